From an optimization exercise on the open Yosys and OpenROAD flow, aimed at small area, a short achievable clock period and few clock cycles per item; shortcuts taken in it are not production practice. Where RTL was checked, it was by simulation tests only, not by an equivalence proof against the original. Runs are listed by start time; runs that overlapped did not see each other's results, and the first one shown may already differ from the original design. Some runs may be left out. An edit can pass the tests and still lose a function that they never use. For runs 11 and 12, only the layout was checked, not whether the RTL still works. No activity file was given, so power comes from the tool's default toggle rates.

<file path="flow/design.v">
module matrix_op_engine #(
  parameter int DW      = 32,
  parameter int AW      = 8,
  parameter int MAX_DIM = 5,
  parameter int A_BASE  = 0,
  parameter int B_BASE  = 32,
  parameter int C_BASE  = 64
) (
  input  logic                clk,
  input  logic                rst_n,
  input  logic                start,
  input  logic [2:0]          op,
  input  logic [DW-1:0]       scalar,
  output logic                busy,
  output logic                done,
  output logic                err,
  output logic [31:0]         cycle_cnt,
  output logic                mem_we,
  output logic [AW-1:0]       mem_addr,
  output logic [DW-1:0]       mem_wdata,
  input  logic [DW-1:0]       mem_rdata
);
  localparam int REGION = MAX_DIM * MAX_DIM + 2;
  localparam int IW     = $clog2(MAX_DIM + 1);
  localparam int SPACE  = 2 ** AW;
  localparam logic [2:0] OP_TRANS  = 3'd0;
  localparam logic [2:0] OP_ADD    = 3'd1;
  localparam logic [2:0] OP_SCALAR = 3'd2;
  localparam logic [2:0] OP_MULT   = 3'd3;
  localparam logic [2:0] OP_CONV   = 3'd4;
  localparam bit AB_OK = (A_BASE + REGION <= B_BASE) || (B_BASE + REGION <= A_BASE);
  localparam bit AC_OK = (A_BASE + REGION <= C_BASE) || (C_BASE + REGION <= A_BASE);
  localparam bit BC_OK = (B_BASE + REGION <= C_BASE) || (C_BASE + REGION <= B_BASE);
  localparam bit FIT_OK = (A_BASE >= 0) && (B_BASE >= 0) && (C_BASE >= 0) &&
                          (A_BASE + REGION <= SPACE) && (B_BASE + REGION <= SPACE) &&
                          (C_BASE + REGION <= SPACE);
  if (!(AB_OK && AC_OK && BC_OK && FIT_OK)) begin : g_region_check
    $error("matrix_op_engine: matrix regions overlap or exceed the address space");
  end
  typedef enum logic [3:0] {
    S_IDLE,
    S_HDR,
    S_CHECK,
    S_WDIM,
    S_FETCH_A,
    S_FETCH_B,
    S_WRITE,
    S_DONE
  } state_t;
  state_t        state_q, state_d;
  logic          phase_q, phase_d;
  logic [1:0]    hdr_idx_q, hdr_idx_d;
  logic [2:0]    op_q, op_d;
  logic [DW-1:0] scalar_q, scalar_d;
  logic [DW-1:0] a_rows_q, a_rows_d, a_cols_q, a_cols_d;
  logic [DW-1:0] b_rows_q, b_rows_d, b_cols_q, b_cols_d;
  logic [IW-1:0] i_q, i_d, j_q, j_d, u_q, u_d, v_q, v_d;
  logic [DW-1:0] acc_q, acc_d, a_hold_q, a_hold_d;
  logic [31:0]   run_cnt_q, run_cnt_d, cycle_cnt_q, cycle_cnt_d;
  logic          busy_q, busy_d, done_q, done_d, err_q, err_d;
  logic          mem_we_q, mem_we_d;
  logic [AW-1:0] mem_addr_q, mem_addr_d;
  logic [DW-1:0] mem_wdata_q, mem_wdata_d;
  logic [IW-1:0] am, an, bm, bn, c_rows, c_cols;
  logic [IW-1:0] i_nx, j_nx, u_nx, v_nx;
  logic          last_inner, last_elem, dims_bad;
  logic [DW-1:0] prod, sum, scaled;
  function automatic logic dim_ok(input logic [DW-1:0] x);
    dim_ok = (x != '0) && (x <= DW'(MAX_DIM));
  endfunction
  function automatic logic [AW-1:0] a_addr(input logic [2:0] o, input logic [IW-1:0] ii,
                                           input logic [IW-1:0] jj, input logic [IW-1:0] uu,
                                           input logic [IW-1:0] vv, input logic [IW-1:0] ncols);
    int r, c;
    case (o)
      OP_TRANS: begin r = jj; c = ii; end
      OP_MULT:  begin r = ii; c = uu; end
      OP_CONV:  begin r = ii + uu; c = jj + vv; end
      default:  begin r = ii; c = jj; end
    endcase
    a_addr = AW'(A_BASE + 2 + r * ncols + c);
  endfunction
  function automatic logic [AW-1:0] b_addr(input logic [2:0] o, input logic [IW-1:0] ii,
                                           input logic [IW-1:0] jj, input logic [IW-1:0] uu,
                                           input logic [IW-1:0] vv, input logic [IW-1:0] ncols);
    int r, c;
    case (o)
      OP_MULT: begin r = uu; c = jj; end
      OP_CONV: begin r = uu; c = vv; end
      default: begin r = ii; c = jj; end
    endcase
    b_addr = AW'(B_BASE + 2 + r * ncols + c);
  endfunction
  function automatic logic [AW-1:0] c_addr(input logic [IW-1:0] ii, input logic [IW-1:0] jj,
                                           input logic [IW-1:0] ncols);
    c_addr = AW'(C_BASE + 2 + ii * ncols + jj);
  endfunction
  always_comb begin
    am = a_rows_q[IW-1:0];
    an = a_cols_q[IW-1:0];
    bm = b_rows_q[IW-1:0];
    bn = b_cols_q[IW-1:0];
    case (op_q)
      OP_TRANS: begin c_rows = an; c_cols = am; end
      OP_MULT:  begin c_rows = am; c_cols = bn; end
      OP_CONV:  begin c_rows = am - bm + IW'(1); c_cols = an - bn + IW'(1); end
      default:  begin c_rows = am; c_cols = an; end
    endcase
    case (op_q)
      OP_TRANS, OP_SCALAR: dims_bad = !(dim_ok(a_rows_q) && dim_ok(a_cols_q));
      OP_ADD:  dims_bad = !(dim_ok(a_rows_q) && dim_ok(a_cols_q) && dim_ok(b_rows_q) &&
                            dim_ok(b_cols_q) && (a_rows_q == b_rows_q) && (a_cols_q == b_cols_q));
      OP_MULT: dims_bad = !(dim_ok(a_rows_q) && dim_ok(a_cols_q) && dim_ok(b_rows_q) &&
                            dim_ok(b_cols_q) && (a_cols_q == b_rows_q));
      OP_CONV: dims_bad = !(dim_ok(a_rows_q) && dim_ok(a_cols_q) && dim_ok(b_rows_q) &&
                            dim_ok(b_cols_q) && (b_rows_q <= a_rows_q) && (b_cols_q <= a_cols_q));
      default: dims_bad = 1'b1;
    endcase
    last_elem = (i_q == c_rows - IW'(1)) && (j_q == c_cols - IW'(1));
    if (j_q == c_cols - IW'(1)) begin
      i_nx = i_q + IW'(1);
      j_nx = '0;
    end else begin
      i_nx = i_q;
      j_nx = j_q + IW'(1);
    end
    if (op_q == OP_CONV) begin
      last_inner = (u_q == bm - IW'(1)) && (v_q == bn - IW'(1));
      if (v_q == bn - IW'(1)) begin
        u_nx = u_q + IW'(1);
        v_nx = '0;
      end else begin
        u_nx = u_q;
        v_nx = v_q + IW'(1);
      end
    end else begin
      last_inner = (u_q == an - IW'(1));
      u_nx = u_q + IW'(1);
      v_nx = '0;
    end
    prod   = a_hold_q * mem_rdata;
    sum    = acc_q + prod;
    scaled = mem_rdata * scalar_q;
  end
  always_comb begin
    state_d     = state_q;
    phase_d     = phase_q;
    hdr_idx_d   = hdr_idx_q;
    op_d        = op_q;
    scalar_d    = scalar_q;
    a_rows_d    = a_rows_q;
    a_cols_d    = a_cols_q;
    b_rows_d    = b_rows_q;
    b_cols_d    = b_cols_q;
    i_d         = i_q;
    j_d         = j_q;
    u_d         = u_q;
    v_d         = v_q;
    acc_d       = acc_q;
    a_hold_d    = a_hold_q;
    run_cnt_d   = (state_q == S_IDLE) ? run_cnt_q : run_cnt_q + 32'd1;
    cycle_cnt_d = cycle_cnt_q;
    busy_d      = busy_q;
    done_d      = 1'b0;
    err_d       = err_q;
    mem_we_d    = 1'b0;
    mem_addr_d  = mem_addr_q;
    mem_wdata_d = mem_wdata_q;
    case (state_q)
      S_IDLE: begin
        if (start) begin
          state_d    = S_HDR;
          phase_d    = 1'b0;
          hdr_idx_d  = 2'd0;
          op_d       = op;
          scalar_d   = scalar;
          err_d      = 1'b0;
          busy_d     = 1'b1;
          run_cnt_d  = 32'd1;
          mem_addr_d = AW'(A_BASE);
        end
      end
      S_HDR: begin
        if (!phase_q) begin
          phase_d = 1'b1;
        end else begin
          phase_d   = 1'b0;
          hdr_idx_d = hdr_idx_q + 2'd1;
          case (hdr_idx_q)
            2'd0: begin a_rows_d = mem_rdata; mem_addr_d = AW'(A_BASE + 1); end
            2'd1: begin a_cols_d = mem_rdata; mem_addr_d = AW'(B_BASE); end
            2'd2: begin b_rows_d = mem_rdata; mem_addr_d = AW'(B_BASE + 1); end
            default: begin b_cols_d = mem_rdata; state_d = S_CHECK; end
          endcase
        end
      end
      S_CHECK: begin
        if (dims_bad) begin
          state_d     = S_DONE;
          err_d       = 1'b1;
          done_d      = 1'b1;
          busy_d      = 1'b0;
          cycle_cnt_d = run_cnt_q + 32'd1;
        end else begin
          state_d     = S_WDIM;
          phase_d     = 1'b0;
          mem_we_d    = 1'b1;
          mem_addr_d  = AW'(C_BASE);
          mem_wdata_d = DW'(c_rows);
        end
      end
      S_WDIM: begin
        if (!phase_q) begin
          phase_d     = 1'b1;
          mem_we_d    = 1'b1;
          mem_addr_d  = AW'(C_BASE + 1);
          mem_wdata_d = DW'(c_cols);
        end else begin
          state_d    = S_FETCH_A;
          phase_d    = 1'b0;
          i_d        = '0;
          j_d        = '0;
          u_d        = '0;
          v_d        = '0;
          acc_d      = '0;
          mem_addr_d = a_addr(op_q, '0, '0, '0, '0, an);
        end
      end
      S_FETCH_A: begin
        if (!phase_q) begin
          phase_d = 1'b1;
        end else begin
          phase_d = 1'b0;
          if (op_q == OP_TRANS || op_q == OP_SCALAR) begin
            state_d     = S_WRITE;
            mem_we_d    = 1'b1;
            mem_addr_d  = c_addr(i_q, j_q, c_cols);
            mem_wdata_d = (op_q == OP_SCALAR) ? scaled : mem_rdata;
          end else begin
            state_d    = S_FETCH_B;
            a_hold_d   = mem_rdata;
            mem_addr_d = b_addr(op_q, i_q, j_q, u_q, v_q, bn);
          end
        end
      end
      S_FETCH_B: begin
        if (!phase_q) begin
          phase_d = 1'b1;
        end else begin
          phase_d = 1'b0;
          if (op_q == OP_ADD) begin
            state_d     = S_WRITE;
            mem_we_d    = 1'b1;
            mem_addr_d  = c_addr(i_q, j_q, c_cols);
            mem_wdata_d = a_hold_q + mem_rdata;
          end else if (last_inner) begin
            state_d     = S_WRITE;
            mem_we_d    = 1'b1;
            mem_addr_d  = c_addr(i_q, j_q, c_cols);
            mem_wdata_d = sum;
          end else begin
            state_d    = S_FETCH_A;
            acc_d      = sum;
            u_d        = u_nx;
            v_d        = v_nx;
            mem_addr_d = a_addr(op_q, i_q, j_q, u_nx, v_nx, an);
          end
        end
      end
      S_WRITE: begin
        if (last_elem) begin
          state_d     = S_DONE;
          done_d      = 1'b1;
          busy_d      = 1'b0;
          cycle_cnt_d = run_cnt_q + 32'd1;
        end else begin
          state_d    = S_FETCH_A;
          phase_d    = 1'b0;
          i_d        = i_nx;
          j_d        = j_nx;
          u_d        = '0;
          v_d        = '0;
          acc_d      = '0;
          mem_addr_d = a_addr(op_q, i_nx, j_nx, '0, '0, an);
        end
      end
      S_DONE: begin
        state_d = S_IDLE;
      end
      default: begin
        state_d = S_IDLE;
        busy_d  = 1'b0;
      end
    endcase
  end
  always_ff @(posedge clk or negedge rst_n) begin
    if (!rst_n) begin
      state_q     <= S_IDLE;
      phase_q     <= 1'b0;
      hdr_idx_q   <= 2'd0;
      op_q        <= 3'd0;
      scalar_q    <= '0;
      a_rows_q    <= '0;
      a_cols_q    <= '0;
      b_rows_q    <= '0;
      b_cols_q    <= '0;
      i_q         <= '0;
      j_q         <= '0;
      u_q         <= '0;
      v_q         <= '0;
      acc_q       <= '0;
      a_hold_q    <= '0;
      run_cnt_q   <= '0;
      cycle_cnt_q <= '0;
      busy_q      <= 1'b0;
      done_q      <= 1'b0;
      err_q       <= 1'b0;
      mem_we_q    <= 1'b0;
      mem_addr_q  <= '0;
      mem_wdata_q <= '0;
    end else begin
      state_q     <= state_d;
      phase_q     <= phase_d;
      hdr_idx_q   <= hdr_idx_d;
      op_q        <= op_d;
      scalar_q    <= scalar_d;
      a_rows_q    <= a_rows_d;
      a_cols_q    <= a_cols_d;
      b_rows_q    <= b_rows_d;
      b_cols_q    <= b_cols_d;
      i_q         <= i_d;
      j_q         <= j_d;
      u_q         <= u_d;
      v_q         <= v_d;
      acc_q       <= acc_d;
      a_hold_q    <= a_hold_d;
      run_cnt_q   <= run_cnt_d;
      cycle_cnt_q <= cycle_cnt_d;
      busy_q      <= busy_d;
      done_q      <= done_d;
      err_q       <= err_d;
      mem_we_q    <= mem_we_d;
      mem_addr_q  <= mem_addr_d;
      mem_wdata_q <= mem_wdata_d;
    end
  end
  assign busy          = busy_q;
  assign done          = done_q;
  assign err           = err_q;
  assign cycle_cnt     = cycle_cnt_q;
  assign mem_we    = mem_we_q;
  assign mem_addr  = mem_addr_q;
  assign mem_wdata = mem_wdata_q;
endmodule
</file>
<file path="flow/run.sh">
#!/bin/bash
# synth_recipe.tcl (not shown) runs the flow's synth.tcl, then flattens the netlist and writes it again
# the make line also repeats each setting of config.mk as NAME=value (left out here)
make -C /OpenROAD-flow-scripts/flow DESIGN_CONFIG=/design/flow/config.mk WORK_HOME=/design/flow/orfs CLKGATE_MAP_FILE= SYNTH_SCRIPT=/design/flow/synth_recipe.tcl finish
</file>
<file path="flow/config.mk">
export PLATFORM = sky130hd
export DESIGN_NAME = matrix_op_engine
export DESIGN_NICKNAME = matrix_op_engine
export VERILOG_FILES = /design/flow/design.v
export SDC_FILE = /design/flow/constraint.sdc
export NUM_CORES = 4
export LEC_CHECK = 0
export CAP_MARGIN = 20
export CORE_MARGIN = 2
export CORE_UTILIZATION = 40
export SLEW_MARGIN = 20
</file>
<file path="flow/constraint.sdc">
create_clock -name core_clock -period 10.0 [get_ports {clk}]
set_input_delay 2.0000 -clock core_clock [delete_from_list [all_inputs] [get_ports {clk}]]
set_output_delay 2.0000 -clock core_clock [all_outputs]
set_load 0.01 [all_outputs]
</file>
==> run notes, run 1 <==
grt ovf 0; clk slew on worst S/H paths 0.06 ns; WL final ~170 mm; # port buffers around 150; startpoint types primary input; synth top area cells fa_1 32%, dfrtp_1 16%, ha_1 9.3%; cell depth of the worst flop-to-flop path 26; worst slew pin tran between 1 and 1.5 ns; Clock Sinks ~350; initial antenna violation count 20; commonest non-fill, non-tap cells in the layout 995 x inv_1, 868 x fa_1, 768 x nand2_1; Die Y roughly 370 µm; Resize count post-CTS 0; Avg WL per Cell 22.5 µm; CTS max path bufs 3; FFs w/ async S/R, synth 100%; TritonCTS Buffers 42; mapped cell area approximately 54000 µm²; Finish-stage setup viols 0; area share of the largest cell type after synthesis about a third; yosys warns 1; Final Skew ~0.033 ns; Hold WS approximately 0.48 ns; Initial Utilization between 40 and 50%; boundary pin count between 100 and 150; core region area around 140000 µm²; area grow syn2layout 9.09%; post-CTS setup buffer count 0; routability-driven placement congestion ratio approximately 0.94; num rows roughly 140; fin crit share between 90 and 100%; vias post-DR 41605; # DRC 0; RR Endpoint mem_wdata_q[29]; final worst slack around 0.64 ns; worst reg2reg startpoint a_hold_q[7]; first-pass GRT wire length 271 mm; TritonRoute pass-1 iters 7; CTS Root Cell clkbuf_16; Final Hold Vio Count 0; Hold EP mem_wdata_q[1]; Top FF cell, synth dfrtp_1; register area share after synthesis 16.2%; Worst EP arrival ~9.9 ns; worst hold path startpoint mem_wdata_q[1]; most frequent CP cell fa_1; Die X roughly 370 µm; largest net degree at the start of global routing about 130; max-slew violations 0; Achievable Freq approximately 0.11 GHz; drt via density ~5.4; Crit path required time 10.50 ns; Hold Crit Class flop to flop; unique cell type count in the Yosys netlist between 70 and 80; Yosys reg bits 353; Crit. End Element flop; status no timing/DRC/antenna violations; H-Tree Depth 2; Max-slew headroom between 20% and 30%; CP Max Fanout 19; Clock Latency Late Sink 0.62 ns; leading cell type in the layout, fill and taps excluded inv_1; drt initial violations about 3400; unrepaired setup endpoints after global routing false; Final ANT Viol Nets 0; reg2reg setup slack around 1.5 ns; worst stage delay on the critical path slightly below 0.7 ns; Hold Path Cell Cnt 2; Largest delay share family, worst path adder cells; area leader, netlist fa_1; Post-synth EDFFs 0; Tmin final between 9 and 10 ns; max-cap violations 0; Nets ~7200; Die Area around 140000 µm²; Total GRT Usage ~25%; Fin Setup TNS 0 ns; Syn Area/Cell about 9 µm²; Hold Buf Count CTS 0; dpl hpwl 135 mm; number of global-route vias before repair 44185; layout cell share with drive strength beyond 1 7.34%; Worst Setup Path Type primary input to flop; CTS tree built; critical path's slowest cell a211oi_1; Place WS about 0.24 ns; CP Buf/Inv Count 7; Cells after Synth 5908
[sequential cells by signal, indices dropped and copies added (netlist names), 3 cells and up]
signal / count
a_cols_q: 32
mem_addr_q: 8
cycle_cnt_q: 32
run_cnt_q: 32
a_rows_q: 32
acc_q: 32
i_q: 3
a_hold_q: 32
u_q: 3
b_cols_q: 32
state_q: 3
scalar_q: 32
b_rows_q: 32
op_q: 3
v_q: 3
mem_wdata_q: 32
j_q: 3
[Yosys cell counts (all sizes together), types with 20 or more instances]
library cell and number:
inv 995, fa 868, nand2 770, and2 642, ha 406, dfrtp 353, clkbuf 287, xnor2 230
o21ai 211, mux2 177, a21oi 147, nor2 139, xor2 73, a21o 53, nor4 44, nor3 39
buf 37, a22o 35, nand4 31, nand3 30, and3 24, o31ai 24, mux2i 23, a211oi 22
a31oi 22, o21a 22, o211ai 20
[routing by layer]
metal | global-route usage [%] | vias up | share of wire (%)
met5 | 0 | - | 0.045
met4 | 7.39 | 12 | 3.2
met3 | 3.41 | 258 | 7.1
met2 | 40.8 | 1455 | 46
met1 | 35.8 | 21488 | 44
li1 | - | 18392 | -
[through the flow]
step | cells | utilization, % | cell area (µm²)
final | 7720 | 43.9 | 59300
after detailed placement | 7640 | 42.8 | 57900
after CTS | 7718 | 43.9 | 59300
after floorplan | 5908 | - | 54400
after global routing | 7718 | 43.9 | 59300
after global placement | 7640 | 42.8 | 57900
[worst max path at each step]
stage,start,end,cells past startpoint
2_1_floorplan,mem_rdata[0],mem_wdata_q[30],26
3_3_place_gp,mem_rdata[5],mem_wdata_q[29],27
3_5_place_dp,mem_rdata[5],mem_wdata_q[29],27
4_1_cts,mem_rdata[5],mem_wdata_q[29],27
5_1_grt,mem_rdata[5],mem_wdata_q[29],27
6_report,mem_rdata[5],mem_wdata_q[29],27
[cells by family (layout without fill, tap and decap cells)]
logic type	Yosys count	count (layout)	share of synthesized area (%)
compound gates	663	663	7.79
xor+xnor	306	306	5.01
mux	200	200	4.09
flops	353	353	16.2
other cells	0	2	0
simple gates	1793	1793	16.4
fa+ha+maj	1274	1274	41.3
buf+inv	1319	1348	9.14
[area by class of cell]
class	instances	area, µm²
Multi-Input combinational cell	4236	40600
Fill cell	13218	75800
Timing Repair Buffer	275	2450
Antenna cell	2	5.00
Sequential cell	353	8840
Clock buffer	52	1180
Inverter	995	3730
Tap cell	1781	2230
Clock inverter	26	274
[tightest hold or removal path, cell delays in order, from the launching register on]
cell     delay [ns]
dfrtp_1        0.34
nand2_1        0.05
o21ai_0        0.06
Testbench counts, summed over its fixed seeds: cycles 31,253, ops 480.
Power of run 1 is not shown: default switching activity piles up to over one toggle a cycle in this logic, so the estimate is an artifact.
==> run 2, diff against run 1 <==
==> flow/design.v (replaced) <==
module matrix_op_engine #(
  parameter int DW      = 32,
  parameter int AW      = 8,
  parameter int MAX_DIM = 5,
  parameter int A_BASE  = 0,
  parameter int B_BASE  = 32,
  parameter int C_BASE  = 64
) (
  input  logic                clk,
  input  logic                rst_n,
  input  logic                start,
  input  logic [2:0]          op,
  input  logic [DW-1:0]       scalar,
  output logic                busy,
  output logic                done,
  output logic                err,
  output logic [31:0]         cycle_cnt,
  output logic                mem_we,
  output logic [AW-1:0]       mem_addr,
  output logic [DW-1:0]       mem_wdata,
  input  logic [DW-1:0]       mem_rdata
);
  localparam logic [2:0] OP_TRANS  = 3'd0;
  localparam logic [2:0] OP_ADD    = 3'd1;
  localparam logic [2:0] OP_SCALAR = 3'd2;
  localparam logic [2:0] OP_MULT   = 3'd3;
  localparam logic [2:0] OP_CONV   = 3'd4;
  localparam int CW = 9;    
  logic          busy_q, done_q, err_q, fin_q;
  logic [2:0]    op_q;
  logic [CW-1:0] run_q, cnt_q;
  logic          mem_we_q;
  logic [AW-1:0] mem_addr_q;
  logic [1:0]    hreq_q;           
  logic          hdr_v_q;          
  logic [1:0]    hdr_k_q;          
  logic [2:0]    am_q, an_q, bm_q, bn_q;
  logic          amok_q, anok_q, bmok_q, bnok_q;
  logic          known_q;          
  logic [2:0]    i_q, j_q, u_q, v_q;
  logic          h_q;              
  logic          rdone_q;          
  logic          rlast_q;          
  logic [4:0]    widx_q;           
  logic          hw0_q, hw1_q;     
  logic          ewdone_q;         
  logic          t_ldp_q, t_ldq_q, t_ldw_q, t_mac_q, t_clr_q, t_ph1_q, t_last_q, t_fin_q;
  logic          r_ldp_q, r_ldq_q, r_ldw_q, r_mac_q, r_clr_q, r_ph1_q, r_last_q, r_fin_q;
  logic          m0_q, m0_clr_q, m0_ph1_q, m0_last_q, m0_fin_q;
  logic          m1_q, m1_last_q, m1_fin_q;
  logic          cpa_q, cpa_fin_q;
  logic [31:0]   p_q, q_q, acc_q, w_q;
  logic [2:0] c_rows, c_cols, imax, jmax, umax, vmax;
  logic       legal, two_rd;
  always_comb begin
    case (op_q)
      OP_TRANS: begin c_rows = an_q; c_cols = am_q; end
      OP_MULT:  begin c_rows = am_q; c_cols = bn_q; end
      OP_CONV:  begin c_rows = am_q - bm_q + 3'd1; c_cols = an_q - bn_q + 3'd1; end
      default:  begin c_rows = am_q; c_cols = an_q; end
    endcase
    imax = c_rows - 3'd1;
    jmax = c_cols - 3'd1;
    vmax = (op_q == OP_MULT) ? an_q - 3'd1 : (op_q == OP_CONV) ? bn_q - 3'd1 : 3'd0;
    umax = (op_q == OP_CONV) ? bm_q - 3'd1 : 3'd0;
    two_rd = (op_q == OP_ADD) || (op_q == OP_MULT) || (op_q == OP_CONV);
    case (op_q)
      OP_TRANS, OP_SCALAR: legal = amok_q && anok_q;
      OP_ADD:  legal = amok_q && anok_q && bmok_q && bnok_q && am_q == bm_q && an_q == bn_q;
      OP_MULT: legal = amok_q && anok_q && bmok_q && bnok_q && an_q == bm_q;
      OP_CONV: legal = amok_q && anok_q && bmok_q && bnok_q && bm_q <= am_q && bn_q <= an_q;
      default: legal = 1'b0;
    endcase
  end
  logic [2:0] ar, ac, br, bc, rr, rc, rn;
  logic [5:0] rprod;
  logic [AW-1:0] raddr;
  always_comb begin
    ar = ((op_q == OP_TRANS) ? j_q : i_q) + u_q;
    ac = ((op_q == OP_MULT) ? 3'd0 : (op_q == OP_TRANS) ? i_q : j_q) + v_q;
    br = (op_q == OP_MULT) ? v_q : (op_q == OP_CONV) ? u_q : i_q;
    bc = (op_q == OP_CONV) ? v_q : j_q;
    rr = h_q ? br : ar;
    rc = h_q ? bc : ac;
    rn = h_q ? bn_q : an_q;
    rprod = rr * rn;
    raddr = (h_q ? AW'(B_BASE + 2) : AW'(A_BASE + 2)) + AW'(rprod) + AW'(rc);
  end
  logic       in_last, el_last, r_final;
  logic [2:0] i_n, j_n, u_n, v_n;
  logic       h_n;
  always_comb begin
    i_n = i_q; j_n = j_q; u_n = u_q; v_n = v_q; h_n = 1'b0;
    in_last = (v_q == vmax) && (u_q == umax);
    el_last = in_last && (!two_rd || h_q);
    r_final = el_last && (j_q == jmax) && (i_q == imax);
    if (two_rd && !h_q) begin
      h_n = 1'b1;
    end else if (v_q != vmax) begin
      v_n = v_q + 3'd1;
    end else begin
      v_n = 3'd0;
      if (u_q != umax) begin
        u_n = u_q + 3'd1;
      end else begin
        u_n = 3'd0;
        if (j_q != jmax) begin
          j_n = j_q + 3'd1;
        end else begin
          j_n = 3'd0;
          i_n = i_q + 3'd1;
        end
      end
    end
  end
  logic [31:0] mx, prod, acc_in, acc_n;
  logic [15:0] my;
  always_comb begin
    mx     = m1_q ? {q_q[15:0], 16'd0} : p_q;
    my     = m1_q ? q_q[31:16] : q_q[15:0];
    prod   = mx * my;
    acc_in = (m0_q && m0_clr_q) ? 32'd0 : acc_q;
    acc_n  = acc_in + prod;
  end
  function automatic logic dim_ok(input logic [31:0] x);
    dim_ok = (x[31:3] == 29'd0) && (x[2:0] != 3'd0) && (x[2:0] <= 3'd5);
  endfunction
  logic issue, tok, hw_go, fin_n;
  always_comb begin
    tok   = (t_ldw_q && busy_q) || cpa_q;
    issue = busy_q && known_q && legal && !rdone_q && !tok &&
            !(op_q == OP_SCALAR && rlast_q);
    hw_go = busy_q && known_q && legal && !tok && !issue && !(hw0_q && hw1_q);
    fin_n = (tok && ((cpa_q && cpa_fin_q) || (t_ldw_q && t_fin_q) || ewdone_q) && hw0_q && hw1_q) ||
            (hw_go && ewdone_q && (hw0_q || hw1_q));
  end
  always_ff @(posedge clk or negedge rst_n) begin
    if (!rst_n) begin
      busy_q     <= 1'b0;
      done_q     <= 1'b0;
      err_q      <= 1'b0;
      fin_q      <= 1'b0;
      op_q       <= 3'd0;
      run_q      <= '0;
      cnt_q      <= '0;
      mem_we_q   <= 1'b0;
      mem_addr_q <= AW'(A_BASE);
      hreq_q     <= 2'd0;
      hdr_v_q    <= 1'b0;
      hdr_k_q    <= 2'd0;
      known_q    <= 1'b0;
      rdone_q    <= 1'b0;
      rlast_q    <= 1'b0;
      t_ldp_q    <= 1'b0;
      t_ldq_q    <= 1'b0;
      t_ldw_q    <= 1'b0;
      t_mac_q    <= 1'b0;
      r_ldp_q    <= 1'b0;
      r_ldq_q    <= 1'b0;
      r_ldw_q    <= 1'b0;
      r_mac_q    <= 1'b0;
      m0_q       <= 1'b0;
      m1_q       <= 1'b0;
      cpa_q      <= 1'b0;
      ewdone_q   <= 1'b0;
      hw0_q      <= 1'b0;
      hw1_q      <= 1'b0;
    end else begin
      done_q   <= 1'b0;
      mem_we_q <= 1'b0;
      run_q    <= run_q + CW'(1);
      hdr_v_q  <= 1'b0;
      t_ldp_q  <= r_ldp_q;
      t_ldq_q  <= r_ldq_q;
      t_ldw_q  <= r_ldw_q;
      t_mac_q  <= r_mac_q;
      r_ldp_q  <= 1'b0;
      r_ldq_q  <= 1'b0;
      r_ldw_q  <= 1'b0;
      r_mac_q  <= 1'b0;
      m0_q     <= t_mac_q;
      m1_q     <= m0_q && m0_ph1_q;
      cpa_q    <= (m0_q && !m0_ph1_q && m0_last_q) || (m1_q && m1_last_q);
      rlast_q  <= 1'b0;
      if (!busy_q) begin
        mem_addr_q <= AW'(A_BASE);
        if (start && !done_q) begin
          busy_q     <= 1'b1;
          err_q      <= 1'b0;
          op_q       <= op;
          run_q      <= CW'(1);
          mem_addr_q <= AW'(A_BASE + 1);
          hreq_q     <= 2'd1;
          hdr_v_q    <= 1'b1;
          hdr_k_q    <= 2'd0;
          known_q    <= 1'b0;
          rdone_q    <= 1'b0;
          ewdone_q   <= 1'b0;
          hw0_q      <= 1'b0;
          hw1_q      <= 1'b0;
          fin_q      <= 1'b0;
          m0_q       <= 1'b0;
          m1_q       <= 1'b0;
          cpa_q      <= 1'b0;
        end
      end else begin
        if (hreq_q != 2'd0) begin
          hdr_v_q <= 1'b1;
          hdr_k_q <= hreq_q;
          if (hreq_q == 2'd1) begin
            if (op_q == OP_TRANS || op_q == OP_SCALAR) hreq_q <= 2'd0;
            else begin hreq_q <= 2'd2; mem_addr_q <= AW'(B_BASE); end
          end else if (hreq_q == 2'd2) begin
            hreq_q <= 2'd3; mem_addr_q <= AW'(B_BASE + 1);
          end else begin
            hreq_q <= 2'd0;
          end
        end
        if (hdr_v_q) begin
          if ((hdr_k_q == 2'd1 && (op_q == OP_TRANS || op_q == OP_SCALAR)) || hdr_k_q == 2'd3)
            known_q <= 1'b1;
        end
        if (known_q && !legal) begin
          busy_q <= 1'b0;
          done_q <= 1'b1;
          err_q  <= 1'b1;
          cnt_q  <= run_q + CW'(1);
        end else if (fin_q) begin
          busy_q <= 1'b0;
          done_q <= 1'b1;
          cnt_q  <= run_q + CW'(1);
        end
        fin_q <= fin_n;
        if (tok) begin
          mem_we_q   <= 1'b1;
          mem_addr_q <= AW'(C_BASE + 2) + AW'(widx_q);
          if ((cpa_q && cpa_fin_q) || (t_ldw_q && t_fin_q)) ewdone_q <= 1'b1;
        end else if (issue) begin
          mem_addr_q <= raddr;
          rlast_q    <= 1'b1;
          if (r_final) rdone_q <= 1'b1;
          case (op_q)
            OP_TRANS:  r_ldw_q <= 1'b1;
            OP_SCALAR: begin r_ldq_q <= 1'b1; r_mac_q <= 1'b1; end
            OP_ADD:    begin r_ldp_q <= 1'b1; r_mac_q <= 1'b1; end
            default:   begin
              r_ldp_q <= !h_q;
              r_ldq_q <= h_q;
              r_mac_q <= h_q;
            end
          endcase
        end else if (hw_go) begin
          mem_we_q   <= 1'b1;
          mem_addr_q <= hw0_q ? AW'(C_BASE + 1) : AW'(C_BASE);
          if (hw0_q) hw1_q <= 1'b1;
          else hw0_q <= 1'b1;
        end
      end
    end
  end
  always_ff @(posedge clk) begin
    if (!busy_q && start) begin
      i_q <= '0; j_q <= '0; u_q <= '0; v_q <= '0; h_q <= 1'b0;
      widx_q <= '0;
      p_q <= scalar;
      q_q <= 32'd1;
    end else begin
      if (issue) begin
        i_q <= i_n; j_q <= j_n; u_q <= u_n; v_q <= v_n; h_q <= h_n;
        r_clr_q  <= (op_q == OP_SCALAR) || ((op_q == OP_ADD) ? !h_q : (u_q == 3'd0 && v_q == 3'd0));
        r_ph1_q  <= (op_q != OP_ADD);
        r_last_q <= el_last;
        r_fin_q  <= r_final;
      end
      if (tok) widx_q <= widx_q + 5'd1;
    end
    if (hdr_v_q) begin
      case (hdr_k_q)
        2'd0: begin am_q <= mem_rdata[2:0]; amok_q <= dim_ok(mem_rdata); end
        2'd1: begin an_q <= mem_rdata[2:0]; anok_q <= dim_ok(mem_rdata); end
        2'd2: begin bm_q <= mem_rdata[2:0]; bmok_q <= dim_ok(mem_rdata); end
        default: begin bn_q <= mem_rdata[2:0]; bnok_q <= dim_ok(mem_rdata); end
      endcase
    end
    t_clr_q   <= r_clr_q;
    t_ph1_q   <= r_ph1_q;
    t_last_q  <= r_last_q;
    t_fin_q   <= r_fin_q;
    m0_clr_q  <= t_clr_q;
    m0_ph1_q  <= t_ph1_q;
    m0_last_q <= t_last_q;
    m0_fin_q  <= t_fin_q;
    m1_last_q <= m0_last_q;
    m1_fin_q  <= m0_fin_q;
    cpa_fin_q <= m1_q ? m1_fin_q : m0_fin_q;
    if (t_ldp_q) p_q <= mem_rdata;
    if (t_ldq_q) q_q <= mem_rdata;
    else if (m0_q && m0_ph1_q) q_q <= {q_q[31:16], p_q[15:0]};
    if (m0_q || m1_q) acc_q <= acc_n;
    if (tok) w_q <= cpa_q ? acc_q : mem_rdata;
    else if (hw_go) w_q <= hw0_q ? 32'(c_cols) : 32'(c_rows);
  end
  assign busy      = busy_q;
  assign done      = done_q;
  assign err       = err_q;
  assign cycle_cnt = 32'(cnt_q);
  assign mem_we    = mem_we_q;
  assign mem_addr  = mem_addr_q;
  assign mem_wdata = w_q;
endmodule
==> run 2 against run 1 <==
Compared with the run above: routed wire length fell by 58%; critical path depth fell by 6; die area fell by 56%; synthesized cell count fell by 59%; worst hold slack got worse by 0.16 ns; flip-flop and latch count fell by 121; synthesized area fell by 56%; utilization rose by 1.3 points; non-clock buffer count fell by 131.
==> run notes, run 2 <==
clk slew on worst S/H paths ~0.060 ns; most frequent CP cell fa_1; DP Area approximately 26000 µm²; Final ANT Viol Nets 0; Top FF cell, synth edfxtp_1; layout cell share with drive strength beyond 1 ~6.6%; Nets between 3000 and 4000; unrepaired setup endpoints after global routing false; Initial Utilization 40.5%; Syn Area/Cell 9.88 µm²; Max-slew headroom between 20% and 30%; TritonRoute pass-1 iters 5; final worst slack 1.86 ns; fin crit share 81.4%; boundary pin count approximately 150; Worst Setup Path Type flop to flop; grt ovf 0; CP Buf/Inv Count 3; initial antenna violation count 2; unique cell type count in the Yosys netlist between 70 and 80; CTS max path bufs 3; leading cell type in the layout, fill and taps excluded inv_1; Die Area 61700 µm²; final instance area between 20000 and 30000 µm²; yosys warns 1; vias post-DR around 17000; drt initial violations 1141; Post-synth top cells 441 x inv_1, 343 x nand2_1, 340 x fa_1, 148 x edfxtp_1, 142 x and2_1; synth top area cells fa_1 28%, edfxtp_1 19%, inv_1 6.9%; drt via density ~5.2; Final Skew about 0.019 ns; Tmin final about 8 ns; Clock Sinks between 200 and 250; H-Tree Depth 1; startpoint types flop; Worst EP arrival between 8 and 9 ns; max-cap violations 0; count leader, synth inv_1; num rows ~90; # port buffers ~120; dpl hpwl ~57 mm; routability-driven placement congestion ratio between 0.9 and 1; CTS Root Cell clkbuf_16; Hold Buf Count CTS 0; Crit path required time 10.32 ns; TritonCTS Buffers 29; Avg WL per Cell 22.1 µm; Fin Setup TNS 0 ns; Hold Crit Class flop to flop; Yosys reg bits 232; worst slew pin tran 1.09 ns; Finish-stage setup viols 0; Critical Path, Cell by Cell nor2b_1 -> a21o_1 -> nand2_1 -> fa_1 -> inv_1 -> fa_1 -> fa_1 -> fa_1 -> fa_1 -> inv_1 -> fa_1 -> inv_1 -> ha_1 -> nand2_1 -> nor2_1 -> and3_1 -> or4b_2 -> a31oi_1 -> a311oi_1 -> o31ai_1 -> xnor2_1; area grow syn2layout 11.7%; largest net degree at the start of global routing between 50 and 60; CTS tree built; mapped cell area 23900 µm²; Post-synth EDFFs about 150; Total GRT Usage approximately a quarter; area leader, netlist fa_1; first-pass GRT wire length ~110 mm; Place WS slightly below 2 ns; register area share after synthesis around 27%; Die Y between 200 and 250 µm; commonest non-fill, non-tap cells in the layout 441 x inv_1, 343 x nand2_1, 340 x fa_1; Clock Latency Late Sink between 0.5 and 0.6 ns; WL final between 70 and 80 mm; FFs w/ async S/R, synth 23.7%; core region area between 50000 and 60000 µm²; CP Max Fanout 14; Cells after Synth ~2400; worst stage delay on the critical path 0.92 ns; critical path's slowest cell edfxtp_1; Crit. End Element flop; area share of the largest cell type after synthesis roughly 28%; status no timing/DRC/antenna violations; Achievable Freq between 0.1 and 0.15 GHz; post-CTS setup buffer count 0; Final Hold Vio Count 0; Largest delay share family, worst path adder cells; # DRC 0; number of global-route vias before repair between 15000 and 20000; Resize count post-CTS 0; Die X between 200 and 250 µm; max-slew violations 0
[run 2: cell count changes after synthesis, moves of 203 or more]
cell	change
clkbuf_1	-203
dfrtp_1	-298
ha_1	-298
and2_1	-500
inv_1	-554
fa_1	-528
nand2_1	-427
[run 2: path summary, 6_finish.rpt]
| path | end | cells after the start | slack, ns | from |
|---|---|---|---|---|
| hold / removal | m0_last_q | 0 | 0.33 | t_last_q |
| setup reg to reg | acc_q[31] | 21 | 1.86 | q_q[2] |
| max in group asynchronous | m1_q | 2 | 7.90 | rst_n |
| hold reg to reg | m0_last_q | 0 | 0.33 | t_last_q |
| setup / recovery | acc_q[31] | 21 | 1.86 | q_q[2] |
| min in group asynchronous | mem_we_q | 2 | 1.55 | rst_n |
[run 2: cells by family after synthesis]
kind of cell,after synthesis,share of synthesized area (%)
buf+inv,565,9.38
fa+ha+maj,448,34.1
xor+xnor,101,3.82
compound gates,248,7.14
flops,232,26.8
other cells,1,0.0157
simple gates,736,14.7
mux,87,3.97
[run 2: through the flow]
step | util (%) | std cells | hold WS, ns
2_1_floorplan | - | 2441 | 0.310
3_3_place_gp | 43.6 | 3233 | 0.315
3_5_place_dp | 43.6 | 3234 | 0.312
4_1_cts | 45.2 | 3288 | 0.327
5_1_grt | 45.2 | 3289 | 0.338
6_report | 45.2 | 3289 | 0.327
[run 2: cell type report]
type                    count  area (µm²)
diodes                      1        2.50
fillers                  5674       32300
flip-flops and latches    232        6400
well taps                 773         967
inverters                 441        1660
repair buffers            144        1390
multi-input cells        1644       15400
clock buffers              35         758
clock inverters            19         165
[run 2: per-layer routing]
layer	vias to the layer above	routed length, µm	track usage [%]
li1	7721	-	-
met1	8679	30400	30.4
met2	579	34200	39.0
met3	139	5500	5.73
met4	0	2460	7.58
met5	-	0	0
Testbench counts for the RTL of run 2, summed over its fixed seeds: cycles 18,820, ops 480.
Power of run 2 is left out for the same reason.
==> run 3, diff against run 2 <==
--- a/flow/design.v
+++ b/flow/design.v
@@ -50,5 +50,5 @@
   logic          m1_q, m1_last_q, m1_fin_q;
   logic          cpa_q, cpa_fin_q;
-  logic [31:0]   p_q, q_q, acc_q, w_q;
+  logic [31:0]   p_q, q_q, s_q, c_q, w_q;
   logic [2:0] c_rows, c_cols, imax, jmax, umax, vmax;
   logic       legal, two_rd;
@@ -114,13 +114,1236 @@
     end
   end
-  logic [31:0] mx, prod, acc_in, acc_n;
+  logic [31:0] mx, sa, ca, ns, nc;
   logic [15:0] my;
   always_comb begin
-    mx     = m1_q ? {q_q[15:0], 16'd0} : p_q;
-    my     = m1_q ? q_q[31:16] : q_q[15:0];
-    prod   = mx * my;
-    acc_in = (m0_q && m0_clr_q) ? 32'd0 : acc_q;
-    acc_n  = acc_in + prod;
+    mx = m1_q ? {q_q[31:16], 16'd0} : p_q;
+    my = q_q[15:0];
+    sa = (m0_q && m0_clr_q) ? 32'd0 : s_q;
+    ca = (m0_q && m0_clr_q) ? 32'd0 : c_q;
   end
+  wire mt_0 = mx[0] & my[0];
+  wire mt_1 = mx[1] & my[0];
+  wire mt_2 = mx[2] & my[0];
+  wire mt_3 = mx[3] & my[0];
+  wire mt_4 = mx[4] & my[0];
+  wire mt_5 = mx[5] & my[0];
+  wire mt_6 = mx[6] & my[0];
+  wire mt_7 = mx[7] & my[0];
+  wire mt_8 = mx[8] & my[0];
+  wire mt_9 = mx[9] & my[0];
+  wire mt_10 = mx[10] & my[0];
+  wire mt_11 = mx[11] & my[0];
+  wire mt_12 = mx[12] & my[0];
+  wire mt_13 = mx[13] & my[0];
+  wire mt_14 = mx[14] & my[0];
+  wire mt_15 = mx[15] & my[0];
+  wire mt_16 = mx[16] & my[0];
+  wire mt_17 = mx[17] & my[0];
+  wire mt_18 = mx[18] & my[0];
+  wire mt_19 = mx[19] & my[0];
+  wire mt_20 = mx[20] & my[0];
+  wire mt_21 = mx[21] & my[0];
+  wire mt_22 = mx[22] & my[0];
+  wire mt_23 = mx[23] & my[0];
+  wire mt_24 = mx[24] & my[0];
+  wire mt_25 = mx[25] & my[0];
+  wire mt_26 = mx[26] & my[0];
+  wire mt_27 = mx[27] & my[0];
+  wire mt_28 = mx[28] & my[0];
+  wire mt_29 = mx[29] & my[0];
+  wire mt_30 = mx[30] & my[0];
+  wire mt_31 = mx[31] & my[0];
+  wire mt_32 = mx[0] & my[1];
+  wire mt_33 = mx[1] & my[1];
+  wire mt_34 = mx[2] & my[1];
+  wire mt_35 = mx[3] & my[1];
+  wire mt_36 = mx[4] & my[1];
+  wire mt_37 = mx[5] & my[1];
+  wire mt_38 = mx[6] & my[1];
+  wire mt_39 = mx[7] & my[1];
+  wire mt_40 = mx[8] & my[1];
+  wire mt_41 = mx[9] & my[1];
+  wire mt_42 = mx[10] & my[1];
+  wire mt_43 = mx[11] & my[1];
+  wire mt_44 = mx[12] & my[1];
+  wire mt_45 = mx[13] & my[1];
+  wire mt_46 = mx[14] & my[1];
+  wire mt_47 = mx[15] & my[1];
+  wire mt_48 = mx[16] & my[1];
+  wire mt_49 = mx[17] & my[1];
+  wire mt_50 = mx[18] & my[1];
+  wire mt_51 = mx[19] & my[1];
+  wire mt_52 = mx[20] & my[1];
+  wire mt_53 = mx[21] & my[1];
+  wire mt_54 = mx[22] & my[1];
+  wire mt_55 = mx[23] & my[1];
+  wire mt_56 = mx[24] & my[1];
+  wire mt_57 = mx[25] & my[1];
+  wire mt_58 = mx[26] & my[1];
+  wire mt_59 = mx[27] & my[1];
+  wire mt_60 = mx[28] & my[1];
+  wire mt_61 = mx[29] & my[1];
+  wire mt_62 = mx[30] & my[1];
+  wire mt_63 = mx[0] & my[2];
+  wire mt_64 = mx[1] & my[2];
+  wire mt_65 = mx[2] & my[2];
+  wire mt_66 = mx[3] & my[2];
+  wire mt_67 = mx[4] & my[2];
+  wire mt_68 = mx[5] & my[2];
+  wire mt_69 = mx[6] & my[2];
+  wire mt_70 = mx[7] & my[2];
+  wire mt_71 = mx[8] & my[2];
+  wire mt_72 = mx[9] & my[2];
+  wire mt_73 = mx[10] & my[2];
+  wire mt_74 = mx[11] & my[2];
+  wire mt_75 = mx[12] & my[2];
+  wire mt_76 = mx[13] & my[2];
+  wire mt_77 = mx[14] & my[2];
+  wire mt_78 = mx[15] & my[2];
+  wire mt_79 = mx[16] & my[2];
+  wire mt_80 = mx[17] & my[2];
+  wire mt_81 = mx[18] & my[2];
+  wire mt_82 = mx[19] & my[2];
+  wire mt_83 = mx[20] & my[2];
+  wire mt_84 = mx[21] & my[2];
+  wire mt_85 = mx[22] & my[2];
+  wire mt_86 = mx[23] & my[2];
+  wire mt_87 = mx[24] & my[2];
+  wire mt_88 = mx[25] & my[2];
+  wire mt_89 = mx[26] & my[2];
+  wire mt_90 = mx[27] & my[2];
+  wire mt_91 = mx[28] & my[2];
+  wire mt_92 = mx[29] & my[2];
+  wire mt_93 = mx[0] & my[3];
+  wire mt_94 = mx[1] & my[3];
+  wire mt_95 = mx[2] & my[3];
+  wire mt_96 = mx[3] & my[3];
+  wire mt_97 = mx[4] & my[3];
+  wire mt_98 = mx[5] & my[3];
+  wire mt_99 = mx[6] & my[3];
+  wire mt_100 = mx[7] & my[3];
+  wire mt_101 = mx[8] & my[3];
+  wire mt_102 = mx[9] & my[3];
+  wire mt_103 = mx[10] & my[3];
+  wire mt_104 = mx[11] & my[3];
+  wire mt_105 = mx[12] & my[3];
+  wire mt_106 = mx[13] & my[3];
+  wire mt_107 = mx[14] & my[3];
+  wire mt_108 = mx[15] & my[3];
+  wire mt_109 = mx[16] & my[3];
+  wire mt_110 = mx[17] & my[3];
+  wire mt_111 = mx[18] & my[3];
+  wire mt_112 = mx[19] & my[3];
+  wire mt_113 = mx[20] & my[3];
+  wire mt_114 = mx[21] & my[3];
+  wire mt_115 = mx[22] & my[3];
+  wire mt_116 = mx[23] & my[3];
+  wire mt_117 = mx[24] & my[3];
+  wire mt_118 = mx[25] & my[3];
+  wire mt_119 = mx[26] & my[3];
+  wire mt_120 = mx[27] & my[3];
+  wire mt_121 = mx[28] & my[3];
+  wire mt_122 = mx[0] & my[4];
+  wire mt_123 = mx[1] & my[4];
+  wire mt_124 = mx[2] & my[4];
+  wire mt_125 = mx[3] & my[4];
+  wire mt_126 = mx[4] & my[4];
+  wire mt_127 = mx[5] & my[4];
+  wire mt_128 = mx[6] & my[4];
+  wire mt_129 = mx[7] & my[4];
+  wire mt_130 = mx[8] & my[4];
+  wire mt_131 = mx[9] & my[4];
+  wire mt_132 = mx[10] & my[4];
+  wire mt_133 = mx[11] & my[4];
+  wire mt_134 = mx[12] & my[4];
+  wire mt_135 = mx[13] & my[4];
+  wire mt_136 = mx[14] & my[4];
+  wire mt_137 = mx[15] & my[4];
+  wire mt_138 = mx[16] & my[4];
+  wire mt_139 = mx[17] & my[4];
+  wire mt_140 = mx[18] & my[4];
+  wire mt_141 = mx[19] & my[4];
+  wire mt_142 = mx[20] & my[4];
+  wire mt_143 = mx[21] & my[4];
+  wire mt_144 = mx[22] & my[4];
+  wire mt_145 = mx[23] & my[4];
+  wire mt_146 = mx[24] & my[4];
+  wire mt_147 = mx[25] & my[4];
+  wire mt_148 = mx[26] & my[4];
+  wire mt_149 = mx[27] & my[4];
+  wire mt_150 = mx[0] & my[5];
+  wire mt_151 = mx[1] & my[5];
+  wire mt_152 = mx[2] & my[5];
+  wire mt_153 = mx[3] & my[5];
+  wire mt_154 = mx[4] & my[5];
+  wire mt_155 = mx[5] & my[5];
+  wire mt_156 = mx[6] & my[5];
+  wire mt_157 = mx[7] & my[5];
+  wire mt_158 = mx[8] & my[5];
+  wire mt_159 = mx[9] & my[5];
+  wire mt_160 = mx[10] & my[5];
+  wire mt_161 = mx[11] & my[5];
+  wire mt_162 = mx[12] & my[5];
+  wire mt_163 = mx[13] & my[5];
+  wire mt_164 = mx[14] & my[5];
+  wire mt_165 = mx[15] & my[5];
+  wire mt_166 = mx[16] & my[5];
+  wire mt_167 = mx[17] & my[5];
+  wire mt_168 = mx[18] & my[5];
+  wire mt_169 = mx[19] & my[5];
+  wire mt_170 = mx[20] & my[5];
+  wire mt_171 = mx[21] & my[5];
+  wire mt_172 = mx[22] & my[5];
+  wire mt_173 = mx[23] & my[5];
+  wire mt_174 = mx[24] & my[5];
+  wire mt_175 = mx[25] & my[5];
+  wire mt_176 = mx[26] & my[5];
+  wire mt_177 = mx[0] & my[6];
+  wire mt_178 = mx[1] & my[6];
+  wire mt_179 = mx[2] & my[6];
+  wire mt_180 = mx[3] & my[6];
+  wire mt_181 = mx[4] & my[6];
+  wire mt_182 = mx[5] & my[6];
+  wire mt_183 = mx[6] & my[6];
+  wire mt_184 = mx[7] & my[6];
+  wire mt_185 = mx[8] & my[6];
+  wire mt_186 = mx[9] & my[6];
+  wire mt_187 = mx[10] & my[6];
+  wire mt_188 = mx[11] & my[6];
+  wire mt_189 = mx[12] & my[6];
+  wire mt_190 = mx[13] & my[6];
+  wire mt_191 = mx[14] & my[6];
+  wire mt_192 = mx[15] & my[6];
+  wire mt_193 = mx[16] & my[6];
+  wire mt_194 = mx[17] & my[6];
+  wire mt_195 = mx[18] & my[6];
+  wire mt_196 = mx[19] & my[6];
+  wire mt_197 = mx[20] & my[6];
+  wire mt_198 = mx[21] & my[6];
+  wire mt_199 = mx[22] & my[6];
+  wire mt_200 = mx[23] & my[6];
+  wire mt_201 = mx[24] & my[6];
+  wire mt_202 = mx[25] & my[6];
+  wire mt_203 = mx[0] & my[7];
+  wire mt_204 = mx[1] & my[7];
+  wire mt_205 = mx[2] & my[7];
+  wire mt_206 = mx[3] & my[7];
+  wire mt_207 = mx[4] & my[7];
+  wire mt_208 = mx[5] & my[7];
+  wire mt_209 = mx[6] & my[7];
+  wire mt_210 = mx[7] & my[7];
+  wire mt_211 = mx[8] & my[7];
+  wire mt_212 = mx[9] & my[7];
+  wire mt_213 = mx[10] & my[7];
+  wire mt_214 = mx[11] & my[7];
+  wire mt_215 = mx[12] & my[7];
+  wire mt_216 = mx[13] & my[7];
+  wire mt_217 = mx[14] & my[7];
+  wire mt_218 = mx[15] & my[7];
+  wire mt_219 = mx[16] & my[7];
+  wire mt_220 = mx[17] & my[7];
+  wire mt_221 = mx[18] & my[7];
+  wire mt_222 = mx[19] & my[7];
+  wire mt_223 = mx[20] & my[7];
+  wire mt_224 = mx[21] & my[7];
+  wire mt_225 = mx[22] & my[7];
+  wire mt_226 = mx[23] & my[7];
+  wire mt_227 = mx[24] & my[7];
+  wire mt_228 = mx[0] & my[8];
+  wire mt_229 = mx[1] & my[8];
+  wire mt_230 = mx[2] & my[8];
+  wire mt_231 = mx[3] & my[8];
+  wire mt_232 = mx[4] & my[8];
+  wire mt_233 = mx[5] & my[8];
+  wire mt_234 = mx[6] & my[8];
+  wire mt_235 = mx[7] & my[8];
+  wire mt_236 = mx[8] & my[8];
+  wire mt_237 = mx[9] & my[8];
+  wire mt_238 = mx[10] & my[8];
+  wire mt_239 = mx[11] & my[8];
+  wire mt_240 = mx[12] & my[8];
+  wire mt_241 = mx[13] & my[8];
+  wire mt_242 = mx[14] & my[8];
+  wire mt_243 = mx[15] & my[8];
+  wire mt_244 = mx[16] & my[8];
+  wire mt_245 = mx[17] & my[8];
+  wire mt_246 = mx[18] & my[8];
+  wire mt_247 = mx[19] & my[8];
+  wire mt_248 = mx[20] & my[8];
+  wire mt_249 = mx[21] & my[8];
+  wire mt_250 = mx[22] & my[8];
+  wire mt_251 = mx[23] & my[8];
+  wire mt_252 = mx[0] & my[9];
+  wire mt_253 = mx[1] & my[9];
+  wire mt_254 = mx[2] & my[9];
+  wire mt_255 = mx[3] & my[9];
+  wire mt_256 = mx[4] & my[9];
+  wire mt_257 = mx[5] & my[9];
+  wire mt_258 = mx[6] & my[9];
+  wire mt_259 = mx[7] & my[9];
+  wire mt_260 = mx[8] & my[9];
+  wire mt_261 = mx[9] & my[9];
+  wire mt_262 = mx[10] & my[9];
+  wire mt_263 = mx[11] & my[9];
+  wire mt_264 = mx[12] & my[9];
+  wire mt_265 = mx[13] & my[9];
+  wire mt_266 = mx[14] & my[9];
+  wire mt_267 = mx[15] & my[9];
+  wire mt_268 = mx[16] & my[9];
+  wire mt_269 = mx[17] & my[9];
+  wire mt_270 = mx[18] & my[9];
+  wire mt_271 = mx[19] & my[9];
+  wire mt_272 = mx[20] & my[9];
+  wire mt_273 = mx[21] & my[9];
+  wire mt_274 = mx[22] & my[9];
+  wire mt_275 = mx[0] & my[10];
+  wire mt_276 = mx[1] & my[10];
+  wire mt_277 = mx[2] & my[10];
+  wire mt_278 = mx[3] & my[10];
+  wire mt_279 = mx[4] & my[10];
+  wire mt_280 = mx[5] & my[10];
+  wire mt_281 = mx[6] & my[10];
+  wire mt_282 = mx[7] & my[10];
+  wire mt_283 = mx[8] & my[10];
+  wire mt_284 = mx[9] & my[10];
+  wire mt_285 = mx[10] & my[10];
+  wire mt_286 = mx[11] & my[10];
+  wire mt_287 = mx[12] & my[10];
+  wire mt_288 = mx[13] & my[10];
+  wire mt_289 = mx[14] & my[10];
+  wire mt_290 = mx[15] & my[10];
+  wire mt_291 = mx[16] & my[10];
+  wire mt_292 = mx[17] & my[10];
+  wire mt_293 = mx[18] & my[10];
+  wire mt_294 = mx[19] & my[10];
+  wire mt_295 = mx[20] & my[10];
+  wire mt_296 = mx[21] & my[10];
+  wire mt_297 = mx[0] & my[11];
+  wire mt_298 = mx[1] & my[11];
+  wire mt_299 = mx[2] & my[11];
+  wire mt_300 = mx[3] & my[11];
+  wire mt_301 = mx[4] & my[11];
+  wire mt_302 = mx[5] & my[11];
+  wire mt_303 = mx[6] & my[11];
+  wire mt_304 = mx[7] & my[11];
+  wire mt_305 = mx[8] & my[11];
+  wire mt_306 = mx[9] & my[11];
+  wire mt_307 = mx[10] & my[11];
+  wire mt_308 = mx[11] & my[11];
+  wire mt_309 = mx[12] & my[11];
+  wire mt_310 = mx[13] & my[11];
+  wire mt_311 = mx[14] & my[11];
+  wire mt_312 = mx[15] & my[11];
+  wire mt_313 = mx[16] & my[11];
+  wire mt_314 = mx[17] & my[11];
+  wire mt_315 = mx[18] & my[11];
+  wire mt_316 = mx[19] & my[11];
+  wire mt_317 = mx[20] & my[11];
+  wire mt_318 = mx[0] & my[12];
+  wire mt_319 = mx[1] & my[12];
+  wire mt_320 = mx[2] & my[12];
+  wire mt_321 = mx[3] & my[12];
+  wire mt_322 = mx[4] & my[12];
+  wire mt_323 = mx[5] & my[12];
+  wire mt_324 = mx[6] & my[12];
+  wire mt_325 = mx[7] & my[12];
+  wire mt_326 = mx[8] & my[12];
+  wire mt_327 = mx[9] & my[12];
+  wire mt_328 = mx[10] & my[12];
+  wire mt_329 = mx[11] & my[12];
+  wire mt_330 = mx[12] & my[12];
+  wire mt_331 = mx[13] & my[12];
+  wire mt_332 = mx[14] & my[12];
+  wire mt_333 = mx[15] & my[12];
+  wire mt_334 = mx[16] & my[12];
+  wire mt_335 = mx[17] & my[12];
+  wire mt_336 = mx[18] & my[12];
+  wire mt_337 = mx[19] & my[12];
+  wire mt_338 = mx[0] & my[13];
+  wire mt_339 = mx[1] & my[13];
+  wire mt_340 = mx[2] & my[13];
+  wire mt_341 = mx[3] & my[13];
+  wire mt_342 = mx[4] & my[13];
+  wire mt_343 = mx[5] & my[13];
+  wire mt_344 = mx[6] & my[13];
+  wire mt_345 = mx[7] & my[13];
+  wire mt_346 = mx[8] & my[13];
+  wire mt_347 = mx[9] & my[13];
+  wire mt_348 = mx[10] & my[13];
+  wire mt_349 = mx[11] & my[13];
+  wire mt_350 = mx[12] & my[13];
+  wire mt_351 = mx[13] & my[13];
+  wire mt_352 = mx[14] & my[13];
+  wire mt_353 = mx[15] & my[13];
+  wire mt_354 = mx[16] & my[13];
+  wire mt_355 = mx[17] & my[13];
+  wire mt_356 = mx[18] & my[13];
+  wire mt_357 = mx[0] & my[14];
+  wire mt_358 = mx[1] & my[14];
+  wire mt_359 = mx[2] & my[14];
+  wire mt_360 = mx[3] & my[14];
+  wire mt_361 = mx[4] & my[14];
+  wire mt_362 = mx[5] & my[14];
+  wire mt_363 = mx[6] & my[14];
+  wire mt_364 = mx[7] & my[14];
+  wire mt_365 = mx[8] & my[14];
+  wire mt_366 = mx[9] & my[14];
+  wire mt_367 = mx[10] & my[14];
+  wire mt_368 = mx[11] & my[14];
+  wire mt_369 = mx[12] & my[14];
+  wire mt_370 = mx[13] & my[14];
+  wire mt_371 = mx[14] & my[14];
+  wire mt_372 = mx[15] & my[14];
+  wire mt_373 = mx[16] & my[14];
+  wire mt_374 = mx[17] & my[14];
+  wire mt_375 = mx[0] & my[15];
+  wire mt_376 = mx[1] & my[15];
+  wire mt_377 = mx[2] & my[15];
+  wire mt_378 = mx[3] & my[15];
+  wire mt_379 = mx[4] & my[15];
+  wire mt_380 = mx[5] & my[15];
+  wire mt_381 = mx[6] & my[15];
+  wire mt_382 = mx[7] & my[15];
+  wire mt_383 = mx[8] & my[15];
+  wire mt_384 = mx[9] & my[15];
+  wire mt_385 = mx[10] & my[15];
+  wire mt_386 = mx[11] & my[15];
+  wire mt_387 = mx[12] & my[15];
+  wire mt_388 = mx[13] & my[15];
+  wire mt_389 = mx[14] & my[15];
+  wire mt_390 = mx[15] & my[15];
+  wire mt_391 = mx[16] & my[15];
+  wire fs_0 = ca[11] ^ sa[11];
+  wire fc_0 = ca[11] & sa[11];
+  wire fs_1 = ca[12] ^ sa[12] ^ mt_102;
+  wire fc_1 = (ca[12] & sa[12]) | (mt_102 & (ca[12] ^ sa[12]));
+  wire fs_2 = mt_12 ^ mt_130;
+  wire fc_2 = mt_12 & mt_130;
+  wire fs_3 = ca[13] ^ sa[13] ^ mt_103;
+  wire fc_3 = (ca[13] & sa[13]) | (mt_103 & (ca[13] ^ sa[13]));
+  wire fs_4 = mt_13 ^ mt_131 ^ mt_158;
+  wire fc_4 = (mt_13 & mt_131) | (mt_158 & (mt_13 ^ mt_131));
+  wire fs_5 = mt_184 ^ mt_209;
+  wire fc_5 = mt_184 & mt_209;
+  wire fs_6 = ca[14] ^ sa[14] ^ mt_104;
+  wire fc_6 = (ca[14] & sa[14]) | (mt_104 & (ca[14] ^ sa[14]));
+  wire fs_7 = mt_132 ^ mt_14 ^ mt_159;
+  wire fc_7 = (mt_132 & mt_14) | (mt_159 & (mt_132 ^ mt_14));
+  wire fs_8 = mt_185 ^ mt_210 ^ mt_234;
+  wire fc_8 = (mt_185 & mt_210) | (mt_234 & (mt_185 ^ mt_210));
+  wire fs_9 = mt_257 ^ mt_279;
+  wire fc_9 = mt_257 & mt_279;
+  wire fs_10 = ca[15] ^ sa[15] ^ mt_105;
+  wire fc_10 = (ca[15] & sa[15]) | (mt_105 & (ca[15] ^ sa[15]));
+  wire fs_11 = mt_133 ^ mt_15 ^ mt_160;
+  wire fc_11 = (mt_133 & mt_15) | (mt_160 & (mt_133 ^ mt_15));
+  wire fs_12 = mt_186 ^ mt_211 ^ mt_235;
+  wire fc_12 = (mt_186 & mt_211) | (mt_235 & (mt_186 ^ mt_211));
+  wire fs_13 = mt_258 ^ mt_280 ^ mt_301;
+  wire fc_13 = (mt_258 & mt_280) | (mt_301 & (mt_258 ^ mt_280));
+  wire fs_14 = mt_321 ^ mt_340;
+  wire fc_14 = mt_321 & mt_340;
+  wire fs_15 = ca[16] ^ sa[16] ^ mt_106;
+  wire fc_15 = (ca[16] & sa[16]) | (mt_106 & (ca[16] ^ sa[16]));
+  wire fs_16 = mt_134 ^ mt_16 ^ mt_161;
+  wire fc_16 = (mt_134 & mt_16) | (mt_161 & (mt_134 ^ mt_16));
+  wire fs_17 = mt_187 ^ mt_212 ^ mt_236;
+  wire fc_17 = (mt_187 & mt_212) | (mt_236 & (mt_187 ^ mt_212));
+  wire fs_18 = mt_259 ^ mt_281 ^ mt_302;
+  wire fc_18 = (mt_259 & mt_281) | (mt_302 & (mt_259 ^ mt_281));
+  wire fs_19 = mt_322 ^ mt_341 ^ mt_359;
+  wire fc_19 = (mt_322 & mt_341) | (mt_359 & (mt_322 ^ mt_341));
+  wire fs_20 = ca[17] ^ sa[17] ^ mt_107;
+  wire fc_20 = (ca[17] & sa[17]) | (mt_107 & (ca[17] ^ sa[17]));
+  wire fs_21 = mt_135 ^ mt_162 ^ mt_17;
+  wire fc_21 = (mt_135 & mt_162) | (mt_17 & (mt_135 ^ mt_162));
+  wire fs_22 = mt_188 ^ mt_213 ^ mt_237;
+  wire fc_22 = (mt_188 & mt_213) | (mt_237 & (mt_188 ^ mt_213));
+  wire fs_23 = mt_260 ^ mt_282 ^ mt_303;
+  wire fc_23 = (mt_260 & mt_282) | (mt_303 & (mt_260 ^ mt_282));
+  wire fs_24 = mt_323 ^ mt_342 ^ mt_360;
+  wire fc_24 = (mt_323 & mt_342) | (mt_360 & (mt_323 ^ mt_342));
+  wire fs_25 = ca[18] ^ sa[18] ^ mt_108;
+  wire fc_25 = (ca[18] & sa[18]) | (mt_108 & (ca[18] ^ sa[18]));
+  wire fs_26 = mt_136 ^ mt_163 ^ mt_18;
+  wire fc_26 = (mt_136 & mt_163) | (mt_18 & (mt_136 ^ mt_163));
+  wire fs_27 = mt_189 ^ mt_214 ^ mt_238;
+  wire fc_27 = (mt_189 & mt_214) | (mt_238 & (mt_189 ^ mt_214));
+  wire fs_28 = mt_261 ^ mt_283 ^ mt_304;
+  wire fc_28 = (mt_261 & mt_283) | (mt_304 & (mt_261 ^ mt_283));
+  wire fs_29 = mt_324 ^ mt_343 ^ mt_361;
+  wire fc_29 = (mt_324 & mt_343) | (mt_361 & (mt_324 ^ mt_343));
+  wire fs_30 = ca[19] ^ sa[19] ^ mt_109;
+  wire fc_30 = (ca[19] & sa[19]) | (mt_109 & (ca[19] ^ sa[19]));
+  wire fs_31 = mt_137 ^ mt_164 ^ mt_19;
+  wire fc_31 = (mt_137 & mt_164) | (mt_19 & (mt_137 ^ mt_164));
+  wire fs_32 = mt_190 ^ mt_215 ^ mt_239;
+  wire fc_32 = (mt_190 & mt_215) | (mt_239 & (mt_190 ^ mt_215));
+  wire fs_33 = mt_262 ^ mt_284 ^ mt_305;
+  wire fc_33 = (mt_262 & mt_284) | (mt_305 & (mt_262 ^ mt_284));
+  wire fs_34 = mt_325 ^ mt_344 ^ mt_362;
+  wire fc_34 = (mt_325 & mt_344) | (mt_362 & (mt_325 ^ mt_344));
+  wire fs_35 = ca[20] ^ sa[20] ^ mt_110;
+  wire fc_35 = (ca[20] & sa[20]) | (mt_110 & (ca[20] ^ sa[20]));
+  wire fs_36 = mt_138 ^ mt_165 ^ mt_191;
+  wire fc_36 = (mt_138 & mt_165) | (mt_191 & (mt_138 ^ mt_165));
+  wire fs_37 = mt_20 ^ mt_216 ^ mt_240;
+  wire fc_37 = (mt_20 & mt_216) | (mt_240 & (mt_20 ^ mt_216));
+  wire fs_38 = mt_263 ^ mt_285 ^ mt_306;
+  wire fc_38 = (mt_263 & mt_285) | (mt_306 & (mt_263 ^ mt_285));
+  wire fs_39 = mt_326 ^ mt_345 ^ mt_363;
+  wire fc_39 = (mt_326 & mt_345) | (mt_363 & (mt_326 ^ mt_345));
+  wire fs_40 = ca[21] ^ sa[21] ^ mt_111;
+  wire fc_40 = (ca[21] & sa[21]) | (mt_111 & (ca[21] ^ sa[21]));
+  wire fs_41 = mt_139 ^ mt_166 ^ mt_192;
+  wire fc_41 = (mt_139 & mt_166) | (mt_192 & (mt_139 ^ mt_166));
+  wire fs_42 = mt_21 ^ mt_217 ^ mt_241;
+  wire fc_42 = (mt_21 & mt_217) | (mt_241 & (mt_21 ^ mt_217));
+  wire fs_43 = mt_264 ^ mt_286 ^ mt_307;
+  wire fc_43 = (mt_264 & mt_286) | (mt_307 & (mt_264 ^ mt_286));
+  wire fs_44 = mt_327 ^ mt_346 ^ mt_364;
+  wire fc_44 = (mt_327 & mt_346) | (mt_364 & (mt_327 ^ mt_346));
+  wire fs_45 = ca[22] ^ sa[22] ^ mt_112;
+  wire fc_45 = (ca[22] & sa[22]) | (mt_112 & (ca[22] ^ sa[22]));
+  wire fs_46 = mt_140 ^ mt_167 ^ mt_193;
+  wire fc_46 = (mt_140 & mt_167) | (mt_193 & (mt_140 ^ mt_167));
+  wire fs_47 = mt_218 ^ mt_22 ^ mt_242;
+  wire fc_47 = (mt_218 & mt_22) | (mt_242 & (mt_218 ^ mt_22));
+  wire fs_48 = mt_265 ^ mt_287 ^ mt_308;
+  wire fc_48 = (mt_265 & mt_287) | (mt_308 & (mt_265 ^ mt_287));
+  wire fs_49 = mt_328 ^ mt_347 ^ mt_365;
+  wire fc_49 = (mt_328 & mt_347) | (mt_365 & (mt_328 ^ mt_347));
+  wire fs_50 = ca[23] ^ sa[23] ^ mt_113;
+  wire fc_50 = (ca[23] & sa[23]) | (mt_113 & (ca[23] ^ sa[23]));
+  wire fs_51 = mt_141 ^ mt_168 ^ mt_194;
+  wire fc_51 = (mt_141 & mt_168) | (mt_194 & (mt_141 ^ mt_168));
+  wire fs_52 = mt_219 ^ mt_23 ^ mt_243;
+  wire fc_52 = (mt_219 & mt_23) | (mt_243 & (mt_219 ^ mt_23));
+  wire fs_53 = mt_266 ^ mt_288 ^ mt_309;
+  wire fc_53 = (mt_266 & mt_288) | (mt_309 & (mt_266 ^ mt_288));
+  wire fs_54 = mt_329 ^ mt_348 ^ mt_366;
+  wire fc_54 = (mt_329 & mt_348) | (mt_366 & (mt_329 ^ mt_348));
+  wire fs_55 = ca[24] ^ sa[24] ^ mt_114;
+  wire fc_55 = (ca[24] & sa[24]) | (mt_114 & (ca[24] ^ sa[24]));
+  wire fs_56 = mt_142 ^ mt_169 ^ mt_195;
+  wire fc_56 = (mt_142 & mt_169) | (mt_195 & (mt_142 ^ mt_169));
+  wire fs_57 = mt_220 ^ mt_24 ^ mt_244;
+  wire fc_57 = (mt_220 & mt_24) | (mt_244 & (mt_220 ^ mt_24));
+  wire fs_58 = mt_267 ^ mt_289 ^ mt_310;
+  wire fc_58 = (mt_267 & mt_289) | (mt_310 & (mt_267 ^ mt_289));
+  wire fs_59 = mt_330 ^ mt_349 ^ mt_367;
+  wire fc_59 = (mt_330 & mt_349) | (mt_367 & (mt_330 ^ mt_349));
+  wire fs_60 = ca[25] ^ sa[25] ^ mt_115;
+  wire fc_60 = (ca[25] & sa[25]) | (mt_115 & (ca[25] ^ sa[25]));
+  wire fs_61 = mt_143 ^ mt_170 ^ mt_196;
+  wire fc_61 = (mt_143 & mt_170) | (mt_196 & (mt_143 ^ mt_170));
+  wire fs_62 = mt_221 ^ mt_245 ^ mt_25;
+  wire fc_62 = (mt_221 & mt_245) | (mt_25 & (mt_221 ^ mt_245));
+  wire fs_63 = mt_268 ^ mt_290 ^ mt_311;
+  wire fc_63 = (mt_268 & mt_290) | (mt_311 & (mt_268 ^ mt_290));
+  wire fs_64 = mt_331 ^ mt_350 ^ mt_368;
+  wire fc_64 = (mt_331 & mt_350) | (mt_368 & (mt_331 ^ mt_350));
+  wire fs_65 = ca[26] ^ sa[26] ^ mt_116;
+  wire fc_65 = (ca[26] & sa[26]) | (mt_116 & (ca[26] ^ sa[26]));
+  wire fs_66 = mt_144 ^ mt_171 ^ mt_197;
+  wire fc_66 = (mt_144 & mt_171) | (mt_197 & (mt_144 ^ mt_171));
+  wire fs_67 = mt_222 ^ mt_246 ^ mt_26;
+  wire fc_67 = (mt_222 & mt_246) | (mt_26 & (mt_222 ^ mt_246));
+  wire fs_68 = mt_269 ^ mt_291 ^ mt_312;
+  wire fc_68 = (mt_269 & mt_291) | (mt_312 & (mt_269 ^ mt_291));
+  wire fs_69 = mt_332 ^ mt_351 ^ mt_369;
+  wire fc_69 = (mt_332 & mt_351) | (mt_369 & (mt_332 ^ mt_351));
+  wire fs_70 = ca[27] ^ sa[27] ^ mt_117;
+  wire fc_70 = (ca[27] & sa[27]) | (mt_117 & (ca[27] ^ sa[27]));
+  wire fs_71 = mt_145 ^ mt_172 ^ mt_198;
+  wire fc_71 = (mt_145 & mt_172) | (mt_198 & (mt_145 ^ mt_172));
+  wire fs_72 = mt_223 ^ mt_247 ^ mt_27;
+  wire fc_72 = (mt_223 & mt_247) | (mt_27 & (mt_223 ^ mt_247));
+  wire fs_73 = mt_270 ^ mt_292 ^ mt_313;
+  wire fc_73 = (mt_270 & mt_292) | (mt_313 & (mt_270 ^ mt_292));
+  wire fs_74 = mt_333 ^ mt_352 ^ mt_370;
+  wire fc_74 = (mt_333 & mt_352) | (mt_370 & (mt_333 ^ mt_352));
+  wire fs_75 = ca[28] ^ sa[28] ^ mt_118;
+  wire fc_75 = (ca[28] & sa[28]) | (mt_118 & (ca[28] ^ sa[28]));
+  wire fs_76 = mt_146 ^ mt_173 ^ mt_199;
+  wire fc_76 = (mt_146 & mt_173) | (mt_199 & (mt_146 ^ mt_173));
+  wire fs_77 = mt_224 ^ mt_248 ^ mt_271;
+  wire fc_77 = (mt_224 & mt_248) | (mt_271 & (mt_224 ^ mt_248));
+  wire fs_78 = mt_28 ^ mt_293 ^ mt_314;
+  wire fc_78 = (mt_28 & mt_293) | (mt_314 & (mt_28 ^ mt_293));
+  wire fs_79 = mt_334 ^ mt_353 ^ mt_371;
+  wire fc_79 = (mt_334 & mt_353) | (mt_371 & (mt_334 ^ mt_353));
+  wire fs_80 = ca[29] ^ sa[29] ^ mt_119;
+  wire fc_80 = (ca[29] & sa[29]) | (mt_119 & (ca[29] ^ sa[29]));
+  wire fs_81 = mt_147 ^ mt_174 ^ mt_200;
+  wire fc_81 = (mt_147 & mt_174) | (mt_200 & (mt_147 ^ mt_174));
+  wire fs_82 = mt_225 ^ mt_249 ^ mt_272;
+  wire fc_82 = (mt_225 & mt_249) | (mt_272 & (mt_225 ^ mt_249));
+  wire fs_83 = mt_29 ^ mt_294 ^ mt_315;
+  wire fc_83 = (mt_29 & mt_294) | (mt_315 & (mt_29 ^ mt_294));
+  wire fs_84 = mt_335 ^ mt_354 ^ mt_372;
+  wire fc_84 = (mt_335 & mt_354) | (mt_372 & (mt_335 ^ mt_354));
+  wire fs_85 = ca[30] ^ sa[30] ^ mt_120;
+  wire fc_85 = (ca[30] & sa[30]) | (mt_120 & (ca[30] ^ sa[30]));
+  wire fs_86 = mt_148 ^ mt_175 ^ mt_201;
+  wire fc_86 = (mt_148 & mt_175) | (mt_201 & (mt_148 ^ mt_175));
+  wire fs_87 = mt_226 ^ mt_250 ^ mt_273;
+  wire fc_87 = (mt_226 & mt_250) | (mt_273 & (mt_226 ^ mt_250));
+  wire fs_88 = mt_295 ^ mt_30 ^ mt_316;
+  wire fc_88 = (mt_295 & mt_30) | (mt_316 & (mt_295 ^ mt_30));
+  wire fs_89 = mt_336 ^ mt_355 ^ mt_373;
+  wire fc_89 = (mt_336 & mt_355) | (mt_373 & (mt_336 ^ mt_355));
+  wire fs_90 = ca[31] ^ sa[31] ^ mt_121;
+  wire fs_91 = mt_149 ^ mt_176 ^ mt_202;
+  wire fs_92 = mt_227 ^ mt_251 ^ mt_274;
+  wire fs_93 = mt_296 ^ mt_31 ^ mt_317;
+  wire fs_94 = mt_337 ^ mt_356 ^ mt_374;
+  wire fs_95 = ca[7] ^ sa[7];
+  wire fc_95 = ca[7] & sa[7];
+  wire fs_96 = ca[8] ^ sa[8] ^ mt_126;
+  wire fc_96 = (ca[8] & sa[8]) | (mt_126 & (ca[8] ^ sa[8]));
+  wire fs_97 = mt_153 ^ mt_179;
+  wire fc_97 = mt_153 & mt_179;
+  wire fs_98 = ca[9] ^ sa[9] ^ mt_127;
+  wire fc_98 = (ca[9] & sa[9]) | (mt_127 & (ca[9] ^ sa[9]));
+  wire fs_99 = mt_154 ^ mt_180 ^ mt_205;
+  wire fc_99 = (mt_154 & mt_180) | (mt_205 & (mt_154 ^ mt_180));
+  wire fs_100 = mt_229 ^ mt_252;
+  wire fc_100 = mt_229 & mt_252;
+  wire fs_101 = ca[10] ^ sa[10] ^ mt_10;
+  wire fc_101 = (ca[10] & sa[10]) | (mt_10 & (ca[10] ^ sa[10]));
+  wire fs_102 = mt_100 ^ mt_128 ^ mt_155;
+  wire fc_102 = (mt_100 & mt_128) | (mt_155 & (mt_100 ^ mt_128));
+  wire fs_103 = mt_181 ^ mt_206 ^ mt_230;
+  wire fc_103 = (mt_181 & mt_206) | (mt_230 & (mt_181 ^ mt_206));
+  wire fs_104 = mt_253 ^ mt_275;
+  wire fc_104 = mt_253 & mt_275;
+  wire fs_105 = mt_101 ^ mt_11 ^ mt_129;
+  wire fc_105 = (mt_101 & mt_11) | (mt_129 & (mt_101 ^ mt_11));
+  wire fs_106 = mt_156 ^ mt_182 ^ mt_207;
+  wire fc_106 = (mt_156 & mt_182) | (mt_207 & (mt_156 ^ mt_182));
+  wire fs_107 = mt_231 ^ mt_254 ^ mt_276;
+  wire fc_107 = (mt_231 & mt_254) | (mt_276 & (mt_231 ^ mt_254));
+  wire fs_108 = mt_297 ^ mt_42 ^ mt_72;
+  wire fc_108 = (mt_297 & mt_42) | (mt_72 & (mt_297 ^ mt_42));
+  wire fs_109 = mt_157 ^ mt_183 ^ mt_208;
+  wire fc_109 = (mt_157 & mt_183) | (mt_208 & (mt_157 ^ mt_183));
+  wire fs_110 = mt_232 ^ mt_255 ^ mt_277;
+  wire fc_110 = (mt_232 & mt_255) | (mt_277 & (mt_232 ^ mt_255));
+  wire fs_111 = mt_298 ^ mt_318 ^ mt_43;
+  wire fc_111 = (mt_298 & mt_318) | (mt_43 & (mt_298 ^ mt_318));
+  wire fs_112 = mt_73 ^ fc_0 ^ fs_2;
+  wire fc_112 = (mt_73 & fc_0) | (fs_2 & (mt_73 ^ fc_0));
+  wire fs_113 = mt_233 ^ mt_256 ^ mt_278;
+  wire fc_113 = (mt_233 & mt_256) | (mt_278 & (mt_233 ^ mt_256));
+  wire fs_114 = mt_299 ^ mt_319 ^ mt_338;
+  wire fc_114 = (mt_299 & mt_319) | (mt_338 & (mt_299 ^ mt_319));
+  wire fs_115 = mt_44 ^ mt_74 ^ fc_2;
+  wire fc_115 = (mt_44 & mt_74) | (fc_2 & (mt_44 ^ mt_74));
+  wire fs_116 = fs_5 ^ fc_1 ^ fs_3;
+  wire fc_116 = (fs_5 & fc_1) | (fs_3 & (fs_5 ^ fc_1));
+  wire fs_117 = mt_300 ^ mt_320 ^ mt_339;
+  wire fc_117 = (mt_300 & mt_320) | (mt_339 & (mt_300 ^ mt_320));
+  wire fs_118 = mt_357 ^ mt_45 ^ mt_75;
+  wire fc_118 = (mt_357 & mt_45) | (mt_75 & (mt_357 ^ mt_45));
+  wire fs_119 = fc_5 ^ fs_9 ^ fc_3;
+  wire fc_119 = (fc_5 & fs_9) | (fc_3 & (fc_5 ^ fs_9));
+  wire fs_120 = fc_4 ^ fs_6 ^ fs_7;
+  wire fc_120 = (fc_4 & fs_6) | (fs_7 & (fc_4 ^ fs_6));
+  wire fs_121 = mt_358 ^ mt_375 ^ mt_46;
+  wire fc_121 = (mt_358 & mt_375) | (mt_46 & (mt_358 ^ mt_375));
+  wire fs_122 = mt_76 ^ fc_9 ^ fs_14;
+  wire fc_122 = (mt_76 & fc_9) | (fs_14 & (mt_76 ^ fc_9));
+  wire fs_123 = fc_6 ^ fc_7 ^ fc_8;
+  wire fc_123 = (fc_6 & fc_7) | (fc_8 & (fc_6 ^ fc_7));
+  wire fs_124 = fs_10 ^ fs_11 ^ fs_12;
+  wire fc_124 = (fs_10 & fs_11) | (fs_12 & (fs_10 ^ fs_11));
+  wire fs_125 = mt_376 ^ mt_47 ^ mt_77;
+  wire fc_125 = (mt_376 & mt_47) | (mt_77 & (mt_376 ^ mt_47));
+  wire fs_126 = fc_14 ^ fc_10 ^ fc_11;
+  wire fc_126 = (fc_14 & fc_10) | (fc_11 & (fc_14 ^ fc_10));
+  wire fs_127 = fc_12 ^ fc_13 ^ fs_15;
+  wire fc_127 = (fc_12 & fc_13) | (fs_15 & (fc_12 ^ fc_13));
+  wire fs_128 = fs_16 ^ fs_17 ^ fs_18;
+  wire fc_128 = (fs_16 & fs_17) | (fs_18 & (fs_16 ^ fs_17));
+  wire fs_129 = mt_377 ^ mt_48 ^ mt_78;
+  wire fc_129 = (mt_377 & mt_48) | (mt_78 & (mt_377 ^ mt_48));
+  wire fs_130 = fc_15 ^ fc_16 ^ fc_17;
+  wire fc_130 = (fc_15 & fc_16) | (fc_17 & (fc_15 ^ fc_16));
+  wire fs_131 = fc_18 ^ fc_19 ^ fs_20;
+  wire fc_131 = (fc_18 & fc_19) | (fs_20 & (fc_18 ^ fc_19));
+  wire fs_132 = fs_21 ^ fs_22 ^ fs_23;
+  wire fc_132 = (fs_21 & fs_22) | (fs_23 & (fs_21 ^ fs_22));
+  wire fs_133 = mt_378 ^ mt_49 ^ mt_79;
+  wire fc_133 = (mt_378 & mt_49) | (mt_79 & (mt_378 ^ mt_49));
+  wire fs_134 = fc_20 ^ fc_21 ^ fc_22;
+  wire fc_134 = (fc_20 & fc_21) | (fc_22 & (fc_20 ^ fc_21));
+  wire fs_135 = fc_23 ^ fc_24 ^ fs_25;
+  wire fc_135 = (fc_23 & fc_24) | (fs_25 & (fc_23 ^ fc_24));
+  wire fs_136 = fs_26 ^ fs_27 ^ fs_28;
+  wire fc_136 = (fs_26 & fs_27) | (fs_28 & (fs_26 ^ fs_27));
+  wire fs_137 = mt_379 ^ mt_50 ^ mt_80;
+  wire fc_137 = (mt_379 & mt_50) | (mt_80 & (mt_379 ^ mt_50));
+  wire fs_138 = fc_25 ^ fc_26 ^ fc_27;
+  wire fc_138 = (fc_25 & fc_26) | (fc_27 & (fc_25 ^ fc_26));
+  wire fs_139 = fc_28 ^ fc_29 ^ fs_30;
+  wire fc_139 = (fc_28 & fc_29) | (fs_30 & (fc_28 ^ fc_29));
+  wire fs_140 = fs_31 ^ fs_32 ^ fs_33;
+  wire fc_140 = (fs_31 & fs_32) | (fs_33 & (fs_31 ^ fs_32));
+  wire fs_141 = mt_380 ^ mt_51 ^ mt_81;
+  wire fc_141 = (mt_380 & mt_51) | (mt_81 & (mt_380 ^ mt_51));
+  wire fs_142 = fc_30 ^ fc_31 ^ fc_32;
+  wire fc_142 = (fc_30 & fc_31) | (fc_32 & (fc_30 ^ fc_31));
+  wire fs_143 = fc_33 ^ fc_34 ^ fs_35;
+  wire fc_143 = (fc_33 & fc_34) | (fs_35 & (fc_33 ^ fc_34));
+  wire fs_144 = fs_36 ^ fs_37 ^ fs_38;
+  wire fc_144 = (fs_36 & fs_37) | (fs_38 & (fs_36 ^ fs_37));
+  wire fs_145 = mt_381 ^ mt_52 ^ mt_82;
+  wire fc_145 = (mt_381 & mt_52) | (mt_82 & (mt_381 ^ mt_52));
+  wire fs_146 = fc_35 ^ fc_36 ^ fc_37;
+  wire fc_146 = (fc_35 & fc_36) | (fc_37 & (fc_35 ^ fc_36));
+  wire fs_147 = fc_38 ^ fc_39 ^ fs_40;
+  wire fc_147 = (fc_38 & fc_39) | (fs_40 & (fc_38 ^ fc_39));
+  wire fs_148 = fs_41 ^ fs_42 ^ fs_43;
+  wire fc_148 = (fs_41 & fs_42) | (fs_43 & (fs_41 ^ fs_42));
+  wire fs_149 = mt_382 ^ mt_53 ^ mt_83;
+  wire fc_149 = (mt_382 & mt_53) | (mt_83 & (mt_382 ^ mt_53));
+  wire fs_150 = fc_40 ^ fc_41 ^ fc_42;
+  wire fc_150 = (fc_40 & fc_41) | (fc_42 & (fc_40 ^ fc_41));
+  wire fs_151 = fc_43 ^ fc_44 ^ fs_45;
+  wire fc_151 = (fc_43 & fc_44) | (fs_45 & (fc_43 ^ fc_44));
+  wire fs_152 = fs_46 ^ fs_47 ^ fs_48;
+  wire fc_152 = (fs_46 & fs_47) | (fs_48 & (fs_46 ^ fs_47));
+  wire fs_153 = mt_383 ^ mt_54 ^ mt_84;
+  wire fc_153 = (mt_383 & mt_54) | (mt_84 & (mt_383 ^ mt_54));
+  wire fs_154 = fc_45 ^ fc_46 ^ fc_47;
+  wire fc_154 = (fc_45 & fc_46) | (fc_47 & (fc_45 ^ fc_46));
+  wire fs_155 = fc_48 ^ fc_49 ^ fs_50;
+  wire fc_155 = (fc_48 & fc_49) | (fs_50 & (fc_48 ^ fc_49));
+  wire fs_156 = fs_51 ^ fs_52 ^ fs_53;
+  wire fc_156 = (fs_51 & fs_52) | (fs_53 & (fs_51 ^ fs_52));
+  wire fs_157 = mt_384 ^ mt_55 ^ mt_85;
+  wire fc_157 = (mt_384 & mt_55) | (mt_85 & (mt_384 ^ mt_55));
+  wire fs_158 = fc_50 ^ fc_51 ^ fc_52;
+  wire fc_158 = (fc_50 & fc_51) | (fc_52 & (fc_50 ^ fc_51));
+  wire fs_159 = fc_53 ^ fc_54 ^ fs_55;
+  wire fc_159 = (fc_53 & fc_54) | (fs_55 & (fc_53 ^ fc_54));
+  wire fs_160 = fs_56 ^ fs_57 ^ fs_58;
+  wire fc_160 = (fs_56 & fs_57) | (fs_58 & (fs_56 ^ fs_57));
+  wire fs_161 = mt_385 ^ mt_56 ^ mt_86;
+  wire fc_161 = (mt_385 & mt_56) | (mt_86 & (mt_385 ^ mt_56));
+  wire fs_162 = fc_55 ^ fc_56 ^ fc_57;
+  wire fc_162 = (fc_55 & fc_56) | (fc_57 & (fc_55 ^ fc_56));
+  wire fs_163 = fc_58 ^ fc_59 ^ fs_60;
+  wire fc_163 = (fc_58 & fc_59) | (fs_60 & (fc_58 ^ fc_59));
+  wire fs_164 = fs_61 ^ fs_62 ^ fs_63;
+  wire fc_164 = (fs_61 & fs_62) | (fs_63 & (fs_61 ^ fs_62));
+  wire fs_165 = mt_386 ^ mt_57 ^ mt_87;
+  wire fc_165 = (mt_386 & mt_57) | (mt_87 & (mt_386 ^ mt_57));
+  wire fs_166 = fc_60 ^ fc_61 ^ fc_62;
+  wire fc_166 = (fc_60 & fc_61) | (fc_62 & (fc_60 ^ fc_61));
+  wire fs_167 = fc_63 ^ fc_64 ^ fs_65;
+  wire fc_167 = (fc_63 & fc_64) | (fs_65 & (fc_63 ^ fc_64));
+  wire fs_168 = fs_66 ^ fs_67 ^ fs_68;
+  wire fc_168 = (fs_66 & fs_67) | (fs_68 & (fs_66 ^ fs_67));
+  wire fs_169 = mt_387 ^ mt_58 ^ mt_88;
+  wire fc_169 = (mt_387 & mt_58) | (mt_88 & (mt_387 ^ mt_58));
+  wire fs_170 = fc_65 ^ fc_66 ^ fc_67;
+  wire fc_170 = (fc_65 & fc_66) | (fc_67 & (fc_65 ^ fc_66));
+  wire fs_171 = fc_68 ^ fc_69 ^ fs_70;
+  wire fc_171 = (fc_68 & fc_69) | (fs_70 & (fc_68 ^ fc_69));
+  wire fs_172 = fs_71 ^ fs_72 ^ fs_73;
+  wire fc_172 = (fs_71 & fs_72) | (fs_73 & (fs_71 ^ fs_72));
+  wire fs_173 = mt_388 ^ mt_59 ^ mt_89;
+  wire fc_173 = (mt_388 & mt_59) | (mt_89 & (mt_388 ^ mt_59));
+  wire fs_174 = fc_70 ^ fc_71 ^ fc_72;
+  wire fc_174 = (fc_70 & fc_71) | (fc_72 & (fc_70 ^ fc_71));
+  wire fs_175 = fc_73 ^ fc_74 ^ fs_75;
+  wire fc_175 = (fc_73 & fc_74) | (fs_75 & (fc_73 ^ fc_74));
+  wire fs_176 = fs_76 ^ fs_77 ^ fs_78;
+  wire fc_176 = (fs_76 & fs_77) | (fs_78 & (fs_76 ^ fs_77));
+  wire fs_177 = mt_389 ^ mt_60 ^ mt_90;
+  wire fc_177 = (mt_389 & mt_60) | (mt_90 & (mt_389 ^ mt_60));
+  wire fs_178 = fc_75 ^ fc_76 ^ fc_77;
+  wire fc_178 = (fc_75 & fc_76) | (fc_77 & (fc_75 ^ fc_76));
+  wire fs_179 = fc_78 ^ fc_79 ^ fs_80;
+  wire fc_179 = (fc_78 & fc_79) | (fs_80 & (fc_78 ^ fc_79));
+  wire fs_180 = fs_81 ^ fs_82 ^ fs_83;
+  wire fc_180 = (fs_81 & fs_82) | (fs_83 & (fs_81 ^ fs_82));
+  wire fs_181 = mt_390 ^ mt_61 ^ mt_91;
+  wire fc_181 = (mt_390 & mt_61) | (mt_91 & (mt_390 ^ mt_61));
+  wire fs_182 = fc_80 ^ fc_81 ^ fc_82;
+  wire fc_182 = (fc_80 & fc_81) | (fc_82 & (fc_80 ^ fc_81));
+  wire fs_183 = fc_83 ^ fc_84 ^ fs_85;
+  wire fc_183 = (fc_83 & fc_84) | (fs_85 & (fc_83 ^ fc_84));
+  wire fs_184 = fs_86 ^ fs_87 ^ fs_88;
+  wire fc_184 = (fs_86 & fs_87) | (fs_88 & (fs_86 ^ fs_87));
+  wire fs_185 = mt_391 ^ mt_62 ^ mt_92;
+  wire fs_186 = fc_85 ^ fc_86 ^ fc_87;
+  wire fs_187 = fc_88 ^ fc_89 ^ fs_90;
+  wire fs_188 = fs_91 ^ fs_92 ^ fs_93;
+  wire fs_189 = ca[4] ^ sa[4];
+  wire fc_189 = ca[4] & sa[4];
+  wire fs_190 = ca[5] ^ sa[5] ^ mt_123;
+  wire fc_190 = (ca[5] & sa[5]) | (mt_123 & (ca[5] ^ sa[5]));
+  wire fs_191 = mt_150 ^ mt_36;
+  wire fc_191 = mt_150 & mt_36;
+  wire fs_192 = ca[6] ^ sa[6] ^ mt_124;
+  wire fc_192 = (ca[6] & sa[6]) | (mt_124 & (ca[6] ^ sa[6]));
+  wire fs_193 = mt_151 ^ mt_177 ^ mt_37;
+  wire fc_193 = (mt_151 & mt_177) | (mt_37 & (mt_151 ^ mt_177));
+  wire fs_194 = mt_6 ^ mt_67;
+  wire fc_194 = mt_6 & mt_67;
+  wire fs_195 = mt_125 ^ mt_152 ^ mt_178;
+  wire fc_195 = (mt_125 & mt_152) | (mt_178 & (mt_125 ^ mt_152));
+  wire fs_196 = mt_203 ^ mt_38 ^ mt_68;
+  wire fc_196 = (mt_203 & mt_38) | (mt_68 & (mt_203 ^ mt_38));
+  wire fs_197 = mt_7 ^ mt_97 ^ fs_95;
+  wire fc_197 = (mt_7 & mt_97) | (fs_95 & (mt_7 ^ mt_97));
+  wire fs_198 = mt_204 ^ mt_228 ^ mt_39;
+  wire fc_198 = (mt_204 & mt_228) | (mt_39 & (mt_204 ^ mt_228));
+  wire fs_199 = mt_69 ^ mt_8 ^ mt_98;
+  wire fc_199 = (mt_69 & mt_8) | (mt_98 & (mt_69 ^ mt_8));
+  wire fs_200 = fc_95 ^ fs_97 ^ fs_96;
+  wire fc_200 = (fc_95 & fs_97) | (fs_96 & (fc_95 ^ fs_97));
+  wire fs_201 = mt_40 ^ mt_70 ^ mt_9;
+  wire fc_201 = (mt_40 & mt_70) | (mt_9 & (mt_40 ^ mt_70));
+  wire fs_202 = mt_99 ^ fc_97 ^ fs_100;
+  wire fc_202 = (mt_99 & fc_97) | (fs_100 & (mt_99 ^ fc_97));
+  wire fs_203 = fc_96 ^ fs_98 ^ fs_99;
+  wire fc_203 = (fc_96 & fs_98) | (fs_99 & (fc_96 ^ fs_98));
+  wire fs_204 = mt_41 ^ mt_71 ^ fc_100;
+  wire fc_204 = (mt_41 & mt_71) | (fc_100 & (mt_41 ^ mt_71));
+  wire fs_205 = fs_104 ^ fc_98 ^ fc_99;
+  wire fc_205 = (fs_104 & fc_98) | (fc_99 & (fs_104 ^ fc_98));
+  wire fs_206 = fs_101 ^ fs_102 ^ fs_103;
+  wire fc_206 = (fs_101 & fs_102) | (fs_103 & (fs_101 ^ fs_102));
+  wire fs_207 = fs_0 ^ fc_104 ^ fc_101;
+  wire fc_207 = (fs_0 & fc_104) | (fc_101 & (fs_0 ^ fc_104));
+  wire fs_208 = fc_102 ^ fc_103 ^ fs_105;
+  wire fc_208 = (fc_102 & fc_103) | (fs_105 & (fc_102 ^ fc_103));
+  wire fs_209 = fs_106 ^ fs_107 ^ fs_108;
+  wire fc_209 = (fs_106 & fs_107) | (fs_108 & (fs_106 ^ fs_107));
+  wire fs_210 = fc_105 ^ fc_106 ^ fc_107;
+  wire fc_210 = (fc_105 & fc_106) | (fc_107 & (fc_105 ^ fc_106));
+  wire fs_211 = fc_108 ^ fs_1 ^ fs_109;
+  wire fc_211 = (fc_108 & fs_1) | (fs_109 & (fc_108 ^ fs_1));
+  wire fs_212 = fs_110 ^ fs_111 ^ fs_112;
+  wire fc_212 = (fs_110 & fs_111) | (fs_112 & (fs_110 ^ fs_111));
+  wire fs_213 = fc_109 ^ fc_110 ^ fc_111;
+  wire fc_213 = (fc_109 & fc_110) | (fc_111 & (fc_109 ^ fc_110));
+  wire fs_214 = fs_113 ^ fs_114 ^ fs_4;
+  wire fc_214 = (fs_113 & fs_114) | (fs_4 & (fs_113 ^ fs_114));
+  wire fs_215 = fc_112 ^ fs_115 ^ fs_116;
+  wire fc_215 = (fc_112 & fs_115) | (fs_116 & (fc_112 ^ fs_115));
+  wire fs_216 = fc_113 ^ fc_114 ^ fs_117;
+  wire fc_216 = (fc_113 & fc_114) | (fs_117 & (fc_113 ^ fc_114));
+  wire fs_217 = fs_118 ^ fs_8 ^ fc_115;
+  wire fc_217 = (fs_118 & fs_8) | (fc_115 & (fs_118 ^ fs_8));
+  wire fs_218 = fc_116 ^ fs_119 ^ fs_120;
+  wire fc_218 = (fc_116 & fs_119) | (fs_120 & (fc_116 ^ fs_119));
+  wire fs_219 = fc_117 ^ fc_118 ^ fs_121;
+  wire fc_219 = (fc_117 & fc_118) | (fs_121 & (fc_117 ^ fc_118));
+  wire fs_220 = fs_13 ^ fc_119 ^ fs_122;
+  wire fc_220 = (fs_13 & fc_119) | (fs_122 & (fs_13 ^ fc_119));
+  wire fs_221 = fc_120 ^ fs_123 ^ fs_124;
+  wire fc_221 = (fc_120 & fs_123) | (fs_124 & (fc_120 ^ fs_123));
+  wire fs_222 = fc_121 ^ fs_125 ^ fs_19;
+  wire fc_222 = (fc_121 & fs_125) | (fs_19 & (fc_121 ^ fs_125));
+  wire fs_223 = fc_122 ^ fc_123 ^ fc_124;
+  wire fc_223 = (fc_122 & fc_123) | (fc_124 & (fc_122 ^ fc_123));
+  wire fs_224 = fs_126 ^ fs_127 ^ fs_128;
+  wire fc_224 = (fs_126 & fs_127) | (fs_128 & (fs_126 ^ fs_127));
+  wire fs_225 = fc_125 ^ fs_129 ^ fs_24;
+  wire fc_225 = (fc_125 & fs_129) | (fs_24 & (fc_125 ^ fs_129));
+  wire fs_226 = fc_126 ^ fc_127 ^ fc_128;
+  wire fc_226 = (fc_126 & fc_127) | (fc_128 & (fc_126 ^ fc_127));
+  wire fs_227 = fs_130 ^ fs_131 ^ fs_132;
+  wire fc_227 = (fs_130 & fs_131) | (fs_132 & (fs_130 ^ fs_131));
+  wire fs_228 = fc_129 ^ fs_133 ^ fs_29;
+  wire fc_228 = (fc_129 & fs_133) | (fs_29 & (fc_129 ^ fs_133));
+  wire fs_229 = fc_130 ^ fc_131 ^ fc_132;
+  wire fc_229 = (fc_130 & fc_131) | (fc_132 & (fc_130 ^ fc_131));
+  wire fs_230 = fs_134 ^ fs_135 ^ fs_136;
+  wire fc_230 = (fs_134 & fs_135) | (fs_136 & (fs_134 ^ fs_135));
+  wire fs_231 = fc_133 ^ fs_137 ^ fs_34;
+  wire fc_231 = (fc_133 & fs_137) | (fs_34 & (fc_133 ^ fs_137));
+  wire fs_232 = fc_134 ^ fc_135 ^ fc_136;
+  wire fc_232 = (fc_134 & fc_135) | (fc_136 & (fc_134 ^ fc_135));
+  wire fs_233 = fs_138 ^ fs_139 ^ fs_140;
+  wire fc_233 = (fs_138 & fs_139) | (fs_140 & (fs_138 ^ fs_139));
+  wire fs_234 = fc_137 ^ fs_141 ^ fs_39;
+  wire fc_234 = (fc_137 & fs_141) | (fs_39 & (fc_137 ^ fs_141));
+  wire fs_235 = fc_138 ^ fc_139 ^ fc_140;
+  wire fc_235 = (fc_138 & fc_139) | (fc_140 & (fc_138 ^ fc_139));
+  wire fs_236 = fs_142 ^ fs_143 ^ fs_144;
+  wire fc_236 = (fs_142 & fs_143) | (fs_144 & (fs_142 ^ fs_143));
+  wire fs_237 = fc_141 ^ fs_145 ^ fs_44;
+  wire fc_237 = (fc_141 & fs_145) | (fs_44 & (fc_141 ^ fs_145));
+  wire fs_238 = fc_142 ^ fc_143 ^ fc_144;
+  wire fc_238 = (fc_142 & fc_143) | (fc_144 & (fc_142 ^ fc_143));
+  wire fs_239 = fs_146 ^ fs_147 ^ fs_148;
+  wire fc_239 = (fs_146 & fs_147) | (fs_148 & (fs_146 ^ fs_147));
+  wire fs_240 = fc_145 ^ fs_149 ^ fs_49;
+  wire fc_240 = (fc_145 & fs_149) | (fs_49 & (fc_145 ^ fs_149));
+  wire fs_241 = fc_146 ^ fc_147 ^ fc_148;
+  wire fc_241 = (fc_146 & fc_147) | (fc_148 & (fc_146 ^ fc_147));
+  wire fs_242 = fs_150 ^ fs_151 ^ fs_152;
+  wire fc_242 = (fs_150 & fs_151) | (fs_152 & (fs_150 ^ fs_151));
+  wire fs_243 = fc_149 ^ fs_153 ^ fs_54;
+  wire fc_243 = (fc_149 & fs_153) | (fs_54 & (fc_149 ^ fs_153));
+  wire fs_244 = fc_150 ^ fc_151 ^ fc_152;
+  wire fc_244 = (fc_150 & fc_151) | (fc_152 & (fc_150 ^ fc_151));
+  wire fs_245 = fs_154 ^ fs_155 ^ fs_156;
+  wire fc_245 = (fs_154 & fs_155) | (fs_156 & (fs_154 ^ fs_155));
+  wire fs_246 = fc_153 ^ fs_157 ^ fs_59;
+  wire fc_246 = (fc_153 & fs_157) | (fs_59 & (fc_153 ^ fs_157));
+  wire fs_247 = fc_154 ^ fc_155 ^ fc_156;
+  wire fc_247 = (fc_154 & fc_155) | (fc_156 & (fc_154 ^ fc_155));
+  wire fs_248 = fs_158 ^ fs_159 ^ fs_160;
+  wire fc_248 = (fs_158 & fs_159) | (fs_160 & (fs_158 ^ fs_159));
+  wire fs_249 = fc_157 ^ fs_161 ^ fs_64;
+  wire fc_249 = (fc_157 & fs_161) | (fs_64 & (fc_157 ^ fs_161));
+  wire fs_250 = fc_158 ^ fc_159 ^ fc_160;
+  wire fc_250 = (fc_158 & fc_159) | (fc_160 & (fc_158 ^ fc_159));
+  wire fs_251 = fs_162 ^ fs_163 ^ fs_164;
+  wire fc_251 = (fs_162 & fs_163) | (fs_164 & (fs_162 ^ fs_163));
+  wire fs_252 = fc_161 ^ fs_165 ^ fs_69;
+  wire fc_252 = (fc_161 & fs_165) | (fs_69 & (fc_161 ^ fs_165));
+  wire fs_253 = fc_162 ^ fc_163 ^ fc_164;
+  wire fc_253 = (fc_162 & fc_163) | (fc_164 & (fc_162 ^ fc_163));
+  wire fs_254 = fs_166 ^ fs_167 ^ fs_168;
+  wire fc_254 = (fs_166 & fs_167) | (fs_168 & (fs_166 ^ fs_167));
+  wire fs_255 = fc_165 ^ fs_169 ^ fs_74;
+  wire fc_255 = (fc_165 & fs_169) | (fs_74 & (fc_165 ^ fs_169));
+  wire fs_256 = fc_166 ^ fc_167 ^ fc_168;
+  wire fc_256 = (fc_166 & fc_167) | (fc_168 & (fc_166 ^ fc_167));
+  wire fs_257 = fs_170 ^ fs_171 ^ fs_172;
+  wire fc_257 = (fs_170 & fs_171) | (fs_172 & (fs_170 ^ fs_171));
+  wire fs_258 = fc_169 ^ fs_173 ^ fs_79;
+  wire fc_258 = (fc_169 & fs_173) | (fs_79 & (fc_169 ^ fs_173));
+  wire fs_259 = fc_170 ^ fc_171 ^ fc_172;
+  wire fc_259 = (fc_170 & fc_171) | (fc_172 & (fc_170 ^ fc_171));
+  wire fs_260 = fs_174 ^ fs_175 ^ fs_176;
+  wire fc_260 = (fs_174 & fs_175) | (fs_176 & (fs_174 ^ fs_175));
+  wire fs_261 = fc_173 ^ fs_177 ^ fs_84;
+  wire fc_261 = (fc_173 & fs_177) | (fs_84 & (fc_173 ^ fs_177));
+  wire fs_262 = fc_174 ^ fc_175 ^ fc_176;
+  wire fc_262 = (fc_174 & fc_175) | (fc_176 & (fc_174 ^ fc_175));
+  wire fs_263 = fs_178 ^ fs_179 ^ fs_180;
+  wire fc_263 = (fs_178 & fs_179) | (fs_180 & (fs_178 ^ fs_179));
+  wire fs_264 = fc_177 ^ fs_181 ^ fs_89;
+  wire fc_264 = (fc_177 & fs_181) | (fs_89 & (fc_177 ^ fs_181));
+  wire fs_265 = fc_178 ^ fc_179 ^ fc_180;
+  wire fc_265 = (fc_178 & fc_179) | (fc_180 & (fc_178 ^ fc_179));
+  wire fs_266 = fs_182 ^ fs_183 ^ fs_184;
+  wire fc_266 = (fs_182 & fs_183) | (fs_184 & (fs_182 ^ fs_183));
+  wire fs_267 = fc_181 ^ fs_185 ^ fs_94;
+  wire fs_268 = fc_182 ^ fc_183 ^ fc_184;
+  wire fs_269 = fs_186 ^ fs_187 ^ fs_188;
+  wire fs_270 = ca[2] ^ sa[2];
+  wire fc_270 = ca[2] & sa[2];
+  wire fs_271 = ca[3] ^ sa[3] ^ mt_3;
+  wire fc_271 = (ca[3] & sa[3]) | (mt_3 & (ca[3] ^ sa[3]));
+  wire fs_272 = mt_34 ^ mt_64;
+  wire fc_272 = mt_34 & mt_64;
+  wire fs_273 = mt_122 ^ mt_35 ^ mt_4;
+  wire fc_273 = (mt_122 & mt_35) | (mt_4 & (mt_122 ^ mt_35));
+  wire fs_274 = mt_65 ^ mt_94 ^ fs_189;
+  wire fc_274 = (mt_65 & mt_94) | (fs_189 & (mt_65 ^ mt_94));
+  wire fs_275 = mt_5 ^ mt_66 ^ mt_95;
+  wire fc_275 = (mt_5 & mt_66) | (mt_95 & (mt_5 ^ mt_66));
+  wire fs_276 = fc_189 ^ fs_191 ^ fs_190;
+  wire fc_276 = (fc_189 & fs_191) | (fs_190 & (fc_189 ^ fs_191));
+  wire fs_277 = mt_96 ^ fc_191 ^ fs_194;
+  wire fc_277 = (mt_96 & fc_191) | (fs_194 & (mt_96 ^ fc_191));
+  wire fs_278 = fc_190 ^ fs_192 ^ fs_193;
+  wire fc_278 = (fc_190 & fs_192) | (fs_193 & (fc_190 ^ fs_192));
+  wire fs_279 = fc_194 ^ fc_192 ^ fc_193;
+  wire fc_279 = (fc_194 & fc_192) | (fc_193 & (fc_194 ^ fc_192));
+  wire fs_280 = fs_195 ^ fs_196 ^ fs_197;
+  wire fc_280 = (fs_195 & fs_196) | (fs_197 & (fs_195 ^ fs_196));
+  wire fs_281 = fc_195 ^ fc_196 ^ fc_197;
+  wire fc_281 = (fc_195 & fc_196) | (fc_197 & (fc_195 ^ fc_196));
+  wire fs_282 = fs_198 ^ fs_199 ^ fs_200;
+  wire fc_282 = (fs_198 & fs_199) | (fs_200 & (fs_198 ^ fs_199));
+  wire fs_283 = fc_198 ^ fc_199 ^ fs_201;
+  wire fc_283 = (fc_198 & fc_199) | (fs_201 & (fc_198 ^ fc_199));
+  wire fs_284 = fs_202 ^ fc_200 ^ fs_203;
+  wire fc_284 = (fs_202 & fc_200) | (fs_203 & (fs_202 ^ fc_200));
+  wire fs_285 = fc_201 ^ fc_202 ^ fs_204;
+  wire fc_285 = (fc_201 & fc_202) | (fs_204 & (fc_201 ^ fc_202));
+  wire fs_286 = fc_203 ^ fs_205 ^ fs_206;
+  wire fc_286 = (fc_203 & fs_205) | (fs_206 & (fc_203 ^ fs_205));
+  wire fs_287 = fc_204 ^ fc_205 ^ fc_206;
+  wire fc_287 = (fc_204 & fc_205) | (fc_206 & (fc_204 ^ fc_205));
+  wire fs_288 = fs_207 ^ fs_208 ^ fs_209;
+  wire fc_288 = (fs_207 & fs_208) | (fs_209 & (fs_207 ^ fs_208));
+  wire fs_289 = fc_207 ^ fc_208 ^ fc_209;
+  wire fc_289 = (fc_207 & fc_208) | (fc_209 & (fc_207 ^ fc_208));
+  wire fs_290 = fs_210 ^ fs_211 ^ fs_212;
+  wire fc_290 = (fs_210 & fs_211) | (fs_212 & (fs_210 ^ fs_211));
+  wire fs_291 = fc_210 ^ fc_211 ^ fs_213;
+  wire fc_291 = (fc_210 & fc_211) | (fs_213 & (fc_210 ^ fc_211));
+  wire fs_292 = fs_214 ^ fc_212 ^ fs_215;
+  wire fc_292 = (fs_214 & fc_212) | (fs_215 & (fs_214 ^ fc_212));
+  wire fs_293 = fc_213 ^ fc_214 ^ fs_216;
+  wire fc_293 = (fc_213 & fc_214) | (fs_216 & (fc_213 ^ fc_214));
+  wire fs_294 = fs_217 ^ fc_215 ^ fs_218;
+  wire fc_294 = (fs_217 & fc_215) | (fs_218 & (fs_217 ^ fc_215));
+  wire fs_295 = fc_216 ^ fs_219 ^ fc_217;
+  wire fc_295 = (fc_216 & fs_219) | (fc_217 & (fc_216 ^ fs_219));
+  wire fs_296 = fs_220 ^ fc_218 ^ fs_221;
+  wire fc_296 = (fs_220 & fc_218) | (fs_221 & (fs_220 ^ fc_218));
+  wire fs_297 = fc_219 ^ fs_222 ^ fc_220;
+  wire fc_297 = (fc_219 & fs_222) | (fc_220 & (fc_219 ^ fs_222));
+  wire fs_298 = fs_223 ^ fc_221 ^ fs_224;
+  wire fc_298 = (fs_223 & fc_221) | (fs_224 & (fs_223 ^ fc_221));
+  wire fs_299 = fc_222 ^ fs_225 ^ fc_223;
+  wire fc_299 = (fc_222 & fs_225) | (fc_223 & (fc_222 ^ fs_225));
+  wire fs_300 = fs_226 ^ fc_224 ^ fs_227;
+  wire fc_300 = (fs_226 & fc_224) | (fs_227 & (fs_226 ^ fc_224));
+  wire fs_301 = fc_225 ^ fs_228 ^ fc_226;
+  wire fc_301 = (fc_225 & fs_228) | (fc_226 & (fc_225 ^ fs_228));
+  wire fs_302 = fs_229 ^ fc_227 ^ fs_230;
+  wire fc_302 = (fs_229 & fc_227) | (fs_230 & (fs_229 ^ fc_227));
+  wire fs_303 = fc_228 ^ fs_231 ^ fc_229;
+  wire fc_303 = (fc_228 & fs_231) | (fc_229 & (fc_228 ^ fs_231));
+  wire fs_304 = fs_232 ^ fc_230 ^ fs_233;
+  wire fc_304 = (fs_232 & fc_230) | (fs_233 & (fs_232 ^ fc_230));
+  wire fs_305 = fc_231 ^ fs_234 ^ fc_232;
+  wire fc_305 = (fc_231 & fs_234) | (fc_232 & (fc_231 ^ fs_234));
+  wire fs_306 = fs_235 ^ fc_233 ^ fs_236;
+  wire fc_306 = (fs_235 & fc_233) | (fs_236 & (fs_235 ^ fc_233));
+  wire fs_307 = fc_234 ^ fs_237 ^ fc_235;
+  wire fc_307 = (fc_234 & fs_237) | (fc_235 & (fc_234 ^ fs_237));
+  wire fs_308 = fs_238 ^ fc_236 ^ fs_239;
+  wire fc_308 = (fs_238 & fc_236) | (fs_239 & (fs_238 ^ fc_236));
+  wire fs_309 = fc_237 ^ fs_240 ^ fc_238;
+  wire fc_309 = (fc_237 & fs_240) | (fc_238 & (fc_237 ^ fs_240));
+  wire fs_310 = fs_241 ^ fc_239 ^ fs_242;
+  wire fc_310 = (fs_241 & fc_239) | (fs_242 & (fs_241 ^ fc_239));
+  wire fs_311 = fc_240 ^ fs_243 ^ fc_241;
+  wire fc_311 = (fc_240 & fs_243) | (fc_241 & (fc_240 ^ fs_243));
+  wire fs_312 = fs_244 ^ fc_242 ^ fs_245;
+  wire fc_312 = (fs_244 & fc_242) | (fs_245 & (fs_244 ^ fc_242));
+  wire fs_313 = fc_243 ^ fs_246 ^ fc_244;
+  wire fc_313 = (fc_243 & fs_246) | (fc_244 & (fc_243 ^ fs_246));
+  wire fs_314 = fs_247 ^ fc_245 ^ fs_248;
+  wire fc_314 = (fs_247 & fc_245) | (fs_248 & (fs_247 ^ fc_245));
+  wire fs_315 = fc_246 ^ fs_249 ^ fc_247;
+  wire fc_315 = (fc_246 & fs_249) | (fc_247 & (fc_246 ^ fs_249));
+  wire fs_316 = fs_250 ^ fc_248 ^ fs_251;
+  wire fc_316 = (fs_250 & fc_248) | (fs_251 & (fs_250 ^ fc_248));
+  wire fs_317 = fc_249 ^ fs_252 ^ fc_250;
+  wire fc_317 = (fc_249 & fs_252) | (fc_250 & (fc_249 ^ fs_252));
+  wire fs_318 = fs_253 ^ fc_251 ^ fs_254;
+  wire fc_318 = (fs_253 & fc_251) | (fs_254 & (fs_253 ^ fc_251));
+  wire fs_319 = fc_252 ^ fs_255 ^ fc_253;
+  wire fc_319 = (fc_252 & fs_255) | (fc_253 & (fc_252 ^ fs_255));
+  wire fs_320 = fs_256 ^ fc_254 ^ fs_257;
+  wire fc_320 = (fs_256 & fc_254) | (fs_257 & (fs_256 ^ fc_254));
+  wire fs_321 = fc_255 ^ fs_258 ^ fc_256;
+  wire fc_321 = (fc_255 & fs_258) | (fc_256 & (fc_255 ^ fs_258));
+  wire fs_322 = fs_259 ^ fc_257 ^ fs_260;
+  wire fc_322 = (fs_259 & fc_257) | (fs_260 & (fs_259 ^ fc_257));
+  wire fs_323 = fc_258 ^ fs_261 ^ fc_259;
+  wire fc_323 = (fc_258 & fs_261) | (fc_259 & (fc_258 ^ fs_261));
+  wire fs_324 = fs_262 ^ fc_260 ^ fs_263;
+  wire fc_324 = (fs_262 & fc_260) | (fs_263 & (fs_262 ^ fc_260));
+  wire fs_325 = fc_261 ^ fs_264 ^ fc_262;
+  wire fc_325 = (fc_261 & fs_264) | (fc_262 & (fc_261 ^ fs_264));
+  wire fs_326 = fs_265 ^ fc_263 ^ fs_266;
+  wire fc_326 = (fs_265 & fc_263) | (fs_266 & (fs_265 ^ fc_263));
+  wire fs_327 = fc_264 ^ fs_267 ^ fc_265;
+  wire fs_328 = fs_268 ^ fc_266 ^ fs_269;
+  wire fs_329 = ca[1] ^ sa[1];
+  wire fc_329 = ca[1] & sa[1];
+  wire fs_330 = mt_2 ^ mt_33 ^ mt_63;
+  wire fc_330 = (mt_2 & mt_33) | (mt_63 & (mt_2 ^ mt_33));
+  wire fs_331 = mt_93 ^ fc_270 ^ fs_272;
+  wire fc_331 = (mt_93 & fc_270) | (fs_272 & (mt_93 ^ fc_270));
+  wire fs_332 = fc_272 ^ fc_271 ^ fs_273;
+  wire fc_332 = (fc_272 & fc_271) | (fs_273 & (fc_272 ^ fc_271));
+  wire fs_333 = fc_273 ^ fc_274 ^ fs_275;
+  wire fc_333 = (fc_273 & fc_274) | (fs_275 & (fc_273 ^ fc_274));
+  wire fs_334 = fc_275 ^ fs_277 ^ fc_276;
+  wire fc_334 = (fc_275 & fs_277) | (fc_276 & (fc_275 ^ fs_277));
+  wire fs_335 = fc_277 ^ fc_278 ^ fs_279;
+  wire fc_335 = (fc_277 & fc_278) | (fs_279 & (fc_277 ^ fc_278));
+  wire fs_336 = fc_279 ^ fc_280 ^ fs_281;
+  wire fc_336 = (fc_279 & fc_280) | (fs_281 & (fc_279 ^ fc_280));
+  wire fs_337 = fc_281 ^ fs_283 ^ fc_282;
+  wire fc_337 = (fc_281 & fs_283) | (fc_282 & (fc_281 ^ fs_283));
+  wire fs_338 = fc_283 ^ fs_285 ^ fc_284;
+  wire fc_338 = (fc_283 & fs_285) | (fc_284 & (fc_283 ^ fs_285));
+  wire fs_339 = fc_285 ^ fs_287 ^ fc_286;
+  wire fc_339 = (fc_285 & fs_287) | (fc_286 & (fc_285 ^ fs_287));
+  wire fs_340 = fc_287 ^ fs_289 ^ fc_288;
+  wire fc_340 = (fc_287 & fs_289) | (fc_288 & (fc_287 ^ fs_289));
+  wire fs_341 = fc_289 ^ fs_291 ^ fc_290;
+  wire fc_341 = (fc_289 & fs_291) | (fc_290 & (fc_289 ^ fs_291));
+  wire fs_342 = fc_291 ^ fs_293 ^ fc_292;
+  wire fc_342 = (fc_291 & fs_293) | (fc_292 & (fc_291 ^ fs_293));
+  wire fs_343 = fc_293 ^ fs_295 ^ fc_294;
+  wire fc_343 = (fc_293 & fs_295) | (fc_294 & (fc_293 ^ fs_295));
+  wire fs_344 = fc_295 ^ fs_297 ^ fc_296;
+  wire fc_344 = (fc_295 & fs_297) | (fc_296 & (fc_295 ^ fs_297));
+  wire fs_345 = fc_297 ^ fs_299 ^ fc_298;
+  wire fc_345 = (fc_297 & fs_299) | (fc_298 & (fc_297 ^ fs_299));
+  wire fs_346 = fc_299 ^ fs_301 ^ fc_300;
+  wire fc_346 = (fc_299 & fs_301) | (fc_300 & (fc_299 ^ fs_301));
+  wire fs_347 = fc_301 ^ fs_303 ^ fc_302;
+  wire fc_347 = (fc_301 & fs_303) | (fc_302 & (fc_301 ^ fs_303));
+  wire fs_348 = fc_303 ^ fs_305 ^ fc_304;
+  wire fc_348 = (fc_303 & fs_305) | (fc_304 & (fc_303 ^ fs_305));
+  wire fs_349 = fc_305 ^ fs_307 ^ fc_306;
+  wire fc_349 = (fc_305 & fs_307) | (fc_306 & (fc_305 ^ fs_307));
+  wire fs_350 = fc_307 ^ fs_309 ^ fc_308;
+  wire fc_350 = (fc_307 & fs_309) | (fc_308 & (fc_307 ^ fs_309));
+  wire fs_351 = fc_309 ^ fs_311 ^ fc_310;
+  wire fc_351 = (fc_309 & fs_311) | (fc_310 & (fc_309 ^ fs_311));
+  wire fs_352 = fc_311 ^ fs_313 ^ fc_312;
+  wire fc_352 = (fc_311 & fs_313) | (fc_312 & (fc_311 ^ fs_313));
+  wire fs_353 = fc_313 ^ fs_315 ^ fc_314;
+  wire fc_353 = (fc_313 & fs_315) | (fc_314 & (fc_313 ^ fs_315));
+  wire fs_354 = fc_315 ^ fs_317 ^ fc_316;
+  wire fc_354 = (fc_315 & fs_317) | (fc_316 & (fc_315 ^ fs_317));
+  wire fs_355 = fc_317 ^ fs_319 ^ fc_318;
+  wire fc_355 = (fc_317 & fs_319) | (fc_318 & (fc_317 ^ fs_319));
+  wire fs_356 = fc_319 ^ fs_321 ^ fc_320;
+  wire fc_356 = (fc_319 & fs_321) | (fc_320 & (fc_319 ^ fs_321));
+  wire fs_357 = fc_321 ^ fs_323 ^ fc_322;
+  wire fc_357 = (fc_321 & fs_323) | (fc_322 & (fc_321 ^ fs_323));
+  wire fs_358 = fc_323 ^ fs_325 ^ fc_324;
+  wire fc_358 = (fc_323 & fs_325) | (fc_324 & (fc_323 ^ fs_325));
+  wire fs_359 = fc_325 ^ fs_327 ^ fc_326;
+  wire fs_360 = ca[0] ^ sa[0];
+  wire fc_360 = ca[0] & sa[0];
+  wire fs_361 = mt_1 ^ mt_32 ^ fs_329;
+  wire fc_361 = (mt_1 & mt_32) | (fs_329 & (mt_1 ^ mt_32));
+  wire fs_362 = fc_329 ^ fs_270 ^ fs_330;
+  wire fc_362 = (fc_329 & fs_270) | (fs_330 & (fc_329 ^ fs_270));
+  wire fs_363 = fc_330 ^ fs_271 ^ fs_331;
+  wire fc_363 = (fc_330 & fs_271) | (fs_331 & (fc_330 ^ fs_271));
+  wire fs_364 = fs_274 ^ fc_331 ^ fs_332;
+  wire fc_364 = (fs_274 & fc_331) | (fs_332 & (fs_274 ^ fc_331));
+  wire fs_365 = fc_332 ^ fs_276 ^ fs_333;
+  wire fc_365 = (fc_332 & fs_276) | (fs_333 & (fc_332 ^ fs_276));
+  wire fs_366 = fc_333 ^ fs_278 ^ fs_334;
+  wire fc_366 = (fc_333 & fs_278) | (fs_334 & (fc_333 ^ fs_278));
+  wire fs_367 = fs_280 ^ fc_334 ^ fs_335;
+  wire fc_367 = (fs_280 & fc_334) | (fs_335 & (fs_280 ^ fc_334));
+  wire fs_368 = fc_335 ^ fs_282 ^ fs_336;
+  wire fc_368 = (fc_335 & fs_282) | (fs_336 & (fc_335 ^ fs_282));
+  wire fs_369 = fc_336 ^ fs_284 ^ fs_337;
+  wire fc_369 = (fc_336 & fs_284) | (fs_337 & (fc_336 ^ fs_284));
+  wire fs_370 = fs_286 ^ fc_337 ^ fs_338;
+  wire fc_370 = (fs_286 & fc_337) | (fs_338 & (fs_286 ^ fc_337));
+  wire fs_371 = fs_288 ^ fc_338 ^ fs_339;
+  wire fc_371 = (fs_288 & fc_338) | (fs_339 & (fs_288 ^ fc_338));
+  wire fs_372 = fc_339 ^ fs_290 ^ fs_340;
+  wire fc_372 = (fc_339 & fs_290) | (fs_340 & (fc_339 ^ fs_290));
+  wire fs_373 = fc_340 ^ fs_292 ^ fs_341;
+  wire fc_373 = (fc_340 & fs_292) | (fs_341 & (fc_340 ^ fs_292));
+  wire fs_374 = fs_294 ^ fc_341 ^ fs_342;
+  wire fc_374 = (fs_294 & fc_341) | (fs_342 & (fs_294 ^ fc_341));
+  wire fs_375 = fs_296 ^ fc_342 ^ fs_343;
+  wire fc_375 = (fs_296 & fc_342) | (fs_343 & (fs_296 ^ fc_342));
+  wire fs_376 = fs_298 ^ fc_343 ^ fs_344;
+  wire fc_376 = (fs_298 & fc_343) | (fs_344 & (fs_298 ^ fc_343));
+  wire fs_377 = fs_300 ^ fc_344 ^ fs_345;
+  wire fc_377 = (fs_300 & fc_344) | (fs_345 & (fs_300 ^ fc_344));
+  wire fs_378 = fs_302 ^ fc_345 ^ fs_346;
+  wire fc_378 = (fs_302 & fc_345) | (fs_346 & (fs_302 ^ fc_345));
+  wire fs_379 = fs_304 ^ fc_346 ^ fs_347;
+  wire fc_379 = (fs_304 & fc_346) | (fs_347 & (fs_304 ^ fc_346));
+  wire fs_380 = fs_306 ^ fc_347 ^ fs_348;
+  wire fc_380 = (fs_306 & fc_347) | (fs_348 & (fs_306 ^ fc_347));
+  wire fs_381 = fs_308 ^ fc_348 ^ fs_349;
+  wire fc_381 = (fs_308 & fc_348) | (fs_349 & (fs_308 ^ fc_348));
+  wire fs_382 = fs_310 ^ fc_349 ^ fs_350;
+  wire fc_382 = (fs_310 & fc_349) | (fs_350 & (fs_310 ^ fc_349));
+  wire fs_383 = fs_312 ^ fc_350 ^ fs_351;
+  wire fc_383 = (fs_312 & fc_350) | (fs_351 & (fs_312 ^ fc_350));
+  wire fs_384 = fs_314 ^ fc_351 ^ fs_352;
+  wire fc_384 = (fs_314 & fc_351) | (fs_352 & (fs_314 ^ fc_351));
+  wire fs_385 = fs_316 ^ fc_352 ^ fs_353;
+  wire fc_385 = (fs_316 & fc_352) | (fs_353 & (fs_316 ^ fc_352));
+  wire fs_386 = fs_318 ^ fc_353 ^ fs_354;
+  wire fc_386 = (fs_318 & fc_353) | (fs_354 & (fs_318 ^ fc_353));
+  wire fs_387 = fs_320 ^ fc_354 ^ fs_355;
+  wire fc_387 = (fs_320 & fc_354) | (fs_355 & (fs_320 ^ fc_354));
+  wire fs_388 = fs_322 ^ fc_355 ^ fs_356;
+  wire fc_388 = (fs_322 & fc_355) | (fs_356 & (fs_322 ^ fc_355));
+  wire fs_389 = fs_324 ^ fc_356 ^ fs_357;
+  wire fc_389 = (fs_324 & fc_356) | (fs_357 & (fs_324 ^ fc_356));
+  wire fs_390 = fs_326 ^ fc_357 ^ fs_358;
+  wire fc_390 = (fs_326 & fc_357) | (fs_358 & (fs_326 ^ fc_357));
+  wire fs_391 = fs_328 ^ fc_358 ^ fs_359;
+  assign ns[0] = mt_0;
+  assign nc[0] = fs_360;
+  assign ns[1] = fc_360;
+  assign nc[1] = fs_361;
+  assign ns[2] = fc_361;
+  assign nc[2] = fs_362;
+  assign ns[3] = fc_362;
+  assign nc[3] = fs_363;
+  assign ns[4] = fc_363;
+  assign nc[4] = fs_364;
+  assign ns[5] = fc_364;
+  assign nc[5] = fs_365;
+  assign ns[6] = fc_365;
+  assign nc[6] = fs_366;
+  assign ns[7] = fc_366;
+  assign nc[7] = fs_367;
+  assign ns[8] = fc_367;
+  assign nc[8] = fs_368;
+  assign ns[9] = fc_368;
+  assign nc[9] = fs_369;
+  assign ns[10] = fc_369;
+  assign nc[10] = fs_370;
+  assign ns[11] = fc_370;
+  assign nc[11] = fs_371;
+  assign ns[12] = fc_371;
+  assign nc[12] = fs_372;
+  assign ns[13] = fc_372;
+  assign nc[13] = fs_373;
+  assign ns[14] = fc_373;
+  assign nc[14] = fs_374;
+  assign ns[15] = fc_374;
+  assign nc[15] = fs_375;
+  assign ns[16] = fc_375;
+  assign nc[16] = fs_376;
+  assign ns[17] = fc_376;
+  assign nc[17] = fs_377;
+  assign ns[18] = fc_377;
+  assign nc[18] = fs_378;
+  assign ns[19] = fc_378;
+  assign nc[19] = fs_379;
+  assign ns[20] = fc_379;
+  assign nc[20] = fs_380;
+  assign ns[21] = fc_380;
+  assign nc[21] = fs_381;
+  assign ns[22] = fc_381;
+  assign nc[22] = fs_382;
+  assign ns[23] = fc_382;
+  assign nc[23] = fs_383;
+  assign ns[24] = fc_383;
+  assign nc[24] = fs_384;
+  assign ns[25] = fc_384;
+  assign nc[25] = fs_385;
+  assign ns[26] = fc_385;
+  assign nc[26] = fs_386;
+  assign ns[27] = fc_386;
+  assign nc[27] = fs_387;
+  assign ns[28] = fc_387;
+  assign nc[28] = fs_388;
+  assign ns[29] = fc_388;
+  assign nc[29] = fs_389;
+  assign ns[30] = fc_389;
+  assign nc[30] = fs_390;
+  assign ns[31] = fc_390;
+  assign nc[31] = fs_391;
   function automatic logic dim_ok(input logic [31:0] x);
     dim_ok = (x[31:3] == 29'd0) && (x[2:0] != 3'd0) && (x[2:0] <= 3'd5);
@@ -296,7 +1519,10 @@
     if (t_ldp_q) p_q <= mem_rdata;
     if (t_ldq_q) q_q <= mem_rdata;
-    else if (m0_q && m0_ph1_q) q_q <= {q_q[31:16], p_q[15:0]};
-    if (m0_q || m1_q) acc_q <= acc_n;
-    if (tok) w_q <= cpa_q ? acc_q : mem_rdata;
+    else if (m0_q && m0_ph1_q) q_q <= {p_q[15:0], q_q[31:16]};
+    if (m0_q || m1_q) begin
+      s_q <= ns;
+      c_q <= nc;
+    end
+    if (tok) w_q <= cpa_q ? s_q + c_q : mem_rdata;
     else if (hw_go) w_q <= hw0_q ? 32'(c_cols) : 32'(c_rows);
   end
==> run 3 against run 2 <==
Compared with the run above: critical path depth down 7; utilization rose by 0.071 points; worst hold slack worse by 0.0029 ns; register-to-register slack better by 2.5 ns; via count grew 5.6%; routed wire length increased by 4.4%; first-iteration DRC count grew 29%; maximum frequency grew 44%; critical endpoint is now c_q[31]; synthesized cell count rose by 0.91%; synthesized area increased by 6.0%; global-route usage about the same; final cell count grew 3.0%; critical path type unchanged.
==> run notes, run 3 <==
Die Y approximately 260 µm; H-Tree Depth 2; sequential share of power between 20% and 30%; CTS max path bufs 3; final worst slack approximately 4.4 ns; layout cell share with drive strength beyond 1 under 10%; Critical Path, Cell by Cell buf_4 -> mux2i_1 -> nor2b_1 -> fa_1 -> inv_1 -> fa_1 -> fa_1 -> fa_1 -> fa_1 -> xnor2_1 -> xnor2_1 -> xnor2_1 -> xnor2_1 -> xnor3_1; register area share after synthesis between 20 and 30%; Internal roughly 4.7 mW; worst slew pin tran roughly 1.2 ns; Resize count post-CTS 0; Tmin final around 5.6 ns; drt initial violations about 1500; TritonRoute pass-1 iters 5; Final ANT Viol Nets 0; Clock Sinks about 260; CP Buf/Inv Count 2; leading cell type in the layout, fill and taps excluded fa_1; max-cap violations 0; Cells after Synth 2440; CTS tree built; Top FF cell, synth edfxtp_1; Max-slew headroom roughly 17%; Worst IR Drop VDD ~0.00019 V; Syn Area/Cell slightly above 10 µm²; Hold Crit Class flop to flop; Achievable Freq 0.177 GHz; Avg WL per Cell around 22 µm; Largest delay share family, worst path adder cells; area leader, netlist fa_1; Post-synth EDFFs between 150 and 200; Final Skew about 0.026 ns; FFs w/ async S/R, synth 20.8%; most frequent CP cell fa_1; count leader, synth fa_1; Finish-stage setup viols 0; LEAKAGE approximately 12 nW; Die Area roughly 65000 µm²; Fin Setup TNS 0 ns; Logic pwr share between 60% and 70%; initial antenna violation count 4; clock power share between 10% and 20%; # DRC 0; Total GRT Usage a little under a quarter; first-pass GRT wire length 118 mm; CP Max Fanout 26; routability-driven placement congestion ratio slightly below 0.9; num rows between 90 and 100; fin crit share 56.4%; Post-synth top cells 368 x fa_1, 367 x inv_1, 250 x nand2_1, 244 x and2_1, 180 x edfxtp_1; area grow syn2layout 12.4%; Die X approximately 260 µm; yosys warns 1; Worst Setup Path Type flop to flop; clk slew on worst S/H paths approximately 0.06 ns; Yosys reg bits about 260; Initial Utilization between 40% and 50%; DP Area around 27000 µm²; boundary pin count approximately 150; dpl hpwl around 57 mm; grt ovf 0; synth top area cells fa_1 29%, edfxtp_1 21%, and2_1 6.0%; # port buffers approximately 120; Final Hold Vio Count 0; largest net degree at the start of global routing between 50 and 60; unrepaired setup endpoints after global routing false; mapped cell area between 20000 and 30000 µm²; WL final approximately 76 mm; startpoint types flop; TritonCTS Buffers 35; Worst EP arrival 5.95 ns; max-slew violations 0; status no timing/DRC/antenna violations; Switching Share roughly 43%; PwrDens between 200 and 300 nW/µm²; critical path's slowest cell mux2i_1; sw power approximately 3.6 mW; area share of the largest cell type after synthesis about 29%; Place WS between 4 and 5 ns; CTS Root Cell clkbuf_16; vias post-DR around 18000; Nets 3038; commonest non-fill, non-tap cells in the layout 368 x fa_1, 367 x inv_1, 250 x nand2_1; number of global-route vias before repair just under 20000; Crit. End Element flop; worst stage delay on the critical path about 0.84 ns; final instance area 28500 µm²; post-CTS setup buffer count 0; Clock Latency Late Sink around 0.57 ns; unique cell type count in the Yosys netlist 80; core region area between 60000 and 70000 µm²; Crit path required time between 10 and 15 ns; drt via density around 5.3; Hold Buf Count CTS 0
run 3: cell types whose count changed after synthesis, sizes merged, moves of 27 or more:
cell / delta
and2: +104
clkbuf: +27
edfxtp: +32
fa: +28
inv: -73
nand2: -93
nor2: -29
nor2b: +45
run 3: final cells by class:
| cell class | count | area (µm²) |
|---|---|---|
| inverter | 368 | 1380 |
| clock inverter | 18 | 169 |
| fill | 5944 | 34400 |
| clock buffer | 46 | 960 |
| timing repair buffer | 157 | 1480 |
| sequential | 264 | 7360 |
| multi-input combinational | 1688 | 16100 |
| tap | 846 | 1060 |
| antenna | 1 | 2.50 |
run 3: layer usage:
layer,vias to the layer above,routed length [µm],GRT usage [%]
met2,747,34700,37.3
li1,7897,-,-
met4,4,2460,7.37
met3,129,5940,4.70
met1,9299,32600,32.8
met5,-,20,0
run 3: kinds of logic after synthesis:
group / Yosys count / share of synthesized area (%)
AOI/OAI and AO/OA: 269 / 7.33
other: 1 / 0.0148
muxes: 67 / 2.87
adders and majority gates: 454 / 33.3
and+or+nand+nor: 775 / 15.9
DFF: 264 / 29.1
xor gates and xnor gates: 99 / 3.48
buffers and inverters: 511 / 7.99
run 3: final timing paths:
check	from	end	slack, ns	cells past startpoint
setup / recovery	m1_q	c_q[31]	4.36	14
min in group asynchronous	rst_n	fin_q	1.58	2
max in group asynchronous	rst_n	cpa_q	7.91	2
hold / removal	t_last_q	m0_last_q	0.32	0
hold reg to reg	t_last_q	m0_last_q	0.32	0
setup reg to reg	m1_q	c_q[31]	4.36	14
run 3: through the flow:
stage               hold WS, ns  util, %  total power, mW  instances
CTS                       0.326     45.3             8.34       3387
global route              0.326     45.3             9.18       3387
global placement          0.317     43.5             6.87       3322
finish                    0.324     45.3             8.26       3388
detailed placement        0.315     43.5             7.08       3323
floorplan                 0.310        -             5.54       2463
run 3: power groups by stage:
| stage | sequential [mW] | combinational [mW] | clock, mW |
|---|---|---|---|
| 2_1_floorplan | 1.85 | 3.69 | 0 |
| 3_3_place_gp | 1.93 | 4.94 | 0 |
| 3_5_place_dp | 1.94 | 5.14 | 0 |
| 4_1_cts | 1.92 | 5.15 | 1.28 |
| 5_1_grt | 1.94 | 5.92 | 1.32 |
| 6_report | 1.92 | 5.08 | 1.26 |
Testbench counts for the RTL of run 3, summed over its fixed seeds: cycles 18,820, ops 480.
==> run 4, diff against run 3 <==
--- a/flow/design.v
+++ b/flow/design.v
@@ -38,19 +38,23 @@
   logic          amok_q, anok_q, bmok_q, bnok_q;
   logic          known_q;          
-  logic [2:0]    i_q, j_q, u_q, v_q;
+  logic [4:0]    e_q;              
+  logic [2:0]    i_q, j_q, u_q, v_q;   
   logic          h_q;              
+  logic          adv_q;            
   logic          rdone_q;          
   logic          rlast_q;          
   logic [4:0]    widx_q;           
+  logic [AW-1:0] waddr_q;          
+  logic [2:0]    wi_q, wj_q;       
   logic          hw0_q, hw1_q;     
-  logic          ewdone_q;         
-  logic          t_ldp_q, t_ldq_q, t_ldw_q, t_mac_q, t_clr_q, t_ph1_q, t_last_q, t_fin_q;
-  logic          r_ldp_q, r_ldq_q, r_ldw_q, r_mac_q, r_clr_q, r_ph1_q, r_last_q, r_fin_q;
-  logic          m0_q, m0_clr_q, m0_ph1_q, m0_last_q, m0_fin_q;
-  logic          m1_q, m1_last_q, m1_fin_q;
-  logic          cpa_q, cpa_fin_q;
+  logic          r_ldp_q, r_ldq_q, r_ldw_q, r_mac_q, r_chk_q, r_clr_q, r_ph1_q, r_last_q;
+  logic          t_ldp_q, t_ldq_q, t_ldw_q, t_mac_q, t_chk_q, t_clr_q, t_ph1_q, t_last_q;
+  logic          m0_q, m0_clr_q, m0_ph1_q, m0_last_q;
+  logic          m1_q, m1_last_q;
+  logic          cpa_q;
   logic [31:0]   p_q, q_q, s_q, c_q, w_q;
   logic [2:0] c_rows, c_cols, imax, jmax, umax, vmax;
-  logic       legal, two_rd;
+  logic [4:0] n_el;
+  logic       legal, four_hdr, lin, mconv;
   always_comb begin
     case (op_q)
@@ -60,9 +64,12 @@
       default:  begin c_rows = am_q; c_cols = an_q; end
     endcase
+    n_el = c_rows * c_cols;
     imax = c_rows - 3'd1;
     jmax = c_cols - 3'd1;
-    vmax = (op_q == OP_MULT) ? an_q - 3'd1 : (op_q == OP_CONV) ? bn_q - 3'd1 : 3'd0;
+    vmax = (op_q == OP_MULT) ? an_q - 3'd1 : bn_q - 3'd1;
     umax = (op_q == OP_CONV) ? bm_q - 3'd1 : 3'd0;
-    two_rd = (op_q == OP_ADD) || (op_q == OP_MULT) || (op_q == OP_CONV);
+    four_hdr = !(op_q == OP_TRANS || op_q == OP_SCALAR);
+    lin      = (op_q == OP_TRANS) || (op_q == OP_ADD) || (op_q == OP_SCALAR);
+    mconv    = (op_q == OP_MULT) || (op_q == OP_CONV);
     case (op_q)
       OP_TRANS, OP_SCALAR: legal = amok_q && anok_q;
@@ -73,29 +80,24 @@
     endcase
   end
-  logic [2:0] ar, ac, br, bc, rr, rc, rn;
+  logic [2:0] ar, ac, rr, rc, rn;
   logic [5:0] rprod;
   logic [AW-1:0] raddr;
   always_comb begin
-    ar = ((op_q == OP_TRANS) ? j_q : i_q) + u_q;
-    ac = ((op_q == OP_MULT) ? 3'd0 : (op_q == OP_TRANS) ? i_q : j_q) + v_q;
-    br = (op_q == OP_MULT) ? v_q : (op_q == OP_CONV) ? u_q : i_q;
-    bc = (op_q == OP_CONV) ? v_q : j_q;
-    rr = h_q ? br : ar;
-    rc = h_q ? bc : ac;
+    ar = i_q + ((op_q == OP_CONV) ? u_q : 3'd0);
+    ac = ((op_q == OP_CONV) ? j_q : 3'd0) + v_q;
+    rr = h_q ? ((op_q == OP_CONV) ? u_q : v_q) : ar;
+    rc = h_q ? ((op_q == OP_CONV) ? v_q : j_q) : ac;
     rn = h_q ? bn_q : an_q;
     rprod = rr * rn;
-    raddr = (h_q ? AW'(B_BASE + 2) : AW'(A_BASE + 2)) + AW'(rprod) + AW'(rc);
+    if (lin) raddr = (h_q ? AW'(B_BASE + 2) : AW'(A_BASE + 2)) + AW'(e_q);
+    else     raddr = (h_q ? AW'(B_BASE + 2) : AW'(A_BASE + 2)) + AW'(rprod) + AW'(rc);
   end
-  logic       in_last, el_last, r_final;
+  logic       el_last, r_final;
   logic [2:0] i_n, j_n, u_n, v_n;
-  logic       h_n;
   always_comb begin
-    i_n = i_q; j_n = j_q; u_n = u_q; v_n = v_q; h_n = 1'b0;
-    in_last = (v_q == vmax) && (u_q == umax);
-    el_last = in_last && (!two_rd || h_q);
+    i_n = i_q; j_n = j_q; u_n = u_q; v_n = v_q;
+    el_last = (v_q == vmax) && (u_q == umax);
     r_final = el_last && (j_q == jmax) && (i_q == imax);
-    if (two_rd && !h_q) begin
-      h_n = 1'b1;
-    end else if (v_q != vmax) begin
+    if (v_q != vmax) begin
       v_n = v_q + 3'd1;
     end else begin
@@ -1349,12 +1351,22 @@
     dim_ok = (x[31:3] == 29'd0) && (x[2:0] != 3'd0) && (x[2:0] <= 3'd5);
   endfunction
-  logic issue, tok, hw_go, fin_n;
+  logic ok, tok, can_rd, slot_free, issue, adv_now, hw_go, fin_n, kill;
   always_comb begin
-    tok   = (t_ldw_q && busy_q) || cpa_q;
-    issue = busy_q && known_q && legal && !rdone_q && !tok &&
-            !(op_q == OP_SCALAR && rlast_q);
-    hw_go = busy_q && known_q && legal && !tok && !issue && !(hw0_q && hw1_q);
-    fin_n = (tok && ((cpa_q && cpa_fin_q) || (t_ldw_q && t_fin_q) || ewdone_q) && hw0_q && hw1_q) ||
-            (hw_go && ewdone_q && (hw0_q || hw1_q));
+    ok        = known_q && legal;
+    kill      = busy_q && known_q && !legal;
+    tok       = ok && ((t_ldw_q && (!t_chk_q || n_el != 5'd1)) || cpa_q);
+    slot_free = !(hreq_q == 2'd2 || (hreq_q == 2'd1 && four_hdr));
+    if (known_q)
+      can_rd = legal && (lin ? (e_q < n_el) : !rdone_q);
+    else if (lin)
+      can_rd = (e_q == 5'd0) || (op_q == OP_TRANS && e_q == 5'd1);
+    else
+      can_rd = (i_q == 3'd0) && (j_q == 3'd0) && (u_q == 3'd0) && (v_q == 3'd0) && !adv_q;
+    adv_now   = busy_q && adv_q && ok;
+    issue     = busy_q && slot_free && !tok && !adv_now && can_rd &&
+                !(op_q == OP_SCALAR && rlast_q);
+    hw_go     = busy_q && ok && !tok && !issue && !(hw0_q && hw1_q);
+    fin_n     = (tok && (widx_q == n_el - 5'd1) && hw0_q && hw1_q) ||
+                (hw_go && (widx_q == n_el) && (hw0_q || hw1_q));
   end
   always_ff @(posedge clk or negedge rst_n) begin
@@ -1373,18 +1385,16 @@
       hdr_k_q    <= 2'd0;
       known_q    <= 1'b0;
-      rdone_q    <= 1'b0;
       rlast_q    <= 1'b0;
-      t_ldp_q    <= 1'b0;
-      t_ldq_q    <= 1'b0;
-      t_ldw_q    <= 1'b0;
-      t_mac_q    <= 1'b0;
       r_ldp_q    <= 1'b0;
       r_ldq_q    <= 1'b0;
       r_ldw_q    <= 1'b0;
       r_mac_q    <= 1'b0;
+      t_ldp_q    <= 1'b0;
+      t_ldq_q    <= 1'b0;
+      t_ldw_q    <= 1'b0;
+      t_mac_q    <= 1'b0;
       m0_q       <= 1'b0;
       m1_q       <= 1'b0;
       cpa_q      <= 1'b0;
-      ewdone_q   <= 1'b0;
       hw0_q      <= 1'b0;
       hw1_q      <= 1'b0;
@@ -1394,4 +1404,5 @@
       run_q    <= run_q + CW'(1);
       hdr_v_q  <= 1'b0;
+      rlast_q  <= 1'b0;
       t_ldp_q  <= r_ldp_q;
       t_ldq_q  <= r_ldq_q;
@@ -1405,5 +1416,4 @@
       m1_q     <= m0_q && m0_ph1_q;
       cpa_q    <= (m0_q && !m0_ph1_q && m0_last_q) || (m1_q && m1_last_q);
-      rlast_q  <= 1'b0;
       if (!busy_q) begin
         mem_addr_q <= AW'(A_BASE);
@@ -1418,9 +1428,11 @@
           hdr_k_q    <= 2'd0;
           known_q    <= 1'b0;
-          rdone_q    <= 1'b0;
-          ewdone_q   <= 1'b0;
           hw0_q      <= 1'b0;
           hw1_q      <= 1'b0;
           fin_q      <= 1'b0;
+          t_ldp_q    <= 1'b0;
+          t_ldq_q    <= 1'b0;
+          t_ldw_q    <= 1'b0;
+          t_mac_q    <= 1'b0;
           m0_q       <= 1'b0;
           m1_q       <= 1'b0;
@@ -1432,6 +1444,6 @@
           hdr_k_q <= hreq_q;
           if (hreq_q == 2'd1) begin
-            if (op_q == OP_TRANS || op_q == OP_SCALAR) hreq_q <= 2'd0;
-            else begin hreq_q <= 2'd2; mem_addr_q <= AW'(B_BASE); end
+            if (four_hdr) begin hreq_q <= 2'd2; mem_addr_q <= AW'(B_BASE); end
+            else hreq_q <= 2'd0;
           end else if (hreq_q == 2'd2) begin
             hreq_q <= 2'd3; mem_addr_q <= AW'(B_BASE + 1);
@@ -1440,13 +1452,17 @@
           end
         end
-        if (hdr_v_q) begin
-          if ((hdr_k_q == 2'd1 && (op_q == OP_TRANS || op_q == OP_SCALAR)) || hdr_k_q == 2'd3)
-            known_q <= 1'b1;
-        end
-        if (known_q && !legal) begin
-          busy_q <= 1'b0;
-          done_q <= 1'b1;
-          err_q  <= 1'b1;
-          cnt_q  <= run_q + CW'(1);
+        if (hdr_v_q && (hdr_k_q == 2'd3 || (hdr_k_q == 2'd1 && !four_hdr))) known_q <= 1'b1;
+        if (kill) begin
+          busy_q  <= 1'b0;
+          done_q  <= 1'b1;
+          err_q   <= 1'b1;
+          cnt_q   <= run_q + CW'(1);
+          t_ldp_q <= 1'b0;
+          t_ldq_q <= 1'b0;
+          t_ldw_q <= 1'b0;
+          t_mac_q <= 1'b0;
+          m0_q    <= 1'b0;
+          m1_q    <= 1'b0;
+          cpa_q   <= 1'b0;
         end else if (fin_q) begin
           busy_q <= 1'b0;
@@ -1457,10 +1473,8 @@
         if (tok) begin
           mem_we_q   <= 1'b1;
-          mem_addr_q <= AW'(C_BASE + 2) + AW'(widx_q);
-          if ((cpa_q && cpa_fin_q) || (t_ldw_q && t_fin_q)) ewdone_q <= 1'b1;
+          mem_addr_q <= waddr_q;
         end else if (issue) begin
           mem_addr_q <= raddr;
           rlast_q    <= 1'b1;
-          if (r_final) rdone_q <= 1'b1;
           case (op_q)
             OP_TRANS:  r_ldw_q <= 1'b1;
@@ -1484,17 +1498,54 @@
   always_ff @(posedge clk) begin
     if (!busy_q && start) begin
+      e_q <= '0;
       i_q <= '0; j_q <= '0; u_q <= '0; v_q <= '0; h_q <= 1'b0;
-      widx_q <= '0;
-      p_q <= scalar;
-      q_q <= 32'd1;
+      adv_q   <= 1'b0;
+      rdone_q <= 1'b0;
+      widx_q  <= '0;
+      waddr_q <= AW'(C_BASE + 2);
+      wi_q    <= '0;
+      wj_q    <= '0;
+      p_q     <= scalar;
+      q_q     <= 32'd1;
     end else begin
       if (issue) begin
-        i_q <= i_n; j_q <= j_n; u_q <= u_n; v_q <= v_n; h_q <= h_n;
+        r_chk_q  <= !known_q && e_q == 5'd1;
         r_clr_q  <= (op_q == OP_SCALAR) || ((op_q == OP_ADD) ? !h_q : (u_q == 3'd0 && v_q == 3'd0));
         r_ph1_q  <= (op_q != OP_ADD);
-        r_last_q <= el_last;
-        r_fin_q  <= r_final;
+        r_last_q <= (op_q == OP_ADD) ? h_q : (!mconv || el_last);
+        if (op_q == OP_ADD) h_q <= !h_q;
+        if (lin && (op_q != OP_ADD || h_q)) e_q <= e_q + 5'd1;
+        if (mconv) begin
+          h_q <= !h_q;
+          if (h_q) begin
+            if (known_q) begin
+              i_q <= i_n; j_q <= j_n; u_q <= u_n; v_q <= v_n;
+              if (r_final) rdone_q <= 1'b1;
+            end else begin
+              adv_q <= 1'b1;
+            end
+          end
+        end
+      end
+      if (adv_now) begin
+        adv_q    <= 1'b0;
+        i_q <= i_n; j_q <= j_n; u_q <= u_n; v_q <= v_n;
+        if (r_final) rdone_q <= 1'b1;
+      end
+      if (tok) begin
+        widx_q <= widx_q + 5'd1;
+        if (op_q == OP_TRANS) begin
+          if (wj_q == an_q - 3'd1) begin
+            wj_q    <= '0;
+            wi_q    <= wi_q + 3'd1;
+            waddr_q <= AW'(C_BASE + 3) + AW'(wi_q);
+          end else begin
+            wj_q    <= wj_q + 3'd1;
+            waddr_q <= waddr_q + AW'(am_q);
+          end
+        end else begin
+          waddr_q <= waddr_q + AW'(1);
+        end
       end
-      if (tok) widx_q <= widx_q + 5'd1;
     end
     if (hdr_v_q) begin
@@ -1506,15 +1557,13 @@
       endcase
     end
+    t_chk_q   <= r_chk_q;
     t_clr_q   <= r_clr_q;
     t_ph1_q   <= r_ph1_q;
     t_last_q  <= r_last_q;
-    t_fin_q   <= r_fin_q;
+    if (adv_now) t_last_q <= el_last;
     m0_clr_q  <= t_clr_q;
     m0_ph1_q  <= t_ph1_q;
     m0_last_q <= t_last_q;
-    m0_fin_q  <= t_fin_q;
     m1_last_q <= m0_last_q;
-    m1_fin_q  <= m0_fin_q;
-    cpa_fin_q <= m1_q ? m1_fin_q : m0_fin_q;
     if (t_ldp_q) p_q <= mem_rdata;
     if (t_ldq_q) q_q <= mem_rdata;
==> run 4 against run 3 <==
Compared with the run above: still clean on timing, DRC and antenna; non-clock buffer count increased by 12; utilization fell by 0.15 points; register-to-register slack lost 1.0 ns; maximum frequency fell by 16%; flip-flop and latch count increased by 17; largest cell class unchanged.
==> run notes, run 4 <==
unrepaired setup endpoints after global routing false; Total GRT Usage about a quarter; Tmin final ~6.7 ns; register area share after synthesis around 27%; Largest delay share family, worst path compound AO/OA/AOI/OAI gates; CP Buf/Inv Count 4; critical path's slowest cell or2_2; TritonCTS Buffers 37; commonest non-fill, non-tap cells in the layout 484 x inv_1, 370 x fa_1, 316 x and2_1; grt peak-use layer met2; WL final 85.2 mm; synth top area cells fa_1 26%, edfxtp_1 19%, and2_1 7.1%; post-synthesis simple-gate area fraction around 17%; layout cell share with drive strength beyond 1 ~6.6%; met1 usage ~32%; Die Area between 70000 and 80000 µm²; fin crit share between 60 and 70%; Die Y 269 µm; H-Tree Depth 2; leading cell type in the layout, fill and taps excluded inv_1; largest net degree at the start of global routing 55; unique cell type count in the Yosys netlist ~80; CTS max path bufs 3; Avg WL per Cell ~22 µm; mux contribution to synthesized area between 3 and 4%; GR met3 Demand/Resource a little under 6%; TritonRoute pass-1 iters 5; register area roughly 7700 µm²; largest family of logic cells by synthesized area adder cells; yosys warns 1; # DRC 0; Crit path required time between 10 and 15 ns; Post-synth EDFFs 180; Die X around 270 µm; Resize count post-CTS 0; ant diodes 0; area leader, netlist fa_1; num rows 97; Achievable Freq 0.150 GHz; boundary pin count 146; Fin Setup TNS 0 ns; CTS tree built; Max-slew headroom about a quarter; Final ANT Viol Nets 0; drt via density around 5.3; Yosys reg bits between 200 and 300; fill count between 6000 and 7000; Crit. End Element flop; complex-gate fraction of the synthesized area slightly below 8%; Nets 3432; Worst Setup Path Type flop to flop; Clock Sinks ~280; # port buffers 122; mapped cell area roughly 28000 µm²; post-CTS setup buffer count 0; startpoint types flop; Adder-Cell Fraction of Synth Area 31.3%; Hold Crit Class flop to flop; CTS Root Cell clkbuf_16; Clock Latency Late Sink 0.58 ns; FFs w/ async S/R, synth 19.2%; area grow syn2layout 12.4%; dpl hpwl about 65 mm; Initial Utilization between 40% and 50%; first-pass GRT wire length around 130 mm; xor and xnor fraction of the mapped netlist area around 3.6%; Post-synth top cells 484 x inv_1, 370 x fa_1, 316 x and2_1, 180 x edfxtp_1, 157 x nor2b_1; worst stage delay on the critical path 0.70 ns; worst slew pin tran approximately 1.1 ns; status no timing/DRC/antenna violations; Worst EP arrival between 7 and 8 ns; Final Skew 0.0282 ns; vias post-DR between 20000 and 25000; Top FF cell, synth edfxtp_1; Finish-stage setup viols 0; drt initial violations about 1500; max-cap violations 0; number of global-route vias before repair about 22000; max-slew violations 0; CP Max Fanout 33; routability-driven placement congestion ratio 0.908; footprint of the multi-input gates roughly 18000 µm²; Syn Area/Cell between 9 and 10 µm²; Cells after Synth ~2800; clk slew on worst S/H paths ~0.060 ns; grt ovf 0; Final Hold Vio Count 0; core region area 69700 µm²; count leader, synth inv_1; met2 Resource Use GR between 30% and 40%; area share of the largest cell type after synthesis 26.5%; Critical Path, Cell by Cell inv_1 -> ha_1 -> inv_1 -> ha_1 -> a211oi_1 -> a211oi_1 -> a21oi_1 -> or2_2 -> fa_1 -> inv_1 -> ha_1 -> fa_1 -> inv_1 -> ha_1 -> a2111oi_0 -> a21oi_1 -> o31ai_1 -> a311o_1 -> a21oi_1 -> or2_2 -> and2_1; initial antenna violation count 5; Hold Buf Count CTS 0
-- run 4: metal layers --
metal	up-vias	share of wire (%)
li1	9032	-
met5	-	0.0082
met2	755	46
met3	168	8.7
met4	2	3.3
met1	10378	42
-- run 4: worst paths after layout --
path	start	to	slack (ns)	cells after the start
setup / recovery	an_q[1]	mem_we_q	3.32	21
hold reg to reg	t_clr_q	m0_clr_q	0.33	0
setup reg to reg	an_q[1]	mem_we_q	3.32	21
max in group asynchronous	rst_n	t_ldp_q	7.89	2
hold / removal	t_clr_q	m0_clr_q	0.33	0
min in group asynchronous	rst_n	cnt_q[5]	1.59	2
-- run 4: final cells by class --
type | instances | area share [%]
repair buffers | 169 | 5.01
multi-input cells | 1909 | 57.0
clock buffers | 40 | 2.98
flip-flops and latches | 281 | 24.5
well taps | 940 | 3.74
inverters | 486 | 5.80
clock inverters | 26 | 1.04
-- run 4: kinds of logic (layout without fill, tap and decap cells) --
kind of cell	after synthesis	count (layout)
simple gates	868	868
other cells	1	23
flops	281	281
compound gates	336	336
xor+xnor	112	112
mux	92	92
fa+ha+maj	478	478
buf+inv	634	721
-- run 4: metrics by stage --
stage	hold WS, ns	instances	utilization, %	setup slack, ns	cell area [µm²]
5_1_grt	0.341	3851	45.2	2.84	31500
3_3_place_gp	0.315	3784	43.3	3.36	30200
2_1_floorplan	0.310	2824	-	4.29	28100
3_5_place_dp	0.316	3784	43.3	3.20	30200
6_report	0.333	3851	45.2	3.32	31500
4_1_cts	0.331	3850	45.1	3.16	31400
Testbench counts for the RTL of run 4, summed over its fixed seeds: cycles 18,075, ops 480.
Power of run 4 is not shown: default switching activity piles up to over one toggle a cycle in this logic, so the estimate is an artifact.
==> run 5, diff against run 4 <==
--- a/flow/config.mk
+++ b/flow/config.mk
@@ -9,3 +9,4 @@
 export CORE_MARGIN = 2
 export CORE_UTILIZATION = 40
+export SETUP_SLACK_MARGIN = 5
 export SLEW_MARGIN = 20
==> run 5 against run 4 <==
Compared with the run above: still clean on timing, DRC and antenna; worst setup slack better by 1.7 ns; synthesized cell count stayed put; worst hold slack lost 0.0079 ns; routed wire length is 3.5% higher; sequential share of layout area is 0.88 points lower; via count rose by 2.9%; register-to-register slack improved by 1.7 ns; die area is the same; utilization rose by 1.8 points; highest routed layer is now met4.
==> run notes, run 5 <==
number of global-route vias before repair about 22000; Die Area about 72000 µm²; num rows slightly below 100; leading cell type in the layout, fill and taps excluded inv_1; critical path's slowest cell fa_2; WP depth 21; Critical Path, Cell by Cell ha_4 -> inv_2 -> ha_4 -> xor2_1 -> xnor2_1 -> a32oi_4 -> nand2b_1 -> fa_1 -> inv_1 -> ha_2 -> fa_2 -> inv_2 -> ha_4 -> a21oi_4 -> a21oi_2 -> o31ai_1 -> a311o_2 -> buf_12 -> a2111oi_4 -> buf_6 -> mux2_4; Syn Area/Cell 9.99 µm²; area share of the largest cell type after synthesis a little over a quarter; Final ANT Viol Nets 0; WL final a little under 90 mm; mapped cell area 28000 µm²; routability-driven placement congestion ratio about 0.9; worst reg2reg startpoint bn_q[1]; reg2reg setup slack about 5 ns; startpoint types flop; Yosys reg bits 281; Largest delay share family, worst path adder cells; FFs w/ async S/R, synth 19.2%; Tmin final roughly 5 ns; Final Hold Vio Count 0; Worst EP arrival 5.47 ns; CP Max Fanout 7; dpl hpwl about 65 mm; TritonCTS Buffers 37; count leader, synth inv_1; Post-synth EDFFs 180; Clock Sinks between 200 and 300; Crit. End Element flop; CTS Root Cell clkbuf_16; vias post-DR roughly 21000; Fin Setup TNS 0 ns; Hold Buf Count CTS 0; drt via density ~5.3; Post-synth top cells 484 x inv_1, 370 x fa_1, 316 x and2_1, 180 x edfxtp_1, 157 x nor2b_1; cell depth of the worst flop-to-flop path 21; synth top area cells fa_1 26%, edfxtp_1 19%, and2_1 7.1%; area grow syn2layout 16.7%; Nets 3505; Clock Latency Late Sink 0.60 ns; largest net degree at the start of global routing 55; CTS tree built; TritonRoute pass-1 iters 6; Initial Utilization between 40% and 50%; CTS max path bufs 3; Finish-stage setup viols 0; drt initial violations about 1600; Achievable Freq around 0.2 GHz; Crit path required time around 10 ns; # DRC 0; boundary pin count roughly 150; initial antenna violation count 2; Avg WL per Cell about 22 µm; # port buffers between 100 and 150; Worst Setup Path Type flop to flop; unique cell type count in the Yosys netlist 82; clk slew on worst S/H paths approximately 0.060 ns; RR Endpoint mem_addr_q[1]; Final Skew a little under 0.04 ns; Top FF cell, synth edfxtp_1; most frequent CP cell ha_4; Hold Path Cell Cnt 0; Die X about 270 µm; Die Y approximately 270 µm; area leader, netlist fa_1; first-pass GRT wire length 134 mm; unrepaired setup endpoints after global routing true; Cells after Synth between 2000 and 3000; worst stage delay on the critical path between 0.5 and 0.6 ns; register area share after synthesis a little over a quarter; Hold Crit Class flop to flop; status no timing/DRC/antenna violations; yosys warns 1; core region area 69700 µm²; max-slew violations 0; Total GRT Usage 24.8%; H-Tree Depth 2; CP Buf/Inv Count 5; grt ovf 0; worst slew pin tran 1.28 ns; fin crit share roughly half; commonest non-fill, non-tap cells in the layout 478 x inv_1, 369 x fa_1, 315 x and2_1; layout cell share with drive strength beyond 1 between 10% and 20%; max-cap violations 0; CP Launch Point bn_q[1]; CP endpoint mem_addr_q[1]; Max-slew headroom around 14%
[run 5: layout make-up]
| class | count | area (µm²) |
|---|---|---|
| timing repair buffer | 239 | 2310 |
| clock buffer | 49 | 1000 |
| inverter | 486 | 1830 |
| sequential | 281 | 7710 |
| antenna | 1 | 2.50 |
| multi-input combinational | 1912 | 18400 |
| fill | 6565 | 37000 |
| clock inverter | 19 | 200 |
| tap | 940 | 1180 |
[run 5: worst min-delay path by stage]
stage | to | from | slack (ns)
after global placement | m0_clr_q | t_clr_q | 0.31
after global routing | m0_last_q | t_last_q | 0.33
after detailed placement | m0_last_q | t_last_q | 0.31
after CTS | m0_last_q | t_last_q | 0.33
after floorplan | m0_clr_q | t_clr_q | 0.31
final | m0_last_q | t_last_q | 0.32
[run 5: per-stage QoR]
step,cell area (µm²),std cells,utilization (%),worst slack [ns],hold slack [ns]
floorplan,28100,2824,-,5.01,0.310
global placement,30200,3779,43.3,4.01,0.315
detailed placement,30200,3780,43.3,3.91,0.314
CTS,32100,3888,46.1,5.00,0.327
global route,32700,3926,46.9,4.88,0.329
finish,32700,3927,46.9,5.01,0.325
[run 5: cell families (layout without fill, tap and decap cells)]
kind of cell,Yosys count,in the layout,share of synthesized area (%)
flops,281,281,27.5
buf+inv,634,793,8.90
compound gates,336,337,7.94
other cells,1,24,0.0134
simple gates,868,870,17.4
xor+xnor,112,112,3.55
mux,92,92,3.48
fa+ha+maj,478,478,31.3
[run 5: what timing repair did]
item,in CTS,in global routing
pin swaps,28,34
setup buffers,36,36
endpoints found under the hold margin,0,0
gates cloned,4,2
endpoints found under the setup margin,137,116
resized for setup,70,45
[run 5: routing by layer]
| metal | global-route usage [%] | up-vias | share of wire [%] |
|---|---|---|---|
| met5 | 0 | - | 0 |
| met2 | 39.7 | 809 | 46 |
| met3 | 5.74 | 131 | 8.6 |
| li1 | - | 9196 | - |
| met1 | 33.6 | 10782 | 43 |
| met4 | 6.92 | 0 | 2.4 |
Power of run 5 is left out for the same reason.
==> run 6, diff against run 5 <==
--- a/flow/design.v
+++ b/flow/design.v
@@ -29,4 +29,5 @@
   logic          busy_q, done_q, err_q, fin_q;
   logic [2:0]    op_q;
+  logic          is_tr_q, is_add_q, is_sc_q, is_mu_q, is_cv_q;    
   logic [CW-1:0] run_q, cnt_q;
   logic          mem_we_q;
@@ -53,7 +54,10 @@
   logic          m1_q, m1_last_q;
   logic          cpa_q;
-  logic [31:0]   p_q, q_q, s_q, c_q, w_q;
+  logic [31:0]   p_q, q_q, x_q, s_q, c_q, w_q;
+  logic          t_ldx_q, r_ldx_q;    
+  logic          m0c_q;               
   logic [2:0] c_rows, c_cols, imax, jmax, umax, vmax;
-  logic [4:0] n_el;
+  logic [4:0] n_el, n_el_q;
+  logic       known2_q;        
   logic       legal, four_hdr, lin, mconv;
   always_comb begin
@@ -64,12 +68,12 @@
       default:  begin c_rows = am_q; c_cols = an_q; end
     endcase
-    n_el = c_rows * c_cols;
+    n_el = c_rows * c_cols;    
     imax = c_rows - 3'd1;
     jmax = c_cols - 3'd1;
-    vmax = (op_q == OP_MULT) ? an_q - 3'd1 : bn_q - 3'd1;
-    umax = (op_q == OP_CONV) ? bm_q - 3'd1 : 3'd0;
-    four_hdr = !(op_q == OP_TRANS || op_q == OP_SCALAR);
-    lin      = (op_q == OP_TRANS) || (op_q == OP_ADD) || (op_q == OP_SCALAR);
-    mconv    = (op_q == OP_MULT) || (op_q == OP_CONV);
+    vmax = is_mu_q ? an_q - 3'd1 : bn_q - 3'd1;
+    umax = is_cv_q ? bm_q - 3'd1 : 3'd0;
+    four_hdr = !(is_tr_q || is_sc_q);
+    lin      = is_tr_q || is_add_q || is_sc_q;
+    mconv    = is_mu_q || is_cv_q;
     case (op_q)
       OP_TRANS, OP_SCALAR: legal = amok_q && anok_q;
@@ -84,8 +88,8 @@
   logic [AW-1:0] raddr;
   always_comb begin
-    ar = i_q + ((op_q == OP_CONV) ? u_q : 3'd0);
-    ac = ((op_q == OP_CONV) ? j_q : 3'd0) + v_q;
-    rr = h_q ? ((op_q == OP_CONV) ? u_q : v_q) : ar;
-    rc = h_q ? ((op_q == OP_CONV) ? v_q : j_q) : ac;
+    ar = i_q + (is_cv_q ? u_q : 3'd0);
+    ac = (is_cv_q ? j_q : 3'd0) + v_q;
+    rr = h_q ? (is_cv_q ? u_q : v_q) : ar;
+    rc = h_q ? (is_cv_q ? v_q : j_q) : ac;
     rn = h_q ? bn_q : an_q;
     rprod = rr * rn;
@@ -119,8 +123,8 @@
   logic [15:0] my;
   always_comb begin
-    mx = m1_q ? {q_q[31:16], 16'd0} : p_q;
+    mx = x_q;
     my = q_q[15:0];
-    sa = (m0_q && m0_clr_q) ? 32'd0 : s_q;
-    ca = (m0_q && m0_clr_q) ? 32'd0 : c_q;
+    sa = m0c_q ? 32'd0 : s_q;
+    ca = m0c_q ? 32'd0 : c_q;
   end
   wire mt_0 = mx[0] & my[0];
@@ -1351,22 +1355,26 @@
     dim_ok = (x[31:3] == 29'd0) && (x[2:0] != 3'd0) && (x[2:0] <= 3'd5);
   endfunction
-  logic ok, tok, can_rd, slot_free, issue, adv_now, hw_go, fin_n, kill;
+  logic ok, tok, can_rd, slot_free, issue, adv_now, hw_go, fin_n, kill, t_void, t_mac_v;
   always_comb begin
     ok        = known_q && legal;
+    t_void      = t_chk_q && (n_el_q == 5'd1);
+    t_mac_v   = t_mac_q && !t_void;
     kill      = busy_q && known_q && !legal;
-    tok       = ok && ((t_ldw_q && (!t_chk_q || n_el != 5'd1)) || cpa_q);
+    tok       = ok && ((t_ldw_q && !t_void) || cpa_q);
     slot_free = !(hreq_q == 2'd2 || (hreq_q == 2'd1 && four_hdr));
-    if (known_q)
-      can_rd = legal && (lin ? (e_q < n_el) : !rdone_q);
+    if (lin && known2_q)
+      can_rd = legal && (e_q < n_el_q);
     else if (lin)
-      can_rd = (e_q == 5'd0) || (op_q == OP_TRANS && e_q == 5'd1);
+      can_rd = (!known_q || legal) && ((e_q == 5'd0) || (e_q == 5'd1 && (is_tr_q || known_q)));
+    else if (known_q)
+      can_rd = legal && !rdone_q;
     else
       can_rd = (i_q == 3'd0) && (j_q == 3'd0) && (u_q == 3'd0) && (v_q == 3'd0) && !adv_q;
     adv_now   = busy_q && adv_q && ok;
     issue     = busy_q && slot_free && !tok && !adv_now && can_rd &&
-                !(op_q == OP_SCALAR && rlast_q);
+                !(is_sc_q && rlast_q);
     hw_go     = busy_q && ok && !tok && !issue && !(hw0_q && hw1_q);
-    fin_n     = (tok && (widx_q == n_el - 5'd1) && hw0_q && hw1_q) ||
-                (hw_go && (widx_q == n_el) && (hw0_q || hw1_q));
+    fin_n     = (tok && (widx_q == n_el_q - 5'd1) && hw0_q && hw1_q) ||
+                (hw_go && (widx_q == n_el_q) && (hw0_q || hw1_q));
   end
   always_ff @(posedge clk or negedge rst_n) begin
@@ -1377,4 +1385,9 @@
       fin_q      <= 1'b0;
       op_q       <= 3'd0;
+      is_tr_q    <= 1'b0;
+      is_add_q   <= 1'b0;
+      is_sc_q    <= 1'b0;
+      is_mu_q    <= 1'b0;
+      is_cv_q    <= 1'b0;
       run_q      <= '0;
       cnt_q      <= '0;
@@ -1390,4 +1403,6 @@
       r_ldw_q    <= 1'b0;
       r_mac_q    <= 1'b0;
+      r_ldx_q    <= 1'b0;
+      t_ldx_q    <= 1'b0;
       t_ldp_q    <= 1'b0;
       t_ldq_q    <= 1'b0;
@@ -1409,9 +1424,11 @@
       t_ldw_q  <= r_ldw_q;
       t_mac_q  <= r_mac_q;
+      t_ldx_q  <= r_ldx_q;
+      r_ldx_q  <= 1'b0;
       r_ldp_q  <= 1'b0;
       r_ldq_q  <= 1'b0;
       r_ldw_q  <= 1'b0;
       r_mac_q  <= 1'b0;
-      m0_q     <= t_mac_q;
+      m0_q     <= t_mac_v;
       m1_q     <= m0_q && m0_ph1_q;
       cpa_q    <= (m0_q && !m0_ph1_q && m0_last_q) || (m1_q && m1_last_q);
@@ -1422,4 +1439,9 @@
           err_q      <= 1'b0;
           op_q       <= op;
+          is_tr_q    <= (op == OP_TRANS);
+          is_add_q   <= (op == OP_ADD);
+          is_sc_q    <= (op == OP_SCALAR);
+          is_mu_q    <= (op == OP_MULT);
+          is_cv_q    <= (op == OP_CONV);
           run_q      <= CW'(1);
           mem_addr_q <= AW'(A_BASE + 1);
@@ -1435,4 +1457,5 @@
           t_ldw_q    <= 1'b0;
           t_mac_q    <= 1'b0;
+          t_ldx_q    <= 1'b0;
           m0_q       <= 1'b0;
           m1_q       <= 1'b0;
@@ -1462,4 +1485,5 @@
           t_ldw_q <= 1'b0;
           t_mac_q <= 1'b0;
+          t_ldx_q <= 1'b0;
           m0_q    <= 1'b0;
           m1_q    <= 1'b0;
@@ -1480,5 +1504,5 @@
             OP_TRANS:  r_ldw_q <= 1'b1;
             OP_SCALAR: begin r_ldq_q <= 1'b1; r_mac_q <= 1'b1; end
-            OP_ADD:    begin r_ldp_q <= 1'b1; r_mac_q <= 1'b1; end
+            OP_ADD:    begin r_ldx_q <= 1'b1; r_mac_q <= 1'b1; end
             default:   begin
               r_ldp_q <= !h_q;
@@ -1510,9 +1534,9 @@
     end else begin
       if (issue) begin
-        r_chk_q  <= !known_q && e_q == 5'd1;
-        r_clr_q  <= (op_q == OP_SCALAR) || ((op_q == OP_ADD) ? !h_q : (u_q == 3'd0 && v_q == 3'd0));
-        r_ph1_q  <= (op_q != OP_ADD);
-        r_last_q <= (op_q == OP_ADD) ? h_q : (!mconv || el_last);
-        if (op_q == OP_ADD) h_q <= !h_q;
+        r_chk_q  <= !known2_q && e_q == 5'd1;
+        r_clr_q  <= is_sc_q || (is_add_q ? !h_q : (u_q == 3'd0 && v_q == 3'd0));
+        r_ph1_q  <= !is_add_q;
+        r_last_q <= is_add_q ? h_q : (!mconv || el_last);
+        if (is_add_q) h_q <= !h_q;
         if (lin && (op_q != OP_ADD || h_q)) e_q <= e_q + 5'd1;
         if (mconv) begin
@@ -1535,5 +1559,5 @@
       if (tok) begin
         widx_q <= widx_q + 5'd1;
-        if (op_q == OP_TRANS) begin
+        if (is_tr_q) begin
           if (wj_q == an_q - 3'd1) begin
             wj_q    <= '0;
@@ -1557,4 +1581,6 @@
       endcase
     end
+    n_el_q    <= n_el;
+    known2_q  <= known_q && busy_q;
     t_chk_q   <= r_chk_q;
     t_clr_q   <= r_clr_q;
@@ -1566,7 +1592,11 @@
     m0_last_q <= t_last_q;
     m1_last_q <= m0_last_q;
+    m0c_q <= t_mac_q && t_clr_q;
     if (t_ldp_q) p_q <= mem_rdata;
-    if (t_ldq_q) q_q <= mem_rdata;
-    else if (m0_q && m0_ph1_q) q_q <= {p_q[15:0], q_q[31:16]};
+    if (t_ldq_q && !t_void) q_q <= mem_rdata;
+    else if (m0_q && m0_ph1_q) q_q <= {16'd0, q_q[31:16]};
+    if (t_ldx_q && !t_void) x_q <= mem_rdata;
+    else if (t_ldq_q && !t_void) x_q <= p_q;
+    else if (m0_q && m0_ph1_q) x_q <= {x_q[15:0], 16'd0};
     if (m0_q || m1_q) begin
       s_q <= ns;
==> run 6 against run 5 <==
Compared with the run above: die area grew 4.0%; via count fell by 0.92%; still clean; first-iteration DRC count is 9.2% lower; clock skew down 0.020 ns; clock-buffer cell count grew 2; critical path type unchanged; routed wire length fell by 2.1%; register-to-register slack better by 0.29 ns; critical path depth fell by 2; synthesized cell count grew 3.1%; sequential share of layout area increased by 3.8 points.
==> run notes, run 6 <==
Final Skew around 0.019 ns; drt via density roughly 5.3; Crit path required time roughly 10 ns; Non-Filler Instances ~4000; Worst Setup Path Type flop to flop; Nets 3500; final instance area 32700 µm²; Yosys reg bits 326; Largest delay share family, worst path adder cells; TritonRoute pass-1 iters 5; grt ovf 0; TritonCTS Buffers 42; register area share after synthesis a little over 30%; # port buffers roughly 120; Worst EP arrival approximately 5.1 ns; DP Area about 31000 µm²; core region area 71700 µm²; drt initial violations 1444; commonest non-fill, non-tap cells in the layout 482 x inv_1, 377 x and2_1, 371 x fa_1; dpl hpwl 63.6 mm; CP Max Fanout 7; Avg WL per Cell between 20 and 25 µm; synth top area cells fa_1 26%, edfxtp_1 22%, and2_1 8.1%; Die Y approximately 270 µm; highest metal used met5; met3 routed WL 5.61 mm; worst slew pin tran roughly 1.1 ns; boundary pin count about 150; most frequent CP cell fa_1; Final Hold Vio Count 0; wire length on met1 roughly 36 mm; register area between 8000 and 9000 µm²; CTS Root Cell clkbuf_16; footprint of the multi-input gates between 15000 and 20000 µm²; area share of the largest cell type after synthesis 25.5%; fin crit share between 40% and 50%; worst stage delay on the critical path about 0.5 ns; CTS tree built; max-cap violations 0; Die X 274 µm; Syn Area/Cell 10.1 µm²; Finish-stage setup viols 0; startpoint types flop; initial antenna violation count 4; clk slew on worst S/H paths about 0.06 ns; max-slew violations 0; Total GRT Usage a little under a quarter; area grow syn2layout 12.2%; CP Buf/Inv Count 3; Clock Latency Late Sink ~0.59 ns; Clock Sinks approximately 330; yosys warns 1; placed insts just under 4000; num rows 98; largest net degree at the start of global routing 62; CTS max path bufs 3; Met2 Routed Length ~42 mm; count leader, synth inv_1; vias post-DR ~21000; Fin Setup TNS 0 ns; first-pass GRT wire length roughly 130 mm; Achievable Freq ~0.21 GHz; Final ANT Viol Nets 0; Die Area between 70000 and 80000 µm²; area leader, netlist fa_1; Post-synth EDFFs approximately 210; mapped cell area about 29000 µm²; H-Tree Depth 2; Top FF cell, synth edfxtp_1; critical path's slowest cell fa_1; Max-slew headroom 28.3%; # DRC 0; fill count around 6700; leading cell type in the layout, fill and taps excluded inv_1; unrepaired setup endpoints after global routing false; status no timing/DRC/antenna violations; Critical Path, Cell by Cell inv_2 -> nor2_1 -> ha_1 -> fa_1 -> xnor2_2 -> a211oi_1 -> a311oi_2 -> inv_1 -> nand2_1 -> fa_1 -> fa_1 -> inv_1 -> ha_1 -> a21o_1 -> a21o_1 -> a21oi_1 -> xnor2_1 -> a2111oi_1 -> o41ai_1; layout cell share with drive strength beyond 1 5.49%; routability-driven placement congestion ratio around 0.90; Initial Utilization around 41%; Hold Crit Class flop to flop; unique cell type count in the Yosys netlist 74; Hold Buf Count CTS 0; Tmin final 4.69 ns; number of global-route vias before repair 22504; Crit. End Element flop; Cells after Synth between 2000 and 3000; Post-synth top cells 483 x inv_1, 379 x and2_1, 371 x fa_1, 212 x edfxtp_1, 166 x nand2_1; FFs w/ async S/R, synth approximately a fifth; WL final ~86 mm
run 6: changes by cell type after synthesis, sizes merged, moves of 12 or more:
cell | previous run | this run
nor2b | 157 | 73
and2 | 316 | 379
nand2 | 110 | 166
edfxtp | 180 | 212
and3 | 5 | 25
nor2 | 128 | 145
nand3 | 33 | 49
a22o | 33 | 18
o21ai | 69 | 84
or2 | 15 | 3
run 6: timing repair:
action | 4_1_cts | 5_1_grt
setup buffers | 0 | 3
endpoints found under the setup margin | 1 | 3
pin swaps | 0 | 2
hold endpoints to repair | 0 | 0
resized for setup | 1 | 4
run 6: path summary, 6_finish.rpt:
check,start,endpoint,slack (ns),depth (start not counted)
max reg2reg,is_cv_q,mem_addr_q[5],5.31,19
max,is_cv_q,mem_addr_q[5],5.31,19
min reg2reg,t_last_q,m0_last_q,0.34,0
min in group asynchronous,rst_n,run_q[5],1.61,2
min,t_last_q,m0_last_q,0.34,0
max in group asynchronous,rst_n,t_ldp_q,7.77,2
run 6: metrics by stage:
step,util (%),hold slack [ns],setup slack (ns)
3_3_place_gp,43.4,0.312,5.11
5_1_grt,45.6,0.341,5.03
6_report,45.6,0.335,5.31
3_5_place_dp,43.5,0.317,5.05
4_1_cts,45.5,0.334,5.01
2_1_floorplan,-,0.310,5.41
run 6: layer usage:
metal  track usage (%)  vias to the layer above
met5                 0                        -
met4              7.72                        4
met3              3.68                      164
met2              40.5                      674
met1              30.7                    10644
li1                  -                     9240
run 6: cell families after synthesis:
group	Yosys count	share of synthesized area [%]
other cells	1	0.0129
compound gates	311	6.72
mux	84	3.05
xor+xnor	122	3.67
fa+ha+maj	477	30.1
buf+inv	637	8.53
simple gates	930	17.2
flops	326	30.7
run 6: area by class of cell:
cell class                 instances  share of cell area [%]
antenna                            1                 0.00766
clock buffer                      51                    3.48
clock inverter                    26                   0.907
inverter                         484                    5.56
multi-input combinational       1947                    54.5
sequential                       326                    27.4
tap                              950                    3.64
timing repair buffer             152                    4.53
Testbench counts for the RTL of run 6, summed over its fixed seeds: cycles 18,075, ops 480.
Power of run 6 is left out for the same reason.
==> run 7, diff against run 6 <==
==> flow/flow/run.sh (new file) <==
#!/bin/bash
# Standard layout (standard.sh) with the repair aiming further below the clock period.
bash standard.sh SETUP_SLACK_MARGIN=7 finish > standard.log 2>&1
==> flow/standard.sh (new file) <==
#!/bin/bash
# synth_recipe.tcl (not shown) runs the flow's synth.tcl, then flattens the netlist and writes it again
# the make line also repeats each setting of config.mk as NAME=value (left out here)
make -C /OpenROAD-flow-scripts/flow DESIGN_CONFIG=/design/flow/config.mk WORK_HOME=/design/flow/orfs CLKGATE_MAP_FILE= SYNTH_SCRIPT=/design/flow/synth_recipe.tcl "${@:-finish}"
removed: flow/run.sh
==> run 7 against run 6 <==
Compared with the run above: design area grew 15%; clock-buffer cell count is 5 higher; final cell count is 7.3% higher; clock skew rose by 0.0096 ns; utilization is 6.6 points higher; first-iteration DRC count increased by 33%; flip-flop and latch count did not move; routed wire length increased by 15%; non-clock buffer count increased by 286; sequential share of layout area is 3.4 points lower.
==> run notes, run 7 <==
# DRC 0; Hold Path Cell Cnt 0; area grow syn2layout 28.5%; num rows a little under 100; fill count 6165; number of global-route vias before repair 23780; synth top area cells fa_1 26%, edfxtp_1 22%, and2_1 8.1%; area share of the largest cell type after synthesis 25.5%; Total GRT Usage 25.8%; Yosys reg bits between 300 and 400; Achievable Freq approximately 0.23 GHz; Final ANT Viol Nets 0; Hold EP m0_ph1_q; Post-synth EDFFs between 200 and 250; H-Tree Depth 2; initial antenna violation count 2; Clock Latency Late Sink approximately 0.60 ns; first-pass GRT wire length ~150 mm; CP Max Fanout 3; routability-driven placement congestion ratio just under 0.9; Die X between 200 and 300 µm; max-cap violations 0; Cells after Synth approximately 2900; # port buffers ~120; CTS tree built; drt initial violations ~1900; clk slew on worst S/H paths ~0.06 ns; Top FF cell, synth edfxtp_1; worst slew pin tran between 1 and 1.5 ns; Final Skew 0.0284 ns; yosys warns 1; Worst EP arrival between 4 and 5 ns; CTS max path bufs 3; Syn Area/Cell about 10 µm²; drt via density about 5.4; register area share after synthesis just over 30%; ant diodes 0; leading cell type in the layout, fill and taps excluded inv_1; Avg WL per Cell roughly 23 µm; Finish-stage setup viols 0; WL final between 90 and 100 mm; dpl hpwl 63.5 mm; Crit path required time 10.48 ns; max-slew violations 0; Die Y between 200 and 300 µm; Nets between 3000 and 4000; count leader, synth inv_1; worst hold path startpoint t_ph1_q; unique cell type count in the Yosys netlist 74; boundary pin count between 100 and 150; cell depth of the worst flop-to-flop path 19; layout cell share with drive strength beyond 1 ~30%; Fin Setup TNS 0 ns; Max-slew headroom 31.9%; area leader, netlist fa_1; Clock Sinks approximately 330; Initial Utilization between 40% and 50%; vias post-DR between 20000 and 25000; largest net degree at the start of global routing between 60 and 70; Final Hold Vio Count 0; commonest non-fill, non-tap cells in the layout 380 x inv_1, 285 x and2_1, 252 x fa_1; core region area 71700 µm²; TritonRoute pass-1 iters 6; CTS Root Cell clkbuf_16; FFs w/ async S/R, synth approximately a fifth; RR Endpoint mem_addr_q[5]; status no timing/DRC/antenna violations; fin crit share a little over two fifths; Hold Crit Class flop to flop; mapped cell area around 29000 µm²; Worst Setup Path Type flop to flop; reg2reg setup slack about 5.7 ns; unrepaired setup endpoints after global routing true; Die Area 75000 µm²; worst reg2reg startpoint is_cv_q; TritonCTS Buffers 42; grt ovf 0; Crit. End Element flop; startpoint types flop; Tmin final 4.26 ns; Post-synth top cells 483 x inv_1, 379 x and2_1, 371 x fa_1, 212 x edfxtp_1, 166 x nand2_1
==> run 7: cell count changes in the layout (fill, tap and decap cells not counted), sizes merged, moves of 2 or more <==
cell / previous run / this run
clkbuf: 51 / 60
nand2: 166 / 169
bufinv: 4 / 1
buf: 31 / 364
dlymetal6s2s: 0 / 7
bufbuf: 0 / 2
dlygate4sd2: 0 / 21
clkdlybuf4s50: 121 / 40
clkinv: 19 / 14
==> run 7: kinds of logic after synthesis <==
family	synth area share [%]
AOI/OAI and AO/OA	6.72
adders and majority gates	30.1
and+or+nand+nor	17.2
muxes	3.05
xor gates and xnor gates	3.67
other	0.0129
buffers and inverters	8.53
DFF	30.7
==> run 7: routing by layer <==
metal / GRT usage (%) / vias up / wire, µm
li1: - / 9842 / -
met1: 32.4 / 11691 / 38400
met2: 43.5 / 1014 / 48100
met3: 5.58 / 248 / 8110
met4: 10.1 / 2 / 4540
met5: 0 / - / 10
==> run 7: worst max-delay path, cell delays in order (launching register included) <==
cell and delay, ns:
dfrtp_4 0.51, inv_6 0.08, nor2_4 0.04, ha_4 0.15
fa_2 0.35, xnor2_2 0.20, a211oi_2 0.08, a311oi_2 0.25
inv_1 0.10, nand2_2 0.08, fa_1 0.45, fa_1 0.52
inv_2 0.05, ha_4 0.21, a21o_1 0.18, a21o_1 0.20
a21oi_2 0.14, xnor2_1 0.17, a2111oi_2 0.11, o41ai_1 0.27
==> run 7: per-stage QoR <==
| stage | util [%] | hold WS [ns] | setup WS (ns) | cells | area [µm²] |
|---|---|---|---|---|---|
| 3_3_place_gp | 44.0 | 0.314 | 5.44 | 3853 | 31500 |
| 4_1_cts | 50.2 | 0.324 | 5.81 | 4150 | 36000 |
| 2_1_floorplan | - | 0.310 | 5.80 | 2910 | 29800 |
| 5_1_grt | 52.2 | 0.336 | 5.58 | 4224 | 37400 |
| 6_report | 52.2 | 0.323 | 5.74 | 4224 | 37400 |
| 3_5_place_dp | 44.0 | 0.314 | 5.27 | 3853 | 31500 |
==> run 7: worst max path at each step <==
stage | slack, ns | start | end
2_1_floorplan | 5.80 | is_cv_q | mem_addr_q[5]
3_3_place_gp | 5.44 | m0c_q | c_q[19]
3_5_place_dp | 5.27 | is_cv_q | mem_addr_q[5]
4_1_cts | 5.81 | is_cv_q | mem_addr_q[6]
5_1_grt | 5.58 | is_cv_q | mem_addr_q[5]
6_report | 5.74 | is_cv_q | mem_addr_q[5]
==> run 7: layout make-up <==
class                      count  area, µm²  area share, %
multi-input combinational   1952      19500           52.2
tap                          950       1190           3.18
clock inverter                18        184          0.491
timing repair buffer         438       4550           12.1
clock buffer                  56       1160           3.11
sequential                   326       8970           24.0
inverter                     484       1830           4.90
==> run 7: what timing repair did <==
action,4_1_cts,5_1_grt
gates resized for setup,568,204
gates cloned,12,9
endpoints found under the hold margin,0,0
setup endpoints to repair,348,233
hold buffers,0,0
pin swaps,168,138
setup buffers,211,65
Power of run 7 is left out for the same reason.
==> run 8, diff against run 7 <==
--- a/flow/design.v
+++ b/flow/design.v
@@ -37,5 +37,5 @@
   logic [1:0]    hdr_k_q;          
   logic [2:0]    am_q, an_q, bm_q, bn_q;
-  logic          amok_q, anok_q, bmok_q, bnok_q;
+  logic          amok_q, aok_q, pok_q, legal_q;   
   logic          known_q;          
   logic [4:0]    e_q;              
@@ -76,11 +76,5 @@
     lin      = is_tr_q || is_add_q || is_sc_q;
     mconv    = is_mu_q || is_cv_q;
-    case (op_q)
-      OP_TRANS, OP_SCALAR: legal = amok_q && anok_q;
-      OP_ADD:  legal = amok_q && anok_q && bmok_q && bnok_q && am_q == bm_q && an_q == bn_q;
-      OP_MULT: legal = amok_q && anok_q && bmok_q && bnok_q && an_q == bm_q;
-      OP_CONV: legal = amok_q && anok_q && bmok_q && bnok_q && bm_q <= am_q && bn_q <= an_q;
-      default: legal = 1'b0;
-    endcase
+    legal = legal_q;
   end
   logic [2:0] ar, ac, rr, rc, rn;
@@ -1531,5 +1525,4 @@
       wj_q    <= '0;
       p_q     <= scalar;
-      q_q     <= 32'd1;
     end else begin
       if (issue) begin
@@ -1575,8 +1568,25 @@
     if (hdr_v_q) begin
       case (hdr_k_q)
-        2'd0: begin am_q <= mem_rdata[2:0]; amok_q <= dim_ok(mem_rdata); end
-        2'd1: begin an_q <= mem_rdata[2:0]; anok_q <= dim_ok(mem_rdata); end
-        2'd2: begin bm_q <= mem_rdata[2:0]; bmok_q <= dim_ok(mem_rdata); end
-        default: begin bn_q <= mem_rdata[2:0]; bnok_q <= dim_ok(mem_rdata); end
+        2'd0: begin
+          am_q   <= mem_rdata[2:0];
+          amok_q <= dim_ok(mem_rdata);
+        end
+        2'd1: begin
+          an_q    <= mem_rdata[2:0];
+          aok_q   <= amok_q && dim_ok(mem_rdata);
+          legal_q <= amok_q && dim_ok(mem_rdata) && (is_tr_q || is_sc_q);
+        end
+        2'd2: begin
+          bm_q  <= mem_rdata[2:0];
+          pok_q <= aok_q && dim_ok(mem_rdata) &&
+                   ((is_add_q && mem_rdata[2:0] == am_q) || (is_mu_q && mem_rdata[2:0] == an_q) ||
+                    (is_cv_q && mem_rdata[2:0] <= am_q));
+        end
+        default: begin
+          bn_q    <= mem_rdata[2:0];
+          legal_q <= pok_q && dim_ok(mem_rdata) &&
+                     ((is_add_q && mem_rdata[2:0] == an_q) || is_mu_q ||
+                      (is_cv_q && mem_rdata[2:0] <= an_q));
+        end
       endcase
     end
@@ -1592,17 +1602,18 @@
     m0_last_q <= t_last_q;
     m1_last_q <= m0_last_q;
-    m0c_q <= t_mac_q && t_clr_q;
+    m0c_q <= t_mac_v && t_clr_q;
     if (t_ldp_q) p_q <= mem_rdata;
     if (t_ldq_q && !t_void) q_q <= mem_rdata;
     else if (m0_q && m0_ph1_q) q_q <= {16'd0, q_q[31:16]};
+    else q_q <= {31'd0, is_add_q};
     if (t_ldx_q && !t_void) x_q <= mem_rdata;
     else if (t_ldq_q && !t_void) x_q <= p_q;
     else if (m0_q && m0_ph1_q) x_q <= {x_q[15:0], 16'd0};
-    if (m0_q || m1_q) begin
-      s_q <= ns;
-      c_q <= nc;
-    end
-    if (tok) w_q <= cpa_q ? s_q + c_q : mem_rdata;
-    else if (hw_go) w_q <= hw0_q ? 32'(c_cols) : 32'(c_rows);
+    else x_q <= 32'd0;
+    s_q <= ns;
+    c_q <= nc;
+    if (cpa_q) w_q <= s_q + c_q;
+    else if (t_ldw_q && !t_void) w_q <= mem_rdata;
+    else w_q <= hw0_q ? 32'(c_cols) : 32'(c_rows);
   end
   assign busy      = busy_q;
==> flow/run.sh (new file) <==
#!/bin/bash
# synth_recipe.tcl (not shown) runs the flow's synth.tcl, then flattens the netlist and writes it again
# the make line also repeats each setting of config.mk as NAME=value (left out here)
make -C /OpenROAD-flow-scripts/flow DESIGN_CONFIG=/design/flow/config.mk WORK_HOME=/design/flow/orfs CLKGATE_MAP_FILE= SYNTH_SCRIPT=/design/flow/synth_recipe.tcl finish
removed: flow/flow/run.sh
removed: flow/standard.sh
==> run 8 against run 7 <==
Compared with the run above: still clean; clock-buffer cell count down 5; routed wire length decreased by 19%; clock skew is 0.016 ns higher; utilization shrank 6.8 points; sequential share of layout area grew 0.18 points; first-iteration DRC count shrank 19%; global-route usage is 2.4 points lower; critical endpoint is now mem_addr_q[6]; largest cell class unchanged.
==> run notes, run 8 <==
status no timing/DRC/antenna violations; Worst Setup Path Type flop to flop; Crit. End Element flop; CTS tree built; FFs w/ async S/R, synth 18.7%; Final Skew ~0.044 ns; sw power about 2.6 mW; Clock Latency Late Sink around 0.60 ns; TritonCTS Buffers 40; max-slew violations 0; CTS Root Cell clkbuf_16; routability-driven placement congestion ratio 0.885; Crit path required time 10.47 ns; drt initial violations between 1500 and 2000; clk slew on worst S/H paths ~0.060 ns; Total Power 6.17 mW; Initial Utilization about two fifths; leading cell type in the layout, fill and taps excluded inv_1; mapped cell area 27100 µm²; fin crit share a little under half; Fin Setup TNS 0 ns; LEAKAGE between 10 and 15 nW; placed insts roughly 3700; TritonRoute pass-1 iters 5; num rows 95; worst slew pin tran 1.16 ns; synth top area cells fa_1 27%, dfxtp_1 16%, and2_1 6.1%; unrepaired setup endpoints after global routing false; vias post-DR around 20000; H-Tree Depth 2; Die Y 264 µm; Max-slew headroom 22.3%; Worst IR Drop VDD between 0.0001 and 0.00015 V; number of global-route vias before repair between 20000 and 25000; Post-synth EDFFs 52; Top FF cell, synth dfxtp_1; Total GRT Usage 23.4%; area share of the largest cell type after synthesis a little over a quarter; WL final approximately 80 mm; Hold Crit Class flop to flop; Cells after Synth around 2900; Non-Filler Instances around 3800; Die X ~260 µm; core region area 67200 µm²; first-pass GRT wire length 126 mm; area grow syn2layout 12.4%; max-cap violations 0; commonest non-fill, non-tap cells in the layout 396 x inv_1, 370 x fa_1, 320 x nand2_1; Final ANT Viol Nets 0; Hold WS about 0.33 ns; yosys warns 1; Tmin final 4.69 ns; dpl hpwl roughly 60 mm; Final Hold Vio Count 0; clock power share 26.1%; drt via density 5.33; Clock Sinks approximately 330; Logic pwr share 37.0%; grt ovf 0; CTS max path bufs 3; # port buffers about 120; Die Area 69900 µm²; # DRC 0; sequential share of power between 30 and 40%; count leader, synth inv_1; initial antenna violation count 6; unique cell type count in the Yosys netlist 80; Syn Area/Cell around 9.5 µm²; startpoint types flop; largest net degree at the start of global routing 62; boundary pin count roughly 150; PwrDens ~200 nW/µm²; Yosys reg bits 326; Switching Share between 40% and 50%; Worst EP arrival a little over 5 ns; CP Max Fanout 15; layout cell share with drive strength beyond 1 between 5 and 6%; Nets ~3500; Post-synth top cells 397 x inv_1, 370 x fa_1, 320 x nand2_1, 263 x and2_1, 213 x dfxtp_1; Internal 3.61 mW; Avg WL per Cell roughly 21 µm; Achievable Freq between 0.2 and 0.25 GHz; area leader, netlist fa_1; register area share after synthesis approximately 27%; Finish-stage setup viols 0
-- run 8: stage by stage --
| step | worst slack, ns | area, µm² | utilization [%] |
|---|---|---|---|
| finish | 5.31 | 30500 | 45.4 |
| global route | 5.00 | 30500 | 45.4 |
| CTS | 5.11 | 30500 | 45.4 |
| detailed placement | 5.15 | 29000 | 43.2 |
| global placement | 5.27 | 29000 | 43.2 |
| floorplan | 5.68 | 27200 | - |
-- run 8: power groups by stage --
stage,logic [mW],registers (mW),clock network [mW]
final,2.29,2.28,1.61
after global routing,2.57,2.31,1.70
after CTS,2.30,2.26,1.65
after detailed placement,2.29,2.28,0
after global placement,2.23,2.28,0
after floorplan,1.72,1.93,0
-- run 8: what timing repair did --
item	in CTS	in global routing
gates resized for setup	0	2
hold endpoints to repair	0	0
setup buffers	0	0
endpoints found under the setup margin	0	2
hold buffers	0	0
-- run 8: area by class of cell --
| type | count | area, µm² |
|---|---|---|
| Fill cell | 6329 | 36700 |
| Timing Repair Buffer | 147 | 1400 |
| Multi-Input combinational cell | 1989 | 17600 |
| Sequential cell | 326 | 7360 |
| Clock inverter | 23 | 354 |
| Antenna cell | 2 | 5.00 |
| Clock buffer | 51 | 1110 |
| Inverter | 398 | 1500 |
| Tap cell | 873 | 1090 |
-- run 8: kinds of logic after synthesis --
| kind of cell | Yosys count | synth area share, % |
|---|---|---|
| multiplexers | 57 | 2.26 |
| AND/OR/NAND/NOR | 956 | 17.9 |
| other | 1 | 0.0138 |
| flip-flops | 326 | 27.1 |
| adder cells (fa/ha/maj) | 479 | 32.4 |
| buffers and inverters | 562 | 8.16 |
| XOR/XNOR | 114 | 3.71 |
| AO/OA/AOI/OAI | 360 | 8.45 |
-- run 8: per-layer routing --
layer	track usage, %	up-vias	routed length, µm
met5	0	-	39
li1	-	9100	-
met1	30.8	10215	33200
met2	38.8	837	37900
met4	7.97	6	2630
met3	4.50	147	6670
-- run 8: path summary, 6_finish.rpt --
check,start,endpoint,slack [ns],depth (start not counted)
hold / removal,t_ph1_q,m0_ph1_q,0.33,0
setup / recovery,is_cv_q,mem_addr_q[6],5.31,20
hold reg to reg,t_ph1_q,m0_ph1_q,0.33,0
min in group asynchronous,rst_n,mem_addr_q[0],1.57,2
max in group asynchronous,rst_n,t_ldp_q,7.79,2
setup reg to reg,is_cv_q,mem_addr_q[6],5.31,20
-- run 8: critical path, stage by stage, from the launching register on --
cell,delay (ns)
dfrtp_2,0.53
clkinvlp_4,0.23
nor2_1,0.10
ha_1,0.20
fa_1,0.40
xnor2_1,0.15
a211oi_1,0.22
a211oi_1,0.10
inv_1,0.11
nand2_1,0.08
fa_1,0.55
inv_1,0.05
fa_1,0.43
ha_1,0.33
a21oi_1,0.14
nor2_1,0.07
o21a_1,0.17
o21ai_0,0.16
a31oi_1,0.12
a221oi_1,0.27
o21ai_0,0.13
Testbench counts for the RTL of run 8, summed over its fixed seeds: cycles 18,075, ops 480.
==> run 9, diff against run 8 <==
==> flow/flow/run.sh (new file) <==
#!/bin/bash
# Standard layout (standard.sh) with the repair aiming further below the clock period.
bash standard.sh SETUP_SLACK_MARGIN=6.0 finish > standard.log 2>&1
==> flow/standard.sh (new file) <==
#!/bin/bash
# synth_recipe.tcl (not shown) runs the flow's synth.tcl, then flattens the netlist and writes it again
# the make line also repeats each setting of config.mk as NAME=value (left out here)
make -C /OpenROAD-flow-scripts/flow DESIGN_CONFIG=/design/flow/config.mk WORK_HOME=/design/flow/orfs CLKGATE_MAP_FILE= SYNTH_SCRIPT=/design/flow/synth_recipe.tcl "${@:-finish}"
removed: flow/run.sh
==> run 9 against run 8 <==
Compared with the run above: design area increased by 2.5%; critical path depth unchanged; critical path type unchanged; total power increased by 3.2%; sequential share of layout area decreased by 0.33 points; via count increased by 1.0%; die area unchanged; largest power group unchanged.
==> run notes, run 9 <==
sequential share of power a little over a third; CTS tree built; sw power 2.63 mW; drt via density around 5.3; Crit. End Element flop; FFs w/ async S/R, synth between 10% and 20%; area leader, netlist fa_1; CTS Root Cell clkbuf_16; mapped cell area 27100 µm²; Fin Setup TNS 0 ns; Critical Path, Cell by Cell inv_4 -> nor2_4 -> ha_4 -> fa_2 -> xnor2_2 -> a211oi_2 -> a211oi_4 -> inv_1 -> nand2_1 -> fa_1 -> inv_1 -> fa_1 -> ha_4 -> a21oi_2 -> nor2_2 -> o21a_1 -> o21ai_1 -> a31oi_1 -> a221oi_1 -> o21ai_1; yosys warns 1; worst slew pin tran between 1 and 1.5 ns; Worst EP arrival roughly 4.6 ns; worst stage delay on the critical path between 0.5 and 0.6 ns; Avg WL per Cell 21.7 µm; Syn Area/Cell 9.50 µm²; Hold EP m0_last_q; number of global-route vias before repair about 22000; Hold Crit Class flop to flop; TritonCTS Buffers 42; clock power share between 20% and 30%; cell depth of the worst flop-to-flop path 20; Hold Path Cell Cnt 0; area share of the largest cell type after synthesis between 20 and 30%; H-Tree Depth 2; drt initial violations roughly 1600; area grow syn2layout 15.2%; Total GRT Usage between 20% and 30%; Die X 264 µm; Non-Filler Instances between 3000 and 4000; final instance area 31200 µm²; grt ovf 0; Cells after Synth ~2900; num rows 95; PwrDens between 200 and 250 nW/µm²; # DRC 0; # port buffers roughly 120; Total Power about 6.4 mW; status no timing/DRC/antenna violations; worst reg2reg startpoint is_cv_q; max-cap violations 0; Yosys reg bits approximately 330; Worst Setup Path Type flop to flop; fin util between 40% and 50%; Achievable Freq approximately 0.24 GHz; reg2reg setup slack about 6 ns; Hold Buf Count CTS 0; Crit path required time 10.45 ns; placed insts 3739; Die Area 69900 µm²; DP Area between 20000 and 30000 µm²; initial antenna violation count 3; Max-slew headroom roughly 28%; Post-synth EDFFs 52; routability-driven placement congestion ratio slightly below 0.9; synth top area cells fa_1 27%, dfxtp_1 16%, and2_1 6.1%; count leader, synth inv_1; Tmin final approximately 4.1 ns; Internal around 3.7 mW; clk slew on worst S/H paths 0.06 ns; commonest non-fill, non-tap cells in the layout 389 x inv_1, 359 x fa_1, 320 x nand2_1; Logic pwr share about two fifths; unrepaired setup endpoints after global routing true; register area share after synthesis about 27%; Initial Utilization 40.4%; Nets 3490; Top FF cell, synth dfxtp_1; Die Y approximately 260 µm; max-slew violations 0; unique cell type count in the Yosys netlist 80; RR Endpoint mem_addr_q[6]; Largest delay share family, worst path adder cells; startpoint types flop; Switching Share roughly two fifths; Final Hold Vio Count 0; WL final 83.5 mm; Clock Latency Late Sink 0.59 ns; CP Launch Point is_cv_q; worst hold path startpoint t_last_q; Post-synth top cells 397 x inv_1, 370 x fa_1, 320 x nand2_1, 263 x and2_1, 213 x dfxtp_1; CP Max Fanout 3; Final Skew between 0.02 and 0.03 ns; critical path's slowest cell fa_1; LEAKAGE around 13 nW; Clock Sinks approximately 330; first-pass GRT wire length ~130 mm; boundary pin count approximately 150; dpl hpwl 60.1 mm; Final ANT Viol Nets 0; fin crit share between 40% and 50%; fill count between 6000 and 7000; Worst IR Drop VDD about 0.00016 V; largest net degree at the start of global routing 62; TritonRoute pass-1 iters 6; CTS max path bufs 3; core region area around 67000 µm²; vias post-DR approximately 21000; leading cell type in the layout, fill and taps excluded inv_1; Finish-stage setup viols 0; CP Buf/Inv Count 3; layout cell share with drive strength beyond 1 9.22%
-- run 9: worst reg2reg max path: cells and delay by family, from the launching register on --
kind            cells  cell delay (ns)
fa+ha+maj           5             1.78
compound gates      8             1.22
flops               1             0.43
buf+inv             3             0.24
simple gates        3             0.18
xor+xnor            1             0.15
-- run 9: area by class of cell --
| cell class | instances | area [µm²] | share of cell area [%] |
|---|---|---|---|
| clock inverter | 18 | 229 | 0.733 |
| clock buffer | 56 | 1200 | 3.86 |
| tap | 873 | 1090 | 3.50 |
| inverter | 398 | 1500 | 4.80 |
| sequential | 326 | 7440 | 23.8 |
| antenna | 2 | 5.00 | 0.0160 |
| timing repair buffer | 184 | 1930 | 6.19 |
| multi-input combinational | 1989 | 17800 | 57.1 |
-- run 9: worst max-delay path by stage --
stage | slack, ns | depth (start not counted) | endpoint
floorplan | 6.01 | 21 | mem_addr_q[6]
detailed placement | 5.33 | 20 | mem_addr_q[6]
finish | 5.86 | 20 | mem_addr_q[6]
global placement | 5.50 | 20 | mem_addr_q[6]
CTS | 5.88 | 20 | mem_addr_q[6]
global route | 5.71 | 20 | mem_addr_q[6]
-- run 9: repair_timing --
item / CTS / global route
gates resized for setup: 47 / 73
setup buffers: 4 / 21
cloned: 0 / 5
endpoints found under the setup margin: 42 / 41
pin swaps: 4 / 27
-- run 9: logic make-up after synthesis --
| family | synth area share (%) |
|---|---|
| buffers and inverters | 8.16 |
| AND/OR/NAND/NOR | 17.9 |
| flip-flops | 27.1 |
| AO/OA/AOI/OAI | 8.45 |
| XOR/XNOR | 3.71 |
| multiplexers | 2.26 |
| other | 0.0138 |
| adder cells (fa/ha/maj) | 32.4 |
-- run 9: power by group through the flow --
stage / registers (mW) / logic [mW] / clock network, mW
final: 2.24 / 2.54 / 1.59
after detailed placement: 2.25 / 2.35 / 0
after CTS: 2.23 / 2.40 / 1.62
after global placement: 2.24 / 2.29 / 0
after floorplan: 1.93 / 1.74 / 0
after global routing: 2.28 / 2.82 / 1.67
-- run 9: through the flow --
step                hold slack (ns)  setup WS [ns]
global route                  0.337           5.71
floorplan                     0.310           6.01
global placement              0.312           5.50
finish                        0.337           5.86
detailed placement            0.313           5.33
CTS                           0.337           5.88
-- run 9: metal layers --
metal | global-route usage [%] | share of wire [%]
met4 | 7.56 | 3.1
met5 | 0 | 0
met2 | 39.3 | 48
met3 | 4.14 | 7.8
met1 | 31.9 | 42
==> run 10, diff against run 9 <==
==> flow/flow/run.sh (replaced) <==
#!/bin/bash
# Standard layout (standard.sh) with the repair aiming further below the clock period.
bash standard.sh SETUP_SLACK_MARGIN=5.5 finish > standard.log 2>&1
==> run 10 against run 9 <==
Compared with the run above: largest cell class unchanged; final cell count shrank 0.96%; utilization is 1.1 points lower; synthesized cell count did not move; global-route usage fell by 0.37 points; clock power barely moved; design area fell by 2.3%; non-clock buffer count is 36 lower; highest routed layer is now met5.
==> run notes, run 10 <==
CTS tree built; Yosys reg bits 326; unique cell type count in the Yosys netlist 80; initial antenna violation count 6; count leader, synth inv_1; Critical Path, Cell by Cell inv_6 -> nor2_1 -> ha_1 -> fa_1 -> xnor2_2 -> a211oi_2 -> a211oi_2 -> inv_1 -> nand2_1 -> fa_1 -> inv_1 -> fa_1 -> ha_4 -> a21oi_1 -> nor2_1 -> o21a_1 -> o21ai_0 -> a31oi_1 -> a221oi_1 -> o21ai_1; H-Tree Depth 2; leading cell type in the layout, fill and taps excluded inv_1; core region area roughly 67000 µm²; Top FF cell, synth dfxtp_1; Hold Buf Count CTS 0; most frequent CP cell fa_1; Cells after Synth approximately 2900; Hold Crit Class flop to flop; unrepaired setup endpoints after global routing true; met2 Resource Use GR between 30% and 40%; Final Hold Vio Count 0; synth top area cells fa_1 27%, dfxtp_1 16%, and2_1 6.1%; register area share after synthesis a little over a quarter; Achievable Freq ~0.23 GHz; Avg WL per Cell 21.1 µm; Worst IR Drop VDD approximately 0.00014 V; startpoint types flop; drt initial violations about 1500; Crit path required time 10.47 ns; largest net degree at the start of global routing 62; Nets between 3000 and 4000; TritonCTS Buffers 40; Post-synth top cells 397 x inv_1, 370 x fa_1, 320 x nand2_1, 263 x and2_1, 213 x dfxtp_1; mapped cell area 27100 µm²; Total GRT Usage a little under a quarter; dpl hpwl ~60 mm; vias post-DR 20171; Total Power ~6.2 mW; Clock Latency Late Sink approximately 0.60 ns; Max-slew headroom around 26%; layout cell share with drive strength beyond 1 5.76%; grt ovf 0; TritonRoute pass-1 iters 5; number of global-route vias before repair 21541; CTS max path bufs 3; fin crit share a little over two fifths; drt via density between 5 and 6; LEAKAGE around 12 nW; Finish-stage setup viols 0; yosys warns 1; CTS Root Cell clkbuf_16; status no timing/DRC/antenna violations; PwrDens between 200 and 250 nW/µm²; Post-synth EDFFs 52; worst stage delay on the critical path 0.55 ns; Fin Setup TNS 0 ns; area grow syn2layout 12.5%; Syn Area/Cell about 9.5 µm²; clk slew on worst S/H paths 0.06 ns; GR met3 Demand/Resource under 10%; num rows 95; Die Y ~260 µm; grt peak-use layer met2; Die X between 200 and 300 µm; boundary pin count 146; final worst slack between 5 and 6 ns; CP Buf/Inv Count 3; Tmin final about 4.4 ns; area leader, netlist fa_1; WL final between 80 and 90 mm; fin util a little under half; Largest delay share family, worst path adder cells; Die Area 69900 µm²; CP Max Fanout 11; FFs w/ async S/R, synth 18.7%; # DRC 0; Worst Setup Path Type flop to flop; max-slew violations 0; # port buffers ~120; area share of the largest cell type after synthesis a little over a quarter; routability-driven placement congestion ratio between 0.8 and 0.9; commonest non-fill, non-tap cells in the layout 396 x inv_1, 370 x fa_1, 320 x nand2_1; first-pass GRT wire length roughly 130 mm; Final Skew roughly 0.044 ns; critical path's slowest cell fa_1; worst slew pin tran between 1 and 1.5 ns; Crit. End Element flop; Place WS approximately 5 ns; Clock Sinks 326; fill count 6330; max-cap violations 0; Initial Utilization about 40%; Final ANT Viol Nets 0; met1 usage a little under a third; Worst EP arrival 4.84 ns
[run 10: cell counts after synthesis]
Identical to the previous run, type by type.
[run 10: worst register-to-register path: cells and delay by family (launching register included)]
family,cells,cell delay [ns]
compound gates,8,1.24
xor+xnor,1,0.16
fa+ha+maj,5,1.92
buf+inv,3,0.26
flops,1,0.44
simple gates,3,0.22
[run 10: worst paths after layout]
| kind | slack [ns] | cells after the start | to | from |
|---|---|---|---|---|
| max | 5.63 | 20 | mem_addr_q[6] | is_cv_q |
| max reg2reg | 5.63 | 20 | mem_addr_q[6] | is_cv_q |
| min in group asynchronous | 1.58 | 2 | mem_addr_q[6] | rst_n |
| max in group asynchronous | 7.80 | 2 | t_ldp_q | rst_n |
| min reg2reg | 0.33 | 0 | m0_ph1_q | t_ph1_q |
| min | 0.33 | 0 | m0_ph1_q | t_ph1_q |
[run 10: through the flow]
step / instance area (µm²) / hold slack [ns] / std cells
2_1_floorplan: 27200 / 0.310 / 2877
3_3_place_gp: 29000 / 0.315 / 3733
3_5_place_dp: 29000 / 0.315 / 3733
4_1_cts: 30500 / 0.330 / 3808
5_1_grt: 30500 / 0.341 / 3808
6_report: 30500 / 0.326 / 3809
[run 10: timing repair]
action | 4_1_cts | 5_1_grt
pin swaps | 0 | 2
setup buffers | 1 | 0
endpoints found under the setup margin | 6 | 11
gates resized for setup | 4 | 9
hold endpoints to repair | 0 | 0
[run 10: area by class of cell]
class	count	area [µm²]	share of cell area [%]
clock buffer	51	1110	3.65
timing repair buffer	148	1420	4.64
sequential	326	7360	24.1
clock inverter	23	354	1.16
tap	873	1090	3.58
antenna	1	2.50	0.00820
multi-input combinational	1989	17700	57.9
inverter	398	1500	4.91
[run 10: power breakdown]
part | leakage [nW] | internal (mW) | switching, mW
Combinational | 8.63 | 0.942 | 1.37
Sequential | 3.01 | 1.72 | 0.550
Clock | 0.707 | 0.960 | 0.652
[run 10: kinds of logic (layout without fill, tap and decap cells)]
| kind of cell | after synthesis | in the layout | synth area share, % |
|---|---|---|---|
| compound gates | 360 | 360 | 8.45 |
| xor+xnor | 114 | 114 | 3.71 |
| fa+ha+maj | 479 | 479 | 32.4 |
| buf+inv | 562 | 620 | 8.16 |
| flops | 326 | 326 | 27.1 |
| mux | 57 | 57 | 2.26 |
| other cells | 1 | 24 | 0.0138 |
| simple gates | 956 | 956 | 17.9 |
[run 10: per-layer routing]
layer  routed length (µm)  share of wire [%]
met1                33900                 42
met2                37900                 47
met3                 5920                7.4
met4                 2580                3.2
met5                   39              0.049
==> run 11, diff against run 10 <==
--- a/flow/design.v
+++ b/flow/design.v
@@ -41,4 +41,5 @@
   logic [4:0]    e_q;              
   logic [2:0]    i_q, j_q, u_q, v_q;   
+  logic [2:0]    ar_q, ac_q;       
   logic          h_q;              
   logic          adv_q;            
@@ -68,5 +69,5 @@
       default:  begin c_rows = am_q; c_cols = an_q; end
     endcase
-    n_el = c_rows * c_cols;    
+    n_el = dim_mul(c_rows, c_cols);    
     imax = c_rows - 3'd1;
     jmax = c_cols - 3'd1;
@@ -78,21 +79,616 @@
     legal = legal_q;
   end
-  logic [2:0] ar, ac, rr, rc, rn;
-  logic [5:0] rprod;
+  function automatic logic [4:0] elem_off(input logic [2:0] r, input logic [2:0] n,
+                                          input logic [2:0] c);
+    case ({r, n, c})
+      9'o000: elem_off = 5'd2;
+      9'o001: elem_off = 5'd3;
+      9'o002: elem_off = 5'd4;
+      9'o003: elem_off = 5'd5;
+      9'o004: elem_off = 5'd6;
+      9'o005: elem_off = 5'd7;
+      9'o006: elem_off = 5'd8;
+      9'o007: elem_off = 5'd9;
+      9'o010: elem_off = 5'd2;
+      9'o011: elem_off = 5'd3;
+      9'o012: elem_off = 5'd4;
+      9'o013: elem_off = 5'd5;
+      9'o014: elem_off = 5'd6;
+      9'o015: elem_off = 5'd7;
+      9'o016: elem_off = 5'd8;
+      9'o017: elem_off = 5'd9;
+      9'o020: elem_off = 5'd2;
+      9'o021: elem_off = 5'd3;
+      9'o022: elem_off = 5'd4;
+      9'o023: elem_off = 5'd5;
+      9'o024: elem_off = 5'd6;
+      9'o025: elem_off = 5'd7;
+      9'o026: elem_off = 5'd8;
+      9'o027: elem_off = 5'd9;
+      9'o030: elem_off = 5'd2;
+      9'o031: elem_off = 5'd3;
+      9'o032: elem_off = 5'd4;
+      9'o033: elem_off = 5'd5;
+      9'o034: elem_off = 5'd6;
+      9'o035: elem_off = 5'd7;
+      9'o036: elem_off = 5'd8;
+      9'o037: elem_off = 5'd9;
+      9'o040: elem_off = 5'd2;
+      9'o041: elem_off = 5'd3;
+      9'o042: elem_off = 5'd4;
+      9'o043: elem_off = 5'd5;
+      9'o044: elem_off = 5'd6;
+      9'o045: elem_off = 5'd7;
+      9'o046: elem_off = 5'd8;
+      9'o047: elem_off = 5'd9;
+      9'o050: elem_off = 5'd2;
+      9'o051: elem_off = 5'd3;
+      9'o052: elem_off = 5'd4;
+      9'o053: elem_off = 5'd5;
+      9'o054: elem_off = 5'd6;
+      9'o055: elem_off = 5'd7;
+      9'o056: elem_off = 5'd8;
+      9'o057: elem_off = 5'd9;
+      9'o060: elem_off = 5'd2;
+      9'o061: elem_off = 5'd3;
+      9'o062: elem_off = 5'd4;
+      9'o063: elem_off = 5'd5;
+      9'o064: elem_off = 5'd6;
+      9'o065: elem_off = 5'd7;
+      9'o066: elem_off = 5'd8;
+      9'o067: elem_off = 5'd9;
+      9'o070: elem_off = 5'd2;
+      9'o071: elem_off = 5'd3;
+      9'o072: elem_off = 5'd4;
+      9'o073: elem_off = 5'd5;
+      9'o074: elem_off = 5'd6;
+      9'o075: elem_off = 5'd7;
+      9'o076: elem_off = 5'd8;
+      9'o077: elem_off = 5'd9;
+      9'o100: elem_off = 5'd2;
+      9'o101: elem_off = 5'd3;
+      9'o102: elem_off = 5'd4;
+      9'o103: elem_off = 5'd5;
+      9'o104: elem_off = 5'd6;
+      9'o105: elem_off = 5'd7;
+      9'o106: elem_off = 5'd8;
+      9'o107: elem_off = 5'd9;
+      9'o110: elem_off = 5'd3;
+      9'o111: elem_off = 5'd4;
+      9'o112: elem_off = 5'd5;
+      9'o113: elem_off = 5'd6;
+      9'o114: elem_off = 5'd7;
+      9'o115: elem_off = 5'd8;
+      9'o116: elem_off = 5'd9;
+      9'o117: elem_off = 5'd10;
+      9'o120: elem_off = 5'd4;
+      9'o121: elem_off = 5'd5;
+      9'o122: elem_off = 5'd6;
+      9'o123: elem_off = 5'd7;
+      9'o124: elem_off = 5'd8;
+      9'o125: elem_off = 5'd9;
+      9'o126: elem_off = 5'd10;
+      9'o127: elem_off = 5'd11;
+      9'o130: elem_off = 5'd5;
+      9'o131: elem_off = 5'd6;
+      9'o132: elem_off = 5'd7;
+      9'o133: elem_off = 5'd8;
+      9'o134: elem_off = 5'd9;
+      9'o135: elem_off = 5'd10;
+      9'o136: elem_off = 5'd11;
+      9'o137: elem_off = 5'd12;
+      9'o140: elem_off = 5'd6;
+      9'o141: elem_off = 5'd7;
+      9'o142: elem_off = 5'd8;
+      9'o143: elem_off = 5'd9;
+      9'o144: elem_off = 5'd10;
+      9'o145: elem_off = 5'd11;
+      9'o146: elem_off = 5'd12;
+      9'o147: elem_off = 5'd13;
+      9'o150: elem_off = 5'd7;
+      9'o151: elem_off = 5'd8;
+      9'o152: elem_off = 5'd9;
+      9'o153: elem_off = 5'd10;
+      9'o154: elem_off = 5'd11;
+      9'o155: elem_off = 5'd12;
+      9'o156: elem_off = 5'd13;
+      9'o157: elem_off = 5'd14;
+      9'o160: elem_off = 5'd8;
+      9'o161: elem_off = 5'd9;
+      9'o162: elem_off = 5'd10;
+      9'o163: elem_off = 5'd11;
+      9'o164: elem_off = 5'd12;
+      9'o165: elem_off = 5'd13;
+      9'o166: elem_off = 5'd14;
+      9'o167: elem_off = 5'd15;
+      9'o170: elem_off = 5'd9;
+      9'o171: elem_off = 5'd10;
+      9'o172: elem_off = 5'd11;
+      9'o173: elem_off = 5'd12;
+      9'o174: elem_off = 5'd13;
+      9'o175: elem_off = 5'd14;
+      9'o176: elem_off = 5'd15;
+      9'o177: elem_off = 5'd16;
+      9'o200: elem_off = 5'd2;
+      9'o201: elem_off = 5'd3;
+      9'o202: elem_off = 5'd4;
+      9'o203: elem_off = 5'd5;
+      9'o204: elem_off = 5'd6;
+      9'o205: elem_off = 5'd7;
+      9'o206: elem_off = 5'd8;
+      9'o207: elem_off = 5'd9;
+      9'o210: elem_off = 5'd4;
+      9'o211: elem_off = 5'd5;
+      9'o212: elem_off = 5'd6;
+      9'o213: elem_off = 5'd7;
+      9'o214: elem_off = 5'd8;
+      9'o215: elem_off = 5'd9;
+      9'o216: elem_off = 5'd10;
+      9'o217: elem_off = 5'd11;
+      9'o220: elem_off = 5'd6;
+      9'o221: elem_off = 5'd7;
+      9'o222: elem_off = 5'd8;
+      9'o223: elem_off = 5'd9;
+      9'o224: elem_off = 5'd10;
+      9'o225: elem_off = 5'd11;
+      9'o226: elem_off = 5'd12;
+      9'o227: elem_off = 5'd13;
+      9'o230: elem_off = 5'd8;
+      9'o231: elem_off = 5'd9;
+      9'o232: elem_off = 5'd10;
+      9'o233: elem_off = 5'd11;
+      9'o234: elem_off = 5'd12;
+      9'o235: elem_off = 5'd13;
+      9'o236: elem_off = 5'd14;
+      9'o237: elem_off = 5'd15;
+      9'o240: elem_off = 5'd10;
+      9'o241: elem_off = 5'd11;
+      9'o242: elem_off = 5'd12;
+      9'o243: elem_off = 5'd13;
+      9'o244: elem_off = 5'd14;
+      9'o245: elem_off = 5'd15;
+      9'o246: elem_off = 5'd16;
+      9'o247: elem_off = 5'd17;
+      9'o250: elem_off = 5'd12;
+      9'o251: elem_off = 5'd13;
+      9'o252: elem_off = 5'd14;
+      9'o253: elem_off = 5'd15;
+      9'o254: elem_off = 5'd16;
+      9'o255: elem_off = 5'd17;
+      9'o256: elem_off = 5'd18;
+      9'o257: elem_off = 5'd19;
+      9'o260: elem_off = 5'd14;
+      9'o261: elem_off = 5'd15;
+      9'o262: elem_off = 5'd16;
+      9'o263: elem_off = 5'd17;
+      9'o264: elem_off = 5'd18;
+      9'o265: elem_off = 5'd19;
+      9'o266: elem_off = 5'd20;
+      9'o267: elem_off = 5'd21;
+      9'o270: elem_off = 5'd16;
+      9'o271: elem_off = 5'd17;
+      9'o272: elem_off = 5'd18;
+      9'o273: elem_off = 5'd19;
+      9'o274: elem_off = 5'd20;
+      9'o275: elem_off = 5'd21;
+      9'o276: elem_off = 5'd22;
+      9'o277: elem_off = 5'd23;
+      9'o300: elem_off = 5'd2;
+      9'o301: elem_off = 5'd3;
+      9'o302: elem_off = 5'd4;
+      9'o303: elem_off = 5'd5;
+      9'o304: elem_off = 5'd6;
+      9'o305: elem_off = 5'd7;
+      9'o306: elem_off = 5'd8;
+      9'o307: elem_off = 5'd9;
+      9'o310: elem_off = 5'd5;
+      9'o311: elem_off = 5'd6;
+      9'o312: elem_off = 5'd7;
+      9'o313: elem_off = 5'd8;
+      9'o314: elem_off = 5'd9;
+      9'o315: elem_off = 5'd10;
+      9'o316: elem_off = 5'd11;
+      9'o317: elem_off = 5'd12;
+      9'o320: elem_off = 5'd8;
+      9'o321: elem_off = 5'd9;
+      9'o322: elem_off = 5'd10;
+      9'o323: elem_off = 5'd11;
+      9'o324: elem_off = 5'd12;
+      9'o325: elem_off = 5'd13;
+      9'o326: elem_off = 5'd14;
+      9'o327: elem_off = 5'd15;
+      9'o330: elem_off = 5'd11;
+      9'o331: elem_off = 5'd12;
+      9'o332: elem_off = 5'd13;
+      9'o333: elem_off = 5'd14;
+      9'o334: elem_off = 5'd15;
+      9'o335: elem_off = 5'd16;
+      9'o336: elem_off = 5'd17;
+      9'o337: elem_off = 5'd18;
+      9'o340: elem_off = 5'd14;
+      9'o341: elem_off = 5'd15;
+      9'o342: elem_off = 5'd16;
+      9'o343: elem_off = 5'd17;
+      9'o344: elem_off = 5'd18;
+      9'o345: elem_off = 5'd19;
+      9'o346: elem_off = 5'd20;
+      9'o347: elem_off = 5'd21;
+      9'o350: elem_off = 5'd17;
+      9'o351: elem_off = 5'd18;
+      9'o352: elem_off = 5'd19;
+      9'o353: elem_off = 5'd20;
+      9'o354: elem_off = 5'd21;
+      9'o355: elem_off = 5'd22;
+      9'o356: elem_off = 5'd23;
+      9'o357: elem_off = 5'd24;
+      9'o360: elem_off = 5'd20;
+      9'o361: elem_off = 5'd21;
+      9'o362: elem_off = 5'd22;
+      9'o363: elem_off = 5'd23;
+      9'o364: elem_off = 5'd24;
+      9'o365: elem_off = 5'd25;
+      9'o366: elem_off = 5'd26;
+      9'o367: elem_off = 5'd27;
+      9'o370: elem_off = 5'd23;
+      9'o371: elem_off = 5'd24;
+      9'o372: elem_off = 5'd25;
+      9'o373: elem_off = 5'd26;
+      9'o374: elem_off = 5'd27;
+      9'o375: elem_off = 5'd28;
+      9'o376: elem_off = 5'd29;
+      9'o377: elem_off = 5'd30;
+      9'o400: elem_off = 5'd2;
+      9'o401: elem_off = 5'd3;
+      9'o402: elem_off = 5'd4;
+      9'o403: elem_off = 5'd5;
+      9'o404: elem_off = 5'd6;
+      9'o405: elem_off = 5'd7;
+      9'o406: elem_off = 5'd8;
+      9'o407: elem_off = 5'd9;
+      9'o410: elem_off = 5'd6;
+      9'o411: elem_off = 5'd7;
+      9'o412: elem_off = 5'd8;
+      9'o413: elem_off = 5'd9;
+      9'o414: elem_off = 5'd10;
+      9'o415: elem_off = 5'd11;
+      9'o416: elem_off = 5'd12;
+      9'o417: elem_off = 5'd13;
+      9'o420: elem_off = 5'd10;
+      9'o421: elem_off = 5'd11;
+      9'o422: elem_off = 5'd12;
+      9'o423: elem_off = 5'd13;
+      9'o424: elem_off = 5'd14;
+      9'o425: elem_off = 5'd15;
+      9'o426: elem_off = 5'd16;
+      9'o427: elem_off = 5'd17;
+      9'o430: elem_off = 5'd14;
+      9'o431: elem_off = 5'd15;
+      9'o432: elem_off = 5'd16;
+      9'o433: elem_off = 5'd17;
+      9'o434: elem_off = 5'd18;
+      9'o435: elem_off = 5'd19;
+      9'o436: elem_off = 5'd20;
+      9'o437: elem_off = 5'd21;
+      9'o440: elem_off = 5'd18;
+      9'o441: elem_off = 5'd19;
+      9'o442: elem_off = 5'd20;
+      9'o443: elem_off = 5'd21;
+      9'o444: elem_off = 5'd22;
+      9'o445: elem_off = 5'd23;
+      9'o446: elem_off = 5'd24;
+      9'o447: elem_off = 5'd25;
+      9'o450: elem_off = 5'd22;
+      9'o451: elem_off = 5'd23;
+      9'o452: elem_off = 5'd24;
+      9'o453: elem_off = 5'd25;
+      9'o454: elem_off = 5'd26;
+      9'o455: elem_off = 5'd27;
+      9'o456: elem_off = 5'd28;
+      9'o457: elem_off = 5'd29;
+      9'o460: elem_off = 5'd26;
+      9'o461: elem_off = 5'd27;
+      9'o462: elem_off = 5'd28;
+      9'o463: elem_off = 5'd29;
+      9'o464: elem_off = 5'd30;
+      9'o465: elem_off = 5'd31;
+      9'o466: elem_off = 5'd0;
+      9'o467: elem_off = 5'd1;
+      9'o470: elem_off = 5'd30;
+      9'o471: elem_off = 5'd31;
+      9'o472: elem_off = 5'd0;
+      9'o473: elem_off = 5'd1;
+      9'o474: elem_off = 5'd2;
+      9'o475: elem_off = 5'd3;
+      9'o476: elem_off = 5'd4;
+      9'o477: elem_off = 5'd5;
+      9'o500: elem_off = 5'd2;
+      9'o501: elem_off = 5'd3;
+      9'o502: elem_off = 5'd4;
+      9'o503: elem_off = 5'd5;
+      9'o504: elem_off = 5'd6;
+      9'o505: elem_off = 5'd7;
+      9'o506: elem_off = 5'd8;
+      9'o507: elem_off = 5'd9;
+      9'o510: elem_off = 5'd7;
+      9'o511: elem_off = 5'd8;
+      9'o512: elem_off = 5'd9;
+      9'o513: elem_off = 5'd10;
+      9'o514: elem_off = 5'd11;
+      9'o515: elem_off = 5'd12;
+      9'o516: elem_off = 5'd13;
+      9'o517: elem_off = 5'd14;
+      9'o520: elem_off = 5'd12;
+      9'o521: elem_off = 5'd13;
+      9'o522: elem_off = 5'd14;
+      9'o523: elem_off = 5'd15;
+      9'o524: elem_off = 5'd16;
+      9'o525: elem_off = 5'd17;
+      9'o526: elem_off = 5'd18;
+      9'o527: elem_off = 5'd19;
+      9'o530: elem_off = 5'd17;
+      9'o531: elem_off = 5'd18;
+      9'o532: elem_off = 5'd19;
+      9'o533: elem_off = 5'd20;
+      9'o534: elem_off = 5'd21;
+      9'o535: elem_off = 5'd22;
+      9'o536: elem_off = 5'd23;
+      9'o537: elem_off = 5'd24;
+      9'o540: elem_off = 5'd22;
+      9'o541: elem_off = 5'd23;
+      9'o542: elem_off = 5'd24;
+      9'o543: elem_off = 5'd25;
+      9'o544: elem_off = 5'd26;
+      9'o545: elem_off = 5'd27;
+      9'o546: elem_off = 5'd28;
+      9'o547: elem_off = 5'd29;
+      9'o550: elem_off = 5'd27;
+      9'o551: elem_off = 5'd28;
+      9'o552: elem_off = 5'd29;
+      9'o553: elem_off = 5'd30;
+      9'o554: elem_off = 5'd31;
+      9'o555: elem_off = 5'd0;
+      9'o556: elem_off = 5'd1;
+      9'o557: elem_off = 5'd2;
+      9'o560: elem_off = 5'd0;
+      9'o561: elem_off = 5'd1;
+      9'o562: elem_off = 5'd2;
+      9'o563: elem_off = 5'd3;
+      9'o564: elem_off = 5'd4;
+      9'o565: elem_off = 5'd5;
+      9'o566: elem_off = 5'd6;
+      9'o567: elem_off = 5'd7;
+      9'o570: elem_off = 5'd5;
+      9'o571: elem_off = 5'd6;
+      9'o572: elem_off = 5'd7;
+      9'o573: elem_off = 5'd8;
+      9'o574: elem_off = 5'd9;
+      9'o575: elem_off = 5'd10;
+      9'o576: elem_off = 5'd11;
+      9'o577: elem_off = 5'd12;
+      9'o600: elem_off = 5'd2;
+      9'o601: elem_off = 5'd3;
+      9'o602: elem_off = 5'd4;
+      9'o603: elem_off = 5'd5;
+      9'o604: elem_off = 5'd6;
+      9'o605: elem_off = 5'd7;
+      9'o606: elem_off = 5'd8;
+      9'o607: elem_off = 5'd9;
+      9'o610: elem_off = 5'd8;
+      9'o611: elem_off = 5'd9;
+      9'o612: elem_off = 5'd10;
+      9'o613: elem_off = 5'd11;
+      9'o614: elem_off = 5'd12;
+      9'o615: elem_off = 5'd13;
+      9'o616: elem_off = 5'd14;
+      9'o617: elem_off = 5'd15;
+      9'o620: elem_off = 5'd14;
+      9'o621: elem_off = 5'd15;
+      9'o622: elem_off = 5'd16;
+      9'o623: elem_off = 5'd17;
+      9'o624: elem_off = 5'd18;
+      9'o625: elem_off = 5'd19;
+      9'o626: elem_off = 5'd20;
+      9'o627: elem_off = 5'd21;
+      9'o630: elem_off = 5'd20;
+      9'o631: elem_off = 5'd21;
+      9'o632: elem_off = 5'd22;
+      9'o633: elem_off = 5'd23;
+      9'o634: elem_off = 5'd24;
+      9'o635: elem_off = 5'd25;
+      9'o636: elem_off = 5'd26;
+      9'o637: elem_off = 5'd27;
+      9'o640: elem_off = 5'd26;
+      9'o641: elem_off = 5'd27;
+      9'o642: elem_off = 5'd28;
+      9'o643: elem_off = 5'd29;
+      9'o644: elem_off = 5'd30;
+      9'o645: elem_off = 5'd31;
+      9'o646: elem_off = 5'd0;
+      9'o647: elem_off = 5'd1;
+      9'o650: elem_off = 5'd0;
+      9'o651: elem_off = 5'd1;
+      9'o652: elem_off = 5'd2;
+      9'o653: elem_off = 5'd3;
+      9'o654: elem_off = 5'd4;
+      9'o655: elem_off = 5'd5;
+      9'o656: elem_off = 5'd6;
+      9'o657: elem_off = 5'd7;
+      9'o660: elem_off = 5'd6;
+      9'o661: elem_off = 5'd7;
+      9'o662: elem_off = 5'd8;
+      9'o663: elem_off = 5'd9;
+      9'o664: elem_off = 5'd10;
+      9'o665: elem_off = 5'd11;
+      9'o666: elem_off = 5'd12;
+      9'o667: elem_off = 5'd13;
+      9'o670: elem_off = 5'd12;
+      9'o671: elem_off = 5'd13;
+      9'o672: elem_off = 5'd14;
+      9'o673: elem_off = 5'd15;
+      9'o674: elem_off = 5'd16;
+      9'o675: elem_off = 5'd17;
+      9'o676: elem_off = 5'd18;
+      9'o677: elem_off = 5'd19;
+      9'o700: elem_off = 5'd2;
+      9'o701: elem_off = 5'd3;
+      9'o702: elem_off = 5'd4;
+      9'o703: elem_off = 5'd5;
+      9'o704: elem_off = 5'd6;
+      9'o705: elem_off = 5'd7;
+      9'o706: elem_off = 5'd8;
+      9'o707: elem_off = 5'd9;
+      9'o710: elem_off = 5'd9;
+      9'o711: elem_off = 5'd10;
+      9'o712: elem_off = 5'd11;
+      9'o713: elem_off = 5'd12;
+      9'o714: elem_off = 5'd13;
+      9'o715: elem_off = 5'd14;
+      9'o716: elem_off = 5'd15;
+      9'o717: elem_off = 5'd16;
+      9'o720: elem_off = 5'd16;
+      9'o721: elem_off = 5'd17;
+      9'o722: elem_off = 5'd18;
+      9'o723: elem_off = 5'd19;
+      9'o724: elem_off = 5'd20;
+      9'o725: elem_off = 5'd21;
+      9'o726: elem_off = 5'd22;
+      9'o727: elem_off = 5'd23;
+      9'o730: elem_off = 5'd23;
+      9'o731: elem_off = 5'd24;
+      9'o732: elem_off = 5'd25;
+      9'o733: elem_off = 5'd26;
+      9'o734: elem_off = 5'd27;
+      9'o735: elem_off = 5'd28;
+      9'o736: elem_off = 5'd29;
+      9'o737: elem_off = 5'd30;
+      9'o740: elem_off = 5'd30;
+      9'o741: elem_off = 5'd31;
+      9'o742: elem_off = 5'd0;
+      9'o743: elem_off = 5'd1;
+      9'o744: elem_off = 5'd2;
+      9'o745: elem_off = 5'd3;
+      9'o746: elem_off = 5'd4;
+      9'o747: elem_off = 5'd5;
+      9'o750: elem_off = 5'd5;
+      9'o751: elem_off = 5'd6;
+      9'o752: elem_off = 5'd7;
+      9'o753: elem_off = 5'd8;
+      9'o754: elem_off = 5'd9;
+      9'o755: elem_off = 5'd10;
+      9'o756: elem_off = 5'd11;
+      9'o757: elem_off = 5'd12;
+      9'o760: elem_off = 5'd12;
+      9'o761: elem_off = 5'd13;
+      9'o762: elem_off = 5'd14;
+      9'o763: elem_off = 5'd15;
+      9'o764: elem_off = 5'd16;
+      9'o765: elem_off = 5'd17;
+      9'o766: elem_off = 5'd18;
+      9'o767: elem_off = 5'd19;
+      9'o770: elem_off = 5'd19;
+      9'o771: elem_off = 5'd20;
+      9'o772: elem_off = 5'd21;
+      9'o773: elem_off = 5'd22;
+      9'o774: elem_off = 5'd23;
+      9'o775: elem_off = 5'd24;
+      9'o776: elem_off = 5'd25;
+      9'o777: elem_off = 5'd26;
+    endcase
+  endfunction
+  function automatic logic [4:0] dim_mul(input logic [2:0] a, input logic [2:0] b);
+    case ({a, b})
+      6'o00: dim_mul = 5'd0;
+      6'o01: dim_mul = 5'd0;
+      6'o02: dim_mul = 5'd0;
+      6'o03: dim_mul = 5'd0;
+      6'o04: dim_mul = 5'd0;
+      6'o05: dim_mul = 5'd0;
+      6'o06: dim_mul = 5'd0;
+      6'o07: dim_mul = 5'd0;
+      6'o10: dim_mul = 5'd0;
+      6'o11: dim_mul = 5'd1;
+      6'o12: dim_mul = 5'd2;
+      6'o13: dim_mul = 5'd3;
+      6'o14: dim_mul = 5'd4;
+      6'o15: dim_mul = 5'd5;
+      6'o16: dim_mul = 5'd6;
+      6'o17: dim_mul = 5'd7;
+      6'o20: dim_mul = 5'd0;
+      6'o21: dim_mul = 5'd2;
+      6'o22: dim_mul = 5'd4;
+      6'o23: dim_mul = 5'd6;
+      6'o24: dim_mul = 5'd8;
+      6'o25: dim_mul = 5'd10;
+      6'o26: dim_mul = 5'd12;
+      6'o27: dim_mul = 5'd14;
+      6'o30: dim_mul = 5'd0;
+      6'o31: dim_mul = 5'd3;
+      6'o32: dim_mul = 5'd6;
+      6'o33: dim_mul = 5'd9;
+      6'o34: dim_mul = 5'd12;
+      6'o35: dim_mul = 5'd15;
+      6'o36: dim_mul = 5'd18;
+      6'o37: dim_mul = 5'd21;
+      6'o40: dim_mul = 5'd0;
+      6'o41: dim_mul = 5'd4;
+      6'o42: dim_mul = 5'd8;
+      6'o43: dim_mul = 5'd12;
+      6'o44: dim_mul = 5'd16;
+      6'o45: dim_mul = 5'd20;
+      6'o46: dim_mul = 5'd24;
+      6'o47: dim_mul = 5'd28;
+      6'o50: dim_mul = 5'd0;
+      6'o51: dim_mul = 5'd5;
+      6'o52: dim_mul = 5'd10;
+      6'o53: dim_mul = 5'd15;
+      6'o54: dim_mul = 5'd20;
+      6'o55: dim_mul = 5'd25;
+      6'o56: dim_mul = 5'd30;
+      6'o57: dim_mul = 5'd3;
+      6'o60: dim_mul = 5'd0;
+      6'o61: dim_mul = 5'd6;
+      6'o62: dim_mul = 5'd12;
+      6'o63: dim_mul = 5'd18;
+      6'o64: dim_mul = 5'd24;
+      6'o65: dim_mul = 5'd30;
+      6'o66: dim_mul = 5'd4;
+      6'o67: dim_mul = 5'd10;
+      6'o70: dim_mul = 5'd0;
+      6'o71: dim_mul = 5'd7;
+      6'o72: dim_mul = 5'd14;
+      6'o73: dim_mul = 5'd21;
+      6'o74: dim_mul = 5'd28;
+      6'o75: dim_mul = 5'd3;
+      6'o76: dim_mul = 5'd10;
+      6'o77: dim_mul = 5'd17;
+    endcase
+  endfunction
+  logic [2:0] rr, rc, rn;
+  logic [4:0] roff;
   logic [AW-1:0] raddr;
   always_comb begin
-    ar = i_q + (is_cv_q ? u_q : 3'd0);
-    ac = (is_cv_q ? j_q : 3'd0) + v_q;
-    rr = h_q ? (is_cv_q ? u_q : v_q) : ar;
-    rc = h_q ? (is_cv_q ? v_q : j_q) : ac;
+    rr = h_q ? (is_cv_q ? u_q : v_q) : ar_q;
+    rc = h_q ? (is_cv_q ? v_q : j_q) : ac_q;
     rn = h_q ? bn_q : an_q;
-    rprod = rr * rn;
-    if (lin) raddr = (h_q ? AW'(B_BASE + 2) : AW'(A_BASE + 2)) + AW'(e_q);
-    else     raddr = (h_q ? AW'(B_BASE + 2) : AW'(A_BASE + 2)) + AW'(rprod) + AW'(rc);
+    roff = lin ? e_q + 5'd2 : elem_off(rr, rn, rc);
+    raddr = {2'b00, h_q, roff};
   end
   logic       el_last, r_final;
-  logic [2:0] i_n, j_n, u_n, v_n;
+  logic [2:0] i_n, j_n, u_n, v_n, ar_n, ac_n;
   always_comb begin
     i_n = i_q; j_n = j_q; u_n = u_q; v_n = v_q;
+    if (v_q != vmax) begin
+      ar_n = ar_q;
+      ac_n = ac_q + 3'd1;
+    end else if (is_cv_q && u_q != umax) begin
+      ar_n = ar_q + 3'd1;
+      ac_n = j_q;
+    end else if (j_q != jmax) begin
+      ar_n = i_q;
+      ac_n = is_cv_q ? j_q + 3'd1 : 3'd0;
+    end else begin
+      ar_n = i_q + 3'd1;
+      ac_n = 3'd0;
+    end
     el_last = (v_q == vmax) && (u_q == umax);
     r_final = el_last && (j_q == jmax) && (i_q == imax);
@@ -1518,4 +2114,5 @@
       e_q <= '0;
       i_q <= '0; j_q <= '0; u_q <= '0; v_q <= '0; h_q <= 1'b0;
+      ar_q <= '0; ac_q <= '0;
       adv_q   <= 1'b0;
       rdone_q <= 1'b0;
@@ -1538,4 +2135,5 @@
             if (known_q) begin
               i_q <= i_n; j_q <= j_n; u_q <= u_n; v_q <= v_n;
+              ar_q <= ar_n; ac_q <= ac_n;
               if (r_final) rdone_q <= 1'b1;
             end else begin
@@ -1548,4 +2146,5 @@
         adv_q    <= 1'b0;
         i_q <= i_n; j_q <= j_n; u_q <= u_n; v_q <= v_n;
+        ar_q <= ar_n; ac_q <= ac_n;
         if (r_final) rdone_q <= 1'b1;
       end
==> flow/flow/run.sh (replaced) <==
#!/bin/bash
bash standard.sh SETUP_SLACK_MARGIN=6.5 finish > standard.log 2>&1
==> run 11 against run 10 <==
Compared with the run above: highest routed layer unchanged; routed wire length up 12%; clock-buffer cell count is 3 lower; synthesized area increased by 1.7%; critical path type unchanged; clock skew fell by 0.025 ns; sequential power down 2%.
==> run notes, run 11 <==
Switching Share between 40% and 50%; sw power around 3.1 mW; CP Max Fanout 6; fin util 46.9%; reg2reg setup slack approximately 6.1 ns; synth top area cells fa_1 26%, dfxtp_1 16%, nand2_1 6.0%; startpoint types flop; fin crit share roughly two fifths; LEAKAGE 12.3 nW; TritonCTS Buffers 41; WP depth 12; drt via density 5.61; Total GRT Usage between 20% and 30%; CP Buf/Inv Count 5; largest net degree at the start of global routing just over 60; clock power share 22.9%; Post-synth EDFFs 52; Avg WL per Cell approximately 23 µm; drt initial violations roughly 1700; dpl hpwl 63.9 mm; boundary pin count between 100 and 150; Top FF cell, synth dfxtp_1; area grow syn2layout 16.5%; CP endpoint c_q[18]; Largest delay share family, worst path adder cells; Finish-stage setup viols 0; worst reg2reg startpoint m0c_q; CTS max path bufs 3; most frequent CP cell fa_2; Critical Path, Cell by Cell buf_12 -> buf_12 -> nand2b_4 -> fa_2 -> fa_2 -> fa_1 -> inv_1 -> fa_2 -> inv_2 -> fa_1 -> inv_1 -> fa_2; register area share after synthesis 27.1%; Hold Buf Count CTS 0; Die Area just over 70000 µm²; H-Tree Depth 2; Internal approximately 4 mW; worst stage delay on the critical path roughly 0.54 ns; core region area 68500 µm²; unrepaired setup endpoints after global routing true; Achievable Freq ~0.26 GHz; mapped cell area between 20000 and 30000 µm²; Hold Crit Class flop to flop; Clock Sinks about 330; routability-driven placement congestion ratio a little over 0.9; Die X ~270 µm; Fin Setup TNS 0 ns; initial antenna violation count 8; RR Endpoint c_q[18]; max-cap violations 0; Final Hold Vio Count 0; leading cell type in the layout, fill and taps excluded nand2_1; placed insts 3765; # DRC 0; unique cell type count in the Yosys netlist 88; Non-Filler Instances between 3000 and 4000; count leader, synth nand2_1; critical path's slowest cell fa_2; Post-synth top cells 440 x nand2_1, 362 x fa_1, 280 x inv_1, 219 x dfxtp_1, 154 x clkbuf_1; # port buffers roughly 120; worst slew pin tran between 0.9 and 1 ns; Final ANT Viol Nets 0; area leader, netlist fa_1; max-slew violations 0; WL final about 90 mm; first-pass GRT wire length 137 mm; yosys warns 1; layout cell share with drive strength beyond 1 13.7%; area share of the largest cell type after synthesis between 20% and 30%; CP Launch Point m0c_q; Worst Setup Path Type flop to flop; Final Skew 0.0192 ns; FFs w/ async S/R, synth 18.4%; Die Y about 270 µm; CTS tree built; PwrDens around 220 nW/µm²; cell depth of the worst flop-to-flop path 12; Worst IR Drop VDD between 0.0001 and 0.00015 V; Syn Area/Cell approximately 9.5 µm²; vias post-DR around 22000; number of global-route vias before repair around 23000; Max-slew headroom about two fifths; Crit. End Element flop; Yosys reg bits approximately 330; num rows between 90 and 100; grt ovf 0; Logic pwr share around 46%; commonest non-fill, non-tap cells in the layout 440 x nand2_1, 282 x fa_1, 251 x inv_1; status no timing/DRC/antenna violations; Worst EP arrival 4.33 ns; sequential share of power a little under a third; TritonRoute pass-1 iters 8; Nets roughly 3500; Cells after Synth 2908; Crit path required time ~10 ns; Clock Latency Late Sink around 0.6 ns; Initial Utilization about two fifths; Tmin final a little under 4 ns; CTS Root Cell clkbuf_16; clk slew on worst S/H paths roughly 0.060 ns
[run 11: worst reg2reg max path: cells and delay by family (launching register included)]
family                   cells  cell delay, ns
adder cells (fa/ha/maj)      6            2.66
buffers and inverters        5            0.53
flip-flops                   1            0.43
AND/OR/NAND/NOR              1            0.14
[run 11: timing repair]
| action | in CTS | in global routing |
|---|---|---|
| setup buffers | 20 | 21 |
| setup endpoints to repair | 117 | 70 |
| pin swaps | 39 | 19 |
| gates resized for setup | 143 | 48 |
| cloned | 4 | 3 |
[run 11: layout make-up]
class / count / area [µm²]
Antenna cell: 7 / 17.5
Sequential cell: 332 / 7590
Inverter: 285 / 1070
Fill cell: 6326 / 36300
Tap cell: 882 / 1100
Multi-Input combinational cell: 2120 / 18900
Timing Repair Buffer: 195 / 1990
Clock inverter: 28 / 370
Clock buffer: 48 / 1090
[run 11: cells by family after synthesis]
kind of cell	share of synthesized area, %
and+or+nand+nor	17.3
muxes	2.85
buffers and inverters	6.91
xor gates and xnor gates	3.83
other	0.0136
adders and majority gates	31.2
DFF	27.1
AOI/OAI and AO/OA	10.8
[run 11: routing by layer]
layer,share of wire (%),GRT usage (%)
met5,0.028,0
met4,4.8,10.6
met1,40,31.8
met2,47,42.4
met3,8.3,5.41
[run 11: power groups by stage]
stage / sequential, mW / clock [mW] / combinational [mW]
final: 2.23 / 1.62 / 3.23
after CTS: 2.22 / 1.65 / 3.07
after global routing: 2.27 / 1.71 / 3.53
after global placement: 2.23 / 0 / 2.85
after detailed placement: 2.24 / 0 / 2.92
after floorplan: 1.94 / 0 / 2.20
[run 11: through the flow]
stage	total power, mW	setup WS, ns	hold slack [ns]	instance area, µm²
floorplan	4.13	6.38	0.310	28300
finish	7.09	6.14	0.324	32100
global route	7.51	6.03	0.329	32100
global placement	5.08	5.69	0.311	29600
CTS	6.94	6.15	0.323	31700
detailed placement	5.16	5.61	0.312	29600
[run 11: worst min path at each step]
| stage | start | end | slack [ns] | cells past startpoint |
|---|---|---|---|---|
| 2_1_floorplan | t_last_q | m0_last_q | 0.31 | 0 |
| 6_report | t_ph1_q | m0_ph1_q | 0.32 | 0 |
| 5_1_grt | t_ph1_q | m0_ph1_q | 0.33 | 0 |
| 3_5_place_dp | t_ph1_q | m0_ph1_q | 0.31 | 0 |
| 4_1_cts | t_ph1_q | m0_ph1_q | 0.32 | 0 |
| 3_3_place_gp | t_ph1_q | m0_ph1_q | 0.31 | 0 |
==> run 12, diff against run 11 <==
==> flow/flow/run.sh (replaced) <==
#!/bin/bash
bash standard.sh SETUP_SLACK_MARGIN=6.0 finish > standard.log 2>&1
==> run 12 against run 11 <==
Compared with the run above: highest routed layer unchanged; still clean; flip-flop and latch count did not move; combinational power fell by 6%; total power down 4.7%; synthesized area is the same; sequential share of layout area is 0.62 points higher; critical endpoint is now c_q[31]; critical path type unchanged.
==> run notes, run 12 <==
status no timing/DRC/antenna violations; Hold EP m0_last_q; Adder-Cell Fraction of Synth Area between 30% and 40%; area leader, netlist fa_1; Max-slew headroom between 20% and 30%; synth top area cells fa_1 26%, dfxtp_1 16%, nand2_1 6.0%; PwrDens approximately 220 nW/µm²; core region area 68500 µm²; TritonCTS Buffers 41; Tmin final slightly below 4 ns; routability-driven placement congestion ratio between 0.9 and 1; Cells after Synth between 2000 and 3000; dpl hpwl approximately 64 mm; worst stage delay on the critical path roughly 0.54 ns; Hold Crit Class flop to flop; placed insts around 3800; critical path's slowest cell fa_1; startpoint types flop; Worst IR Drop VDD ~0.00014 V; grt ovf 0; vias post-DR roughly 22000; Avg WL per Cell approximately 23 µm; post-synthesis simple-gate area fraction 17.3%; RR Endpoint c_q[31]; Achievable Freq about 0.25 GHz; max-slew violations 0; register area share after synthesis between 20% and 30%; area grow syn2layout 12.5%; leading cell type in the layout, fill and taps excluded nand2_1; Nets about 3500; Top FF cell, synth dfxtp_1; Finish-stage setup viols 0; number of global-route vias before repair around 23000; mux contribution to synthesized area 2.85%; unique cell type count in the Yosys netlist 88; H-Tree Depth 2; Syn Area/Cell approximately 9.5 µm²; max-cap violations 0; CTS tree built; Non-Filler Instances 3863; initial antenna violation count 4; clk slew on worst S/H paths 0.06 ns; Die Area 71100 µm²; reg2reg setup slack 6.08 ns; TritonRoute pass-1 iters 6; Final Hold Vio Count 0; Worst EP arrival about 4.4 ns; Place WS roughly 5.3 ns; WL final 87.0 mm; largest family of logic cells by synthesized area adder cells; Final Skew about 0.025 ns; worst hold path startpoint t_last_q; worst slew pin tran roughly 1.1 ns; Post-synth top cells 440 x nand2_1, 362 x fa_1, 280 x inv_1, 219 x dfxtp_1, 154 x clkbuf_1; Yosys reg bits about 330; CTS Root Cell clkbuf_16; complex-gate fraction of the synthesized area ~11%; yosys warns 1; Hold Buf Count CTS 0; Crit path required time 10.51 ns; Worst Setup Path Type flop to flop; Total GRT Usage around 25%; mapped cell area between 20000 and 30000 µm²; FFs w/ async S/R, synth a little under a fifth; count leader, synth nand2_1; cell depth of the worst flop-to-flop path 13; LEAKAGE between 10 and 15 nW; Hold Path Cell Cnt 0; first-pass GRT wire length roughly 130 mm; # DRC 0; drt initial violations 1756; Initial Utilization just over 40%; num rows between 90 and 100; drt via density between 5 and 6; CP Launch Point q_q[4]; Crit. End Element flop; xor and xnor fraction of the mapped netlist area roughly 3.8%; CP Max Fanout 21; worst reg2reg startpoint q_q[4]; fill count 6419; Fin Setup TNS 0 ns; # port buffers 122; CTS max path bufs 3; largest net degree at the start of global routing 64; unrepaired setup endpoints after global routing true; fin crit share about two fifths; layout cell share with drive strength beyond 1 7.25%; commonest non-fill, non-tap cells in the layout 440 x nand2_1, 359 x fa_1, 280 x inv_1; Clock Latency Late Sink around 0.6 ns; Die Y approximately 270 µm; Die X about 270 µm; Final ANT Viol Nets 0; Critical Path, Cell by Cell buf_12 -> and2_1 -> fa_1 -> inv_1 -> fa_1 -> fa_1 -> fa_1 -> fa_1 -> xnor2_1 -> xnor2_1 -> xnor2_1 -> xnor2_1 -> xnor2_1; final worst slack roughly 6 ns; boundary pin count ~150; Post-synth EDFFs 52; area share of the largest cell type after synthesis a little over a quarter; Clock Sinks roughly 330
run 12: timing repair:
item,4_1_cts,5_1_grt
endpoints found under the setup margin,42,30
pin swaps,0,1
cloned,0,1
gates resized for setup,28,24
setup buffers,0,7
run 12: report_power, final:
| group | internal [mW] | switching [mW] |
|---|---|---|
| logic | 1.16 | 1.87 |
| clock network | 0.864 | 0.673 |
| registers | 1.73 | 0.459 |
run 12: critical path: cells and delay by family, from the launching register on:
family,cells,cell delay (ns)
XOR/XNOR,5,0.81
adder cells (fa/ha/maj),5,2.24
buffers and inverters,2,0.23
flip-flops,1,0.38
AND/OR/NAND/NOR,1,0.17
run 12: area by class of cell:
class	count	area (µm²)	area share, %
diodes	2	5.00	0.0161
multi-input cells	2119	18300	59.1
clock buffers	47	1110	3.58
flip-flops and latches	332	7520	24.2
inverters	285	1070	3.45
well taps	882	1100	3.56
clock inverters	29	268	0.863
repair buffers	167	1610	5.20
run 12: logic make-up after synthesis:
| group | count (synthesis) |
|---|---|
| compound gates | 444 |
| xor+xnor | 119 |
| fa+ha+maj | 470 |
| buf+inv | 479 |
| flops | 332 |
| mux | 73 |
| other cells | 1 |
| simple gates | 990 |
run 12: worst max path at each step:
stage / end / slack, ns / depth (start not counted)
floorplan: c_q[31] / 6.06 / 14
global placement: pok_q / 5.28 / 5
detailed placement: pok_q / 5.25 / 5
CTS: c_q[31] / 5.99 / 11
global route: c_q[31] / 5.87 / 13
finish: c_q[31] / 6.08 / 13
run 12: layer usage:
metal | routed length [µm] | global-route usage (%) | up-vias | share of wire (%)
li1 | - | - | 9590 | -
met1 | 34400 | 31.0 | 10844 | 40
met2 | 40000 | 39.7 | 1043 | 46
met3 | 8190 | 6.68 | 258 | 9.4
met4 | 4320 | 11.1 | 6 | 5.0
met5 | 92 | 0 | - | 0.11
run 12: metrics by stage:
stage	total power, mW	instance area, µm²	util [%]	hold slack [ns]
after global placement	5.06	29400	43.0	0.315
after global routing	7.16	31000	45.3	0.335
final	6.75	31000	45.3	0.331
after detailed placement	5.12	29400	43.0	0.313
after floorplan	4.05	27700	-	0.310
after CTS	6.69	30900	45.1	0.330
==> run 13, diff against run 12 <==
--- a/flow/design.v
+++ b/flow/design.v
@@ -28,5 +28,4 @@
   localparam int CW = 9;    
   logic          busy_q, done_q, err_q, fin_q;
-  logic [2:0]    op_q;
   logic          is_tr_q, is_add_q, is_sc_q, is_mu_q, is_cv_q;    
   logic [CW-1:0] run_q, cnt_q;
@@ -63,10 +62,13 @@
   logic       legal, four_hdr, lin, mconv;
   always_comb begin
-    case (op_q)
-      OP_TRANS: begin c_rows = an_q; c_cols = am_q; end
-      OP_MULT:  begin c_rows = am_q; c_cols = bn_q; end
-      OP_CONV:  begin c_rows = am_q - bm_q + 3'd1; c_cols = an_q - bn_q + 3'd1; end
-      default:  begin c_rows = am_q; c_cols = an_q; end
-    endcase
+    if (is_tr_q) begin
+      c_rows = an_q; c_cols = am_q;
+    end else if (is_mu_q) begin
+      c_rows = am_q; c_cols = bn_q;
+    end else if (is_cv_q) begin
+      c_rows = am_q - bm_q + 3'd1; c_cols = an_q - bn_q + 3'd1;
+    end else begin
+      c_rows = am_q; c_cols = an_q;
+    end
     n_el = dim_mul(c_rows, c_cols);    
     imax = c_rows - 3'd1;
@@ -1942,4 +1944,215 @@
   assign ns[31] = fc_390;
   assign nc[31] = fs_391;
+  logic [31:0] cpa_y;
+  wire bk_g0_0 = s_q[0] & c_q[0];
+  wire bk_p0_0 = s_q[0] ^ c_q[0];
+  wire bk_g0_1 = s_q[1] & c_q[1];
+  wire bk_p0_1 = s_q[1] ^ c_q[1];
+  wire bk_g0_2 = s_q[2] & c_q[2];
+  wire bk_p0_2 = s_q[2] ^ c_q[2];
+  wire bk_g0_3 = s_q[3] & c_q[3];
+  wire bk_p0_3 = s_q[3] ^ c_q[3];
+  wire bk_g0_4 = s_q[4] & c_q[4];
+  wire bk_p0_4 = s_q[4] ^ c_q[4];
+  wire bk_g0_5 = s_q[5] & c_q[5];
+  wire bk_p0_5 = s_q[5] ^ c_q[5];
+  wire bk_g0_6 = s_q[6] & c_q[6];
+  wire bk_p0_6 = s_q[6] ^ c_q[6];
+  wire bk_g0_7 = s_q[7] & c_q[7];
+  wire bk_p0_7 = s_q[7] ^ c_q[7];
+  wire bk_g0_8 = s_q[8] & c_q[8];
+  wire bk_p0_8 = s_q[8] ^ c_q[8];
+  wire bk_g0_9 = s_q[9] & c_q[9];
+  wire bk_p0_9 = s_q[9] ^ c_q[9];
+  wire bk_g0_10 = s_q[10] & c_q[10];
+  wire bk_p0_10 = s_q[10] ^ c_q[10];
+  wire bk_g0_11 = s_q[11] & c_q[11];
+  wire bk_p0_11 = s_q[11] ^ c_q[11];
+  wire bk_g0_12 = s_q[12] & c_q[12];
+  wire bk_p0_12 = s_q[12] ^ c_q[12];
+  wire bk_g0_13 = s_q[13] & c_q[13];
+  wire bk_p0_13 = s_q[13] ^ c_q[13];
+  wire bk_g0_14 = s_q[14] & c_q[14];
+  wire bk_p0_14 = s_q[14] ^ c_q[14];
+  wire bk_g0_15 = s_q[15] & c_q[15];
+  wire bk_p0_15 = s_q[15] ^ c_q[15];
+  wire bk_g0_16 = s_q[16] & c_q[16];
+  wire bk_p0_16 = s_q[16] ^ c_q[16];
+  wire bk_g0_17 = s_q[17] & c_q[17];
+  wire bk_p0_17 = s_q[17] ^ c_q[17];
+  wire bk_g0_18 = s_q[18] & c_q[18];
+  wire bk_p0_18 = s_q[18] ^ c_q[18];
+  wire bk_g0_19 = s_q[19] & c_q[19];
+  wire bk_p0_19 = s_q[19] ^ c_q[19];
+  wire bk_g0_20 = s_q[20] & c_q[20];
+  wire bk_p0_20 = s_q[20] ^ c_q[20];
+  wire bk_g0_21 = s_q[21] & c_q[21];
+  wire bk_p0_21 = s_q[21] ^ c_q[21];
+  wire bk_g0_22 = s_q[22] & c_q[22];
+  wire bk_p0_22 = s_q[22] ^ c_q[22];
+  wire bk_g0_23 = s_q[23] & c_q[23];
+  wire bk_p0_23 = s_q[23] ^ c_q[23];
+  wire bk_g0_24 = s_q[24] & c_q[24];
+  wire bk_p0_24 = s_q[24] ^ c_q[24];
+  wire bk_g0_25 = s_q[25] & c_q[25];
+  wire bk_p0_25 = s_q[25] ^ c_q[25];
+  wire bk_g0_26 = s_q[26] & c_q[26];
+  wire bk_p0_26 = s_q[26] ^ c_q[26];
+  wire bk_g0_27 = s_q[27] & c_q[27];
+  wire bk_p0_27 = s_q[27] ^ c_q[27];
+  wire bk_g0_28 = s_q[28] & c_q[28];
+  wire bk_p0_28 = s_q[28] ^ c_q[28];
+  wire bk_g0_29 = s_q[29] & c_q[29];
+  wire bk_p0_29 = s_q[29] ^ c_q[29];
+  wire bk_g0_30 = s_q[30] & c_q[30];
+  wire bk_p0_30 = s_q[30] ^ c_q[30];
+  wire bk_g0_31 = s_q[31] & c_q[31];
+  wire bk_p0_31 = s_q[31] ^ c_q[31];
+  wire bk_g0_ = bk_g0_1 | (bk_p0_1 & bk_g0_0);
+  wire bk_p0_ = bk_p0_1 & bk_p0_0;
+  wire bk_g1_ = bk_g0_3 | (bk_p0_3 & bk_g0_2);
+  wire bk_p1_ = bk_p0_3 & bk_p0_2;
+  wire bk_g2_ = bk_g0_5 | (bk_p0_5 & bk_g0_4);
+  wire bk_p2_ = bk_p0_5 & bk_p0_4;
+  wire bk_g3_ = bk_g0_7 | (bk_p0_7 & bk_g0_6);
+  wire bk_p3_ = bk_p0_7 & bk_p0_6;
+  wire bk_g4_ = bk_g0_9 | (bk_p0_9 & bk_g0_8);
+  wire bk_p4_ = bk_p0_9 & bk_p0_8;
+  wire bk_g5_ = bk_g0_11 | (bk_p0_11 & bk_g0_10);
+  wire bk_p5_ = bk_p0_11 & bk_p0_10;
+  wire bk_g6_ = bk_g0_13 | (bk_p0_13 & bk_g0_12);
+  wire bk_p6_ = bk_p0_13 & bk_p0_12;
+  wire bk_g7_ = bk_g0_15 | (bk_p0_15 & bk_g0_14);
+  wire bk_p7_ = bk_p0_15 & bk_p0_14;
+  wire bk_g8_ = bk_g0_17 | (bk_p0_17 & bk_g0_16);
+  wire bk_p8_ = bk_p0_17 & bk_p0_16;
+  wire bk_g9_ = bk_g0_19 | (bk_p0_19 & bk_g0_18);
+  wire bk_p9_ = bk_p0_19 & bk_p0_18;
+  wire bk_g10_ = bk_g0_21 | (bk_p0_21 & bk_g0_20);
+  wire bk_p10_ = bk_p0_21 & bk_p0_20;
+  wire bk_g11_ = bk_g0_23 | (bk_p0_23 & bk_g0_22);
+  wire bk_p11_ = bk_p0_23 & bk_p0_22;
+  wire bk_g12_ = bk_g0_25 | (bk_p0_25 & bk_g0_24);
+  wire bk_p12_ = bk_p0_25 & bk_p0_24;
+  wire bk_g13_ = bk_g0_27 | (bk_p0_27 & bk_g0_26);
+  wire bk_p13_ = bk_p0_27 & bk_p0_26;
+  wire bk_g14_ = bk_g0_29 | (bk_p0_29 & bk_g0_28);
+  wire bk_p14_ = bk_p0_29 & bk_p0_28;
+  wire bk_g15_ = bk_g0_31 | (bk_p0_31 & bk_g0_30);
+  wire bk_p15_ = bk_p0_31 & bk_p0_30;
+  wire bk_g16_ = bk_g1_ | (bk_p1_ & bk_g0_);
+  wire bk_p16_ = bk_p1_ & bk_p0_;
+  wire bk_g17_ = bk_g3_ | (bk_p3_ & bk_g2_);
+  wire bk_p17_ = bk_p3_ & bk_p2_;
+  wire bk_g18_ = bk_g5_ | (bk_p5_ & bk_g4_);
+  wire bk_p18_ = bk_p5_ & bk_p4_;
+  wire bk_g19_ = bk_g7_ | (bk_p7_ & bk_g6_);
+  wire bk_p19_ = bk_p7_ & bk_p6_;
+  wire bk_g20_ = bk_g9_ | (bk_p9_ & bk_g8_);
+  wire bk_p20_ = bk_p9_ & bk_p8_;
+  wire bk_g21_ = bk_g11_ | (bk_p11_ & bk_g10_);
+  wire bk_p21_ = bk_p11_ & bk_p10_;
+  wire bk_g22_ = bk_g13_ | (bk_p13_ & bk_g12_);
+  wire bk_p22_ = bk_p13_ & bk_p12_;
+  wire bk_g23_ = bk_g15_ | (bk_p15_ & bk_g14_);
+  wire bk_p23_ = bk_p15_ & bk_p14_;
+  wire bk_g24_ = bk_g17_ | (bk_p17_ & bk_g16_);
+  wire bk_p24_ = bk_p17_ & bk_p16_;
+  wire bk_g25_ = bk_g19_ | (bk_p19_ & bk_g18_);
+  wire bk_p25_ = bk_p19_ & bk_p18_;
+  wire bk_g26_ = bk_g21_ | (bk_p21_ & bk_g20_);
+  wire bk_p26_ = bk_p21_ & bk_p20_;
+  wire bk_g27_ = bk_g23_ | (bk_p23_ & bk_g22_);
+  wire bk_p27_ = bk_p23_ & bk_p22_;
+  wire bk_g28_ = bk_g25_ | (bk_p25_ & bk_g24_);
+  wire bk_p28_ = bk_p25_ & bk_p24_;
+  wire bk_g29_ = bk_g27_ | (bk_p27_ & bk_g26_);
+  wire bk_p29_ = bk_p27_ & bk_p26_;
+  wire bk_g30_ = bk_g29_ | (bk_p29_ & bk_g28_);
+  wire bk_p30_ = bk_p29_ & bk_p28_;
+  wire bk_g31_ = bk_g26_ | (bk_p26_ & bk_g28_);
+  wire bk_p31_ = bk_p26_ & bk_p28_;
+  wire bk_g32_ = bk_g18_ | (bk_p18_ & bk_g24_);
+  wire bk_p32_ = bk_p18_ & bk_p24_;
+  wire bk_g33_ = bk_g20_ | (bk_p20_ & bk_g28_);
+  wire bk_p33_ = bk_p20_ & bk_p28_;
+  wire bk_g34_ = bk_g22_ | (bk_p22_ & bk_g31_);
+  wire bk_p34_ = bk_p22_ & bk_p31_;
+  wire bk_g35_ = bk_g2_ | (bk_p2_ & bk_g16_);
+  wire bk_p35_ = bk_p2_ & bk_p16_;
+  wire bk_g36_ = bk_g4_ | (bk_p4_ & bk_g24_);
+  wire bk_p36_ = bk_p4_ & bk_p24_;
+  wire bk_g37_ = bk_g6_ | (bk_p6_ & bk_g32_);
+  wire bk_p37_ = bk_p6_ & bk_p32_;
+  wire bk_g38_ = bk_g8_ | (bk_p8_ & bk_g28_);
+  wire bk_p38_ = bk_p8_ & bk_p28_;
+  wire bk_g39_ = bk_g10_ | (bk_p10_ & bk_g33_);
+  wire bk_p39_ = bk_p10_ & bk_p33_;
+  wire bk_g40_ = bk_g12_ | (bk_p12_ & bk_g31_);
+  wire bk_p40_ = bk_p12_ & bk_p31_;
+  wire bk_g41_ = bk_g14_ | (bk_p14_ & bk_g34_);
+  wire bk_p41_ = bk_p14_ & bk_p34_;
+  wire bk_g42_ = bk_g0_2 | (bk_p0_2 & bk_g0_);
+  wire bk_p42_ = bk_p0_2 & bk_p0_;
+  wire bk_g43_ = bk_g0_4 | (bk_p0_4 & bk_g16_);
+  wire bk_p43_ = bk_p0_4 & bk_p16_;
+  wire bk_g44_ = bk_g0_6 | (bk_p0_6 & bk_g35_);
+  wire bk_p44_ = bk_p0_6 & bk_p35_;
+  wire bk_g45_ = bk_g0_8 | (bk_p0_8 & bk_g24_);
+  wire bk_p45_ = bk_p0_8 & bk_p24_;
+  wire bk_g46_ = bk_g0_10 | (bk_p0_10 & bk_g36_);
+  wire bk_p46_ = bk_p0_10 & bk_p36_;
+  wire bk_g47_ = bk_g0_12 | (bk_p0_12 & bk_g32_);
+  wire bk_p47_ = bk_p0_12 & bk_p32_;
+  wire bk_g48_ = bk_g0_14 | (bk_p0_14 & bk_g37_);
+  wire bk_p48_ = bk_p0_14 & bk_p37_;
+  wire bk_g49_ = bk_g0_16 | (bk_p0_16 & bk_g28_);
+  wire bk_p49_ = bk_p0_16 & bk_p28_;
+  wire bk_g50_ = bk_g0_18 | (bk_p0_18 & bk_g38_);
+  wire bk_p50_ = bk_p0_18 & bk_p38_;
+  wire bk_g51_ = bk_g0_20 | (bk_p0_20 & bk_g33_);
+  wire bk_p51_ = bk_p0_20 & bk_p33_;
+  wire bk_g52_ = bk_g0_22 | (bk_p0_22 & bk_g39_);
+  wire bk_p52_ = bk_p0_22 & bk_p39_;
+  wire bk_g53_ = bk_g0_24 | (bk_p0_24 & bk_g31_);
+  wire bk_p53_ = bk_p0_24 & bk_p31_;
+  wire bk_g54_ = bk_g0_26 | (bk_p0_26 & bk_g40_);
+  wire bk_p54_ = bk_p0_26 & bk_p40_;
+  wire bk_g55_ = bk_g0_28 | (bk_p0_28 & bk_g34_);
+  wire bk_p55_ = bk_p0_28 & bk_p34_;
+  wire bk_g56_ = bk_g0_30 | (bk_p0_30 & bk_g41_);
+  wire bk_p56_ = bk_p0_30 & bk_p41_;
+  assign cpa_y[0] = bk_p0_0;
+  assign cpa_y[1] = bk_p0_1 ^ bk_g0_0;
+  assign cpa_y[2] = bk_p0_2 ^ bk_g0_;
+  assign cpa_y[3] = bk_p0_3 ^ bk_g42_;
+  assign cpa_y[4] = bk_p0_4 ^ bk_g16_;
+  assign cpa_y[5] = bk_p0_5 ^ bk_g43_;
+  assign cpa_y[6] = bk_p0_6 ^ bk_g35_;
+  assign cpa_y[7] = bk_p0_7 ^ bk_g44_;
+  assign cpa_y[8] = bk_p0_8 ^ bk_g24_;
+  assign cpa_y[9] = bk_p0_9 ^ bk_g45_;
+  assign cpa_y[10] = bk_p0_10 ^ bk_g36_;
+  assign cpa_y[11] = bk_p0_11 ^ bk_g46_;
+  assign cpa_y[12] = bk_p0_12 ^ bk_g32_;
+  assign cpa_y[13] = bk_p0_13 ^ bk_g47_;
+  assign cpa_y[14] = bk_p0_14 ^ bk_g37_;
+  assign cpa_y[15] = bk_p0_15 ^ bk_g48_;
+  assign cpa_y[16] = bk_p0_16 ^ bk_g28_;
+  assign cpa_y[17] = bk_p0_17 ^ bk_g49_;
+  assign cpa_y[18] = bk_p0_18 ^ bk_g38_;
+  assign cpa_y[19] = bk_p0_19 ^ bk_g50_;
+  assign cpa_y[20] = bk_p0_20 ^ bk_g33_;
+  assign cpa_y[21] = bk_p0_21 ^ bk_g51_;
+  assign cpa_y[22] = bk_p0_22 ^ bk_g39_;
+  assign cpa_y[23] = bk_p0_23 ^ bk_g52_;
+  assign cpa_y[24] = bk_p0_24 ^ bk_g31_;
+  assign cpa_y[25] = bk_p0_25 ^ bk_g53_;
+  assign cpa_y[26] = bk_p0_26 ^ bk_g40_;
+  assign cpa_y[27] = bk_p0_27 ^ bk_g54_;
+  assign cpa_y[28] = bk_p0_28 ^ bk_g34_;
+  assign cpa_y[29] = bk_p0_29 ^ bk_g55_;
+  assign cpa_y[30] = bk_p0_30 ^ bk_g41_;
+  assign cpa_y[31] = bk_p0_31 ^ bk_g56_;
   function automatic logic dim_ok(input logic [31:0] x);
     dim_ok = (x[31:3] == 29'd0) && (x[2:0] != 3'd0) && (x[2:0] <= 3'd5);
@@ -1974,5 +2187,4 @@
       err_q      <= 1'b0;
       fin_q      <= 1'b0;
-      op_q       <= 3'd0;
       is_tr_q    <= 1'b0;
       is_add_q   <= 1'b0;
@@ -2028,5 +2240,4 @@
           busy_q     <= 1'b1;
           err_q      <= 1'b0;
-          op_q       <= op;
           is_tr_q    <= (op == OP_TRANS);
           is_add_q   <= (op == OP_ADD);
@@ -2091,14 +2302,12 @@
           mem_addr_q <= raddr;
           rlast_q    <= 1'b1;
-          case (op_q)
-            OP_TRANS:  r_ldw_q <= 1'b1;
-            OP_SCALAR: begin r_ldq_q <= 1'b1; r_mac_q <= 1'b1; end
-            OP_ADD:    begin r_ldx_q <= 1'b1; r_mac_q <= 1'b1; end
-            default:   begin
-              r_ldp_q <= !h_q;
-              r_ldq_q <= h_q;
-              r_mac_q <= h_q;
-            end
-          endcase
+          if (is_tr_q) r_ldw_q <= 1'b1;
+          else if (is_sc_q) begin r_ldq_q <= 1'b1; r_mac_q <= 1'b1; end
+          else if (is_add_q) begin r_ldx_q <= 1'b1; r_mac_q <= 1'b1; end
+          else begin
+            r_ldp_q <= !h_q;
+            r_ldq_q <= h_q;
+            r_mac_q <= h_q;
+          end
         end else if (hw_go) begin
           mem_we_q   <= 1'b1;
@@ -2129,5 +2338,5 @@
         r_last_q <= is_add_q ? h_q : (!mconv || el_last);
         if (is_add_q) h_q <= !h_q;
-        if (lin && (op_q != OP_ADD || h_q)) e_q <= e_q + 5'd1;
+        if (lin && (!is_add_q || h_q)) e_q <= e_q + 5'd1;
         if (mconv) begin
           h_q <= !h_q;
@@ -2212,5 +2421,5 @@
     s_q <= ns;
     c_q <= nc;
-    if (cpa_q) w_q <= s_q + c_q;
+    if (cpa_q) w_q <= cpa_y;
     else if (t_ldw_q && !t_void) w_q <= mem_rdata;
     else w_q <= hw0_q ? 32'(c_cols) : 32'(c_rows);
==> run 13 against run 12 <==
Compared with the run above: still clean; die area fell by 1.8%; total power increased by 1.5%; non-clock buffer count up 14; final cell count is 1.2% lower; register-to-register slack improved by 0.02 ns; worst hold slack lost 0.0031 ns; flip-flop and latch count shrank 3; critical path depth is 1 lower; largest cell class unchanged; largest power group unchanged.
==> run notes, run 13 <==
number of global-route vias before repair ~22000; Nets approximately 3500; vias post-DR ~21000; mapped cell area 27100 µm²; unrepaired setup endpoints after global routing true; Crit path required time about 10 ns; # DRC 0; Fin Setup TNS 0 ns; Finish-stage setup viols 0; largest net degree at the start of global routing 59; worst reg2reg startpoint m0c_q; Initial Utilization between 40% and 50%; yosys warns 1; Avg WL per Cell 22.2 µm; Total GRT Usage roughly 24%; core region area 67200 µm²; commonest non-fill, non-tap cells in the layout 470 x nand2_1, 368 x fa_1, 296 x inv_1; Max-slew headroom a little over a third; register area share after synthesis a little over a quarter; max-cap violations 0; TritonCTS Buffers 39; max-slew violations 0; CP Launch Point m0c_q; clk slew on worst S/H paths about 0.060 ns; Yosys reg bits 329; FFs w/ async S/R, synth 17.6%; synth top area cells fa_1 28%, dfxtp_1 16%, nand2_1 6.5%; Top FF cell, synth dfxtp_1; CP Max Fanout 10; dpl hpwl slightly above 60 mm; layout cell share with drive strength beyond 1 under 10%; Die Area ~70000 µm²; num rows 95; Hold Buf Count CTS 0; fin crit share just under 40%; boundary pin count between 100 and 150; first-pass GRT wire length approximately 130 mm; Syn Area/Cell approximately 9.5 µm²; CTS Root Cell clkbuf_16; Post-synth top cells 470 x nand2_1, 377 x fa_1, 297 x inv_1, 219 x dfxtp_1, 150 x clkbuf_1; worst slew pin tran between 0.9 and 1 ns; area share of the largest cell type after synthesis between 20% and 30%; startpoint types flop; Worst EP arrival about 4.4 ns; drt initial violations approximately 1700; Cells after Synth 2855; PwrDens ~220 nW/µm²; area grow syn2layout 13.4%; LEAKAGE around 12 nW; Clock Sinks between 300 and 400; drt via density around 5.5; # port buffers 122; Crit. End Element flop; worst hold path startpoint t_ph1_q; TritonRoute pass-1 iters 6; CTS tree built; initial antenna violation count 3; fin util between 40% and 50%; leading cell type in the layout, fill and taps excluded nand2_1; grt ovf 0; CTS max path bufs 3; area leader, netlist fa_1; fill count between 6000 and 7000; count leader, synth nand2_1; Worst Setup Path Type flop to flop; Hold Crit Class flop to flop; Tmin final slightly below 4 ns; Final Skew roughly 0.027 ns; WL final 84.8 mm; Final Hold Vio Count 0; Achievable Freq 0.256 GHz; Final ANT Viol Nets 0; status no timing/DRC/antenna violations; Die X 264 µm; H-Tree Depth 2; unique cell type count in the Yosys netlist 77; Post-synth EDFFs 52; routability-driven placement congestion ratio about 0.9; Die Y about 260 µm; Clock Latency Late Sink just under 0.6 ns; Worst IR Drop VDD approximately 0.00015 V
run 13: cell types whose count changed after synthesis, sizes merged, moves of 7 or more:
cell,before,now
nand2,440,471
o21ai,93,124
a22o,46,24
a21oi,117,96
xnor2,74,57
fa,362,377
and2,132,118
inv,285,298
a31oi,22,12
nor2,117,109
a21o,20,13
nor2b,35,28
run 13: final cells by class:
class | instances | area [µm²] | area share, %
well taps | 873 | 1090 | 3.55
clock buffers | 46 | 1040 | 3.40
flip-flops and latches | 329 | 7470 | 24.3
repair buffers | 181 | 1790 | 5.81
inverters | 299 | 1130 | 3.66
multi-input cells | 2061 | 18000 | 58.5
diodes | 1 | 2.50 | 0.00814
clock inverters | 26 | 240 | 0.782
run 13: stage by stage:
| stage | power (mW) | setup WS [ns] | std cells | hold WS (ns) | area [µm²] |
|---|---|---|---|---|---|
| 2_1_floorplan | 4.08 | 6.00 | 2877 | 0.310 | 27200 |
| 6_report | 6.85 | 6.10 | 3816 | 0.328 | 30700 |
| 4_1_cts | 6.76 | 6.00 | 3800 | 0.329 | 30400 |
| 5_1_grt | 7.26 | 5.96 | 3815 | 0.335 | 30700 |
| 3_3_place_gp | 5.15 | 5.45 | 3719 | 0.315 | 29000 |
| 3_5_place_dp | 5.22 | 5.37 | 3720 | 0.314 | 29000 |
run 13: final timing paths:
kind / endpoint / slack [ns] / depth (start not counted)
max: c_q[31] / 6.10 / 12
min: m0_ph1_q / 0.33 / 0
max reg2reg: c_q[31] / 6.10 / 12
min reg2reg: m0_ph1_q / 0.33 / 0
max in group asynchronous: mem_addr_q[7] / 7.85 / 2
min in group asynchronous: run_q[3] / 1.59 / 2
run 13: cell families (layout without fill, tap and decap cells):
family,after synthesis,in the layout,synth area share [%]
other,1,24,0.0138
and+or+nand+nor,975,975,17.0
AOI/OAI and AO/OA,396,396,9.31
xor gates and xnor gates,107,107,3.46
buffers and inverters,488,552,7.12
DFF,329,329,27.3
adders and majority gates,483,483,32.8
muxes,76,77,2.99
run 13: where the power goes:
| group | internal [mW] | switching (mW) |
|---|---|---|
| combinational | 1.19 | 1.94 |
| clock | 0.812 | 0.637 |
| sequential | 1.75 | 0.527 |
| total | 3.75 | 3.10 |
run 13: worst max-delay path, stage by stage (launching register included):
cell       delay, ns
dfxtp_4         0.41
clkbuf_16       0.20
nand2b_1        0.17
fa_1            0.46
fa_1            0.48
fa_1            0.45
fa_1            0.46
fa_2            0.37
xnor2_2         0.22
xnor2_2         0.14
xnor2_1         0.15
xnor2_1         0.15
xnor2_1         0.13
run 13: per-layer routing:
metal  vias up  part of all wire (%)  track usage [%]
met5         -                     0                0
met2       927                    48             41.0
li1       9308                     -                -
met3       152                   8.9             5.36
met1     10644                    40             31.1
met4         0                   3.0             8.02
run 13: timing repair:
action,4_1_cts,5_1_grt
endpoints found under the setup margin,64,42
gates resized for setup,43,45
gates cloned,1,3
setup buffers,7,11
pin swaps,1,10
Testbench counts for the RTL of run 13, summed over its fixed seeds: cycles 18,075, ops 480.
==> run 14, diff against run 13 <==
==> flow/flow/run.sh (replaced) <==
#!/bin/bash
bash standard.sh SETUP_SLACK_MARGIN=6.0 "BUFFER_PORTS_ARGS=-buffer_cell sky130_fd_sc_hd__buf_2" finish > standard.log 2>&1
--- a/flow/config.mk
+++ b/flow/config.mk
@@ -8,5 +8,5 @@
 export CAP_MARGIN = 20
 export CORE_MARGIN = 2
-export CORE_UTILIZATION = 40
+export CORE_UTILIZATION = 65
 export SETUP_SLACK_MARGIN = 5
 export SLEW_MARGIN = 20
==> run 14 against run 13 <==
Compared with the run above: still clean on timing, DRC and antenna; register-to-register slack lost 0.04 ns; total power shrank 3.1%; clock power shrank 4%; critical endpoint is now c_q[26]; largest cell class unchanged.
==> run notes, run 14 <==
CP Buf/Inv Count 4; Switching Share between 40% and 50%; Internal 3.65 mW; CP Max Fanout 31; Syn Area/Cell 9.49 µm²; clk slew on worst S/H paths roughly 0.06 ns; commonest non-fill, non-tap cells in the layout 470 x nand2_1, 366 x fa_1, 295 x inv_1; Worst IR Drop VDD approximately 0.00024 V; grt ovf 0; Worst EP arrival 4.37 ns; TritonCTS Buffers 37; Fin Setup TNS 0 ns; Critical Path, Cell by Cell clkbuf_16 -> nand2b_1 -> fa_1 -> fa_2 -> fa_1 -> inv_1 -> fa_1 -> inv_1 -> fa_1 -> inv_1 -> fa_1; boundary pin count about 150; CTS max path bufs 3; WL final slightly below 80 mm; Top FF cell, synth dfxtp_1; Finish-stage setup viols 0; Clock Sinks 329; H-Tree Depth 2; max-slew violations 0; Die X 208 µm; Largest delay share family, worst path adder cells; Final Hold Vio Count 0; Final Skew 0.0301 ns; # port buffers 122; Initial Utilization roughly two thirds; drt via density about 6.2; leading cell type in the layout, fill and taps excluded nand2_1; fill count 3108; Tmin final roughly 3.9 ns; LEAKAGE about 12 nW; CTS tree built; worst slew pin tran approximately 1.1 ns; initial antenna violation count 4; area share of the largest cell type after synthesis between 20 and 30%; Crit path required time around 10 ns; layout cell share with drive strength beyond 1 between 10% and 20%; startpoint types flop; TritonRoute pass-1 iters 7; Post-synth top cells 470 x nand2_1, 377 x fa_1, 297 x inv_1, 219 x dfxtp_1, 150 x clkbuf_1; routability-driven placement congestion ratio 0.935; first-pass GRT wire length about 120 mm; number of global-route vias before repair 22141; sequential share of power 34.0%; dpl hpwl roughly 58 mm; unrepaired setup endpoints after global routing true; num rows 74; Logic pwr share between 40% and 50%; sw power about 3.0 mW; mapped cell area between 20000 and 30000 µm²; Final ANT Viol Nets 0; drt initial violations 1943; largest net degree at the start of global routing between 60 and 70; Clock Latency Late Sink 0.58 ns; Die Area approximately 43000 µm²; Max-slew headroom 26.5%; yosys warns 1; PwrDens roughly 220 nW/µm²; Cells after Synth 2855; Avg WL per Cell between 20 and 25 µm; register area share after synthesis 27.3%; Total GRT Usage between 30% and 40%; max-cap violations 0; most frequent CP cell fa_1; critical path's slowest cell fa_1; Die Y approximately 210 µm; CTS Root Cell clkbuf_16; unique cell type count in the Yosys netlist between 70 and 80; fin crit share just under 40%; Nets approximately 3500; synth top area cells fa_1 28%, dfxtp_1 16%, nand2_1 6.5%; core region area between 40000 and 50000 µm²; area grow syn2layout 9.21%; Achievable Freq between 0.2 and 0.3 GHz; # DRC 0; Yosys reg bits about 330; area leader, netlist fa_1; Post-synth EDFFs 52; FFs w/ async S/R, synth 17.6%; Hold WS between 0.3 and 0.4 ns; count leader, synth nand2_1; Hold Crit Class flop to flop; status no timing/DRC/antenna violations; clock power share between 20% and 30%; vias post-DR around 21000; Crit. End Element flop; Worst Setup Path Type flop to flop; worst stage delay on the critical path ~0.57 ns
==> run 14: cell counts after synthesis <==
No cell type changed its count.
==> run 14: area by class of cell <==
class                   instances  area [µm²]  area share [%]
inverters                     299        1130            3.81
clock buffers                  52        1050            3.56
diodes                          1        2.50         0.00846
repair inverters                1        5.00          0.0169
repair buffers                169        1120            3.79
well taps                     532         666            2.25
clock inverters                16         184           0.622
flip-flops and latches        329        7470            25.3
multi-input cells            2060       18000            60.7
==> run 14: path summary, 6_finish.rpt <==
kind | depth (start not counted) | end | slack, ns | start
worst max register to register | 11 | c_q[26] | 6.06 | m0c_q
max in group asynchronous | 2 | is_cv_q | 7.88 | rst_n
worst min-delay path | 0 | t_clr_q | 0.32 | r_clr_q
worst min register to register | 0 | t_clr_q | 0.32 | r_clr_q
worst max-delay path | 11 | c_q[26] | 6.06 | m0c_q
min in group asynchronous | 2 | cnt_q[0] | 1.56 | rst_n
==> run 14: cells by family after synthesis <==
kind of cell / synth area share [%]
compound gates: 9.31
buf+inv: 7.12
other cells: 0.0138
flops: 27.3
fa+ha+maj: 32.8
xor+xnor: 3.46
simple gates: 17.0
mux: 2.99
==> run 14: timing repair <==
item / CTS / global route
gates resized for setup: 36 / 55
pin swaps: 0 / 4
hold buffers: 0 / 0
setup endpoints to repair: 63 / 38
endpoints found under the hold margin: 0 / 0
cloned: 1 / 4
setup buffers: 1 / 7
==> run 14: power by group through the flow <==
| stage | logic [mW] | registers (mW) | clock network (mW) |
|---|---|---|---|
| after floorplan | 2.13 | 1.95 | 0 |
| after global placement | 2.77 | 2.23 | 0 |
| after detailed placement | 2.85 | 2.24 | 0 |
| after CTS | 2.88 | 2.23 | 1.40 |
| after global routing | 3.29 | 2.29 | 1.44 |
| final | 3.00 | 2.26 | 1.39 |
==> run 14: per-layer routing <==
metal / wire [µm] / global-route usage (%) / up-vias
met5: 25 / 0 / -
li1: - / - / 9278
met3: 6430 / 5.63 / 308
met2: 39100 / 64.1 / 1166
met4: 4870 / 19.0 / 4
met1: 28600 / 45.3 / 10574
==> run 14: metrics by stage <==
stage                     worst slack (ns)  total power, mW  area, µm²  cells  utilization, %
final                                 6.06             6.65      29600   3459            72.1
after detailed placement              5.55             5.09      27900   3376            68.0
after global routing                  5.94             7.03      29600   3458            72.1
after global placement                5.62             5.00      27900   3375            68.0
after CTS                             6.01             6.51      29200   3446            71.3
after floorplan                       6.00             4.08      27200   2877               -
==> run 15, diff against run 14 <==
==> flow/flow/run.sh (replaced) <==
#!/bin/bash
bash standard.sh SETUP_SLACK_MARGIN=6.5 "BUFFER_PORTS_ARGS=-buffer_cell sky130_fd_sc_hd__buf_2" finish > standard.log 2>&1
==> run 15 against run 14 <==
Compared with the run above: still clean; sequential power increased by 2%; utilization increased by 3.1 points; sequential share of layout area decreased by 0.91 points; non-clock buffer count increased by 38; clock-buffer cell count decreased by 3; synthesized area unchanged; first-iteration DRC count decreased by 2.2%; highest routed layer is now met4.
==> run notes, run 15 <==
register area share after synthesis between 20% and 30%; worst reg2reg startpoint m0c_q; unrepaired setup endpoints after global routing true; worst stage delay on the critical path ~0.56 ns; max-cap violations 0; Worst EP arrival between 4 and 5 ns; # DRC 0; Post-synth EDFFs 52; Critical Path, Cell by Cell buf_4 -> buf_16 -> nand2b_4 -> fa_2 -> fa_2 -> fa_1 -> inv_1 -> fa_1 -> inv_1 -> fa_1 -> inv_1 -> fa_1; Avg WL per Cell about 23 µm; TritonCTS Buffers 39; Final Skew around 0.017 ns; CP Launch Point m0c_q; most frequent CP cell fa_1; Post-synth top cells 470 x nand2_1, 377 x fa_1, 297 x inv_1, 219 x dfxtp_1, 150 x clkbuf_1; drt initial violations ~1900; Worst Setup Path Type flop to flop; Total Power between 7 and 8 mW; WL final 81.9 mm; Crit. End Element flop; clk slew on worst S/H paths ~0.070 ns; vias post-DR ~22000; Cells after Synth 2855; CP Max Fanout 16; CTS max path bufs 3; Finish-stage setup viols 0; mapped cell area between 20000 and 30000 µm²; drt via density a little over 6; H-Tree Depth 2; Clock Latency Late Sink approximately 0.58 ns; fill count around 2900; Syn Area/Cell 9.49 µm²; boundary pin count 146; LEAKAGE around 12 nW; max-slew violations 0; startpoint types flop; leading cell type in the layout, fill and taps excluded nand2_1; unique cell type count in the Yosys netlist between 70 and 80; area share of the largest cell type after synthesis roughly 28%; CP Buf/Inv Count 5; Clock Sinks approximately 330; largest net degree at the start of global routing approximately 60; worst slew pin tran between 0.8 and 0.9 ns; Initial Utilization about 66%; number of global-route vias before repair about 23000; yosys warns 1; Largest delay share family, worst path adder cells; Max-slew headroom 44.3%; Fin Setup TNS 0 ns; Top FF cell, synth dfxtp_1; Worst IR Drop VDD between 0.00015 and 0.0002 V; area leader, netlist fa_1; dpl hpwl 57.7 mm; worst hold path startpoint t_ph1_q; Achievable Freq about 0.26 GHz; layout cell share with drive strength beyond 1 about a fifth; fin crit share about two fifths; Nets approximately 3500; routability-driven placement congestion ratio 0.956; Final Hold Vio Count 0; TritonRoute pass-1 iters 8; commonest non-fill, non-tap cells in the layout 463 x nand2_1, 274 x fa_1, 270 x inv_1; CTS Root Cell clkbuf_16; synth top area cells fa_1 28%, dfxtp_1 16%, nand2_1 6.5%; Final ANT Viol Nets 0; Die X about 210 µm; core region area roughly 41000 µm²; critical path's slowest cell fa_2; area grow syn2layout 13.9%; PwrDens ~230 nW/µm²; Hold Buf Count CTS 0; final instance area between 30000 and 40000 µm²; first-pass GRT wire length ~130 mm; status no timing/DRC/antenna violations; initial antenna violation count 5; Crit path required time ~10 ns; count leader, synth nand2_1; Hold Crit Class flop to flop; Tmin final 3.87 ns; # port buffers 122; Total GRT Usage 38.5%; num rows between 70 and 80; DP Area 28200 µm²; grt ovf 0; Die Area roughly 43000 µm²; Yosys reg bits approximately 330; Die Y about 210 µm; CTS tree built; FFs w/ async S/R, synth between 10% and 20%
==> run 15: logic make-up (layout without fill, tap and decap cells) <==
logic type,Yosys count,in the layout,share of synthesized area [%]
adder cells (fa/ha/maj),483,483,32.8
multiplexers,76,77,2.99
XOR/XNOR,107,107,3.46
flip-flops,329,329,27.3
AO/OA/AOI/OAI,396,396,9.31
buffers and inverters,488,578,7.12
AND/OR/NAND/NOR,975,975,17.0
other,1,29,0.0138
==> run 15: path summary, 6_finish.rpt <==
| kind | end | slack (ns) | cells after the start |
|---|---|---|---|
| min in group asynchronous | mem_addr_q[7] | 1.56 | 2 |
| max | c_q[19] | 6.13 | 12 |
| min reg2reg | m0_ph1_q | 0.33 | 0 |
| max reg2reg | c_q[19] | 6.13 | 12 |
| max in group asynchronous | is_mu_q | 7.85 | 2 |
| min | m0_ph1_q | 0.33 | 0 |
==> run 15: where the power goes <==
| part | internal (mW) | leakage, nW | total, mW | switching (mW) |
|---|---|---|---|---|
| clock | 0.875 | 0.661 | 1.50 | 0.628 |
| combinational | 1.28 | 8.29 | 3.25 | 1.97 |
| sequential | 1.75 | 3.05 | 2.31 | 0.562 |
| total | 3.91 | 12.0 | 7.07 | 3.16 |
==> run 15: area by class of cell <==
| cell class | count | area, µm² | area share (%) |
|---|---|---|---|
| diodes | 6 | 15.0 | 0.0487 |
| clock buffers | 49 | 1060 | 3.45 |
| clock inverters | 23 | 285 | 0.924 |
| inverters | 299 | 1120 | 3.64 |
| multi-input cells | 2061 | 18600 | 60.4 |
| flip-flops and latches | 329 | 7510 | 24.3 |
| well taps | 532 | 666 | 2.16 |
| repair buffers | 207 | 1550 | 5.03 |
==> run 15: metrics by stage <==
| stage | utilization (%) | cells | setup slack (ns) | hold WS (ns) |
|---|---|---|---|---|
| after global placement | 68.6 | 3375 | 5.68 | 0.313 |
| after detailed placement | 68.6 | 3375 | 5.65 | 0.318 |
| after CTS | 74.2 | 3482 | 6.10 | 0.332 |
| after floorplan | - | 2877 | 6.40 | 0.310 |
| after global routing | 75.2 | 3502 | 6.03 | 0.336 |
| final | 75.2 | 3506 | 6.13 | 0.330 |
==> run 15: per-layer routing <==
| layer | part of all wire [%] | vias up | GRT usage [%] |
|---|---|---|---|
| met5 | 0 | - | 0 |
| li1 | - | 9381 | - |
| met3 | 9.3 | 343 | 9.25 |
| met2 | 48 | 1157 | 64.8 |
| met4 | 6.7 | 0 | 23.0 |
| met1 | 36 | 10622 | 45.2 |
==> run 15: repair_timing <==
| item | 4_1_cts | 5_1_grt |
|---|---|---|
| endpoints found under the setup margin | 81 | 67 |
| gates cloned | 6 | 0 |
| resized for setup | 174 | 80 |
| pin swaps | 51 | 50 |
| setup buffers | 29 | 18 |
==> run 16, diff against run 15 <==
==> flow/flow/run.sh (replaced) <==
#!/bin/bash
bash standard.sh SETUP_SLACK_MARGIN=7.0 "BUFFER_PORTS_ARGS=-buffer_cell sky130_fd_sc_hd__buf_2" finish > standard.log 2>&1
==> run 16 against run 15 <==
Compared with the run above: still clean on timing, DRC and antenna; die area is the same; total power grew 7.5%; final cell count grew 2.0%; routed wire length grew 5.0%; flip-flop and latch count is the same; design area grew 5.6%; worst hold slack lost 0.0031 ns; utilization grew 4.2 points; sequential power is essentially flat; worst setup slack gained 0.014 ns; clock power shrank 4%; critical path type unchanged; highest routed layer unchanged.
==> run notes, run 16 <==
Die Area between 40000 and 50000 µm²; Tmin final 3.86 ns; final worst slack 6.14 ns; Max-slew headroom 42.0%; Finish-stage setup viols 0; FFs w/ async S/R, synth between 15 and 20%; worst stage delay on the critical path roughly 0.54 ns; xor and xnor fraction of the mapped netlist area 3.46%; largest family of logic cells by synthesized area adder cells; routability-driven placement congestion ratio 0.962; mux contribution to synthesized area roughly 3.0%; most frequent CP cell xnor2_1; Clock Latency Late Sink 0.58 ns; fill count between 2000 and 3000; mapped cell area 27100 µm²; worst slew pin tran between 0.8 and 0.9 ns; CTS Root Cell clkbuf_16; number of global-route vias before repair approximately 23000; # DRC 0; DP Area between 20000 and 30000 µm²; PwrDens between 200 and 250 nW/µm²; Top FF cell, synth dfxtp_1; max-cap violations 0; area leader, netlist fa_1; count leader, synth nand2_1; status no timing/DRC/antenna violations; placed insts 3368; grt ovf 0; Worst EP arrival roughly 4.3 ns; Fin Setup TNS 0 ns; H-Tree Depth 2; Place WS 5.58 ns; drt via density between 6 and 7; boundary pin count approximately 150; final instance area about 33000 µm²; Total GRT Usage 38.6%; Yosys reg bits 329; CP Max Fanout 4; fin util approximately four fifths; Post-synth top cells 470 x nand2_1, 377 x fa_1, 297 x inv_1, 219 x dfxtp_1, 150 x clkbuf_1; Worst IR Drop VDD roughly 0.00024 V; Post-synth EDFFs 52; TritonRoute pass-1 iters 6; Worst Setup Path Type flop to flop; vias post-DR between 20000 and 25000; drt initial violations ~2500; commonest non-fill, non-tap cells in the layout 449 x nand2_1, 242 x inv_1, 240 x fa_1; max-slew violations 0; GR met3 Demand/Resource 7.20%; Total Power approximately 7.6 mW; Final ANT Viol Nets 0; Crit path required time 10.45 ns; Clock Sinks roughly 330; LEAKAGE 12.5 nW; clk slew on worst S/H paths around 0.06 ns; Achievable Freq 0.259 GHz; area share of the largest cell type after synthesis between 20 and 30%; Non-Filler Instances 3577; grt peak-use layer met2; Avg WL per Cell around 24 µm; Cells after Synth 2855; met1 usage between 40% and 50%; Final Hold Vio Count 0; TritonCTS Buffers 37; Nets 3568; Hold WS roughly 0.33 ns; complex-gate fraction of the synthesized area 9.31%; Crit. End Element flop; num rows 74; Die X 208 µm; largest net degree at the start of global routing 59; area grow syn2layout 20.3%; first-pass GRT wire length 128 mm; initial antenna violation count 1; yosys warns 1; Critical Path, Cell by Cell buf_12 -> and2_4 -> fa_1 -> inv_2 -> fa_1 -> fa_1 -> inv_2 -> fa_2 -> xnor2_2 -> xnor2_1 -> xnor2_1 -> xnor2_1 -> xnor2_1 -> xnor2_1; Initial Utilization approximately two thirds; Hold Crit Class flop to flop; Final Skew 0.0314 ns; Die Y roughly 210 µm; fin crit share about two fifths; unique cell type count in the Yosys netlist 77; leading cell type in the layout, fill and taps excluded nand2_1; layout cell share with drive strength beyond 1 between 20% and 30%; post-synthesis simple-gate area fraction 17.0%; Adder-Cell Fraction of Synth Area approximately a third; CTS tree built; Hold Buf Count CTS 0; core region area ~40000 µm²; dpl hpwl 57.3 mm; met2 Resource Use GR roughly two thirds; startpoint types flop; critical path's slowest cell fa_1; synth top area cells fa_1 28%, dfxtp_1 16%, nand2_1 6.5%; # port buffers ~120; Syn Area/Cell 9.49 µm²; CTS max path bufs 3; register area share after synthesis 27.3%; unrepaired setup endpoints after global routing true; WL final roughly 86 mm
[run 16: path summary, 6_finish.rpt]
path / end / cells after the start / slack (ns) / start
min reg2reg: t_ph1_q / 0 / 0.33 / r_ph1_q
min in group asynchronous: mem_addr_q[6] / 2 / 1.57 / rst_n
max: c_q[31] / 14 / 6.14 / q_q[6]
max reg2reg: c_q[31] / 14 / 6.14 / q_q[6]
max in group asynchronous: is_mu_q / 2 / 7.87 / rst_n
min: t_ph1_q / 0 / 0.33 / r_ph1_q
[run 16: metal layers]
metal	part of all wire, %	up-vias
met3	10	377
met4	6.5	0
met1	35	10953
met5	0	-
met2	48	1372
li1	-	9530
[run 16: worst max-delay path: cells and delay by family, from the launching register on]
kind          cells  cell delay (ns)
xor+xnor          6             1.08
fa+ha+maj         4             1.92
buf+inv           3             0.22
flops             1             0.38
simple gates      1             0.13
[run 16: cells by family (layout without fill, tap and decap cells)]
family | after synthesis | in the layout
adders and majority gates | 483 | 483
and+or+nand+nor | 975 | 975
xor gates and xnor gates | 107 | 107
other | 1 | 24
DFF | 329 | 329
buffers and inverters | 488 | 655
AOI/OAI and AO/OA | 396 | 396
muxes | 76 | 76
[run 16: where the power goes]
group          switching (mW)  internal (mW)  leakage, nW  total, mW
Clock                   0.587          0.855        0.621       1.44
Sequential              0.563           1.76         3.06       2.32
Combinational            2.20           1.63         8.87       3.84
[run 16: layout make-up]
cell class / count / area [µm²] / area share, %
Timing Repair Buffer: 288 / 2520 / 7.73
Sequential cell: 329 / 7570 / 23.2
Antenna cell: 1 / 2.50 / 0.00768
Inverter: 299 / 1130 / 3.48
Multi-Input combinational cell: 2060 / 19400 / 59.6
Tap cell: 532 / 666 / 2.04
Clock buffer: 51 / 1030 / 3.16
Clock inverter: 17 / 234 / 0.718
[run 16: what timing repair did]
item                                    CTS  global route
pin swaps                                65           124
gates cloned                              1             7
endpoints found under the setup margin  188           147
resized for setup                       217           250
setup buffers                            50            82
==> run 17, diff against run 16 <==
==> flow/flow/run.sh (replaced) <==
#!/bin/bash
bash standard.sh SETUP_SLACK_MARGIN=6.0 "BUFFER_PORTS_ARGS=-buffer_cell sky130_fd_sc_hd__buf_2" \
  "CTS_ARGS=-sink_clustering_enable -repair_clock_nets -dont_use_dummy_load -buf_list sky130_fd_sc_hd__clkbuf_16 -sink_clustering_size 30 -sink_clustering_max_diameter 150" \
  finish > standard.log 2>&1
==> run 17 against run 16 <==
Compared with the run above: worst hold slack better by 0.011 ns; critical path depth is 3 lower; sequential share of layout area is 2.8 points higher; first-iteration DRC count is 34% lower; maximum frequency is 1.7% lower; routed wire length is 9.2% lower; register-to-register slack worse by 0.07 ns; utilization is 9.5 points lower; combinational power is 22% lower; final cell count is 4.7% lower; worst setup slack worse by 0.066 ns; flip-flop and latch count stayed put; largest cell class unchanged; largest power group unchanged.
==> run notes, run 17 <==
Cells after Synth around 2900; WP depth 11; Crit. End Element flop; placed insts about 3400; first-pass GRT wire length approximately 120 mm; worst stage delay on the critical path 0.56 ns; boundary pin count around 150; Total GRT Usage 36.5%; yosys warns 1; Top FF cell, synth dfxtp_1; status no timing/DRC/antenna violations; grt ovf 0; H-Tree Depth 1; area grow syn2layout 5.82%; Worst Setup Path Type flop to flop; max-slew violations 0; CTS Root Cell clkbuf_16; Post-synth top cells 470 x nand2_1, 377 x fa_1, 297 x inv_1, 219 x dfxtp_1, 150 x clkbuf_1; # DRC 0; Worst IR Drop VDD 0.000201 V; Worst EP arrival 4.31 ns; synth top area cells fa_1 28%, dfxtp_1 16%, nand2_1 6.5%; final worst slack slightly above 6 ns; clk slew on worst S/H paths around 0.11 ns; most frequent CP cell fa_1; Place WS 5.55 ns; Non-Filler Instances ~3400; Yosys reg bits around 330; Crit path required time 10.39 ns; fill count 3224; num rows 74; CP endpoint c_q[15]; routability-driven placement congestion ratio 0.935; CTS max path bufs 3; Critical Path, Cell by Cell buf_12 -> nand2b_1 -> fa_1 -> fa_1 -> fa_1 -> inv_1 -> fa_1 -> inv_1 -> fa_1 -> inv_1 -> fa_1; FFs w/ async S/R, synth 17.6%; register area share after synthesis between 20% and 30%; CP Buf/Inv Count 4; count leader, synth nand2_1; area share of the largest cell type after synthesis about 28%; core region area 41000 µm²; DP Area around 28000 µm²; Clock Latency Late Sink 0.56 ns; Clock Sinks approximately 330; Hold Buf Count CTS 0; fin util ~70%; drt initial violations 1689; Avg WL per Cell between 20 and 25 µm; Nets around 3400; Finish-stage setup viols 0; TritonRoute pass-1 iters 8; Total Power ~5.9 mW; Final ANT Viol Nets 0; drt via density around 6; Initial Utilization between 60 and 70%; Die Y around 210 µm; unrepaired setup endpoints after global routing true; Hold Crit Class flop to flop; reg2reg setup slack just over 6 ns; layout cell share with drive strength beyond 1 10.2%; CP Max Fanout 16; RR Endpoint c_q[15]; mapped cell area about 27000 µm²; LEAKAGE around 11 nW; cell depth of the worst flop-to-flop path 11; initial antenna violation count 1; # port buffers between 100 and 150; vias post-DR around 21000; Achievable Freq 0.255 GHz; leading cell type in the layout, fill and taps excluded nand2_1; Syn Area/Cell between 9 and 10 µm²; worst reg2reg startpoint m0c_q; Final Hold Vio Count 0; commonest non-fill, non-tap cells in the layout 470 x nand2_1, 365 x fa_1, 296 x inv_1; critical path's slowest cell fa_1; area leader, netlist fa_1; register area around 7500 µm²; Hold Path Cell Cnt 0; Largest delay share family, worst path adder cells; worst slew pin tran between 1 and 1.5 ns; Max-slew headroom about a quarter; PwrDens around 210 nW/µm²; Final Skew 0.0597 ns; CTS tree built; Die X about 210 µm; Post-synth EDFFs 52; footprint of the multi-input gates 17900 µm²; final instance area around 29000 µm²; dpl hpwl 57.6 mm; unique cell type count in the Yosys netlist 77; startpoint types flop; Hold WS approximately 0.34 ns; max-cap violations 0; TritonCTS Buffers 15; number of global-route vias before repair 21894; Fin Setup TNS 0 ns; largest net degree at the start of global routing 64; CP Launch Point m0c_q; Die Area between 40000 and 50000 µm²; WL final 78.0 mm; Tmin final roughly 3.9 ns; fin crit share 39.2%
## run 17: layout make-up
cell class	instances	area share, %
Timing Repair inverter	1	0.0175
Sequential cell	329	26.1
Multi-Input combinational cell	2060	62.6
Inverter	299	3.93
Timing Repair Buffer	171	3.78
Clock buffer	15	1.31
Tap cell	532	2.32
Antenna cell	1	0.00873
## run 17: metal layers
| metal | vias up | routed length [µm] | track usage (%) |
|---|---|---|---|
| met2 | 1100 | 38400 | 63.4 |
| met3 | 272 | 6090 | 5.18 |
| met5 | - | 10 | 0 |
| met4 | 2 | 4500 | 16.9 |
| met1 | 10413 | 29000 | 45.5 |
| li1 | 9193 | - | - |
## run 17: where the power goes
part	total (mW)	switching, mW	internal [mW]
registers	2.25	0.508	1.74
logic	2.98	1.89	1.10
clock network	0.698	0.425	0.273
## run 17: logic make-up after synthesis
logic type	count (synthesis)	share of synthesized area, %
AOI/OAI and AO/OA	396	9.31
xor gates and xnor gates	107	3.46
adders and majority gates	483	32.8
buffers and inverters	488	7.12
DFF	329	27.3
muxes	76	2.99
other	1	0.0138
and+or+nand+nor	975	17.0
## run 17: worst min path at each step
stage                        start         to  slack [ns]
after floorplan           t_last_q  m0_last_q        0.31
after global placement     t_ph1_q   m0_ph1_q        0.31
after detailed placement   t_ph1_q   m0_ph1_q        0.32
after CTS                  t_ph1_q   m0_ph1_q        0.34
after global routing       t_ph1_q   m0_ph1_q        0.35
final                      t_ph1_q   m0_ph1_q        0.34
## run 17: repair_timing
action / in CTS / in global routing
setup endpoints to repair: 61 / 37
resized for setup: 33 / 52
setup buffers: 1 / 10
pin swaps: 0 / 7
gates cloned: 1 / 3
==> run 18, diff against run 17 <==
==> flow/flow/run.sh (replaced) <==
#!/bin/bash
bash standard.sh SETUP_SLACK_MARGIN=6.0 "BUFFER_PORTS_ARGS=-buffer_cell sky130_fd_sc_hd__buf_2" \
  "CTS_ARGS=-sink_clustering_enable -repair_clock_nets -dont_use_dummy_load -buf_list sky130_fd_sc_hd__clkbuf_8 -sink_clustering_size 16 -sink_clustering_max_diameter 100" \
  finish > standard.log 2>&1
==> run 18 against run 17 <==
Compared with the run above: utilization decreased by 0.12 points; register-to-register slack about the same; routed wire length decreased by 0.19%; synthesized cell count unchanged; clock skew decreased by 0.0080 ns; flip-flop and latch count unchanged; largest cell class unchanged.
==> run notes, run 18 <==
status no timing/DRC/antenna violations; area leader, netlist fa_1; FFs w/ async S/R, synth roughly 18%; area share of the largest cell type after synthesis between 20 and 30%; final worst slack ~6 ns; Avg WL per Cell 22.8 µm; Post-synth top cells 470 x nand2_1, 377 x fa_1, 297 x inv_1, 219 x dfxtp_1, 150 x clkbuf_1; dpl hpwl 57.6 mm; PwrDens between 200 and 250 nW/µm²; layout cell share with drive strength beyond 1 10.3%; Non-Filler Instances ~3400; unique cell type count in the Yosys netlist 77; Met2 Routed Length about 39 mm; WP depth 9; Achievable Freq ~0.26 GHz; fin util between 60% and 70%; clk slew on worst S/H paths between 0.1 and 0.15 ns; Max-slew headroom 24.9%; CP Launch Point q_q[2]; fin crit share between 30 and 40%; Final Hold Vio Count 0; worst reg2reg startpoint q_q[2]; TritonCTS Buffers 25; Hold WS 0.352 ns; yosys warns 1; Crit path required time roughly 11 ns; Syn Area/Cell about 9.5 µm²; drt via density slightly above 6; first-pass GRT wire length ~120 mm; TritonRoute pass-1 iters 5; grt ovf 0; core region area slightly above 40000 µm²; most frequent CP cell fa_1; critical path's slowest cell dfxtp_1; Total GRT Usage 36.5%; worst slew pin tran between 1 and 1.5 ns; routability-driven placement congestion ratio between 0.9 and 1; Worst IR Drop VDD 0.000201 V; placed insts 3376; CP Buf/Inv Count 3; startpoint types flop; Cells after Synth between 2000 and 3000; Post-synth EDFFs 52; synth top area cells fa_1 28%, dfxtp_1 16%, nand2_1 6.5%; drt initial violations 1769; CTS max path bufs 3; Fin Setup TNS 0 ns; # port buffers approximately 120; fill count roughly 3200; Worst Setup Path Type flop to flop; unrepaired setup endpoints after global routing true; Clock Latency Late Sink ~0.66 ns; Initial Utilization between 60 and 70%; Tmin final ~3.9 ns; WL final 77.9 mm; max-cap violations 0; num rows 74; commonest non-fill, non-tap cells in the layout 470 x nand2_1, 369 x fa_1, 296 x inv_1; reg2reg setup slack between 6 and 7 ns; Hold Crit Class flop to flop; vias post-DR 21055; H-Tree Depth 1; Largest delay share family, worst path adder cells; Hold Buf Count CTS 0; RR Endpoint c_q[13]; LEAKAGE 11.2 nW; worst stage delay on the critical path 0.76 ns; Place WS roughly 5.6 ns; Clock Sinks between 300 and 400; register area 7470 µm²; Nets around 3400; CP Max Fanout 20; CTS Root Cell clkbuf_8; leading cell type in the layout, fill and taps excluded nand2_1; Crit. End Element flop; Die Area around 43000 µm²; area grow syn2layout 5.64%; Die X 208 µm; cell depth of the worst flop-to-flop path 9; CP endpoint c_q[13]; register area share after synthesis 27.3%; max-slew violations 0; Worst EP arrival about 4.4 ns; footprint of the multi-input gates approximately 18000 µm²; Yosys reg bits between 300 and 400; wire length on met1 between 20 and 30 mm; largest net degree at the start of global routing 64; Top FF cell, synth dfxtp_1; met3 routed WL approximately 6.2 mm; boundary pin count 146; count leader, synth nand2_1; Final ANT Viol Nets 0; Final Skew a little over 0.05 ns; number of global-route vias before repair around 22000; Die Y ~210 µm; mapped cell area about 27000 µm²; Finish-stage setup viols 0; Critical Path, Cell by Cell buf_4 -> and2_1 -> fa_1 -> inv_1 -> fa_1 -> fa_1 -> fa_1 -> inv_1 -> fa_1; CTS tree built; # DRC 0; initial antenna violation count 1; highest metal used met4
## run 18: metal layers
metal / vias up / track usage, %
met3: 270 / 5.78
met4: 0 / 16.6
met5: - / 0
li1: 9199 / -
met1: 10516 / 45.0
met2: 1070 / 63.6
## run 18: layout make-up
type                    count  area share, %
diodes                      1        0.00874
clock buffers              25           1.20
well taps                 532           2.33
inverters                 299           3.93
repair buffers            167           3.74
repair inverters            1         0.0175
flip-flops and latches    329           26.1
multi-input cells        2060           62.6
## run 18: stage by stage
| step | area [µm²] | total power [mW] |
|---|---|---|
| 2_1_floorplan | 27200 | 4.08 |
| 3_3_place_gp | 27900 | 5.00 |
| 3_5_place_dp | 27900 | 5.09 |
| 4_1_cts | 28300 | 5.78 |
| 5_1_grt | 28600 | 6.26 |
| 6_report | 28600 | 5.90 |
## run 18: repair_timing
action	in CTS	in global routing
gates resized for setup	32	55
cloned	1	2
pin swaps	0	4
setup buffers	1	7
setup endpoints to repair	62	42
## run 18: logic make-up after synthesis
family / after synthesis / share of synthesized area (%)
DFF: 329 / 27.3
AOI/OAI and AO/OA: 396 / 9.31
adders and majority gates: 483 / 32.8
and+or+nand+nor: 975 / 17.0
other: 1 / 0.0138
buffers and inverters: 488 / 7.12
muxes: 76 / 2.99
xor gates and xnor gates: 107 / 3.46
## run 18: how the worst min path moves through the flow
stage / slack, ns / cells after the start / start / endpoint
finish: 0.35 / 0 / r_chk_q / t_chk_q
global route: 0.36 / 0 / r_chk_q / t_chk_q
CTS: 0.35 / 0 / r_ph1_q / t_ph1_q
detailed placement: 0.32 / 0 / t_ph1_q / m0_ph1_q
global placement: 0.31 / 0 / t_ph1_q / m0_ph1_q
floorplan: 0.31 / 0 / t_last_q / m0_last_q
## run 18: where the power goes
group          internal, mW  leakage (nW)  switching (mW)
logic                  1.10          7.96            1.88
clock network         0.223         0.180           0.442
registers              1.74          3.04           0.509
total                  3.06          11.2            2.83
==> run 19, diff against run 18 <==
==> flow/flow/run.sh (replaced) <==
#!/bin/bash
bash standard.sh SETUP_SLACK_MARGIN=6.0 "BUFFER_PORTS_ARGS=-buffer_cell sky130_fd_sc_hd__buf_1" \
  "CTS_ARGS=-sink_clustering_enable -repair_clock_nets -dont_use_dummy_load -buf_list sky130_fd_sc_hd__clkbuf_8 -sink_clustering_size 16 -sink_clustering_max_diameter 100" \
  finish > standard.log 2>&1
--- a/flow/config.mk
+++ b/flow/config.mk
@@ -8,5 +8,5 @@
 export CAP_MARGIN = 20
 export CORE_MARGIN = 2
-export CORE_UTILIZATION = 65
+export CORE_UTILIZATION = 80
 export SETUP_SLACK_MARGIN = 5
 export SLEW_MARGIN = 20
==> run 19 against run 18 <==
Compared with the run above: final cell count fell by 2.5%; register-to-register slack got worse by 0.33 ns; synthesized area did not move; largest cell class unchanged; routed wire length rose by 8.6%; sequential power rose by 4%; synthesized cell count did not move; global-route usage rose by 9.3 points; clock skew rose by 0.027 ns; largest power group unchanged; still clean on timing, DRC and antenna.
==> run notes, run 19 <==
LEAKAGE 10.8 nW; CP Max Fanout 8; # DRC 0; TritonRoute pass-1 iters 9; Final Skew between 0.07 and 0.08 ns; drt via density 6.84; placed insts ~3300; Total Power around 6 mW; Nets roughly 3400; Achievable Freq 0.236 GHz; TritonCTS Buffers 25; grt ovf 0; Crit. End Element flop; final worst slack 5.76 ns; critical path's slowest cell fa_1; Total GRT Usage between 40 and 50%; num rows between 60 and 70; most frequent CP cell fa_1; PwrDens between 200 and 250 nW/µm²; leading cell type in the layout, fill and taps excluded nand2_1; Clock Latency Late Sink 0.65 ns; clk slew on worst S/H paths roughly 0.1 ns; mapped cell area between 20000 and 30000 µm²; Finish-stage setup viols 0; yosys warns 1; Cells after Synth between 2000 and 3000; initial antenna violation count 7; first-pass GRT wire length around 120 mm; unrepaired setup endpoints after global routing true; status no timing/DRC/antenna violations; Die Y roughly 190 µm; max-slew violations 0; fin util about 85%; dpl hpwl a little under 60 mm; routability-driven placement congestion ratio approximately 0.93; Initial Utilization ~81%; CTS tree built; CTS Root Cell clkbuf_8; Non-Filler Instances 3328; Fin Setup TNS 0 ns; area grow syn2layout 5.25%; register area roughly 7500 µm²; Post-synth top cells 470 x nand2_1, 377 x fa_1, 297 x inv_1, 219 x dfxtp_1, 150 x clkbuf_1; Worst Setup Path Type flop to flop; Worst IR Drop VDD about 0.00018 V; Max-slew headroom 26.5%; area leader, netlist fa_1; Final ANT Viol Nets 0; CP Buf/Inv Count 4; boundary pin count ~150; Clock Sinks roughly 330; Tmin final roughly 4.2 ns; Post-synth EDFFs 52; Yosys reg bits about 330; core region area around 33000 µm²; Hold Crit Class flop to flop; unique cell type count in the Yosys netlist just under 80; count leader, synth nand2_1; Critical Path, Cell by Cell clkbuf_16 -> nand2b_4 -> fa_1 -> fa_1 -> fa_1 -> inv_1 -> fa_2 -> inv_2 -> fa_1 -> inv_2 -> fa_1; CTS max path bufs 3; WL final between 80 and 90 mm; fill count 1822; Avg WL per Cell about 25 µm; startpoint types flop; worst stage delay on the critical path around 0.54 ns; layout cell share with drive strength beyond 1 just under 8%; max-cap violations 0; # port buffers 122; footprint of the multi-input gates around 18000 µm²; Die Area about 35000 µm²; fin crit share 42.4%; Worst EP arrival 4.69 ns; H-Tree Depth 1; drt initial violations approximately 3500; synth top area cells fa_1 28%, dfxtp_1 16%, nand2_1 6.5%; Die X between 150 and 200 µm; Crit path required time between 10 and 15 ns; largest net degree at the start of global routing 59; Final Hold Vio Count 0; Syn Area/Cell 9.49 µm²; worst slew pin tran between 1 and 1.5 ns; Top FF cell, synth dfxtp_1; number of global-route vias before repair about 24000; FFs w/ async S/R, synth roughly 18%; vias post-DR roughly 23000; register area share after synthesis ~27%; commonest non-fill, non-tap cells in the layout 470 x nand2_1, 347 x fa_1, 284 x inv_1; Largest delay share family, worst path adder cells; area share of the largest cell type after synthesis between 20% and 30%; Place WS 5.42 ns
[run 19: cell count changes in the layout (fill, tap and decap cells not counted), sizes merged]
cell | before | now
mux2i | 37 | 38
diode | 1 | 3
buf | 165 | 159
clkbuf | 27 | 28
[run 19: logic make-up after synthesis]
logic type               count (synthesis)  synth area share [%]
buffers and inverters                  488                  7.12
other                                    1                0.0138
XOR/XNOR                               107                  3.46
adder cells (fa/ha/maj)                483                  32.8
AO/OA/AOI/OAI                          396                  9.31
AND/OR/NAND/NOR                        975                  17.0
multiplexers                            76                  2.99
flip-flops                             329                  27.3
[run 19: layer usage]
layer	GRT usage [%]	up-vias	wire [µm]	share of wire, %
li1	-	9215	-	-
met1	52.4	10796	25900	31
met2	74.9	2006	38700	46
met3	11.8	744	11600	14
met4	34.1	4	8370	9.9
met5	0	-	28	0.033
[run 19: path summary, 6_finish.rpt]
check / startpoint / depth (start not counted) / slack, ns / end
setup / recovery: m0c_q / 11 / 5.76 / c_q[15]
hold / removal: t_last_q / 0 / 0.34 / m0_last_q
hold reg to reg: t_last_q / 0 / 0.34 / m0_last_q
min in group asynchronous: rst_n / 2 / 1.50 / hdr_v_q
setup reg to reg: m0c_q / 11 / 5.76 / c_q[15]
max in group asynchronous: rst_n / 2 / 7.95 / cpa_q
[run 19: layout make-up]
class | count | share of cell area (%)
Timing Repair Buffer | 162 | 3.04
Inverter | 299 | 3.95
Timing Repair inverter | 1 | 0.0176
Tap cell | 448 | 1.97
Sequential cell | 329 | 26.3
Clock buffer | 25 | 1.21
Antenna cell | 3 | 0.0263
Multi-Input combinational cell | 2061 | 63.5
[run 19: metrics by stage]
stage / hold WS (ns) / area (µm²)
floorplan: 0.310 / 27200
global placement: 0.316 / 27600
detailed placement: 0.312 / 27600
CTS: 0.335 / 28100
global route: 0.353 / 28500
finish: 0.338 / 28500
[run 19: power breakdown]
group / switching [mW] / internal, mW / total (mW)
Combinational: 1.93 / 1.11 / 3.04
Sequential: 0.600 / 1.74 / 2.34
Clock: 0.430 / 0.223 / 0.654
Total: 2.96 / 3.08 / 6.04
[run 19: repair_timing]
action | CTS | global route
hold endpoints to repair | 0 | 0
pin swaps | 5 | 46
setup buffers | 1 | 9
gates cloned | 1 | 5
hold buffers | 0 | 0
resized for setup | 59 | 76
endpoints found under the setup margin | 56 | 41
==> run 20, diff against run 19 <==
==> flow/flow/run.sh (replaced) <==
#!/bin/bash
# Standard layout (standard.sh), with:
# - synthesis by flow/synth_noabc.tcl: synth_recipe.tcl without Yosys's generic ABC pass;
# - plain buffers (not delay cells) on the ports;
# - a clock tree of fewer, smaller buffers without dummy loads.
# Full tool output goes to standard.log.
here=$(cd "$(dirname "$0")" && pwd)
bash standard.sh "SYNTH_SCRIPT=$here/synth_noabc.tcl" SETUP_SLACK_MARGIN=6.0 \
  "BUFFER_PORTS_ARGS=-buffer_cell sky130_fd_sc_hd__buf_2" \
  "CTS_ARGS=-sink_clustering_enable -repair_clock_nets -dont_use_dummy_load -buf_list sky130_fd_sc_hd__clkbuf_8 -sink_clustering_size 16 -sink_clustering_max_diameter 100" \
  finish > standard.log 2>&1
==> flow/flow/synth_noabc.tcl (new file) <==
# The standard flow's synthesis script (synth_recipe.tcl) with one change: Yosys's synth runs without its
# internal generic ABC pass, so that the full adders written in the RTL are extracted as
# they are written (the final technology mapping with ABC still runs in synth.tcl).
proc synth {args} { yosys synth -nofsm -noshare -noabc {*}$args }
source $::env(SCRIPTS_DIR)/synth.tcl
# left out here: clear keep_hierarchy, flatten, clean up, hide names made inside functions, write 1_2_yosys.v
--- a/flow/config.mk
+++ b/flow/config.mk
@@ -8,5 +8,5 @@
 export CAP_MARGIN = 20
 export CORE_MARGIN = 2
-export CORE_UTILIZATION = 80
+export CORE_UTILIZATION = 65
 export SETUP_SLACK_MARGIN = 5
 export SLEW_MARGIN = 20
==> run 20 against run 19 <==
Compared with the run above: still clean; combinational power is 15% lower; non-clock buffer count is 9 higher; maximum frequency is 7.5% higher; synthesized cell count is 8.7% lower; worst setup slack better by 0.29 ns; flip-flop and latch count stayed put; clock power is 2% higher; global-route usage is 9.4 points lower; worst hold slack hardly changed; register-to-register slack better by 0.29 ns; clock skew is 0.020 ns lower; critical path type unchanged; critical endpoint is now c_q[31].
==> run notes, run 20 <==
Post-synth EDFFs 52; worst reg2reg startpoint q_q[12]; PwrDens about 190 nW/µm²; unrepaired setup endpoints after global routing true; Die X approximately 210 µm; Syn Area/Cell 10.3 µm²; routability-driven placement congestion ratio between 0.9 and 1; TritonRoute pass-1 iters 5; layout cell share with drive strength beyond 1 between 10% and 20%; Yosys reg bits 329; Clock Latency Late Sink 0.65 ns; FFs w/ async S/R, synth between 10% and 20%; Final ANT Viol Nets 0; Finish-stage setup viols 0; # port buffers 122; Initial Utilization approximately two thirds; final worst slack ~6.1 ns; Worst EP arrival approximately 4.5 ns; LEAKAGE 13.6 nW; register area share after synthesis around 28%; Fin Setup TNS 0 ns; worst hold path startpoint t_ph1_q; worst slew pin tran ~1.0 ns; worst stage delay on the critical path approximately 0.54 ns; Worst IR Drop VDD 0.000221 V; initial antenna violation count 4; area grow syn2layout 6.13%; mapped cell area between 20000 and 30000 µm²; drt initial violations 1780; fill count about 3100; Avg WL per Cell about 24 µm; Hold Buf Count CTS 0; startpoint types flop; Place WS 5.50 ns; num rows 74; commonest non-fill, non-tap cells in the layout 392 x and2_1, 369 x fa_1, 221 x nand2_1; Tmin final 3.94 ns; Top FF cell, synth dfxtp_1; Crit. End Element flop; Achievable Freq between 0.2 and 0.3 GHz; # DRC 0; Hold Crit Class flop to flop; Nets between 3000 and 4000; count leader, synth and2_1; Clock Sinks around 330; Max-slew headroom a little under a third; Die Area about 43000 µm²; dpl hpwl roughly 56 mm; fin util between 60% and 70%; Critical Path, Cell by Cell and2_1 -> fa_1 -> fa_1 -> fa_1 -> fa_2 -> fa_2 -> xnor2_2 -> xnor2_1 -> xnor2_1 -> xnor2_1 -> xnor2_1 -> xnor2_1; critical path's slowest cell fa_1; Hold Path Cell Cnt 0; CP Max Fanout 20; TritonCTS Buffers 25; area leader, netlist fa_1; vias post-DR just under 20000; clk slew on worst S/H paths about 0.11 ns; max-slew violations 0; unique cell type count in the Yosys netlist 84; Total GRT Usage between 30% and 40%; H-Tree Depth 1; leading cell type in the layout, fill and taps excluded and2_1; number of global-route vias before repair 20913; grt ovf 0; most frequent CP cell xnor2_1; boundary pin count 146; Total Power around 5.3 mW; Die Y about 210 µm; synth top area cells fa_1 28%, dfxtp_1 16%, and2_1 9.2%; reg2reg setup slack 6.06 ns; Final Hold Vio Count 0; Worst Setup Path Type flop to flop; Crit path required time between 10 and 15 ns; fin crit share slightly below 40%; RR Endpoint c_q[31]; CTS tree built; Hold EP m0_ph1_q; area share of the largest cell type after synthesis about 28%; Met2 Routed Length between 30 and 40 mm; Cells after Synth around 2600; WL final approximately 78 mm; first-pass GRT wire length 121 mm; highest metal used met5; core region area between 40000 and 50000 µm²; max-cap violations 0; Largest delay share family, worst path adder cells; CTS Root Cell clkbuf_8; largest net degree at the start of global routing 67; yosys warns 1; CTS max path bufs 3; status no timing/DRC/antenna violations; drt via density between 6 and 7; Post-synth top cells 394 x and2_1, 377 x fa_1, 221 x nand2_1, 219 x dfxtp_1, 137 x clkbuf_1; wire length on met1 29.4 mm; CP Buf/Inv Count 0; met3 routed WL ~6.6 mm; cell depth of the worst flop-to-flop path 12; Final Skew approximately 0.059 ns
## run 20: per-layer routing
layer / track usage (%) / up-vias
li1: - / 8713
met4: 18.7 / 4
met3: 6.75 / 217
met1: 47.0 / 9953
met5: 0 / -
met2: 59.4 / 934
## run 20: per-stage QoR
stage / area (µm²) / hold WS [ns] / cells
5_1_grt: 28400 / 0.353 / 3180
4_1_cts: 28100 / 0.341 / 3163
6_report: 28400 / 0.338 / 3181
2_1_floorplan: 26900 / 0.310 / 2628
3_5_place_dp: 27600 / 0.317 / 3136
3_3_place_gp: 27600 / 0.315 / 3136
## run 20: worst reg2reg max path: stages, from the launching register on
cell	delay, ns
dfxtp_2	0.49
and2_1	0.26
fa_1	0.47
fa_1	0.54
fa_1	0.44
fa_2	0.38
fa_2	0.36
xnor2_2	0.18
xnor2_1	0.15
xnor2_1	0.15
xnor2_1	0.16
xnor2_1	0.16
xnor2_1	0.13
## run 20: logic make-up (layout without fill, tap and decap cells)
group | Yosys count | in the layout | synth area share (%)
compound gates | 377 | 377 | 9.05
xor+xnor | 116 | 116 | 3.85
fa+ha+maj | 480 | 480 | 33.0
buf+inv | 234 | 253 | 3.69
flops | 329 | 329 | 27.6
mux | 67 | 67 | 2.69
other cells | 1 | 25 | 0.0140
simple gates | 1002 | 1002 | 20.1
## run 20: power breakdown
part	internal, mW	switching, mW	total, mW
logic	0.981	1.61	2.59
registers	1.70	0.379	2.08
clock network	0.224	0.442	0.666
total	2.91	2.43	5.33
## run 20: final cells by class
class	instances	area (µm²)	area share, %
Antenna cell	2	5.00	0.0176
Clock buffer	25	344	1.21
Inverter	57	214	0.752
Multi-Input combinational cell	2065	18600	65.4
Sequential cell	329	7470	26.3
Tap cell	532	666	2.34
Timing Repair Buffer	171	1140	4.01
## run 20: what timing repair did
action / 4_1_cts / 5_1_grt
pin swaps: 0 / 14
cloned: 2 / 3
resized for setup: 34 / 54
endpoints found under the setup margin: 50 / 29
setup buffers: 0 / 13
## run 20: how the worst max path moves through the flow
| stage | startpoint | endpoint | slack (ns) | cells past startpoint |
|---|---|---|---|---|
| 2_1_floorplan | m0c_q | c_q[31] | 6.05 | 14 |
| 3_3_place_gp | q_q[6] | c_q[31] | 5.51 | 12 |
| 3_5_place_dp | q_q[6] | c_q[31] | 5.50 | 12 |
| 4_1_cts | q_q[14] | c_q[31] | 5.85 | 12 |
| 5_1_grt | q_q[4] | c_q[31] | 5.89 | 13 |
| 6_report | q_q[12] | c_q[31] | 6.06 | 12 |
==> run 21, diff against run 20 <==
==> flow/flow/run.sh (replaced) <==
#!/bin/bash
bash standard.sh SETUP_SLACK_MARGIN=5.75 "BUFFER_PORTS_ARGS=-buffer_cell sky130_fd_sc_hd__buf_2" \
  "CTS_ARGS=-sink_clustering_enable -repair_clock_nets -dont_use_dummy_load -buf_list sky130_fd_sc_hd__clkbuf_8 -sink_clustering_size 16 -sink_clustering_max_diameter 100" \
  finish > standard.log 2>&1
removed: flow/flow/synth_noabc.tcl
==> run 21 against run 20 <==
Compared with the run above: combinational power increased by 12%; synthesized cell count grew 9.6%; worst hold slack better by 0.011 ns; sequential share of layout area fell by 0.091 points.
==> run notes, run 21 <==
status no timing/DRC/antenna violations; Avg WL per Cell between 20 and 25 µm; CTS max path bufs 3; Syn Area/Cell 9.49 µm²; Place WS roughly 5.5 ns; initial antenna violation count 1; Finish-stage setup viols 0; vias post-DR 20850; PwrDens 206 nW/µm²; FFs w/ async S/R, synth 17.6%; mapped cell area approximately 27000 µm²; Nets roughly 3400; Die X around 210 µm; drt via density between 6 and 7; Post-synth top cells 470 x nand2_1, 377 x fa_1, 297 x inv_1, 219 x dfxtp_1, 150 x clkbuf_1; TritonCTS Buffers 25; LEAKAGE ~11 nW; num rows 74; worst slew pin tran roughly 1.2 ns; Top FF cell, synth dfxtp_1; Worst IR Drop VDD roughly 0.00017 V; Hold Crit Class flop to flop; Max-slew headroom a little under a fifth; Tmin final ~4.1 ns; worst reg2reg startpoint q_q[3]; area share of the largest cell type after synthesis around 28%; Worst Setup Path Type flop to flop; # port buffers between 100 and 150; # DRC 0; number of global-route vias before repair about 22000; CTS Root Cell clkbuf_8; Hold Path Cell Cnt 0; CP Max Fanout 19; routability-driven placement congestion ratio approximately 0.93; H-Tree Depth 1; max-cap violations 0; core region area 41000 µm²; Final Hold Vio Count 0; drt initial violations between 2000 and 2500; Clock Sinks around 330; CTS tree built; commonest non-fill, non-tap cells in the layout 470 x nand2_1, 377 x fa_1, 296 x inv_1; leading cell type in the layout, fill and taps excluded nand2_1; yosys warns 1; cell depth of the worst flop-to-flop path 9; Total GRT Usage about 36%; fin util between 60% and 70%; count leader, synth nand2_1; area leader, netlist fa_1; layout cell share with drive strength beyond 1 9.29%; synth top area cells fa_1 28%, dfxtp_1 16%, nand2_1 6.5%; Achievable Freq 0.243 GHz; grt ovf 0; Final ANT Viol Nets 0; Clock Latency Late Sink 0.68 ns; register area share after synthesis around 27%; boundary pin count 146; Hold Buf Count CTS 0; Worst EP arrival 4.61 ns; Die Area 43300 µm²; RR Endpoint c_q[14]; Crit path required time ~11 ns; unique cell type count in the Yosys netlist between 70 and 80; first-pass GRT wire length between 100 and 150 mm; reg2reg setup slack slightly below 6 ns; clk slew on worst S/H paths approximately 0.10 ns; dpl hpwl between 50 and 60 mm; Post-synth EDFFs 52; CP Launch Point q_q[3]; Initial Utilization between 60% and 70%; max-slew violations 0; WL final 76.9 mm; Final Skew between 0.08 and 0.09 ns; TritonRoute pass-1 iters 6; area grow syn2layout 4.71%; Die Y between 200 and 250 µm; CP endpoint c_q[14]; largest net degree at the start of global routing between 60 and 70; final worst slack 5.89 ns; unrepaired setup endpoints after global routing true; Fin Setup TNS 0 ns; Cells after Synth between 2000 and 3000; fin crit share between 40% and 50%; startpoint types flop; Yosys reg bits between 300 and 400; Crit. End Element flop
run 21: cell type report:
type	count	area [µm²]
inverters	299	1130
repair inverters	1	5.00
repair buffers	161	920
well taps	532	666
clock buffers	25	344
diodes	1	2.50
multi-input cells	2060	17900
fillers	3286	12700
flip-flops and latches	329	7420
run 21: worst min-delay path by stage:
stage / startpoint / end / slack (ns)
final: r_ph1_q / t_ph1_q / 0.35
after global routing: r_ph1_q / t_ph1_q / 0.36
after CTS: r_ph1_q / t_ph1_q / 0.35
after detailed placement: t_last_q / m0_last_q / 0.31
after global placement: t_last_q / m0_last_q / 0.31
after floorplan: t_last_q / m0_last_q / 0.31
run 21: repair_timing:
item,CTS,global route
resized for setup,9,21
setup buffers,0,3
setup endpoints to repair,23,41
gates cloned,0,1
run 21: cell families (layout without fill, tap and decap cells):
group / count (synthesis) / count (layout) / share of synthesized area, %
AOI/OAI and AO/OA: 396 / 396 / 9.31
xor gates and xnor gates: 107 / 107 / 3.46
adders and majority gates: 483 / 483 / 32.8
buffers and inverters: 488 / 486 / 7.12
DFF: 329 / 329 / 27.3
muxes: 76 / 76 / 2.99
other: 1 / 24 / 0.0138
and+or+nand+nor: 975 / 975 / 17.0
run 21: layer usage:
metal,global-route usage (%),wire [µm],up-vias
li1,-,-,9191
met1,45.1,28700,10424
met2,62.4,38100,994
met3,6.40,5980,241
met4,17.6,4080,0
met5,0,0,-
run 21: metrics by stage:
stage / area (µm²) / total power [mW] / std cells / hold WS [ns]
3_3_place_gp: 27900 / 4.99 / 3376 / 0.313
5_1_grt: 28400 / 6.22 / 3407 / 0.363
4_1_cts: 28300 / 5.76 / 3402 / 0.350
6_report: 28400 / 5.83 / 3408 / 0.349
2_1_floorplan: 27200 / 4.08 / 2877 / 0.310
3_5_place_dp: 27900 / 5.09 / 3377 / 0.312
run 21: power breakdown:
group / switching [mW] / total [mW] / internal [mW]
clock: 0.451 / 0.674 / 0.223
sequential: 0.512 / 2.24 / 1.73
combinational: 1.85 / 2.91 / 1.06
run 21: worst max-delay path, stage by stage, from the launching register on:
cell and delay, ns:
dfxtp_2 0.49, buf_4 0.33, nand2_1 0.12, fa_1 0.52, fa_1 0.52, fa_1 0.52, fa_1 0.45, fa_1 0.52
inv_1 0.06, fa_1 0.47
==> run 22, diff against run 21 <==
==> flow/flow/run.sh (replaced) <==
#!/bin/bash
bash standard.sh SETUP_SLACK_MARGIN=6.25 "BUFFER_PORTS_ARGS=-buffer_cell sky130_fd_sc_hd__buf_2" \
  "CTS_ARGS=-sink_clustering_enable -repair_clock_nets -dont_use_dummy_load -buf_list sky130_fd_sc_hd__clkbuf_8 -sink_clustering_size 16 -sink_clustering_max_diameter 100" \
  finish > standard.log 2>&1
==> run 22 against run 21 <==
Compared with the run above: design area increased by 3.1%; non-clock buffer count grew 29; utilization up 2.2 points; critical path type unchanged; critical path depth is 2 higher; flip-flop and latch count is the same; global-route usage is 0.48 points higher; clock power barely moved; still clean; sequential share of layout area shrank 0.51 points.
==> run notes, run 22 <==
status no timing/DRC/antenna violations; CTS Root Cell clkbuf_8; clk slew on worst S/H paths 0.10 ns; FFs w/ async S/R, synth between 10% and 20%; LEAKAGE ~11 nW; worst hold path startpoint t_last_q; Avg WL per Cell around 23 µm; largest net degree at the start of global routing 59; max-cap violations 0; Clock Sinks between 300 and 400; Worst EP arrival about 4.4 ns; CP Max Fanout 8; Syn Area/Cell about 9.5 µm²; area share of the largest cell type after synthesis ~28%; footprint of the multi-input gates between 15000 and 20000 µm²; CP Launch Point m0c_q; area leader, netlist fa_1; TritonRoute pass-1 iters 5; H-Tree Depth 1; core region area roughly 41000 µm²; Max-slew headroom 30.5%; Final Skew roughly 0.062 ns; drt via density about 6.2; sequential share of power between 30% and 40%; GR met3 Demand/Resource 5.03%; Initial Utilization roughly 66%; Cells after Synth approximately 2900; fill count 3118; Fin Setup TNS 0 ns; worst reg2reg startpoint m0c_q; CTS max path bufs 3; fin util between 70% and 80%; TritonCTS Buffers 25; register area share after synthesis 27.3%; # port buffers around 120; dpl hpwl roughly 57 mm; commonest non-fill, non-tap cells in the layout 470 x nand2_1, 339 x fa_1, 279 x inv_1; unrepaired setup endpoints after global routing true; Crit. End Element flop; Top FF cell, synth dfxtp_1; Worst IR Drop VDD about 0.00018 V; grt ovf 0; routability-driven placement congestion ratio approximately 0.95; ant diodes 0; layout cell share with drive strength beyond 1 between 10% and 20%; worst slew pin tran 1.04 ns; count leader, synth nand2_1; Final ANT Viol Nets 0; synth top area cells fa_1 28%, dfxtp_1 16%, nand2_1 6.5%; area grow syn2layout 8.01%; grt peak-use layer met2; sw power between 2 and 3 mW; Finish-stage setup viols 0; unique cell type count in the Yosys netlist 77; num rows 74; WL final ~80 mm; Hold Crit Class flop to flop; Nets approximately 3500; PwrDens around 210 nW/µm²; most frequent CP cell fa_1; Total Power 6.10 mW; yosys warns 1; Tmin final 3.90 ns; Critical Path, Cell by Cell clkbuf_16 -> nand2b_1 -> fa_2 -> fa_2 -> fa_1 -> inv_1 -> fa_1 -> inv_1 -> fa_1 -> inv_1 -> fa_1; max-slew violations 0; number of global-route vias before repair about 22000; drt initial violations 1857; met1 usage roughly 46%; worst stage delay on the critical path 0.59 ns; Internal around 3.2 mW; # DRC 0; met2 Resource Use GR 63.1%; Die Y between 200 and 250 µm; clock power share ~11%; fin crit share 39.0%; Achievable Freq around 0.26 GHz; Hold Buf Count CTS 0; Die X between 200 and 250 µm; Post-synth top cells 470 x nand2_1, 377 x fa_1, 297 x inv_1, 219 x dfxtp_1, 150 x clkbuf_1; startpoint types flop; leading cell type in the layout, fill and taps excluded nand2_1; Crit path required time 10.50 ns; critical path's slowest cell fa_2; Die Area ~43000 µm²; Final Hold Vio Count 0; Worst Setup Path Type flop to flop; CTS tree built; vias post-DR about 21000; Yosys reg bits roughly 330; initial antenna violation count 2; Switching Share between 40% and 50%; Post-synth EDFFs 52; register area around 7500 µm²; Logic pwr share between 50% and 60%; mapped cell area 27100 µm²; Clock Latency Late Sink approximately 0.66 ns; Total GRT Usage ~37%; boundary pin count roughly 150; first-pass GRT wire length ~120 mm
## run 22: cell counts after synthesis
Identical to the previous run, type by type.
## run 22: repair_timing
action,CTS,global route
setup endpoints to repair,79,56
cloned,4,7
setup buffers,10,18
pin swaps,10,42
hold endpoints to repair,0,0
gates resized for setup,101,81
## run 22: power groups by stage
stage / Sequential [mW] / Clock, mW / Combinational (mW)
detailed placement: 2.28 / 0 / 2.81
finish: 2.29 / 0.672 / 3.13
global route: 2.32 / 0.723 / 3.41
floorplan: 1.95 / 0 / 2.14
CTS: 2.26 / 0.683 / 2.92
global placement: 2.27 / 0 / 2.73
## run 22: kinds of logic after synthesis
kind of cell | count (synthesis) | synth area share (%)
DFF | 329 | 27.3
buffers and inverters | 488 | 7.12
xor gates and xnor gates | 107 | 3.46
other | 1 | 0.0138
adders and majority gates | 483 | 32.8
and+or+nand+nor | 975 | 17.0
AOI/OAI and AO/OA | 396 | 9.31
muxes | 76 | 2.99
## run 22: area by class of cell
class	count	area share [%]
inverter	299	3.86
multi-input combinational	2061	62.2
tap	532	2.28
timing repair inverter	1	0.0171
timing repair buffer	190	4.80
sequential	329	25.7
clock buffer	25	1.18
## run 22: metal layers
metal,up-vias,share of wire (%)
met3,313,8.8
met1,10560,36
met5,-,0.012
met2,1159,48
met4,2,6.3
li1,9263,-
## run 22: stage by stage
stage / setup slack [ns] / cell area [µm²] / instances / hold WS [ns]
6_report: 6.10 / 29300 / 3437 / 0.345
5_1_grt: 6.00 / 29300 / 3437 / 0.350
4_1_cts: 6.10 / 28700 / 3412 / 0.344
3_5_place_dp: 5.51 / 27900 / 3373 / 0.321
3_3_place_gp: 5.66 / 27900 / 3373 / 0.311
2_1_floorplan: 6.26 / 27200 / 2877 / 0.310
## run 22: worst max-delay path, delay by kind of cell, from the launching register on
family	cells	cell delay (ns)
fa+ha+maj	6	2.71
flops	1	0.44
buf+inv	4	0.41
simple gates	1	0.18
## run 22: final timing paths
| path | to | slack [ns] | cells after the start |
|---|---|---|---|
| worst max-delay path | c_q[18] | 6.10 | 11 |
| worst min-delay path | m0_last_q | 0.35 | 0 |
| worst max register to register | c_q[18] | 6.10 | 11 |
| worst min register to register | m0_last_q | 0.35 | 0 |
| max in group asynchronous | cpa_q | 7.94 | 2 |
| min in group asynchronous | mem_addr_q[1] | 1.49 | 2 |
==> run 23, diff against run 22 <==
==> flow/flow/run.sh (replaced) <==
#!/bin/bash
bash standard.sh SETUP_SLACK_MARGIN=6.0 "BUFFER_PORTS_ARGS=-buffer_cell sky130_fd_sc_hd__buf_2" \
  "CTS_ARGS=-sink_clustering_enable -repair_clock_nets -dont_use_dummy_load -buf_list sky130_fd_sc_hd__clkbuf_8 -sink_clustering_size 16 -sink_clustering_max_diameter 100" \
  finish > standard.log 2>&1
--- a/flow/config.mk
+++ b/flow/config.mk
@@ -9,4 +9,5 @@
 export CORE_MARGIN = 2
 export CORE_UTILIZATION = 65
+export PLACE_DENSITY = 0.75
 export SETUP_SLACK_MARGIN = 5
 export SLEW_MARGIN = 20
==> run 23 against run 22 <==
Compared with the run above: global-route usage is 0.75 points lower; highest routed layer unchanged; total power is 2.9% lower; non-clock buffer count is 18 lower; still clean on timing, DRC and antenna; largest power group unchanged; flip-flop and latch count unchanged; critical endpoint unchanged.
==> run notes, run 23 <==
area share of the largest cell type after synthesis 27.9%; complex-gate fraction of the synthesized area under 10%; leading cell type in the layout, fill and taps excluded nand2_1; core region area 41000 µm²; CTS Root Cell clkbuf_8; Total GRT Usage 36.2%; routability-driven placement congestion ratio 0.931; unique cell type count in the Yosys netlist 77; fin util 70.2%; vias post-DR between 20000 and 25000; count leader, synth nand2_1; largest family of logic cells by synthesized area adder cells; Adder-Cell Fraction of Synth Area roughly a third; Syn Area/Cell ~9.5 µm²; unrepaired setup endpoints after global routing true; Cells after Synth about 2900; dpl hpwl between 50 and 60 mm; number of global-route vias before repair 22126; Achievable Freq 0.252 GHz; synth top area cells fa_1 28%, dfxtp_1 16%, nand2_1 6.5%; H-Tree Depth 1; grt ovf 0; met2 Resource Use GR 61.9%; Hold Crit Class flop to flop; TritonRoute pass-1 iters 8; Tmin final around 4.0 ns; Worst Setup Path Type flop to flop; first-pass GRT wire length roughly 120 mm; Hold Buf Count CTS 0; fin crit share between 30% and 40%; worst stage delay on the critical path 0.59 ns; yosys warns 1; area grow syn2layout 6.33%; CP Max Fanout 8; CTS max path bufs 3; Crit path required time 10.49 ns; most frequent CP cell fa_1; Post-synth EDFFs 52; Finish-stage setup viols 0; Worst EP arrival 4.45 ns; Max-slew headroom roughly a third; TritonCTS Buffers 25; PwrDens between 200 and 250 nW/µm²; WL final about 78 mm; layout cell share with drive strength beyond 1 a little under an eighth; Top FF cell, synth dfxtp_1; Die Area about 43000 µm²; Final Skew around 0.078 ns; # port buffers approximately 120; GR met3 Demand/Resource 6.63%; drt via density 6.18; initial antenna violation count 4; Nets roughly 3400; # DRC 0; Die X ~210 µm; CTS tree built; LEAKAGE between 10 and 15 nW; Final Hold Vio Count 0; Critical Path, Cell by Cell buf_6 -> nand2b_1 -> fa_2 -> fa_1 -> fa_1 -> inv_1 -> fa_1 -> inv_1 -> fa_1 -> inv_1 -> fa_1; Total Power ~5.9 mW; commonest non-fill, non-tap cells in the layout 470 x nand2_1, 354 x fa_1, 292 x inv_1; Avg WL per Cell ~23 µm; mapped cell area 27100 µm²; grt peak-use layer met2; area leader, netlist fa_1; post-synthesis simple-gate area fraction around 17%; met1 usage between 40% and 50%; Initial Utilization 66.0%; xor and xnor fraction of the mapped netlist area under 10%; max-slew violations 0; num rows 74; drt initial violations between 1500 and 2000; critical path's slowest cell fa_2; register area share after synthesis about 27%; boundary pin count ~150; Die Y between 200 and 250 µm; max-cap violations 0; Yosys reg bits between 300 and 400; Worst IR Drop VDD ~0.00018 V; clk slew on worst S/H paths 0.10 ns; status no timing/DRC/antenna violations; Fin Setup TNS 0 ns; Crit. End Element flop; FFs w/ async S/R, synth between 15 and 20%; fill count about 3100; Final ANT Viol Nets 0; mux contribution to synthesized area between 2 and 3%; Clock Sinks 329; largest net degree at the start of global routing 64; startpoint types flop; Post-synth top cells 470 x nand2_1, 377 x fa_1, 297 x inv_1, 219 x dfxtp_1, 150 x clkbuf_1; Clock Latency Late Sink 0.68 ns; worst slew pin tran 1.02 ns
-- run 23: cell counts after synthesis --
No cell type changed its count.
-- run 23: power by group --
part	switching [mW]	total, mW	internal [mW]
sequential	0.532	2.27	1.74
combinational	1.86	2.98	1.11
clock	0.449	0.672	0.223
-- run 23: cell families after synthesis --
family,Yosys count
XOR/XNOR,107
buffers and inverters,488
other,1
AO/OA/AOI/OAI,396
adder cells (fa/ha/maj),483
multiplexers,76
flip-flops,329
AND/OR/NAND/NOR,975
-- run 23: final cells by class --
| cell class | instances | area (µm²) | area share [%] |
|---|---|---|---|
| Sequential cell | 329 | 7490 | 26.0 |
| Inverter | 299 | 1130 | 3.91 |
| Multi-Input combinational cell | 2060 | 18100 | 62.7 |
| Timing Repair Buffer | 172 | 1100 | 3.81 |
| Antenna cell | 5 | 12.5 | 0.0434 |
| Timing Repair inverter | 1 | 5.00 | 0.0174 |
| Tap cell | 532 | 666 | 2.31 |
| Clock buffer | 25 | 344 | 1.19 |
-- run 23: path summary, 6_finish.rpt --
| path | startpoint | end | slack, ns | cells past startpoint |
|---|---|---|---|---|
| max in group asynchronous | rst_n | hdr_k_q[0] | 7.97 | 2 |
| setup reg to reg | m0c_q | c_q[18] | 6.04 | 11 |
| setup / recovery | m0c_q | c_q[18] | 6.04 | 11 |
| min in group asynchronous | rst_n | busy_q | 1.46 | 2 |
| hold / removal | t_last_q | m0_last_q | 0.35 | 0 |
| hold reg to reg | t_last_q | m0_last_q | 0.35 | 0 |
-- run 23: timing repair --
| action | 4_1_cts | 5_1_grt |
|---|---|---|
| pin swaps | 1 | 25 |
| resized for setup | 47 | 71 |
| setup buffers | 2 | 11 |
| cloned | 1 | 5 |
| setup endpoints to repair | 62 | 38 |
-- run 23: worst max-delay path, delay by kind of cell, from the launching register on --
kind,cells,cell delay [ns]
buf+inv,4,0.41
flops,1,0.43
fa+ha+maj,6,2.75
simple gates,1,0.18
-- run 23: per-layer routing --
layer | wire length (µm) | vias to the layer above
li1 | - | 9220
met1 | 28400 | 10495
met2 | 38400 | 1136
met3 | 7050 | 305
met4 | 4450 | 2
met5 | 13 | -
-- run 23: per-stage QoR --
step,hold WS [ns],instance area [µm²],cells,worst slack (ns)
2_1_floorplan,0.310,27200,2877,6.00
3_3_place_gp,0.312,27900,3373,5.71
3_5_place_dp,0.316,27900,3373,5.53
4_1_cts,0.350,28400,3401,6.00
5_1_grt,0.352,28800,3418,5.96
6_report,0.347,28800,3423,6.04
==> run 24, diff against run 23 <==
--- a/flow/design.v
+++ b/flow/design.v
@@ -45,4 +45,5 @@
   logic          rdone_q;          
   logic          rlast_q;          
+  logic          cv1_q;            
   logic [4:0]    widx_q;           
   logic [AW-1:0] waddr_q;          
@@ -60,5 +61,5 @@
   logic [4:0] n_el, n_el_q;
   logic       known2_q;        
-  logic       legal, four_hdr, lin, mconv;
+  logic       legal, four_hdr, lin, mconv, sclike;
   always_comb begin
     if (is_tr_q) begin
@@ -77,6 +78,7 @@
     umax = is_cv_q ? bm_q - 3'd1 : 3'd0;
     four_hdr = !(is_tr_q || is_sc_q);
-    lin      = is_tr_q || is_add_q || is_sc_q;
-    mconv    = is_mu_q || is_cv_q;
+    lin      = is_tr_q || is_add_q || is_sc_q || cv1_q;
+    mconv    = (is_mu_q || is_cv_q) && !cv1_q;
+    sclike   = is_sc_q || cv1_q;
     legal = legal_q;
   end
@@ -676,4 +678,9 @@
     raddr = {2'b00, h_q, roff};
   end
+  logic a_keep, k11;
+  always_comb begin
+    a_keep = is_mu_q && an_q == 3'd1 && j_q != jmax;
+    k11    = is_cv_q && bm_q == 3'd1 && bn_q == 3'd1;
+  end
   logic       el_last, r_final;
   logic [2:0] i_n, j_n, u_n, v_n, ar_n, ac_n;
@@ -2176,5 +2183,5 @@
     adv_now   = busy_q && adv_q && ok;
     issue     = busy_q && slot_free && !tok && !adv_now && can_rd &&
-                !(is_sc_q && rlast_q);
+                !(rlast_q && (sclike || (mconv && h_q)));
     hw_go     = busy_q && ok && !tok && !issue && !(hw0_q && hw1_q);
     fin_n     = (tok && (widx_q == n_el_q - 5'd1) && hw0_q && hw1_q) ||
@@ -2207,5 +2214,4 @@
       r_ldx_q    <= 1'b0;
       t_ldx_q    <= 1'b0;
-      t_ldp_q    <= 1'b0;
       t_ldq_q    <= 1'b0;
       t_ldw_q    <= 1'b0;
@@ -2222,5 +2228,4 @@
       hdr_v_q  <= 1'b0;
       rlast_q  <= 1'b0;
-      t_ldp_q  <= r_ldp_q;
       t_ldq_q  <= r_ldq_q;
       t_ldw_q  <= r_ldw_q;
@@ -2254,5 +2259,4 @@
           hw1_q      <= 1'b0;
           fin_q      <= 1'b0;
-          t_ldp_q    <= 1'b0;
           t_ldq_q    <= 1'b0;
           t_ldw_q    <= 1'b0;
@@ -2282,5 +2286,4 @@
           err_q   <= 1'b1;
           cnt_q   <= run_q + CW'(1);
-          t_ldp_q <= 1'b0;
           t_ldq_q <= 1'b0;
           t_ldw_q <= 1'b0;
@@ -2301,7 +2304,7 @@
         end else if (issue) begin
           mem_addr_q <= raddr;
-          rlast_q    <= 1'b1;
+          rlast_q    <= sclike || (mconv && h_q);
           if (is_tr_q) r_ldw_q <= 1'b1;
-          else if (is_sc_q) begin r_ldq_q <= 1'b1; r_mac_q <= 1'b1; end
+          else if (sclike) begin r_ldq_q <= 1'b1; r_mac_q <= 1'b1; end
           else if (is_add_q) begin r_ldx_q <= 1'b1; r_mac_q <= 1'b1; end
           else begin
@@ -2326,4 +2329,5 @@
       adv_q   <= 1'b0;
       rdone_q <= 1'b0;
+      cv1_q   <= 1'b0;
       widx_q  <= '0;
       waddr_q <= AW'(C_BASE + 2);
@@ -2334,5 +2338,5 @@
       if (issue) begin
         r_chk_q  <= !known2_q && e_q == 5'd1;
-        r_clr_q  <= is_sc_q || (is_add_q ? !h_q : (u_q == 3'd0 && v_q == 3'd0));
+        r_clr_q  <= sclike || (is_add_q ? !h_q : (u_q == 3'd0 && v_q == 3'd0));
         r_ph1_q  <= !is_add_q;
         r_last_q <= is_add_q ? h_q : (!mconv || el_last);
@@ -2346,4 +2350,5 @@
               ar_q <= ar_n; ac_q <= ac_n;
               if (r_final) rdone_q <= 1'b1;
+              if (a_keep) h_q <= 1'b1;
             end else begin
               adv_q <= 1'b1;
@@ -2357,4 +2362,9 @@
         ar_q <= ar_n; ac_q <= ac_n;
         if (r_final) rdone_q <= 1'b1;
+        if (a_keep) h_q <= 1'b1;
+        if (k11) begin
+          cv1_q <= 1'b1;
+          e_q   <= 5'd1;
+        end
       end
       if (tok) begin
@@ -2406,4 +2416,5 @@
     t_last_q  <= r_last_q;
     if (adv_now) t_last_q <= el_last;
+    t_ldp_q <= r_ldp_q || (adv_now && k11);
     m0_clr_q  <= t_clr_q;
     m0_ph1_q  <= t_ph1_q;
@@ -2411,5 +2422,5 @@
     m1_last_q <= m0_last_q;
     m0c_q <= t_mac_v && t_clr_q;
-    if (t_ldp_q) p_q <= mem_rdata;
+    if (t_ldp_q && busy_q) p_q <= mem_rdata;
     if (t_ldq_q && !t_void) q_q <= mem_rdata;
     else if (m0_q && m0_ph1_q) q_q <= {16'd0, q_q[31:16]};
--- a/flow/config.mk
+++ b/flow/config.mk
@@ -9,5 +9,4 @@
 export CORE_MARGIN = 2
 export CORE_UTILIZATION = 65
-export PLACE_DENSITY = 0.75
 export SETUP_SLACK_MARGIN = 5
 export SLEW_MARGIN = 20
==> run 24 against run 23 <==
Compared with the run above: synthesized area grew 1.3%; critical path depth grew 1; worst setup slack better by 0.012 ns; first-iteration DRC count grew 0.61%; die area up 1.3%; global-route usage rose by 0.93 points; maximum frequency is 0.30% higher; clock skew up 0.017 ns; clock power up 0.9%; synthesized cell count unchanged; combinational power decreased by 5%; highest routed layer is now met4.
==> run notes, run 24 <==
Top FF cell, synth dfxtp_1; count leader, synth nand2_1; vias post-DR roughly 21000; Tmin final between 3 and 4 ns; Cells after Synth 2855; max-cap violations 0; yosys warns 1; clk slew on worst S/H paths 0.10 ns; leading cell type in the layout, fill and taps excluded nand2_1; Die Area 43900 µm²; largest net degree at the start of global routing between 50 and 60; layout cell share with drive strength beyond 1 12.5%; unrepaired setup endpoints after global routing true; Max-slew headroom 27.8%; area grow syn2layout 6.46%; worst slew pin tran between 1 and 1.5 ns; Syn Area/Cell a little under 10 µm²; Initial Utilization roughly two thirds; # port buffers around 120; routability-driven placement congestion ratio between 0.9 and 1; first-pass GRT wire length 125 mm; commonest non-fill, non-tap cells in the layout 443 x nand2_1, 342 x fa_1, 294 x inv_1; critical path's slowest cell fa_2; grt ovf 0; unique cell type count in the Yosys netlist 99; Yosys reg bits 330; Fin Setup TNS 0 ns; PwrDens between 150 and 200 nW/µm²; WL final between 70 and 80 mm; Avg WL per Cell ~23 µm; Die Y ~210 µm; Worst IR Drop VDD ~0.00021 V; num rows 75; dpl hpwl a little under 60 mm; final worst slack 6.05 ns; Post-synth top cells 443 x nand2_1, 377 x fa_1, 300 x inv_1, 221 x dfxtp_1, 131 x clkbuf_1; Post-synth EDFFs 52; CP Max Fanout 8; Hold EP m0_ph1_q; Clock Sinks 330; Die X 209 µm; Final ANT Viol Nets 0; FFs w/ async S/R, synth 17.3%; Worst Setup Path Type flop to flop; CTS tree built; CTS max path bufs 3; status no timing/DRC/antenna violations; RR Endpoint c_q[18]; register area share after synthesis roughly 27%; number of global-route vias before repair 22533; worst reg2reg startpoint m0c_q; Worst EP arrival 4.42 ns; Total GRT Usage roughly 37%; drt via density about 6.2; Clock Latency Late Sink roughly 0.65 ns; drt initial violations just under 2000; worst stage delay on the critical path 0.58 ns; Achievable Freq approximately 0.25 GHz; Critical Path, Cell by Cell buf_12 -> clkbuf_16 -> nand2b_4 -> fa_2 -> fa_1 -> fa_1 -> inv_1 -> fa_1 -> inv_1 -> fa_1 -> inv_1 -> fa_1; Final Skew 0.0954 ns; TritonCTS Buffers 26; CTS Root Cell clkbuf_8; H-Tree Depth 1; Crit path required time approximately 10 ns; area leader, netlist fa_1; Final Hold Vio Count 0; fin crit share between 30% and 40%; Hold Buf Count CTS 0; # DRC 0; worst hold path startpoint t_ph1_q; synth top area cells fa_1 27%, dfxtp_1 16%, nand2_1 6.1%; max-slew violations 0; startpoint types flop; mapped cell area 27400 µm²; LEAKAGE approximately 11 nW; Hold Path Cell Cnt 0; Crit. End Element flop; reg2reg setup slack slightly above 6 ns; TritonRoute pass-1 iters 7; most frequent CP cell fa_1; initial antenna violation count 1; area share of the largest cell type after synthesis between 20 and 30%; core region area around 42000 µm²; fill count 3268; Hold Crit Class flop to flop; cell depth of the worst flop-to-flop path 12; Place WS roughly 5.5 ns; Nets between 3000 and 4000; boundary pin count 146; Finish-stage setup viols 0
-- run 24: cell count changes after synthesis, moves of 6 or more --
cell | before | now
nand2_1 | 470 | 443
o21ai_1 | 2 | 10
clkbuf_1 | 150 | 131
buf_2 | 8 | 14
nor2_1 | 109 | 124
nand3_1 | 58 | 48
xor2_1 | 50 | 35
a211oi_1 | 17 | 26
mux2i_1 | 37 | 46
o21ai_0 | 120 | 91
o221ai_1 | 2 | 8
xnor2_1 | 57 | 68
ha_1 | 106 | 112
a31oi_1 | 12 | 18
-- run 24: stage by stage --
stage                     power (mW)  utilization [%]  instance area [µm²]  hold slack [ns]  std cells
after global placement          4.73             67.6                28300            0.314       3392
after global routing            5.95             69.8                29200            0.342       3427
after CTS                       5.50             68.9                28800            0.338       3421
final                           5.60             69.8                29200            0.339       3429
after floorplan                 3.89                -                27500            0.310       2877
after detailed placement        4.79             67.6                28300            0.315       3392
-- run 24: how the worst max path moves through the flow --
| stage | from | to | slack [ns] | cells after the start |
|---|---|---|---|---|
| 6_report | m0c_q | c_q[18] | 6.05 | 12 |
| 5_1_grt | m0c_q | c_q[18] | 5.95 | 12 |
| 4_1_cts | m0c_q | c_q[14] | 5.92 | 9 |
| 3_5_place_dp | x_q[10] | c_q[14] | 5.49 | 8 |
| 3_3_place_gp | s_q[0] | w_q[31] | 5.55 | 14 |
| 2_1_floorplan | x_q[10] | c_q[14] | 6.00 | 10 |
-- run 24: cell type report --
class	instances	area (µm²)	area share [%]
timing repair buffer	169	1150	3.92
antenna	2	5.00	0.0171
sequential	330	7480	25.6
inverter	303	1140	3.89
tap	539	674	2.31
multi-input combinational	2060	18400	63.0
clock buffer	26	358	1.22
-- run 24: report_power, final --
group          internal [mW]  switching (mW)
combinational           1.06            1.77
clock                  0.232           0.446
sequential              1.70           0.390
-- run 24: per-layer routing --
layer  global-route usage [%]  vias up  wire length, µm  part of all wire (%)
li1                         -     9255                -                     -
met1                     46.1    10738            29500                    37
met4                     19.2        0             4450                   5.6
met3                     5.48      293             6520                   8.2
met2                     63.6     1087            39300                    49
met5                        0        -                0                     0
-- run 24: logic make-up after synthesis --
logic type	count (synthesis)	synth area share, %
multiplexers	84	3.25
adder cells (fa/ha/maj)	489	32.6
buffers and inverters	487	7.18
AND/OR/NAND/NOR	964	17.0
flip-flops	330	27.0
other	1	0.0137
XOR/XNOR	105	3.46
AO/OA/AOI/OAI	395	9.53
-- run 24: critical path, delay by kind of cell (launching register included) --
kind                       cells  cell delay, ns
and+or+nand+nor                1            0.15
DFF                            1            0.42
buffers and inverters          5            0.51
adders and majority gates      6            2.69
-- run 24: timing repair --
action / 4_1_cts / 5_1_grt
resized for setup: 54 / 72
cloned: 2 / 3
endpoints found under the hold margin: 0 / 0
setup buffers: 1 / 3
pin swaps: 8 / 31
setup endpoints to repair: 54 / 33
Testbench counts for the RTL of run 24, summed over its fixed seeds: cycles 17,889, ops 480.
==> run 25, diff against run 24 <==
--- a/flow/design.v
+++ b/flow/design.v
@@ -59,4 +59,5 @@
   logic          m0c_q;               
   logic [2:0] c_rows, c_cols, imax, jmax, umax, vmax;
+  logic [2:0] imax_q, jmax_q, umax_q, vmax_q;
   logic [4:0] n_el, n_el_q;
   logic       known2_q;        
@@ -73,8 +74,8 @@
     end
     n_el = dim_mul(c_rows, c_cols);    
-    imax = c_rows - 3'd1;
-    jmax = c_cols - 3'd1;
-    vmax = is_mu_q ? an_q - 3'd1 : bn_q - 3'd1;
-    umax = is_cv_q ? bm_q - 3'd1 : 3'd0;
+    imax = imax_q;
+    jmax = jmax_q;
+    vmax = vmax_q;
+    umax = umax_q;
     four_hdr = !(is_tr_q || is_sc_q);
     lin      = is_tr_q || is_add_q || is_sc_q || cv1_q;
@@ -2389,7 +2390,10 @@
           am_q   <= mem_rdata[2:0];
           amok_q <= dim_ok(mem_rdata);
+          imax_q <= mem_rdata[2:0] - 3'd1;
+          umax_q <= 3'd0;
         end
         2'd1: begin
           an_q    <= mem_rdata[2:0];
+          vmax_q  <= mem_rdata[2:0] - 3'd1;
           aok_q   <= amok_q && dim_ok(mem_rdata);
           legal_q <= amok_q && dim_ok(mem_rdata) && (is_tr_q || is_sc_q);
@@ -2397,4 +2401,8 @@
         2'd2: begin
           bm_q  <= mem_rdata[2:0];
+          if (is_cv_q) begin
+            imax_q <= am_q - mem_rdata[2:0];
+            umax_q <= mem_rdata[2:0] - 3'd1;
+          end
           pok_q <= aok_q && dim_ok(mem_rdata) &&
                    ((is_add_q && mem_rdata[2:0] == am_q) || (is_mu_q && mem_rdata[2:0] == an_q) ||
@@ -2403,4 +2411,6 @@
         default: begin
           bn_q    <= mem_rdata[2:0];
+          jmax_q  <= is_cv_q ? an_q - mem_rdata[2:0] : mem_rdata[2:0] - 3'd1;
+          if (is_cv_q) vmax_q <= mem_rdata[2:0] - 3'd1;
           legal_q <= pok_q && dim_ok(mem_rdata) &&
                      ((is_add_q && mem_rdata[2:0] == an_q) || is_mu_q ||
==> run 25 against run 24 <==
Compared with the run above: first-iteration DRC count is 4.0% lower; routed wire length up 0.51%; flip-flop and latch count is 12 higher; synthesized cell count increased by 1.8%; via count increased by 1.0%; clock skew fell by 0.029 ns; largest power group unchanged.
==> run notes, run 25 <==
first-pass GRT wire length 126 mm; TritonRoute pass-1 iters 6; TritonCTS Buffers 26; Final ANT Viol Nets 0; max-cap violations 0; number of global-route vias before repair 22541; WP depth 13; CP Launch Point q_q[7]; critical path's slowest cell fa_1; CP endpoint c_q[31]; Die X roughly 210 µm; reg2reg setup slack about 6 ns; Critical Path, Cell by Cell buf_4 -> and2_1 -> fa_1 -> inv_1 -> fa_1 -> fa_1 -> fa_1 -> fa_1 -> xnor2_2 -> xnor2_2 -> xnor2_1 -> xnor2_1 -> xnor2_1; Top FF cell, synth dfxtp_1; synth top area cells fa_1 27%, dfxtp_1 16%, edfxtp_1 6.9%; post-synthesis simple-gate area fraction between 10% and 20%; Die Area 44400 µm²; worst slew pin tran ~1.0 ns; xor and xnor fraction of the mapped netlist area around 3.1%; DP Area between 20000 and 30000 µm²; boundary pin count approximately 150; max-slew violations 0; Max-slew headroom between 20% and 30%; Hold Crit Class flop to flop; status no timing/DRC/antenna violations; CP Max Fanout 25; Adder-Cell Fraction of Synth Area between 30 and 40%; largest family of logic cells by synthesized area adder cells; Die Y around 210 µm; CTS tree built; num rows 75; LEAKAGE approximately 11 nW; Avg WL per Cell roughly 23 µm; Final Skew approximately 0.066 ns; # DRC 0; clk slew on worst S/H paths approximately 0.1 ns; dpl hpwl between 50 and 60 mm; worst reg2reg startpoint q_q[7]; Yosys reg bits 342; Total GRT Usage approximately 37%; grt ovf 0; complex-gate fraction of the synthesized area approximately a tenth; vias post-DR about 22000; initial antenna violation count 0; Finish-stage setup viols 0; # port buffers between 100 and 150; Post-synth top cells 432 x nand2_1, 379 x fa_1, 300 x inv_1, 221 x dfxtp_1, 150 x clkbuf_1; WL final about 80 mm; Clock Latency Late Sink approximately 0.67 ns; Final Hold Vio Count 0; startpoint types flop; count leader, synth nand2_1; cell depth of the worst flop-to-flop path 13; Post-synth EDFFs between 60 and 70; most frequent CP cell fa_1; Cells after Synth a little under 3000; Worst EP arrival roughly 4.5 ns; area grow syn2layout 5.28%; PwrDens between 150 and 200 nW/µm²; largest net degree at the start of global routing 64; unrepaired setup endpoints after global routing true; Crit path required time around 11 ns; fin util approximately 70%; mapped cell area between 20000 and 30000 µm²; Syn Area/Cell 9.57 µm²; yosys warns 1; Worst IR Drop VDD between 0.00015 and 0.0002 V; routability-driven placement congestion ratio 0.958; area share of the largest cell type after synthesis between 20% and 30%; drt initial violations ~1900; Hold Buf Count CTS 0; Initial Utilization about 66%; Worst Setup Path Type flop to flop; worst stage delay on the critical path ~0.54 ns; Nets between 3000 and 4000; fin crit share roughly 40%; final instance area 29300 µm²; Clock Sinks 342; leading cell type in the layout, fill and taps excluded nand2_1; Total Power between 5 and 6 mW; commonest non-fill, non-tap cells in the layout 432 x nand2_1, 369 x fa_1, 300 x inv_1; FFs w/ async S/R, synth between 10% and 20%; Achievable Freq ~0.25 GHz; unique cell type count in the Yosys netlist 84; register area share after synthesis 28.0%; ant diodes 0; CTS max path bufs 3; drt via density just over 6; Largest delay share family, worst path adder cells; layout cell share with drive strength beyond 1 10.2%; mux contribution to synthesized area about 2.9%; RR Endpoint c_q[31]; core region area roughly 42000 µm²; CP Buf/Inv Count 2; Fin Setup TNS 0 ns; CTS Root Cell clkbuf_8; area leader, netlist fa_1; Crit. End Element flop; H-Tree Depth 1; Tmin final 3.98 ns; fill count 3302
run 25: changes by cell type in the layout (fill, tap and decap cells not counted), moves of 10 or more:
| cell | delta |
|---|---|
| a21oi_1 | +25 |
| edfxtp_1 | +12 |
| fa_1 | +27 |
| fa_2 | -25 |
| nand2_1 | -11 |
| nand2b_1 | +12 |
| nor2_1 | +19 |
| o21ai_0 | +22 |
| xnor2_1 | -10 |
run 25: worst min-delay path by stage:
stage,slack [ns],cells past startpoint,to,startpoint
3_3_place_gp,0.32,0,m0_ph1_q,t_ph1_q
3_5_place_dp,0.32,0,m0_ph1_q,t_ph1_q
2_1_floorplan,0.31,0,m0_last_q,t_last_q
5_1_grt,0.35,0,m0_ph1_q,t_ph1_q
6_report,0.34,0,m0_ph1_q,t_ph1_q
4_1_cts,0.34,0,m0_ph1_q,t_ph1_q
run 25: cells by family (layout without fill, tap and decap cells):
| family | after synthesis | count (layout) |
|---|---|---|
| buffers and inverters | 491 | 487 |
| multiplexers | 77 | 77 |
| AO/OA/AOI/OAI | 430 | 430 |
| adder cells (fa/ha/maj) | 490 | 490 |
| other | 1 | 23 |
| XOR/XNOR | 96 | 96 |
| flip-flops | 342 | 342 |
| AND/OR/NAND/NOR | 978 | 978 |
run 25: cell type report:
type                            instances  area [µm²]  share of cell area [%]
Tap cell                              539         674                    2.30
Multi-Input combinational cell       2094       18300                    62.5
Inverter                              301        1130                    3.86
Timing Repair Buffer                  160         961                    3.28
Clock buffer                           26         358                    1.22
Sequential cell                       342        7850                    26.8
run 25: report_power, final:
group,internal (mW),switching [mW]
Combinational,0.954,1.64
Clock,0.232,0.461
Sequential,1.78,0.430
run 25: stage by stage:
step	hold slack, ns	instances	setup WS (ns)
after CTS	0.343	3457	5.97
after floorplan	0.310	2927	6.06
after global placement	0.319	3430	5.61
after detailed placement	0.322	3431	5.51
after global routing	0.348	3462	5.84
final	0.341	3462	6.02
run 25: worst reg2reg max path, cell delays in order (launching register included):
cell and delay, ns:
dfxtp_1 0.31, buf_4 0.23, and2_1 0.24, fa_1 0.54, inv_1 0.05, fa_1 0.43
fa_1 0.39, fa_1 0.47, fa_1 0.45, xnor2_2 0.17, xnor2_2 0.14, xnor2_1 0.18
xnor2_1 0.15, xnor2_1 0.14
run 25: timing repair:
| item | 4_1_cts | 5_1_grt |
|---|---|---|
| hold endpoints to repair | 0 | 0 |
| cloned | 0 | 1 |
| gates resized for setup | 35 | 43 |
| setup buffers | 0 | 4 |
| pin swaps | 0 | 6 |
| setup endpoints to repair | 39 | 36 |
run 25: metal layers:
metal / vias to the layer above / wire [µm] / global-route usage (%) / part of all wire [%]
met5: - / 0 / 0 / 0
met4: 0 / 4710 / 18.6 / 5.9
met3: 284 / 7150 / 7.14 / 8.9
met2: 1103 / 38800 / 62.7 / 48
met1: 10776 / 29600 / 46.2 / 37
li1: 9423 / - / - / -
Testbench counts for the RTL of run 25, summed over its fixed seeds: cycles 17,889, ops 480.
==> run 26, diff against run 25 <==
--- a/flow/design.v
+++ b/flow/design.v
@@ -59,5 +59,4 @@
   logic          m0c_q;               
   logic [2:0] c_rows, c_cols, imax, jmax, umax, vmax;
-  logic [2:0] imax_q, jmax_q, umax_q, vmax_q;
   logic [4:0] n_el, n_el_q;
   logic       known2_q;        
@@ -74,8 +73,8 @@
     end
     n_el = dim_mul(c_rows, c_cols);    
-    imax = imax_q;
-    jmax = jmax_q;
-    vmax = vmax_q;
-    umax = umax_q;
+    imax = c_rows - 3'd1;
+    jmax = c_cols - 3'd1;
+    vmax = is_mu_q ? an_q - 3'd1 : bn_q - 3'd1;
+    umax = is_cv_q ? bm_q - 3'd1 : 3'd0;
     four_hdr = !(is_tr_q || is_sc_q);
     lin      = is_tr_q || is_add_q || is_sc_q || cv1_q;
@@ -2390,10 +2389,7 @@
           am_q   <= mem_rdata[2:0];
           amok_q <= dim_ok(mem_rdata);
-          imax_q <= mem_rdata[2:0] - 3'd1;
-          umax_q <= 3'd0;
         end
         2'd1: begin
           an_q    <= mem_rdata[2:0];
-          vmax_q  <= mem_rdata[2:0] - 3'd1;
           aok_q   <= amok_q && dim_ok(mem_rdata);
           legal_q <= amok_q && dim_ok(mem_rdata) && (is_tr_q || is_sc_q);
@@ -2401,8 +2397,4 @@
         2'd2: begin
           bm_q  <= mem_rdata[2:0];
-          if (is_cv_q) begin
-            imax_q <= am_q - mem_rdata[2:0];
-            umax_q <= mem_rdata[2:0] - 3'd1;
-          end
           pok_q <= aok_q && dim_ok(mem_rdata) &&
                    ((is_add_q && mem_rdata[2:0] == am_q) || (is_mu_q && mem_rdata[2:0] == an_q) ||
@@ -2411,6 +2403,4 @@
         default: begin
           bn_q    <= mem_rdata[2:0];
-          jmax_q  <= is_cv_q ? an_q - mem_rdata[2:0] : mem_rdata[2:0] - 3'd1;
-          if (is_cv_q) vmax_q <= mem_rdata[2:0] - 3'd1;
           legal_q <= pok_q && dim_ok(mem_rdata) &&
                      ((is_add_q && mem_rdata[2:0] == an_q) || is_mu_q ||
--- a/flow/config.mk
+++ b/flow/config.mk
@@ -8,5 +8,5 @@
 export CAP_MARGIN = 20
 export CORE_MARGIN = 2
-export CORE_UTILIZATION = 65
+export CORE_UTILIZATION = 60
 export SETUP_SLACK_MARGIN = 5
 export SLEW_MARGIN = 20
==> run 26 against run 25 <==
Compared with the run above: clock skew up 0.019 ns; worst setup slack better by 0.059 ns; die area up 6.8%; sequential share of layout area down 1.4 points; global-route usage down 2.6 points; largest cell class unchanged.
==> run notes, run 26 <==
TritonCTS Buffers 26; largest net degree at the start of global routing 64; Hold Crit Class flop to flop; Clock Sinks 330; startpoint types flop; CTS max path bufs 3; Achievable Freq around 0.25 GHz; num rows 78; H-Tree Depth 1; TritonRoute pass-1 iters 7; WL final between 80 and 90 mm; fin crit share about two fifths; layout cell share with drive strength beyond 1 about an eighth; Avg WL per Cell ~23 µm; Post-synth EDFFs between 50 and 60; met2 Resource Use GR 58.8%; Fin Setup TNS 0 ns; GR met3 Demand/Resource about 5.2%; Initial Utilization 60.6%; Worst IR Drop VDD between 0.0002 and 0.00025 V; worst slew pin tran around 1.1 ns; area grow syn2layout 6.86%; Yosys reg bits 330; drt via density 6.01; Die Area around 47000 µm²; most frequent CP cell fa_1; fill count between 3000 and 4000; yosys warns 1; Total Power roughly 5.6 mW; worst stage delay on the critical path ~0.52 ns; routability-driven placement congestion ratio between 0.9 and 1; max-cap violations 0; Tmin final 3.92 ns; area share of the largest cell type after synthesis a little over a quarter; Hold Buf Count CTS 0; dpl hpwl around 59 mm; clk slew on worst S/H paths around 0.1 ns; Die X between 200 and 250 µm; Total GRT Usage 34.6%; Final Skew 0.0856 ns; mapped cell area around 27000 µm²; commonest non-fill, non-tap cells in the layout 443 x nand2_1, 352 x fa_1, 292 x inv_1; Hold WS 0.337 ns; drt initial violations ~1900; Worst Setup Path Type flop to flop; CTS Root Cell clkbuf_8; footprint of the multi-input gates about 18000 µm²; status no timing/DRC/antenna violations; max-slew violations 0; Die Y around 220 µm; Crit path required time 10.45 ns; register area share after synthesis between 20% and 30%; first-pass GRT wire length about 130 mm; Final Hold Vio Count 0; register area between 7000 and 8000 µm²; core region area ~45000 µm²; final instance area between 20000 and 30000 µm²; met1 usage between 40 and 50%; initial antenna violation count 2; count leader, synth nand2_1; FFs w/ async S/R, synth 17.3%; boundary pin count 146; PwrDens slightly below 200 nW/µm²; critical path's slowest cell dfxtp_4; Final ANT Viol Nets 0; Cells after Synth 2855; Clock Latency Late Sink around 0.65 ns; leading cell type in the layout, fill and taps excluded nand2_1; grt ovf 0; synth top area cells fa_1 27%, dfxtp_1 16%, nand2_1 6.1%; CP Max Fanout 8; Crit. End Element flop; DP Area ~28000 µm²; ant diodes 0; Max-slew headroom 25.3%; Top FF cell, synth dfxtp_1; grt peak-use layer met2; Nets 3459; Finish-stage setup viols 0; # port buffers between 100 and 150; vias post-DR roughly 21000; Critical Path, Cell by Cell clkbuf_16 -> nand2b_4 -> fa_1 -> fa_1 -> fa_1 -> inv_1 -> fa_1 -> inv_1 -> fa_1 -> inv_1 -> fa_1; unique cell type count in the Yosys netlist 99; CTS tree built; # DRC 0; LEAKAGE 11.4 nW; Worst EP arrival between 4 and 5 ns; Post-synth top cells 443 x nand2_1, 377 x fa_1, 300 x inv_1, 221 x dfxtp_1, 131 x clkbuf_1; number of global-route vias before repair 21886; area leader, netlist fa_1; Syn Area/Cell roughly 9.6 µm²; unrepaired setup endpoints after global routing true
[run 26: changes by cell type in the layout (fill, tap and decap cells not counted), moves of 15 or more]
| cell | change |
|---|---|
| a21oi_1 | -24 |
| fa_1 | -17 |
| fa_2 | +15 |
| nand2b_1 | -18 |
| nor2_1 | -19 |
| o21ai_0 | -21 |
[run 26: cells by family after synthesis]
| family | count (synthesis) | synth area share [%] |
|---|---|---|
| AND/OR/NAND/NOR | 964 | 17.0 |
| other | 1 | 0.0137 |
| AO/OA/AOI/OAI | 395 | 9.53 |
| multiplexers | 84 | 3.25 |
| XOR/XNOR | 105 | 3.46 |
| flip-flops | 330 | 27.0 |
| buffers and inverters | 487 | 7.18 |
| adder cells (fa/ha/maj) | 489 | 32.6 |
[run 26: repair_timing]
action,in CTS,in global routing
resized for setup,28,84
setup endpoints to repair,52,31
pin swaps,0,38
hold endpoints to repair,0,0
cloned,0,6
setup buffers,0,9
[run 26: worst paths after layout]
path,cells after the start,to,slack [ns],from
worst max register to register,11,c_q[20],6.08,m0c_q
max in group asynchronous,2,hreq_q[1],7.94,rst_n
min in group asynchronous,2,cnt_q[3],1.47,rst_n
worst min register to register,0,m0_ph1_q,0.34,t_ph1_q
worst max-delay path,11,c_q[20],6.08,m0c_q
worst min-delay path,0,m0_ph1_q,0.34,t_ph1_q
[run 26: layout make-up]
class                      count  area share [%]
multi-input combinational   2060            62.8
sequential                   330            25.5
timing repair buffer         179            4.07
inverter                     303            3.88
tap                          600            2.56
clock buffer                  26            1.22
[run 26: through the flow]
| step | util (%) | setup WS (ns) | instances |
|---|---|---|---|
| after global routing | 64.8 | 5.94 | 3498 |
| after floorplan | - | 6.00 | 2877 |
| after global placement | 62.7 | 5.64 | 3457 |
| after CTS | 63.6 | 5.93 | 3483 |
| final | 64.8 | 6.08 | 3498 |
| after detailed placement | 62.7 | 5.59 | 3457 |
[run 26: power by group]
part	internal (mW)	switching [mW]	leakage, nW
sequential	1.70	0.376	3.04
clock	0.232	0.442	0.187
combinational	1.07	1.81	8.18
[run 26: critical path: cells and delay by family, from the launching register on]
family	cells	cell delay, ns
adders and majority gates	6	2.63
DFF	1	0.52
and+or+nand+nor	1	0.13
buffers and inverters	4	0.42
[run 26: routing by layer]
layer / routed length (µm) / up-vias
met5: 11 / -
met4: 3910 / 2
met3: 6340 / 244
met2: 39400 / 946
met1: 31200 / 10542
li1: - / 9280
Testbench counts for the RTL of run 26, summed over its fixed seeds: cycles 17,889, ops 480.
==> run 27, diff against run 26 <==
==> flow/flow/run.sh (replaced) <==
#!/bin/bash
bash standard.sh SETUP_SLACK_MARGIN=6.0 "BUFFER_PORTS_ARGS=-buffer_cell sky130_fd_sc_hd__buf_1" \
  "CTS_ARGS=-sink_clustering_enable -repair_clock_nets -dont_use_dummy_load -buf_list sky130_fd_sc_hd__clkbuf_8 -sink_clustering_size 16 -sink_clustering_max_diameter 100" \
  finish > standard.log 2>&1
--- a/flow/config.mk
+++ b/flow/config.mk
@@ -8,5 +8,5 @@
 export CAP_MARGIN = 20
 export CORE_MARGIN = 2
-export CORE_UTILIZATION = 60
+export CORE_UTILIZATION = 70
 export SETUP_SLACK_MARGIN = 5
 export SLEW_MARGIN = 20
==> run 27 against run 26 <==
Compared with the run above: utilization is 11 points higher; critical endpoint is now c_q[31]; non-clock buffer count is 5 lower; design area is 0.73% lower.
==> run notes, run 27 <==
status no timing/DRC/antenna violations; vias post-DR 21561; Clock Sinks between 300 and 400; Die Area 40800 µm²; final instance area ~29000 µm²; Final Skew 0.0754 ns; # DRC 0; startpoint types flop; register area share after synthesis 27.0%; Syn Area/Cell slightly below 10 µm²; complex-gate fraction of the synthesized area 9.53%; worst stage delay on the critical path ~0.52 ns; Final ANT Viol Nets 0; WL final ~80 mm; CTS Root Cell clkbuf_8; leading cell type in the layout, fill and taps excluded nand2_1; area share of the largest cell type after synthesis 27.5%; dpl hpwl about 57 mm; Clock Latency Late Sink approximately 0.66 ns; Worst EP arrival approximately 4.5 ns; area grow syn2layout 6.08%; CTS tree built; fin util about 75%; Achievable Freq between 0.2 and 0.3 GHz; ant diodes 0; Hold Buf Count CTS 0; LEAKAGE ~11 nW; yosys warns 1; drt initial violations 2284; Yosys reg bits 330; cell depth of the worst flop-to-flop path 15; footprint of the multi-input gates ~18000 µm²; routability-driven placement congestion ratio 0.945; WP depth 15; clk slew on worst S/H paths 0.10 ns; max-slew violations 0; mapped cell area around 27000 µm²; Final Hold Vio Count 0; core region area slightly below 40000 µm²; Crit. End Element flop; layout cell share with drive strength beyond 1 approximately 8%; grt ovf 0; max-cap violations 0; FFs w/ async S/R, synth approximately 17%; Hold Crit Class flop to flop; num rows between 70 and 80; Post-synth top cells 443 x nand2_1, 377 x fa_1, 300 x inv_1, 221 x dfxtp_1, 131 x clkbuf_1; largest net degree at the start of global routing 64; Largest delay share family, worst path adder cells; Critical Path, Cell by Cell buf_12 -> buf_4 -> nor2b_1 -> fa_1 -> inv_1 -> fa_1 -> fa_1 -> inv_1 -> fa_2 -> xnor2_2 -> xnor2_1 -> xnor2_1 -> xnor2_1 -> xnor2_1 -> xnor2_1; commonest non-fill, non-tap cells in the layout 443 x nand2_1, 352 x fa_1, 293 x inv_1; xor and xnor fraction of the mapped netlist area under 10%; Top FF cell, synth dfxtp_1; TritonCTS Buffers 25; CP Max Fanout 8; Avg WL per Cell ~23 µm; fill count roughly 2700; synth top area cells fa_1 27%, dfxtp_1 16%, nand2_1 6.1%; Die X 202 µm; fin crit share about two fifths; Cells after Synth 2855; CP Buf/Inv Count 4; boundary pin count roughly 150; Die Y a little over 200 µm; Total GRT Usage between 30% and 40%; TritonRoute pass-1 iters 6; drt via density 6.32; Nets about 3500; number of global-route vias before repair approximately 23000; unique cell type count in the Yosys netlist 99; PwrDens around 190 nW/µm²; CTS max path bufs 3; most frequent CP cell xnor2_1; count leader, synth nand2_1; Worst IR Drop VDD around 0.00022 V; initial antenna violation count 2; post-synthesis simple-gate area fraction 17.0%; Crit path required time approximately 11 ns; unrepaired setup endpoints after global routing true; area leader, netlist fa_1; largest family of logic cells by synthesized area adder cells; worst slew pin tran roughly 1.1 ns; H-Tree Depth 1; Finish-stage setup viols 0; first-pass GRT wire length 123 mm; register area approximately 7500 µm²; mux contribution to synthesized area under 10%; Initial Utilization between 70 and 80%; Worst Setup Path Type flop to flop; Max-slew headroom 24.1%; Tmin final between 3 and 4 ns; Adder-Cell Fraction of Synth Area between 30% and 40%; Fin Setup TNS 0 ns; Hold Path Cell Cnt 0; # port buffers around 120; critical path's slowest cell dfxtp_4; Post-synth EDFFs 52; DP Area about 28000 µm²
run 27: cell count changes in the layout (fill, tap and decap cells not counted), moves of 4 or more:
cell,before,now
buf_1,0,121
buf_2,122,0
buf_4,42,33
dfxtp_1,199,191
dfxtp_4,11,16
nand2b_1,31,35
nand2b_4,17,13
run 27: worst register-to-register path, delay by kind of cell, from the launching register on:
family,cells,cell delay [ns]
buf+inv,4,0.41
xor+xnor,6,1.02
simple gates,1,0.06
fa+ha+maj,4,1.83
flops,1,0.52
run 27: logic make-up (layout without fill, tap and decap cells):
kind of cell | count (synthesis) | count (layout)
multiplexers | 84 | 84
buffers and inverters | 487 | 502
AND/OR/NAND/NOR | 964 | 964
adder cells (fa/ha/maj) | 489 | 489
XOR/XNOR | 105 | 105
flip-flops | 330 | 330
AO/OA/AOI/OAI | 395 | 395
other | 1 | 23
run 27: worst paths after layout:
kind / start / to / slack [ns]
setup / recovery: m0c_q / c_q[31] / 6.05
hold / removal: t_ph1_q / m0_ph1_q / 0.34
setup reg to reg: m0c_q / c_q[31] / 6.05
hold reg to reg: t_ph1_q / m0_ph1_q / 0.34
max in group asynchronous: rst_n / cpa_q / 7.98
min in group asynchronous: rst_n / mem_addr_q[5] / 1.46
run 27: area by class of cell:
class	count	share of cell area (%)
inverters	303	3.92
flip-flops and latches	330	25.7
repair buffers	174	3.72
multi-input cells	2060	63.2
clock buffers	25	1.18
well taps	518	2.23
run 27: what timing repair did:
item,in CTS,in global routing
setup endpoints to repair,47,38
cloned,0,8
setup buffers,0,7
pin swaps,1,38
gates resized for setup,38,90
run 27: metrics by stage:
stage | hold WS, ns | total power, mW | std cells | worst slack [ns]
6_report | 0.336 | 5.58 | 3410 | 6.05
5_1_grt | 0.357 | 5.92 | 3410 | 5.94
4_1_cts | 0.335 | 5.43 | 3395 | 6.00
3_5_place_dp | 0.312 | 4.75 | 3370 | 5.65
3_3_place_gp | 0.313 | 4.65 | 3369 | 5.68
2_1_floorplan | 0.310 | 3.89 | 2877 | 6.00
run 27: metal layers:
layer | part of all wire (%) | global-route usage (%) | vias up
li1 | - | - | 9272
met1 | 35 | 48.5 | 10603
met2 | 48 | 66.4 | 1323
met3 | 9.9 | 6.45 | 361
met4 | 6.9 | 21.5 | 2
met5 | 0.035 | 0 | -
run 27: power by group:
part	leakage, nW	total, mW	switching [mW]	internal (mW)
Sequential	3.05	2.09	0.393	1.70
Combinational	7.78	2.82	1.77	1.05
Clock	0.180	0.669	0.446	0.223
==> run 28, diff against run 27 <==
==> flow/design.v: back to that of run 13 <==
==> flow/flow/run.sh (replaced) <==
#!/bin/bash
bash standard.sh SETUP_SLACK_MARGIN=6.0 "BUFFER_PORTS_ARGS=-buffer_cell sky130_fd_sc_hd__buf_2" \
  "CTS_ARGS=-sink_clustering_enable -repair_clock_nets -dont_use_dummy_load -buf_list sky130_fd_sc_hd__clkbuf_8 -sink_clustering_size 16 -sink_clustering_max_diameter 100" \
  finish > standard.log 2>&1
--- a/flow/config.mk
+++ b/flow/config.mk
@@ -6,7 +6,7 @@
 export NUM_CORES = 4
 export LEC_CHECK = 0
-export CAP_MARGIN = 20
+export CAP_MARGIN = 5
 export CORE_MARGIN = 2
-export CORE_UTILIZATION = 70
+export CORE_UTILIZATION = 65
 export SETUP_SLACK_MARGIN = 5
-export SLEW_MARGIN = 20
+export SLEW_MARGIN = 5
==> run 28 against run 27 <==
Compared with the run above: clock power shrank 0.6%; flip-flop and latch count decreased by 1; non-clock buffer count shrank 4; via count decreased by 2.7%; total power is 5.6% higher; synthesized area is 1.3% lower; synthesized cell count unchanged; worst hold slack improved by 0.017 ns; utilization shrank 5.4 points; critical path type unchanged.
==> run notes, run 28 <==
status no timing/DRC/antenna violations; CP Buf/Inv Count 0; Clock Latency Late Sink 0.66 ns; sw power approximately 2.8 mW; LEAKAGE 11.2 nW; ant diodes 0; DP Area around 28000 µm²; area grow syn2layout 5.85%; max-cap violations 0; TritonRoute pass-1 iters 7; worst slew pin tran about 1.2 ns; max-slew violations 0; drt initial violations 1694; Yosys reg bits 329; leading cell type in the layout, fill and taps excluded nand2_1; Post-synth top cells 470 x nand2_1, 377 x fa_1, 297 x inv_1, 219 x dfxtp_1, 150 x clkbuf_1; drt via density a little over 6; Internal 3.06 mW; commonest non-fill, non-tap cells in the layout 470 x nand2_1, 363 x fa_1, 296 x inv_1; clk slew on worst S/H paths approximately 0.10 ns; Worst Setup Path Type flop to flop; Fin Setup TNS 0 ns; initial antenna violation count 1; largest net degree at the start of global routing 64; grt ovf 0; CP Max Fanout 3; worst stage delay on the critical path 0.62 ns; Nets roughly 3400; unique cell type count in the Yosys netlist 77; PwrDens about 200 nW/µm²; # port buffers ~120; Top FF cell, synth dfxtp_1; synth top area cells fa_1 28%, dfxtp_1 16%, nand2_1 6.5%; # DRC 0; num rows 74; Worst IR Drop VDD around 0.00021 V; Largest delay share family, worst path compound AO/OA/AOI/OAI gates; Hold Crit Class flop to flop; Worst EP arrival about 4.4 ns; sequential share of power 38.2%; Total GRT Usage a little over a third; routability-driven placement congestion ratio approximately 0.93; Syn Area/Cell 9.49 µm²; Final ANT Viol Nets 0; register area share after synthesis roughly 27%; TritonCTS Buffers 25; area leader, netlist fa_1; Avg WL per Cell approximately 23 µm; clock power share between 10% and 20%; first-pass GRT wire length around 120 mm; Tmin final 3.92 ns; Die X between 200 and 250 µm; Hold Buf Count CTS 0; Logic pwr share between 50 and 60%; Cells after Synth roughly 2900; fin util roughly 70%; fill count between 3000 and 4000; layout cell share with drive strength beyond 1 a little over a tenth; Final Skew 0.0642 ns; Final Hold Vio Count 0; core region area between 40000 and 50000 µm²; count leader, synth nand2_1; startpoint types flop; number of global-route vias before repair about 22000; boundary pin count between 100 and 150; FFs w/ async S/R, synth 17.6%; Crit. End Element flop; mapped cell area 27100 µm²; critical path's slowest cell or4_1; H-Tree Depth 1; Finish-stage setup viols 0; Critical Path, Cell by Cell ha_1 -> fa_1 -> a21oi_1 -> nor2_1 -> o211a_1 -> or4_1 -> nand3_2 -> nand2_1 -> a21o_1 -> fa_1 -> xnor2_1 -> o21ai_0; final instance area about 29000 µm²; Max-slew headroom around 18%; yosys warns 1; most frequent CP cell fa_1; Clock Sinks around 330; Switching Share roughly 48%; area share of the largest cell type after synthesis between 20% and 30%; vias post-DR about 21000; dpl hpwl about 57 mm; Die Y 208 µm; Post-synth EDFFs 52; Initial Utilization 66.0%; unrepaired setup endpoints after global routing false; CTS max path bufs 3; Achievable Freq about 0.25 GHz; Crit path required time 10.44 ns; WL final between 70 and 80 mm; CTS tree built; fin crit share approximately 39%; Die Area between 40000 and 50000 µm²; CTS Root Cell clkbuf_8
run 28: power groups by stage:
| stage | combinational [mW] | sequential (mW) | clock [mW] |
|---|---|---|---|
| after floorplan | 2.13 | 1.95 | 0 |
| after global placement | 2.77 | 2.23 | 0 |
| after detailed placement | 2.84 | 2.24 | 0 |
| after CTS | 2.86 | 2.22 | 0.678 |
| after global routing | 3.27 | 2.28 | 0.717 |
| final | 2.98 | 2.25 | 0.665 |
run 28: cells by family (layout without fill, tap and decap cells):
| group | count (synthesis) | after routing | share of synthesized area, % |
|---|---|---|---|
| and+or+nand+nor | 975 | 975 | 17.0 |
| buffers and inverters | 488 | 495 | 7.12 |
| adders and majority gates | 483 | 483 | 32.8 |
| AOI/OAI and AO/OA | 396 | 396 | 9.31 |
| DFF | 329 | 329 | 27.3 |
| xor gates and xnor gates | 107 | 107 | 3.46 |
| muxes | 76 | 76 | 2.99 |
| other | 1 | 23 | 0.0138 |
run 28: stage by stage:
stage	setup WS [ns]	power, mW	hold WS (ns)	cells
2_1_floorplan	6.00	4.08	0.310	2877
3_3_place_gp	5.62	5.00	0.311	3375
3_5_place_dp	5.54	5.08	0.317	3375
4_1_cts	5.98	5.76	0.352	3402
5_1_grt	5.96	6.27	0.359	3416
6_report	6.08	5.90	0.353	3416
run 28: final cells by class:
cell class	count	area (µm²)	area share [%]
well taps	532	666	2.32
flip-flops and latches	329	7480	26.1
repair inverters	1	5.00	0.0175
clock buffers	25	344	1.20
inverters	299	1130	3.93
multi-input cells	2060	17900	62.6
repair buffers	170	1120	3.89
run 28: path summary, 6_finish.rpt:
| check | start | endpoint | slack [ns] | cells after the start |
|---|---|---|---|---|
| worst max-delay path | s_q[0] | w_q[25] | 6.08 | 12 |
| worst min-delay path | r_ph1_q | t_ph1_q | 0.35 | 0 |
| max in group asynchronous | rst_n | is_cv_q | 7.98 | 2 |
| worst min register to register | r_ph1_q | t_ph1_q | 0.35 | 0 |
| worst max register to register | s_q[0] | w_q[25] | 6.08 | 12 |
| min in group asynchronous | rst_n | run_q[0] | 1.47 | 2 |
run 28: metal layers:
layer,track usage [%],wire length (µm),vias up
met2,63.0,38900,1036
met3,4.85,6170,265
li1,-,-,9219
met1,45.5,29000,10457
met4,16.8,4170,0
met5,0,0,-
run 28: what timing repair did:
item | CTS | global route
pin swaps | 0 | 13
gates resized for setup | 31 | 61
setup endpoints to repair | 61 | 42
setup buffers | 1 | 9
gates cloned | 1 | 5
Testbench counts for the RTL of run 28, summed over its fixed seeds: cycles 18,075, ops 480.

[static timing again, ports no longer ideal]
How much do the figures lean on ideal ports? The routed layouts below were timed once more, with nothing changed but the port constraints. Step 1 (the two cells are an assumption about what drives the block):
set clk [get_ports {clk}]
set_driving_cell -lib_cell sky130_fd_sc_hd__clkbuf_16 $clk
set_driving_cell -lib_cell sky130_fd_sc_hd__buf_2 [delete_from_list [all_inputs] $clk]
Step 2 moves the port delays by t, midway between the first and last clock arrival at a register: inputs arrive t later, outputs are due t later. That takes back most of the time a late clock gives input paths. Slacks: ideal / step 1 / step 2; pairs: ideal / step 1.
| run | shift t [ns] | setup slack, ns | latest minus earliest clock arrival (ns) | worst register clock-pin slew, ns | worst data-port slew with drivers (ns) |
|---|---|---|---|---|---|
| run 1 | 0.669 | 0.641 / 0.676 / 0.007 | 0.039 / 0.039 | 0.07 / 0.07 | 0.18 |
| run 2 | 0.645 | 1.863 / 1.863 / 1.863 | 0.019 / 0.019 | 0.07 / 0.07 | 0.07 |
| run 3 | 0.623 | 4.355 / 4.355 / 4.355 | 0.027 / 0.027 | 0.07 / 0.07 | 0.09 |
| run 4 | 0.633 | 3.316 / 3.316 / 3.316 | 0.028 / 0.029 | 0.06 / 0.06 | 0.05 |
| run 5 | 0.653 | 5.011 / 5.011 / 5.011 | 0.040 / 0.039 | 0.06 / 0.06 | 0.05 |
| run 6 | 0.647 | 5.305 / 5.305 / 5.305 | 0.020 / 0.019 | 0.06 / 0.06 | 0.10 |
| run 7 | 0.651 | 5.737 / 5.737 / 5.737 | 0.032 / 0.031 | 0.06 / 0.06 | 0.12 |
| run 8 | 0.641 | 5.309 / 5.309 / 5.309 | 0.049 / 0.050 | 0.07 / 0.07 | 0.13 |
| run 9 | 0.639 | 5.855 / 5.855 / 5.556 | 0.029 / 0.029 | 0.06 / 0.06 | 0.13 |
| run 10 | 0.639 | 5.634 / 5.634 / 5.307 | 0.045 / 0.045 | 0.07 / 0.07 | 0.12 |
| run 11 | 0.649 | 6.139 / 6.139 / 5.850 | 0.021 / 0.021 | 0.07 / 0.07 | 0.13 |
| run 12 | 0.645 | 6.077 / 6.077 / 5.537 | 0.026 / 0.025 | 0.07 / 0.07 | 0.11 |
| run 13 | 0.633 | 6.099 / 6.099 / 5.598 | 0.027 / 0.027 | 0.07 / 0.07 | 0.06 |
| run 14 | 0.625 | 6.063 / 6.063 / 5.927 | 0.030 / 0.031 | 0.06 / 0.06 | 0.05 |
| run 15 | 0.641 | 6.129 / 6.129 / 6.129 | 0.017 / 0.017 | 0.07 / 0.07 | 0.09 |
| run 16 | 0.625 | 6.143 / 6.143 / 6.143 | 0.032 / 0.031 | 0.07 / 0.07 | 0.04 |
| run 17 | 0.585 | 6.077 / 6.077 / 5.977 | 0.060 / 0.060 | 0.12 / 0.12 | 0.05 |
| run 18 | 0.685 | 6.086 / 6.086 / 5.922 | 0.052 / 0.052 | 0.11 / 0.11 | 0.05 |
| run 19 | 0.664 | 5.761 / 5.761 / 5.761 | 0.080 / 0.080 | 0.12 / 0.12 | 0.04 |
| run 20 | 0.673 | 6.056 / 6.056 / 6.056 | 0.060 / 0.060 | 0.12 / 0.12 | 0.10 |
| run 21 | 0.700 | 5.889 / 5.889 / 5.889 | 0.087 / 0.088 | 0.12 / 0.12 | 0.04 |
| run 22 | 0.684 | 6.101 / 6.101 / 6.101 | 0.065 / 0.065 | 0.11 / 0.11 | 0.04 |
| run 23 | 0.694 | 6.039 / 6.039 / 6.039 | 0.079 / 0.079 | 0.12 / 0.12 | 0.05 |
| run 24 | 0.653 | 6.051 / 6.051 / 6.051 | 0.096 / 0.097 | 0.12 / 0.12 | 0.05 |
| run 25 | 0.688 | 6.016 / 6.016 / 5.952 | 0.066 / 0.066 | 0.11 / 0.11 | 0.04 |
| run 26 | 0.672 | 6.075 / 6.075 / 6.075 | 0.096 / 0.095 | 0.11 / 0.11 | 0.05 |
| run 27 | 0.675 | 6.045 / 6.045 / 5.866 | 0.076 / 0.076 | 0.11 / 0.11 | 0.05 |
| run 28 | 0.684 | 6.078 / 6.078 / 5.897 | 0.064 / 0.064 | 0.11 / 0.11 | 0.05 |
After both steps every run listed still meets setup and hold. For run 1, which loses most, drivers alone change the setup slack by +0.035 ns; drivers and shift together by -0.634 ns.
